From an optimization exercise on the open Yosys and OpenROAD flow, aimed at small area, a short achievable clock period and few clock cycles per item; shortcuts taken in it are not production practice. Where RTL was checked, it was by simulation tests only, not by an equivalence proof against the original. Runs are listed by start time; runs that overlapped did not see each other's results, and the first one shown may already differ from the original design. Not every run is shown, and edits may drop behaviour that the tests do not exercise. No functional check of the RTL was part of runs 6, 13, 15, 16, 20, 23, 24, 28 and 29.

File: design/flow/run.sh
#!/bin/bash
# synth_recipe.tcl (not shown) runs the flow's synth.tcl, then flattens the netlist and writes it again
# the make line also repeats each setting of config.mk as NAME=value (left out here)
make -C /OpenROAD-flow-scripts/flow DESIGN_CONFIG=/design/flow/config.mk WORK_HOME=/design/flow/orfs CLKGATE_MAP_FILE= SYNTH_SCRIPT=/design/flow/synth_recipe.tcl finish
File: design/flow/config.mk
export PLATFORM = sky130hd
export DESIGN_NAME = circular_deque
export DESIGN_NICKNAME = circular_deque
export VERILOG_FILES = /design/flow/design.v
export SDC_FILE = /design/flow/constraint.sdc
export NUM_CORES = 4
export LEC_CHECK = 0
export CAP_MARGIN = 20
export CORE_MARGIN = 2
export CORE_UTILIZATION = 40
export SLEW_MARGIN = 20
File: design/flow/constraint.sdc
create_clock -name core_clock -period 6.0 [get_ports {clock}]
set_input_delay 1.2000 -clock core_clock [delete_from_list [all_inputs] [get_ports {clock}]]
set_output_delay 1.2000 -clock core_clock [all_outputs]
set_load 0.01 [all_outputs]
File: design/flow/design.v
package cdq_pkg;
   localparam int DEPTH_DEFAULT = 16;
   localparam int DATA_W = 32;
   localparam int CAP_W  = 5;
   localparam int FUNC_W = 3;
   localparam logic [CAP_W-1:0] CAP_RESET = 5'd16;
   localparam logic [DATA_W-1:0] EMPTY_VALUE = 32'hFFFF_FFFF;
   localparam logic [FUNC_W-1:0] FUNC_PUSH_FRONT = 3'd0;
   localparam logic [FUNC_W-1:0] FUNC_PUSH_REAR  = 3'd1;
   localparam logic [FUNC_W-1:0] FUNC_POP_FRONT  = 3'd2;
   localparam logic [FUNC_W-1:0] FUNC_POP_REAR   = 3'd3;
   localparam logic [FUNC_W-1:0] FUNC_QUERY      = 3'd4;
   localparam int CSR_ADDR_W = 3;
   localparam int CSR_DATA_W = 32;
   localparam logic [CSR_ADDR_W-3:0] REG_CAPACITY = 1'b0;
   typedef struct packed {
      logic             ok;
      logic [CAP_W-1:0] held;
      logic             full;
      logic             head_fwd;
      logic             tail_fwd;
   } stage_type;
endpackage
module cdq_ram #(
   parameter int WIDTH = 32,
   parameter int DEPTH = 16,
   localparam int AW = $clog2(DEPTH)
) (
   input  logic             clock,
   input  logic             wr_en,
   input  logic [AW-1:0]    wr_addr,
   input  logic [WIDTH-1:0] wr_data,
   input  logic             rd_en,
   input  logic [AW-1:0]    rd_addr,
   output logic [WIDTH-1:0] rd_data
);
   logic [WIDTH-1:0] mem_ff [DEPTH];
   logic [WIDTH-1:0] rd_data_ff;
   always_ff @(posedge clock) begin
      if (wr_en) begin
         mem_ff[wr_addr] <= wr_data;
      end
      if (rd_en) begin
         rd_data_ff <= mem_ff[rd_addr];
      end
   end
   assign rd_data = rd_data_ff;
endmodule
module circular_deque #(
   parameter int DEPTH = cdq_pkg::DEPTH_DEFAULT
) (
   input  logic                                clock,
   input  logic                                reset,
   input  logic                                req_valid,
   output logic                                req_ready,
   input  logic [cdq_pkg::FUNC_W-1:0]          req_func,
   input  logic signed [cdq_pkg::DATA_W-1:0]   req_value,
   output logic                                rsp_valid,
   input  logic                                rsp_ready,
   output logic                                rsp_ok,
   output logic [cdq_pkg::CAP_W-1:0]           rsp_count,
   output logic                                rsp_is_empty,
   output logic                                rsp_is_full,
   output logic signed [cdq_pkg::DATA_W-1:0]   rsp_head_value,
   output logic signed [cdq_pkg::DATA_W-1:0]   rsp_tail_value,
   input  logic                                csr_psel,
   input  logic                                csr_penable,
   input  logic                                csr_pwrite,
   input  logic [cdq_pkg::CSR_ADDR_W-1:0]      csr_paddr,
   input  logic [cdq_pkg::CSR_DATA_W-1:0]      csr_pwdata,
   output logic [cdq_pkg::CSR_DATA_W-1:0]      csr_prdata,
   output logic                                csr_pready
);
   localparam int PW = $clog2(DEPTH);
   localparam int CW = cdq_pkg::CAP_W;
   localparam int DW = cdq_pkg::DATA_W;
   localparam int IW = ((PW > CW) ? PW : CW) + 1;
   function automatic logic [CW-1:0] eff_cap(input logic [CW-1:0] cap);
      logic [CW-1:0] res;
      if (cap == '0) begin
         res = CW'(1);
      end else if (IW'(cap) > IW'(DEPTH)) begin
         res = CW'(DEPTH);
      end else begin
         res = cap;
      end
      eff_cap = res;
   endfunction
   function automatic logic [PW-1:0] ring_inc(input logic [PW-1:0] i,
                                              input logic [CW-1:0] c);
      logic [IW-1:0] nxt;
      nxt = IW'(i) + IW'(1);
      ring_inc = (nxt >= IW'(c)) ? '0 : PW'(nxt);
   endfunction
   function automatic logic [PW-1:0] ring_dec(input logic [PW-1:0] i,
                                              input logic [CW-1:0] c);
      logic [IW-1:0] cm1;
      cm1 = IW'(c) - IW'(1);
      ring_dec = (i == '0 || IW'(i) >= IW'(c)) ? PW'(cm1) : i - PW'(1);
   endfunction
   logic [CW-1:0] capacity_ff;
   logic [PW-1:0] head_ff, head_in;
   logic [PW-1:0] tail_ff, tail_in;
   logic [CW-1:0] held_ff, held_in;
   logic [CW-1:0] eff_cap_w;
   logic          slot_wr;
   logic [PW-1:0] wr_addr;
   logic [PW-1:0] head_rd_addr;
   logic [PW-1:0] tail_rd_addr;
   logic [DW-1:0] head_rd_data;
   logic [DW-1:0] tail_rd_data;
   logic                 s1_vld_ff, s1_vld_in;
   cdq_pkg::stage_type   s1_ff, s1_in;
   logic [DW-1:0]        s1_push_ff;
   logic                 rsp_valid_ff, rsp_valid_in;
   logic                 rsp_ok_ff;
   logic [CW-1:0]        rsp_count_ff;
   logic                 rsp_empty_ff;
   logic                 rsp_full_ff;
   logic [DW-1:0]        rsp_head_ff, rsp_head_in;
   logic [DW-1:0]        rsp_tail_ff, rsp_tail_in;
   logic accept;
   logic out_free;
   logic cfg_wr;
   logic op_ok;
   assign eff_cap_w = eff_cap(capacity_ff);
   assign out_free  = !rsp_valid_ff || rsp_ready;
   assign req_ready = !s1_vld_ff || out_free;
   assign accept    = req_valid && req_ready;
   assign cfg_wr = csr_psel && csr_penable && csr_pwrite &&
                   (csr_paddr[cdq_pkg::CSR_ADDR_W-1:2] == cdq_pkg::REG_CAPACITY);
   assign csr_pready = 1'b1;
   assign csr_prdata = (csr_paddr[cdq_pkg::CSR_ADDR_W-1:2] == cdq_pkg::REG_CAPACITY) ?
                       cdq_pkg::CSR_DATA_W'(capacity_ff) : '0;
   always_comb begin
      head_in = head_ff;
      tail_in = tail_ff;
      held_in = held_ff;
      op_ok   = 1'b0;
      slot_wr = 1'b0;
      wr_addr = head_ff;
      unique case (req_func)
         cdq_pkg::FUNC_PUSH_FRONT: begin
            if (held_ff < eff_cap_w) begin
               slot_wr = 1'b1;
               wr_addr = head_ff;
               head_in = ring_dec(head_ff, eff_cap_w);
               held_in = held_ff + CW'(1);
               op_ok   = 1'b1;
            end
         end
         cdq_pkg::FUNC_PUSH_REAR: begin
            if (held_ff < eff_cap_w) begin
               slot_wr = 1'b1;
               wr_addr = tail_ff;
               tail_in = ring_inc(tail_ff, eff_cap_w);
               held_in = held_ff + CW'(1);
               op_ok   = 1'b1;
            end
         end
         cdq_pkg::FUNC_POP_FRONT: begin
            if (held_ff != '0) begin
               head_in = ring_inc(head_ff, eff_cap_w);
               held_in = held_ff - CW'(1);
               op_ok   = 1'b1;
            end
         end
         cdq_pkg::FUNC_POP_REAR: begin
            if (held_ff != '0) begin
               tail_in = ring_dec(tail_ff, eff_cap_w);
               held_in = held_ff - CW'(1);
               op_ok   = 1'b1;
            end
         end
         cdq_pkg::FUNC_QUERY: begin
            op_ok = 1'b1;
         end
         default: begin
         end
      endcase
   end
   assign head_rd_addr = ring_inc(head_in, eff_cap_w);
   assign tail_rd_addr = ring_dec(tail_in, eff_cap_w);
   always_comb begin
      s1_in.ok       = op_ok;
      s1_in.held     = held_in;
      s1_in.full     = (held_in == eff_cap_w);
      s1_in.head_fwd = slot_wr && (wr_addr == head_rd_addr);
      s1_in.tail_fwd = slot_wr && (wr_addr == tail_rd_addr);
   end
   assign s1_vld_in    = accept ? 1'b1 : (out_free ? 1'b0 : s1_vld_ff);
   assign rsp_valid_in = out_free ? s1_vld_ff : rsp_valid_ff;
   always_comb begin
      if (s1_ff.held == '0) begin
         rsp_head_in = cdq_pkg::EMPTY_VALUE;
         rsp_tail_in = cdq_pkg::EMPTY_VALUE;
      end else begin
         rsp_head_in = s1_ff.head_fwd ? s1_push_ff : head_rd_data;
         rsp_tail_in = s1_ff.tail_fwd ? s1_push_ff : tail_rd_data;
      end
   end
   always_ff @(posedge clock) begin
      if (reset) begin
         capacity_ff  <= cdq_pkg::CAP_RESET;
         head_ff      <= ring_dec('0, eff_cap(cdq_pkg::CAP_RESET));
         tail_ff      <= '0;
         held_ff      <= '0;
         s1_vld_ff    <= 1'b0;
         rsp_valid_ff <= 1'b0;
      end else begin
         if (cfg_wr) begin
            capacity_ff <= csr_pwdata[CW-1:0];
            head_ff     <= ring_dec('0, eff_cap(csr_pwdata[CW-1:0]));
            tail_ff     <= '0;
            held_ff     <= '0;
         end else if (accept) begin
            head_ff <= head_in;
            tail_ff <= tail_in;
            held_ff <= held_in;
         end
         s1_vld_ff    <= s1_vld_in;
         rsp_valid_ff <= rsp_valid_in;
      end
   end
   always_ff @(posedge clock) begin
      if (accept) begin
         s1_ff      <= s1_in;
         s1_push_ff <= req_value;
      end
      if (out_free && s1_vld_ff) begin
         rsp_ok_ff    <= s1_ff.ok;
         rsp_count_ff <= s1_ff.held;
         rsp_empty_ff <= (s1_ff.held == '0);
         rsp_full_ff  <= s1_ff.full;
         rsp_head_ff  <= rsp_head_in;
         rsp_tail_ff  <= rsp_tail_in;
      end
   end
   cdq_ram #(
      .WIDTH (DW),
      .DEPTH (DEPTH)
   ) u_head_ram (
      .clock   (clock),
      .wr_en   (accept && slot_wr),
      .wr_addr (wr_addr),
      .wr_data (req_value),
      .rd_en   (accept),
      .rd_addr (head_rd_addr),
      .rd_data (head_rd_data)
   );
   cdq_ram #(
      .WIDTH (DW),
      .DEPTH (DEPTH)
   ) u_tail_ram (
      .clock   (clock),
      .wr_en   (accept && slot_wr),
      .wr_addr (wr_addr),
      .wr_data (req_value),
      .rd_en   (accept),
      .rd_addr (tail_rd_addr),
      .rd_data (tail_rd_data)
   );
   assign rsp_valid      = rsp_valid_ff;
   assign rsp_ok         = rsp_ok_ff;
   assign rsp_count      = rsp_count_ff;
   assign rsp_is_empty   = rsp_empty_ff;
   assign rsp_is_full    = rsp_full_ff;
   assign rsp_head_value = $signed(rsp_head_ff);
   assign rsp_tail_value = $signed(rsp_tail_ff);
endmodule
==> run summary, run 1 <==
Run status
The flow ran to the end and the layout has no timing, DRC or antenna violations.

Final layout
Relative to the synthesized area, the layout overhead comes to 17.0%. The final cell count without fillers is 3692. The share of final-layout standard cells stronger than drive strength 1 is 0.103. Once layout is complete, the utilization of the core stands at 0.471. For this run, the post-layout net count is about 2.7k. The number of diodes added for antenna fixing is 0.

Critical path
The critical path contains buffers and inverters numbering 5 combined. The sort of element at the end of the critical path is a flop. For this design, the slowest cell found on the critical path is buf_4. Data arrives at the worst endpoint at 6.16 ns. Walking the worst path, the cells encountered are inv_2 -> nand2_1 -> ha_1 -> a211o_1 -> a21oi_1 -> nand3_1 -> o21ba_2 -> o211ai_1 -> and2_2 -> inv_8 -> buf_4 -> buf_4 -> mux2i_1 -> a221oi_1 -> mux2i_1 -> mux2i_1 -> buf_4. The maximum single-stage delay on the critical path is 0.88 ns. STA classifies the critical path startpoint as a flop. At the worst endpoint, the required time is ~6.5 ns. In this run the worst path has a maximum fanout of 64. The critical path start-end classification is reg2reg.

The dominant delay contributor by cell family on the critical path is buffers and inverters.

Drt
The via-per-instance ratio is around 6. The post-route DRC violation count is 0. The number of nets still failing antenna checks after routing is 0. The overall routed net length is 95600 µm.

After the first detailed-routing iteration, the DRC count stood at 2052. For this block, the via count after detailed routing is around 22k. The average wire per standard cell is 25.9 µm. For this run, the detailed router's first-pass iteration total came to 5.

STA
Setup violations remaining at the end of the flow were counted as 0. On the final layout, the worst clock skew is about 0.034 ns. Measured against its own limit, the worst slew margin works out to 0.222.

The number of endpoints with negative hold slack in the final report is 0. Setup repair after global routing left no endpoint under its margin. The minimum clock period is 5.66 ns. The peak clock frequency supported by timing is 0.177 GHz. The max-slew violation count is 0.

The setup TNS is 0 ns. The ratio of final minimum period to clock period is 0.944. For the pin with the worst max-slew slack, the measured transition is 1.17 ns.

Global route
Entering global routing, the biggest net connects between 100 and 150 pins. The first global-routing pass estimated 140000 µm of wire. The via count of the first global-routing pass is 22.5k. The number of antenna violations at the first check in global routing came to 1.

Across every metal layer, demand over resource in global routing totals 0.218. For this run the aggregate overflow at the end of global routing stands at 0.

Synth
The number of synthesis warnings is 2. The synthesized design contains ~700 enable-type register cells. The synthesized netlist contains 67 unique library cells. The sequential cell area fraction in the yosys report is 0.629. The xor/xnor cell area share of the yosys netlist is 0.00601. Synthesis inferred 709 register bits. The dominant combinational cell family by area after synthesis is multiplexers. For this run, asynchronously set or reset flops after synthesis account for 0. The post-synthesis compound-gate area fraction is 0.0988. The library cell with the largest summed area after synthesis is edfxtp_1. The netlist area before placement is 33500 µm². After synthesis, the share of cell area in mux cells is 0.167. In the synthesized netlist the dominant register cell turns out to be edfxtp_1. Of the post-synthesis cell area, the dominant cell type holds 0.617. The cell count after synthesis is about 2.4k.

The post-synthesis adder-cell area fraction is 0.0161. Of the total synthesized cell area, the portion taken by AND, OR, NAND and NOR gates is 0.0528. A synthesized cell averages ~14 µm². In the post-synthesis netlist, the biggest area contributors are edfxtp_1 62%, mux2i_1 17%, o22ai_1 4.7%.

CTS
The total clock buffers created by CTS is 78. For this design, the sink count on the clock tree is approximately 710. The buffer cell driving the clock tree root is clkbuf_16. After clock tree synthesis, the flow added hold-fix buffers numbering 0. The maximum buffer depth of the clock tree is 3. After clock tree synthesis, the repair step resized 0 gates. The number of H-tree levels is 3. Post-CTS timing repair inserted 0 buffers for setup.

The clock transition time at the flip-flop clock pins of the worst setup and hold paths is 0.06 ns. The TritonCTS clock tree is built. The latest clock arrival within the worst-skew pair is approximately 0.65 ns.

Floorplanning
The initial utilization of the core area, before any placement, comes to 0.402. The die covers ~86000 µm². The total number of placement rows is ~110. The core region area is 83300 µm².

The top-level port count is 184. The height of the die is 293 µm. The floorplan step set the die width to 293 µm.

Place
Buffers placed on the I/O ports in this run total 126. The routability congestion estimate from global placement is 0.837. The total half-perimeter wirelength after legalization and detailed placement is 55600 µm. The number of placed instances with taps included is 3552.

Hold path
The class of the most critical hold timing path is reg2reg.

Run
The total of max-cap violations is 0.
-- final cells by class --
class	instances	area, µm²
Fill cell	7228	44100
Sequential cell	709	21100
Multi-Input combinational cell	1495	11700
Timing Repair Buffer	245	2590
Clock buffer	102	2060
Tap cell	1080	1350
Clock inverter	38	355
Inverter	23	96.3
-- synthesized netlist by cell type (8+ instances only) --
master and n:
nand3_1 13, o21ai_0 10, ha_1 43, a21oi_1 20
or4_1 36, nand2_1 102, clkbuf_1 100, nor3_1 24
mux2i_1 557, buf_1 19, nor2b_1 11, nand2b_1 16
inv_1 17, nor2_1 124, buf_4 28, a22oi_1 63
a221oi_1 64, o22ai_1 252, edfxtp_1 689, buf_2 54
dfxtp_1 20, xnor2_1 19, o211ai_1 8, nand4_1 10
-- per-layer routing --
| layer | wire length, µm | track usage | vias to the layer above |
|---|---|---|---|
| met5 | 16 | 0 | - |
| met2 | 45600 | 0.362 | 939 |
| met4 | 3700 | 0.0933 | 2 |
| met1 | 39300 | 0.283 | 11200 |
| met3 | 7050 | 0.0362 | 216 |
| li1 | - | - | 9829 |
-- worst paths after layout --
check	start	end	slack, ns	cells past startpoint
max	capacity_ff[4]	u_head_ram.rd_data_ff[13]	0.34	17
max reg2reg	capacity_ff[4]	u_head_ram.rd_data_ff[13]	0.34	17
min reg2reg	s1_ff[2]	rsp_full_ff	0.40	0
min	s1_ff[2]	rsp_full_ff	0.40	0
-- flip-flops by register name (all words and copies together) (netlist names), 9 cells and up --
signal / count
u_tail_ram.mem_ff: 480
rsp_head_ff: 32
rsp_tail_ff: 32
s1_push_ff: 32
u_head_ram.mem_ff: 32
u_head_ram.rd_data_ff: 32
u_tail_ram.rd_data_ff: 32
s1_ff: 9
-- per-stage QoR --
step | hold slack (ns) | cell area, µm² | setup slack [ns]
after floorplan | 0.400 | 33600 | -0.0343
after global placement | 0.412 | 36800 | 0.0589
after detailed placement | 0.405 | 36800 | 0.0209
after CTS | 0.405 | 39200 | 0.208
after global routing | 0.417 | 39200 | 0.0289
final | 0.404 | 39200 | 0.338
-- worst reg2reg max path: stages (launching register included) --
cell and delay (ns):
dfxtp_1 0.36, inv_2 0.16, nand2_1 0.29, ha_1 0.30, a211o_1 0.29, a21oi_1 0.37, nand3_1 0.21, o21ba_2 0.27
o211ai_1 0.14, and2_2 0.28, inv_8 0.07, buf_4 0.85, buf_4 0.92, mux2i_1 0.23, a221oi_1 0.38, mux2i_1 0.12
mux2i_1 0.16, buf_4 0.15
-- cells by family after synthesis --
kind of cell               after synthesis
muxes                                  558
buffers and inverters                  224
DFF                                    709
other                                    2
and+or+nand+nor                        369
AOI/OAI and AO/OA                      474
xor gates and xnor gates                23
adders and majority gates               43
-- cell usage in the layout (no fill, tap or decap), types with 7 or more instances in the layout --
master,instances
a211oi_1,7
a21oi_1,20
a221oi_1,64
a22oi_1,63
buf_12,35
buf_4,84
clkbuf_1,23
clkbuf_16,79
clkdlybuf4s50_1,126
clkinv_1,14
clkinv_2,9
conb_1,28
dfxtp_1,20
edfxtp_1,689
ha_1,42
inv_1,17
mux2i_1,556
nand2_1,99
nand2b_1,15
nand3_1,13
nand4_1,10
nor2_1,110
nor2_4,13
nor2b_1,10
nor3_1,20
o211ai_1,8
o21ai_0,10
o22ai_1,252
or4_1,36
xnor2_1,19
Testbench counts, summed over its fixed seeds: cycles 19,974, items 16,000.
Power of run 1 is not shown: the default activity estimate is doubtful for this run.
==> inputs of run 2 (changes only) <==
==> design/flow/design.v (replaced) <==
package cdq_pkg;
   localparam int DEPTH_DEFAULT = 16;
   localparam int DATA_W = 32;
   localparam int CAP_W  = 5;
   localparam int FUNC_W = 3;
   localparam logic [CAP_W-1:0] CAP_RESET = 5'd16;
   localparam logic [DATA_W-1:0] EMPTY_VALUE = 32'hFFFF_FFFF;
   localparam logic [FUNC_W-1:0] FUNC_PUSH_FRONT = 3'd0;
   localparam logic [FUNC_W-1:0] FUNC_PUSH_REAR  = 3'd1;
   localparam logic [FUNC_W-1:0] FUNC_POP_FRONT  = 3'd2;
   localparam logic [FUNC_W-1:0] FUNC_POP_REAR   = 3'd3;
   localparam logic [FUNC_W-1:0] FUNC_QUERY      = 3'd4;
   localparam int CSR_ADDR_W = 3;
   localparam int CSR_DATA_W = 32;
   localparam int MID_DEPTH = DEPTH_DEFAULT - 2;
   localparam int MID_AW    = 4;
endpackage
module cdq_ram #(
   parameter int WIDTH = 32,
   parameter int DEPTH = 14
) (
   input  logic             clock,
   input  logic [DEPTH-1:0] wr_sel,
   input  logic [WIDTH-1:0] wr_data,
   input  logic [DEPTH-1:0] rd_sel,
   output logic [WIDTH-1:0] rd_data
);
   logic [WIDTH-1:0] mem_ff [DEPTH];
   always_ff @(posedge clock) begin
      for (int i = 0; i < DEPTH; i++) begin
         if (wr_sel[i]) begin
            mem_ff[i] <= wr_data;
         end
      end
   end
   always_comb begin
      rd_data = '0;
      for (int i = 0; i < DEPTH; i++) begin
         rd_data = rd_data | (mem_ff[i] & {WIDTH{rd_sel[i]}});
      end
   end
endmodule
module circular_deque #(
   parameter int DEPTH = cdq_pkg::DEPTH_DEFAULT
) (
   input  logic                                clock,
   input  logic                                reset,
   input  logic                                req_valid,
   output logic                                req_ready,
   input  logic [cdq_pkg::FUNC_W-1:0]          req_func,
   input  logic signed [cdq_pkg::DATA_W-1:0]   req_value,
   output logic                                rsp_valid,
   input  logic                                rsp_ready,
   output logic                                rsp_ok,
   output logic [cdq_pkg::CAP_W-1:0]           rsp_count,
   output logic                                rsp_is_empty,
   output logic                                rsp_is_full,
   output logic signed [cdq_pkg::DATA_W-1:0]   rsp_head_value,
   output logic signed [cdq_pkg::DATA_W-1:0]   rsp_tail_value,
   input  logic                                csr_psel,
   input  logic                                csr_penable,
   input  logic                                csr_pwrite,
   input  logic [cdq_pkg::CSR_ADDR_W-1:0]      csr_paddr,
   input  logic [cdq_pkg::CSR_DATA_W-1:0]      csr_pwdata,
   output logic [cdq_pkg::CSR_DATA_W-1:0]      csr_prdata,
   output logic                                csr_pready
);
   localparam int CW = cdq_pkg::CAP_W;
   localparam int DW = cdq_pkg::DATA_W;
   localparam int MD = cdq_pkg::MID_DEPTH;
   localparam int MA = cdq_pkg::MID_AW;
   function automatic logic [MA-1:0] mid_inc(input logic [MA-1:0] i);
      mid_inc = (i == MA'(MD - 1)) ? '0 : i + MA'(1);
   endfunction
   function automatic logic [MA-1:0] mid_dec(input logic [MA-1:0] i);
      mid_dec = (i == '0) ? MA'(MD - 1) : i - MA'(1);
   endfunction
   logic [CW-1:0] capacity_ff;
   logic [CW-1:0] held_ff;
   logic          clr_pend_ff;
   logic [MA-1:0] fgap_ff;       
   logic [MA-1:0] rgap_ff;       
   logic [DW-1:0] head_ff;
   logic [DW-1:0] tail_ff;
   logic          rsp_valid_ff;
   logic          rsp_ok_ff;
   logic          rsp_full_ff;
   logic [CW-1:0] held;
   logic          cap_zero, cap_big;
   logic          not_full, at_cap_m1, at_cap;
   logic          n0, n1, n2, n_ge2, n_ge3;
   assign held     = clr_pend_ff ? '0 : held_ff;
   assign cap_zero = (capacity_ff == '0);
   assign cap_big  = (capacity_ff > CW'(DEPTH));
   always_comb begin
      if (cap_zero) begin
         not_full  = (held == '0);
         at_cap    = (held == CW'(1));
         at_cap_m1 = (held == '0);
      end else if (cap_big) begin
         not_full  = !held[4];
         at_cap    = held[4];
         at_cap_m1 = (held == CW'(DEPTH - 1));
      end else begin
         not_full  = (held < capacity_ff);
         at_cap    = (held == capacity_ff);
         at_cap_m1 = (held == capacity_ff - CW'(1));
      end
   end
   assign n0    = (held == '0);
   assign n1    = (held == CW'(1));
   assign n2    = (held == CW'(2));
   assign n_ge2 = (held[4:1] != '0);
   assign n_ge3 = n_ge2 && !n2;
   logic accept;
   logic f_pushf, f_pushr, f_popf, f_popr, f_query;
   logic push_f, push_r, pop_f, pop_r, push, pop, op_ok;
   logic empty_next;
   assign req_ready = !rsp_valid_ff || rsp_ready;
   assign accept    = req_valid && req_ready;
   assign f_pushf = (req_func == cdq_pkg::FUNC_PUSH_FRONT);
   assign f_pushr = (req_func == cdq_pkg::FUNC_PUSH_REAR);
   assign f_popf  = (req_func == cdq_pkg::FUNC_POP_FRONT);
   assign f_popr  = (req_func == cdq_pkg::FUNC_POP_REAR);
   assign f_query = (req_func == cdq_pkg::FUNC_QUERY);
   assign push_f = f_pushf && not_full;
   assign push_r = f_pushr && not_full;
   assign pop_f  = f_popf && !n0;
   assign pop_r  = f_popr && !n0;
   assign push   = push_f || push_r;
   assign pop    = pop_f || pop_r;
   assign op_ok  = push || pop || f_query;
   assign empty_next = (n0 && !push) || (n1 && pop);
   logic [MA-1:0] fgap_inc, fgap_dec, rgap_inc, rgap_dec;
   logic [MD-1:0] wr_f_oh, wr_r_oh, rd_f_oh, rd_r_oh;
   logic [MD-1:0] wr_sel, rd_sel;
   logic [DW-1:0] wr_data, rd_data;
   assign fgap_inc = mid_inc(fgap_ff);
   assign fgap_dec = mid_dec(fgap_ff);
   assign rgap_inc = mid_inc(rgap_ff);
   assign rgap_dec = mid_dec(rgap_ff);
   always_comb begin
      for (int i = 0; i < MD; i++) begin
         wr_f_oh[i] = (fgap_ff == MA'(i));
         wr_r_oh[i] = (rgap_ff == MA'(i));
         rd_f_oh[i] = (fgap_inc == MA'(i));
         rd_r_oh[i] = (rgap_dec == MA'(i));
      end
   end
   assign wr_sel  = (accept && push_f && n_ge2) ? wr_f_oh :
                    (accept && push_r && n_ge2) ? wr_r_oh : '0;
   assign wr_data = req_func[0] ? tail_ff : head_ff;
   assign rd_sel  = req_func[0] ? rd_r_oh : rd_f_oh;
   cdq_ram #(
      .WIDTH (DW),
      .DEPTH (MD)
   ) u_mid (
      .clock   (clock),
      .wr_sel  (wr_sel),
      .wr_data (wr_data),
      .rd_sel  (rd_sel),
      .rd_data (rd_data)
   );
   logic [DW-1:0] head_in, tail_in;
   always_comb begin
      head_in = head_ff;
      tail_in = tail_ff;
      if (empty_next) begin
         head_in = cdq_pkg::EMPTY_VALUE;
         tail_in = cdq_pkg::EMPTY_VALUE;
      end else begin
         if (push_f || (push_r && n0)) head_in = req_value;
         else if (pop_f && n2)         head_in = tail_ff;
         else if (pop_f)               head_in = rd_data;
         if (push_r || (push_f && n0)) tail_in = req_value;
         else if (pop_r && n2)         tail_in = head_ff;
         else if (pop_r)               tail_in = rd_data;
      end
   end
   logic cfg_wr;
   assign cfg_wr = csr_psel && csr_penable && csr_pwrite && !csr_paddr[2];
   always_ff @(posedge clock) begin
      if (reset) begin
         capacity_ff  <= cdq_pkg::CAP_RESET;
         clr_pend_ff  <= 1'b1;
         fgap_ff      <= MA'(MD - 1);
         rgap_ff      <= '0;
         rsp_valid_ff <= 1'b0;
      end else begin
         rsp_valid_ff <= accept || (rsp_valid_ff && !rsp_ready);
         if (cfg_wr) begin
            capacity_ff <= csr_pwdata[CW-1:0];
            clr_pend_ff <= 1'b1;
            fgap_ff     <= MA'(MD - 1);
            rgap_ff     <= '0;
         end else if (accept) begin
            clr_pend_ff <= 1'b0;
            if (push_f && n_ge2)     fgap_ff <= fgap_dec;
            else if (pop_f && n_ge3) fgap_ff <= fgap_inc;
            if (push_r && n_ge2)     rgap_ff <= rgap_inc;
            else if (pop_r && n_ge3) rgap_ff <= rgap_dec;
         end
      end
   end
   always_ff @(posedge clock) begin
      if (accept) begin
         held_ff     <= push ? held + CW'(1) : pop ? held - CW'(1) : held;
         rsp_ok_ff   <= op_ok;
         rsp_full_ff <= push ? at_cap_m1 : (!pop && at_cap);
         head_ff     <= head_in;
         tail_ff     <= tail_in;
      end
   end
   assign csr_pready = 1'b1;
   assign csr_prdata = csr_paddr[2] ? '0 : cdq_pkg::CSR_DATA_W'(capacity_ff);
   assign rsp_valid      = rsp_valid_ff;
   assign rsp_ok         = rsp_ok_ff;
   assign rsp_count      = held_ff;
   assign rsp_is_empty   = (held_ff == '0);
   assign rsp_is_full    = rsp_full_ff;
   assign rsp_head_value = $signed(head_ff);
   assign rsp_tail_value = $signed(tail_ff);
endmodule
==> run summary, run 2 <==
Final layout
The share of final-layout standard cells stronger than drive strength 1 was 0.118 (+0.0142). The number of flip-flops in the largest register is 448 (-6.7%). The library cell used most frequently in the layout, excluding fill and tap cells, is edfxtp_1.

The number of diodes added for antenna fixing is 0 (unchanged). The largest registers in the layout are u_mid.mem_ff: 448 flops, head_ff: 32 flops, tail_ff: 32 flops. The register ranked first by flip-flop count is u_mid.mem_ff. The final-stage net count was 1806 (-32%). The post-synthesis to final-layout area growth is 17.8%.

The final cell count without fillers is 2517 (-32%). In the layout the commonest cells are 519 x edfxtp_1, 125 x clkdlybuf4s50_1, 78 x nand2_1. The final instance area came to 27100 µm² (-31%). The count of fill cells added during filler insertion came to 4869 (-33%).

Synth
The sequential cell area fraction in the yosys report is 0.690 (+0.0608). The cell count after synthesis was 1599 (-33%). The area share of the largest cell type after synthesis came to 0.677 (+0.0597). The number of flip-flops and latches in the synthesized netlist was 534 (-25%). The biggest area contributor in the post-synthesis netlist is edfxtp_1. The most common cell in the netlist is edfxtp_1.

The fraction of synthesis flops using an asynchronous set or reset pin is 0 (unchanged). Ranked by instance count, the synthesized netlist is headed by 519 x edfxtp_1, 78 x nand2_1, 71 x clkbuf_1, 71 x nor2_1, 70 x o21ai_0. The distinct cell type count after synthesis is 81 (+21%).

The mean cell area of the mapped netlist is 14.4 µm² (+3.2%). The primary flip-flop cell chosen by synthesis mapping is edfxtp_1. The netlist area before placement is 23000 µm² (-31%).

The number of synthesis warnings is 3 (+1). The number of flops mapped to enable cells by yosys was 519 (-25%). After synthesis, the cell types taking the most area are edfxtp_1 68%, mux2i_1 2.2%, a22oi_1 1.9%.

Global route
The global-route wire length before repair was 97200 µm (-31%). The largest net degree at the start of global routing is 50 (-59%). The overflow left after global routing is 0 (unchanged).

The via count of the first global-routing pass is 14.9k (-34%). The all-layer global routing usage came to 0.219 (+0.000486). The number of antenna violations at the first check in global routing is 0 (-1).

CTS
The number of H-tree levels was 2 (-1). The total number of clock tree sinks came to 534 (-25%). The maximum buffer depth of the clock tree came to 3 (unchanged). The root buffer cell chosen for the clock tree is clkbuf_16. The total clock buffers created by CTS is 56 (-28%). The count of cells resized by post-cts repair is 0 (unchanged).

The TritonCTS clock tree is built. The clock transition time at the flip-flop clock pins of the worst setup and hold paths was 0.06 ns (about the same). The count of hold-fix buffers inserted at cts is 0 (unchanged). The latest clock arrival within the worst-skew pair came to 0.62 ns (-0.03 ns). The number of buffers inserted by post-CTS setup repair is 0 (unchanged).

Run
The total of max-cap violations is 0 (unchanged).

STA
The max-slew violation count was 0 (unchanged). The minimum clock period is 4.99 ns (-0.669 ns). The max-slew headroom at the worst pin is 0.313 (+0.0904). The transition time of the tightest slew-check pin is 1.03 ns (-0.136 ns). Setup repair after global routing left no endpoint under its margin. The setup TNS was 0 ns (unchanged). The number of endpoints with negative hold slack in the final report is 0 (unchanged). The worst path setup slack after routing came to 1.01 ns (+0.669 ns). The peak clock frequency supported by timing was 0.200 GHz (+13%). The ratio of final minimum period to clock period is 0.832 (-0.112). The number of setup violations in the final report is 0 (unchanged). The worst setup skew after layout is 0.0204 ns (-0.0133 ns).

Drt
The met2 wire length is 31500 µm (-31%). The via total after detailed routing is 15.1k (-32%). The detailed-router iteration count before antenna repair is 5 (unchanged).

The initial detailed-routing violation count is 1552 (-24%). After detailed routing, no signal wire sits above met4. The post-route DRC violation count is 0 (unchanged). The via-per-instance ratio came to 6.00 (-0.28%). The overall routed net length was 65900 µm (-31%). The met3 layer wire length in the routed design is 4560 µm (-35%). The average wire per standard cell is 26.2 µm (+1.1%). The number of nets still failing antenna checks after routing is 0 (unchanged). The length of routed wiring on met1 is 28100 µm (-28%).

Critical path
The data required time of the worst path is 6.30 ns (-0.20 ns). The largest fanout on the critical path came to 19 (-70%). The startpoint of the worst-slack reg-to-reg timing path is held_ff[1]. The cell count of the worst reg-to-reg path is 10 (-7). The capture point of the critical path is u_mid.mem_ff[12][31]. The sort of element at the end of the critical path is a flop. In this run the worst setup path begins at held_ff[1]. The worst setup slack for register-to-register paths is 1.01 ns (+0.67 ns). The data arrival time at the worst-slack endpoint came to 5.29 ns (-0.87 ns).

The reg-to-reg critical path endpoint is u_mid.mem_ff[12][31]. STA classifies the critical path startpoint as a flop. The critical path is of the reg2reg type.

Floorplanning
The overall die area is 59500 µm² (-31%). The height of the die is 244 µm (-17%). The initial core utilization is 0.407 (+0.00428). The top-level port count came to 184 (unchanged). The die width was 244 µm (-17%). The total number of placement rows is 87 (-18%).

The core region area came to 56600 µm² (-32%).

Place
The instance area at placement is 25400 µm² (-31%). The routability congestion estimate from global placement came to 0.923 (+10%). The total of buffers placed on input and output ports is 126 (unchanged). The worst slack after detailed placement is 1.10 ns (+1.07 ns). The number of placed instances with taps included is 2417 (-32%). The total half-perimeter wirelength after legalization and detailed placement is 39500 µm (-29%).

Hold path
The path class of the tightest hold or removal check is reg2reg. The worst hold path stage count was 2 (+2).

Run status
The flow ran to the end and the layout has no timing, DRC or antenna violations.
-- run 2: changes by cell type in the layout (fill, tap and decap cells not counted), moves of 41 or more --
| cell | delta |
|---|---|
| buf_4 | -41 |
| a22o_1 | +47 |
| o22ai_1 | -249 |
| edfxtp_1 | -170 |
| mux2i_1 | -509 |
| o21ai_0 | +56 |
| a221oi_1 | -41 |
-- run 2: worst min-delay path by stage --
| stage | start | to | slack, ns |
|---|---|---|---|
| detailed placement | rsp_valid_ff | rsp_valid_ff | 0.52 |
| global placement | rsp_valid_ff | rsp_valid_ff | 0.51 |
| global route | rsp_valid_ff | rsp_valid_ff | 0.55 |
| floorplan | capacity_ff[1] | capacity_ff[1] | 0.49 |
| finish | rsp_valid_ff | rsp_valid_ff | 0.52 |
| CTS | rsp_valid_ff | rsp_valid_ff | 0.53 |
-- run 2: worst max-delay path, stage by stage (launching register included) --
cell	delay [ns]
edfxtp_1	0.54
nor2b_1	0.52
ha_1	0.36
nor2b_1	0.15
o21a_1	0.20
o31ai_2	0.37
nand3_2	0.49
nor2_1	0.60
nand2_1	0.27
o22ai_4	0.78
buf_4	0.36
-- run 2: area by class of cell --
class,count,area [µm²],share of cell area
Sequential cell,534,15900,0.586
Timing Repair Buffer,173,1660,0.0612
Inverter,30,113,0.00415
Clock buffer,68,1470,0.0541
Multi-Input combinational cell,924,6750,0.249
Clock inverter,32,298,0.0110
Tap cell,756,946,0.0349
-- run 2: logic make-up after synthesis --
group,synth area share
and+or+nand+nor,0.0635
buffers and inverters,0.0338
xor gates and xnor gates,0.00456
adders and majority gates,0.00543
AOI/OAI and AO/OA,0.161
DFF,0.690
muxes,0.0417
other,0.000326
-- run 2: metrics by stage --
stage	hold slack, ns	util
6_report	0.522	0.479
3_3_place_gp	0.514	0.448
3_5_place_dp	0.517	0.448
2_1_floorplan	0.488	-
5_1_grt	0.546	0.479
4_1_cts	0.526	0.479
-- run 2: layer usage --
layer | vias up | track usage
met5 | - | 0
li1 | 6676 | -
met1 | 7720 | 0.299
met2 | 607 | 0.359
met3 | 94 | 0.0338
met4 | 0 | 0.0689
Testbench counts for the RTL of run 2, summed over its fixed seeds: cycles 19,967, items 16,000.
Power of run 2 is not shown: the default activity estimate is doubtful for this run.
==> inputs of run 3 (changes only) <==
--- a/design/flow/config.mk
+++ b/design/flow/config.mk
@@ -8,4 +8,5 @@
 export CAP_MARGIN = 20
 export CORE_MARGIN = 2
 export CORE_UTILIZATION = 40
+export SETUP_SLACK_MARGIN = 3.0
 export SLEW_MARGIN = 20
==> run summary, run 3 <==
CTS
The TritonCTS clock tree is built. The number of H-tree levels is 2 (unchanged). The cell sitting at the root of the clock tree is a clkbuf_16.

The latest clock arrival within the worst-skew pair is 0.65 ns (+0.03 ns). The total clock buffers created by CTS is 55 (-1.8%). The clock transition time at the flip-flop clock pins of the worst setup and hold paths was 0.06 ns (about the same). The maximum buffer depth of the clock tree is 3 (unchanged). The count of hold-fix buffers inserted at cts is 0 (unchanged). The total number of clock tree sinks came to 534 (unchanged).

STA
The worst setup skew after layout was 0.0436 ns (+0.0232 ns). The transition time of the tightest slew-check pin was 1.08 ns (+0.0478 ns). The minimum clock period is 3.26 ns (-1.73 ns). The ratio of final minimum period to clock period is 0.543 (-0.289). Setup repair after global routing could not meet its margin everywhere. The setup TNS came to 0 ns (unchanged).

The number of setup violations in the final report is 0 (unchanged). The peak clock frequency supported by timing is 0.307 GHz (+53%). The max-slew violation count came to 0 (unchanged). The max-slew headroom at the worst pin was 0.278 (-0.0345). The number of endpoints with negative hold slack in the final report was 0 (unchanged). The final hold slack is 0.523 ns (+0.00113 ns).

Drt
The average wire per standard cell was 33.4 µm (+27%). The overall routed net length is 92800 µm (+41%). The detailed-router iteration count before antenna repair is 6 (+1). The length of routed wiring on met1 came to 33600 µm (+19%). The met3 layer wire length in the routed design was 11600 µm (+160%). The post-route DRC violation count came to 0 (unchanged). The highest layer used for signal routing is met5. The initial detailed-routing violation count is 3017 (+94%).

The via total after detailed routing came to 18.0k (+19%). The via-per-instance ratio was 6.46 (+7.7%). The number of nets still failing antenna checks after routing is 0 (unchanged). The met2 wire length is 42100 µm (+34%).

Global route
The largest net degree at the start of global routing was 44 (-12%). The all-layer global routing usage was 0.276 (+0.0569). The overflow left after global routing is 0 (unchanged). The global-route wire length before repair is 118000 µm (+22%). The number of antenna violations at the first check in global routing was 4 (+4). The via count of the first global-routing pass is 16.5k (+11%).

Synth
The distinct cell type count after synthesis is 81 (unchanged). By count the netlist is led by 519 x edfxtp_1, 78 x nand2_1, 71 x clkbuf_1, 71 x nor2_1, 70 x o21ai_0. The number of synthesis warnings was 3 (unchanged). The xor/xnor cell area share of the yosys netlist is 0.00456 (unchanged). The cell count after synthesis came to 1599 (unchanged). The area share of the largest cell type after synthesis is 0.677 (unchanged). The number of flops mapped to enable cells by yosys is 519 (unchanged). In the synthesized netlist the dominant register cell turns out to be edfxtp_1. The area fraction in and, or, nand and nor cells after synthesis is 0.0635 (unchanged).

The portion of netlist area occupied by mux cells came to 0.0417 (unchanged). The dominant combinational cell family by area after synthesis is compound AO/OA/AOI/OAI gates. The sequential cell area fraction in the yosys report is 0.690 (unchanged). Of all cell types, the one taking the most synthesized area is edfxtp_1. The mean cell area of the mapped netlist is 14.4 µm² (unchanged). The netlist area before placement is 23000 µm² (unchanged). The number of flip-flops and latches in the synthesized netlist is 534 (unchanged).

By area the synthesized netlist is led by edfxtp_1 68%, mux2i_1 2.2%, a22oi_1 1.9%. The fraction of synthesis flops using an asynchronous set or reset pin is 0 (unchanged). The most common cell in the synthesized netlist is edfxtp_1. The post-synthesis compound-gate area fraction is 0.161 (unchanged).

The post-synthesis adder-cell area fraction was 0.00543 (unchanged).

Final layout
The largest registers in the layout are u_mid.mem_ff: 448 flops, head_ff: 32 flops, tail_ff: 32 flops. The share of final-layout standard cells stronger than drive strength 1 came to 0.305 (+0.187). The area growth from synthesis to layout is 40.4%. In the layout the commonest cells are 519 x edfxtp_1, 114 x clkdlybuf4s50_1, 113 x buf_4.

The count of fill cells added during filler insertion came to 4268 (-12%). Leaving out fill and tap cells, the most frequent cell in the layout is edfxtp_1. The register ranked first by flip-flop count is u_mid.mem_ff. The area taken by multi-input logic gates came to 7800 µm² (+16%). The final-stage net count is 2068 (+15%). The flip-flop and latch area is 15900 µm² (+0.18%). The final cell utilization of the core is 0.571 (+0.0922). The number of flip-flops in the largest register is 448 (unchanged).

Hold path
For hold timing, the worst endpoint is rsp_valid_ff. The worst hold path stage count came to 2 (unchanged). The class of the most critical hold timing path is reg2reg. The startpoint identified for the worst hold timing path is rsp_valid_ff.

Critical path
The maximum single-stage delay on the critical path is 0.39 ns (-0.39 ns). The data arrival time at the worst-slack endpoint is 3.60 ns (-1.69 ns). In this run the critical register-to-register path is captured at tail_ff[26]. The largest fanout on the critical path came to 6 (-13). The dominant delay contributor by cell family on the critical path is buffers and inverters. Traced cell by cell, the critical path runs through nor2b_4 -> buf_4 -> inv_2 -> ha_4 -> inv_2 -> a211oi_4 -> a311o_2 -> nand3_4 -> buf_6 -> buf_8 -> buf_8 -> a21oi_4 -> a21oi_4 -> a21oi_4 -> buf_12 -> buf_12 -> buf_8 -> buf_12. The critical path start-end classification is reg2reg.

The worst setup slack for register-to-register paths came to 2.74 ns (+1.73 ns). The data required time of the worst path is 6.33 ns (+0.03 ns). The cell count of the worst reg-to-reg path is 18 (+8).

The worst setup path is captured at a flop. The worst setup path is launched from a flop. The startpoint identified for the worst register-to-register timing path is held_ff[1]. For this design, the slowest cell found on the critical path is edfxtp_1.

The combined buffer and inverter count along the critical path is 10 (+9).

Place
The total half-perimeter wirelength after legalization and detailed placement is 37500 µm (-5.1%). The routability congestion estimate from global placement was 0.874 (-5.3%). The total of buffers placed on input and output ports is 126 (unchanged).

Floorplanning
The core region area came to 56600 µm² (unchanged). The overall die area came to 59500 µm² (unchanged). The total number of placement rows is 87 (unchanged). The height of the die is 244 µm (unchanged). The initial core utilization is 0.407 (unchanged).

The die width is 244 µm (unchanged). The top-level port count is 184 (unchanged).

Run status
The flow ran to the end and the layout has no timing, DRC or antenna violations.

Run
The total of max-cap violations came to 0 (unchanged).
## run 3: cell types whose count changed in the layout (fill, tap and decap cells not counted), moves of 12 or more
| cell | before | now |
|---|---|---|
| nor2_1 | 71 | 56 |
| buf_8 | 0 | 13 |
| nand2_1 | 78 | 65 |
| buf_12 | 4 | 69 |
| a211oi_1 | 16 | 2 |
| buf_16 | 0 | 34 |
| buf_6 | 0 | 43 |
| clkbuf_16 | 57 | 80 |
| a22oi_1 | 59 | 42 |
| a22oi_2 | 0 | 17 |
| nor2_4 | 0 | 12 |
| buf_4 | 43 | 113 |
## run 3: layer usage
layer  vias to the layer above  track usage
met4                         8        0.111
met1                      8947        0.364
met3                       313       0.0585
li1                       7250            -
met5                         -            0
met2                      1463        0.444
## run 3: final cells by class
cell class              instances  area share
clock inverters                41      0.0117
well taps                     756      0.0293
repair buffers                423       0.178
flip-flops and latches        534       0.492
clock buffers                  61      0.0433
multi-input cells             937       0.241
inverters                      30     0.00449
diodes                          1   0.0000774
## run 3: timing repair
action / in CTS / in global routing
setup endpoints to repair: 591 / 583
resized for setup: 258 / 116
pin swaps: 35 / 59
cloned: 39 / 35
setup buffers: 127 / 70
## run 3: cells by family (layout without fill, tap and decap cells)
family,after synthesis,count (layout)
XOR/XNOR,12,12
AND/OR/NAND/NOR,289,295
adder cells (fa/ha/maj),10,10
AO/OA/AOI/OAI,494,499
buffers and inverters,167,555
other,2,29
flip-flops,534,534
multiplexers,91,93
## run 3: worst min-delay path, cell delays in order, from the launching register on
cell	delay, ns
dfxtp_1	0.33
nand2b_4	0.09
a21oi_1	0.06
## run 3: worst max path at each step
| stage | start | endpoint | slack [ns] | cells past startpoint |
|---|---|---|---|---|
| 5_1_grt | capacity_ff[4] | u_mid.mem_ff[10][10] | 2.68 | 13 |
| 3_5_place_dp | req_func[0] | head_ff[19] | 1.20 | 8 |
| 4_1_cts | clr_pend_ff | u_mid.mem_ff[7][5] | 2.84 | 12 |
| 6_report | held_ff[1] | tail_ff[26] | 2.74 | 18 |
| 2_1_floorplan | held_ff[2] | u_mid.mem_ff[7][0] | 2.71 | 9 |
| 3_3_place_gp | req_func[0] | tail_ff[19] | 1.25 | 8 |
## run 3: metrics by stage
stage | instance area (µm²) | setup WS, ns | instances
CTS | 30400 | 2.84 | 2677
global placement | 25600 | 1.25 | 2409
detailed placement | 25600 | 1.20 | 2409
global route | 32300 | 2.68 | 2782
floorplan | 23900 | 2.71 | 1625
finish | 32300 | 2.74 | 2783
Power of run 3 is not shown: the default activity estimate is doubtful for this run.
==> inputs of run 4 (changes only) <==
--- a/design/flow/design.v
+++ b/design/flow/design.v
@@ -77,7 +77,13 @@
    endfunction
    logic [CW-1:0] capacity_ff;
    logic [CW-1:0] held_ff;
-   logic          clr_pend_ff;
+   logic          n0_ff;         
+   logic          n1_ff;         
+   logic          ge2_ff;        
+   logic          ge3_ff;        
+   logic          nf_ff;         
+   logic          atc_ff;        
+   logic          atcm1_ff;      
    logic [MA-1:0] fgap_ff;       
    logic [MA-1:0] rgap_ff;       
    logic [DW-1:0] head_ff;
@@ -86,32 +92,14 @@
    logic          rsp_ok_ff;
    logic          rsp_full_ff;
    logic [CW-1:0] held;
-   logic          cap_zero, cap_big;
-   logic          not_full, at_cap_m1, at_cap;
-   logic          n0, n1, n2, n_ge2, n_ge3;
-   assign held     = clr_pend_ff ? '0 : held_ff;
-   assign cap_zero = (capacity_ff == '0);
-   assign cap_big  = (capacity_ff > CW'(DEPTH));
-   always_comb begin
-      if (cap_zero) begin
-         not_full  = (held == '0);
-         at_cap    = (held == CW'(1));
-         at_cap_m1 = (held == '0);
-      end else if (cap_big) begin
-         not_full  = !held[4];
-         at_cap    = held[4];
-         at_cap_m1 = (held == CW'(DEPTH - 1));
-      end else begin
-         not_full  = (held < capacity_ff);
-         at_cap    = (held == capacity_ff);
-         at_cap_m1 = (held == capacity_ff - CW'(1));
-      end
-   end
-   assign n0    = (held == '0);
-   assign n1    = (held == CW'(1));
-   assign n2    = (held == CW'(2));
-   assign n_ge2 = (held[4:1] != '0);
-   assign n_ge3 = n_ge2 && !n2;
+   logic [CW-1:0] eff_cap;
+   logic          n2, ge4, atcm2;
+   assign held    = n0_ff ? '0 : held_ff;
+   assign eff_cap = (capacity_ff == '0) ? CW'(1) :
+                    (capacity_ff > CW'(DEPTH)) ? CW'(DEPTH) : capacity_ff;
+   assign n2      = ge2_ff && !ge3_ff;
+   assign ge4     = ge3_ff && (held_ff > CW'(3));
+   assign atcm2   = (held + CW'(2) == eff_cap);
    logic accept;
    logic f_pushf, f_pushr, f_popf, f_popr, f_query;
    logic push_f, push_r, pop_f, pop_r, push, pop, op_ok;
@@ -123,14 +111,14 @@
    assign f_popf  = (req_func == cdq_pkg::FUNC_POP_FRONT);
    assign f_popr  = (req_func == cdq_pkg::FUNC_POP_REAR);
    assign f_query = (req_func == cdq_pkg::FUNC_QUERY);
-   assign push_f = f_pushf && not_full;
-   assign push_r = f_pushr && not_full;
-   assign pop_f  = f_popf && !n0;
-   assign pop_r  = f_popr && !n0;
+   assign push_f = f_pushf && nf_ff;
+   assign push_r = f_pushr && nf_ff;
+   assign pop_f  = f_popf && !n0_ff;
+   assign pop_r  = f_popr && !n0_ff;
    assign push   = push_f || push_r;
    assign pop    = pop_f || pop_r;
    assign op_ok  = push || pop || f_query;
-   assign empty_next = (n0 && !push) || (n1 && pop);
+   assign empty_next = (n0_ff && !push) || (n1_ff && pop);
    logic [MA-1:0] fgap_inc, fgap_dec, rgap_inc, rgap_dec;
    logic [MD-1:0] wr_f_oh, wr_r_oh, rd_f_oh, rd_r_oh;
    logic [MD-1:0] wr_sel, rd_sel;
@@ -147,8 +135,8 @@
          rd_r_oh[i] = (rgap_dec == MA'(i));
       end
    end
-   assign wr_sel  = (accept && push_f && n_ge2) ? wr_f_oh :
-                    (accept && push_r && n_ge2) ? wr_r_oh : '0;
+   assign wr_sel  = (accept && ge2_ff && nf_ff) ?
+                    (({MD{f_pushf}} & wr_f_oh) | ({MD{f_pushr}} & wr_r_oh)) : '0;
    assign wr_data = req_func[0] ? tail_ff : head_ff;
    assign rd_sel  = req_func[0] ? rd_r_oh : rd_f_oh;
    cdq_ram #(
@@ -161,28 +149,33 @@
       .rd_sel  (rd_sel),
       .rd_data (rd_data)
    );
+   logic          h_v, h_t, h_rd, h_keep;
+   logic          t_v, t_h, t_rd, t_keep;
    logic [DW-1:0] head_in, tail_in;
-   always_comb begin
-      head_in = head_ff;
-      tail_in = tail_ff;
-      if (empty_next) begin
-         head_in = cdq_pkg::EMPTY_VALUE;
-         tail_in = cdq_pkg::EMPTY_VALUE;
-      end else begin
-         if (push_f || (push_r && n0)) head_in = req_value;
-         else if (pop_f && n2)         head_in = tail_ff;
-         else if (pop_f)               head_in = rd_data;
-         if (push_r || (push_f && n0)) tail_in = req_value;
-         else if (pop_r && n2)         tail_in = head_ff;
-         else if (pop_r)               tail_in = rd_data;
-      end
-   end
+   assign h_v    = push_f || (push_r && n0_ff);
+   assign h_t    = pop_f && n2;
+   assign h_rd   = pop_f && ge3_ff;
+   assign h_keep = !(h_v || h_t || h_rd);
+   assign t_v    = push_r || (push_f && n0_ff);
+   assign t_h    = pop_r && n2;
+   assign t_rd   = pop_r && ge3_ff;
+   assign t_keep = !(t_v || t_h || t_rd);
+   assign head_in = {DW{empty_next}} | ({DW{h_v}} & req_value) | ({DW{h_t}} & tail_ff) |
+                    ({DW{h_rd}} & rd_data) | ({DW{h_keep}} & head_ff);
+   assign tail_in = {DW{empty_next}} | ({DW{t_v}} & req_value) | ({DW{t_h}} & head_ff) |
+                    ({DW{t_rd}} & rd_data) | ({DW{t_keep}} & tail_ff);
    logic cfg_wr;
    assign cfg_wr = csr_psel && csr_penable && csr_pwrite && !csr_paddr[2];
    always_ff @(posedge clock) begin
       if (reset) begin
          capacity_ff  <= cdq_pkg::CAP_RESET;
-         clr_pend_ff  <= 1'b1;
+         n0_ff        <= 1'b1;
+         n1_ff        <= 1'b0;
+         ge2_ff       <= 1'b0;
+         ge3_ff       <= 1'b0;
+         nf_ff        <= 1'b1;
+         atc_ff       <= 1'b0;
+         atcm1_ff     <= 1'b0;
          fgap_ff      <= MA'(MD - 1);
          rgap_ff      <= '0;
          rsp_valid_ff <= 1'b0;
@@ -190,15 +183,37 @@
          rsp_valid_ff <= accept || (rsp_valid_ff && !rsp_ready);
          if (cfg_wr) begin
             capacity_ff <= csr_pwdata[CW-1:0];
-            clr_pend_ff <= 1'b1;
+            n0_ff       <= 1'b1;
+            n1_ff       <= 1'b0;
+            ge2_ff      <= 1'b0;
+            ge3_ff      <= 1'b0;
+            nf_ff       <= 1'b1;
+            atc_ff      <= 1'b0;
+            atcm1_ff    <= (csr_pwdata[CW-1:1] == '0);
             fgap_ff     <= MA'(MD - 1);
             rgap_ff     <= '0;
          end else if (accept) begin
-            clr_pend_ff <= 1'b0;
-            if (push_f && n_ge2)     fgap_ff <= fgap_dec;
-            else if (pop_f && n_ge3) fgap_ff <= fgap_inc;
-            if (push_r && n_ge2)     rgap_ff <= rgap_inc;
-            else if (pop_r && n_ge3) rgap_ff <= rgap_dec;
+            if (push) begin
+               n0_ff    <= 1'b0;
+               n1_ff    <= n0_ff;
+               ge2_ff   <= !n0_ff;
+               ge3_ff   <= ge2_ff;
+               nf_ff    <= nf_ff && !atcm1_ff;
+               atc_ff   <= atcm1_ff;
+               atcm1_ff <= atcm2;
+            end else if (pop) begin
+               n0_ff    <= n1_ff;
+               n1_ff    <= n2;
+               ge2_ff   <= ge3_ff;
+               ge3_ff   <= ge4;
+               nf_ff    <= 1'b1;
+               atc_ff   <= 1'b0;
+               atcm1_ff <= atc_ff;
+            end
+            if (push_f && ge2_ff)     fgap_ff <= fgap_dec;
+            else if (pop_f && ge3_ff) fgap_ff <= fgap_inc;
+            if (push_r && ge2_ff)     rgap_ff <= rgap_inc;
+            else if (pop_r && ge3_ff) rgap_ff <= rgap_dec;
          end
       end
    end
@@ -206,7 +221,7 @@
       if (accept) begin
          held_ff     <= push ? held + CW'(1) : pop ? held - CW'(1) : held;
          rsp_ok_ff   <= op_ok;
-         rsp_full_ff <= push ? at_cap_m1 : (!pop && at_cap);
+         rsp_full_ff <= push ? atcm1_ff : (!pop && atc_ff);
          head_ff     <= head_in;
          tail_ff     <= tail_in;
       end
==> run summary, run 4 <==
Floorplanning
The total number of placement rows is 87 (unchanged). The height of the die came to 244 µm (-0.13%). The top-level port count is 184 (unchanged). The die width is 244 µm (-0.13%). The initial core utilization was 0.406 (-0.00108). The overall die area came to 59300 µm² (-0.26%). The core region area is 56600 µm² (unchanged).

Critical path
The data arrival time at the worst-slack endpoint is 3.32 ns (-0.28 ns). The cell count of the worst reg-to-reg path was 7 (-11). The data required time of the worst path is 6.35 ns (+0.02 ns). The endpoint identified for the worst register-to-register timing path is head_ff[4]. The critical path's slowest cell is nor4_4. The critical path startpoint category is an input pin. The capture point of the critical path is head_ff[25]. The most frequent cell on the critical path is buf_8. The sort of element at the end of the critical path is a flop. The maximum single-stage delay on the critical path is 0.47 ns (+0.08 ns). The largest fanout on the critical path came to 25 (+19). In this design, the largest share of critical-path delay is due to simple AND/OR/NAND/NOR gates. The critical path start-end classification is in2reg. The depth of the critical timing path with buffers and inverters included is 8 (-10). The most critical setup path has its startpoint at req_func[0]. The combined buffer and inverter count along the critical path is 2 (-8). Traced cell by cell, the critical path runs through buf_8 -> buf_8 -> or3_4 -> o22ai_2 -> a22oi_1 -> nand2_1 -> nor4_4 -> o21ai_1. The worst setup slack for register-to-register paths is 3.11 ns (+0.37 ns).

The worst register-to-register path begins at fgap_ff[0].

Final layout
The largest registers in the layout are u_mid.mem_ff: 448 flops, head_ff: 32 flops, tail_ff: 32 flops. The commonest non-fill, non-tap cell in the layout is edfxtp_1. The post-synthesis to final-layout area growth is 20.0%.

The number of flip-flops in the largest register is 448 (unchanged). The register ranked first by flip-flop count is u_mid.mem_ff. The final instance area was 27600 µm² (-15%). In the layout the commonest cells are 519 x edfxtp_1, 186 x a22oi_1, 114 x clkdlybuf4s50_1.

The share of final-layout standard cells stronger than drive strength 1 is 0.183 (-0.121). The final-stage net count is 1837 (-11%).

Drt
The via total after detailed routing is 15.8k (-12%). The overall routed net length is 71000 µm (-24%). The via-per-instance ratio is 6.16 (-4.6%). The initial detailed-routing violation count came to 1878 (-38%).

The number of nets still failing antenna checks after routing came to 0 (unchanged). The post-route DRC violation count is 0 (unchanged). The detailed-router iteration count before antenna repair is 5 (-1). The average wire per standard cell was 27.8 µm (-17%).

Synth
The number of synthesis warnings is 3 (unchanged). In the post-synthesis netlist, the cell with the most instances is edfxtp_1. The cell count after synthesis is 1578 (-1.3%).

The largest total area in the synthesized netlist belongs to edfxtp_1. The number of flops mapped to enable cells by yosys is 519 (unchanged). The distinct cell type count after synthesis is 81 (unchanged). The netlist area before placement is 23000 µm² (-0.27%). The number of flip-flops and latches in the synthesized netlist was 540 (+1.1%).

The sequential cell area fraction in the yosys report is 0.697 (+0.00707). Ranked by instance count, the synthesized netlist is headed by 519 x edfxtp_1, 187 x a22oi_1, 108 x nand2_1. The mean cell area of the mapped netlist is 14.6 µm² (+1.1%). The area share of the largest cell type after synthesis is 0.679 (+0.00181). By area the synthesized netlist is led by edfxtp_1 68%, a22oi_1 6.1%, a221o_1 3.2%. Among all flip-flop cells after synthesis, the most frequent one is edfxtp_1. The fraction of synthesis flops using an asynchronous set or reset pin is 0 (unchanged).

Global route
The overflow left after global routing is 0 (unchanged). The number of antenna violations at the first check in global routing came to 3 (-1). The largest net degree at the start of global routing was 75 (+70%). The all-layer global routing usage is 0.236 (-0.0398). The global-route wire length before repair came to 102000 µm (-13%). The via count of the first global-routing pass was 15.1k (-8.4%).

STA
The worst setup skew after layout was 0.00730 ns (-0.0363 ns). The setup TNS is 0 ns (unchanged). The max-slew headroom at the worst pin is 0.325 (+0.0472). The peak clock frequency supported by timing is 0.337 GHz (+9.8%). The transition time of the tightest slew-check pin is 1.01 ns (-0.0670 ns). The max-slew violation count is 0 (unchanged). The number of endpoints with negative hold slack in the final report was 0 (unchanged). Setup repair after global routing could not meet its margin everywhere. The ratio of final minimum period to clock period is 0.495 (-0.0486). The number of setup violations in the final report is 0 (unchanged).

The minimum clock period is 2.97 ns (-0.292 ns).

CTS
The total number of clock tree sinks came to 540 (+1.1%). The count of hold-fix buffers inserted at cts is 0 (unchanged). The maximum buffer depth of the clock tree is 3 (unchanged).

The buffer cell driving the clock tree root is clkbuf_16. The number of H-tree levels was 2 (unchanged). The latest clock arrival within the worst-skew pair is 0.61 ns (-0.04 ns). The total clock buffers created by CTS is 54 (-1.8%).

The clock transition time at the flip-flop clock pins of the worst setup and hold paths is 0.06 ns (about the same). The TritonCTS clock tree is built.

Hold path
The min-delay analysis places its worst path in the category reg2reg.

Place
The total of buffers placed on input and output ports came to 126 (unchanged). The routability congestion estimate from global placement came to 0.791 (-9.5%). The instance area at placement was 25100 µm² (-2.1%). The total half-perimeter wirelength after legalization and detailed placement is 37200 µm (-0.95%).

Run
The total of max-cap violations came to 0 (unchanged).

Run status
The flow ran to the end and the layout has no timing, DRC or antenna violations.
run 4: cell types whose count changed after synthesis, sizes merged, moves of 38 or more:
cell	before	now
a211o	43	4
a21oi	46	88
a221o	22	73
a22o	47	1
a22oi	59	187
a31oi	42	4
mux2i	51	8
run 4: layout make-up:
cell class | count | area, µm²
antenna | 1 | 2.50
clock buffer | 62 | 1380
clock inverter | 38 | 282
fill | 4870 | 29000
inverter | 10 | 43.8
multi-input combinational | 923 | 6730
sequential | 540 | 16000
tap | 756 | 946
timing repair buffer | 227 | 2150
run 4: worst min path at each step:
stage                 from  endpoint  slack [ns]  cells after the start
finish              atc_ff    atc_ff        0.48                      2
global route        atc_ff    atc_ff        0.52                      2
CTS                 atc_ff    atc_ff        0.48                      2
detailed placement  atc_ff    atc_ff        0.47                      2
global placement    atc_ff    atc_ff        0.46                      2
floorplan           atc_ff    atc_ff        0.45                      2
run 4: routing by layer:
| metal | GRT usage | routed length, µm |
|---|---|---|
| met5 | 0 | 10 |
| met4 | 0.0784 | 1820 |
| met3 | 0.0538 | 7350 |
| met2 | 0.368 | 32600 |
| met1 | 0.327 | 29200 |
run 4: kinds of logic (layout without fill, tap and decap cells):
| family | after synthesis | count (layout) | share of synthesized area |
|---|---|---|---|
| simple gates | 294 | 300 | 0.0705 |
| fa+ha+maj | 4 | 4 | 0.00218 |
| buf+inv | 150 | 337 | 0.0367 |
| compound gates | 536 | 539 | 0.169 |
| flops | 540 | 540 | 0.697 |
| other cells | 2 | 29 | 0.000327 |
| mux | 41 | 41 | 0.0197 |
| xor+xnor | 11 | 11 | 0.00420 |
run 4: worst reg2reg max path, cell delays in order, from the launching register on:
cell	delay, ns
dfxtp_1	0.31
buf_4	0.34
nor2b_1	0.50
a211o_2	0.27
a2111oi_4	0.08
or2_1	0.44
a2111oi_4	0.57
o21ai_1	0.12
run 4: metrics by stage:
stage / worst slack (ns) / utilization / hold slack (ns) / cells
2_1_floorplan: 2.36 / - / 0.449 / 1604
3_3_place_gp: 1.41 / 0.443 / 0.463 / 2391
3_5_place_dp: 1.36 / 0.443 / 0.470 / 2391
4_1_cts: 2.92 / 0.485 / 0.478 / 2548
5_1_grt: 2.98 / 0.487 / 0.523 / 2556
6_report: 3.03 / 0.487 / 0.478 / 2557
run 4: timing repair:
action,4_1_cts,5_1_grt
gates cloned,9,0
resized for setup,81,14
setup buffers,48,8
pin swaps,23,3
endpoints found under the setup margin,530,450
Testbench counts for the RTL of run 4, summed over its fixed seeds: cycles 19,967, items 16,000.
Power of run 4 is not shown: the default activity estimate is doubtful for this run.
==> inputs of run 5 (changes only) <==
--- a/design/flow/config.mk
+++ b/design/flow/config.mk
@@ -8,5 +8,5 @@
 export CAP_MARGIN = 20
 export CORE_MARGIN = 2
 export CORE_UTILIZATION = 40
-export SETUP_SLACK_MARGIN = 3.0
+export SETUP_SLACK_MARGIN = 3.35
 export SLEW_MARGIN = 20
==> run summary, run 5 <==
STA
The worst setup skew after layout is 0.0141 ns (+0.00681 ns). The max-slew violation count is 0 (unchanged). The max-slew headroom at the worst pin came to 0.425 (+0.100). The ratio of final minimum period to clock period was 0.460 (-0.0346).

The transition time of the tightest slew-check pin came to 0.862 ns (-0.150 ns). The number of setup violations in the final report is 0 (unchanged). The setup TNS is 0 ns (unchanged). The worst path setup slack after routing was 3.24 ns (+0.208 ns). The minimum clock period is 2.76 ns (-0.208 ns). The peak clock frequency supported by timing is 0.362 GHz (+7.5%).

The number of endpoints with negative hold slack in the final report came to 0 (unchanged). Setup repair after global routing could not meet its margin everywhere.

Critical path
The combined buffer and inverter count along the critical path was 1 (-1). The critical path in this run is classified as reg2out. The startpoint identified for the worst register-to-register timing path is fgap_ff[3].

The critical path's slowest cell is edfxtp_1. The cell count of the worst reg-to-reg path came to 7 (unchanged). The data arrival time at the worst-slack endpoint came to 1.56 ns (-1.76 ns). The data required time of the worst path came to 4.80 ns (-1.55 ns). The kind of cell with the highest combined delay along the critical path is flip-flops. Traced cell by cell, the critical path runs through nor3_2 -> nor3b_2 -> buf_2. The largest fanout on the critical path came to 2 (-92%). The worst setup path is captured at a primary output. The reg-to-reg critical path endpoint is tail_ff[6]. The maximum single-stage delay on the critical path is 0.42 ns (-0.05 ns). The critical path startpoint category is a flop. The worst setup slack for register-to-register paths is 3.40 ns (+0.29 ns).

CTS
The number of H-tree levels is 2 (unchanged). The maximum buffer depth of the clock tree came to 3 (unchanged). The total clock buffers created by CTS is 54 (unchanged). TritonCTS built the clock tree.

The total number of clock tree sinks is 540 (unchanged). The clock transition time at the flip-flop clock pins of the worst setup and hold paths was 0.06 ns (about the same). The latest clock arrival within the worst-skew pair came to 0.61 ns (about the same). The count of hold-fix buffers inserted at cts is 0 (unchanged). The tree is rooted in a clkbuf_16.

Drt
The overall routed net length is 75600 µm (+6.5%). The detailed-router iteration count before antenna repair was 5 (unchanged). The initial detailed-routing violation count is 1963 (+4.5%). The post-route DRC violation count is 0 (unchanged). The via total after detailed routing is 16.2k (+3.0%).

The number of nets still failing antenna checks after routing is 0 (unchanged). The average wire per standard cell was 28.9 µm (+4.0%). The via-per-instance ratio was 6.19 (+0.51%).

Run
The total of max-cap violations came to 0 (unchanged).

Global route
The most used routing layer is met2. The met1 track demand over resource in global routing is 0.345 (+0.0179). The met3 usage in global routing was 0.0530 (-0.000771). The largest net degree at the start of global routing is 75 (unchanged). The global-route wire length before repair is 108000 µm (+5.1%). The met2 track demand over resource in global routing came to 0.387 (+0.0191).

The number of antenna violations at the first check in global routing is 5 (+2). The all-layer global routing usage was 0.248 (+0.0127). The via count of the first global-routing pass is 15.5k (+2.4%). The overflow left after global routing is 0 (unchanged).

Hold path
The worst hold path terminates at atc_ff. The worst hold path stage count is 2 (unchanged). The startpoint identified for the worst hold timing path is atc_ff. The class of the most critical hold timing path is reg2reg.

Synth
The number of flops mapped to enable cells by yosys is 519 (unchanged). The cell count after synthesis is 1578 (unchanged). After synthesis, the most frequently instantiated cells are 519 x edfxtp_1, 187 x a22oi_1, 108 x nand2_1. The fraction of synthesis flops using an asynchronous set or reset pin came to 0 (unchanged). The synthesized design spends more area on one cell type than any other, namely edfxtp_1. By area the synthesized netlist is led by edfxtp_1 68%, a22oi_1 6.1%, a221o_1 3.2%. The sequential cell area fraction in the yosys report is 0.697 (unchanged).

The primary flip-flop cell chosen by synthesis mapping is edfxtp_1. The most common cell in the netlist is edfxtp_1. The netlist area before placement is 23000 µm² (unchanged). The mean cell area of the mapped netlist is 14.6 µm² (unchanged). The distinct cell type count after synthesis is 81 (unchanged). The number of synthesis warnings was 3 (unchanged). The area share of the largest cell type after synthesis is 0.679 (unchanged). The number of flip-flops and latches in the synthesized netlist is 540 (unchanged).

Floorplanning
The overall die area is 59300 µm² (unchanged). The total number of placement rows was 87 (unchanged). The core region area was 56600 µm² (unchanged).

The die width is 244 µm (unchanged). The top-level port count is 184 (unchanged). The initial core utilization came to 0.406 (unchanged). The height of the die is 244 µm (unchanged).

Place
The total of buffers placed on input and output ports is 126 (unchanged). The total half-perimeter wirelength after legalization and detailed placement is 37500 µm (+0.98%). The worst slack after detailed placement came to 1.59 ns (+0.228 ns).

The routability congestion estimate from global placement is 0.792 (+0.14%).

Final layout
The library cell used most frequently in the layout, excluding fill and tap cells, is edfxtp_1. The area taken by multi-input logic gates is 7070 µm² (+4.9%). The largest registers in the layout are u_mid.mem_ff: 448 flops, head_ff: 32 flops, tail_ff: 32 flops. The area growth from synthesis to layout is 25.0%. The flip-flop and latch area is 16000 µm² (+0.10%). In the layout the commonest cells are 519 x edfxtp_1, 158 x a22oi_1, 117 x buf_4. The count of fill cells added during filler insertion is 4735 (-2.8%). The number of flip-flops in the largest register is 448 (unchanged). The final-stage net count is 1902 (+3.5%).

The final cell utilization of the core came to 0.507 (+0.0201). The share of final-layout standard cells stronger than drive strength 1 came to 0.245 (+0.0618). The number of diodes added for antenna fixing is 0 (-1). Ranked by flip-flop count, first place goes to u_mid.mem_ff.

Run status
The run finished with no timing, DRC or antenna violations.
## run 5: cell counts after synthesis
No cell type changed its count.
## run 5: final cells by class
cell class	instances	area share
timing repair buffer	290	0.0991
inverter	10	0.00157
sequential	540	0.559
tap	756	0.0330
clock buffer	64	0.0484
multi-input combinational	925	0.246
clock inverter	35	0.0131
## run 5: worst max path at each step
stage / slack (ns) / from / end / depth (start not counted)
after floorplan: 2.36 / rsp_ready / u_mid.mem_ff[10][0] / 6
after global placement: 1.65 / req_func[2] / u_mid.mem_ff[6][23] / 7
after detailed placement: 1.59 / req_func[2] / u_mid.mem_ff[6][10] / 7
after CTS: 3.22 / held_ff[4] / rsp_is_empty / 3
after global routing: 3.16 / held_ff[3] / rsp_is_empty / 3
final: 3.24 / held_ff[2] / rsp_is_empty / 3
## run 5: repair_timing
action / CTS / global route
endpoints found under the setup margin: 675 / 420
pin swaps: 34 / 16
cloned: 13 / 2
setup buffers: 88 / 27
gates resized for setup: 207 / 49
## run 5: cells by family (layout without fill, tap and decap cells)
kind of cell | count (synthesis) | in the layout | synth area share
mux | 41 | 41 | 0.0197
other cells | 2 | 28 | 0.000327
compound gates | 536 | 539 | 0.169
fa+ha+maj | 4 | 4 | 0.00218
xor+xnor | 11 | 11 | 0.00420
flops | 540 | 540 | 0.697
simple gates | 294 | 302 | 0.0705
buf+inv | 150 | 399 | 0.0367
## run 5: routing by layer
layer	share of wire	up-vias	wire length, µm
li1	-	6880	-
met5	0.00046	-	35
met4	0.031	6	2330
met2	0.46	1032	34500
met3	0.11	148	8350
met1	0.40	8163	30400
## run 5: tightest hold or removal path, stage by stage, from the launching register on
cell and delay, ns:
dfxtp_1 0.32, nand2_1 0.06, a21oi_1 0.06
## run 5: metrics by stage
step | hold WS (ns) | std cells | cell area, µm²
after floorplan | 0.449 | 1604 | 23600
after global placement | 0.464 | 2391 | 25300
after detailed placement | 0.475 | 2391 | 25300
after CTS | 0.483 | 2591 | 28200
after global routing | 0.513 | 2620 | 28700
final | 0.484 | 2620 | 28700
Power of run 5 is not shown: the default activity estimate is doubtful for this run.
==> inputs of run 6 (changes only) <==
--- a/design/flow/design.v
+++ b/design/flow/design.v
@@ -91,6 +91,7 @@
    logic          rsp_valid_ff;
    logic          rsp_ok_ff;
    logic          rsp_full_ff;
+   logic [CW-1:0] csr_prdata_ff;
    logic [CW-1:0] held;
    logic [CW-1:0] eff_cap;
    logic          n2, ge4, atcm2;
@@ -104,13 +105,23 @@
    logic f_pushf, f_pushr, f_popf, f_popr, f_query;
    logic push_f, push_r, pop_f, pop_r, push, pop, op_ok;
    logic empty_next;
-   assign req_ready = !rsp_valid_ff || rsp_ready;
-   assign accept    = req_valid && req_ready;
-   assign f_pushf = (req_func == cdq_pkg::FUNC_PUSH_FRONT);
-   assign f_pushr = (req_func == cdq_pkg::FUNC_PUSH_REAR);
-   assign f_popf  = (req_func == cdq_pkg::FUNC_POP_FRONT);
-   assign f_popr  = (req_func == cdq_pkg::FUNC_POP_REAR);
-   assign f_query = (req_func == cdq_pkg::FUNC_QUERY);
+   logic          park_ff;
+   logic [cdq_pkg::FUNC_W-1:0] park_func_ff;
+   logic [DW-1:0] park_value_ff;
+   logic          x_valid, out_free;
+   logic [cdq_pkg::FUNC_W-1:0] x_func;
+   logic [DW-1:0] x_value;
+   assign req_ready = !park_ff;
+   assign out_free  = !rsp_valid_ff || rsp_ready;
+   assign x_valid   = park_ff || req_valid;
+   assign x_func    = park_ff ? park_func_ff : req_func;
+   assign x_value   = park_ff ? park_value_ff : req_value;
+   assign accept    = x_valid && out_free;
+   assign f_pushf = (x_func == cdq_pkg::FUNC_PUSH_FRONT);
+   assign f_pushr = (x_func == cdq_pkg::FUNC_PUSH_REAR);
+   assign f_popf  = (x_func == cdq_pkg::FUNC_POP_FRONT);
+   assign f_popr  = (x_func == cdq_pkg::FUNC_POP_REAR);
+   assign f_query = (x_func == cdq_pkg::FUNC_QUERY);
    assign push_f = f_pushf && nf_ff;
    assign push_r = f_pushr && nf_ff;
    assign pop_f  = f_popf && !n0_ff;
@@ -137,8 +148,8 @@
    end
    assign wr_sel  = (accept && ge2_ff && nf_ff) ?
                     (({MD{f_pushf}} & wr_f_oh) | ({MD{f_pushr}} & wr_r_oh)) : '0;
-   assign wr_data = req_func[0] ? tail_ff : head_ff;
-   assign rd_sel  = req_func[0] ? rd_r_oh : rd_f_oh;
+   assign wr_data = x_func[0] ? tail_ff : head_ff;
+   assign rd_sel  = x_func[0] ? rd_r_oh : rd_f_oh;
    cdq_ram #(
       .WIDTH (DW),
       .DEPTH (MD)
@@ -160,12 +171,16 @@
    assign t_h    = pop_r && n2;
    assign t_rd   = pop_r && ge3_ff;
    assign t_keep = !(t_v || t_h || t_rd);
-   assign head_in = {DW{empty_next}} | ({DW{h_v}} & req_value) | ({DW{h_t}} & tail_ff) |
+   assign head_in = {DW{empty_next}} | ({DW{h_v}} & x_value) | ({DW{h_t}} & tail_ff) |
                     ({DW{h_rd}} & rd_data) | ({DW{h_keep}} & head_ff);
-   assign tail_in = {DW{empty_next}} | ({DW{t_v}} & req_value) | ({DW{t_h}} & head_ff) |
+   assign tail_in = {DW{empty_next}} | ({DW{t_v}} & x_value) | ({DW{t_h}} & head_ff) |
                     ({DW{t_rd}} & rd_data) | ({DW{t_keep}} & tail_ff);
-   logic cfg_wr;
-   assign cfg_wr = csr_psel && csr_penable && csr_pwrite && !csr_paddr[2];
+   logic          cfg_wr, clr_wait_ff, clr, clr_wait;
+   logic [CW-1:0] cap_next;
+   assign cfg_wr   = csr_psel && csr_penable && csr_pwrite && !csr_paddr[2];
+   assign cap_next = cfg_wr ? csr_pwdata[CW-1:0] : capacity_ff;
+   assign clr_wait = (cfg_wr || clr_wait_ff) && park_ff && !out_free;
+   assign clr      = (cfg_wr || clr_wait_ff) && !clr_wait;
    always_ff @(posedge clock) begin
       if (reset) begin
          capacity_ff  <= cdq_pkg::CAP_RESET;
@@ -179,17 +194,21 @@
          fgap_ff      <= MA'(MD - 1);
          rgap_ff      <= '0;
          rsp_valid_ff <= 1'b0;
+         park_ff      <= 1'b0;
+         clr_wait_ff  <= 1'b0;
       end else begin
          rsp_valid_ff <= accept || (rsp_valid_ff && !rsp_ready);
-         if (cfg_wr) begin
-            capacity_ff <= csr_pwdata[CW-1:0];
+         park_ff      <= x_valid && !out_free;
+         clr_wait_ff  <= clr_wait;
+         capacity_ff  <= cap_next;
+         if (clr) begin
             n0_ff       <= 1'b1;
             n1_ff       <= 1'b0;
             ge2_ff      <= 1'b0;
             ge3_ff      <= 1'b0;
             nf_ff       <= 1'b1;
             atc_ff      <= 1'b0;
-            atcm1_ff    <= (csr_pwdata[CW-1:1] == '0);
+            atcm1_ff    <= (cap_next[CW-1:1] == '0);
             fgap_ff     <= MA'(MD - 1);
             rgap_ff     <= '0;
          end else if (accept) begin
@@ -218,6 +237,13 @@
       end
    end
    always_ff @(posedge clock) begin
+      if (!park_ff) begin
+         park_func_ff  <= req_func;
+         park_value_ff <= req_value;
+      end
+      csr_prdata_ff <= csr_paddr[2] ? '0 : capacity_ff;
+   end
+   always_ff @(posedge clock) begin
       if (accept) begin
          held_ff     <= push ? held + CW'(1) : pop ? held - CW'(1) : held;
          rsp_ok_ff   <= op_ok;
@@ -227,7 +253,7 @@
       end
    end
    assign csr_pready = 1'b1;
-   assign csr_prdata = csr_paddr[2] ? '0 : cdq_pkg::CSR_DATA_W'(capacity_ff);
+   assign csr_prdata = cdq_pkg::CSR_DATA_W'(csr_prdata_ff);
    assign rsp_valid      = rsp_valid_ff;
    assign rsp_ok         = rsp_ok_ff;
    assign rsp_count      = held_ff;
--- a/design/flow/config.mk
+++ b/design/flow/config.mk
@@ -8,5 +8,5 @@
 export CAP_MARGIN = 20
 export CORE_MARGIN = 2
 export CORE_UTILIZATION = 40
-export SETUP_SLACK_MARGIN = 3.35
+export SETUP_SLACK_MARGIN = 3.5
 export SLEW_MARGIN = 20
==> run summary, run 6 <==
Global route
The largest net degree at the start of global routing is 75 (unchanged). The overflow left after global routing is 0 (unchanged). The all-layer global routing usage is 0.245 (-0.00339).

The via count of the first global-routing pass was 16.9k (+9.1%). The number of antenna violations at the first check in global routing was 0 (-5). The global-route wire length before repair came to 113000 µm (+4.9%).

Final layout
The area taken by multi-input logic gates is 8300 µm² (+17%). The number of diodes added for antenna fixing came to 0 (unchanged). The final-stage net count is 2119 (+11%). The number of flip-flops in the largest register is 448 (unchanged). The final cell utilization of the core is 0.540 (+0.0329).

The count of fill cells added during filler insertion is 4807 (+1.5%). The top cell types in the final layout, fill and taps aside, are 519 x edfxtp_1, 162 x buf_4, 94 x a21oi_1. The library cell used most frequently in the layout, excluding fill and tap cells, is edfxtp_1.

The share of final-layout standard cells stronger than drive strength 1 came to 0.341 (+0.0963). From synthesis to final layout, the design area changed by 34.2%. The register ranked first by flip-flop count is u_mid.mem_ff. The flip-flop and latch area is 16900 µm² (+5.2%).

Synth
Ranked by total cell area, the synthesized netlist is headed by edfxtp_1 65%, dfxtp_1 5.2%, a221o_1 2.8%. Yosys instantiated no cell more often than edfxtp_1. The netlist area before placement is 24100 µm² (+5.1%). The number of flops mapped to enable cells by yosys came to 519 (unchanged). The fraction of synthesis flops using an asynchronous set or reset pin was 0 (unchanged). The most used flip-flop cell after synthesis is edfxtp_1. The number of flip-flops and latches in the synthesized netlist is 582 (+7.8%). By count the netlist is led by 519 x edfxtp_1, 141 x nand2_1, 99 x a21oi_1. The library cell with the largest summed area after synthesis is edfxtp_1.

The number of synthesis warnings is 3 (unchanged). The area share of the largest cell type after synthesis is 0.646 (-0.0332). The cell count after synthesis was 1698 (+7.6%).

The sequential cell area fraction in the yosys report is 0.698 (+0.000762). The mean cell area of the mapped netlist is 14.2 µm² (-2.3%). The distinct cell type count after synthesis is 69 (-15%).

STA
The worst path setup slack after routing is 3.07 ns (-0.164 ns). Setup repair after global routing could not meet its margin everywhere. The number of endpoints with negative hold slack in the final report is 0 (unchanged). The worst setup skew after layout came to 0.0207 ns (+0.00660 ns).

The peak clock frequency supported by timing is 0.342 GHz (-5.6%). The minimum clock period is 2.93 ns (+0.164 ns). The number of setup violations in the final report is 0 (unchanged). The ratio of final minimum period to clock period came to 0.488 (+0.0273).

The max-slew violation count is 0 (unchanged). The transition time of the tightest slew-check pin is 0.848 ns (-0.0140 ns). The max-slew headroom at the worst pin is 0.433 (+0.00791). The setup TNS is 0 ns (unchanged).

Critical path
STA classifies the critical path startpoint as an input pin. The critical path's slowest cell is mux2_8. Traced cell by cell, the critical path runs through buf_6 -> mux2i_4 -> buf_12 -> buf_16 -> mux2_8 -> buf_6 -> buf_12 -> a22o_1 -> a221oi_2 -> and4_4 -> o21ai_1. The maximum single-stage delay on the critical path came to 0.39 ns (-0.03 ns). The worst setup path is captured at a flop. The data arrival time at the worst-slack endpoint was 3.29 ns (+1.73 ns). By startpoint and endpoint, the worst setup path is classified as in2reg.

The worst setup slack for register-to-register paths is 3.17 ns (-0.23 ns). The largest fanout on the critical path is 6 (+4). The data required time of the worst path is 6.36 ns (+1.56 ns).

Floorplanning
The initial core utilization is 0.402 (-0.00343). The overall die area came to 62300 µm² (+5.1%). The total number of placement rows came to 90 (+3.4%). The top-level port count is 184 (unchanged). The core region area is 60000 µm² (+6.0%). The height of the die is 250 µm (+2.5%).

The die width came to 250 µm (+2.5%).

Drt
The initial detailed-routing violation count came to 2332 (+19%). The detailed-router iteration count before antenna repair is 6 (+1). The post-route DRC violation count is 0 (unchanged).

The via total after detailed routing is 17.7k (+8.8%). The via-per-instance ratio is 6.16 (-0.61%). The number of nets still failing antenna checks after routing is 0 (unchanged). The overall routed net length is 81700 µm (+8.0%). The average wire per standard cell is 28.5 µm (-1.3%).

Place
The total half-perimeter wirelength after legalization and detailed placement is 39800 µm (+6.1%). The worst slack after detailed placement is 1.12 ns (-0.466 ns). The total of buffers placed on input and output ports was 126 (unchanged). The routability congestion estimate from global placement is 0.795 (+0.35%).

CTS
The latest clock arrival within the worst-skew pair is 0.64 ns (+0.03 ns). The total number of clock tree sinks is 582 (+7.8%). The count of hold-fix buffers inserted at cts is 0 (unchanged). TritonCTS built the clock tree.

The clock transition time at the flip-flop clock pins of the worst setup and hold paths is 0.06 ns (about the same). The total clock buffers created by CTS is 57 (+5.6%). The number of H-tree levels is 2 (unchanged). The buffer cell driving the clock tree root is clkbuf_16. The maximum buffer depth of the clock tree came to 3 (unchanged).

Run status
The run finished with no timing, DRC or antenna violations.

Run
The total of max-cap violations came to 0 (unchanged).

Hold path
The class of the most critical hold timing path is reg2reg.
==> run 6: cell count changes in the layout (fill, tap and decap cells not counted), sizes merged, moves of 13 or more <==
cell,before,now
a22oi,187,50
a221oi,6,38
and4,6,19
dfxtp,21,63
a22o,1,41
dlygate4sd2,67,7
clkbuf,65,89
o21ai,109,94
buf,173,315
a222oi,13,54
nand2,108,142
nand2b,6,38
mux2,33,46
==> run 6: layout make-up <==
| class | count | share of cell area |
|---|---|---|
| clock inverters | 42 | 0.0120 |
| inverters | 12 | 0.00201 |
| well taps | 782 | 0.0302 |
| multi-input cells | 983 | 0.256 |
| repair inverters | 1 | 0.000270 |
| clock buffers | 64 | 0.0448 |
| repair buffers | 401 | 0.134 |
| flip-flops and latches | 582 | 0.521 |
==> run 6: final timing paths <==
| kind | start | end | depth (start not counted) |
|---|---|---|---|
| max | req_func[0] | head_ff[30] | 11 |
| min | park_value_ff[18] | park_value_ff[18] | 1 |
| max reg2reg | rgap_ff[3] | tail_ff[3] | 8 |
| min reg2reg | park_value_ff[18] | park_value_ff[18] | 1 |
==> run 6: repair_timing <==
item,4_1_cts,5_1_grt
cloned,27,16
pin swaps,58,43
gates resized for setup,521,87
endpoints found under the setup margin,1130,432
setup buffers,172,30
endpoints found under the hold margin,0,0
==> run 6: cells by family (layout without fill, tap and decap cells) <==
logic type / count (synthesis) / after routing / share of synthesized area
muxes: 53 / 60 / 0.0240
adders and majority gates: 4 / 4 / 0.00207
AOI/OAI and AO/OA: 499 / 499 / 0.155
DFF: 582 / 582 / 0.698
and+or+nand+nor: 378 / 382 / 0.0826
buffers and inverters: 170 / 520 / 0.0345
xor gates and xnor gates: 10 / 10 / 0.00363
other: 2 / 28 / 0.000311
==> run 6: per-layer routing <==
layer / vias to the layer above / part of all wire / track usage
li1: 7523 / - / -
met1: 8944 / 0.39 / 0.321
met2: 1020 / 0.48 / 0.411
met3: 163 / 0.087 / 0.0398
met4: 0 / 0.040 / 0.0905
met5: - / 0 / 0
==> run 6: critical path, delay by kind of cell <==
family                 cells  cell delay [ns]
AOI/OAI and AO/OA          3             0.51
buffers and inverters      5             0.66
muxes                      2             0.55
and+or+nand+nor            1             0.35
==> run 6: per-stage QoR <==
| step | hold WS, ns | std cells | cell area, µm² |
|---|---|---|---|
| after floorplan | 0.443 | 1724 | 25200 |
| after detailed placement | 0.459 | 2516 | 26800 |
| final | 0.471 | 2867 | 32400 |
| after global placement | 0.452 | 2516 | 26800 |
| after CTS | 0.475 | 2821 | 31600 |
| after global routing | 0.480 | 2867 | 32400 |
Power of run 6 is not shown: the default activity estimate is doubtful for this run.
==> inputs of run 7 (changes only) <==
==> design/flow/design.v: back to that of run 4 <==
==> design/flow/flow/run.sh (new file) <==
#!/bin/bash
# The standard layout, with plain buffers (buf_2) on the ports in place of the
# delay buffers buffer_ports picks by default. Each run's full output goes to
# its own log file in the work folder.
set -euo pipefail
bash standard.sh BUFFER_PORTS_ARGS="-buffer_cell sky130_fd_sc_hd__buf_2" finish > standard.log 2>&1
==> design/flow/standard.sh (new file) <==
#!/bin/bash
# synth_recipe.tcl (not shown) runs the flow's synth.tcl, then flattens the netlist and writes it again
# the make line also repeats each setting of config.mk as NAME=value (left out here)
make -C /OpenROAD-flow-scripts/flow DESIGN_CONFIG=/design/flow/config.mk WORK_HOME=/design/flow/orfs CLKGATE_MAP_FILE= SYNTH_SCRIPT=/design/flow/synth_recipe.tcl "${@:-finish}"
--- a/design/flow/config.mk
+++ b/design/flow/config.mk
@@ -8,5 +8,5 @@
 export CAP_MARGIN = 20
 export CORE_MARGIN = 2
 export CORE_UTILIZATION = 40
-export SETUP_SLACK_MARGIN = 3.5
+export SETUP_SLACK_MARGIN = 3.35
 export SLEW_MARGIN = 20
removed: design/flow/run.sh
==> run summary, run 7 <==
Place
The routability congestion estimate from global placement is 0.773 (-2.8%). The number of placed instances with taps included is 2392 (-4.9%). The total half-perimeter wirelength after legalization and detailed placement came to 37300 µm (-6.4%). The total of buffers placed on input and output ports was 126 (unchanged).

Final layout
The share of final-layout standard cells stronger than drive strength 1 is 0.279 (-0.0621). The largest registers in the layout are u_mid.mem_ff: 448 flops, head_ff: 32 flops, tail_ff: 32 flops. The register ranked first by flip-flop count is u_mid.mem_ff. The number of flip-flops in the largest register is 448 (unchanged). The final-stage net count was 1845 (-13%). The post-synthesis to final-layout area growth is 20.6%. In the layout the commonest cells are 519 x edfxtp_1, 159 x a22oi_1, 121 x buf_2. The count of fill cells added during filler insertion came to 4811 (+0.083%).

The flip-flop and latch area is 16000 µm² (-5.0%). Leaving out fill and tap cells, the most frequent cell in the layout is edfxtp_1. The final cell count without fillers is 2567 (-10%). The area taken by multi-input logic gates is 7020 µm² (-15%). The number of diodes added for antenna fixing came to 0 (unchanged).

Drt
The detailed-router iteration count before antenna repair was 6 (unchanged). The number of nets still failing antenna checks after routing is 0 (unchanged). The initial detailed-routing violation count was 1822 (-22%). The post-route DRC violation count is 0 (unchanged).

The average wire per standard cell was 27.4 µm (-3.9%). The overall routed net length was 70300 µm (-14%). The via-per-instance ratio is 6.12 (-0.65%).

The via total after detailed routing is 15.7k (-11%).

Floorplanning
The height of the die came to 244 µm (-2.4%). The die width is 244 µm (-2.4%). The core region area came to 56600 µm² (-5.7%). The overall die area came to 59300 µm² (-4.8%). The initial core utilization is 0.406 (+0.00343). The total number of placement rows is 87 (-3.3%).

The top-level port count is 184 (unchanged).

Synth
The commonest cells after synthesis are 519 x edfxtp_1, 187 x a22oi_1, 108 x nand2_1. The number of flops mapped to enable cells by yosys is 519 (unchanged). The mean cell area of the mapped netlist was 14.6 µm² (+2.3%). The most common cell in the netlist is edfxtp_1. The distinct cell type count after synthesis was 81 (+17%). The cell count after synthesis is 1578 (-7.1%). The netlist area before placement is 23000 µm² (-4.9%). The primary flip-flop cell chosen by synthesis mapping is edfxtp_1. The fraction of synthesis flops using an asynchronous set or reset pin came to 0 (unchanged). The number of flip-flops and latches in the synthesized netlist was 540 (-7.2%). The number of synthesis warnings is 3 (unchanged). The area share of the largest cell type after synthesis is 0.679 (+0.0332). The library cell with the largest summed area after synthesis is edfxtp_1. Sorting the synthesized cells by area gives the leading types as edfxtp_1 68%, a22oi_1 6.1%, a221o_1 3.2%. The sequential cell area fraction in the yosys report is 0.697 (-0.000762).

Critical path
The critical path start-end classification is in2out. The cell family contributing the most delay on the critical path is buffers and inverters. The worst setup path is captured at a primary output. The worst setup path is launched from an input pin. The data arrival time at the worst-slack endpoint is 1.56 ns (-1.73 ns).

The largest fanout on the critical path came to 3 (-3). The critical path's slowest cell is nand2b_4. Counting stages on the worst path, the most repeated cell is buf_6. The data required time of the worst path is 4.80 ns (-1.56 ns).

The critical path goes through buf_6 -> nand2b_4 -> buf_6. The combined buffer and inverter count along the critical path is 2 (-3). The maximum single-stage delay on the critical path was 0.15 ns (-0.24 ns).

CTS
TritonCTS built the clock tree. The latest clock arrival within the worst-skew pair came to 0.64 ns (about the same). The total number of clock tree sinks is 540 (-7.2%).

The total clock buffers created by CTS is 55 (-3.5%). The clock transition time at the flip-flop clock pins of the worst setup and hold paths was 0.06 ns (about the same). The maximum buffer depth of the clock tree is 3 (unchanged). CTS placed an instance of clkbuf_16 at the clock tree root. The count of hold-fix buffers inserted at cts came to 0 (unchanged). The number of H-tree levels was 2 (unchanged).

Global route
The all-layer global routing usage came to 0.230 (-0.0154). The via count of the first global-routing pass came to 14.8k (-12%). The overflow left after global routing was 0 (unchanged). The global-route wire length before repair is 100000 µm (-11%). The largest net degree at the start of global routing is 75 (unchanged). The number of antenna violations at the first check in global routing is 2 (+2).

STA
The setup TNS is 0 ns (unchanged). The max-slew headroom at the worst pin is 0.402 (-0.0316). The transition time of the tightest slew-check pin is 0.897 ns (+0.0495 ns).

The number of endpoints with negative hold slack in the final report is 0 (unchanged). Setup repair after global routing could not meet its margin everywhere. The peak clock frequency supported by timing is 0.363 GHz (+6.1%). The worst setup skew after layout is 0.0273 ns (+0.00654 ns). The ratio of final minimum period to clock period was 0.459 (-0.0280). The max-slew violation count came to 0 (unchanged).

The number of setup violations in the final report was 0 (unchanged). The minimum clock period came to 2.76 ns (-0.168 ns).

Run
The total of max-cap violations is 0 (unchanged).

Hold path
The class of the most critical hold timing path is reg2reg.

Run status
The run finished with no timing, DRC or antenna violations.
run 7: changes by cell type after synthesis, sizes merged, moves of 10 or more:
cell	before	now
nand2	141	108
o22ai	0	10
nand2b	38	6
and4	19	6
dfxtp	63	21
a22o	41	1
a221oi	38	6
clkbuf	67	53
a22oi	50	187
o21ai	94	108
a21oi	99	88
a222oi	54	13
run 7: per-stage QoR:
stage / setup slack (ns) / utilization / instance area [µm²] / hold slack, ns
6_report: 3.24 / 0.489 / 27700 / 0.482
5_1_grt: 3.14 / 0.489 / 27700 / 0.508
4_1_cts: 3.21 / 0.484 / 27400 / 0.484
3_5_place_dp: 1.43 / 0.436 / 24700 / 0.475
3_3_place_gp: 1.44 / 0.436 / 24700 / 0.466
2_1_floorplan: 2.36 / - / 23600 / 0.449
run 7: worst paths after layout:
path,start,to,slack [ns],cells past startpoint
worst min-delay path,atc_ff,atc_ff,0.48,2
worst min register to register,atc_ff,atc_ff,0.48,2
worst max-delay path,rsp_ready,req_ready,3.24,3
worst max register to register,rgap_ff[3],head_ff[4],3.45,7
run 7: layout make-up:
cell class	instances	area share
clock inverter	41	0.0159
timing repair buffer	237	0.0653
inverter	10	0.00154
clock buffer	63	0.0508
tap	756	0.0342
sequential	540	0.579
multi-input combinational	920	0.254
run 7: cells by family (layout without fill, tap and decap cells):
family,count (synthesis),after routing,share of synthesized area
flops,540,540,0.697
mux,41,41,0.0197
compound gates,536,539,0.169
other cells,2,28,0.000327
simple gates,294,297,0.0705
xor+xnor,11,11,0.00420
fa+ha+maj,4,4,0.00218
buf+inv,150,351,0.0367
run 7: worst reg2reg max path: stages, from the launching register on:
cell,delay (ns)
dfxtp_4,0.49
nor2_2,0.20
a32o_4,0.46
buf_8,0.24
a22oi_1,0.21
nand3_1,0.14
a2111oi_4,0.45
o21ai_1,0.10
run 7: timing repair:
action                     CTS  global route
setup endpoints to repair  530           325
pin swaps                   27             6
setup buffers               51            11
cloned                       8             1
resized for setup           72            33
run 7: per-layer routing:
metal	GRT usage	part of all wire	up-vias	wire, µm
met5	0	0	-	0
met4	0.0744	0.029	0	2010
met3	0.0520	0.097	125	6820
met2	0.358	0.46	835	32100
met1	0.319	0.42	7975	29300
li1	-	-	6765	-
Testbench counts for the RTL of run 7, summed over its fixed seeds: cycles 19,967, items 16,000.
Power of run 7 is not shown: the default activity estimate is doubtful for this run.
==> inputs of run 8 (changes only) <==
--- a/design/flow/config.mk
+++ b/design/flow/config.mk
@@ -7,6 +7,9 @@
 export LEC_CHECK = 0
 export CAP_MARGIN = 20
 export CORE_MARGIN = 2
-export CORE_UTILIZATION = 40
+export CORE_UTILIZATION = 55
+export CTS_BUF_LIST = sky130_fd_sc_hd__clkbuf_8
+export CTS_CLUSTER_DIAMETER = 60
+export CTS_CLUSTER_SIZE = 16
 export SETUP_SLACK_MARGIN = 3.35
 export SLEW_MARGIN = 20
==> run summary, run 8 <==
Drt
The number of nets still failing antenna checks after routing was 0 (unchanged). The overall routed net length is 70400 µm (+0.12%). The via total after detailed routing was 15.8k (+0.64%).

The average wire per standard cell was 30.2 µm (+10%). The post-route DRC violation count was 0 (unchanged). The via-per-instance ratio is 6.78 (+11%).

The detailed-router iteration count before antenna repair is 6 (unchanged). The initial detailed-routing violation count is 1637 (-10%).

Final layout
The count of fill cells added during filler insertion was 2973 (-38%). The number of flip-flops in the largest register is 448 (unchanged). The final-stage net count is 1866 (+1.1%). The top cell types in the final layout, fill and taps aside, are 519 x edfxtp_1, 157 x a22oi_1, 122 x buf_2. The register ranked first by flip-flop count is u_mid.mem_ff. The number of diodes added for antenna fixing was 0 (unchanged). Relative to the synthesized area, the layout overhead comes to 16.7%. The share of final-layout standard cells stronger than drive strength 1 is 0.288 (+0.00869). In the final layout, the registers with the most flip-flops are u_mid.mem_ff: 448 flops, head_ff: 32 flops, tail_ff: 32 flops. Leaving out fill and tap cells, the most frequent cell in the layout is edfxtp_1.

STA
The worst setup skew after layout is 0.0198 ns (-0.00744 ns). Setup repair after global routing could not meet its margin everywhere. The setup TNS was 0 ns (unchanged). The number of endpoints with negative hold slack in the final report is 0 (unchanged).

The max-slew headroom at the worst pin came to 0.390 (-0.0121). The ratio of final minimum period to clock period is 0.471 (+0.0113). The number of setup violations in the final report is 0 (unchanged). The max-slew violation count is 0 (unchanged). The peak clock frequency supported by timing is 0.354 GHz (-2.4%). The transition time of the tightest slew-check pin came to 0.912 ns (+0.0143 ns). The minimum clock period is 2.82 ns (+0.0678 ns).

Critical path
The combined buffer and inverter count along the critical path is 4 (+2). The largest fanout on the critical path is 10 (+7). The critical path goes through buf_16 -> clkinv_2 -> nand2_1 -> nor2_1 -> a21oi_1 -> nor2_4 -> buf_4 -> buf_12.

The data arrival time at the worst-slack endpoint came to 3.22 ns (+1.66 ns). The startpoint of the worst-slack reg-to-reg timing path is fgap_ff[0]. By startpoint and endpoint, the worst setup path is classified as in2reg. STA classifies the critical path endpoint as a flop. The data required time of the worst path came to 6.39 ns (+1.59 ns).

The worst setup slack for register-to-register paths is 3.36 ns (-0.09 ns). The critical path startpoint category is an input pin. The cell count of the worst reg-to-reg path is 7 (unchanged). Among all stages on the critical path, the largest delay is contributed by a21oi_1.

The endpoint identified for the worst register-to-register timing path is head_ff[4]. The maximum single-stage delay on the critical path is 0.70 ns (+0.55 ns). Grouping stages by cell kind, the critical path spends the most delay in buffers and inverters.

CTS
The maximum buffer depth of the clock tree came to 3 (unchanged). The count of hold-fix buffers inserted at cts came to 0 (unchanged). The latest clock arrival within the worst-skew pair is 0.63 ns (about the same). The total number of clock tree sinks was 540 (unchanged). The clock transition time at the flip-flop clock pins of the worst setup and hold paths is 0.09 ns (+0.03 ns).

The total clock buffers created by CTS is 42 (-24%). The buffer cell driving the clock tree root is clkbuf_8. The TritonCTS clock tree is built. The number of H-tree levels is 2 (unchanged).

Global route
The via count of the first global-routing pass is 14.9k (+0.054%). The overflow left after global routing is 0 (unchanged). The all-layer global routing usage is 0.315 (+0.0856). The largest net degree at the start of global routing came to 75 (unchanged). The number of antenna violations at the first check in global routing is 0 (-2). The global-route wire length before repair was 100000 µm (about the same).

Synth
The area share of the largest cell type after synthesis was 0.679 (unchanged). The fraction of synthesis flops using an asynchronous set or reset pin came to 0 (unchanged). The number of flip-flops and latches in the synthesized netlist is 540 (unchanged).

The cell count after synthesis was 1578 (unchanged). Yosys attributes the largest share of cell area to edfxtp_1 68%, a22oi_1 6.1%, a221o_1 3.2%. The primary flip-flop cell chosen by synthesis mapping is edfxtp_1.

The number of flops mapped to enable cells by yosys came to 519 (unchanged). Counting instances in the post-synthesis netlist gives the leading cell types as 519 x edfxtp_1, 187 x a22oi_1, 108 x nand2_1. The mean cell area of the mapped netlist is 14.6 µm² (unchanged). Summed over all instances, the cell type with the most area after synthesis is edfxtp_1. The number of synthesis warnings is 3 (unchanged). The sequential cell area fraction in the yosys report is 0.697 (unchanged). The netlist area before placement is 23000 µm² (unchanged). The distinct cell type count after synthesis is 81 (unchanged). edfxtp_1 is the most common cell in the netlist.

Floorplanning
The height of the die was 208 µm (-14%). The top-level port count is 184 (unchanged). The die width is 208 µm (-14%). The core region area is 41000 µm² (-28%). The total number of placement rows is 74 (-15%). The overall die area was 43400 µm² (-27%). The initial core utilization is 0.560 (+0.154).

Hold path
The origin of the worst min-delay path is atc_ff. For hold timing, the worst endpoint is atc_ff. The worst hold path stage count is 2 (unchanged). The path class of the tightest hold or removal check is reg2reg.

Place
The routability congestion estimate from global placement is 0.848 (+9.8%). The total of buffers placed on input and output ports is 126 (unchanged). The total half-perimeter wirelength after legalization and detailed placement is 36700 µm (-1.6%).

Run
The total of max-cap violations came to 0 (unchanged).

Run status
The flow ran to the end and the layout has no timing, DRC or antenna violations.
[run 8: cell counts after synthesis]
No cell type changed its count.
[run 8: worst max-delay path by stage]
| stage | from | endpoint | slack, ns | cells past startpoint |
|---|---|---|---|---|
| 2_1_floorplan | rsp_ready | u_mid.mem_ff[10][0] | 2.36 | 6 |
| 3_3_place_gp | req_func[0] | head_ff[9] | 1.71 | 7 |
| 3_5_place_dp | req_func[0] | head_ff[4] | 1.71 | 9 |
| 4_1_cts | held_ff[4] | rsp_is_empty | 3.15 | 3 |
| 5_1_grt | held_ff[3] | rsp_is_empty | 3.13 | 3 |
| 6_report | req_func[0] | u_mid.mem_ff[13][17] | 3.18 | 8 |
[run 8: layout make-up]
class                           instances  area [µm²]  share of cell area
Clock buffer                           42         578              0.0216
Timing Repair Buffer                  268        2190              0.0818
Inverter                               10        46.3             0.00173
Tap cell                              532         666              0.0248
Clock inverter                         15         174             0.00649
Sequential cell                       540       16000               0.598
Multi-Input combinational cell        923        7120               0.266
[run 8: cells by family after synthesis]
family | Yosys count | share of synthesized area
fa+ha+maj | 4 | 0.00218
mux | 41 | 0.0197
flops | 540 | 0.697
compound gates | 536 | 0.169
buf+inv | 150 | 0.0367
other cells | 2 | 0.000327
simple gates | 294 | 0.0705
xor+xnor | 11 | 0.00420
[run 8: worst reg2reg max path: cells and delay by family, from the launching register on]
family	cells	cell delay, ns
flops	1	0.33
compound gates	4	1.21
buf+inv	1	0.34
simple gates	2	0.53
[run 8: repair_timing]
action                                  4_1_cts  5_1_grt
endpoints found under the setup margin      484      344
resized for setup                            71       53
setup buffers                                61       33
cloned                                        9        4
pin swaps                                    35       20
[run 8: stage by stage]
step / setup WS, ns / utilization / instances / hold slack [ns] / cell area (µm²)
after floorplan: 2.36 / - / 1604 / 0.449 / 23600
after global placement: 1.71 / 0.595 / 2166 / 0.469 / 24400
after detailed placement: 1.71 / 0.595 / 2166 / 0.482 / 24400
after CTS: 3.15 / 0.638 / 2293 / 0.496 / 26200
after global routing: 3.13 / 0.653 / 2330 / 0.526 / 26800
final: 3.18 / 0.653 / 2330 / 0.500 / 26800
[run 8: per-layer routing]
layer	GRT usage	vias up	share of wire
li1	-	6766	-
met5	0	-	0
met4	0.105	0	0.038
met2	0.521	846	0.48
met3	0.0448	149	0.086
met1	0.434	8039	0.39
Power of run 8 is not shown: the default activity estimate is doubtful for this run.
==> inputs of run 9 (changes only) <==
--- a/design/flow/design.v
+++ b/design/flow/design.v
@@ -152,17 +152,17 @@
    logic          h_v, h_t, h_rd, h_keep;
    logic          t_v, t_h, t_rd, t_keep;
    logic [DW-1:0] head_in, tail_in;
-   assign h_v    = push_f || (push_r && n0_ff);
-   assign h_t    = pop_f && n2;
-   assign h_rd   = pop_f && ge3_ff;
+   assign h_v    = accept && (push_f || (push_r && n0_ff));
+   assign h_t    = accept && pop_f && n2;
+   assign h_rd   = accept && pop_f && ge3_ff;
    assign h_keep = !(h_v || h_t || h_rd);
-   assign t_v    = push_r || (push_f && n0_ff);
-   assign t_h    = pop_r && n2;
-   assign t_rd   = pop_r && ge3_ff;
+   assign t_v    = accept && (push_r || (push_f && n0_ff));
+   assign t_h    = accept && pop_r && n2;
+   assign t_rd   = accept && pop_r && ge3_ff;
    assign t_keep = !(t_v || t_h || t_rd);
-   assign head_in = {DW{empty_next}} | ({DW{h_v}} & req_value) | ({DW{h_t}} & tail_ff) |
+   assign head_in = {DW{accept && empty_next}} | ({DW{h_v}} & req_value) | ({DW{h_t}} & tail_ff) |
                     ({DW{h_rd}} & rd_data) | ({DW{h_keep}} & head_ff);
-   assign tail_in = {DW{empty_next}} | ({DW{t_v}} & req_value) | ({DW{t_h}} & head_ff) |
+   assign tail_in = {DW{accept && empty_next}} | ({DW{t_v}} & req_value) | ({DW{t_h}} & head_ff) |
                     ({DW{t_rd}} & rd_data) | ({DW{t_keep}} & tail_ff);
    logic cfg_wr;
    assign cfg_wr = csr_psel && csr_penable && csr_pwrite && !csr_paddr[2];
@@ -222,9 +222,9 @@
          held_ff     <= push ? held + CW'(1) : pop ? held - CW'(1) : held;
          rsp_ok_ff   <= op_ok;
          rsp_full_ff <= push ? atcm1_ff : (!pop && atc_ff);
-         head_ff     <= head_in;
-         tail_ff     <= tail_in;
-      end
+      end
+      head_ff <= head_in;
+      tail_ff <= tail_in;
    end
    assign csr_pready = 1'b1;
    assign csr_prdata = csr_paddr[2] ? '0 : cdq_pkg::CSR_DATA_W'(capacity_ff);
--- a/design/flow/config.mk
+++ b/design/flow/config.mk
@@ -11,5 +11,5 @@
 export CTS_BUF_LIST = sky130_fd_sc_hd__clkbuf_8
 export CTS_CLUSTER_DIAMETER = 60
 export CTS_CLUSTER_SIZE = 16
-export SETUP_SLACK_MARGIN = 3.35
+export SETUP_SLACK_MARGIN = 3.0
 export SLEW_MARGIN = 20
==> run summary, run 9 <==
Global route
The overflow left after global routing was 0 (unchanged). The all-layer global routing usage is 0.308 (-0.00677). The largest net degree at the start of global routing is 35 (-53%). The global-route wire length before repair is 93200 µm (-6.9%). The number of antenna violations at the first check in global routing is 1 (+1). The via count of the first global-routing pass is 14.0k (-5.7%).

Floorplanning
The core region area was 39600 µm² (-3.4%). The height of the die is 204 µm (-2.1%). The total number of placement rows is 73 (-1.4%). The initial core utilization is 0.555 (-0.00477). The top-level port count came to 184 (unchanged). The die width is 204 µm (-2.1%). The overall die area was 41600 µm² (-4.1%).

STA
The transition time of the tightest slew-check pin is 1.12 ns (+0.211 ns). The peak clock frequency supported by timing is 0.330 GHz (-6.8%). The worst setup skew after layout was 0.0226 ns (+0.00281 ns).

Setup repair after global routing could not meet its margin everywhere. The worst path setup slack after routing is 2.97 ns (-0.208 ns). The max-slew violation count is 0 (unchanged). The number of setup violations in the final report is 0 (unchanged). The minimum clock period is 3.03 ns (+0.208 ns). The max-slew headroom at the worst pin is 0.248 (-0.141).

The number of endpoints with negative hold slack in the final report came to 0 (unchanged). The ratio of final minimum period to clock period is 0.505 (+0.0346). The setup TNS was 0 ns (unchanged).

CTS
The clock transition time at the flip-flop clock pins of the worst setup and hold paths was 0.10 ns (about the same). The total number of clock tree sinks is 540 (unchanged). The maximum buffer depth of the clock tree came to 3 (unchanged).

The number of H-tree levels is 2 (unchanged). The buffer cell driving the clock tree root is clkbuf_8. The latest clock arrival within the worst-skew pair came to 0.65 ns (+0.02 ns).

The count of hold-fix buffers inserted at cts is 0 (unchanged). The total clock buffers created by CTS is 41 (-2.4%). The TritonCTS clock tree is built.

Place
The routability congestion estimate from global placement came to 0.850 (+0.22%). The total of buffers placed on input and output ports came to 126 (unchanged). The total half-perimeter wirelength after legalization and detailed placement is 36300 µm (-0.92%). The worst slack after detailed placement came to 1.77 ns (+0.0578 ns).

Drt
The number of nets still failing antenna checks after routing was 0 (unchanged). The detailed-router iteration count before antenna repair is 8 (+2). The via total after detailed routing is 14.9k (-5.6%). The average wire per standard cell is 30.2 µm (-0.16%).

The via-per-instance ratio was 6.80 (+0.35%). The post-route DRC violation count was 0 (unchanged). The overall routed net length is 66100 µm (-6.1%).

The initial detailed-routing violation count came to 1585 (-3.2%).

Run
The total of max-cap violations is 0 (unchanged).

Final layout
The area growth from synthesis to layout is 13.7%. The register ranked first by flip-flop count is u_mid.mem_ff. The number of diodes added for antenna fixing is 0 (unchanged). The library cell used most frequently in the layout, excluding fill and tap cells, is edfxtp_1. Leaving out fill and tap cells, the most frequent cells in the layout are 455 x edfxtp_1, 125 x buf_2, 88 x a21oi_1, 88 x a22o_1, 87 x a221oi_1. The final-stage net count is 1717 (-8.0%). The share of final-layout standard cells stronger than drive strength 1 is 0.236 (-0.0522).

The largest registers in the layout are u_mid.mem_ff: 448 flops, head_ff: 32 flops, tail_ff: 32 flops. The number of flip-flops in the largest register is 448 (unchanged).

Synth
The number of synthesis warnings is 3 (unchanged). The portion of netlist area occupied by mux cells was 0.0246 (+0.00495). The dominant combinational cell family by area after synthesis is compound AO/OA/AOI/OAI gates. The sequential cell area fraction in the yosys report is 0.698 (+0.00129).

The netlist area before placement is 22000 µm² (-4.2%). Yosys attributes the largest share of cell area to edfxtp_1 62%, dfxtp_1 7.7%, a22o_1 3.5%. The mean cell area of the mapped netlist is 14.9 µm² (+2.7%). The cell count after synthesis is 1473 (-6.7%). The post-synthesis compound-gate area fraction is 0.183 (+0.0138).

The post-synthesis adder-cell area fraction came to 0.00227 (+0.0000951). In the synthesized netlist, the cells that appear most often are 455 x edfxtp_1, 91 x a21oi_1, 88 x a22o_1. The distinct cell type count after synthesis is 66 (-19%). The area share of the largest cell type after synthesis came to 0.621 (-0.0577). The fraction of synthesis flops using an asynchronous set or reset pin is 0 (unchanged). The number of flip-flops and latches in the synthesized netlist was 540 (unchanged). edfxtp_1 is the most common cell in the netlist.

The area fraction in and, or, nand and nor cells after synthesis is 0.0540 (-0.0165). The number of flops mapped to enable cells by yosys is 455 (-12%). The xor/xnor cell area share of the yosys netlist is 0.00478 (+0.000581).

For this run, the leading register cell type out of synthesis is edfxtp_1. The library cell with the largest summed area after synthesis is edfxtp_1.

Critical path
STA classifies the critical path endpoint as a flop. The worst setup path is launched from an input pin. The critical path is of the in2reg type.

The data arrival time at the worst-slack endpoint is 3.59 ns (+0.37 ns). The largest fanout on the critical path was 11 (+1). The data required time of the worst path came to 6.56 ns (+0.17 ns).

Hold path
The class of the most critical hold timing path is reg2reg.

Run status
The flow ran to the end and the layout has no timing, DRC or antenna violations.
## run 9: kinds of logic after synthesis
kind of cell	count (synthesis)
other	2
and+or+nand+nor	209
adders and majority gates	4
muxes	50
AOI/OAI and AO/OA	508
DFF	540
xor gates and xnor gates	12
buffers and inverters	148
## run 9: repair_timing
action	CTS	global route
pin swaps	10	11
endpoints found under the setup margin	383	120
setup buffers	26	24
gates cloned	2	2
gates resized for setup	19	14
## run 9: path summary, 6_finish.rpt
check                 to  slack [ns]  depth (start not counted)        start
max          tail_ff[27]        2.97                          6  req_func[1]
min               atc_ff        0.49                          2       atc_ff
max reg2reg   head_ff[5]        3.22                          7   rgap_ff[2]
min reg2reg       atc_ff        0.49                          2       atc_ff
## run 9: layout make-up
type / instances / area [µm²]
clock buffer: 45 / 619
fill: 3016 / 14600
inverter: 12 / 45.0
clock inverter: 28 / 126
multi-input combinational: 815 / 6610
tap: 525 / 657
sequential: 540 / 15400
timing repair buffer: 226 / 1590
## run 9: layer usage
metal	share of wire	GRT usage	wire length, µm
met2	0.46	0.476	30300
met4	0.024	0.0725	1600
met5	0.00042	0	28
met3	0.095	0.0496	6290
met1	0.42	0.464	27900
## run 9: metrics by stage
| stage | hold slack, ns | cell area [µm²] | util | std cells |
|---|---|---|---|---|
| floorplan | 0.446 | 22400 | - | 1499 |
| global placement | 0.464 | 23600 | 0.597 | 2063 |
| detailed placement | 0.472 | 23700 | 0.597 | 2064 |
| CTS | 0.486 | 24700 | 0.624 | 2165 |
| global route | 0.497 | 25000 | 0.631 | 2191 |
| finish | 0.486 | 25000 | 0.631 | 2191 |
## run 9: worst max-delay path, cell delays in order
cell	delay, ns
buf_2	0.18
or3b_1	0.55
nor3_4	0.35
nand3_2	0.21
or3_2	0.78
o221ai_1	0.30
Testbench counts for the RTL of run 9, summed over its fixed seeds: cycles 19,967, items 16,000.
Power of run 9 is not shown: the default activity estimate is doubtful for this run.
==> inputs of run 10 (changes only) <==
--- a/design/flow/config.mk
+++ b/design/flow/config.mk
@@ -11,5 +11,5 @@
 export CTS_BUF_LIST = sky130_fd_sc_hd__clkbuf_8
 export CTS_CLUSTER_DIAMETER = 60
 export CTS_CLUSTER_SIZE = 16
-export SETUP_SLACK_MARGIN = 3.0
+export SETUP_SLACK_MARGIN = 3.2
 export SLEW_MARGIN = 20
==> run summary, run 10 <==
Run status
The run finished with no timing, DRC or antenna violations.

Synth
The portion of netlist area occupied by mux cells is 0.0246 (unchanged). The number of flops mapped to enable cells by yosys was 455 (unchanged). The netlist area before placement is 22000 µm² (unchanged). The post-synthesis adder-cell area fraction was 0.00227 (unchanged). The area fraction in and, or, nand and nor cells after synthesis came to 0.0540 (unchanged). The xor/xnor cell area share of the yosys netlist was 0.00478 (unchanged). The area share of the largest cell type after synthesis is 0.621 (unchanged). By count the netlist is led by 455 x edfxtp_1, 91 x a21oi_1, 88 x a22o_1. The mean cell area of the mapped netlist is 14.9 µm² (unchanged).

The post-synthesis compound-gate area fraction came to 0.183 (unchanged). The fraction of synthesis flops using an asynchronous set or reset pin is 0 (unchanged). The number of synthesis warnings is 3 (unchanged). Among all flip-flop cells after synthesis, the most frequent one is edfxtp_1. The sequential cell area fraction in the yosys report was 0.698 (unchanged). The number of flip-flops and latches in the synthesized netlist is 540 (unchanged). The distinct cell type count after synthesis was 66 (unchanged). Sorting the synthesized cells by area gives the leading types as edfxtp_1 62%, dfxtp_1 7.7%, a22o_1 3.5%. The dominant combinational cell family by area after synthesis is compound AO/OA/AOI/OAI gates. The library cell with the largest summed area after synthesis is edfxtp_1.

The most common cell in the netlist is edfxtp_1. The cell count after synthesis is 1473 (unchanged).

Final layout
The largest registers in the layout are u_mid.mem_ff: 448 flops, head_ff: 32 flops, tail_ff: 32 flops. The register ranked first by flip-flop count is u_mid.mem_ff. The library cell used most frequently in the layout, excluding fill and tap cells, is edfxtp_1. From synthesis to final layout, the design area changed by 16.9%. The final-stage net count is 1741 (+1.4%). The number of diodes added for antenna fixing is 0 (unchanged). The share of final-layout standard cells stronger than drive strength 1 is 0.267 (+0.0311). In the layout the commonest cells are 455 x edfxtp_1, 122 x buf_2, 88 x a21oi_1, 88 x a22o_1, 87 x a221oi_1. The number of flip-flops in the largest register was 448 (unchanged).

CTS
The number of H-tree levels is 2 (unchanged). The latest clock arrival within the worst-skew pair is 0.67 ns (+0.02 ns). The total number of clock tree sinks came to 540 (unchanged). The root buffer cell chosen for the clock tree is clkbuf_8. The clock transition time at the flip-flop clock pins of the worst setup and hold paths is 0.10 ns (about the same). TritonCTS built the clock tree. The maximum buffer depth of the clock tree is 3 (unchanged). The total clock buffers created by CTS is 42 (+2.4%).

Global route
The via count of the first global-routing pass is 14.2k (+0.97%). The number of antenna violations at the first check in global routing is 0 (-1). The all-layer global routing usage came to 0.318 (+0.00949). The overflow left after global routing is 0 (unchanged). The largest net degree at the start of global routing is 35 (unchanged).

The global-route wire length before repair is 95600 µm (+2.6%).

Place
The routability congestion estimate from global placement came to 0.868 (+2.2%). The total half-perimeter wirelength after legalization and detailed placement is 36200 µm (-0.28%). The total of buffers placed on input and output ports came to 126 (unchanged).

STA
The number of setup violations in the final report is 0 (unchanged). The peak clock frequency supported by timing was 0.350 GHz (+6.3%). The max-slew violation count came to 0 (unchanged). Setup repair after global routing could not meet its margin everywhere.

The ratio of final minimum period to clock period is 0.476 (-0.0298). The setup TNS was 0 ns (unchanged). The minimum clock period is 2.85 ns (-0.179 ns). The max-slew headroom at the worst pin is 0.272 (+0.0238). The transition time of the tightest slew-check pin is 1.09 ns (-0.0356 ns).

The number of endpoints with negative hold slack in the final report is 0 (unchanged). The worst setup skew after layout is 0.0285 ns (+0.00592 ns).

Critical path
The largest fanout on the critical path was 2 (-9). The data required time of the worst path is 4.80 ns (-1.76 ns). The worst setup slack for register-to-register paths was 3.27 ns (+0.05 ns). The worst setup path is captured at a primary output. The signal on the critical path passes through nor3_2 -> nor3b_2 -> buf_2.

The critical path's slowest cell is edfxtp_1. The data arrival time at the worst-slack endpoint came to 1.65 ns (-1.94 ns). The critical path startpoint category is a flop.

The maximum single-stage delay on the critical path came to 0.42 ns (-0.36 ns). The critical path start-end classification is reg2out.

Drt
The via total after detailed routing is 15.1k (+1.6%). The number of nets still failing antenna checks after routing is 0 (unchanged). The via-per-instance ratio is 6.83 (+0.35%). The average wire per standard cell is 30.5 µm (+0.99%). The post-route DRC violation count is 0 (unchanged). The initial detailed-routing violation count is 1874 (+18%). The detailed-router iteration count before antenna repair is 7 (-1). The overall routed net length is 67600 µm (+2.2%).

Floorplanning
The die width was 204 µm (unchanged). The top-level port count came to 184 (unchanged). The initial core utilization is 0.555 (unchanged). The total number of placement rows came to 73 (unchanged). The core region area came to 39600 µm² (unchanged). The overall die area was 41600 µm² (unchanged). The height of the die came to 204 µm (unchanged).

Run
The total of max-cap violations was 0 (unchanged).

Hold path
The class of the most critical hold timing path is reg2reg.
## run 10: cell counts after synthesis
No cell type changed its count.
## run 10: worst paths after layout
path	endpoint	depth (start not counted)	from
setup / recovery	rsp_is_empty	3	held_ff[3]
hold reg to reg	atc_ff	2	atc_ff
hold / removal	atc_ff	2	atc_ff
setup reg to reg	tail_ff[31]	6	rgap_ff[0]
## run 10: repair_timing
item | CTS | global route
setup buffers | 59 | 9
setup endpoints to repair | 519 | 300
hold buffers | 0 | 0
resized for setup | 36 | 32
pin swaps | 17 | 5
cloned | 5 | 4
## run 10: cell type report
class,instances,area [µm²]
sequential,540,15400
fill,2954,13900
multi-input combinational,815,6790
timing repair buffer,249,2010
tap,525,657
clock buffer,47,647
clock inverter,30,199
inverter,12,48.8
## run 10: logic make-up after synthesis
group,count (synthesis)
adder cells (fa/ha/maj),4
AO/OA/AOI/OAI,508
buffers and inverters,148
other,2
AND/OR/NAND/NOR,209
XOR/XNOR,12
multiplexers,50
flip-flops,540
## run 10: per-stage QoR
stage / hold WS (ns) / setup WS, ns / area [µm²] / utilization / cells
final: 0.485 / 3.15 / 25700 / 0.649 / 2218
after global routing: 0.493 / 3.11 / 25700 / 0.649 / 2218
after CTS: 0.481 / 3.19 / 25500 / 0.642 / 2205
after detailed placement: 0.466 / 1.72 / 23800 / 0.600 / 2064
after global placement: 0.465 / 1.69 / 23800 / 0.599 / 2063
after floorplan: 0.446 / 2.64 / 22600 / - / 1499
## run 10: critical path: cells and delay by family (launching register included)
| family | cells | cell delay, ns |
|---|---|---|
| buf+inv | 1 | 0.16 |
| simple gates | 2 | 0.43 |
| flops | 1 | 0.42 |
## run 10: layer usage
| metal | part of all wire | vias up | track usage |
|---|---|---|---|
| li1 | - | 6471 | - |
| met1 | 0.43 | 7758 | 0.481 |
| met2 | 0.45 | 793 | 0.480 |
| met3 | 0.096 | 124 | 0.0483 |
| met4 | 0.031 | 0 | 0.0960 |
| met5 | 0 | - | 0 |
Power of run 10 is not shown: the default activity estimate is doubtful for this run.
==> inputs of run 11 (changes only) <==
--- a/design/flow/config.mk
+++ b/design/flow/config.mk
@@ -11,5 +11,5 @@
 export CTS_BUF_LIST = sky130_fd_sc_hd__clkbuf_8
 export CTS_CLUSTER_DIAMETER = 60
 export CTS_CLUSTER_SIZE = 16
-export SETUP_SLACK_MARGIN = 3.2
+export SETUP_SLACK_MARGIN = 3.35
 export SLEW_MARGIN = 20
==> run summary, run 11 <==
Global route
The via count of the first global-routing pass is 14.1k (-0.53%). The global-route wire length before repair is 96100 µm (+0.51%). The all-layer global routing usage is 0.322 (+0.00393). The largest net degree at the start of global routing came to 65 (+86%).

The number of antenna violations at the first check in global routing is 0 (unchanged). The overflow left after global routing came to 0 (unchanged).

Final layout
The commonest non-fill, non-tap cell in the layout is edfxtp_1. The count of fill cells added during filler insertion was 2864 (-3.0%). The register ranked first by flip-flop count is u_mid.mem_ff. The largest registers in the layout are u_mid.mem_ff: 448 flops, head_ff: 32 flops, tail_ff: 32 flops. The share of final-layout standard cells stronger than drive strength 1 is 0.289 (+0.0218). The final cell utilization of the core is 0.657 (+0.00758).

The final-stage net count came to 1745 (+0.23%). The number of flip-flops in the largest register was 448 (unchanged). The final instance area is 26000 µm² (+1.2%). The number of diodes added for antenna fixing is 0 (unchanged). In the layout the commonest cells are 455 x edfxtp_1, 121 x buf_2, 88 x a22o_1. The post-synthesis to final-layout area growth is 18.3%.

STA
The ratio of final minimum period to clock period is 0.467 (-0.00895). The setup TNS is 0 ns (unchanged). The minimum clock period is 2.80 ns (-0.0537 ns). Setup repair after global routing could not meet its margin everywhere. The peak clock frequency supported by timing is 0.357 GHz (+1.9%). The max-slew violation count is 0 (unchanged). The number of setup violations in the final report is 0 (unchanged).

The worst setup skew after layout is 0.0319 ns (+0.00334 ns). The final hold slack is 0.485 ns (-0.000113 ns). The number of endpoints with negative hold slack in the final report was 0 (unchanged).

The max-slew headroom at the worst pin is 0.265 (-0.00699). The transition time of the tightest slew-check pin is 1.10 ns (+0.0104 ns).

Synth
The area share of the largest cell type after synthesis is 0.621 (unchanged). edfxtp_1 is the most common cell in the netlist. The mean cell area of the mapped netlist was 14.9 µm² (unchanged).

The library cell with the largest summed area after synthesis is edfxtp_1. The number of flip-flops and latches in the synthesized netlist is 540 (unchanged). By area the synthesized netlist is led by edfxtp_1 62%, dfxtp_1 7.7%, a22o_1 3.5%. The sequential cell area fraction in the yosys report is 0.698 (unchanged). The number of flops mapped to enable cells by yosys is 455 (unchanged). The cell count after synthesis is 1473 (unchanged).

The distinct cell type count after synthesis is 66 (unchanged). The netlist area before placement came to 22000 µm² (unchanged). The number of synthesis warnings is 3 (unchanged). After synthesis, the most frequently instantiated cells are 455 x edfxtp_1, 91 x a21oi_1, 88 x a22o_1. The primary flip-flop cell chosen by synthesis mapping is edfxtp_1.

The fraction of synthesis flops using an asynchronous set or reset pin was 0 (unchanged).

Drt
The number of nets still failing antenna checks after routing is 0 (unchanged). The detailed-router iteration count before antenna repair is 8 (+1). The average wire per standard cell is 30.7 µm (+0.80%). The overall routed net length is 68200 µm (+0.98%).

The via-per-instance ratio is 6.80 (-0.40%). The post-route DRC violation count is 0 (unchanged). The initial detailed-routing violation count is 1785 (-4.7%). The via total after detailed routing came to 15.1k (-0.22%).

Critical path
The data required time of the worst path is 4.80 ns (about the same). The combined buffer and inverter count along the critical path is 3 (+2). The critical path startpoint category is an input pin.

In this design, the largest share of critical-path delay is due to buffers and inverters. The critical path goes through buf_6 -> nor2b_4 -> inv_2 -> buf_6. The depth of the critical timing path with buffers and inverters included is 4 (+1). The cell count of the worst reg-to-reg path is 7 (+1). Among all stages on the critical path, the largest delay is contributed by nor2b_4. STA classifies the critical path endpoint as a primary output. The largest fanout on the critical path came to 2 (unchanged). The critical path start-end classification is in2out. The most numerous cell type found on the critical path is buf_6. The maximum single-stage delay on the critical path is 0.12 ns (-0.30 ns). The data arrival time at the worst-slack endpoint is 1.60 ns (-0.05 ns).

Floorplanning
The overall die area is 41600 µm² (unchanged). The core region area was 39600 µm² (unchanged). The initial core utilization was 0.555 (unchanged). The total number of placement rows is 73 (unchanged).

The top-level port count was 184 (unchanged). The die width came to 204 µm (unchanged). The height of the die came to 204 µm (unchanged).

CTS
TritonCTS built the clock tree. The total number of clock tree sinks is 540 (unchanged). The count of hold-fix buffers inserted at cts is 0 (unchanged).

The total clock buffers created by CTS is 41 (-2.4%). The maximum buffer depth of the clock tree was 3 (unchanged). The clock transition time at the flip-flop clock pins of the worst setup and hold paths is 0.09 ns (about the same). The number of H-tree levels is 2 (unchanged). The root buffer cell chosen for the clock tree is clkbuf_8. The latest clock arrival within the worst-skew pair is 0.65 ns (-0.02 ns).

Hold path
The worst hold path stage count is 2 (unchanged). The class of the most critical hold timing path is reg2reg.

Place
The instance area at placement is 23900 µm² (+0.42%). The routability congestion estimate from global placement came to 0.861 (-0.91%). The total of buffers placed on input and output ports came to 126 (unchanged). The total half-perimeter wirelength after legalization and detailed placement is 35400 µm (-2.4%).

Run status
The run finished with no timing, DRC or antenna violations.

Run
The total of max-cap violations came to 0 (unchanged).
## run 11: cell counts after synthesis
No cell type changed its count.
## run 11: path summary, 6_finish.rpt
check	from	end	slack [ns]
setup / recovery	rsp_ready	req_ready	3.20
hold / removal	atc_ff	atc_ff	0.48
setup reg to reg	fgap_ff[1]	head_ff[21]	3.42
hold reg to reg	atc_ff	atc_ff	0.48
## run 11: per-stage QoR
| step | cells | setup slack (ns) |
|---|---|---|
| 6_report | 2222 | 3.20 |
| 5_1_grt | 2222 | 3.13 |
| 4_1_cts | 2203 | 3.16 |
| 3_5_place_dp | 2061 | 1.55 |
| 3_3_place_gp | 2061 | 1.53 |
| 2_1_floorplan | 1499 | 2.64 |
## run 11: area by class of cell
class | instances | area [µm²] | share of cell area
multi-input combinational | 817 | 7020 | 0.270
clock inverter | 31 | 184 | 0.00707
inverter | 12 | 48.8 | 0.00187
clock buffer | 45 | 619 | 0.0238
timing repair buffer | 252 | 2120 | 0.0815
tap | 525 | 657 | 0.0252
sequential | 540 | 15400 | 0.591
## run 11: timing repair
item	in CTS	in global routing
pin swaps	24	8
endpoints found under the hold margin	0	0
gates cloned	7	5
setup buffers	59	14
gates resized for setup	62	33
setup endpoints to repair	525	258
## run 11: per-layer routing
layer	vias up	global-route usage	part of all wire
met2	759	0.497	0.46
met4	0	0.0986	0.026
li1	6483	-	-
met1	7755	0.473	0.43
met3	115	0.0521	0.084
met5	-	0	0
## run 11: cell families (layout without fill, tap and decap cells)
logic type               Yosys count  in the layout  synth area share
flip-flops                       540            540             0.698
AO/OA/AOI/OAI                    508            512             0.183
AND/OR/NAND/NOR                  209            211            0.0540
buffers and inverters            148            340            0.0325
multiplexers                      50             50            0.0246
XOR/XNOR                          12             12           0.00478
adder cells (fa/ha/maj)            4              4           0.00227
other                              2             28          0.000341
## run 11: tightest hold or removal path: stages, from the launching register on
cell and delay, ns:
dfxtp_1 0.33, nand2_1 0.06, a21oi_1 0.05
Power of run 11 is not shown: the default activity estimate is doubtful for this run.
==> inputs of run 12 (changes only) <==
==> design/flow/flow/run.sh (replaced) <==
#!/bin/bash
# The standard layout, with plain buffers (buf_2) on the ports in place of the
# delay buffers buffer_ports picks by default, and a clock tree built without
# dummy loads. Each run's full output goes to its own log file in the work folder.
set -euo pipefail
CTS="-sink_clustering_enable -repair_clock_nets -sink_clustering_size 16 -sink_clustering_max_diameter 60 -buf_list sky130_fd_sc_hd__clkbuf_8 -dont_use_dummy_load"
bash standard.sh BUFFER_PORTS_ARGS="-buffer_cell sky130_fd_sc_hd__buf_2" CTS_ARGS="$CTS" finish > standard.log 2>&1
==> design/flow/config.mk (replaced) <==
export PLATFORM = sky130hd
export DESIGN_NAME = circular_deque
export DESIGN_NICKNAME = circular_deque
export VERILOG_FILES = /design/flow/design.v
export SDC_FILE = /design/flow/constraint.sdc
export NUM_CORES = 4
export LEC_CHECK = 0
export CAP_MARGIN = 10
export CORE_MARGIN = 2
export CORE_UTILIZATION = 65
export CTS_BUF_LIST = sky130_fd_sc_hd__clkbuf_8
export CTS_CLUSTER_DIAMETER = 60
export CTS_CLUSTER_SIZE = 16
export SETUP_SLACK_MARGIN = 3.3
export SLEW_MARGIN = 10
==> run summary, run 12 <==
Place
The total of buffers placed on input and output ports was 126 (unchanged). The routability congestion estimate from global placement is 0.843 (-2.0%). The total half-perimeter wirelength after legalization and detailed placement is 34300 µm (-2.9%).

Synth
The mean cell area of the mapped netlist is 14.9 µm² (unchanged). The number of flops mapped to enable cells by yosys is 455 (unchanged). Ranked by instance count, the synthesized netlist is headed by 455 x edfxtp_1, 91 x a21oi_1, 88 x a22o_1. By area the synthesized netlist is led by edfxtp_1 62%, dfxtp_1 7.7%, a22o_1 3.5%. The distinct cell type count after synthesis is 66 (unchanged). Among all flip-flop cells after synthesis, the most frequent one is edfxtp_1. The netlist area before placement is 22000 µm² (unchanged). The number of flip-flops and latches in the synthesized netlist was 540 (unchanged). The fraction of synthesis flops using an asynchronous set or reset pin is 0 (unchanged). The library cell with the largest summed area after synthesis is edfxtp_1. The sequential cell area fraction in the yosys report is 0.698 (unchanged). The number of synthesis warnings is 3 (unchanged). The most common cell in the netlist is edfxtp_1. The area share of the largest cell type after synthesis is 0.621 (unchanged).

The cell count after synthesis was 1473 (unchanged).

Floorplanning
The top-level port count came to 184 (unchanged). The total number of placement rows is 67 (-8.2%). The die width is 188 µm (-7.9%). The core region area is 33400 µm² (-16%). The initial core utilization came to 0.658 (+0.103). The height of the die is 188 µm (-7.9%).

The overall die area was 35300 µm² (-15%).

Critical path
The sort of element at the end of the critical path is a primary output. The largest fanout on the critical path is 4 (+2). The startpoint of the worst-slack reg-to-reg timing path is rgap_ff[0]. In this run the critical register-to-register path is captured at head_ff[2].

The data required time of the worst path is 4.80 ns (about the same). The worst setup slack for register-to-register paths came to 3.32 ns (-0.10 ns). The critical path start-end classification is in2out. The cell count of the worst reg-to-reg path came to 7 (unchanged).

The critical path startpoint category is an input pin. The data arrival time at the worst-slack endpoint came to 1.67 ns (+0.07 ns).

Drt
The overall routed net length is 67500 µm (-1.1%). The number of nets still failing antenna checks after routing was 0 (unchanged). The via-per-instance ratio is 7.35 (+8.1%). The via total after detailed routing is 15.7k (+3.8%).

The initial detailed-routing violation count came to 2226 (+25%). The average wire per standard cell is 31.6 µm (+3.0%). The post-route DRC violation count came to 0 (unchanged). The detailed-router iteration count before antenna repair is 6 (-2).

Global route
The via count of the first global-routing pass is 14.7k (+4.6%). The largest net degree at the start of global routing is 33 (-49%). The all-layer global routing usage is 0.369 (+0.0467). The global-route wire length before repair is 95000 µm (-1.1%). The overflow left after global routing is 0 (unchanged). The number of antenna violations at the first check in global routing is 2 (+2).

Run status
The run finished with no timing, DRC or antenna violations.

Run
The total of max-cap violations is 0 (unchanged).

Final layout
The library cells used most frequently in the layout, excluding fill and tap cells, are 455 x edfxtp_1, 120 x buf_2, 101 x buf_4. The final-stage net count is 1768 (+1.3%). The register ranked first by flip-flop count is u_mid.mem_ff. The number of diodes added for antenna fixing is 0 (unchanged). The library cell used most frequently in the layout, excluding fill and tap cells, is edfxtp_1. The share of final-layout standard cells stronger than drive strength 1 came to 0.303 (+0.0145). The largest registers in the layout are u_mid.mem_ff: 448 flops, head_ff: 32 flops, tail_ff: 32 flops.

Relative to the synthesized area, the layout overhead comes to 17.9%. The number of flip-flops in the largest register is 448 (unchanged).

STA
The max-slew violation count is 0 (unchanged). The setup TNS is 0 ns (unchanged). The worst setup skew after layout is 0.0924 ns (+0.0605 ns).

The number of setup violations in the final report is 0 (unchanged). The minimum clock period is 2.87 ns (+0.0693 ns). Setup repair after global routing could not meet its margin everywhere. The max-slew headroom at the worst pin is 0.271 (+0.00537). The transition time of the tightest slew-check pin came to 1.09 ns (-0.00802 ns).

The ratio of final minimum period to clock period is 0.478 (+0.0115). The number of endpoints with negative hold slack in the final report is 0 (unchanged). The peak clock frequency supported by timing is 0.349 GHz (-2.4%).

Hold path
The startpoint identified for the worst hold timing path is atc_ff. The worst hold path terminates at atc_ff. The worst hold path stage count is 2 (unchanged). The path class of the tightest hold or removal check is reg2reg.

CTS
The TritonCTS clock tree is built. The number of H-tree levels came to 2 (unchanged). The clock transition time at the flip-flop clock pins of the worst setup and hold paths is 0.10 ns (about the same). The total clock buffers created by CTS is 40 (-2.4%). The latest clock arrival within the worst-skew pair was 0.62 ns (-0.03 ns).

The count of hold-fix buffers inserted at cts is 0 (unchanged). Clock tree synthesis selected as its root buffer the cell clkbuf_8. The maximum buffer depth of the clock tree came to 3 (unchanged). The total number of clock tree sinks was 540 (unchanged).
[run 12: timing repair]
action | 4_1_cts | 5_1_grt
setup buffers | 65 | 31
cloned | 10 | 4
resized for setup | 76 | 49
pin swaps | 28 | 15
endpoints found under the setup margin | 529 | 332
[run 12: metrics by stage]
| step | std cells | hold slack [ns] | utilization | worst slack, ns | area, µm² |
|---|---|---|---|---|---|
| final | 2133 | 0.480 | 0.776 | 3.13 | 25900 |
| after global routing | 2133 | 0.517 | 0.776 | 3.11 | 25900 |
| after CTS | 2098 | 0.478 | 0.760 | 3.05 | 25400 |
| after detailed placement | 1983 | 0.465 | 0.710 | 1.43 | 23800 |
| after global placement | 1983 | 0.467 | 0.710 | 1.52 | 23800 |
| after floorplan | 1499 | 0.446 | - | 2.64 | 22900 |
[run 12: worst max path at each step]
stage	startpoint	endpoint	slack, ns	depth (start not counted)
floorplan	req_func[2]	u_mid.mem_ff[5][0]	2.64	5
detailed placement	req_func[0]	head_ff[23]	1.43	9
global placement	req_func[0]	head_ff[25]	1.52	9
global route	rsp_ready	req_ready	3.11	4
CTS	req_valid	u_mid.mem_ff[5][1]	3.05	7
finish	rsp_ready	req_ready	3.13	4
[run 12: area by class of cell]
type                            instances  area [µm²]
Clock buffer                           40         551
Fill cell                            1921        7500
Inverter                               12        51.3
Multi-Input combinational cell        818        7060
Sequential cell                       540       15400
Tap cell                              448         561
Timing Repair Buffer                  275        2350
[run 12: layer usage]
metal  GRT usage  wire length [µm]
met1       0.519             25300
met2       0.553             30300
met3       0.101              9170
met4       0.143              2740
met5           0                21
[run 12: cells by family (layout without fill, tap and decap cells)]
group,Yosys count,count (layout),share of synthesized area
adders and majority gates,4,4,0.00227
buffers and inverters,148,327,0.0325
other,2,28,0.000341
AOI/OAI and AO/OA,508,512,0.183
and+or+nand+nor,209,212,0.0540
xor gates and xnor gates,12,12,0.00478
DFF,540,540,0.698
muxes,50,50,0.0246
[run 12: critical path: stages]
cell and delay (ns):
buf_6 0.09, nor2b_4 0.19, inv_4 0.07, buf_6 0.12
Power of run 12 is not shown: the default activity estimate is doubtful for this run.
==> inputs of run 13 (changes only) <==
--- a/design/flow/design.v
+++ b/design/flow/design.v
@@ -89,6 +89,8 @@
    logic [DW-1:0] head_ff;
    logic [DW-1:0] tail_ff;
    logic          rsp_valid_ff;
+   logic          rsp_idle_ff;   
+   logic          rsp_empty_ff;
    logic          rsp_ok_ff;
    logic          rsp_full_ff;
    logic [CW-1:0] held;
@@ -104,7 +106,7 @@
    logic f_pushf, f_pushr, f_popf, f_popr, f_query;
    logic push_f, push_r, pop_f, pop_r, push, pop, op_ok;
    logic empty_next;
-   assign req_ready = !rsp_valid_ff || rsp_ready;
+   assign req_ready = rsp_idle_ff || rsp_ready;
    assign accept    = req_valid && req_ready;
    assign f_pushf = (req_func == cdq_pkg::FUNC_PUSH_FRONT);
    assign f_pushr = (req_func == cdq_pkg::FUNC_PUSH_REAR);
@@ -179,8 +181,10 @@
          fgap_ff      <= MA'(MD - 1);
          rgap_ff      <= '0;
          rsp_valid_ff <= 1'b0;
+         rsp_idle_ff  <= 1'b1;
       end else begin
          rsp_valid_ff <= accept || (rsp_valid_ff && !rsp_ready);
+         rsp_idle_ff  <= !accept && (rsp_idle_ff || rsp_ready);
          if (cfg_wr) begin
             capacity_ff <= csr_pwdata[CW-1:0];
             n0_ff       <= 1'b1;
@@ -222,6 +226,7 @@
          held_ff     <= push ? held + CW'(1) : pop ? held - CW'(1) : held;
          rsp_ok_ff   <= op_ok;
          rsp_full_ff <= push ? atcm1_ff : (!pop && atc_ff);
+         rsp_empty_ff <= empty_next;
       end
       head_ff <= head_in;
       tail_ff <= tail_in;
@@ -231,7 +236,7 @@
    assign rsp_valid      = rsp_valid_ff;
    assign rsp_ok         = rsp_ok_ff;
    assign rsp_count      = held_ff;
-   assign rsp_is_empty   = (held_ff == '0);
+   assign rsp_is_empty   = rsp_empty_ff;
    assign rsp_is_full    = rsp_full_ff;
    assign rsp_head_value = $signed(head_ff);
    assign rsp_tail_value = $signed(tail_ff);
==> design/flow/config.mk (replaced) <==
export PLATFORM = sky130hd
export DESIGN_NAME = circular_deque
export DESIGN_NICKNAME = circular_deque
export VERILOG_FILES = /design/flow/design.v
export SDC_FILE = /design/flow/constraint.sdc
export NUM_CORES = 4
export LEC_CHECK = 0
export CAP_MARGIN = 20
export CORE_MARGIN = 2
export CORE_UTILIZATION = 55
export CTS_BUF_LIST = sky130_fd_sc_hd__clkbuf_8
export CTS_CLUSTER_DIAMETER = 60
export CTS_CLUSTER_SIZE = 16
export SETUP_SLACK_MARGIN = 3.35
export SLEW_MARGIN = 20
==> run summary, run 13 <==
Final layout
The register ranked first by flip-flop count is u_mid.mem_ff. The final-stage net count is 1943 (+9.9%). From synthesis to final layout, the design area changed by 16.2%. The final instance area came to 27000 µm² (+4.3%). The top cell types in the final layout, fill and taps aside, are 456 x edfxtp_1, 122 x buf_2, 106 x nand2_1. The count of fill cells added during filler insertion is 3127 (+63%). The number of flip-flops in the largest register is 448 (unchanged). The final cell utilization of the core is 0.646 (-0.129).

The share of final-layout standard cells stronger than drive strength 1 is 0.267 (-0.0366). The commonest non-fill, non-tap cell in the layout is edfxtp_1. In the final layout, the registers with the most flip-flops are u_mid.mem_ff: 448 flops, head_ff: 32 flops, tail_ff: 32 flops.

CTS
The number of H-tree levels is 2 (unchanged). The maximum buffer depth of the clock tree is 3 (unchanged). The clock transition time at the flip-flop clock pins of the worst setup and hold paths was 0.08 ns (-0.02 ns). The TritonCTS clock tree is built.

The buffer cell driving the clock tree root is clkbuf_8. The total number of clock tree sinks is 542 (+0.37%). The latest clock arrival within the worst-skew pair is 0.65 ns (+0.03 ns).

The total clock buffers created by CTS came to 43 (+7.5%).

Critical path
The worst register-to-register path begins at rgap_ff[0]. The data required time of the worst path is 4.80 ns (about the same). Among all stages on the critical path, the largest delay is contributed by or2_4. Walking the worst path, the cells encountered are buf_8 -> or2_4 -> buf_6. The worst setup slack for register-to-register paths is 3.43 ns (+0.11 ns). On the critical path the largest part of the delay comes from simple AND/OR/NAND/NOR gates. The most critical setup path has its startpoint at rsp_ready. The cell count of the worst reg-to-reg path is 8 (+1). The largest fanout on the critical path came to 2 (-2). The depth of the critical timing path with buffers and inverters included is 3 (-1). The reg-to-reg critical path endpoint is head_ff[1].

The combined buffer and inverter count along the critical path came to 2 (-1). The capture point of the critical path is req_ready. The maximum single-stage delay on the critical path is 0.23 ns (+0.04 ns). The critical path start-end classification is in2out. STA classifies the critical path startpoint as an input pin. The worst setup path is captured at a primary output.

The data arrival time at the worst-slack endpoint is 1.65 ns (-0.02 ns).

Synth
The distinct cell type count after synthesis was 85 (+29%). The number of flops mapped to enable cells by yosys came to 456 (+0.22%). The number of flip-flops and latches in the synthesized netlist is 542 (+0.37%). The cell count after synthesis was 1668 (+13%). The netlist area before placement is 23300 µm² (+5.8%).

The most common cell in the netlist is edfxtp_1. By area the synthesized netlist is led by edfxtp_1 59%, dfxtp_1 7.4%, a22oi_1 3.2%. The primary flip-flop cell chosen by synthesis mapping is edfxtp_1. The fraction of synthesis flops using an asynchronous set or reset pin is 0 (unchanged). After synthesis, the most frequently instantiated cells are 456 x edfxtp_1, 110 x nand2_1, 98 x a22oi_1.

The mean cell area of the mapped netlist came to 14.0 µm² (-6.5%). The area share of the largest cell type after synthesis is 0.588 (-0.0329). The biggest area contributor in the post-synthesis netlist is edfxtp_1. The number of synthesis warnings is 3 (unchanged). The sequential cell area fraction in the yosys report is 0.662 (-0.0363).

STA
The number of setup violations in the final report was 0 (unchanged). Setup repair after global routing could not meet its margin everywhere. The final hold slack is 0.489 ns (+0.00961 ns). The transition time of the tightest slew-check pin came to 0.735 ns (-0.355 ns). The max-slew violation count was 0 (unchanged). The ratio of final minimum period to clock period is 0.474 (-0.00393). The number of endpoints with negative hold slack in the final report came to 0 (unchanged). The max-slew headroom at the worst pin is 0.508 (+0.237). The minimum clock period is 2.85 ns (-0.0236 ns).

The setup TNS came to 0 ns (unchanged). The worst setup skew after layout was 0.0732 ns (-0.0192 ns). The peak clock frequency supported by timing was 0.351 GHz (+0.83%).

Global route
The overflow left after global routing is 0 (unchanged). The all-layer global routing usage is 0.324 (-0.0443). The global-route wire length before repair was 104000 µm (+9.4%). The largest net degree at the start of global routing is 49 (+48%). The via count of the first global-routing pass was 15.6k (+6.0%). The number of antenna violations at the first check in global routing was 1 (-1).

Drt
The average wire per standard cell came to 30.6 µm (-3.3%). The initial detailed-routing violation count is 1871 (-16%). The via total after detailed routing was 16.3k (+3.6%). The detailed-router iteration count before antenna repair is 5 (-1). The post-route DRC violation count is 0 (unchanged). The overall routed net length is 73400 µm (+8.8%). The via-per-instance ratio is 6.77 (-7.9%).

The number of nets still failing antenna checks after routing is 0 (unchanged).

Run
The total of max-cap violations came to 0 (unchanged).

Place
The total half-perimeter wirelength after legalization and detailed placement is 39200 µm (+14%). The instance area at placement is 24600 µm² (+3.7%). The total of buffers placed on input and output ports is 126 (unchanged). The routability congestion estimate from global placement was 0.816 (-3.2%).

Run status
The flow ran to the end and the layout has no timing, DRC or antenna violations.

Floorplanning
The overall die area was 44000 µm² (+25%). The total number of placement rows is 75 (+12%). The top-level port count is 184 (unchanged). The height of the die is 210 µm (+12%). The core region area is 41900 µm² (+25%). The die width is 210 µm (+12%).

The initial core utilization came to 0.556 (-0.101).

Hold path
The class of the most critical hold timing path is reg2reg. The origin of the worst min-delay path is rsp_valid_ff.
==> run 13: worst min-delay path by stage <==
stage	end	slack (ns)	cells past startpoint
5_1_grt	rsp_valid_ff	0.51	2
3_5_place_dp	rsp_valid_ff	0.47	2
3_3_place_gp	rsp_valid_ff	0.46	2
6_report	rsp_valid_ff	0.49	2
4_1_cts	rsp_valid_ff	0.49	2
2_1_floorplan	atc_ff	0.45	2
==> run 13: metrics by stage <==
stage | instances | setup WS (ns)
2_1_floorplan | 1694 | 2.75
3_3_place_gp | 2259 | 1.45
3_5_place_dp | 2259 | 1.40
4_1_cts | 2346 | 3.08
5_1_grt | 2400 | 3.14
6_report | 2400 | 3.15
==> run 13: routing by layer <==
layer  routed length (µm)  part of all wire  track usage
met5                    0                 0            0
met1                30100              0.41        0.448
met3                 5890             0.080       0.0485
met2                34400              0.47        0.520
met4                 2960             0.040        0.133
==> run 13: logic make-up after synthesis <==
logic type | count (synthesis) | share of synthesized area
other | 2 | 0.000323
AOI/OAI and AO/OA | 483 | 0.167
buffers and inverters | 189 | 0.0430
muxes | 101 | 0.0460
adders and majority gates | 4 | 0.00215
and+or+nand+nor | 334 | 0.0746
xor gates and xnor gates | 13 | 0.00489
DFF | 542 | 0.662
==> run 13: worst reg2reg max path: cells and delay by family, from the launching register on <==
kind / cells / cell delay [ns]
flops: 1 / 0.31
compound gates: 4 / 0.82
buf+inv: 2 / 0.60
simple gates: 2 / 0.73
==> run 13: final cells by class <==
cell class | instances | area [µm²] | area share
Inverter | 43 | 170 | 0.00629
Clock buffer | 43 | 592 | 0.0219
Multi-Input combinational cell | 966 | 7780 | 0.287
Tap cell | 539 | 674 | 0.0249
Sequential cell | 542 | 15400 | 0.571
Timing Repair Buffer | 266 | 2400 | 0.0888
Antenna cell | 1 | 2.50 | 0.0000925
==> run 13: timing repair <==
| item | in CTS | in global routing |
|---|---|---|
| resized for setup | 65 | 101 |
| cloned | 6 | 7 |
| pin swaps | 17 | 37 |
| endpoints found under the setup margin | 513 | 257 |
| hold buffers | 0 | 0 |
| setup buffers | 38 | 46 |
Power of run 13 is not shown: the default activity estimate is doubtful for this run.
==> inputs of run 14 (changes only) <==
--- a/design/flow/design.v
+++ b/design/flow/design.v
@@ -89,8 +89,6 @@
    logic [DW-1:0] head_ff;
    logic [DW-1:0] tail_ff;
    logic          rsp_valid_ff;
-   logic          rsp_idle_ff;   
-   logic          rsp_empty_ff;
    logic          rsp_ok_ff;
    logic          rsp_full_ff;
    logic [CW-1:0] held;
@@ -106,7 +104,7 @@
    logic f_pushf, f_pushr, f_popf, f_popr, f_query;
    logic push_f, push_r, pop_f, pop_r, push, pop, op_ok;
    logic empty_next;
-   assign req_ready = rsp_idle_ff || rsp_ready;
+   assign req_ready = !rsp_valid_ff || rsp_ready;
    assign accept    = req_valid && req_ready;
    assign f_pushf = (req_func == cdq_pkg::FUNC_PUSH_FRONT);
    assign f_pushr = (req_func == cdq_pkg::FUNC_PUSH_REAR);
@@ -181,10 +179,8 @@
          fgap_ff      <= MA'(MD - 1);
          rgap_ff      <= '0;
          rsp_valid_ff <= 1'b0;
-         rsp_idle_ff  <= 1'b1;
       end else begin
          rsp_valid_ff <= accept || (rsp_valid_ff && !rsp_ready);
-         rsp_idle_ff  <= !accept && (rsp_idle_ff || rsp_ready);
          if (cfg_wr) begin
             capacity_ff <= csr_pwdata[CW-1:0];
             n0_ff       <= 1'b1;
@@ -226,7 +222,6 @@
          held_ff     <= push ? held + CW'(1) : pop ? held - CW'(1) : held;
          rsp_ok_ff   <= op_ok;
          rsp_full_ff <= push ? atcm1_ff : (!pop && atc_ff);
-         rsp_empty_ff <= empty_next;
       end
       head_ff <= head_in;
       tail_ff <= tail_in;
@@ -236,7 +231,7 @@
    assign rsp_valid      = rsp_valid_ff;
    assign rsp_ok         = rsp_ok_ff;
    assign rsp_count      = held_ff;
-   assign rsp_is_empty   = rsp_empty_ff;
+   assign rsp_is_empty   = (held_ff == '0);
    assign rsp_is_full    = rsp_full_ff;
    assign rsp_head_value = $signed(head_ff);
    assign rsp_tail_value = $signed(tail_ff);
--- a/design/flow/config.mk
+++ b/design/flow/config.mk
@@ -13,3 +13,4 @@
 export CTS_CLUSTER_SIZE = 16
 export SETUP_SLACK_MARGIN = 3.35
 export SLEW_MARGIN = 20
+export SYNTH_HIERARCHICAL = 1
==> run summary, run 14 <==
Run status
The flow ran to the end and the layout has no timing, DRC or antenna violations.

Synth
The mean cell area of the mapped netlist is 15.1 µm² (+8.2%). In the post-synthesis netlist, the cell with the most instances is edfxtp_1. The post-synthesis adder-cell area fraction is 0.00226 (+0.000114). The xor/xnor cell area share of the yosys netlist is 0.00436 (-0.000532). The distinct cell type count after synthesis was 69 (-19%). The number of flip-flops and latches in the synthesized netlist is 540 (-0.37%). The primary flip-flop cell chosen by synthesis mapping is edfxtp_1. The number of synthesis warnings was 9 (+6). The cell count after synthesis is 1464 (-12%). The post-synthesis compound-gate area fraction came to 0.191 (+0.0235). The area fraction in and, or, nand and nor cells after synthesis is 0.0531 (-0.0214).

The number of flops mapped to enable cells by yosys is 455 (-0.22%). The area share of the largest cell type after synthesis came to 0.618 (+0.0299). The portion of netlist area occupied by mux cells came to 0.0173 (-0.0288).

By area the synthesized netlist is led by edfxtp_1 62%, a22oi_1 7.8%, dfxtp_1 7.7%. The fraction of synthesis flops using an asynchronous set or reset pin was 0 (unchanged). The sequential cell area fraction in the yosys report is 0.695 (+0.0329). The library cell with the largest summed area after synthesis is edfxtp_1. The dominant combinational cell family by area after synthesis is compound AO/OA/AOI/OAI gates. The commonest cells after synthesis are 455 x edfxtp_1, 229 x a22oi_1, 85 x dfxtp_1. The netlist area before placement is 22100 µm² (-5.0%).

Final layout
The commonest non-fill, non-tap cell in the layout is edfxtp_1. The post-synthesis to final-layout area growth is 19.4%. The number of flip-flops in the largest register came to 448 (unchanged). The flip-flop and latch area is 15400 µm² (-0.24%). The register ranked first by flip-flop count is u_mid.mem_ff.

The area taken by multi-input logic gates came to 6890 µm² (-11%). The final-stage net count is 1785 (-8.1%). The share of final-layout standard cells stronger than drive strength 1 is 0.320 (+0.0535).

The count of fill cells added during filler insertion was 2819 (-9.8%). The number of diodes added for antenna fixing is 0 (-1). Leaving out fill and tap cells, the most frequent cells in the layout are 455 x edfxtp_1, 192 x a22oi_1, 121 x buf_2. The largest registers in the layout are u_mid.mem_ff: 448 flops, head_ff: 32 flops, tail_ff: 32 flops.

CTS
The count of hold-fix buffers inserted at cts is 0 (unchanged). The tree is rooted in a clkbuf_8. The latest clock arrival within the worst-skew pair is 0.65 ns (about the same). The maximum buffer depth of the clock tree is 3 (unchanged). The clock transition time at the flip-flop clock pins of the worst setup and hold paths is 0.07 ns (about the same). The total clock buffers created by CTS was 42 (-2.3%). The TritonCTS clock tree is built. The number of H-tree levels is 2 (unchanged).

The total number of clock tree sinks was 540 (-0.37%).

Global route
The overflow left after global routing is 0 (unchanged). The via count of the first global-routing pass was 14.4k (-7.7%). The all-layer global routing usage was 0.318 (-0.00606). The global-route wire length before repair is 95600 µm (-8.0%).

The largest net degree at the start of global routing is 72 (+47%). The number of antenna violations at the first check in global routing is 0 (-1).

Floorplanning
The top-level port count is 184 (unchanged). The die width is 205 µm (-2.5%). The height of the die is 205 µm (-2.5%).

The overall die area is 41800 µm² (-4.9%). The core region area is 39700 µm² (-5.1%). The initial core utilization came to 0.557 (about the same). The total number of placement rows is 73 (-2.7%).

Drt
The via total after detailed routing is 15.2k (-6.6%). The initial detailed-routing violation count is 1565 (-16%). The detailed-router iteration count before antenna repair is 6 (+1).

The overall routed net length is 67800 µm (-7.6%). The average wire per standard cell is 30.4 µm (-0.41%). The number of nets still failing antenna checks after routing is 0 (unchanged). The post-route DRC violation count is 0 (unchanged). The via-per-instance ratio is 6.82 (+0.65%).

STA
The max-slew headroom at the worst pin is 0.352 (-0.156). Setup repair after global routing could not meet its margin everywhere. The worst setup skew after layout is 0.0728 ns (-0.000362 ns).

The transition time of the tightest slew-check pin is 0.972 ns (+0.237 ns). The number of setup violations in the final report is 0 (unchanged). The number of endpoints with negative hold slack in the final report is 0 (unchanged). The setup TNS is 0 ns (unchanged). The peak clock frequency supported by timing is 0.337 GHz (-4.0%). The minimum clock period is 2.96 ns (+0.119 ns). The ratio of final minimum period to clock period is 0.494 (+0.0199). The max-slew violation count is 0 (unchanged).

Hold path
The worst hold path stage count is 2 (unchanged). The class of the most critical hold timing path is reg2reg. The worst hold path terminates at capacity_ff[0].

The startpoint identified for the worst hold timing path is capacity_ff[0].

Place
The routability congestion estimate from global placement is 0.841 (+3.1%). The total of buffers placed on input and output ports is 126 (unchanged). The total half-perimeter wirelength after legalization and detailed placement is 34400 µm (-12%).

Critical path
The startpoint identified for the worst register-to-register timing path is fgap_ff[1]. The worst register-to-register path ends at head_ff[11]. The data required time of the worst path is 6.51 ns (+1.71 ns). The largest fanout on the critical path is 6 (+4). The sort of element at the end of the critical path is a flop. The data arrival time at the worst-slack endpoint is 3.48 ns (+1.83 ns). The worst setup slack for register-to-register paths is 3.05 ns (-0.38 ns).

STA classifies the critical path startpoint as an input pin. The cell count of the worst reg-to-reg path is 12 (+4). The critical path start-end classification is in2reg.

Run
The total of max-cap violations is 0 (unchanged).
-- run 14: cell count changes in the layout (fill, tap and decap cells not counted), sizes merged, moves of 27 or more --
cell    change
o21bai     +33
a22oi     +131
and3       +31
nor3       -35
a221oi     -39
o211ai    -106
buf        +40
a211o      +27
inv        -33
a22o       +27
nand2      -68
mux2i      -54
-- run 14: layout make-up --
type,instances,area share
tap,525,0.0249
sequential,540,0.583
clock buffer,42,0.0219
multi-input combinational,808,0.261
timing repair buffer,302,0.107
inverter,10,0.00185
-- run 14: cells by family (layout without fill, tap and decap cells) --
family,count (synthesis),after routing
DFF,540,540
AOI/OAI and AO/OA,514,514
and+or+nand+nor,213,217
buffers and inverters,146,354
muxes,34,34
xor gates and xnor gates,11,11
adders and majority gates,4,4
other,2,28
-- run 14: worst max-delay path: stages --
cell,delay (ns)
buf_16,0.11
clkinvlp_4,0.12
and2_4,0.17
a22oi_2,0.20
buf_12,0.17
nor2_4,0.05
buf_12,0.14
buf_8,0.13
a22oi_1,0.16
and3_1,0.20
nand4_1,0.22
a22oi_1,0.25
o21bai_1,0.09
a221o_1,0.27
-- run 14: worst max path at each step --
stage | from | end | slack, ns | cells past startpoint
floorplan | req_func[2] | u_mid.mem_ff[0][0] | 2.63 | 5
global placement | req_func[0] | head_ff[2] | 1.20 | 10
detailed placement | req_func[0] | head_ff[2] | 1.16 | 10
CTS | held_ff[4] | rsp_is_empty | 3.06 | 3
global route | fgap_ff[1] | head_ff[17] | 2.96 | 13
finish | req_func[0] | head_ff[11] | 3.04 | 14
-- run 14: what timing repair did --
action	in CTS	in global routing
setup buffers	101	20
cloned	11	2
pin swaps	160	49
setup endpoints to repair	517	308
resized for setup	172	40
-- run 14: metal layers --
layer / vias up / share of wire / GRT usage / routed length, µm
met5: - / 0 / 0 / 0
met4: 0 / 0.033 / 0.111 / 2250
met3: 159 / 0.078 / 0.0423 / 5280
met2: 743 / 0.49 / 0.531 / 33000
met1: 7851 / 0.40 / 0.432 / 27200
li1: 6428 / - / - / -
-- run 14: metrics by stage --
stage / hold WS [ns] / utilization / area (µm²) / setup slack [ns] / instances
CTS: 0.482 / 0.655 / 26000 / 3.06 / 2205
global placement: 0.464 / 0.591 / 23500 / 1.20 / 2049
detailed placement: 0.468 / 0.592 / 23500 / 1.16 / 2051
global route: 0.507 / 0.664 / 26400 / 2.96 / 2227
finish: 0.477 / 0.664 / 26400 / 3.04 / 2227
floorplan: 0.445 / - / 22600 / 2.63 / 1490
Testbench counts for the RTL of run 14, summed over its fixed seeds: cycles 19,967, items 16,000.
Power of run 14 is not shown: the default activity estimate is doubtful for this run.
==> inputs of run 15 (changes only) <==
--- a/design/flow/design.v
+++ b/design/flow/design.v
@@ -89,6 +89,8 @@
    logic [DW-1:0] head_ff;
    logic [DW-1:0] tail_ff;
    logic          rsp_valid_ff;
+   logic          rsp_idle_ff;   
+   logic          rsp_empty_ff;
    logic          rsp_ok_ff;
    logic          rsp_full_ff;
    logic [CW-1:0] held;
@@ -104,8 +106,8 @@
    logic f_pushf, f_pushr, f_popf, f_popr, f_query;
    logic push_f, push_r, pop_f, pop_r, push, pop, op_ok;
    logic empty_next;
-   assign req_ready = !rsp_valid_ff || rsp_ready;
-   assign accept    = req_valid && req_ready;
+   assign req_ready = rsp_idle_ff || rsp_ready;
+   assign accept    = req_valid && (!rsp_valid_ff || rsp_ready);
    assign f_pushf = (req_func == cdq_pkg::FUNC_PUSH_FRONT);
    assign f_pushr = (req_func == cdq_pkg::FUNC_PUSH_REAR);
    assign f_popf  = (req_func == cdq_pkg::FUNC_POP_FRONT);
@@ -179,8 +181,10 @@
          fgap_ff      <= MA'(MD - 1);
          rgap_ff      <= '0;
          rsp_valid_ff <= 1'b0;
+         rsp_idle_ff  <= 1'b1;
       end else begin
          rsp_valid_ff <= accept || (rsp_valid_ff && !rsp_ready);
+         rsp_idle_ff  <= !accept && (rsp_idle_ff || rsp_ready);
          if (cfg_wr) begin
             capacity_ff <= csr_pwdata[CW-1:0];
             n0_ff       <= 1'b1;
@@ -222,6 +226,7 @@
          held_ff     <= push ? held + CW'(1) : pop ? held - CW'(1) : held;
          rsp_ok_ff   <= op_ok;
          rsp_full_ff <= push ? atcm1_ff : (!pop && atc_ff);
+         rsp_empty_ff <= empty_next;
       end
       head_ff <= head_in;
       tail_ff <= tail_in;
@@ -231,7 +236,7 @@
    assign rsp_valid      = rsp_valid_ff;
    assign rsp_ok         = rsp_ok_ff;
    assign rsp_count      = held_ff;
-   assign rsp_is_empty   = (held_ff == '0);
+   assign rsp_is_empty   = rsp_empty_ff;
    assign rsp_is_full    = rsp_full_ff;
    assign rsp_head_value = $signed(head_ff);
    assign rsp_tail_value = $signed(tail_ff);
--- a/design/flow/config.mk
+++ b/design/flow/config.mk
@@ -13,4 +13,3 @@
 export CTS_CLUSTER_SIZE = 16
 export SETUP_SLACK_MARGIN = 3.35
 export SLEW_MARGIN = 20
-export SYNTH_HIERARCHICAL = 1
==> run summary, run 15 <==
Synth
The area share of the largest cell type after synthesis was 0.600 (-0.0176). After synthesis, the largest family of logic cells by area is compound AO/OA/AOI/OAI gates. The fraction of synthesis flops using an asynchronous set or reset pin was 0 (unchanged). The sequential cell area fraction in the yosys report came to 0.676 (-0.0191).

The number of flip-flops and latches in the synthesized netlist was 542 (+0.37%). The netlist area before placement is 22800 µm² (+3.2%). After synthesis, the cell types taking the most area are edfxtp_1 60%, dfxtp_1 7.5%, mux2_2 3.7%. The number of flops mapped to enable cells by yosys was 456 (+0.22%). The post-synthesis adder-cell area fraction is 0.00219 (-0.0000694).

The number of synthesis warnings came to 3 (-6). The distinct cell type count after synthesis is 78 (+13%). The most common cell in the netlist is edfxtp_1. The primary flip-flop cell chosen by synthesis mapping is edfxtp_1. The mean cell area of the mapped netlist was 13.7 µm² (-9.4%). The library cell with the largest summed area after synthesis is edfxtp_1. The xor/xnor cell area share of the yosys netlist came to 0.00461 (+0.000250). The area fraction in and, or, nand and nor cells after synthesis is 0.0672 (+0.0141).

The post-synthesis compound-gate area fraction is 0.163 (-0.0273). The cell count after synthesis was 1667 (+14%). The portion of netlist area occupied by mux cells was 0.0485 (+0.0313).

Ranked by instance count, the synthesized netlist is headed by 456 x edfxtp_1, 115 x o21ai_0, 102 x a22oi_1.

Drt
The overall routed net length is 73500 µm (+8.4%). The via-per-instance ratio came to 6.80 (-0.26%). The number of nets still failing antenna checks after routing is 0 (unchanged). The initial detailed-routing violation count was 2094 (+34%). The via total after detailed routing is 16.6k (+9.6%). The average wire per standard cell came to 30.0 µm (-1.3%).

The detailed-router iteration count before antenna repair was 6 (unchanged). The post-route DRC violation count is 0 (unchanged).

Final layout
The share of final-layout standard cells stronger than drive strength 1 is 0.306 (-0.0142). From synthesis to final layout, the design area changed by 21.0%. The library cells used most frequently in the layout, excluding fill and tap cells, are 456 x edfxtp_1, 123 x buf_4, 121 x buf_2. The register ranked first by flip-flop count is u_mid.mem_ff. The number of diodes added for antenna fixing was 0 (unchanged). The number of flip-flops in the largest register came to 448 (unchanged). The final-stage net count is 1998 (+12%).

The final cell count without fillers was 2447 (+9.9%). The largest registers in the layout are u_mid.mem_ff: 448 flops, head_ff: 32 flops, tail_ff: 32 flops. The commonest non-fill, non-tap cell in the layout is edfxtp_1.

CTS
The total number of clock tree sinks came to 542 (+0.37%). The maximum buffer depth of the clock tree is 3 (unchanged). The number of H-tree levels is 2 (unchanged). The clock transition time at the flip-flop clock pins of the worst setup and hold paths is 0.08 ns (about the same). The total clock buffers created by CTS was 43 (+2.4%). The latest clock arrival within the worst-skew pair was 0.67 ns (+0.02 ns).

The TritonCTS clock tree is built. The cell sitting at the root of the clock tree is a clkbuf_8.

STA
The number of endpoints with negative hold slack in the final report is 0 (unchanged). The peak clock frequency supported by timing is 0.353 GHz (+4.5%). The max-slew violation count is 0 (unchanged). The transition time of the tightest slew-check pin is 0.792 ns (-0.180 ns).

The max-slew headroom at the worst pin is 0.472 (+0.120). The worst setup skew after layout came to 0.0816 ns (+0.00877 ns). Setup repair after global routing could not meet its margin everywhere. The setup TNS is 0 ns (unchanged). The number of setup violations in the final report is 0 (unchanged).

The ratio of final minimum period to clock period came to 0.473 (-0.0214). The minimum clock period was 2.84 ns (-0.128 ns).

Global route
The largest net degree at the start of global routing came to 65 (-9.7%). The via count of the first global-routing pass is 15.6k (+8.2%). The overflow left after global routing is 0 (unchanged). The global-route wire length before repair is 105000 µm (+9.7%).

The number of antenna violations at the first check in global routing is 3 (+3). The all-layer global routing usage was 0.330 (+0.0120).

Floorplanning
The initial core utilization is 0.557 (+0.000876). The core region area is 40900 µm² (+3.0%). The die width is 208 µm (+1.5%). The overall die area was 43100 µm² (+3.1%). The height of the die is 208 µm (+1.5%). The top-level port count is 184 (unchanged). The total number of placement rows is 74 (+1.4%).

Critical path
The critical path startpoint category is an input pin. The data arrival time at the worst-slack endpoint is 1.64 ns (-1.84 ns). The cell count of the worst reg-to-reg path is 6 (-6).

STA classifies the critical path endpoint as a primary output. The data required time of the worst path is 4.80 ns (-1.71 ns). The largest fanout on the critical path is 2 (-4). The critical path start-end classification is in2out.

Hold path
The class of the most critical hold timing path is reg2reg. The worst hold path stage count is 2 (unchanged).

Run
The total of max-cap violations was 0 (unchanged).

Place
The total half-perimeter wirelength after legalization and detailed placement is 37500 µm (+8.9%). The total of buffers placed on input and output ports was 126 (unchanged). The routability congestion estimate from global placement is 0.808 (-3.9%). The number of placed instances with taps included came to 2256 (+10%).

Run status
The run finished with no timing, DRC or antenna violations.
-- run 15: metrics by stage --
| stage | cell area (µm²) | setup slack [ns] | hold WS, ns | utilization |
|---|---|---|---|---|
| after global routing | 27600 | 3.16 | 0.509 | 0.675 |
| after floorplan | 23200 | 2.37 | 0.449 | - |
| after global placement | 24400 | 1.27 | 0.464 | 0.595 |
| after detailed placement | 24400 | 1.20 | 0.480 | 0.596 |
| after CTS | 27000 | 3.16 | 0.491 | 0.660 |
| final | 27600 | 3.16 | 0.492 | 0.675 |
-- run 15: cell type report --
cell class	instances	area, µm²
Inverter	40	163
Fill cell	2910	13300
Multi-Input combinational cell	970	7840
Clock buffer	43	592
Timing Repair Buffer	320	2920
Sequential cell	542	15400
Tap cell	532	666
-- run 15: critical path, cell delays in order --
cell and delay [ns]:
buf_6 0.09, or2_4 0.23, buf_6 0.12
-- run 15: worst paths after layout --
| check | to | startpoint | slack, ns |
|---|---|---|---|
| max reg2reg | tail_ff[1] | rgap_ff[2] | 3.28 |
| min | atc_ff | atc_ff | 0.49 |
| max | req_ready | rsp_ready | 3.16 |
| min reg2reg | atc_ff | atc_ff | 0.49 |
-- run 15: cells by family (layout without fill, tap and decap cells) --
family	Yosys count	after routing
flops	542	542
compound gates	522	529
simple gates	293	296
buf+inv	191	403
mux	101	101
xor+xnor	12	12
fa+ha+maj	4	4
other cells	2	28
-- run 15: routing by layer --
layer	GRT usage	up-vias	part of all wire	wire, µm
li1	-	7106	-	-
met1	0.479	8416	0.40	29700
met2	0.482	960	0.45	32700
met3	0.0924	150	0.12	8620
met4	0.114	6	0.033	2430
met5	0	-	0.00046	34
-- run 15: timing repair --
action / in CTS / in global routing
setup endpoints to repair: 523 / 428
pin swaps: 39 / 33
gates resized for setup: 179 / 68
hold buffers: 0 / 0
setup buffers: 99 / 29
gates cloned: 19 / 1
Power of run 15 is not shown: the default activity estimate is doubtful for this run.
==> inputs of run 16 (changes only) <==
--- a/design/flow/design.v
+++ b/design/flow/design.v
@@ -231,8 +231,12 @@
       head_ff <= head_in;
       tail_ff <= tail_in;
    end
+   logic [CW-1:0] prdata_ff;
+   always_ff @(posedge clock) begin
+      prdata_ff <= csr_paddr[2] ? '0 : capacity_ff;
+   end
    assign csr_pready = 1'b1;
-   assign csr_prdata = csr_paddr[2] ? '0 : cdq_pkg::CSR_DATA_W'(capacity_ff);
+   assign csr_prdata = cdq_pkg::CSR_DATA_W'(prdata_ff);
    assign rsp_valid      = rsp_valid_ff;
    assign rsp_ok         = rsp_ok_ff;
    assign rsp_count      = held_ff;
==> run summary, run 16 <==
Synth
The number of flops mapped to enable cells by yosys was 456 (unchanged). The most common cell in the netlist is edfxtp_1. The number of flip-flops and latches in the synthesized netlist is 547 (+0.92%).

The fraction of synthesis flops using an asynchronous set or reset pin was 0 (unchanged). The library cell with the largest summed area after synthesis is edfxtp_1. The commonest cells after synthesis are 456 x edfxtp_1, 127 x a22oi_1, 93 x nand2_1. The primary flip-flop cell chosen by synthesis mapping is edfxtp_1. The distinct cell type count after synthesis is 81 (+3.8%).

The number of synthesis warnings is 3 (unchanged). Sorting the synthesized cells by area gives the leading types as edfxtp_1 61%, dfxtp_1 8.1%, a22oi_1 4.2%. The netlist area before placement was 22500 µm² (-1.2%). The cell count after synthesis is 1582 (-5.1%). The mean cell area of the mapped netlist is 14.2 µm² (+4.1%).

The area share of the largest cell type after synthesis is 0.608 (+0.00737). The sequential cell area fraction in the yosys report is 0.689 (+0.0127).

Final layout
The final-stage net count was 1872 (-6.3%). The final instance area is 26400 µm² (-4.4%). The area taken by multi-input logic gates is 7230 µm² (-7.8%). The post-synthesis to final-layout area growth is 17.2%. The count of fill cells added during filler insertion is 3025 (+4.0%).

The commonest non-fill, non-tap cell in the layout is edfxtp_1. The final cell count without fillers came to 2322 (-5.1%). The number of flip-flops in the largest register is 448 (unchanged). In the final layout, the registers with the most flip-flops are u_mid.mem_ff: 448 flops, head_ff: 32 flops, tail_ff: 32 flops. The register with the most flip-flops in the final layout is u_mid.mem_ff. Leaving out fill and tap cells, the most frequent cells in the layout are 456 x edfxtp_1, 127 x a22oi_1, 121 x buf_2.

The flip-flop and latch area came to 15500 µm² (+0.64%). The share of final-layout standard cells stronger than drive strength 1 is 0.280 (-0.0260).

CTS
The count of hold-fix buffers inserted at cts was 0 (unchanged). The number of H-tree levels is 2 (unchanged). The clock transition time at the flip-flop clock pins of the worst setup and hold paths is 0.08 ns (about the same). The total clock buffers created by CTS was 44 (+2.3%).

The TritonCTS clock tree is built. The latest clock arrival within the worst-skew pair is 0.66 ns (about the same). The cell sitting at the root of the clock tree is a clkbuf_8. The maximum buffer depth of the clock tree came to 3 (unchanged). The total number of clock tree sinks is 547 (+0.92%).

Run
The total of max-cap violations is 0 (unchanged).

Global route
The all-layer global routing usage came to 0.315 (-0.0149). The via count of the first global-routing pass is 14.7k (-5.5%). The largest net degree at the start of global routing is 47 (-28%). The global-route wire length before repair is 96500 µm (-8.0%).

The number of antenna violations at the first check in global routing is 0 (-3). The overflow left after global routing came to 0 (unchanged).

Place
The routability congestion estimate from global placement is 0.845 (+4.6%). The total of buffers placed on input and output ports is 126 (unchanged). The instance area at placement came to 24300 µm² (-0.42%). The total half-perimeter wirelength after legalization and detailed placement came to 37900 µm (+0.94%). The number of placed instances with taps included is 2185 (-3.1%).

Floorplanning
The die width came to 206 µm (-0.59%). The top-level port count is 184 (unchanged). The total number of placement rows was 74 (unchanged). The overall die area is 42600 µm² (-1.2%).

The core region area is 40600 µm² (-0.68%). The initial core utilization is 0.554 (-0.00299). The height of the die is 206 µm (-0.59%).

Critical path
The worst register-to-register path ends at head_ff[7]. The largest fanout on the critical path is 3 (+1). STA classifies the critical path endpoint as a primary output. The startpoint of the worst-slack reg-to-reg timing path is rgap_ff[0]. The data arrival time at the worst-slack endpoint was 1.64 ns (about the same). The critical path startpoint category is an input pin.

The data required time of the worst path came to 4.80 ns (about the same). The cell count of the worst reg-to-reg path is 9 (+3). The worst setup slack for register-to-register paths is 3.45 ns (+0.17 ns). The critical path start-end classification is in2out.

STA
The transition time of the tightest slew-check pin is 0.957 ns (+0.164 ns). The worst setup skew after layout is 0.0594 ns (-0.0222 ns). Setup repair after global routing could not meet its margin everywhere. The setup TNS came to 0 ns (unchanged).

The max-slew headroom at the worst pin is 0.358 (-0.114). The max-slew violation count is 0 (unchanged). The peak clock frequency supported by timing is 0.353 GHz (about the same). The number of endpoints with negative hold slack in the final report came to 0 (unchanged). The number of setup violations in the final report is 0 (unchanged). The final hold slack is 0.479 ns (-0.0133 ns). The minimum clock period is 2.84 ns (-0.000440 ns). The ratio of final minimum period to clock period is 0.473 (about the same).

Drt
The post-route DRC violation count was 0 (unchanged). The overall routed net length is 68500 µm (-6.8%). The average wire per standard cell is 29.5 µm (-1.8%). The via-per-instance ratio was 6.71 (-1.2%). The via total after detailed routing is 15.6k (-6.3%). The initial detailed-routing violation count is 1762 (-16%). The detailed-router iteration count before antenna repair came to 8 (+2). The number of nets still failing antenna checks after routing is 0 (unchanged).

Hold path
The startpoint identified for the worst hold timing path is atc_ff. The class of the most critical hold timing path is reg2reg. The worst hold path stage count is 2 (unchanged). The end point of the most critical hold path is atc_ff.

Run status
The flow ran to the end and the layout has no timing, DRC or antenna violations.
## run 16: worst max-delay path by stage
stage	from	to
final	rsp_ready	req_ready
after global routing	rsp_ready	req_ready
after CTS	rsp_ready	req_ready
after detailed placement	req_func[0]	head_ff[16]
after global placement	req_func[0]	u_mid.mem_ff[2][25]
after floorplan	req_func[1]	u_mid.mem_ff[0][0]
## run 16: metal layers
layer	wire length (µm)	vias to the layer above	share of wire	track usage
li1	-	6721	-	-
met2	31400	809	0.46	0.479
met1	28600	7942	0.42	0.454
met3	6600	119	0.096	0.0639
met5	0	-	0	0
met4	1960	0	0.029	0.110
## run 16: cells by family after synthesis
kind of cell | synth area share
xor gates and xnor gates | 0.00466
muxes | 0.0391
AOI/OAI and AO/OA | 0.157
adders and majority gates | 0.00222
and+or+nand+nor | 0.0691
DFF | 0.689
buffers and inverters | 0.0388
other | 0.000333
## run 16: cell type report
class / count / area share
Tap cell: 532 / 0.0252
Timing Repair Buffer: 267 / 0.0853
Antenna cell: 1 / 0.0000948
Multi-Input combinational cell: 901 / 0.274
Inverter: 30 / 0.00460
Sequential cell: 547 / 0.588
Clock buffer: 44 / 0.0229
## run 16: timing repair
item                                    in CTS  in global routing
gates resized for setup                     95                 35
setup buffers                               60                 21
gates cloned                                 7                  4
endpoints found under the setup margin     516                337
pin swaps                                   26                 18
## run 16: stage by stage
stage                     setup slack (ns)  utilization
after floorplan                       2.76            -
after global placement                1.65        0.597
after detailed placement              1.63        0.597
after CTS                             3.16        0.640
after global routing                  3.15        0.650
final                                 3.16        0.650
## run 16: worst max-delay path, cell delays in order
cell	delay [ns]
buf_6	0.09
or2_4	0.22
buf_6	0.12
Power of run 16 is not shown: the default activity estimate is doubtful for this run.
==> inputs of run 17 (changes only) <==
--- a/design/flow/design.v
+++ b/design/flow/design.v
@@ -89,8 +89,6 @@
    logic [DW-1:0] head_ff;
    logic [DW-1:0] tail_ff;
    logic          rsp_valid_ff;
-   logic          rsp_idle_ff;   
-   logic          rsp_empty_ff;
    logic          rsp_ok_ff;
    logic          rsp_full_ff;
    logic [CW-1:0] held;
@@ -106,8 +104,8 @@
    logic f_pushf, f_pushr, f_popf, f_popr, f_query;
    logic push_f, push_r, pop_f, pop_r, push, pop, op_ok;
    logic empty_next;
-   assign req_ready = rsp_idle_ff || rsp_ready;
-   assign accept    = req_valid && (!rsp_valid_ff || rsp_ready);
+   assign req_ready = !rsp_valid_ff || rsp_ready;
+   assign accept    = req_valid && req_ready;
    assign f_pushf = (req_func == cdq_pkg::FUNC_PUSH_FRONT);
    assign f_pushr = (req_func == cdq_pkg::FUNC_PUSH_REAR);
    assign f_popf  = (req_func == cdq_pkg::FUNC_POP_FRONT);
@@ -181,10 +179,8 @@
          fgap_ff      <= MA'(MD - 1);
          rgap_ff      <= '0;
          rsp_valid_ff <= 1'b0;
-         rsp_idle_ff  <= 1'b1;
       end else begin
          rsp_valid_ff <= accept || (rsp_valid_ff && !rsp_ready);
-         rsp_idle_ff  <= !accept && (rsp_idle_ff || rsp_ready);
          if (cfg_wr) begin
             capacity_ff <= csr_pwdata[CW-1:0];
             n0_ff       <= 1'b1;
@@ -226,21 +222,16 @@
          held_ff     <= push ? held + CW'(1) : pop ? held - CW'(1) : held;
          rsp_ok_ff   <= op_ok;
          rsp_full_ff <= push ? atcm1_ff : (!pop && atc_ff);
-         rsp_empty_ff <= empty_next;
       end
       head_ff <= head_in;
       tail_ff <= tail_in;
    end
-   logic [CW-1:0] prdata_ff;
-   always_ff @(posedge clock) begin
-      prdata_ff <= csr_paddr[2] ? '0 : capacity_ff;
-   end
    assign csr_pready = 1'b1;
-   assign csr_prdata = cdq_pkg::CSR_DATA_W'(prdata_ff);
+   assign csr_prdata = csr_paddr[2] ? '0 : cdq_pkg::CSR_DATA_W'(capacity_ff);
    assign rsp_valid      = rsp_valid_ff;
    assign rsp_ok         = rsp_ok_ff;
    assign rsp_count      = held_ff;
-   assign rsp_is_empty   = rsp_empty_ff;
+   assign rsp_is_empty   = (held_ff == '0);
    assign rsp_is_full    = rsp_full_ff;
    assign rsp_head_value = $signed(head_ff);
    assign rsp_tail_value = $signed(tail_ff);
==> run summary, run 17 <==
Critical path
The worst setup path is captured at a primary output. The combined buffer and inverter count along the critical path was 3 (+1). The data required time of the worst path came to 4.80 ns (about the same). The worst register-to-register path ends at head_ff[16]. The largest fanout on the critical path is 2 (-1). The cell count of the worst reg-to-reg path was 7 (-2). The data arrival time at the worst-slack endpoint is 1.60 ns (-0.04 ns).

The cell family contributing the most delay on the critical path is buffers and inverters. The most frequent cell on the critical path is buf_6. The startpoint identified for the worst register-to-register timing path is fgap_ff[1]. The critical path startpoint category is an input pin. The maximum single-stage delay on the critical path came to 0.13 ns (-0.09 ns).

The critical path is of the in2out type. The worst setup slack for register-to-register paths was 3.50 ns (+0.05 ns). The critical path's slowest cell is nor2b_4. Walking the worst path, the cells encountered are buf_6 -> nor2b_4 -> inv_2 -> buf_6.

Synth
The post-synthesis adder-cell area fraction was 0.00227 (+0.0000537). Of all cell types, the one taking the most synthesized area is edfxtp_1. The netlist area before placement was 22000 µm² (-2.4%).

The fraction of synthesis flops using an asynchronous set or reset pin was 0 (unchanged). Yosys attributes the largest share of cell area to edfxtp_1 62%, dfxtp_1 7.7%, a22o_1 3.5%. The post-synthesis compound-gate area fraction is 0.183 (+0.0259). The number of synthesis warnings is 3 (unchanged). The sequential cell area fraction in the yosys report is 0.698 (+0.00982). The cell count after synthesis was 1473 (-6.9%). The number of flip-flops and latches in the synthesized netlist is 540 (-1.3%). The area fraction in and, or, nand and nor cells after synthesis is 0.0540 (-0.0152). The number of flops mapped to enable cells by yosys is 455 (-0.22%). The primary flip-flop cell chosen by synthesis mapping is edfxtp_1.

Yosys instantiated no cell more often than edfxtp_1. The area share of the largest cell type after synthesis is 0.621 (+0.0133). The mean cell area of the mapped netlist is 14.9 µm² (+4.9%). The dominant combinational cell family by area after synthesis is compound AO/OA/AOI/OAI gates.

The xor/xnor cell area share of the yosys netlist is 0.00478 (+0.000113). By count the netlist is led by 455 x edfxtp_1, 91 x a21oi_1, 88 x a22o_1. The distinct cell type count after synthesis is 66 (-19%).

The portion of netlist area occupied by mux cells was 0.0246 (-0.0145).

Drt
The average wire per standard cell is 31.3 µm (+6.0%). The detailed-router iteration count before antenna repair is 8 (unchanged). The number of nets still failing antenna checks after routing is 0 (unchanged).

The via total after detailed routing was 15.0k (-3.5%). The via-per-instance ratio is 6.89 (+2.6%). The initial detailed-routing violation count came to 1821 (+3.3%).

The post-route DRC violation count is 0 (unchanged). The overall routed net length is 68300 µm (-0.29%).

STA
The max-slew violation count is 0 (unchanged). Setup repair after global routing could not meet its margin everywhere. The worst setup skew after layout is 0.0274 ns (-0.0320 ns).

The peak clock frequency supported by timing came to 0.357 GHz (+1.2%). The transition time of the tightest slew-check pin was 1.07 ns (+0.116 ns). The ratio of final minimum period to clock period came to 0.467 (-0.00550). The number of setup violations in the final report is 0 (unchanged). The minimum clock period is 2.80 ns (-0.0330 ns). The number of endpoints with negative hold slack in the final report is 0 (unchanged).

The setup TNS was 0 ns (unchanged). The max-slew headroom at the worst pin is 0.282 (-0.0755).

CTS
The latest clock arrival within the worst-skew pair is 0.63 ns (-0.03 ns). The number of H-tree levels is 2 (unchanged). The TritonCTS clock tree is built.

The total number of clock tree sinks is 540 (-1.3%). CTS placed an instance of clkbuf_8 at the clock tree root. The count of hold-fix buffers inserted at cts was 0 (unchanged).

The clock transition time at the flip-flop clock pins of the worst setup and hold paths was 0.08 ns (about the same). The maximum buffer depth of the clock tree is 3 (unchanged). The total clock buffers created by CTS came to 41 (-6.8%).

Global route
The largest net degree at the start of global routing was 65 (+38%). The number of antenna violations at the first check in global routing is 0 (unchanged). The global-route wire length before repair is 96600 µm (+0.12%). The all-layer global routing usage is 0.324 (+0.00862). The via count of the first global-routing pass is 14.2k (-4.0%). The overflow left after global routing was 0 (unchanged).

Final layout
The post-synthesis to final-layout area growth is 17.0%. The final-stage net count is 1743 (-6.9%). Leaving out fill and tap cells, the most frequent cell in the layout is edfxtp_1. The largest registers in the layout are u_mid.mem_ff: 448 flops, head_ff: 32 flops, tail_ff: 32 flops.

The share of final-layout standard cells stronger than drive strength 1 is 0.288 (+0.00791). The flip-flop and latch area was 15400 µm² (-1.0%). The number of flip-flops in the largest register was 448 (unchanged). The count of fill cells added during filler insertion is 2887 (-4.6%). In the layout the commonest cells are 455 x edfxtp_1, 121 x buf_2, 88 x a22o_1. The number of diodes added for antenna fixing is 0 (-1).

The register ranked first by flip-flop count is u_mid.mem_ff. The area taken by multi-input logic gates is 7020 µm² (-2.9%).

Floorplanning
The core region area is 39600 µm² (-2.5%). The total number of placement rows is 73 (-1.4%). The die width came to 204 µm (-1.2%). The height of the die was 204 µm (-1.2%). The top-level port count is 184 (unchanged).

The overall die area is 41600 µm² (-2.3%). The initial core utilization was 0.555 (+0.000654).

Run status
The run finished with no timing, DRC or antenna violations.

Hold path
The origin of the worst min-delay path is n1_ff. The worst hold path stage count came to 2 (unchanged). The end point of the most critical hold path is n1_ff. The class of the most critical hold timing path is reg2reg.

Place
The routability congestion estimate from global placement is 0.861 (+1.8%). The total of buffers placed on input and output ports was 126 (unchanged). The total half-perimeter wirelength after legalization and detailed placement came to 35400 µm (-6.6%).

Run
The total of max-cap violations is 0 (unchanged).
[run 17: cell count changes in the layout (fill, tap and decap cells not counted), sizes merged, moves of 18 or more]
cell	before	now
and3	6	31
a22oi	127	37
a221o	27	65
o21ai	51	29
a221oi	45	87
mux2i	49	17
inv	29	11
a22o	2	88
nand2	96	25
o221ai	38	58
a21oi	67	91
nand4	23	1
a222oi	23	3
[run 17: tightest hold or removal path, stage by stage (launching register included)]
cell and delay, ns:
dfxtp_1 0.33, nand2_1 0.06, a21oi_1 0.05
[run 17: routing by layer]
metal | track usage | vias to the layer above | part of all wire
met1 | 0.470 | 7697 | 0.42
li1 | - | 6441 | -
met2 | 0.499 | 774 | 0.46
met5 | 0 | - | 0
met4 | 0.109 | 0 | 0.034
met3 | 0.0584 | 136 | 0.088
[run 17: layout make-up]
cell class              instances  area share
clock buffers                  41      0.0219
inverters                      12     0.00190
multi-input cells             817       0.273
flip-flops and latches        540       0.597
well taps                     525      0.0255
repair buffers                250      0.0807
[run 17: cells by family (layout without fill, tap and decap cells)]
logic type / Yosys count / after routing
flip-flops: 540 / 540
AO/OA/AOI/OAI: 508 / 512
AND/OR/NAND/NOR: 209 / 211
buffers and inverters: 148 / 303
multiplexers: 50 / 50
XOR/XNOR: 12 / 12
adder cells (fa/ha/maj): 4 / 4
other: 2 / 28
[run 17: per-stage QoR]
stage / hold WS, ns / std cells / area, µm² / setup slack, ns / util
after global placement: 0.467 / 2061 / 23900 / 1.53 / 0.602
after floorplan: 0.446 / 1499 / 22900 / 2.64 / -
after global routing: 0.513 / 2185 / 25700 / 3.12 / 0.649
after CTS: 0.481 / 2174 / 25500 / 3.20 / 0.643
final: 0.480 / 2185 / 25700 / 3.20 / 0.649
after detailed placement: 0.469 / 2061 / 23900 / 1.55 / 0.602
[run 17: how the worst max path moves through the flow]
stage	start	depth (start not counted)	endpoint
global placement	req_func[0]	7	u_mid.mem_ff[10][8]
detailed placement	req_func[0]	7	u_mid.mem_ff[10][31]
CTS	rsp_ready	4	req_ready
global route	held_ff[3]	3	rsp_is_empty
floorplan	req_func[2]	5	u_mid.mem_ff[5][0]
finish	rsp_ready	4	req_ready
[run 17: what timing repair did]
| item | CTS | global route |
|---|---|---|
| setup buffers | 62 | 10 |
| gates cloned | 10 | 1 |
| resized for setup | 72 | 29 |
| pin swaps | 26 | 6 |
| endpoints found under the setup margin | 525 | 313 |
Testbench counts for the RTL of run 17, summed over its fixed seeds: cycles 19,967, items 16,000.
Power of run 17 is not shown: the default activity estimate is doubtful for this run.
==> inputs of run 18 (changes only) <==
--- a/design/flow/config.mk
+++ b/design/flow/config.mk
@@ -11,5 +11,6 @@
 export CTS_BUF_LIST = sky130_fd_sc_hd__clkbuf_8
 export CTS_CLUSTER_DIAMETER = 60
 export CTS_CLUSTER_SIZE = 16
+export PLACE_DENSITY = 0.75
 export SETUP_SLACK_MARGIN = 3.35
 export SLEW_MARGIN = 20
==> run summary, run 18 <==
Run status
The flow ran to the end and the layout has no timing, DRC or antenna violations.

Global route
The most used routing layer is met2. The met1 track demand over resource in global routing came to 0.435 (-0.0350). The met2 track demand over resource in global routing is 0.491 (-0.00741). The met3 usage in global routing was 0.0708 (+0.0124). The largest net degree at the start of global routing is 35 (-46%). The number of antenna violations at the first check in global routing is 1 (+1). The overflow left after global routing came to 0 (unchanged).

The global-route wire length before repair came to 96800 µm (+0.28%). The via count of the first global-routing pass is 14.7k (+4.0%). The all-layer global routing usage is 0.317 (-0.00673).

Drt
The number of nets still failing antenna checks after routing was 0 (unchanged). The via total after detailed routing is 15.7k (+4.4%). The via-per-instance ratio is 7.14 (+3.7%). The average wire per standard cell is 30.7 µm (-2.0%). The initial detailed-routing violation count came to 2199 (+21%). The post-route DRC violation count was 0 (unchanged). The overall routed net length is 67500 µm (-1.2%).

The detailed-router iteration count before antenna repair was 6 (-2).

CTS
The number of H-tree levels is 2 (unchanged). The maximum buffer depth of the clock tree is 3 (unchanged). CTS placed an instance of clkbuf_8 at the clock tree root. The latest clock arrival within the worst-skew pair is 0.62 ns (about the same). The total number of clock tree sinks came to 540 (unchanged). The total clock buffers created by CTS is 40 (-2.4%). The clock transition time at the flip-flop clock pins of the worst setup and hold paths is 0.09 ns (about the same). TritonCTS built the clock tree.

Critical path
The launch point of the worst path is rsp_ready. The sort of element at the end of the critical path is a primary output. The critical path startpoint category is an input pin. The capture point of the critical path is req_ready.

The endpoint identified for the worst register-to-register timing path is u_mid.mem_ff[0][17]. The cell count of the worst reg-to-reg path is 4 (-3). The data arrival time at the worst-slack endpoint is 1.62 ns (+0.02 ns).

The critical path start-end classification is in2out. The data required time of the worst path is 4.80 ns (about the same). The worst setup slack for register-to-register paths came to 3.38 ns (-0.12 ns). The largest fanout on the critical path was 2 (unchanged).

The startpoint of the worst-slack reg-to-reg timing path is fgap_ff[1].

Floorplanning
The top-level port count is 184 (unchanged). The core region area was 39600 µm² (unchanged). The height of the die is 204 µm (unchanged). The die width is 204 µm (unchanged). The initial core utilization is 0.555 (unchanged). The total number of placement rows is 73 (unchanged). The overall die area is 41600 µm² (unchanged).

Synth
The mean cell area of the mapped netlist is 14.9 µm² (unchanged). The post-synthesis adder-cell area fraction is 0.00227 (unchanged). The fraction of synthesis flops using an asynchronous set or reset pin is 0 (unchanged). The sequential cell area fraction in the yosys report is 0.698 (unchanged). In the post-synthesis netlist, the biggest area contributors are edfxtp_1 62%, dfxtp_1 7.7%, a22o_1 3.5%. The dominant combinational cell family by area after synthesis is compound AO/OA/AOI/OAI gates.

The distinct cell type count after synthesis came to 66 (unchanged). The area share of the largest cell type after synthesis is 0.621 (unchanged). The number of synthesis warnings is 3 (unchanged). The commonest cells after synthesis are 455 x edfxtp_1, 91 x a21oi_1, 88 x a22o_1. The cell count after synthesis came to 1473 (unchanged). The post-synthesis compound-gate area fraction came to 0.183 (unchanged). The library cell with the largest summed area after synthesis is edfxtp_1. The number of flops mapped to enable cells by yosys was 455 (unchanged). The netlist area before placement is 22000 µm² (unchanged). Among all flip-flop cells after synthesis, the most frequent one is edfxtp_1. The portion of netlist area occupied by mux cells was 0.0246 (unchanged). The area fraction in and, or, nand and nor cells after synthesis is 0.0540 (unchanged).

Among all cell types in the netlist, the one instantiated most often is edfxtp_1. The xor/xnor cell area share of the yosys netlist came to 0.00478 (unchanged). The number of flip-flops and latches in the synthesized netlist came to 540 (unchanged).

STA
The minimum clock period is 2.82 ns (+0.0175 ns). The number of setup violations in the final report is 0 (unchanged). The setup TNS is 0 ns (unchanged).

Setup repair after global routing could not meet its margin everywhere. The transition time of the tightest slew-check pin is 0.834 ns (-0.238 ns). The worst setup skew after layout is 0.0559 ns (+0.0285 ns). The max-slew headroom at the worst pin is 0.444 (+0.161). The ratio of final minimum period to clock period was 0.470 (+0.00292). The number of endpoints with negative hold slack in the final report is 0 (unchanged). The final hold slack is 0.492 ns (+0.0118 ns). The peak clock frequency supported by timing came to 0.355 GHz (-0.62%). The max-slew violation count is 0 (unchanged).

Final layout
The final-stage net count was 1759 (+0.92%). Leaving out fill and tap cells, the most frequent cells in the layout are 455 x edfxtp_1, 118 x buf_2, 95 x buf_4. The share of final-layout standard cells stronger than drive strength 1 is 0.297 (+0.00918).

The library cell used most frequently in the layout, excluding fill and tap cells, is edfxtp_1. Compared with the post-synthesis result, the final layout area differs by 17.9%. The count of fill cells added during filler insertion is 2651 (-8.2%). The number of diodes added for antenna fixing is 0 (unchanged). The final instance area is 25900 µm² (+0.74%). In the final layout, the registers with the most flip-flops are u_mid.mem_ff: 448 flops, head_ff: 32 flops, tail_ff: 32 flops.

The number of flip-flops in the largest register is 448 (unchanged). The final cell count without fillers was 2201 (+0.73%). The register with the most flip-flops in the final layout is u_mid.mem_ff.

Place
The total of buffers placed on input and output ports is 126 (unchanged). The instance area at placement is 23800 µm² (-0.17%). The routability congestion estimate from global placement is 0.841 (-2.3%). The number of placed instances with taps included was 2062 (+0.049%). The total half-perimeter wirelength after legalization and detailed placement is 35400 µm (about the same).

Run
The total of max-cap violations is 0 (unchanged).

Hold path
The class of the most critical hold timing path is reg2reg.
[run 18: cell types whose count changed in the layout (fill, tap and decap cells not counted), moves of 2 or more]
cell	previous run	this run
o22ai_2	0	2
buf_6	19	21
buf_4	78	95
nor2b_1	13	11
o21ai_4	3	1
buf_16	3	5
o22ai_4	17	13
buf_12	22	18
nor2b_4	2	4
buf_2	121	118
[run 18: worst max-delay path, stage by stage]
cell and delay (ns):
buf_6 0.10, nor2b_4 0.14, inv_4 0.06, buf_6 0.12
[run 18: cell type report]
type                            count  area (µm²)  area share
Sequential cell                   540       15400       0.593
Multi-Input combinational cell    817        7050       0.272
Timing Repair Buffer              267        2250      0.0869
Tap cell                          525         657      0.0253
Clock buffer                       40         551      0.0212
Inverter                           12        47.5     0.00183
[run 18: stage by stage]
step | util | setup WS (ns)
global route | 0.654 | 3.17
global placement | 0.601 | 1.42
CTS | 0.645 | 3.20
detailed placement | 0.601 | 1.35
floorplan | - | 2.64
finish | 0.654 | 3.18
[run 18: cells by family after synthesis]
logic type	count (synthesis)
flops	540
other cells	2
simple gates	209
xor+xnor	12
compound gates	508
fa+ha+maj	4
mux	50
buf+inv	148
[run 18: per-layer routing]
layer,share of wire,wire length (µm)
met1,0.37,24700
met2,0.46,31300
met3,0.12,8320
met4,0.047,3170
met5,0.00018,12
[run 18: how the worst min path moves through the flow]
stage               startpoint  endpoint  slack [ns]  depth (start not counted)
floorplan                n1_ff     n1_ff        0.45                          2
detailed placement      atc_ff    atc_ff        0.48                          2
global placement        atc_ff    atc_ff        0.46                          2
finish                  atc_ff    atc_ff        0.49                          2
global route            atc_ff    atc_ff        0.52                          2
CTS                     atc_ff    atc_ff        0.49                          2
[run 18: timing repair]
action                                  CTS  global route
gates resized for setup                  75            51
pin swaps                                28            10
gates cloned                             11             2
hold buffers                              0             0
setup buffers                            73            13
hold endpoints to repair                  0             0
endpoints found under the setup margin  698           285
Power of run 18 is not shown: the default activity estimate is doubtful for this run.
==> inputs of run 19 (changes only) <==
--- a/design/flow/config.mk
+++ b/design/flow/config.mk
@@ -11,6 +11,6 @@
 export CTS_BUF_LIST = sky130_fd_sc_hd__clkbuf_8
 export CTS_CLUSTER_DIAMETER = 60
 export CTS_CLUSTER_SIZE = 16
-export PLACE_DENSITY = 0.75
 export SETUP_SLACK_MARGIN = 3.35
 export SLEW_MARGIN = 20
+export TNS_END_PERCENT = 5
==> run summary, run 19 <==
CTS
The clock transition time at the flip-flop clock pins of the worst setup and hold paths was 0.10 ns (about the same). The count of hold-fix buffers inserted at cts came to 0 (unchanged). The total clock buffers created by CTS is 42 (+5.0%). The number of H-tree levels is 2 (unchanged).

The latest clock arrival within the worst-skew pair is 0.66 ns (+0.04 ns). The total number of clock tree sinks is 540 (unchanged). The TritonCTS clock tree is built. The buffer cell driving the clock tree root is clkbuf_8. The maximum buffer depth of the clock tree was 3 (unchanged).

Global route
The largest net degree at the start of global routing came to 35 (unchanged). The all-layer global routing usage is 0.320 (+0.00269). The via count of the first global-routing pass was 14.2k (-3.2%). The number of antenna violations at the first check in global routing is 2 (+1). The overflow left after global routing is 0 (unchanged). The global-route wire length before repair is 95800 µm (-1.1%).

Synth
The number of synthesis warnings was 3 (unchanged). The area share of the largest cell type after synthesis came to 0.621 (unchanged). The number of flops mapped to enable cells by yosys was 455 (unchanged). The commonest cells after synthesis are 455 x edfxtp_1, 91 x a21oi_1, 88 x a22o_1. edfxtp_1 takes more of the synthesized area than any other cell. The number of flip-flops and latches in the synthesized netlist is 540 (unchanged).

The cell count after synthesis is 1473 (unchanged). The distinct cell type count after synthesis was 66 (unchanged). The most common cell in the synthesized netlist is edfxtp_1.

The primary flip-flop cell chosen by synthesis mapping is edfxtp_1. The mean cell area of the mapped netlist came to 14.9 µm² (unchanged). Yosys attributes the largest share of cell area to edfxtp_1 62%, dfxtp_1 7.7%, a22o_1 3.5%.

The sequential cell area fraction in the yosys report is 0.698 (unchanged). The netlist area before placement is 22000 µm² (unchanged). The fraction of synthesis flops using an asynchronous set or reset pin was 0 (unchanged).

Critical path
The largest fanout on the critical path was 27 (+25). On the critical path, the stage with the largest delay is an instance of or3b_4. The data arrival time at the worst-slack endpoint was 3.16 ns (+1.54 ns).

Traced cell by cell, the critical path runs through buf_12 -> buf_12 -> or3b_4 -> nor3b_4 -> a22oi_1 -> nor2_4 -> buf_12 -> bufbuf_16. The most frequent cell on the critical path is buf_12. The worst setup path is captured at a flop. The data required time of the worst path came to 6.35 ns (+1.55 ns). The worst setup path is launched from an input pin. The combined buffer and inverter count along the critical path is 4 (+1). The maximum single-stage delay on the critical path is 0.46 ns (+0.32 ns). The critical path start-end classification is in2reg. Broken down by cell family, the worst path's largest delay share belongs to simple AND/OR/NAND/NOR gates.

Drt
The average wire per standard cell is 30.8 µm (+0.55%). The via-per-instance ratio is 6.93 (-3.0%). The overall routed net length is 67500 µm (about the same). The detailed-router iteration count before antenna repair is 5 (-1).

The via total after detailed routing was 15.2k (-3.4%). The post-route DRC violation count is 0 (unchanged). The number of nets still failing antenna checks after routing is 0 (unchanged). The initial detailed-routing violation count is 1872 (-15%).

Floorplanning
The die width was 204 µm (unchanged). The core region area was 39600 µm² (unchanged). The top-level port count is 184 (unchanged). The overall die area is 41600 µm² (unchanged). The total number of placement rows came to 73 (unchanged).

The initial core utilization is 0.555 (unchanged). The height of the die is 204 µm (unchanged).

Final layout
The flip-flop and latch area is 15400 µm² (about the same). The number of diodes added for antenna fixing is 0 (unchanged). The number of flip-flops in the largest register is 448 (unchanged).

The commonest non-fill, non-tap cell in the layout is edfxtp_1. The register ranked first by flip-flop count is u_mid.mem_ff. Relative to the synthesized area, the layout overhead comes to 15.3%.

The final-stage net count is 1749 (-0.57%). The count of fill cells added during filler insertion is 2921 (+10%). In the layout the commonest cells are 455 x edfxtp_1, 121 x buf_2, 93 x buf_4. The area taken by multi-input logic gates came to 6690 µm² (-5.0%). The share of final-layout standard cells stronger than drive strength 1 is 0.258 (-0.0396). The largest registers in the layout are u_mid.mem_ff: 448 flops, head_ff: 32 flops, tail_ff: 32 flops.

The final cell utilization of the core was 0.640 (-0.0144).

STA
The ratio of final minimum period to clock period is 0.467 (-0.00269). The transition time of the tightest slew-check pin is 1.12 ns (+0.283 ns). The final hold slack is 0.478 ns (-0.0144 ns). The max-slew headroom at the worst pin is 0.252 (-0.191).

The peak clock frequency supported by timing was 0.357 GHz (+0.58%). The worst setup skew after layout is 0.0728 ns (+0.0169 ns). The number of endpoints with negative hold slack in the final report came to 0 (unchanged). The number of setup violations in the final report is 0 (unchanged). Setup repair after global routing could not meet its margin everywhere. The max-slew violation count is 0 (unchanged). The setup TNS is 0 ns (unchanged). The minimum clock period is 2.80 ns (-0.0162 ns).

Run
The total of max-cap violations came to 0 (unchanged).

Place
The total of buffers placed on input and output ports is 126 (unchanged). The total half-perimeter wirelength after legalization and detailed placement is 36000 µm (+1.6%). The routability congestion estimate from global placement came to 0.839 (-0.20%).

Run status
The flow ran to the end and the layout has no timing, DRC or antenna violations.

Hold path
The path class of the tightest hold or removal check is reg2reg.
## run 19: layout make-up
type                       instances  share of cell area
clock buffer                      42              0.0228
sequential                       540               0.606
inverter                          12             0.00192
tap                              525              0.0259
timing repair buffer             256              0.0794
multi-input combinational        816               0.264
## run 19: per-stage QoR
step / cells / setup slack [ns] / cell area (µm²)
6_report: 2191 / 3.20 / 25400
5_1_grt: 2191 / 3.16 / 25400
4_1_cts: 2180 / 3.22 / 25100
3_5_place_dp: 2066 / 1.33 / 23600
3_3_place_gp: 2066 / 1.36 / 23600
2_1_floorplan: 1499 / 2.64 / 22300
## run 19: cell families (layout without fill, tap and decap cells)
logic type	count (synthesis)	after routing	share of synthesized area
flops	540	540	0.698
mux	50	50	0.0246
other cells	2	28	0.000341
xor+xnor	12	12	0.00478
fa+ha+maj	4	4	0.00227
compound gates	508	512	0.183
buf+inv	148	310	0.0325
simple gates	209	210	0.0540
## run 19: worst reg2reg max path: stages, from the launching register on
cell and delay (ns):
dfxtp_2 0.45, or3_1 0.55, xor2_1 0.21, mux2i_1 0.73, mux2i_1 0.27, o2111a_1 0.23
o21ai_0 0.08
## run 19: worst paths after layout
check	from	endpoint	slack (ns)	depth (start not counted)
worst min-delay path	atc_ff	atc_ff	0.48	2
worst min register to register	atc_ff	atc_ff	0.48	2
worst max register to register	rgap_ff[0]	tail_ff[31]	3.38	6
worst max-delay path	req_func[0]	u_mid.mem_ff[10][1]	3.20	8
## run 19: repair_timing
action,4_1_cts,5_1_grt
gates cloned,6,2
pin swaps,22,6
resized for setup,61,31
setup endpoints to repair,525,509
setup buffers,66,9
## run 19: routing by layer
metal / part of all wire / GRT usage / vias up
li1: - / - / 6442
met1: 0.42 / 0.469 / 7787
met2: 0.46 / 0.495 / 822
met3: 0.099 / 0.0617 / 123
met4: 0.026 / 0.0839 / 4
met5: 0.00043 / 0 / -
Power of run 19 is not shown: the default activity estimate is doubtful for this run.
==> inputs of run 20 (changes only) <==
--- a/design/flow/design.v
+++ b/design/flow/design.v
@@ -91,6 +91,7 @@
    logic          rsp_valid_ff;
    logic          rsp_ok_ff;
    logic          rsp_full_ff;
+   logic [CW-1:0] prdata_ff;
    logic [CW-1:0] held;
    logic [CW-1:0] eff_cap;
    logic          n2, ge4, atcm2;
@@ -104,13 +105,23 @@
    logic f_pushf, f_pushr, f_popf, f_popr, f_query;
    logic push_f, push_r, pop_f, pop_r, push, pop, op_ok;
    logic empty_next;
-   assign req_ready = !rsp_valid_ff || rsp_ready;
-   assign accept    = req_valid && req_ready;
-   assign f_pushf = (req_func == cdq_pkg::FUNC_PUSH_FRONT);
-   assign f_pushr = (req_func == cdq_pkg::FUNC_PUSH_REAR);
-   assign f_popf  = (req_func == cdq_pkg::FUNC_POP_FRONT);
-   assign f_popr  = (req_func == cdq_pkg::FUNC_POP_REAR);
-   assign f_query = (req_func == cdq_pkg::FUNC_QUERY);
+   logic          park_ff;
+   logic [cdq_pkg::FUNC_W-1:0] park_func_ff;
+   logic [DW-1:0] park_value_ff;
+   logic          x_valid, out_free;
+   logic [cdq_pkg::FUNC_W-1:0] x_func;
+   logic [DW-1:0] x_value;
+   assign req_ready = !park_ff;
+   assign out_free  = !rsp_valid_ff || rsp_ready;
+   assign x_valid   = park_ff || req_valid;
+   assign x_func    = park_ff ? park_func_ff : req_func;
+   assign x_value   = park_ff ? park_value_ff : req_value;
+   assign accept    = x_valid && out_free;
+   assign f_pushf = (x_func == cdq_pkg::FUNC_PUSH_FRONT);
+   assign f_pushr = (x_func == cdq_pkg::FUNC_PUSH_REAR);
+   assign f_popf  = (x_func == cdq_pkg::FUNC_POP_FRONT);
+   assign f_popr  = (x_func == cdq_pkg::FUNC_POP_REAR);
+   assign f_query = (x_func == cdq_pkg::FUNC_QUERY);
    assign push_f = f_pushf && nf_ff;
    assign push_r = f_pushr && nf_ff;
    assign pop_f  = f_popf && !n0_ff;
@@ -137,8 +148,8 @@
    end
    assign wr_sel  = (accept && ge2_ff && nf_ff) ?
                     (({MD{f_pushf}} & wr_f_oh) | ({MD{f_pushr}} & wr_r_oh)) : '0;
-   assign wr_data = req_func[0] ? tail_ff : head_ff;
-   assign rd_sel  = req_func[0] ? rd_r_oh : rd_f_oh;
+   assign wr_data = x_func[0] ? tail_ff : head_ff;
+   assign rd_sel  = x_func[0] ? rd_r_oh : rd_f_oh;
    cdq_ram #(
       .WIDTH (DW),
       .DEPTH (MD)
@@ -160,12 +171,16 @@
    assign t_h    = accept && pop_r && n2;
    assign t_rd   = accept && pop_r && ge3_ff;
    assign t_keep = !(t_v || t_h || t_rd);
-   assign head_in = {DW{accept && empty_next}} | ({DW{h_v}} & req_value) | ({DW{h_t}} & tail_ff) |
+   assign head_in = {DW{accept && empty_next}} | ({DW{h_v}} & x_value) | ({DW{h_t}} & tail_ff) |
                     ({DW{h_rd}} & rd_data) | ({DW{h_keep}} & head_ff);
-   assign tail_in = {DW{accept && empty_next}} | ({DW{t_v}} & req_value) | ({DW{t_h}} & head_ff) |
+   assign tail_in = {DW{accept && empty_next}} | ({DW{t_v}} & x_value) | ({DW{t_h}} & head_ff) |
                     ({DW{t_rd}} & rd_data) | ({DW{t_keep}} & tail_ff);
-   logic cfg_wr;
-   assign cfg_wr = csr_psel && csr_penable && csr_pwrite && !csr_paddr[2];
+   logic          cfg_wr, clr_wait_ff, clr, clr_wait;
+   logic [CW-1:0] cap_next;
+   assign cfg_wr   = csr_psel && csr_penable && csr_pwrite && !csr_paddr[2];
+   assign cap_next = cfg_wr ? csr_pwdata[CW-1:0] : capacity_ff;
+   assign clr_wait = (cfg_wr || clr_wait_ff) && park_ff && !out_free;
+   assign clr      = (cfg_wr || clr_wait_ff) && !clr_wait;
    always_ff @(posedge clock) begin
       if (reset) begin
          capacity_ff  <= cdq_pkg::CAP_RESET;
@@ -179,17 +194,21 @@
          fgap_ff      <= MA'(MD - 1);
          rgap_ff      <= '0;
          rsp_valid_ff <= 1'b0;
+         park_ff      <= 1'b0;
+         clr_wait_ff  <= 1'b0;
       end else begin
          rsp_valid_ff <= accept || (rsp_valid_ff && !rsp_ready);
-         if (cfg_wr) begin
-            capacity_ff <= csr_pwdata[CW-1:0];
+         park_ff      <= x_valid && !out_free;
+         clr_wait_ff  <= clr_wait;
+         capacity_ff  <= cap_next;
+         if (clr) begin
             n0_ff       <= 1'b1;
             n1_ff       <= 1'b0;
             ge2_ff      <= 1'b0;
             ge3_ff      <= 1'b0;
             nf_ff       <= 1'b1;
             atc_ff      <= 1'b0;
-            atcm1_ff    <= (csr_pwdata[CW-1:1] == '0);
+            atcm1_ff    <= (cap_next[CW-1:1] == '0);
             fgap_ff     <= MA'(MD - 1);
             rgap_ff     <= '0;
          end else if (accept) begin
@@ -218,6 +237,13 @@
       end
    end
    always_ff @(posedge clock) begin
+      if (!park_ff) begin
+         park_func_ff  <= req_func;
+         park_value_ff <= req_value;
+      end
+      prdata_ff <= csr_paddr[2] ? '0 : capacity_ff;
+   end
+   always_ff @(posedge clock) begin
       if (accept) begin
          held_ff     <= push ? held + CW'(1) : pop ? held - CW'(1) : held;
          rsp_ok_ff   <= op_ok;
@@ -227,7 +253,7 @@
       tail_ff <= tail_in;
    end
    assign csr_pready = 1'b1;
-   assign csr_prdata = csr_paddr[2] ? '0 : cdq_pkg::CSR_DATA_W'(capacity_ff);
+   assign csr_prdata = cdq_pkg::CSR_DATA_W'(prdata_ff);
    assign rsp_valid      = rsp_valid_ff;
    assign rsp_ok         = rsp_ok_ff;
    assign rsp_count      = held_ff;
--- a/design/flow/config.mk
+++ b/design/flow/config.mk
@@ -11,6 +11,5 @@
 export CTS_BUF_LIST = sky130_fd_sc_hd__clkbuf_8
 export CTS_CLUSTER_DIAMETER = 60
 export CTS_CLUSTER_SIZE = 16
-export SETUP_SLACK_MARGIN = 3.35
+export SETUP_SLACK_MARGIN = 3.5
 export SLEW_MARGIN = 20
-export TNS_END_PERCENT = 5
==> run summary, run 20 <==
Drt
The overall routed net length is 91900 µm (+36%). The detailed-router iteration count before antenna repair is 5 (unchanged). The via total after detailed routing was 19.3k (+27%). The post-route DRC violation count is 0 (unchanged). The initial detailed-routing violation count came to 2633 (+41%). The number of nets still failing antenna checks after routing is 0 (unchanged). The average wire per standard cell is 32.5 µm (+5.3%).

The via-per-instance ratio is 6.80 (-1.8%).

Synth
For this run, the leading register cell type out of synthesis is edfxtp_1. In the post-synthesis netlist, the biggest area contributors are edfxtp_1 56%, dfxtp_1 10%, nand2_1 3.9%. The sequential cell area fraction in the yosys report is 0.660 (-0.0382). Counting instances in the post-synthesis netlist gives the leading cell types as 455 x edfxtp_1, 257 x nand2_1, 127 x dfxtp_1. The number of flops mapped to enable cells by yosys is 455 (unchanged). The distinct cell type count after synthesis is 79 (+20%).

The area share of the largest cell type after synthesis came to 0.557 (-0.0644). The number of synthesis warnings is 3 (unchanged). The fraction of synthesis flops using an asynchronous set or reset pin is 0 (unchanged).

The library cell with the largest summed area after synthesis is edfxtp_1. The number of flip-flops and latches in the synthesized netlist came to 582 (+7.8%). The mean cell area of the mapped netlist was 12.5 µm² (-16%). The netlist area before placement is 24500 µm² (+12%). The cell count after synthesis is 1968 (+34%). Yosys instantiated no cell more often than edfxtp_1.

Run
The total of max-cap violations came to 0 (unchanged).

Final layout
The post-synthesis to final-layout area growth is 25.0%. Counting flops per register, the top entry is u_mid.mem_ff. The final instance area is 30700 µm² (+21%). The final-stage net count is 2321 (+33%).

The final cell count without fillers is 2832 (+29%). Leaving out fill and tap cells, the most frequent cells in the layout are 455 x edfxtp_1, 181 x nand2_1, 119 x a22oi_1, 119 x buf_2, 101 x buf_4. The share of final-layout standard cells stronger than drive strength 1 is 0.311 (+0.0535). The commonest non-fill, non-tap cell in the layout is edfxtp_1. The number of flip-flops in the largest register is 448 (unchanged).

Floorplanning
The die width is 215 µm (+5.5%). The initial core utilization is 0.556 (+0.00132). The height of the die is 215 µm (+5.5%). The total number of placement rows is 77 (+5.5%).

The top-level port count is 184 (unchanged). The overall die area is 46300 µm² (+11%). The core region area is 44100 µm² (+11%).

Critical path
The critical path in this run is classified as reg2out. In this design, the largest share of critical-path delay is due to flip-flops. The combined buffer and inverter count along the critical path was 1 (-3). The data required time of the worst path is 4.80 ns (-1.55 ns). The data arrival time at the worst-slack endpoint was 1.67 ns (-1.49 ns). The sort of element at the end of the critical path is a primary output. The largest fanout on the critical path was 3 (-89%). The slowest stage of the critical path is the edfxtp_1 cell. The critical path startpoint category is a flop.

Traced cell by cell, the critical path runs through nor3_2 -> nor3b_2 -> buf_2. The maximum single-stage delay on the critical path came to 0.44 ns (-0.02 ns).

Place
The number of placed instances with taps included is 2590 (+25%). The routability congestion estimate from global placement came to 0.827 (-1.4%). The total of buffers placed on input and output ports is 126 (unchanged). The instance area at placement is 26100 µm² (+11%). The total half-perimeter wirelength after legalization and detailed placement is 42200 µm (+17%).

Run status
The flow ran to the end and the layout has no timing, DRC or antenna violations.

Global route
The number of antenna violations at the first check in global routing was 2 (unchanged). The all-layer global routing usage is 0.381 (+0.0611). The via count of the first global-routing pass is 18.2k (+28%). The largest net degree at the start of global routing is 59 (+69%). The global-route wire length before repair was 126000 µm (+32%). The overflow left after global routing is 0 (unchanged).

CTS
The number of H-tree levels is 2 (unchanged). The latest clock arrival within the worst-skew pair was 0.68 ns (+0.02 ns). The total clock buffers created by CTS came to 45 (+7.1%).

The buffer cell driving the clock tree root is clkbuf_8. The maximum buffer depth of the clock tree is 3 (unchanged). The TritonCTS clock tree is built. The count of hold-fix buffers inserted at cts is 0 (unchanged). The total number of clock tree sinks is 582 (+7.8%). The clock transition time at the flip-flop clock pins of the worst setup and hold paths is 0.10 ns (about the same).

STA
The max-slew violation count is 0 (unchanged). The max-slew headroom at the worst pin is 0.350 (+0.0977). The ratio of final minimum period to clock period came to 0.478 (+0.0108). Setup repair after global routing could not meet its margin everywhere.

The setup TNS came to 0 ns (unchanged). The number of setup violations in the final report is 0 (unchanged). The peak clock frequency supported by timing is 0.349 GHz (-2.3%). The worst setup skew after layout came to 0.0571 ns (-0.0157 ns).

The number of endpoints with negative hold slack in the final report is 0 (unchanged). The final hold slack is 0.497 ns (+0.0190 ns). The transition time of the tightest slew-check pin came to 0.970 ns (-0.147 ns). The minimum clock period is 2.87 ns (+0.0649 ns).

Hold path
The tightest min-delay check is of the reg2reg type.
run 20: changes by cell type after synthesis, moves of 53 or more:
cell,change
nand3_1,+76
a22o_1,-60
a21oi_1,-73
nand4_1,+60
inv_1,+57
a221o_1,-64
o21ai_0,+53
a22oi_1,+84
nand2_1,+232
run 20: through the flow:
stage / setup slack [ns] / util
after floorplan: 2.71 / -
after global placement: 1.62 / 0.592
after detailed placement: 1.59 / 0.592
after CTS: 3.12 / 0.665
after global routing: 3.05 / 0.695
final: 3.13 / 0.696
run 20: logic make-up after synthesis:
| logic type | Yosys count | synth area share |
|---|---|---|
| muxes | 58 | 0.0259 |
| AOI/OAI and AO/OA | 458 | 0.139 |
| adders and majority gates | 4 | 0.00204 |
| DFF | 582 | 0.660 |
| buffers and inverters | 239 | 0.0431 |
| other | 2 | 0.000306 |
| xor gates and xnor gates | 12 | 0.00428 |
| and+or+nand+nor | 613 | 0.125 |
run 20: worst paths after layout:
| check | endpoint | depth (start not counted) | start | slack (ns) |
|---|---|---|---|---|
| min | park_value_ff[26] | 1 | park_value_ff[26] | 0.50 |
| max reg2reg | head_ff[23] | 10 | n0_ff | 3.28 |
| min reg2reg | park_value_ff[26] | 1 | park_value_ff[26] | 0.50 |
| max | rsp_is_empty | 3 | held_ff[4] | 3.13 |
run 20: timing repair:
item	4_1_cts	5_1_grt
pin swaps	69	87
cloned	29	13
gates resized for setup	230	151
setup buffers	104	49
endpoints found under the setup margin	557	364
run 20: layout make-up:
| type | count | area [µm²] |
|---|---|---|
| sequential | 582 | 16300 |
| clock buffer | 45 | 619 |
| multi-input combinational | 1189 | 8950 |
| fill | 3079 | 13400 |
| timing repair inverter | 2 | 17.5 |
| tap | 592 | 741 |
| antenna | 2 | 5.00 |
| timing repair buffer | 350 | 3820 |
| inverter | 70 | 285 |
run 20: metal layers:
layer  global-route usage  up-vias  part of all wire
met3               0.0844      318              0.11
met5                    0        -                 0
met2                0.598     1329              0.45
met1                0.483     9530              0.36
met4                0.239        0             0.071
li1                     -     8084                 -
run 20: worst reg2reg max path, stage by stage, from the launching register on:
cell and delay [ns]:
dfxtp_2 0.42, or4bb_4 0.63, a2111oi_4 0.46, buf_4 0.25
buf_6 0.12, buf_8 0.10, buf_12 0.11, and2_4 0.21
buf_12 0.16, o21ai_0 0.12, nand4_1 0.08
Power of run 20 is not shown: the default activity estimate is doubtful for this run.
==> inputs of run 21 (changes only) <==
==> design/flow/design.v: back to that of run 9 <==
==> design/flow/config.mk (replaced) <==
export PLATFORM = sky130hd
export DESIGN_NAME = circular_deque
export DESIGN_NICKNAME = circular_deque
export VERILOG_FILES = /design/flow/design.v
export SDC_FILE = /design/flow/constraint.sdc
export NUM_CORES = 4
export LEC_CHECK = 0
export CAP_MARGIN = 10
export CORE_MARGIN = 2
export CORE_UTILIZATION = 55
export CTS_BUF_LIST = sky130_fd_sc_hd__clkbuf_8
export CTS_CLUSTER_DIAMETER = 60
export CTS_CLUSTER_SIZE = 16
export SETUP_SLACK_MARGIN = 3.35
export SLEW_MARGIN = 10
==> run summary, run 21 <==
Drt
The number of nets still failing antenna checks after routing is 0 (unchanged). The detailed-router iteration count before antenna repair came to 8 (+3). The average wire per standard cell is 31.3 µm (-3.6%). The via-per-instance ratio is 6.89 (+1.3%).

The post-route DRC violation count came to 0 (unchanged). The initial detailed-routing violation count was 1821 (-31%). The overall routed net length is 68300 µm (-26%). The via total after detailed routing is 15.0k (-22%).

Floorplanning
The total number of placement rows was 73 (-5.2%). The core region area was 39600 µm² (-10%). The top-level port count came to 184 (unchanged). The overall die area is 41600 µm² (-10%). The initial core utilization is 0.555 (-0.00132). The height of the die was 204 µm (-5.2%).

The die width is 204 µm (-5.2%).

Critical path
The data arrival time at the worst-slack endpoint is 1.60 ns (-0.07 ns). The worst setup slack for register-to-register paths is 3.50 ns (+0.22 ns). The data required time of the worst path is 4.80 ns (about the same). The largest fanout on the critical path is 2 (-1). The critical path start-end classification is in2out. The sort of element at the end of the critical path is a primary output. The critical path startpoint category is an input pin.

CTS
The latest clock arrival within the worst-skew pair is 0.63 ns (-0.05 ns). The TritonCTS clock tree is built. The maximum buffer depth of the clock tree was 3 (unchanged). The total number of clock tree sinks is 540 (-7.2%).

The buffer cell driving the clock tree root is clkbuf_8. The clock transition time at the flip-flop clock pins of the worst setup and hold paths is 0.08 ns (-0.02 ns). The number of H-tree levels is 2 (unchanged). The total clock buffers created by CTS came to 41 (-8.9%).

STA
The number of setup violations in the final report came to 0 (unchanged). The max-slew violation count is 0 (unchanged). The number of endpoints with negative hold slack in the final report is 0 (unchanged). The setup TNS is 0 ns (unchanged). Setup repair after global routing could not meet its margin everywhere. The minimum clock period is 2.80 ns (-0.0662 ns).

The peak clock frequency supported by timing was 0.357 GHz (+2.4%). The ratio of final minimum period to clock period is 0.467 (-0.0110). The worst setup skew after layout is 0.0274 ns (-0.0297 ns). The transition time of the tightest slew-check pin is 1.07 ns (+0.102 ns).

The max-slew headroom at the worst pin is 0.282 (-0.0677).

Final layout
The largest registers in the layout are u_mid.mem_ff: 448 flops, head_ff: 32 flops, tail_ff: 32 flops. The count of fill cells added during filler insertion is 2887 (-6.2%). Ranked by flip-flop count, first place goes to u_mid.mem_ff. The final-stage net count is 1743 (-25%). The number of flip-flops in the largest register is 448 (unchanged). The share of final-layout standard cells stronger than drive strength 1 is 0.288 (-0.0230). The top cell types in the final layout, fill and taps aside, are 455 x edfxtp_1, 121 x buf_2, 88 x a22o_1.

Leaving out fill and tap cells, the most frequent cell in the layout is edfxtp_1. The post-synthesis to final-layout area growth is 17.0%. The number of diodes added for antenna fixing is 0 (-2).

Synth
In the synthesized netlist, the cells that appear most often are 455 x edfxtp_1, 91 x a21oi_1, 88 x a22o_1. The cell count after synthesis is 1473 (-25%). The sequential cell area fraction in the yosys report is 0.698 (+0.0382). The fraction of synthesis flops using an asynchronous set or reset pin is 0 (unchanged). The number of synthesis warnings came to 3 (unchanged). By area the synthesized netlist is led by edfxtp_1 62%, dfxtp_1 7.7%, a22o_1 3.5%.

The distinct cell type count after synthesis is 66 (-16%). The mean cell area of the mapped netlist is 14.9 µm² (+20%). The netlist area before placement is 22000 µm² (-10%). The number of flip-flops and latches in the synthesized netlist was 540 (-7.2%). The number of flops mapped to enable cells by yosys was 455 (unchanged). The most common cell in the synthesized netlist is edfxtp_1.

The area share of the largest cell type after synthesis was 0.621 (+0.0644). Among all flip-flop cells after synthesis, the most frequent one is edfxtp_1. Of all cell types, the one taking the most synthesized area is edfxtp_1.

Global route
The largest net degree at the start of global routing is 65 (+10%). The all-layer global routing usage is 0.324 (-0.0571). The via count of the first global-routing pass came to 14.2k (-22%). The number of antenna violations at the first check in global routing was 0 (-2).

The overflow left after global routing came to 0 (unchanged). The global-route wire length before repair was 96600 µm (-23%).

Place
The total of buffers placed on input and output ports is 126 (unchanged). The total half-perimeter wirelength after legalization and detailed placement was 35400 µm (-16%). The routability congestion estimate from global placement is 0.861 (+4.1%).

Run
The total of max-cap violations is 0 (unchanged).

Run status
The run finished with no timing, DRC or antenna violations.

Hold path
The class of the most critical hold timing path is reg2reg.
run 21: changes by cell type in the layout (fill, tap and decap cells not counted), moves of 57 or more:
| cell | before | now |
|---|---|---|
| a22o_1 | 28 | 88 |
| nand2_1 | 181 | 21 |
| inv_1 | 67 | 10 |
| nand4_1 | 61 | 1 |
| nand3_1 | 95 | 20 |
| a221o_1 | 1 | 65 |
| a22oi_1 | 119 | 36 |
run 21: worst max-delay path, cell delays in order:
cell and delay (ns):
buf_6 0.10, nor2b_4 0.13, inv_2 0.06, buf_6 0.12
run 21: repair_timing:
action                                  4_1_cts  5_1_grt
gates resized for setup                      72       29
gates cloned                                 10        1
endpoints found under the setup margin      525      313
pin swaps                                    26        6
setup buffers                                62       10
hold buffers                                  0        0
run 21: layer usage:
metal  routed length [µm]  vias up  share of wire  track usage
li1                     -     6441              -            -
met1                28800     7697           0.42        0.470
met2                31200      774           0.46        0.499
met3                 6020      136          0.088       0.0584
met4                 2330        0          0.034        0.109
met5                    0        -              0            0
run 21: logic make-up after synthesis:
| group | Yosys count | share of synthesized area |
|---|---|---|
| flip-flops | 540 | 0.698 |
| AO/OA/AOI/OAI | 508 | 0.183 |
| AND/OR/NAND/NOR | 209 | 0.0540 |
| buffers and inverters | 148 | 0.0325 |
| multiplexers | 50 | 0.0246 |
| XOR/XNOR | 12 | 0.00478 |
| adder cells (fa/ha/maj) | 4 | 0.00227 |
| other | 2 | 0.000341 |
run 21: area by class of cell:
cell class | instances | area, µm² | area share
inverter | 12 | 48.8 | 0.00190
multi-input combinational | 817 | 7020 | 0.273
tap | 525 | 657 | 0.0255
sequential | 540 | 15400 | 0.597
clock buffer | 41 | 564 | 0.0219
timing repair buffer | 250 | 2080 | 0.0807
run 21: worst paths after layout:
check,start,endpoint,depth (start not counted)
hold / removal,n1_ff,n1_ff,2
setup reg to reg,fgap_ff[1],head_ff[16],7
hold reg to reg,n1_ff,n1_ff,2
setup / recovery,rsp_ready,req_ready,4
run 21: per-stage QoR:
step	utilization	setup WS, ns	area, µm²	instances	hold WS (ns)
6_report	0.649	3.20	25700	2185	0.480
5_1_grt	0.649	3.12	25700	2185	0.513
4_1_cts	0.643	3.20	25500	2174	0.481
3_5_place_dp	0.602	1.55	23900	2061	0.469
3_3_place_gp	0.602	1.53	23900	2061	0.467
2_1_floorplan	-	2.64	22900	1499	0.446
Testbench counts for the RTL of run 21, summed over its fixed seeds: cycles 19,967, items 16,000.
Power of run 21 is not shown: the default activity estimate is doubtful for this run.
==> inputs of run 22 (changes only) <==
==> design/flow/flow/run.sh (replaced) <==
#!/bin/bash
# The standard layout, with plain buffers (buf_2) on the ports in place of the
# delay buffers buffer_ports picks by default, and a clock tree built without
# dummy loads. Each run's full output goes to its own log file in the work folder.
set -euo pipefail
CTS="-sink_clustering_enable -repair_clock_nets -sink_clustering_size 20 -sink_clustering_max_diameter 50 -buf_list sky130_fd_sc_hd__clkbuf_8 -dont_use_dummy_load"
bash standard.sh BUFFER_PORTS_ARGS="-buffer_cell sky130_fd_sc_hd__buf_2" CTS_ARGS="$CTS" finish > standard.log 2>&1
==> design/flow/config.mk (replaced) <==
export PLATFORM = sky130hd
export DESIGN_NAME = circular_deque
export DESIGN_NICKNAME = circular_deque
export VERILOG_FILES = /design/flow/design.v
export SDC_FILE = /design/flow/constraint.sdc
export NUM_CORES = 4
export LEC_CHECK = 0
export CAP_MARGIN = 20
export CORE_MARGIN = 2
export CORE_UTILIZATION = 55
export CTS_BUF_LIST = sky130_fd_sc_hd__clkbuf_8
export CTS_CLUSTER_DIAMETER = 50
export CTS_CLUSTER_SIZE = 20
export SETUP_SLACK_MARGIN = 3.35
export SLEW_MARGIN = 20
==> run summary, run 22 <==
Critical path
The launch point of the worst path is rsp_ready. The critical path start-end classification is in2out. The worst setup slack for register-to-register paths was 3.41 ns (-0.09 ns). The largest fanout on the critical path is 2 (unchanged). The sort of element at the end of the critical path is a primary output. STA classifies the critical path startpoint as an input pin. The cell count of the worst reg-to-reg path is 7 (unchanged). The data arrival time at the worst-slack endpoint is 1.61 ns (about the same). The endpoint identified for the worst register-to-register timing path is head_ff[25]. The startpoint identified for the worst register-to-register timing path is fgap_ff[1]. The data required time of the worst path is 4.80 ns (about the same).

CTS
The maximum buffer depth of the clock tree is 3 (unchanged). The latest clock arrival within the worst-skew pair came to 0.68 ns (+0.05 ns). The buffer cell driving the clock tree root is clkbuf_8.

The TritonCTS clock tree is built. The number of H-tree levels is 2 (unchanged). The total clock buffers created by CTS is 44 (+7.3%). The clock transition time at the flip-flop clock pins of the worst setup and hold paths is 0.04 ns (-0.04 ns). The total number of clock tree sinks is 540 (unchanged).

Floorplanning
The core region area came to 39600 µm² (unchanged). The overall die area was 41600 µm² (unchanged). The top-level port count is 184 (unchanged). The total number of placement rows is 73 (unchanged). The die width is 204 µm (unchanged). The initial core utilization is 0.555 (unchanged). The height of the die is 204 µm (unchanged).

Synth
The sequential cell area fraction in the yosys report came to 0.698 (unchanged). The distinct cell type count after synthesis is 66 (unchanged). The portion of netlist area occupied by mux cells is 0.0246 (unchanged).

The post-synthesis compound-gate area fraction came to 0.183 (unchanged). The post-synthesis adder-cell area fraction is 0.00227 (unchanged). Ranked by instance count, the synthesized netlist is headed by 455 x edfxtp_1, 91 x a21oi_1, 88 x a22o_1.

The area fraction in and, or, nand and nor cells after synthesis came to 0.0540 (unchanged). The fraction of synthesis flops using an asynchronous set or reset pin is 0 (unchanged). The cell count after synthesis was 1473 (unchanged).

The number of flip-flops and latches in the synthesized netlist came to 540 (unchanged). The area share of the largest cell type after synthesis came to 0.621 (unchanged). The number of synthesis warnings is 3 (unchanged). By area, the combinational part of the netlist is dominated by compound AO/OA/AOI/OAI gates. The xor/xnor cell area share of the yosys netlist is 0.00478 (unchanged). In the post-synthesis netlist, the cell with the most instances is edfxtp_1.

The library cell with the largest summed area after synthesis is edfxtp_1. In the synthesized netlist the dominant register cell turns out to be edfxtp_1. The number of flops mapped to enable cells by yosys is 455 (unchanged). In the post-synthesis netlist, the biggest area contributors are edfxtp_1 62%, dfxtp_1 7.7%, a22o_1 3.5%.

The netlist area before placement is 22000 µm² (unchanged). The mean cell area of the mapped netlist is 14.9 µm² (unchanged).

STA
The ratio of final minimum period to clock period is 0.468 (+0.000870). The worst setup skew after layout was 0.101 ns (+0.0733 ns). The worst path setup slack after routing came to 3.19 ns (-0.00522 ns). The minimum clock period is 2.81 ns (+0.00522 ns). The max-slew headroom at the worst pin was 0.252 (-0.0308). The max-slew violation count was 0 (unchanged). The setup TNS is 0 ns (unchanged). The number of setup violations in the final report is 0 (unchanged). The transition time of the tightest slew-check pin is 1.12 ns (+0.0460 ns). The peak clock frequency supported by timing was 0.356 GHz (-0.19%). The number of endpoints with negative hold slack in the final report is 0 (unchanged).

Setup repair after global routing could not meet its margin everywhere.

Final layout
The commonest non-fill, non-tap cell in the layout is edfxtp_1. The number of diodes added for antenna fixing came to 0 (unchanged). The post-synthesis to final-layout area growth came to 17.1% (about the same).

In the layout the commonest cells are 455 x edfxtp_1, 121 x buf_2, 88 x a22o_1. The largest registers in the layout are u_mid.mem_ff: 448 flops, head_ff: 32 flops, tail_ff: 32 flops. The area taken by multi-input logic gates was 7030 µm² (+0.14%). The count of fill cells added during filler insertion came to 2910 (+0.80%). The final-stage net count is 1741 (-0.11%).

The number of flip-flops in the largest register is 448 (unchanged). The flip-flop and latch area came to 15400 µm² (unchanged). The final cell count without fillers is 2183 (-0.092%). The share of final-layout standard cells stronger than drive strength 1 is 0.289 (+0.000950).

Ranked by flip-flop count, first place goes to u_mid.mem_ff.

Run
The total of max-cap violations is 0 (unchanged).

Drt
The post-route DRC violation count was 0 (unchanged). The detailed-router iteration count before antenna repair is 7 (-1). The number of nets still failing antenna checks after routing is 0 (unchanged). The via-per-instance ratio was 6.91 (+0.38%). The average wire per standard cell is 31.4 µm (+0.52%). The overall routed net length is 68600 µm (+0.43%).

The initial detailed-routing violation count came to 1779 (-2.3%). The via total after detailed routing was 15.1k (+0.29%).

Place
The total half-perimeter wirelength after legalization and detailed placement is 35400 µm (unchanged). The routability congestion estimate from global placement is 0.861 (unchanged). The total of buffers placed on input and output ports was 126 (unchanged). The number of placed instances with taps included came to 2061 (unchanged).

The worst slack after detailed placement is 1.55 ns (unchanged).

Global route
The overflow left after global routing is 0 (unchanged). The all-layer global routing usage is 0.330 (+0.00562). The largest net degree at the start of global routing is 65 (unchanged). The number of antenna violations at the first check in global routing came to 0 (unchanged).

The global-route wire length before repair is 98100 µm (+1.6%). The via count of the first global-routing pass is 14.3k (+0.73%).

Hold path
In this run the worst hold path is classified as reg2reg. The worst hold path stage count came to 2 (unchanged). The origin of the worst min-delay path is n1_ff. For hold timing, the worst endpoint is n1_ff.

Run status
The run finished with no timing, DRC or antenna violations.
run 22: layout make-up:
cell class | instances | area share
sequential | 540 | 0.597
multi-input combinational | 817 | 0.273
timing repair buffer | 245 | 0.0794
inverter | 12 | 0.00189
clock buffer | 44 | 0.0235
tap | 525 | 0.0255
run 22: logic make-up (layout without fill, tap and decap cells):
| kind of cell | Yosys count | in the layout |
|---|---|---|
| AO/OA/AOI/OAI | 508 | 512 |
| XOR/XNOR | 12 | 12 |
| adder cells (fa/ha/maj) | 4 | 4 |
| buffers and inverters | 148 | 301 |
| flip-flops | 540 | 540 |
| multiplexers | 50 | 50 |
| other | 2 | 28 |
| AND/OR/NAND/NOR | 209 | 211 |
run 22: timing repair:
item,4_1_cts,5_1_grt
gates resized for setup,69,34
setup endpoints to repair,525,202
pin swaps,26,7
hold buffers,0,0
setup buffers,60,8
gates cloned,10,0
run 22: worst max-delay path by stage:
stage / to / slack [ns] / depth (start not counted)
floorplan: u_mid.mem_ff[5][0] / 2.64 / 5
global route: rsp_is_empty / 3.13 / 3
CTS: req_ready / 3.20 / 4
detailed placement: u_mid.mem_ff[10][31] / 1.55 / 7
finish: req_ready / 3.19 / 4
global placement: u_mid.mem_ff[10][8] / 1.53 / 7
run 22: layer usage:
| metal | share of wire | routed length, µm | track usage |
|---|---|---|---|
| met3 | 0.092 | 6340 | 0.0614 |
| met4 | 0.028 | 1930 | 0.108 |
| met2 | 0.46 | 31200 | 0.506 |
| met5 | 0 | 0 | 0 |
| met1 | 0.42 | 29100 | 0.479 |
run 22: stage by stage:
step,util,hold slack (ns),cell area (µm²)
floorplan,-,0.446,22900
global placement,0.602,0.467,23900
detailed placement,0.602,0.469,23900
CTS,0.645,0.476,25600
global route,0.650,0.513,25800
finish,0.650,0.475,25800
run 22: critical path, cell delays in order:
cell	delay, ns
buf_6	0.09
nor2b_4	0.13
inv_2	0.07
buf_6	0.12
Power of run 22 is not shown: the default activity estimate is doubtful for this run.
==> inputs of run 23 (changes only) <==
--- a/design/flow/design.v
+++ b/design/flow/design.v
@@ -68,12 +68,11 @@
    localparam int CW = cdq_pkg::CAP_W;
    localparam int DW = cdq_pkg::DATA_W;
    localparam int MD = cdq_pkg::MID_DEPTH;
-   localparam int MA = cdq_pkg::MID_AW;
-   function automatic logic [MA-1:0] mid_inc(input logic [MA-1:0] i);
-      mid_inc = (i == MA'(MD - 1)) ? '0 : i + MA'(1);
+   function automatic logic [MD-1:0] rot_up(input logic [MD-1:0] v);
+      rot_up = {v[MD-2:0], v[MD-1]};
    endfunction
-   function automatic logic [MA-1:0] mid_dec(input logic [MA-1:0] i);
-      mid_dec = (i == '0) ? MA'(MD - 1) : i - MA'(1);
+   function automatic logic [MD-1:0] rot_down(input logic [MD-1:0] v);
+      rot_down = {v[0], v[MD-1:1]};
    endfunction
    logic [CW-1:0] capacity_ff;
    logic [CW-1:0] held_ff;
@@ -84,8 +83,8 @@
    logic          nf_ff;         
    logic          atc_ff;        
    logic          atcm1_ff;      
-   logic [MA-1:0] fgap_ff;       
-   logic [MA-1:0] rgap_ff;       
+   logic [MD-1:0] fgap_ff;       
+   logic [MD-1:0] rgap_ff;       
    logic [DW-1:0] head_ff;
    logic [DW-1:0] tail_ff;
    logic          rsp_valid_ff;
@@ -119,22 +118,13 @@
    assign pop    = pop_f || pop_r;
    assign op_ok  = push || pop || f_query;
    assign empty_next = (n0_ff && !push) || (n1_ff && pop);
-   logic [MA-1:0] fgap_inc, fgap_dec, rgap_inc, rgap_dec;
    logic [MD-1:0] wr_f_oh, wr_r_oh, rd_f_oh, rd_r_oh;
    logic [MD-1:0] wr_sel, rd_sel;
    logic [DW-1:0] wr_data, rd_data;
-   assign fgap_inc = mid_inc(fgap_ff);
-   assign fgap_dec = mid_dec(fgap_ff);
-   assign rgap_inc = mid_inc(rgap_ff);
-   assign rgap_dec = mid_dec(rgap_ff);
-   always_comb begin
-      for (int i = 0; i < MD; i++) begin
-         wr_f_oh[i] = (fgap_ff == MA'(i));
-         wr_r_oh[i] = (rgap_ff == MA'(i));
-         rd_f_oh[i] = (fgap_inc == MA'(i));
-         rd_r_oh[i] = (rgap_dec == MA'(i));
-      end
-   end
+   assign wr_f_oh = fgap_ff;
+   assign wr_r_oh = rgap_ff;
+   assign rd_f_oh = rot_up(fgap_ff);
+   assign rd_r_oh = rot_down(rgap_ff);
    assign wr_sel  = (accept && ge2_ff && nf_ff) ?
                     (({MD{f_pushf}} & wr_f_oh) | ({MD{f_pushr}} & wr_r_oh)) : '0;
    assign wr_data = req_func[0] ? tail_ff : head_ff;
@@ -176,8 +166,8 @@
          nf_ff        <= 1'b1;
          atc_ff       <= 1'b0;
          atcm1_ff     <= 1'b0;
-         fgap_ff      <= MA'(MD - 1);
-         rgap_ff      <= '0;
+         fgap_ff      <= MD'(1) << (MD - 1);
+         rgap_ff      <= MD'(1);
          rsp_valid_ff <= 1'b0;
       end else begin
          rsp_valid_ff <= accept || (rsp_valid_ff && !rsp_ready);
@@ -190,8 +180,8 @@
             nf_ff       <= 1'b1;
             atc_ff      <= 1'b0;
             atcm1_ff    <= (csr_pwdata[CW-1:1] == '0);
-            fgap_ff     <= MA'(MD - 1);
-            rgap_ff     <= '0;
+            fgap_ff     <= MD'(1) << (MD - 1);
+            rgap_ff     <= MD'(1);
          end else if (accept) begin
             if (push) begin
                n0_ff    <= 1'b0;
@@ -210,10 +200,10 @@
                atc_ff   <= 1'b0;
                atcm1_ff <= atc_ff;
             end
-            if (push_f && ge2_ff)     fgap_ff <= fgap_dec;
-            else if (pop_f && ge3_ff) fgap_ff <= fgap_inc;
-            if (push_r && ge2_ff)     rgap_ff <= rgap_inc;
-            else if (pop_r && ge3_ff) rgap_ff <= rgap_dec;
+            if (push_f && ge2_ff)     fgap_ff <= rot_down(fgap_ff);
+            else if (pop_f && ge3_ff) fgap_ff <= rot_up(fgap_ff);
+            if (push_r && ge2_ff)     rgap_ff <= rot_up(rgap_ff);
+            else if (pop_r && ge3_ff) rgap_ff <= rot_down(rgap_ff);
          end
       end
    end
==> design/flow/flow/run.sh (replaced) <==
#!/bin/bash
# The standard layout, with plain buffers (buf_2) on the ports in place of the
# delay buffers buffer_ports picks by default, and a clock tree built without
# dummy loads. Each run's full output goes to its own log file in the work folder.
set -euo pipefail
CTS="-sink_clustering_enable -repair_clock_nets -sink_clustering_size 16 -sink_clustering_max_diameter 60 -buf_list sky130_fd_sc_hd__clkbuf_8 -dont_use_dummy_load"
bash standard.sh BUFFER_PORTS_ARGS="-buffer_cell sky130_fd_sc_hd__buf_2" CTS_ARGS="$CTS" finish > standard.log 2>&1
--- a/design/flow/config.mk
+++ b/design/flow/config.mk
@@ -9,7 +9,7 @@
 export CORE_MARGIN = 2
 export CORE_UTILIZATION = 55
 export CTS_BUF_LIST = sky130_fd_sc_hd__clkbuf_8
-export CTS_CLUSTER_DIAMETER = 50
-export CTS_CLUSTER_SIZE = 20
+export CTS_CLUSTER_DIAMETER = 60
+export CTS_CLUSTER_SIZE = 16
 export SETUP_SLACK_MARGIN = 3.35
 export SLEW_MARGIN = 20
==> run summary, run 23 <==
Drt
The length of routed wiring on met1 is 27600 µm (-5.1%). The post-route DRC violation count is 0 (unchanged). The initial detailed-routing violation count is 1709 (-3.9%). The detailed-router iteration count before antenna repair is 6 (-1). The met3 layer wire length in the routed design came to 5520 µm (-13%). The average wire per standard cell was 29.8 µm (-5.2%).

The met2 wire length was 30800 µm (-1.3%). The number of nets still failing antenna checks after routing is 0 (unchanged). The via total after detailed routing is 14.3k (-5.5%). The via-per-instance ratio was 6.53 (-5.5%). The highest layer used for signal routing is met4. The overall routed net length is 65100 µm (-5.1%).

Global route
The number of antenna violations at the first check in global routing is 0 (unchanged). The via count of the first global-routing pass is 13.7k (-4.2%). The all-layer global routing usage is 0.310 (-0.0196). The overflow left after global routing is 0 (unchanged). The largest net degree at the start of global routing is 45 (-31%).

The global-route wire length before repair came to 93200 µm (-4.9%).

Final layout
The commonest non-fill, non-tap cell in the layout is edfxtp_1. In the final layout, the registers with the most flip-flops are u_mid.mem_ff: 448 flops, head_ff: 32 flops, tail_ff: 32 flops. u_mid.mem_ff holds more flip-flops than any other register. The flip-flop and latch area is 15800 µm² (+2.5%). The number of diodes added for antenna fixing is 0 (unchanged). The share of final-layout standard cells stronger than drive strength 1 came to 0.230 (-0.0586).

In the layout the commonest cells are 455 x edfxtp_1, 225 x a22oi_1, 117 x buf_2. The final-stage net count was 1742 (+0.057%). The number of flip-flops in the largest register is 448 (unchanged). The count of fill cells added during filler insertion is 3051 (+4.8%). From synthesis to final layout, the design area changed by 12.1%. The area taken by multi-input logic gates is 6380 µm² (-9.2%).

Synth
edfxtp_1 is the most common cell in the netlist. The number of flops mapped to enable cells by yosys is 455 (unchanged). The library cell with the largest summed area after synthesis is edfxtp_1. The mean cell area of the mapped netlist is 14.7 µm² (-1.3%). The number of synthesis warnings is 3 (unchanged). The fraction of synthesis flops using an asynchronous set or reset pin is 0 (unchanged). The sequential cell area fraction in the yosys report is 0.711 (+0.0131).

Sorting the synthesized cells by area gives the leading types as edfxtp_1 62%, dfxtp_1 9.5%, a22oi_1 7.7%. The area share of the largest cell type after synthesis came to 0.617 (-0.00442). The cell count after synthesis came to 1503 (+2.0%).

Ranked by instance count, the synthesized netlist is headed by 455 x edfxtp_1, 226 x a22oi_1, 110 x nand2_1. The number of flip-flops and latches in the synthesized netlist was 560 (+3.7%). For this run, the leading register cell type out of synthesis is edfxtp_1.

The netlist area before placement is 22200 µm² (+0.72%). The distinct cell type count after synthesis was 50 (-24%).

CTS
The TritonCTS clock tree is built. The count of hold-fix buffers inserted at cts was 0 (unchanged). The number of H-tree levels is 2 (unchanged). The total number of clock tree sinks is 560 (+3.7%). The latest clock arrival within the worst-skew pair was 0.65 ns (-0.03 ns). The buffer cell driving the clock tree root is clkbuf_8. The total clock buffers created by CTS is 43 (-2.3%). The maximum buffer depth of the clock tree is 3 (unchanged). The clock transition time at the flip-flop clock pins of the worst setup and hold paths is 0.09 ns (+0.05 ns).

Floorplanning
The top-level port count is 184 (unchanged). The total number of placement rows is 73 (unchanged). The core region area is 39700 µm² (+0.23%). The die width was 205 µm (+0.35%). The initial core utilization is 0.558 (+0.00269). The overall die area is 41900 µm² (+0.70%).

The height of the die is 205 µm (+0.35%).

STA
The minimum clock period was 2.90 ns (+0.0901 ns). The transition time of the tightest slew-check pin is 1.03 ns (-0.0875 ns). The number of endpoints with negative hold slack in the final report came to 0 (unchanged). The ratio of final minimum period to clock period is 0.483 (+0.0150). The number of setup violations in the final report is 0 (unchanged). The worst setup skew after layout came to 0.0538 ns (-0.0469 ns). Setup repair after global routing could not meet its margin everywhere. The setup TNS is 0 ns (unchanged). The peak clock frequency supported by timing was 0.345 GHz (-3.1%). The max-slew violation count came to 0 (unchanged). The max-slew headroom at the worst pin was 0.293 (+0.0415).

Critical path
The dominant delay contributor by cell family on the critical path is simple AND/OR/NAND/NOR gates. The data required time of the worst path is 4.80 ns (about the same). Among the stages of the critical path, the cell type that occurs most often is buf_6.

The data arrival time at the worst-slack endpoint is 1.70 ns (+0.09 ns). The critical path startpoint category is an input pin. Traced cell by cell, the critical path runs through buf_6 -> and2b_4 -> inv_6 -> buf_6.

The maximum single-stage delay on the critical path is 0.27 ns (+0.14 ns). The reg-to-reg critical path endpoint is held_ff[4]. The sort of element at the end of the critical path is a primary output. The slowest stage of the critical path belongs to the cell and2b_4. The most critical setup path has its startpoint at rsp_ready. The worst setup slack for register-to-register paths came to 3.62 ns (+0.21 ns). The critical path start-end classification is in2out. The startpoint of the worst-slack reg-to-reg timing path is n0_ff. The combined buffer and inverter count along the critical path is 3 (unchanged).

The largest fanout on the critical path is 2 (unchanged). The cell count of the worst reg-to-reg path was 8 (+1).

Place
The total of buffers placed on input and output ports is 126 (unchanged). The routability congestion estimate from global placement is 0.751 (-13%). The total half-perimeter wirelength after legalization and detailed placement is 33700 µm (-4.8%).

Hold path
The min-delay analysis places its worst path in the category reg2reg. The end point of the most critical hold path is atc_ff. The worst hold path stage count was 2 (unchanged). In this run the most critical hold path is launched from atc_ff.

Run status
The run finished with no timing, DRC or antenna violations.

Run
The total of max-cap violations is 0 (unchanged).
## run 23: cell count changes after synthesis, sizes merged, moves of 58 or more
cell and delta:
a221o -65, o221ai -58, a22oi +189, a21oi -82
nand2 +85, a22o -88
## run 23: what timing repair did
item                                    4_1_cts  5_1_grt
gates resized for setup                      48       33
endpoints found under the setup margin      465      172
setup buffers                                38        6
cloned                                        7        1
pin swaps                                    17        5
## run 23: cells by family after synthesis
family | count (synthesis) | share of synthesized area
compound gates | 409 | 0.144
xor+xnor | 9 | 0.00356
fa+ha+maj | 4 | 0.00226
buf+inv | 133 | 0.0317
flops | 560 | 0.711
mux | 96 | 0.0461
other cells | 2 | 0.000339
simple gates | 290 | 0.0608
## run 23: worst reg2reg max path: stages, from the launching register on
cell     delay (ns)
dfxtp_1        0.65
inv_1          0.25
nand2_1        0.22
inv_1          0.11
ha_1           0.20
a22oi_1        0.36
nor3b_1        0.09
a21oi_1        0.13
o22ai_1        0.10
## run 23: final cells by class
type,count,area share
Sequential cell,560,0.635
Multi-Input combinational cell,844,0.257
Timing Repair Buffer,203,0.0562
Tap cell,525,0.0265
Clock buffer,43,0.0238
Inverter,9,0.00176
## run 23: metrics by stage
step	util	hold WS, ns	instances	setup WS [ns]	instance area (µm²)
2_1_floorplan	-	0.450	1529	3.01	22600
3_3_place_gp	0.589	0.463	2089	1.88	23400
3_5_place_dp	0.589	0.466	2089	1.88	23400
4_1_cts	0.620	0.480	2177	3.10	24600
5_1_grt	0.625	0.532	2184	3.09	24800
6_report	0.625	0.482	2184	3.10	24800
## run 23: how the worst max path moves through the flow
stage	depth (start not counted)	slack (ns)	endpoint
2_1_floorplan	5	3.01	u_mid.mem_ff[10][0]
3_3_place_gp	7	1.88	head_ff[30]
3_5_place_dp	7	1.88	head_ff[30]
4_1_cts	4	3.10	req_ready
5_1_grt	4	3.09	req_ready
6_report	4	3.10	req_ready
## run 23: metal layers
metal  global-route usage  vias up
met5                    0        -
met4               0.0683        0
met3               0.0507       79
met2                0.498      679
met1                0.449     7261
li1                     -     6250
Power of run 23 is not shown: the default activity estimate is doubtful for this run.
==> inputs of run 24 (changes only) <==
--- a/design/flow/config.mk
+++ b/design/flow/config.mk
@@ -13,3 +13,4 @@
 export CTS_CLUSTER_SIZE = 16
 export SETUP_SLACK_MARGIN = 3.35
 export SLEW_MARGIN = 20
+export TNS_END_PERCENT = 5
==> run summary, run 24 <==
Synth
The most common cell in the netlist is edfxtp_1. The library cell with the largest summed area after synthesis is edfxtp_1. After synthesis, the most frequently instantiated cells are 455 x edfxtp_1, 226 x a22oi_1, 110 x nand2_1. The cell count after synthesis came to 1503 (unchanged). The primary flip-flop cell chosen by synthesis mapping is edfxtp_1. The portion of netlist area occupied by mux cells came to 0.0461 (unchanged). By area the synthesized netlist is led by edfxtp_1 62%, dfxtp_1 9.5%, a22oi_1 7.7%. The xor/xnor cell area share of the yosys netlist came to 0.00356 (unchanged). The post-synthesis compound-gate area fraction is 0.144 (unchanged). The distinct cell type count after synthesis is 50 (unchanged). The netlist area before placement is 22200 µm² (unchanged). The area fraction in and, or, nand and nor cells after synthesis is 0.0608 (unchanged).

The post-synthesis adder-cell area fraction is 0.00226 (unchanged). By area, the combinational part of the netlist is dominated by compound AO/OA/AOI/OAI gates. The number of flip-flops and latches in the synthesized netlist was 560 (unchanged).

The sequential cell area fraction in the yosys report is 0.711 (unchanged). The fraction of synthesis flops using an asynchronous set or reset pin is 0 (unchanged). The area share of the largest cell type after synthesis is 0.617 (unchanged). The mean cell area of the mapped netlist came to 14.7 µm² (unchanged). The number of flops mapped to enable cells by yosys was 455 (unchanged). The number of synthesis warnings is 3 (unchanged).

STA
The peak clock frequency supported by timing is 0.347 GHz (+0.47%). The ratio of final minimum period to clock period is 0.481 (-0.00225). Setup repair after global routing could not meet its margin everywhere. The worst setup skew after layout is 0.0418 ns (-0.0120 ns). The minimum clock period came to 2.88 ns (-0.0135 ns). The setup TNS is 0 ns (unchanged).

The number of endpoints with negative hold slack in the final report is 0 (unchanged). The max-slew headroom at the worst pin was 0.316 (+0.0225). The max-slew violation count came to 0 (unchanged). The transition time of the tightest slew-check pin is 0.998 ns (-0.0328 ns). The number of setup violations in the final report is 0 (unchanged).

Final layout
The final-stage net count was 1745 (+0.17%). The commonest non-fill, non-tap cell in the layout is edfxtp_1. The register ranked first by flip-flop count is u_mid.mem_ff. The share of final-layout standard cells stronger than drive strength 1 is 0.215 (-0.0155). In the final layout, the registers with the most flip-flops are u_mid.mem_ff: 448 flops, head_ff: 32 flops, tail_ff: 32 flops. The number of diodes added for antenna fixing came to 0 (unchanged). The post-synthesis to final-layout area growth is 11.2%.

The number of flip-flops in the largest register is 448 (unchanged). The final cell utilization of the core is 0.620 (-0.00488). In the layout the commonest cells are 455 x edfxtp_1, 225 x a22oi_1, 123 x buf_2.

The count of fill cells added during filler insertion is 3019 (-1.0%). The final instance area was 24600 µm² (-0.78%).

Critical path
The largest fanout on the critical path was 2 (unchanged). Among cell families on the critical path, the largest total delay comes from simple AND/OR/NAND/NOR gates. The maximum single-stage delay on the critical path was 0.25 ns (-0.02 ns). The data required time of the worst path is 4.80 ns (about the same). The critical path's slowest cell is and2b_4. The cell count of the worst reg-to-reg path is 6 (-2). The cell that appears most often on the critical path is buf_6.

The worst setup slack for register-to-register paths was 3.46 ns (-0.16 ns). The critical path start-end classification is in2out. The reg-to-reg critical path endpoint is fgap_ff[5]. The signal on the critical path passes through buf_6 -> and2b_4 -> inv_4 -> buf_6. The data arrival time at the worst-slack endpoint was 1.68 ns (-0.02 ns). STA classifies the critical path endpoint as a primary output. The worst register-to-register path begins at n0_ff. The combined buffer and inverter count along the critical path is 3 (unchanged). The worst setup path is launched from an input pin.

CTS
The TritonCTS clock tree is built. The total number of clock tree sinks is 560 (unchanged). The latest clock arrival within the worst-skew pair is 0.63 ns (-0.02 ns).

The total clock buffers created by CTS is 44 (+2.3%). The number of H-tree levels is 2 (unchanged). The buffer cell driving the clock tree root is clkbuf_8. The maximum buffer depth of the clock tree was 3 (unchanged). The count of hold-fix buffers inserted at cts is 0 (unchanged). The clock transition time at the flip-flop clock pins of the worst setup and hold paths is 0.07 ns (-0.02 ns).

Run status
The flow ran to the end and the layout has no timing, DRC or antenna violations.

Place
The routability congestion estimate from global placement is 0.778 (+3.6%). The total of buffers placed on input and output ports came to 126 (unchanged). The instance area at placement is 23300 µm² (-0.43%).

The total half-perimeter wirelength after legalization and detailed placement is 33700 µm (+0.15%).

Drt
The via total after detailed routing is 14.4k (+1.2%). The average wire per standard cell came to 29.8 µm (about the same). The initial detailed-routing violation count came to 1610 (-5.8%). The post-route DRC violation count was 0 (unchanged).

The overall routed net length is 65100 µm (about the same). The number of nets still failing antenna checks after routing is 0 (unchanged). The detailed-router iteration count before antenna repair was 5 (-1). The via-per-instance ratio is 6.60 (+1.0%).

Floorplanning
The top-level port count is 184 (unchanged). The core region area is 39700 µm² (unchanged). The height of the die is 205 µm (unchanged). The overall die area is 41900 µm² (unchanged).

The initial core utilization was 0.558 (unchanged). The total number of placement rows is 73 (unchanged). The die width is 205 µm (unchanged).

Hold path
The worst hold path stage count came to 2 (unchanged). The startpoint identified for the worst hold timing path is atc_ff. The worst hold path belongs to the class reg2reg. The end point of the most critical hold path is atc_ff.

Global route
The number of antenna violations at the first check in global routing is 1 (+1). The largest net degree at the start of global routing is 41 (-8.9%). The global-route wire length before repair was 93900 µm (+0.73%). The overflow left after global routing is 0 (unchanged). The via count of the first global-routing pass is 13.9k (+1.6%). The all-layer global routing usage is 0.314 (+0.00344).

Run
The total of max-cap violations came to 0 (unchanged).
==> run 24: timing repair <==
action | in CTS | in global routing
setup endpoints to repair | 509 | 463
gates resized for setup | 43 | 2
setup buffers | 41 | 2
pin swaps | 17 | 0
cloned | 9 | 0
==> run 24: worst max-delay path by stage <==
stage	depth (start not counted)	startpoint	end	slack [ns]
4_1_cts	4	rsp_ready	req_ready	3.12
3_3_place_gp	6	req_func[0]	head_ff[15]	1.77
5_1_grt	4	rsp_ready	req_ready	3.11
3_5_place_dp	7	req_func[0]	head_ff[15]	1.76
6_report	4	rsp_ready	req_ready	3.12
2_1_floorplan	5	req_func[1]	u_mid.mem_ff[10][0]	3.01
==> run 24: worst min-delay path: cells and delay by family (launching register included) <==
kind | cells | cell delay [ns]
AOI/OAI and AO/OA | 1 | 0.05
DFF | 1 | 0.32
and+or+nand+nor | 1 | 0.05
==> run 24: through the flow <==
step                      setup WS, ns  instances  hold WS (ns)
after global placement            1.77       2090         0.460
after floorplan                   3.01       1529         0.450
after CTS                         3.12       2185         0.473
after detailed placement          1.76       2091         0.463
final                             3.12       2187         0.473
after global routing              3.11       2187         0.500
==> run 24: final cells by class <==
type                    count  area [µm²]  area share
flip-flops and latches    560       15800       0.640
multi-input cells         844        6180       0.251
repair buffers            205        1390      0.0565
well taps                 525         657      0.0267
clock buffers              44         606      0.0246
inverters                   9        41.3     0.00168
==> run 24: cells by family after synthesis <==
logic type | count (synthesis)
other cells | 2
flops | 560
simple gates | 290
compound gates | 409
fa+ha+maj | 4
xor+xnor | 9
mux | 96
buf+inv | 133
==> run 24: layer usage <==
layer	vias to the layer above	routed length, µm	track usage
li1	6247	-	-
met1	7284	26500	0.433
met2	770	30000	0.492
met3	133	6040	0.0576
met4	0	2600	0.132
met5	-	0	0
Power of run 24 is not shown: the default activity estimate is doubtful for this run.
==> inputs of run 25 (changes only) <==
--- a/design/flow/design.v
+++ b/design/flow/design.v
@@ -88,6 +88,7 @@
    logic [DW-1:0] head_ff;
    logic [DW-1:0] tail_ff;
    logic          rsp_valid_ff;
+   logic          rsp_idle_ff;   
    logic          rsp_ok_ff;
    logic          rsp_full_ff;
    logic [CW-1:0] held;
@@ -103,8 +104,8 @@
    logic f_pushf, f_pushr, f_popf, f_popr, f_query;
    logic push_f, push_r, pop_f, pop_r, push, pop, op_ok;
    logic empty_next;
-   assign req_ready = !rsp_valid_ff || rsp_ready;
-   assign accept    = req_valid && req_ready;
+   assign req_ready = rsp_idle_ff || rsp_ready;
+   assign accept    = req_valid && (!rsp_valid_ff || rsp_ready);
    assign f_pushf = (req_func == cdq_pkg::FUNC_PUSH_FRONT);
    assign f_pushr = (req_func == cdq_pkg::FUNC_PUSH_REAR);
    assign f_popf  = (req_func == cdq_pkg::FUNC_POP_FRONT);
@@ -169,8 +170,10 @@
          fgap_ff      <= MD'(1) << (MD - 1);
          rgap_ff      <= MD'(1);
          rsp_valid_ff <= 1'b0;
+         rsp_idle_ff  <= 1'b1;
       end else begin
          rsp_valid_ff <= accept || (rsp_valid_ff && !rsp_ready);
+         rsp_idle_ff  <= !accept && (rsp_idle_ff || rsp_ready);
          if (cfg_wr) begin
             capacity_ff <= csr_pwdata[CW-1:0];
             n0_ff       <= 1'b1;
--- a/design/flow/config.mk
+++ b/design/flow/config.mk
@@ -13,4 +13,3 @@
 export CTS_CLUSTER_SIZE = 16
 export SETUP_SLACK_MARGIN = 3.35
 export SLEW_MARGIN = 20
-export TNS_END_PERCENT = 5
==> run summary, run 25 <==
STA
The worst setup skew after layout is 0.0468 ns (+0.00508 ns). The setup TNS is 0 ns (unchanged). The max-slew headroom at the worst pin is 0.497 (+0.181). The max-slew violation count came to 0 (unchanged).

Setup repair after global routing could not meet its margin everywhere. The number of setup violations in the final report was 0 (unchanged). The number of endpoints with negative hold slack in the final report is 0 (unchanged). The transition time of the tightest slew-check pin is 0.754 ns (-0.244 ns). The ratio of final minimum period to clock period was 0.475 (-0.00591).

The minimum clock period is 2.85 ns (-0.0354 ns). The peak clock frequency supported by timing is 0.351 GHz (+1.2%).

Synth
The mean cell area of the mapped netlist came to 14.6 µm² (-0.80%). The area share of the largest cell type after synthesis is 0.612 (-0.00480). The netlist area before placement came to 22300 µm² (+0.78%). The most used flip-flop cell after synthesis is edfxtp_1. The sequential cell area fraction in the yosys report came to 0.707 (-0.00464). In the post-synthesis netlist, the biggest area contributors are edfxtp_1 61%, dfxtp_1 9.5%, a22oi_1 7.5%. The fraction of synthesis flops using an asynchronous set or reset pin is 0 (unchanged).

The biggest area contributor in the post-synthesis netlist is edfxtp_1. The distinct cell type count after synthesis is 57 (+14%). The most common cell in the synthesized netlist is edfxtp_1. By count the netlist is led by 455 x edfxtp_1, 224 x a22oi_1, 120 x nand2_1.

The number of flops mapped to enable cells by yosys came to 455 (unchanged). The number of synthesis warnings came to 3 (unchanged). The cell count after synthesis is 1527 (+1.6%). The number of flip-flops and latches in the synthesized netlist is 561 (+0.18%).

Global route
The all-layer global routing usage came to 0.305 (-0.00831). The largest net degree at the start of global routing is 44 (+7.3%). The overflow left after global routing is 0 (unchanged). The global-route wire length before repair is 92000 µm (-2.0%). The number of antenna violations at the first check in global routing is 0 (-1). The via count of the first global-routing pass is 13.5k (-2.7%).

Run status
The flow ran to the end and the layout has no timing, DRC or antenna violations.

Drt
The overall routed net length came to 64300 µm (-1.3%). The via total after detailed routing is 14.5k (+0.21%). The detailed-router iteration count before antenna repair came to 6 (+1). The initial detailed-routing violation count is 1644 (+2.1%). The average wire per standard cell is 29.2 µm (-2.0%). The via-per-instance ratio is 6.57 (-0.52%). The number of nets still failing antenna checks after routing is 0 (unchanged). The post-route DRC violation count was 0 (unchanged).

Critical path
The reg-to-reg critical path endpoint is rgap_ff[11]. The data required time of the worst path is 4.80 ns (about the same). The critical path is of the in2out type. The critical path startpoint category is an input pin. The worst setup slack for register-to-register paths is 3.67 ns (+0.21 ns).

The worst register-to-register path begins at nf_ff. The cell count of the worst reg-to-reg path is 7 (+1). STA classifies the critical path endpoint as a primary output. The largest fanout on the critical path came to 2 (unchanged).

The most critical setup path has its startpoint at rsp_ready. The data arrival time at the worst-slack endpoint is 1.65 ns (-0.03 ns).

Final layout
The number of diodes added for antenna fixing came to 0 (unchanged). In the final layout, the registers with the most flip-flops are u_mid.mem_ff: 448 flops, head_ff: 32 flops, tail_ff: 32 flops. The post-synthesis to final-layout area growth was 11.3% (about the same). The final cell count without fillers is 2203 (+0.73%). The final-stage net count is 1761 (+0.92%).

Leaving out fill and tap cells, the most frequent cells in the layout are 455 x edfxtp_1, 224 x a22oi_1, 122 x buf_2. Leaving out fill and tap cells, the most frequent cell in the layout is edfxtp_1. The share of final-layout standard cells stronger than drive strength 1 was 0.222 (+0.00749).

The number of flip-flops in the largest register is 448 (unchanged). Ranked by flip-flop count, first place goes to u_mid.mem_ff.

Floorplanning
The initial core utilization is 0.560 (+0.00180). The total number of placement rows is 73 (unchanged). The overall die area was 42200 µm² (+0.77%). The height of the die is 206 µm (+0.38%).

The die width is 206 µm (+0.38%). The top-level port count is 184 (unchanged). The core region area is 39900 µm² (+0.46%).

Hold path
The worst hold path begins at atc_ff. The worst hold path stage count is 2 (unchanged). The path with the worst hold slack has its endpoint at atc_ff.

In this run the worst hold path is classified as reg2reg.

Run
The total of max-cap violations was 0 (unchanged).

CTS
The maximum buffer depth of the clock tree is 3 (unchanged). The total clock buffers created by CTS was 44 (unchanged). The root buffer cell chosen for the clock tree is clkbuf_8. The TritonCTS clock tree is built. The count of hold-fix buffers inserted at cts came to 0 (unchanged). The latest clock arrival within the worst-skew pair is 0.65 ns (+0.02 ns).

The clock transition time at the flip-flop clock pins of the worst setup and hold paths came to 0.08 ns (about the same). The total number of clock tree sinks is 561 (+0.18%). The number of H-tree levels is 2 (unchanged).

Place
The total half-perimeter wirelength after legalization and detailed placement is 33400 µm (-1.0%). The number of placed instances with taps included is 2105 (+0.67%). The routability congestion estimate from global placement is 0.759 (-2.4%). The total of buffers placed on input and output ports is 126 (unchanged).
run 25: changes by cell type after synthesis, moves of 3 or more:
cell / previous run / this run
a211oi_1: 23 / 20
a21o_1: 0 / 3
clkbuf_1: 27 / 30
nand2_1: 110 / 120
nand4_1: 17 / 13
nor2_1: 73 / 65
o21ai_0: 7 / 11
o22ai_1: 1 / 4
run 25: cell type report:
cell class / count / area (µm²)
Clock buffer: 44 / 606
Sequential cell: 561 / 15800
Inverter: 11 / 48.8
Timing Repair Buffer: 204 / 1370
Tap cell: 525 / 657
Multi-Input combinational cell: 858 / 6390
Fill cell: 3029 / 15100
run 25: critical path, cell delays in order:
cell,delay [ns]
buf_6,0.09
or2_4,0.23
buf_6,0.12
run 25: how the worst max path moves through the flow:
stage,endpoint,cells past startpoint
final,req_ready,3
after floorplan,u_mid.mem_ff[10][0],6
after CTS,req_ready,3
after global routing,req_ready,3
after detailed placement,u_mid.mem_ff[12][31],5
after global placement,u_mid.mem_ff[12][31],5
run 25: cell families after synthesis:
family | share of synthesized area
flops | 0.707
compound gates | 0.145
simple gates | 0.0638
buf+inv | 0.0329
mux | 0.0462
xor+xnor | 0.00275
fa+ha+maj | 0.00224
other cells | 0.000336
run 25: per-stage QoR:
stage	hold WS, ns	setup WS, ns	instance area [µm²]	util
after global placement	0.462	1.76	23500	0.590
after detailed placement	0.469	1.71	23500	0.590
after floorplan	0.449	2.91	22800	-
after global routing	0.533	3.14	24900	0.623
final	0.483	3.15	24900	0.623
after CTS	0.482	3.16	24800	0.620
run 25: repair_timing:
item	CTS	global route
gates cloned	4	0
resized for setup	39	13
setup buffers	46	3
pin swaps	22	2
endpoints found under the setup margin	548	338
run 25: metal layers:
metal,vias up,global-route usage,share of wire
met5,-,0,0
met4,0,0.0876,0.024
met3,91,0.0477,0.083
met2,683,0.481,0.46
met1,7385,0.442,0.43
li1,6305,-,-
Testbench counts for the RTL of run 25, summed over its fixed seeds: cycles 19,967, items 16,000.
Power of run 25 is not shown: the default activity estimate is doubtful for this run.
==> inputs of run 26 (changes only) <==
--- a/design/flow/config.mk
+++ b/design/flow/config.mk
@@ -11,5 +11,5 @@
 export CTS_BUF_LIST = sky130_fd_sc_hd__clkbuf_8
 export CTS_CLUSTER_DIAMETER = 60
 export CTS_CLUSTER_SIZE = 16
-export SETUP_SLACK_MARGIN = 3.35
+export SETUP_SLACK_MARGIN = 3.2
 export SLEW_MARGIN = 20
==> run summary, run 26 <==
Drt
The post-route DRC violation count was 0 (unchanged). The via total after detailed routing came to 14.3k (-1.0%). The average wire per standard cell is 29.0 µm (-0.78%).

The number of nets still failing antenna checks after routing is 0 (unchanged). The initial detailed-routing violation count came to 1669 (+1.5%). The via-per-instance ratio was 6.50 (-0.93%).

The detailed-router iteration count before antenna repair was 5 (-1). The overall routed net length is 63700 µm (-0.87%).

Floorplanning
The die width came to 206 µm (unchanged). The core region area was 39900 µm² (unchanged). The initial core utilization was 0.560 (unchanged). The total number of placement rows is 73 (unchanged).

The overall die area was 42200 µm² (unchanged). The top-level port count came to 184 (unchanged). The height of the die came to 206 µm (unchanged).

Final layout
The final instance area is 24700 µm² (-0.64%). The library cell used most frequently in the layout, excluding fill and tap cells, is edfxtp_1. The number of flip-flops in the largest register is 448 (unchanged). In the layout the commonest cells are 455 x edfxtp_1, 224 x a22oi_1, 122 x buf_2. The final cell utilization of the core is 0.619 (-0.00401).

The post-synthesis to final-layout area growth is 10.6%. Ranked by flip-flop count, first place goes to u_mid.mem_ff. The final-stage net count was 1759 (-0.11%). The area taken by multi-input logic gates is 6290 µm² (-1.5%). The count of fill cells added during filler insertion is 3077 (+1.6%). The share of final-layout standard cells stronger than drive strength 1 is 0.213 (-0.00928). In the final layout, the registers with the most flip-flops are u_mid.mem_ff: 448 flops, head_ff: 32 flops, tail_ff: 32 flops. The number of diodes added for antenna fixing is 0 (unchanged). The flip-flop and latch area came to 15800 µm² (unchanged).

Place
The routability congestion estimate from global placement is 0.770 (+1.5%). The total half-perimeter wirelength after legalization and detailed placement is 34500 µm (+3.4%). The instance area at placement was 23500 µm² (-0.21%). The total of buffers placed on input and output ports came to 126 (unchanged).

Synth
The mean cell area of the mapped netlist came to 14.6 µm² (unchanged). The library cell with the largest summed area after synthesis is edfxtp_1. The most used flip-flop cell after synthesis is edfxtp_1.

The area share of the largest cell type after synthesis is 0.612 (unchanged). The cell count after synthesis is 1527 (unchanged). Yosys instantiated no cell more often than edfxtp_1.

The netlist area before placement is 22300 µm² (unchanged). Ranked by instance count, the synthesized netlist is headed by 455 x edfxtp_1, 224 x a22oi_1, 120 x nand2_1. The sequential cell area fraction in the yosys report is 0.707 (unchanged). The fraction of synthesis flops using an asynchronous set or reset pin is 0 (unchanged). The distinct cell type count after synthesis is 57 (unchanged). The number of synthesis warnings was 3 (unchanged). The number of flip-flops and latches in the synthesized netlist was 561 (unchanged). In the post-synthesis netlist, the biggest area contributors are edfxtp_1 61%, dfxtp_1 9.5%, a22oi_1 7.5%.

The number of flops mapped to enable cells by yosys came to 455 (unchanged).

Critical path
The data required time of the worst path came to 4.80 ns (about the same). The data arrival time at the worst-slack endpoint is 1.64 ns (about the same). The sort of element at the end of the critical path is a primary output. By startpoint and endpoint, the worst setup path is classified as in2out. The critical path's slowest cell is or2_4. The most frequent cell on the critical path is buf_6. The largest fanout on the critical path is 3 (+1).

The critical path goes through buf_6 -> or2_4 -> buf_6. The maximum single-stage delay on the critical path is 0.22 ns (about the same). The critical path startpoint category is an input pin.

STA
The ratio of final minimum period to clock period is 0.473 (-0.00219). The max-slew headroom at the worst pin is 0.298 (-0.199). The number of endpoints with negative hold slack in the final report was 0 (unchanged). The peak clock frequency supported by timing is 0.353 GHz (+0.46%).

The final hold slack was 0.487 ns (+0.00443 ns). The transition time of the tightest slew-check pin is 1.05 ns (+0.293 ns). The number of setup violations in the final report came to 0 (unchanged). The setup TNS came to 0 ns (unchanged).

The minimum clock period is 2.84 ns (-0.0132 ns). Setup repair after global routing could not meet its margin everywhere. The max-slew violation count is 0 (unchanged). The worst setup skew after layout was 0.0576 ns (+0.0107 ns).

Run status
The flow ran to the end and the layout has no timing, DRC or antenna violations.

CTS
The TritonCTS clock tree is built. The clock transition time at the flip-flop clock pins of the worst setup and hold paths is 0.09 ns (about the same). The count of hold-fix buffers inserted at cts was 0 (unchanged). The total number of clock tree sinks was 561 (unchanged). The total clock buffers created by CTS is 45 (+2.3%).

The buffer cell driving the clock tree root is clkbuf_8. The maximum buffer depth of the clock tree is 3 (unchanged). The latest clock arrival within the worst-skew pair is 0.63 ns (-0.02 ns).

The number of H-tree levels was 2 (unchanged).

Global route
The all-layer global routing usage is 0.305 (about the same). The largest net degree at the start of global routing is 43 (-2.3%). The number of antenna violations at the first check in global routing is 1 (+1). The via count of the first global-routing pass is 13.6k (+0.59%). The overflow left after global routing came to 0 (unchanged). The global-route wire length before repair came to 91900 µm (about the same).

Hold path
The class of the most critical hold timing path is reg2reg.

Run
The total of max-cap violations is 0 (unchanged).
run 26: cell counts after synthesis:
No cell type changed its count.
run 26: cell type report:
class	instances	area share
inverters	11	0.00182
multi-input cells	859	0.255
flip-flops and latches	561	0.639
clock buffers	45	0.0251
repair buffers	200	0.0524
well taps	525	0.0266
run 26: cell families (layout without fill, tap and decap cells):
| logic type | after synthesis | after routing | share of synthesized area |
|---|---|---|---|
| other | 2 | 28 | 0.000336 |
| multiplexers | 97 | 97 | 0.0462 |
| buffers and inverters | 138 | 256 | 0.0329 |
| adder cells (fa/ha/maj) | 4 | 4 | 0.00224 |
| XOR/XNOR | 7 | 7 | 0.00275 |
| flip-flops | 561 | 561 | 0.707 |
| AND/OR/NAND/NOR | 301 | 304 | 0.0638 |
| AO/OA/AOI/OAI | 417 | 419 | 0.145 |
run 26: worst paths after layout:
check	from	cells past startpoint	end	slack, ns
setup reg to reg	n0_ff	9	held_ff[4]	3.53
setup / recovery	rsp_ready	3	req_ready	3.16
hold reg to reg	atc_ff	2	atc_ff	0.49
hold / removal	atc_ff	2	atc_ff	0.49
run 26: metrics by stage:
step           worst slack, ns  instances
2_1_floorplan             2.91       1553
3_5_place_dp              1.77       2115
5_1_grt                   3.15       2201
4_1_cts                   3.16       2199
3_3_place_gp              1.78       2115
6_report                  3.16       2201
run 26: worst max-delay path: cells and delay by family:
family / cells / cell delay (ns)
simple gates: 1 / 0.22
buf+inv: 2 / 0.21
run 26: timing repair:
action	4_1_cts	5_1_grt
gates resized for setup	39	12
setup buffers	34	2
cloned	5	0
pin swaps	20	3
setup endpoints to repair	522	68
run 26: per-layer routing:
layer / global-route usage / vias to the layer above / routed length, µm
li1: - / 6309 / -
met1: 0.449 / 7313 / 27800
met2: 0.472 / 609 / 29500
met3: 0.0451 / 86 / 4770
met4: 0.0940 / 0 / 1650
met5: 0 / - / 0
Power of run 26 is not shown: the default activity estimate is doubtful for this run.
==> inputs of run 27 (changes only) <==
--- a/design/flow/config.mk
+++ b/design/flow/config.mk
@@ -7,7 +7,7 @@
 export LEC_CHECK = 0
 export CAP_MARGIN = 20
 export CORE_MARGIN = 2
-export CORE_UTILIZATION = 55
+export CORE_UTILIZATION = 62
 export CTS_BUF_LIST = sky130_fd_sc_hd__clkbuf_8
 export CTS_CLUSTER_DIAMETER = 60
 export CTS_CLUSTER_SIZE = 16
==> run summary, run 27 <==
Run status
The flow ran to the end and the layout has no timing, DRC or antenna violations.

Global route
The all-layer global routing usage is 0.324 (+0.0191). The number of antenna violations at the first check in global routing is 0 (-1). The overflow left after global routing is 0 (unchanged). The via count of the first global-routing pass was 13.7k (+0.52%). The largest net degree at the start of global routing came to 43 (unchanged). The global-route wire length before repair is 89900 µm (-2.3%).

STA
The transition time of the tightest slew-check pin is 0.874 ns (-0.173 ns). The peak clock frequency supported by timing was 0.352 GHz (-0.11%). The number of endpoints with negative hold slack in the final report was 0 (unchanged). The max-slew headroom at the worst pin is 0.414 (+0.116).

The minimum clock period came to 2.84 ns (+0.00322 ns). The setup TNS is 0 ns (unchanged). The worst setup skew after layout is 0.0616 ns (+0.00405 ns). The max-slew violation count is 0 (unchanged).

The ratio of final minimum period to clock period is 0.473 (+0.000537). The number of setup violations in the final report was 0 (unchanged). Setup repair after global routing could not meet its margin everywhere.

Place
The routability congestion estimate from global placement is 0.785 (+1.8%). The total of buffers placed on input and output ports is 126 (unchanged). The total half-perimeter wirelength after legalization and detailed placement was 33300 µm (-3.6%).

Drt
The via-per-instance ratio is 6.79 (+4.4%). The detailed-router iteration count before antenna repair came to 6 (+1). The average wire per standard cell is 28.7 µm (-0.98%). The number of nets still failing antenna checks after routing was 0 (unchanged).

The via total after detailed routing is 14.6k (+1.7%). The post-route DRC violation count is 0 (unchanged). The overall routed net length was 61400 µm (-3.6%).

The initial detailed-routing violation count came to 1901 (+14%).

Critical path
The setup path with the least slack is of type in2out. The critical path goes through buf_6 -> or2_4 -> buf_6. The slowest stage of the critical path is the or2_4 cell. The most frequent cell on the critical path is buf_6. The critical path startpoint category is an input pin. STA classifies the critical path endpoint as a primary output. The data required time of the worst path is 4.80 ns (about the same). The data arrival time at the worst-slack endpoint was 1.64 ns (about the same). The maximum single-stage delay on the critical path is 0.22 ns (about the same).

The largest fanout on the critical path was 2 (-1). The combined buffer and inverter count along the critical path is 2 (unchanged). The dominant delay contributor by cell family on the critical path is simple AND/OR/NAND/NOR gates.

CTS
The maximum buffer depth of the clock tree came to 3 (unchanged). The clock transition time at the flip-flop clock pins of the worst setup and hold paths is 0.10 ns (about the same). The total number of clock tree sinks is 561 (unchanged). The buffer cell driving the clock tree root is clkbuf_8.

TritonCTS built the clock tree. The number of H-tree levels is 2 (unchanged). The latest clock arrival within the worst-skew pair is 0.64 ns (about the same). The count of hold-fix buffers inserted at cts came to 0 (unchanged).

The total clock buffers created by CTS is 43 (-4.4%).

Hold path
The tightest min-delay check is of the reg2reg type.

Synth
The mean cell area of the mapped netlist is 14.6 µm² (unchanged). The number of synthesis warnings is 3 (unchanged). The number of flip-flops and latches in the synthesized netlist is 561 (unchanged). The netlist area before placement is 22300 µm² (unchanged). The area share of the largest cell type after synthesis is 0.612 (unchanged). The sequential cell area fraction in the yosys report is 0.707 (unchanged). The number of flops mapped to enable cells by yosys is 455 (unchanged).

The distinct cell type count after synthesis is 57 (unchanged). In the post-synthesis netlist, the cell with the most instances is edfxtp_1. The fraction of synthesis flops using an asynchronous set or reset pin came to 0 (unchanged). The cell count after synthesis is 1527 (unchanged). Sorting the synthesized cells by how often they occur yields 455 x edfxtp_1, 224 x a22oi_1, 120 x nand2_1. The primary flip-flop cell chosen by synthesis mapping is edfxtp_1. By area the synthesized netlist is led by edfxtp_1 61%, dfxtp_1 9.5%, a22oi_1 7.5%. edfxtp_1 takes more of the synthesized area than any other cell.

Floorplanning
The height of the die was 194 µm (-5.7%). The core region area is 35500 µm² (-11%). The overall die area is 37600 µm² (-11%).

The die width is 194 µm (-5.7%). The initial core utilization was 0.629 (+0.0699). The top-level port count was 184 (unchanged). The total number of placement rows was 69 (-5.5%).

Final layout
The register ranked first by flip-flop count is u_mid.mem_ff. The final-stage net count came to 1765 (+0.34%). The number of flip-flops in the largest register is 448 (unchanged). Leaving out fill and tap cells, the most frequent cells in the layout are 455 x edfxtp_1, 224 x a22oi_1, 123 x buf_2.

In the final layout, the registers with the most flip-flops are u_mid.mem_ff: 448 flops, head_ff: 32 flops, tail_ff: 32 flops. The number of diodes added for antenna fixing is 0 (unchanged). The post-synthesis to final-layout area growth was 10.5% (about the same). The commonest non-fill, non-tap cell in the layout is edfxtp_1. The share of final-layout standard cells stronger than drive strength 1 came to 0.218 (+0.00459).

Run
The total of max-cap violations is 0 (unchanged).
run 27: cells by family (layout without fill, tap and decap cells):
logic type / count (synthesis) / in the layout / synth area share
AO/OA/AOI/OAI: 417 / 420 / 0.145
multiplexers: 97 / 97 / 0.0462
XOR/XNOR: 7 / 7 / 0.00275
buffers and inverters: 138 / 263 / 0.0329
flip-flops: 561 / 561 / 0.707
adder cells (fa/ha/maj): 4 / 4 / 0.00224
AND/OR/NAND/NOR: 301 / 302 / 0.0638
other: 2 / 28 / 0.000336
run 27: path summary, 6_finish.rpt:
kind         cells after the start  slack [ns]      start         end
min reg2reg                      2        0.49     atc_ff      atc_ff
max                              3        3.16  rsp_ready   req_ready
min                              2        0.49     atc_ff      atc_ff
max reg2reg                      9        3.49      n0_ff  held_ff[4]
run 27: metrics by stage:
step,setup slack [ns],hold slack [ns],cells,instance area (µm²),utilization
final,3.16,0.488,2143,24700,0.696
after global routing,3.10,0.497,2143,24700,0.696
after CTS,3.11,0.482,2137,24500,0.691
after detailed placement,1.91,0.467,2051,23400,0.660
after global placement,1.89,0.459,2051,23400,0.660
after floorplan,2.91,0.449,1553,22600,-
run 27: timing repair:
| action | 4_1_cts | 5_1_grt |
|---|---|---|
| gates resized for setup | 35 | 20 |
| setup endpoints to repair | 516 | 424 |
| gates cloned | 4 | 0 |
| hold endpoints to repair | 0 | 0 |
| pin swaps | 19 | 2 |
| setup buffers | 39 | 6 |
run 27: cell type report:
| type | instances | area, µm² |
|---|---|---|
| sequential | 561 | 15800 |
| fill | 2439 | 10800 |
| multi-input combinational | 858 | 6300 |
| timing repair buffer | 209 | 1380 |
| clock buffer | 43 | 592 |
| tap | 461 | 577 |
| inverter | 11 | 45.0 |
run 27: routing by layer:
| layer | global-route usage | vias to the layer above | share of wire |
|---|---|---|---|
| met4 | 0.0693 | 0 | 0.014 |
| met1 | 0.484 | 7322 | 0.41 |
| li1 | - | 6317 | - |
| met2 | 0.505 | 849 | 0.47 |
| met5 | 0 | - | 0 |
| met3 | 0.0595 | 71 | 0.11 |
run 27: tightest hold or removal path, cell delays in order, from the launching register on:
cell and delay, ns:
dfxtp_1 0.33, nand2_1 0.05, a21oi_1 0.06
Power of run 27 is not shown: the default activity estimate is doubtful for this run.
==> inputs of run 28 (changes only) <==
--- a/design/flow/design.v
+++ b/design/flow/design.v
@@ -173,7 +173,7 @@
          rsp_idle_ff  <= 1'b1;
       end else begin
          rsp_valid_ff <= accept || (rsp_valid_ff && !rsp_ready);
-         rsp_idle_ff  <= !accept && (rsp_idle_ff || rsp_ready);
+         rsp_idle_ff  <= !accept && (!rsp_valid_ff || rsp_ready);
          if (cfg_wr) begin
             capacity_ff <= csr_pwdata[CW-1:0];
             n0_ff       <= 1'b1;
--- a/design/flow/config.mk
+++ b/design/flow/config.mk
@@ -7,7 +7,7 @@
 export LEC_CHECK = 0
 export CAP_MARGIN = 20
 export CORE_MARGIN = 2
-export CORE_UTILIZATION = 62
+export CORE_UTILIZATION = 55
 export CTS_BUF_LIST = sky130_fd_sc_hd__clkbuf_8
 export CTS_CLUSTER_DIAMETER = 60
 export CTS_CLUSTER_SIZE = 16
==> run summary, run 28 <==
Run status
The flow ran to the end and the layout has no timing, DRC or antenna violations.

Global route
The overflow left after global routing is 0 (unchanged). The largest net degree at the start of global routing is 44 (+2.3%). The all-layer global routing usage is 0.301 (-0.0234). The via count of the first global-routing pass is 13.8k (+1.3%). The number of antenna violations at the first check in global routing is 1 (+1). The global-route wire length before repair is 90900 µm (+1.2%).

Final layout
The final instance area is 24800 µm² (+0.43%). Leaving out fill and tap cells, the most frequent cell in the layout is edfxtp_1. The final-stage net count is 1760 (-0.28%). The number of diodes added for antenna fixing is 0 (unchanged). The area growth from synthesis to layout is 11.0%. The number of flip-flops in the largest register is 448 (unchanged). The largest registers in the layout are u_mid.mem_ff: 448 flops, head_ff: 32 flops, tail_ff: 32 flops. The share of final-layout standard cells stronger than drive strength 1 was 0.219 (+0.00125). Counting flops per register, the top entry is u_mid.mem_ff. The count of fill cells added during filler insertion came to 3036 (+24%). The library cells used most frequently in the layout, excluding fill and tap cells, are 455 x edfxtp_1, 224 x a22oi_1, 122 x buf_2. The final cell utilization of the core is 0.621 (-0.0746).

Critical path
The data arrival time at the worst-slack endpoint is 1.63 ns (about the same). The largest fanout on the critical path is 3 (+1). The critical path ends at req_ready. The worst setup slack for register-to-register paths is 3.50 ns (about the same). Traced cell by cell, the critical path runs through buf_8 -> or2_4 -> buf_6.

The critical path start-end classification is in2out. The endpoint identified for the worst register-to-register timing path is tail_ff[19]. The combined buffer and inverter count along the critical path is 2 (unchanged).

The depth of the critical timing path with buffers and inverters included is 3 (unchanged). The dominant delay contributor by cell family on the critical path is buffers and inverters. The worst setup path is captured at a primary output.

The maximum single-stage delay on the critical path is 0.22 ns (about the same). In this run the worst setup path begins at rsp_ready. STA classifies the critical path startpoint as an input pin. The startpoint of the worst-slack reg-to-reg timing path is nf_ff. The cell count of the worst reg-to-reg path is 5 (-4). The critical path's slowest cell is or2_4. The data required time of the worst path is 4.80 ns (about the same).

Run
The total of max-cap violations is 0 (unchanged).

CTS
The buffer cell driving the clock tree root is clkbuf_8. The TritonCTS clock tree is built. The maximum buffer depth of the clock tree is 3 (unchanged). The total clock buffers created by CTS is 44 (+2.3%). The total number of clock tree sinks is 561 (unchanged). The clock transition time at the flip-flop clock pins of the worst setup and hold paths is 0.08 ns (-0.02 ns). The latest clock arrival within the worst-skew pair is 0.65 ns (about the same). The number of H-tree levels is 2 (unchanged).

Drt
The initial detailed-routing violation count was 1578 (-17%). The overall routed net length is 63200 µm (+2.9%). The detailed-router iteration count before antenna repair came to 5 (-1).

The via total after detailed routing was 14.5k (-0.46%). The number of nets still failing antenna checks after routing is 0 (unchanged). The post-route DRC violation count is 0 (unchanged). The average wire per standard cell is 28.7 µm (+0.11%). The via-per-instance ratio is 6.58 (-3.1%).

Floorplanning
The initial core utilization is 0.560 (-0.0699). The top-level port count is 184 (unchanged). The total number of placement rows came to 73 (+5.8%).

The die width is 206 µm (+6.0%). The core region area came to 39900 µm² (+12%). The overall die area is 42200 µm² (+12%).

The height of the die is 206 µm (+6.0%).

Synth
The sequential cell area fraction in the yosys report came to 0.707 (about the same). The portion of netlist area occupied by mux cells was 0.0458 (-0.000395). The mean cell area of the mapped netlist is 14.7 µm² (+0.27%). The area share of the largest cell type after synthesis is 0.612 (about the same). The netlist area before placement is 22300 µm² (about the same). The distinct cell type count after synthesis was 54 (-5.3%). The dominant combinational cell family by area after synthesis is compound AO/OA/AOI/OAI gates. Sorting the synthesized cells by area gives the leading types as edfxtp_1 61%, dfxtp_1 9.5%, a22oi_1 7.5%.

Among all flip-flop cells after synthesis, the most frequent one is edfxtp_1. By count the netlist is led by 455 x edfxtp_1, 224 x a22oi_1, 108 x nand2_1. The xor/xnor cell area share of the yosys netlist is 0.00314 (+0.000392). The post-synthesis adder-cell area fraction is 0.00224 (about the same). The cell count after synthesis was 1523 (-0.26%).

The most common cell in the netlist is edfxtp_1. The number of flops mapped to enable cells by yosys is 455 (unchanged). The area fraction in and, or, nand and nor cells after synthesis came to 0.0626 (-0.00124). The library cell with the largest summed area after synthesis is edfxtp_1. The number of synthesis warnings came to 3 (unchanged).

The post-synthesis compound-gate area fraction is 0.146 (+0.00139). The fraction of synthesis flops using an asynchronous set or reset pin came to 0 (unchanged). The number of flip-flops and latches in the synthesized netlist is 561 (unchanged).

STA
The ratio of final minimum period to clock period came to 0.472 (-0.00137). The worst setup skew after layout is 0.0662 ns (+0.00462 ns). The peak clock frequency supported by timing is 0.353 GHz (+0.29%). Setup repair after global routing could not meet its margin everywhere.

The minimum clock period is 2.83 ns (-0.00824 ns). The transition time of the tightest slew-check pin is 0.748 ns (-0.126 ns). The max-slew headroom at the worst pin is 0.502 (+0.0875).

The setup TNS is 0 ns (unchanged). The number of setup violations in the final report is 0 (unchanged). The final hold slack is 0.456 ns (-0.0319 ns). The number of endpoints with negative hold slack in the final report is 0 (unchanged).

The max-slew violation count is 0 (unchanged).

Place
The total half-perimeter wirelength after legalization and detailed placement was 34200 µm (+2.7%). The instance area at placement is 23500 µm² (+0.31%). The total of buffers placed on input and output ports is 126 (unchanged).

The routability congestion estimate from global placement is 0.762 (-2.8%).

Hold path
The class of the most critical hold timing path is reg2reg.
==> run 28: how the worst min path moves through the flow <==
stage	start	slack, ns	end	cells past startpoint
3_5_place_dp	atc_ff	0.45	atc_ff	2
3_3_place_gp	atc_ff	0.45	atc_ff	2
2_1_floorplan	atc_ff	0.44	atc_ff	2
6_report	atc_ff	0.46	atc_ff	2
4_1_cts	atc_ff	0.46	atc_ff	2
5_1_grt	atc_ff	0.49	atc_ff	2
==> run 28: cell families after synthesis <==
family | count (synthesis)
flops | 561
compound gates | 417
simple gates | 296
buf+inv | 139
mux | 96
xor+xnor | 8
fa+ha+maj | 4
other cells | 2
==> run 28: metal layers <==
metal  GRT usage  wire [µm]  up-vias
li1            -          -     6300
met5           0         13        -
met1       0.424      26100     7337
met2       0.469      29200      759
met4      0.0886       1570        2
met3      0.0691       6260       94
==> run 28: per-stage QoR <==
stage	std cells	worst slack, ns
floorplan	1549	3.03
global placement	2107	1.99
detailed placement	2107	1.97
CTS	2184	3.13
global route	2202	3.11
finish	2202	3.17
==> run 28: cell type report <==
type                    instances  area, µm²  area share
well taps                     525        657      0.0265
multi-input cells             851       6280       0.253
repair buffers                211       1420      0.0573
clock buffers                  44        606      0.0244
inverters                      10       37.5     0.00151
flip-flops and latches        561      15800       0.637
==> run 28: what timing repair did <==
action	in CTS	in global routing
pin swaps	15	5
cloned	2	0
gates resized for setup	42	8
hold buffers	0	0
setup buffers	31	18
endpoints found under the setup margin	343	187
==> run 28: worst min-delay path: cells and delay by family (launching register included) <==
kind / cells / cell delay, ns
simple gates: 1 / 0.05
flops: 1 / 0.31
compound gates: 1 / 0.05
Power of run 28 is not shown: the default activity estimate is doubtful for this run.
==> inputs of run 29 (changes only) <==
--- a/design/flow/config.mk
+++ b/design/flow/config.mk
@@ -11,5 +11,5 @@
 export CTS_BUF_LIST = sky130_fd_sc_hd__clkbuf_8
 export CTS_CLUSTER_DIAMETER = 60
 export CTS_CLUSTER_SIZE = 16
-export SETUP_SLACK_MARGIN = 3.2
+export SETUP_SLACK_MARGIN = 3.35
 export SLEW_MARGIN = 20
==> run summary, run 29 <==
Final layout
The final instance area came to 25300 µm² (+2.0%). The final-stage net count came to 1755 (-0.28%). The register ranked first by flip-flop count is u_mid.mem_ff. The area growth from synthesis to layout is 13.2%. The share of final-layout standard cells stronger than drive strength 1 is 0.264 (+0.0455).

The largest registers in the layout are u_mid.mem_ff: 448 flops, head_ff: 32 flops, tail_ff: 32 flops. In the layout the commonest cells are 455 x edfxtp_1, 224 x a22oi_1, 121 x buf_2. The number of flip-flops in the largest register was 448 (unchanged). Leaving out fill and tap cells, the most frequent cell in the layout is edfxtp_1.

STA
The number of setup violations in the final report came to 0 (unchanged). The setup TNS is 0 ns (unchanged). The max-slew violation count came to 0 (unchanged). The transition time of the tightest slew-check pin came to 0.692 ns (-0.0556 ns).

Setup repair after global routing could not meet its margin everywhere. The worst setup skew after layout is 0.0580 ns (-0.00829 ns). The ratio of final minimum period to clock period came to 0.472 (about the same). The number of endpoints with negative hold slack in the final report is 0 (unchanged). The max-slew headroom at the worst pin is 0.539 (+0.0371). The minimum clock period is 2.83 ns (-0.00152 ns). The peak clock frequency supported by timing is 0.353 GHz (about the same).

Drt
The initial detailed-routing violation count is 1476 (-6.5%). The via total after detailed routing was 14.4k (-0.77%). The detailed-router iteration count before antenna repair came to 5 (unchanged).

The via-per-instance ratio is 6.53 (-0.72%). The average wire per standard cell was 29.3 µm (+2.2%). The post-route DRC violation count is 0 (unchanged). The number of nets still failing antenna checks after routing is 0 (unchanged). The overall routed net length is 64600 µm (+2.2%).

Hold path
The path class of the tightest hold or removal check is reg2reg.

Synth
The fraction of synthesis flops using an asynchronous set or reset pin came to 0 (unchanged). The netlist area before placement is 22300 µm² (unchanged). The primary flip-flop cell chosen by synthesis mapping is edfxtp_1. The sequential cell area fraction in the yosys report is 0.707 (unchanged). The number of flops mapped to enable cells by yosys is 455 (unchanged).

The most common cell in the netlist is edfxtp_1. The distinct cell type count after synthesis is 54 (unchanged). The cell count after synthesis is 1523 (unchanged). By count the netlist is led by 455 x edfxtp_1, 224 x a22oi_1, 108 x nand2_1.

The number of synthesis warnings is 3 (unchanged). The mean cell area of the mapped netlist came to 14.7 µm² (unchanged). By area the synthesized netlist is led by edfxtp_1 61%, dfxtp_1 9.5%, a22oi_1 7.5%.

The library cell with the largest summed area after synthesis is edfxtp_1. The number of flip-flops and latches in the synthesized netlist was 561 (unchanged). The area share of the largest cell type after synthesis came to 0.612 (unchanged).

Critical path
The largest fanout on the critical path was 2 (-1). The worst setup path is of the in2out kind. The data required time of the worst path is 4.80 ns (about the same).

The critical path startpoint category is an input pin. The data arrival time at the worst-slack endpoint was 1.63 ns (about the same). The worst setup path is captured at a primary output.

CTS
The buffer cell driving the clock tree root is clkbuf_8. The clock transition time at the flip-flop clock pins of the worst setup and hold paths came to 0.08 ns (about the same). TritonCTS built the clock tree.

The maximum buffer depth of the clock tree is 3 (unchanged). The count of hold-fix buffers inserted at cts was 0 (unchanged). The number of H-tree levels came to 2 (unchanged). The latest clock arrival within the worst-skew pair is 0.65 ns (about the same). The total number of clock tree sinks was 561 (unchanged). The total clock buffers created by CTS is 44 (unchanged).

Global route
The overflow left after global routing came to 0 (unchanged). The global-route wire length before repair came to 92500 µm (+1.7%). The all-layer global routing usage is 0.306 (+0.00551). The number of antenna violations at the first check in global routing is 3 (+2). The via count of the first global-routing pass is 13.9k (+0.19%). The largest net degree at the start of global routing came to 50 (+14%).

Place
The total half-perimeter wirelength after legalization and detailed placement came to 33800 µm (-1.1%). The instance area at placement is 24000 µm² (+2.0%). The routability congestion estimate from global placement is 0.762 (about the same). The total of buffers placed on input and output ports is 126 (unchanged).

Run
The total of max-cap violations is 0 (unchanged).

Floorplanning
The top-level port count is 184 (unchanged). The total number of placement rows was 73 (unchanged). The core region area is 39900 µm² (unchanged). The height of the die is 206 µm (unchanged). The initial core utilization is 0.560 (unchanged). The die width came to 206 µm (unchanged). The overall die area is 42200 µm² (unchanged).

Run status
The run finished with no timing, DRC or antenna violations.
==> run 29: cell counts after synthesis <==
No cell type changed its count.
==> run 29: final cells by class <==
type	instances	area (µm²)
Inverter	10	37.5
Tap cell	525	657
Timing Repair Buffer	204	1420
Fill cell	2983	14600
Clock buffer	44	606
Sequential cell	561	15800
Antenna cell	4	10.0
Multi-Input combinational cell	853	6770
==> run 29: final timing paths <==
| check | depth (start not counted) | from | slack (ns) | to |
|---|---|---|---|---|
| setup reg to reg | 6 | nf_ff | 3.65 | u_mid.mem_ff[12][27] |
| hold reg to reg | 2 | atc_ff | 0.47 | atc_ff |
| hold / removal | 2 | atc_ff | 0.47 | atc_ff |
| setup / recovery | 3 | rsp_ready | 3.17 | req_ready |
==> run 29: logic make-up after synthesis <==
logic type / count (synthesis) / synth area share
adders and majority gates: 4 / 0.00224
other: 2 / 0.000336
AOI/OAI and AO/OA: 417 / 0.146
DFF: 561 / 0.707
muxes: 96 / 0.0458
xor gates and xnor gates: 8 / 0.00314
buffers and inverters: 139 / 0.0328
and+or+nand+nor: 296 / 0.0626
==> run 29: routing by layer <==
| metal | vias up | global-route usage | share of wire |
|---|---|---|---|
| met5 | - | 0 | 0 |
| met4 | 0 | 0.0897 | 0.019 |
| met3 | 87 | 0.0665 | 0.096 |
| met2 | 713 | 0.487 | 0.47 |
| met1 | 7266 | 0.427 | 0.41 |
| li1 | 6315 | - | - |
==> run 29: repair_timing <==
| item | in CTS | in global routing |
|---|---|---|
| setup buffers | 38 | 7 |
| pin swaps | 20 | 2 |
| gates cloned | 3 | 2 |
| endpoints found under the setup margin | 547 | 154 |
| resized for setup | 45 | 16 |
==> run 29: critical path, cell delays in order <==
cell and delay [ns]:
buf_8 0.09, or2_4 0.22, buf_6 0.12
==> run 29: stage by stage <==
step                utilization  instances  setup slack (ns)  hold slack (ns)
global placement          0.600       2101              1.73            0.448
detailed placement        0.600       2102              1.68            0.464
CTS                       0.629       2187              3.17            0.476
finish                    0.634       2201              3.17            0.474
global route              0.633       2197              3.16            0.530
floorplan                     -       1549              3.03            0.436
Power of run 29 is not shown: the default activity estimate is doubtful for this run.

what the ideal ports hide:
No port has a modelled driver above. Below, the same layouts with a new extraction and two added sets of constraints. Step 1: set_driving_cell puts a clkbuf_16 on clock and a buf_2 on each other input, an assumption about the parent block. Step 2, shift: input delay + t, output delay - t, t = (earliest + latest rising clock arrival at the registers) / 2. This alone moves slack from input paths to output paths. a / b / c = ideal ports / drivers / drivers and shift; a / b = the first two.
run | t, ns | setup WS [ns] | clock arrival spread, ns | worst data-port slew with drivers (ns)
run 1 | 0.697 | 0.338 / 0.338 / -0.010 | 0.037 / 0.037 | 0.13
run 2 | 0.667 | 1.008 / 1.008 / 1.008 | 0.021 / 0.021 | 0.08
run 3 | 0.684 | 2.739 / 2.651 / 1.967 | 0.045 / 0.046 | 0.34
run 4 | 0.665 | 3.031 / 3.009 / 2.375 | 0.012 / 0.012 | 0.09
run 5 | 0.665 | 3.238 / 3.178 / 2.524 | 0.020 / 0.019 | 0.25
run 6 | 0.692 | 3.075 / 3.081 / 2.409 | 0.033 / 0.034 | 0.06
run 7 | 0.683 | 3.243 / 3.190 / 2.530 | 0.036 / 0.035 | 0.27
run 8 | 0.680 | 3.175 / 3.142 / 2.462 | 0.028 / 0.029 | 0.08
run 9 | 0.690 | 2.968 / 2.993 / 2.303 | 0.023 / 0.023 | 0.05
run 10 | 0.707 | 3.147 / 3.094 / 2.539 | 0.041 / 0.041 | 0.06
run 11 | 0.692 | 3.200 / 3.157 / 2.635 | 0.037 / 0.037 | 0.07
run 12 | 0.621 | 3.131 / 3.101 / 2.534 | 0.092 / 0.092 | 0.23
run 13 | 0.669 | 3.155 / 3.110 / 2.463 | 0.073 / 0.073 | 0.23
run 14 | 0.669 | 3.035 / 3.003 / 2.333 | 0.072 / 0.073 | 0.09
run 15 | 0.674 | 3.164 / 3.004 / 2.329 | 0.094 / 0.095 | 0.32
run 16 | 0.673 | 3.164 / 3.133 / 2.675 | 0.082 / 0.082 | 0.06
run 17 | 0.670 | 3.197 / 3.153 / 2.670 | 0.034 / 0.034 | 0.07
run 18 | 0.643 | 3.180 / 3.146 / 2.575 | 0.056 / 0.057 | 0.25
run 19 | 0.679 | 3.196 / 3.185 / 2.506 | 0.073 / 0.073 | 0.06
run 20 | 0.711 | 3.131 / 3.075 / 2.513 | 0.063 / 0.063 | 0.08
run 21 | 0.670 | 3.197 / 3.153 / 2.670 | 0.034 / 0.034 | 0.07
run 22 | 0.680 | 3.192 / 3.152 / 2.651 | 0.100 / 0.101 | 0.07
run 23 | 0.678 | 3.102 / 3.067 / 2.682 | 0.054 / 0.054 | 0.07
run 24 | 0.673 | 3.116 / 3.084 / 2.450 | 0.064 / 0.064 | 0.19
run 25 | 0.678 | 3.151 / 3.116 / 2.667 | 0.047 / 0.047 | 0.07
run 26 | 0.658 | 3.164 / 3.130 / 2.560 | 0.077 / 0.077 | 0.07
run 27 | 0.660 | 3.161 / 3.121 / 2.561 | 0.062 / 0.062 | 0.06
run 28 | 0.673 | 3.169 / 3.129 / 2.537 | 0.067 / 0.067 | 0.08
run 29 | 0.675 | 3.171 / 3.131 / 2.586 | 0.059 / 0.060 | 0.22
With both steps, setup timing fails in run 1, where it was met with ideal ports. The setup slack of run 15, which loses most, moves by -0.160 ns with the drivers and by -0.835 ns with both steps.
